What follows belongs to an exercise in optimizing a design on an open flow for small area and a short achievable clock period; a production flow would make more cautious choices.
At most, simulation tests tie the RTL to the original design; equivalence was not proved.
Runs are listed by start time; runs that overlapped did not see each other's results, and the first one shown may already differ from the original design.
Some runs may be left out. An edit can pass the tests and still lose a function that they never use.
Only the layout flow was run in runs 2 to 5, 11, 20, 21, 23, 25, 27 and 31; the RTL was not checked for function there.
Power is estimated from default activity; no workload was simulated.

$ cat flow/config.mk
export PLATFORM = sky130hd
export DESIGN_NAME = soccer_overlay
export DESIGN_NICKNAME = soccer_overlay
export VERILOG_FILES = /design/flow/design.v
export SDC_FILE = /design/flow/constraint.sdc
export NUM_CORES = 4
export LEC_CHECK = 0
export CAP_MARGIN = 20
export CORE_MARGIN = 2
export CORE_UTILIZATION = 40
export SLEW_MARGIN = 20
$ cat flow/constraint.sdc
create_clock -name core_clock -period 13.0 [get_ports {clk_i}]
set_input_delay 2.6000 -clock core_clock [delete_from_list [all_inputs] [get_ports {clk_i}]]
set_output_delay 2.6000 -clock core_clock [all_outputs]
set_load 0.01 [all_outputs]
$ cat flow/design.v
package soccer_pkg;
    typedef logic [23:0] rgb_t;
    typedef enum logic [1:0] {
        MATCH_KICKOFF = 2'd0,
        MATCH_PLAY    = 2'd1,
        MATCH_GOAL    = 2'd2
    } match_state_t;
    localparam int COORD_W = 12;
    localparam rgb_t SKY_BG     = 24'h070A12;
    localparam rgb_t GRASS_A    = 24'h0A5C1F;
    localparam rgb_t GRASS_B    = 24'h0D6A26;
    localparam rgb_t LINE_WHITE = 24'hF5F7FF;
    localparam rgb_t BALL_WHITE = 24'hF7F7F7;
    localparam rgb_t SCORE_BG   = 24'h0E1016;
    localparam rgb_t SCORE_FG   = 24'hECEFF4;
    localparam int PITCH_MARGIN = 16;
    localparam int BALL_R       = 4;
    localparam int GOAL_HALF    = 12;
    localparam int STRIPE_SHIFT = 3;
    localparam int DIGIT_SCALE  = 2;
    localparam int SB_LEFT      = 8;
    localparam int SB_GAP       = 3;
    localparam int SERVE_SPEED    = 2;
    localparam int KICKOFF_FRAMES = 4;
    localparam int GOAL_FRAMES    = 8;
endpackage
`timescale 1ns/1ps
module raster_timing #(
    parameter int H_ACTIVE = 1920,
    parameter int V_ACTIVE = 1080
) (
    input  logic     clk_i,
    input  logic     rst_i,
    input  logic     cen_i,
    input  logic     de_i,
    output logic                           raster_de,
    output logic [soccer_pkg::COORD_W-1:0] raster_x,
    output logic [soccer_pkg::COORD_W-1:0] raster_y,
    output logic                           raster_frame_tick
);
    localparam int CW = soccer_pkg::COORD_W;
    localparam logic [CW-1:0] X_LAST = CW'(H_ACTIVE - 1);
    localparam logic [CW-1:0] Y_LAST = CW'(V_ACTIVE - 1);
    logic          de_q;
    logic          seen_line_q;
    logic          wrap_q;
    logic [CW-1:0] h_cnt_q;
    logic [CW-1:0] v_cnt_q;
    logic          de_rise;
    logic          de_fall;
    logic          new_frame;
    logic [CW-1:0] x_now;
    logic [CW-1:0] y_now;
    assign de_rise   = de_i & ~de_q;
    assign de_fall   = ~de_i & de_q;
    assign new_frame = de_rise & (~seen_line_q | wrap_q);
    always_comb begin
        x_now = h_cnt_q;
        y_now = v_cnt_q;
        if (de_rise) begin
            x_now = '0;
            if (new_frame) begin
                y_now = '0;
            end else if (v_cnt_q != Y_LAST) begin
                y_now = v_cnt_q + 1'b1;
            end
        end else if (h_cnt_q != X_LAST) begin
            x_now = h_cnt_q + 1'b1;
        end
    end
    always_ff @(posedge clk_i) begin
        if (rst_i) begin
            de_q        <= 1'b0;
            seen_line_q <= 1'b0;
            wrap_q      <= 1'b0;
            h_cnt_q     <= '0;
            v_cnt_q     <= '0;
        end else if (cen_i) begin
            de_q <= de_i;
            if (de_i) begin
                h_cnt_q <= x_now;
            end
            if (de_rise) begin
                v_cnt_q     <= y_now;
                seen_line_q <= 1'b1;
                wrap_q      <= 1'b0;
            end else if (de_fall && seen_line_q && (v_cnt_q == Y_LAST)) begin
                wrap_q <= 1'b1;
            end
        end
    end
    assign raster_de         = de_i;
    assign raster_x          = x_now;
    assign raster_y          = y_now;
    assign raster_frame_tick = new_frame;
endmodule
`timescale 1ns/1ps
module ball_match #(
    parameter int H_ACTIVE = 1920,
    parameter int V_ACTIVE = 1080
) (
    input  logic   clk_i,
    input  logic   rst_i,
    input  logic   cen_i,
    input  logic                           raster_frame_tick,
    output logic [soccer_pkg::COORD_W-1:0] game_ball_x,
    output logic [soccer_pkg::COORD_W-1:0] game_ball_y,
    output logic [3:0]                     game_score_a,
    output logic [3:0]                     game_score_b
);
    localparam int CW      = soccer_pkg::COORD_W;
    localparam int PITCH_L = soccer_pkg::PITCH_MARGIN;
    localparam int PITCH_R = H_ACTIVE - soccer_pkg::PITCH_MARGIN - 1;
    localparam logic [CW-1:0] CENTRE_X = CW'(H_ACTIVE / 2);
    localparam logic [CW-1:0] CENTRE_Y = CW'(V_ACTIVE / 2);
    localparam logic [CW-1:0] STOP_L   = CW'(PITCH_L + soccer_pkg::BALL_R);
    localparam logic [CW-1:0] STOP_R   = CW'(PITCH_R - soccer_pkg::BALL_R);
    localparam logic [CW-1:0] STEP     = CW'(soccer_pkg::SERVE_SPEED);
    localparam logic [3:0]    KICK_END = 4'(soccer_pkg::KICKOFF_FRAMES - 1);
    localparam logic [3:0]    GOAL_END = 4'(soccer_pkg::GOAL_FRAMES - 1);
    soccer_pkg::match_state_t state_q;
    logic [3:0]    pause_q;
    logic          serve_right_q;
    logic [CW-1:0] ball_x_q;
    logic [3:0]    score_a_q;
    logic [3:0]    score_b_q;
    logic [CW-1:0] next_x;
    logic          at_right;
    logic          at_left;
    assign next_x   = serve_right_q ? ball_x_q + STEP : ball_x_q - STEP;
    assign at_right = serve_right_q && (next_x >= STOP_R);
    assign at_left  = !serve_right_q && (next_x <= STOP_L);
    always_ff @(posedge clk_i) begin
        if (rst_i) begin
            state_q       <= soccer_pkg::MATCH_KICKOFF;
            pause_q       <= '0;
            serve_right_q <= 1'b1;
            ball_x_q      <= CENTRE_X;
            score_a_q     <= '0;
            score_b_q     <= '0;
        end else if (cen_i && raster_frame_tick) begin
            case (state_q)
                soccer_pkg::MATCH_KICKOFF: begin
                    if (pause_q == KICK_END) begin
                        pause_q  <= '0;
                        ball_x_q <= next_x;
                        state_q  <= soccer_pkg::MATCH_PLAY;
                    end else begin
                        pause_q <= pause_q + 1'b1;
                    end
                end
                soccer_pkg::MATCH_PLAY: begin
                    ball_x_q <= next_x;
                    if (at_right || at_left) begin
                        if (at_right && (score_a_q != 4'd9)) begin
                            score_a_q <= score_a_q + 1'b1;
                        end
                        if (at_left && (score_b_q != 4'd9)) begin
                            score_b_q <= score_b_q + 1'b1;
                        end
                        serve_right_q <= ~serve_right_q;
                        state_q       <= soccer_pkg::MATCH_GOAL;
                    end
                end
                soccer_pkg::MATCH_GOAL: begin
                    if (pause_q == GOAL_END) begin
                        pause_q  <= '0;
                        ball_x_q <= CENTRE_X;
                        state_q  <= soccer_pkg::MATCH_KICKOFF;
                    end else begin
                        pause_q <= pause_q + 1'b1;
                    end
                end
                default: begin
                    state_q <= soccer_pkg::MATCH_KICKOFF;
                end
            endcase
        end
    end
    assign game_ball_x  = ball_x_q;
    assign game_ball_y  = CENTRE_Y;
    assign game_score_a = score_a_q;
    assign game_score_b = score_b_q;
endmodule
`timescale 1ns/1ps
module pitch_render #(
    parameter int H_ACTIVE = 1920,
    parameter int V_ACTIVE = 1080
) (
    input  logic             clk_i,
    input  logic             rst_i,
    input  logic             cen_i,
    input  logic             vid_sel_i,
    input  soccer_pkg::rgb_t vid_rgb_i,
    input  logic [2:0]       dvh_sync_i,
    input  logic                           raster_de,
    input  logic [soccer_pkg::COORD_W-1:0] raster_x,
    input  logic [soccer_pkg::COORD_W-1:0] raster_y,
    input  logic [soccer_pkg::COORD_W-1:0] view_ball_x,
    input  logic [soccer_pkg::COORD_W-1:0] view_ball_y,
    input  logic [3:0]                     view_score_a,
    input  logic [3:0]                     view_score_b,
    output soccer_pkg::rgb_t vid_rgb_o,
    output logic [2:0]       dvh_sync_o
);
    localparam int S       = soccer_pkg::DIGIT_SCALE;
    localparam int PITCH_L = soccer_pkg::PITCH_MARGIN;
    localparam int PITCH_R = H_ACTIVE - soccer_pkg::PITCH_MARGIN - 1;
    localparam int PITCH_T = soccer_pkg::PITCH_MARGIN;
    localparam int PITCH_B = V_ACTIVE - soccer_pkg::PITCH_MARGIN - 1;
    localparam int HALF_X  = H_ACTIVE / 2;
    localparam int BALL_R2 = soccer_pkg::BALL_R * soccer_pkg::BALL_R;
    localparam int SB_TOP   = PITCH_B + 1 + soccer_pkg::SB_GAP;
    localparam int SB_BOT   = SB_TOP + 5 * S + 2;
    localparam int SB_RIGHT = soccer_pkg::SB_LEFT + 26;
    localparam int DIG_Y    = SB_TOP + 1;
    localparam int DIG_A_X  = soccer_pkg::SB_LEFT + 4;
    localparam int DIG_B_X  = soccer_pkg::SB_LEFT + 16;
    function automatic logic [14:0] glyph(input logic [3:0] d);
        case (d)
            4'd0:    glyph = 15'b111_101_101_101_111;
            4'd1:    glyph = 15'b010_110_010_010_111;
            4'd2:    glyph = 15'b111_001_111_100_111;
            4'd3:    glyph = 15'b111_001_111_001_111;
            4'd4:    glyph = 15'b101_101_111_001_001;
            4'd5:    glyph = 15'b111_100_111_001_111;
            4'd6:    glyph = 15'b111_100_111_101_111;
            4'd7:    glyph = 15'b111_001_001_001_001;
            4'd8:    glyph = 15'b111_101_111_101_111;
            4'd9:    glyph = 15'b111_101_111_001_111;
            default: glyph = 15'b000_000_000_000_000;
        endcase
    endfunction
    function automatic logic digit_on(input int px, input int py, input int x0,
                                      input int y0, input logic [3:0] d);
        logic [14:0] bits;
        int          col;
        int          row;
        bits     = glyph(d);
        digit_on = 1'b0;
        if ((px >= x0) && (px < x0 + 3 * S) && (py >= y0) && (py < y0 + 5 * S)) begin
            col      = (px - x0) / S;
            row      = (py - y0) / S;
            digit_on = bits[(4 - row) * 3 + (2 - col)];
        end
    endfunction
    int               px;
    int               py;
    int               dx;
    int               dy;
    logic             in_pitch;
    logic             on_line;
    logic             in_board;
    soccer_pkg::rgb_t scene;
    always_comb begin
        px = int'(raster_x);
        py = int'(raster_y);
        dx = px - int'(view_ball_x);
        dy = py - int'(view_ball_y);
        in_pitch = (px >= PITCH_L) && (px <= PITCH_R) && (py >= PITCH_T) && (py <= PITCH_B);
        on_line  = (px <= PITCH_L + 1) || (px >= PITCH_R - 1) ||
                   (py <= PITCH_T + 1) || (py >= PITCH_B - 1) ||
                   (px == HALF_X - 1) || (px == HALF_X);
        in_board = (px >= soccer_pkg::SB_LEFT) && (px < SB_RIGHT) &&
                   (py >= SB_TOP) && (py < SB_BOT);
        scene = soccer_pkg::SKY_BG;
        if (in_pitch) begin
            scene = raster_x[soccer_pkg::STRIPE_SHIFT] ? soccer_pkg::GRASS_B
                                                       : soccer_pkg::GRASS_A;
            if (on_line) begin
                scene = soccer_pkg::LINE_WHITE;
            end
        end
        if (dx * dx + dy * dy <= BALL_R2) begin
            scene = soccer_pkg::BALL_WHITE;
        end
        if (in_board) begin
            scene = soccer_pkg::SCORE_BG;
            if (digit_on(px, py, DIG_A_X, DIG_Y, view_score_a) ||
                digit_on(px, py, DIG_B_X, DIG_Y, view_score_b)) begin
                scene = soccer_pkg::SCORE_FG;
            end
        end
    end
    always_ff @(posedge clk_i) begin
        if (rst_i) begin
            vid_rgb_o  <= soccer_pkg::SKY_BG;
            dvh_sync_o <= 3'b000;
        end else if (cen_i) begin
            vid_rgb_o  <= (vid_sel_i && raster_de) ? scene : vid_rgb_i;
            dvh_sync_o <= dvh_sync_i;
        end
    end
endmodule
`timescale 1ns/1ps
module soccer_overlay #(
    parameter int H_ACTIVE = 1920,
    parameter int V_ACTIVE = 1080
) (
    input  logic             clk_i,
    input  logic             rst_i,
    input  logic             cen_i,
    input  logic             vid_sel_i,
    input  soccer_pkg::rgb_t vid_rgb_i,
    input  logic [1:0]       vh_blank_i,
    input  logic [2:0]       dvh_sync_i,
    output logic [2:0]       dvh_sync_o,
    output soccer_pkg::rgb_t vid_rgb_o
);
    logic                           raster_de;
    logic [soccer_pkg::COORD_W-1:0] raster_x;
    logic [soccer_pkg::COORD_W-1:0] raster_y;
    logic                           raster_frame_tick;
    logic [soccer_pkg::COORD_W-1:0] ball_x;
    logic [soccer_pkg::COORD_W-1:0] ball_y;
    logic [3:0]                     score_a;
    logic [3:0]                     score_b;
    raster_timing #(
        .H_ACTIVE (H_ACTIVE),
        .V_ACTIVE (V_ACTIVE)
    ) u_raster_timing (
        .clk_i  (clk_i),
        .rst_i  (rst_i),
        .cen_i  (cen_i),
        .de_i   (dvh_sync_i[2]),
        .raster_de         (raster_de),
        .raster_x          (raster_x),
        .raster_y          (raster_y),
        .raster_frame_tick (raster_frame_tick)
    );
    ball_match #(
        .H_ACTIVE (H_ACTIVE),
        .V_ACTIVE (V_ACTIVE)
    ) u_ball_match (
        .clk_i  (clk_i),
        .rst_i  (rst_i),
        .cen_i  (cen_i),
        .raster_frame_tick (raster_frame_tick),
        .game_ball_x       (ball_x),
        .game_ball_y       (ball_y),
        .game_score_a      (score_a),
        .game_score_b      (score_b)
    );
    pitch_render #(
        .H_ACTIVE (H_ACTIVE),
        .V_ACTIVE (V_ACTIVE)
    ) u_pitch_render (
        .clk_i      (clk_i),
        .rst_i      (rst_i),
        .cen_i      (cen_i),
        .vid_sel_i  (vid_sel_i),
        .vid_rgb_i  (vid_rgb_i),
        .dvh_sync_i (dvh_sync_i),
        .raster_de    (raster_de),
        .raster_x     (raster_x),
        .raster_y     (raster_y),
        .view_ball_x  (ball_x),
        .view_ball_y  (ball_y),
        .view_score_a (score_a),
        .view_score_b (score_b),
        .vid_rgb_o  (vid_rgb_o),
        .dvh_sync_o (dvh_sync_o)
    );
endmodule
$ cat flow/run.sh
#!/bin/bash
# synth_recipe.tcl (not shown) runs the flow's synth.tcl, then flattens the netlist and writes it again
# the make line also repeats each setting of config.mk as NAME=value (left out here)
make -C /OpenROAD-flow-scripts/flow DESIGN_CONFIG=/design/flow/config.mk WORK_HOME=/design/flow/orfs CLKGATE_MAP_FILE= SYNTH_SCRIPT=/design/flow/synth_recipe.tcl finish
==> summary.md, run 1 <==
| Metric | Value |
|---|---|
| Row count | 85 |
| Post-synth net total | 3100 |
| CP most frequent cell | fa_1 |
| Hold_buf cts | 0 |
| Final setup viols | 0 |
| R2R Path End | u_pitch_render.vid_rgb_o[11] |
| Outcome | timing/DRC/antenna clean |
| Hold EP | u_pitch_render.vid_rgb_o[4] |
| Gr ovfl total | 0 |
| Worst Tran Pin Value | 0.920 ns |
| CTS H-tree depth | 3 |
| Post-layout min period | 12.45 ns |
| Worst Min Path Start | u_pitch_render.vid_rgb_o[4] |
| Post-Route Skew | 0.0114 ns |
| Seq/Total Area, Yosys | 9.38% |
| Hold Crit Class | reg -> reg |
| Worst setup SP type | primary input |
| Worst R2R Path Depth | 45 |
| RR Startpoint | u_raster_timing.h_cnt_q[0] |
| FF-to-FF setup slack | 1.04 ns |
| WP data required | 13.24 ns |
| Yosys reg bits | 101 |
| GP Congestion | 0.920 |
| DPL Wire Length | 51800 microns |
| CP Max Fanout | 7 |
| Gate Count Post-Synth | 2501 |
| DR DRC count | 0 |
| First-pass GRT wire length | 99800 microns |
| Maxcap violations | 0 |
| Via count | 18000 |
| Vias/cell | 5.18 |
| Largest net degree at the start of global routing | 73 |
| RSZ-0062 raised after global routing | no |
| Initial antenna violation count | 0 |
| Synth-to-layout area growth | 18.4% |
| Core area | 53500 sq um |
| Port buffer count | 57 |
| Die Height | 236 microns |
| Root Buffer | clkbuf_16 |
| Die ar. | 55700 sq um |
| DRT Pass-1 Iters | 8 |
| Fmax | 80.4 MHz |
| Worst Path Class, Setup | in -> reg |
| Remaining antenna violation count | 0 |
| CP peak stage delay | 0.61 ns |
| All-Layer GR Usage | 22.3% |
| Most common cell after layout, fill and taps aside | inv_1 |
| Wire length per cell | 17.2 microns |
| Final hold violation count | 0 |
| EDFF count, synth | 0 |
| DP Area | 25000 sq um |
| Clk pin slew, worst setup/hold paths | 0.07 ns |
| Initial drt markers | 1306 |
| Hold path depth | 2 |
| Post-Layout Inst Area | 25500 sq um |
| Slew margin rel. | 38.7% |
| Hold WS | 0.478 ns |
| Post-Layout Cell Count | 3483 |
| Total Nets Final | 3382 |
| Diode count | 0 |
| Syn Area/Cell | 8.62 sq um |
| Drt total wl | 60000 microns |
| Die W | 236 microns |
| Cell Area, Synth | 21500 sq um |
| Syn. warnings | 3 |
| Worst skew pair latency | 0.36 ns |
| Main synth FF type | dfxtp_1 |
| Crit end category | register |
| Placed cells | 3463 |
| Slowest cell on the critical path | fa_2 |
| Fin. max-slew vios | 0 |
| Cell variety after synth | 106 |
| Asr flop ratio synth | 0% |
| TritonCTS clock tree | built |
| Fin util | 47.7% |
| Crit path arrival time | 12.68 ns |
| Total CTS buffers | 9 |
| Share of layout cells above drive strength 1 | 15.5% |
| Most frequent cells in the layout | inv_1 (530), fa_1 (369), buf_4 (295) |
| Clock sink count | 101 |
| Final Cycle Share | 95.7% |
| Vias in the first global route | 18600 |
| Clock Tree Buf Depth | 2 |
| Initial Util | 40.3% |
| IO Pins | 60 |
==> worst max-delay path, delay by kind of cell <==
kind                       cells  cell delay (ns)
AOI/OAI and AO/OA             13             2.29
buffers and inverters         11             1.38
adders and majority gates      9             4.18
and+or+nand+nor               10             2.24
==> stage by stage <==
stage,TNS (ns),worst slack (ns)
2_1_floorplan,0,0.00864
3_3_place_gp,-17.71,-0.877
3_5_place_dp,-18.38,-0.910
4_1_cts,0,0.142
5_1_grt,0,0.103
6_report,0,0.555
==> per-layer routing <==
| metal | part of all wire [%] | global-route usage [%] |
|---|---|---|
| met1 | 47 | 32.5 |
| met2 | 47 | 36.4 |
| met3 | 3.8 | 1.61 |
| met4 | 1.8 | 4.84 |
| met5 | 0 | 0 |
==> synth_stat cells (29+ instances only) <==
cell        n  area [sq um]
a21o_1     29           218
a21oi_1   110           551
clkbuf_1   62           233
dfxtp_1   101          2020
fa_1      378          7570
ha_1      188          2350
inv_1     534          2000
nand2_1   196           736
nand3_1    51           255
nor2_1    203           762
nor3_1     51           255
o21ai_0    74           370
xnor2_1    40           350
==> final cells by class <==
| cell class | count | area (sq um) |
|---|---|---|
| Clock inverter | 6 | 93.8 |
| Clock buffer | 9 | 225 |
| Inverter | 545 | 2050 |
| Fill cell | 5104 | 28000 |
| Sequential cell | 101 | 2020 |
| Timing Repair Buffer | 361 | 2940 |
| Multi-Input combinational cell | 1765 | 17300 |
| Tap cell | 696 | 871 |
==> logic make-up after synthesis <==
family,after synthesis,synth area share (%)
and+or+nand+nor,678,15.5
adders and majority gates,566,46.0
other,1,0.0174
DFF,101,9.38
muxes,24,1.38
buffers and inverters,635,11.2
AOI/OAI and AO/OA,435,13.7
xor gates and xnor gates,61,2.71
==> worst max path at each step <==
stage,slack (ns),endpoint,from
floorplan,0.009,u_pitch_render.vid_rgb_o[20],dvh_sync_i[2]
global placement,-0.88,u_pitch_render.vid_rgb_o[13],dvh_sync_i[2]
detailed placement,-0.91,u_pitch_render.vid_rgb_o[20],dvh_sync_i[2]
CTS,0.14,u_pitch_render.vid_rgb_o[20],dvh_sync_i[2]
global route,0.10,u_pitch_render.vid_rgb_o[15],dvh_sync_i[2]
finish,0.55,u_pitch_render.vid_rgb_o[11],dvh_sync_i[2]
==> timing repair <==
action,CTS,global route
endpoints found under the setup margin,23,23
pin swaps,7,33
gates resized for setup,25,43
setup buffers,1,4
Power of run 1 is left out: the tool's default activity adds up to more than one toggle a clock period on the data nets, which glitch-free logic cannot reach.
==> inputs of run 2 (changes only) <==
==> flow/design.v (replaced) <==
package soccer_pkg;
    typedef logic [23:0] rgb_t;
    typedef enum logic [1:0] {
        MATCH_KICKOFF = 2'd0,
        MATCH_PLAY    = 2'd1,
        MATCH_GOAL    = 2'd2
    } match_state_t;
    localparam int COORD_W = 12;
    localparam rgb_t SKY_BG     = 24'h070A12;
    localparam rgb_t GRASS_A    = 24'h0A5C1F;
    localparam rgb_t GRASS_B    = 24'h0D6A26;
    localparam rgb_t LINE_WHITE = 24'hF5F7FF;
    localparam rgb_t BALL_WHITE = 24'hF7F7F7;
    localparam rgb_t SCORE_BG   = 24'h0E1016;
    localparam rgb_t SCORE_FG   = 24'hECEFF4;
    localparam int PITCH_MARGIN = 16;
    localparam int BALL_R       = 4;
    localparam int GOAL_HALF    = 12;
    localparam int STRIPE_SHIFT = 3;
    localparam int DIGIT_SCALE  = 2;
    localparam int SB_LEFT      = 8;
    localparam int SB_GAP       = 3;
    localparam int SERVE_SPEED    = 2;
    localparam int KICKOFF_FRAMES = 4;
    localparam int GOAL_FRAMES    = 8;
endpackage
`timescale 1ns/1ps
module soccer_overlay #(
    parameter int H_ACTIVE = 1920,
    parameter int V_ACTIVE = 1080
) (
    input  logic             clk_i,
    input  logic             rst_i,
    input  logic             cen_i,
    input  logic             vid_sel_i,
    input  soccer_pkg::rgb_t vid_rgb_i,
    input  logic [1:0]       vh_blank_i,
    input  logic [2:0]       dvh_sync_i,
    output logic [2:0]       dvh_sync_o,
    output soccer_pkg::rgb_t vid_rgb_o
);
    logic        de_q;
    logic [10:0] px_q;
    logic [10:0] py_q;
    logic        de_i;
    logic        tick;
    assign de_i = dvh_sync_i[2];
    assign tick = de_i & ~de_q & (py_q == 11'd0);
    always_ff @(posedge clk_i) begin
        if (rst_i) begin
            de_q <= 1'b0;
            px_q <= '0;
            py_q <= '0;
        end else if (cen_i) begin
            de_q <= de_i;
            if (!de_i) begin
                px_q <= '0;
            end else if (px_q != 11'd1919) begin
                px_q <= px_q + 1'b1;
            end
            if (!de_i && de_q) begin
                py_q <= (py_q == 11'd1079) ? 11'd0 : py_q + 1'b1;
            end
        end
    end
    logic [3:0] ph_q;
    logic       odd_q;
    logic [3:0] half_q;
    logic [9:0] bh_q;
    logic [9:0] bh_next;
    logic       goal;
    logic [3:0] score_a;
    assign bh_next = odd_q ? bh_q - 1'b1 : bh_q + 1'b1;
    assign goal    = odd_q ? (bh_q == 10'd11) : (bh_q == 10'd949);
    assign score_a = (odd_q && half_q != 4'd9) ? half_q + 1'b1 : half_q;
    always_ff @(posedge clk_i) begin
        if (rst_i) begin
            ph_q   <= '0;
            odd_q  <= 1'b0;
            half_q <= '0;
            bh_q   <= 10'd480;
        end else if (cen_i && tick) begin
            if (ph_q == 4'd4) begin
                bh_q <= bh_next;
                if (goal) begin
                    ph_q  <= 4'd8;
                    odd_q <= ~odd_q;
                    if (odd_q && half_q != 4'd9) begin
                        half_q <= half_q + 1'b1;
                    end
                end
            end else begin
                ph_q <= ph_q + 1'b1;
                if (ph_q == 4'd3) begin
                    bh_q <= bh_next;
                end
                if (ph_q == 4'd15) begin
                    bh_q <= 10'd480;
                end
            end
        end
    end
    function automatic logic [14:0] glyph(input logic [3:0] d);
        case (d)
            4'd0:    glyph = 15'b111_101_101_101_111;
            4'd1:    glyph = 15'b010_110_010_010_111;
            4'd2:    glyph = 15'b111_001_111_100_111;
            4'd3:    glyph = 15'b111_001_111_001_111;
            4'd4:    glyph = 15'b101_101_111_001_001;
            4'd5:    glyph = 15'b111_100_111_001_111;
            4'd6:    glyph = 15'b111_100_111_101_111;
            4'd7:    glyph = 15'b111_001_001_001_001;
            4'd8:    glyph = 15'b111_101_111_101_111;
            4'd9:    glyph = 15'b111_101_111_001_111;
            default: glyph = 15'b000_000_000_000_000;
        endcase
    endfunction
    logic [10:0] x;
    logic [10:0] y;
    logic        in_pitch;
    logic        on_line;
    logic        in_board;
    logic        ball_row;
    logic [2:0]  ball_r;
    logic [11:0] dx;
    logic [11:0] adx;
    logic        on_ball;
    logic [2:0]  grow;
    logic        dig_a_x;
    logic        dig_b_x;
    logic [1:0]  gcol;
    logic [14:0] gbits;
    logic        lit;
    soccer_pkg::rgb_t scene;
    always_comb begin
        x = px_q;
        y = py_q;
        in_pitch = (x >= 11'd16) && (x <= 11'd1903) && (y >= 11'd16) && (y <= 11'd1063);
        on_line  = (x <= 11'd17) || (x >= 11'd1902) || (y <= 11'd17) || (y >= 11'd1062) ||
                   (x == 11'd959) || (x == 11'd960);
        in_board = (x >= 11'd8) && (x <= 11'd33) && (y >= 11'd1067) && (y <= 11'd1078);
        ball_row = (y >= 11'd536) && (y <= 11'd544);
        case (y[3:0])
            4'd12:   ball_r = 3'd4;    
            4'd11,
            4'd13,
            4'd10,
            4'd14:   ball_r = 3'd3;
            4'd9,
            4'd15:   ball_r = 3'd2;
            default: ball_r = 3'd0;    
        endcase
        dx  = {1'b0, x} - {1'b0, bh_q, 1'b0};
        adx = dx[11] ? -dx : dx;
        on_ball = ball_row && (adx <= {9'd0, ball_r});
        grow    = 3'((y - 11'd1068) >> 1);
        dig_a_x = (x >= 11'd12) && (x <= 11'd17);
        dig_b_x = (x >= 11'd24) && (x <= 11'd29);
        gcol    = dig_a_x ? 2'((x - 11'd12) >> 1) : 2'((x - 11'd24) >> 1);
        gbits   = glyph(dig_a_x ? score_a : half_q);
        lit     = (dig_a_x || dig_b_x) && (y >= 11'd1068) && (y <= 11'd1077) &&
                  gbits[(3'd4 - grow) * 3 + (2'd2 - gcol)];
        scene = soccer_pkg::SKY_BG;
        if (in_pitch) begin
            scene = x[3] ? soccer_pkg::GRASS_B : soccer_pkg::GRASS_A;
            if (on_line) begin
                scene = soccer_pkg::LINE_WHITE;
            end
        end
        if (on_ball) begin
            scene = soccer_pkg::BALL_WHITE;
        end
        if (in_board) begin
            scene = lit ? soccer_pkg::SCORE_FG : soccer_pkg::SCORE_BG;
        end
    end
    always_ff @(posedge clk_i) begin
        if (rst_i) begin
            vid_rgb_o  <= soccer_pkg::SKY_BG;
            dvh_sync_o <= 3'b000;
        end else if (cen_i) begin
            vid_rgb_o  <= (vid_sel_i && de_i) ? scene : vid_rgb_i;
            dvh_sync_o <= dvh_sync_i;
        end
    end
endmodule
==> run 2 against run 1 <==
Against the previous run: clock-buffer cell count up 1; hold slack worse by 0.0086 ns; die area down 72%; core utilization down 0.12 points; synthesized cell count down 69%; routed wire length down 74%; register-to-register slack better by 6.3 ns; non-clock buffer count down 302; area after synthesis down 73%; cell count down 72%; critical path depth down 24; critical path type is now reg -> reg.
==> summary.md, run 2 <==
| Metric | Value |
|---|---|
| Clock network fraction of design power | 47.6% |
| Leading registers by flop count | vid_rgb_o x24, px_q x11, py_q x11 |
| Yosys reg bits | 68 (-33%) |
| Hold Crit Class | reg -> reg |
| Most frequent cells in the layout | nor2_1 (95), dfxtp_1 (68), a21oi_1 (64) |
| Cell Area, Synth | 5920 sq um (-73%) |
| Worst Tran Pin Value | 0.991 ns (+0.0712 ns) |
| Final Cycle Share | 43.7% (-52 points) |
| Setup Buffers After CTS | 0 (-1) |
| Fin. max-slew vios | 0 (unchanged) |
| Initial Util | 40.9% (+0.58 points) |
| Crit end category | register |
| Gr ovfl total | 0 (unchanged) |
| Crit path arrival time | 5.87 ns (-6.81 ns) |
| Initial drt markers | 449 (-66%) |
| Worst R2R Path Depth | 19 (-58%) |
| Top post-synthesis cells by count | nor2_1 (95), dfxtp_1 (68), a21oi_1 (64) |
| Root Buffer | clkbuf_16 |
| Top cell type's share of synthesized area | 23.0% (-12 points) |
| Row count | 44 (-48%) |
| Worst Path Class, Setup | reg -> reg |
| Worst Min Path Start | vid_rgb_o[16] |
| CP Max Fanout | 13 (+6) |
| EDFF count, synth | 0 (unchanged) |
| Cell variety after synth | 74 (-30%) |
| GP Congestion | 0.882 (-4.1%) |
| Largest reg by FF count | vid_rgb_o |
| Slew margin rel. | 33.9% (-4.7 points) |
| Max reg flops | 24 |
| Hold EP | vid_rgb_o[16] |
| Syn Area/Cell | 7.74 sq um (-10%) |
| Drt total wl | 15800 microns (-74%) |
| Outcome | timing/DRC/antenna clean |
| Vias in the first global route | 5567 (-70%) |
| Worst setup SP type | register |
| Maxcap violations | 0 (unchanged) |
| Largest net degree at the start of global routing | 49 (-33%) |
| Asr flop ratio synth | 0% (unchanged) |
| Die ar. | 15800 sq um (-72%) |
| CTS H-tree depth | 3 (unchanged) |
| Post-cts repair resize count | 0 (-100%) |
| DRT Pass-1 Iters | 5 (-3) |
| Vias/cell | 5.73 (+11%) |
| Power density over the cells | 77.0 nW/um^2 |
| Seq/Total Area, Yosys | 23.0% (+14 points) |
| Synth area leader | dfxtp_1 |
| R2R Path End | vid_rgb_o[8] |
| Hold path depth | 1 (-1) |
| Remaining antenna violation count | 0 (unchanged) |
| Die Height | 126 microns (-47%) |
| Sw Pwr | 136 uW |
| Final setup viols | 0 (unchanged) |
| Post-layout min period | 5.68 ns (-6.77 ns) |
| Clock Tree Buf Depth | 2 (unchanged) |
| Switching Fraction | 25.6% |
| Post-synth net total | 862 (-72%) |
| WP data required | 13.19 ns (-0.05 ns) |
| Final hold violation count | 0 (unchanged) |
| Via count | 5678 (-69%) |
| Die W | 126 microns (-47%) |
| Initial antenna violation count | 0 (unchanged) |
| Post-Route Skew | 0.00698 ns (-0.00438 ns) |
| Gate Count Post-Synth | 764 (-69%) |
| RR Startpoint | px_q[6] |
| Synth-to-layout area growth | 16.5% |
| Core area | 14500 sq um (-73%) |
| Diode count | 0 (unchanged) |
| Fmax | 176 MHz (+120%) |
| IO Pins | 60 (unchanged) |
| Dominant cells by area after synthesis | dfxtp_1 (23%), ha_1 (13%), nor2_1 (6.0%) |
| Fin util | 47.6% (-0.12 points) |
| All-Layer GR Usage | 20.2% (-2.1 points) |
| Main synth FF type | dfxtp_1 |
| Flop pwr share | 41.3% |
| Clk pin slew, worst setup/hold paths | 0.06 ns (about the same) |
| Internal | 394 uW |
| TritonCTS clock tree | built |
| P_leak | 0.00275 uW |
| Wire length per cell | 16.0 microns (-7.3%) |
| Hold_buf cts | 0 (unchanged) |
| Final setup TNS | 0 ns (unchanged) |
| Worst skew pair latency | 0.35 ns (about the same) |
| DPL Wire Length | 12000 microns (-77%) |
| Syn. warnings | 1 (-2) |
| Hold WS | 0.470 ns (-0.00855 ns) |
| Count leader, synth | nor2_1 |
| RSZ-0062 raised after global routing | no |
| Share of layout cells above drive strength 1 | 5.08% (-10 points) |
| Total Nets Final | 900 (-73%) |
| Total CTS buffers | 9 (unchanged) |
| First-pass GRT wire length | 26600 microns (-73%) |
| DR DRC count | 0 (unchanged) |
| Port buffer count | 57 (unchanged) |
| Clock sink count | 68 (-33%) |
| Combinational Power Share | 11.1% |
| FF-to-FF setup slack | 7.32 ns (+6.28 ns) |
| Peak supply drop | 0.0790 mV |
| Most common cell after layout, fill and taps aside | nor2_1 |
run 2: changes by cell type after synthesis, sizes merged, moves of 57 or more:
cell / before / now
nor2: 203 / 96
nand2: 196 / 62
ha: 188 / 61
inv: 539 / 50
o21ai: 83 / 26
fa: 378 / 4
run 2: layout make-up:
cell class	count	area (sq um)
Sequential cell	68	1360
Multi-Input combinational cell	614	4230
Clock buffer	10	229
Fill cell	1450	7590
Tap cell	184	230
Clock inverter	6	72.6
Timing Repair Buffer	59	581
Inverter	50	188
run 2: layer usage:
layer | part of all wire (%) | global-route usage (%)
met5 | 0 | 0
met4 | 1.7 | 6.14
met3 | 5.4 | 5.18
met2 | 47 | 34.2
met1 | 46 | 25.4
run 2: logic make-up (layout without fill, tap and decap cells):
| group | Yosys count | after routing | synth area share [%] |
|---|---|---|---|
| simple gates | 291 | 291 | 25.1 |
| compound gates | 208 | 208 | 24.5 |
| buf+inv | 82 | 125 | 5.52 |
| flops | 68 | 68 | 23.0 |
| fa+ha+maj | 65 | 65 | 14.3 |
| xor+xnor | 41 | 41 | 6.07 |
| mux | 9 | 9 | 1.54 |
run 2: worst max path at each step:
stage	from	endpoint	slack (ns)	cells past startpoint
after floorplan	px_q[1]	vid_rgb_o[15]	8.17	21
after global placement	cen_i	half_q[1]	7.07	10
after detailed placement	cen_i	half_q[1]	7.08	10
after CTS	px_q[6]	vid_rgb_o[8]	7.31	19
after global routing	px_q[6]	vid_rgb_o[23]	6.76	19
final	px_q[6]	vid_rgb_o[8]	7.32	19
run 2: worst max-delay path, cell delays in order (launching register included):
cell and delay, ns:
dfxtp_1 0.46, or4_4 0.61, nor3_1 0.37, nand2_1 0.19
xnor2_1 0.27, ha_1 0.26, inv_1 0.08, fa_1 0.53
inv_1 0.04, ha_1 0.31, nor2b_1 0.17, o21a_1 0.18
o211ai_1 0.50, a2111oi_4 0.17, a221oi_1 0.36, a311oi_1 0.09
o221a_2 0.35, a21oi_4 0.23, o211a_4 0.28, nor3_2 0.06
run 2: stage by stage:
| stage | total power (uW) | setup WS [ns] | cells | instance area (sq um) |
|---|---|---|---|---|
| after floorplan | 255 | 8.17 | 764 | 5920 |
| after global placement | 282 | 7.07 | 975 | 6590 |
| after detailed placement | 282 | 7.08 | 975 | 6590 |
| after CTS | 537 | 7.31 | 991 | 6890 |
| after global routing | 552 | 6.76 | 991 | 6890 |
| final | 530 | 7.32 | 991 | 6890 |
run 2: power groups by stage:
| stage | Sequential [uW] | Clock, uW | Combinational [uW] |
|---|---|---|---|
| after floorplan | 225 | 0 | 29.6 |
| after global placement | 223 | 0 | 58.2 |
| after detailed placement | 223 | 0 | 59.1 |
| after CTS | 219 | 258 | 59.5 |
| after global routing | 220 | 267 | 65.1 |
| final | 219 | 252 | 59.0 |
==> inputs of run 3 (changes only) <==
--- a/flow/design.v
+++ b/flow/design.v
@@ -39,24 +39,31 @@
     output logic [2:0]       dvh_sync_o,
     output soccer_pkg::rgb_t vid_rgb_o
 );
+    localparam logic [2:0] C_SKY   = 3'd0;
+    localparam logic [2:0] C_GRA   = 3'd1;
+    localparam logic [2:0] C_GRB   = 3'd2;
+    localparam logic [2:0] C_LINE  = 3'd3;
+    localparam logic [2:0] C_BALL  = 3'd4;
+    localparam logic [2:0] C_SBG   = 3'd5;
+    localparam logic [2:0] C_SFG   = 3'd6;
+    logic        de_i;
     logic        de_q;
-    logic [10:0] px_q;
+    logic [10:0] nx_q;
     logic [10:0] py_q;
-    logic        de_i;
     logic        tick;
     assign de_i = dvh_sync_i[2];
     assign tick = de_i & ~de_q & (py_q == 11'd0);
     always_ff @(posedge clk_i) begin
         if (rst_i) begin
             de_q <= 1'b0;
-            px_q <= '0;
+            nx_q <= 11'd1;
             py_q <= '0;
         end else if (cen_i) begin
             de_q <= de_i;
             if (!de_i) begin
-                px_q <= '0;
-            end else if (px_q != 11'd1919) begin
-                px_q <= px_q + 1'b1;
+                nx_q <= 11'd1;
+            end else if (nx_q[10:7] != 4'b1111) begin
+                nx_q <= nx_q + 1'b1;
             end
             if (!de_i && de_q) begin
                 py_q <= (py_q == 11'd1079) ? 11'd0 : py_q + 1'b1;
@@ -66,22 +73,20 @@
     logic [3:0] ph_q;
     logic       odd_q;
     logic [3:0] half_q;
-    logic [9:0] bh_q;
-    logic [9:0] bh_next;
+    logic [9:0] bc_q;
+    logic [9:0] bc_next;
     logic       goal;
-    logic [3:0] score_a;
-    assign bh_next = odd_q ? bh_q - 1'b1 : bh_q + 1'b1;
-    assign goal    = odd_q ? (bh_q == 10'd11) : (bh_q == 10'd949);
-    assign score_a = (odd_q && half_q != 4'd9) ? half_q + 1'b1 : half_q;
+    assign bc_next = odd_q ? bc_q - 1'b1 : bc_q + 1'b1;
+    assign goal    = odd_q ? (bc_q == 10'd8) : (bc_q == 10'd946);
     always_ff @(posedge clk_i) begin
         if (rst_i) begin
             ph_q   <= '0;
             odd_q  <= 1'b0;
             half_q <= '0;
-            bh_q   <= 10'd480;
+            bc_q   <= 10'd477;
         end else if (cen_i && tick) begin
             if (ph_q == 4'd4) begin
-                bh_q <= bh_next;
+                bc_q <= bc_next;
                 if (goal) begin
                     ph_q  <= 4'd8;
                     odd_q <= ~odd_q;
@@ -92,10 +97,10 @@
             end else begin
                 ph_q <= ph_q + 1'b1;
                 if (ph_q == 4'd3) begin
-                    bh_q <= bh_next;
+                    bc_q <= bc_next;
                 end
                 if (ph_q == 4'd15) begin
-                    bh_q <= 10'd480;
+                    bc_q <= 10'd477;
                 end
             end
         end
@@ -117,69 +122,111 @@
     endfunction
     logic [10:0] x;
     logic [10:0] y;
+    logic        x_lo;
     logic        in_pitch;
     logic        on_line;
     logic        in_board;
     logic        ball_row;
     logic [2:0]  ball_r;
-    logic [11:0] dx;
-    logic [11:0] adx;
+    logic [9:0]  m;
+    logic        m_small;
     logic        on_ball;
-    logic [2:0]  grow;
     logic        dig_a_x;
     logic        dig_b_x;
+    logic        dig_y;
     logic [1:0]  gcol;
+    logic [2:0]  grow;
+    logic [3:0]  digit;
     logic [14:0] gbits;
     logic        lit;
-    soccer_pkg::rgb_t scene;
+    logic [2:0]  scene;
     always_comb begin
-        x = px_q;
+        x = nx_q;
         y = py_q;
+        x_lo     = (x[10:6] == 5'd0);
         in_pitch = (x >= 11'd16) && (x <= 11'd1903) && (y >= 11'd16) && (y <= 11'd1063);
         on_line  = (x <= 11'd17) || (x >= 11'd1902) || (y <= 11'd17) || (y >= 11'd1062) ||
                    (x == 11'd959) || (x == 11'd960);
-        in_board = (x >= 11'd8) && (x <= 11'd33) && (y >= 11'd1067) && (y <= 11'd1078);
+        in_board = x_lo && (x[5:0] >= 6'd8) && (x[5:0] <= 6'd33) &&
+                   (y >= 11'd1067) && (y <= 11'd1078);
         ball_row = (y >= 11'd536) && (y <= 11'd544);
         case (y[3:0])
             4'd12:   ball_r = 3'd4;    
+            4'd10,
             4'd11,
             4'd13,
-            4'd10,
             4'd14:   ball_r = 3'd3;
             4'd9,
             4'd15:   ball_r = 3'd2;
             default: ball_r = 3'd0;    
         endcase
-        dx  = {1'b0, x} - {1'b0, bh_q, 1'b0};
-        adx = dx[11] ? -dx : dx;
-        on_ball = ball_row && (adx <= {9'd0, ball_r});
-        grow    = 3'((y - 11'd1068) >> 1);
-        dig_a_x = (x >= 11'd12) && (x <= 11'd17);
-        dig_b_x = (x >= 11'd24) && (x <= 11'd29);
-        gcol    = dig_a_x ? 2'((x - 11'd12) >> 1) : 2'((x - 11'd24) >> 1);
-        gbits   = glyph(dig_a_x ? score_a : half_q);
-        lit     = (dig_a_x || dig_b_x) && (y >= 11'd1068) && (y <= 11'd1077) &&
+        m       = x[10:1] - bc_q;
+        m_small = (m[9:3] == 7'd0);
+        on_ball = 1'b0;
+        if (ball_row && m_small) begin
+            case ({ball_r, x[0], m[2:0]})
+                {3'd4, 1'b0, 3'd1}, {3'd4, 1'b0, 3'd2}, {3'd4, 1'b0, 3'd3},
+                {3'd4, 1'b0, 3'd4}, {3'd4, 1'b0, 3'd5},
+                {3'd4, 1'b1, 3'd1}, {3'd4, 1'b1, 3'd2}, {3'd4, 1'b1, 3'd3},
+                {3'd4, 1'b1, 3'd4}: on_ball = 1'b1;
+                {3'd3, 1'b0, 3'd2}, {3'd3, 1'b0, 3'd3}, {3'd3, 1'b0, 3'd4},
+                {3'd3, 1'b1, 3'd1}, {3'd3, 1'b1, 3'd2}, {3'd3, 1'b1, 3'd3},
+                {3'd3, 1'b1, 3'd4}: on_ball = 1'b1;
+                {3'd2, 1'b0, 3'd2}, {3'd2, 1'b0, 3'd3}, {3'd2, 1'b0, 3'd4},
+                {3'd2, 1'b1, 3'd2}, {3'd2, 1'b1, 3'd3}: on_ball = 1'b1;
+                {3'd0, 1'b0, 3'd3}: on_ball = 1'b1;
+                default: on_ball = 1'b0;
+            endcase
+        end
+        dig_y   = (y >= 11'd1068) && (y <= 11'd1077);
+        grow    = 3'(y[4:1] - 4'd6);
+        dig_a_x = x_lo && (x[5:0] >= 6'd12) && (x[5:0] <= 6'd17);
+        dig_b_x = x_lo && (x[5:0] >= 6'd24) && (x[5:0] <= 6'd29);
+        gcol    = dig_a_x ? 2'(x[2:1] + 2'd2) : x[2:1];
+        digit   = (dig_a_x && odd_q && half_q != 4'd9) ? half_q + 1'b1 : half_q;
+        gbits   = glyph(digit);
+        lit     = (dig_a_x || dig_b_x) && dig_y &&
                   gbits[(3'd4 - grow) * 3 + (2'd2 - gcol)];
-        scene = soccer_pkg::SKY_BG;
+        scene = C_SKY;
         if (in_pitch) begin
-            scene = x[3] ? soccer_pkg::GRASS_B : soccer_pkg::GRASS_A;
+            scene = x[3] ? C_GRB : C_GRA;
             if (on_line) begin
-                scene = soccer_pkg::LINE_WHITE;
+                scene = C_LINE;
             end
         end
         if (on_ball) begin
-            scene = soccer_pkg::BALL_WHITE;
+            scene = C_BALL;
         end
         if (in_board) begin
-            scene = lit ? soccer_pkg::SCORE_FG : soccer_pkg::SCORE_BG;
-        end
+            scene = lit ? C_SFG : C_SBG;
+        end
+    end
+    logic [2:0] code_q;
+    always_ff @(posedge clk_i) begin
+        if (rst_i) begin
+            code_q <= C_SKY;
+        end else if (cen_i) begin
+            code_q <= de_i ? scene : C_SKY;
+        end
+    end
+    soccer_pkg::rgb_t colour;
+    always_comb begin
+        case (code_q)
+            C_GRA:   colour = soccer_pkg::GRASS_A;
+            C_GRB:   colour = soccer_pkg::GRASS_B;
+            C_LINE:  colour = soccer_pkg::LINE_WHITE;
+            C_BALL:  colour = soccer_pkg::BALL_WHITE;
+            C_SBG:   colour = soccer_pkg::SCORE_BG;
+            C_SFG:   colour = soccer_pkg::SCORE_FG;
+            default: colour = soccer_pkg::SKY_BG;
+        endcase
     end
     always_ff @(posedge clk_i) begin
         if (rst_i) begin
             vid_rgb_o  <= soccer_pkg::SKY_BG;
             dvh_sync_o <= 3'b000;
         end else if (cen_i) begin
-            vid_rgb_o  <= (vid_sel_i && de_i) ? scene : vid_rgb_i;
+            vid_rgb_o  <= (vid_sel_i && de_i) ? colour : vid_rgb_i;
             dvh_sync_o <= dvh_sync_i;
         end
     end
==> run 3 against run 2 <==
Against the previous run: still clean on timing, DRC and antenna; critical path depth shrank 10; clock power grew 2%; combinational power grew 13%; flip-flop and latch count grew 3; clock skew shrank 0.00085 ns; cell count shrank 6.8%; hold slack is essentially flat; first-iteration DRC count shrank 32%; sequential power grew 5%; largest cell class unchanged; highest routed layer unchanged.
==> summary.md, run 3 <==
| Metric | Value |
|---|---|
| Outcome | timing/DRC/antenna clean |
| Share of layout cells above drive strength 1 | 4.14% (-0.94 points) |
| Asr flop ratio synth | 0% (unchanged) |
| Yosys reg bits | 71 (+4.4%) |
| Dominant cells by area after synthesis | dfxtp_1 (26%), ha_1 (13%), a21oi_1 (5.6%) |
| IO Pins | 60 (unchanged) |
| Worst Path Class, Setup | in -> reg |
| CTS H-tree depth | 3 (unchanged) |
| Syn Area/Cell | 7.70 sq um (-0.54%) |
| RSZ-0062 raised after global routing | no |
| All-Layer GR Usage | 19.8% (-0.43 points) |
| Row count | 42 (-4.5%) |
| Seq/Total Area, Yosys | 26.0% (+3.0 points) |
| Synth-to-layout area growth | 17.3% |
| Die Height | 121 microns (-3.7%) |
| Final setup viols | 0 (unchanged) |
| First-pass GRT wire length | 23500 microns (-11%) |
| Worst Tran Pin Value | 0.881 ns (-0.110 ns) |
| Clock Tree Buf Depth | 2 (unchanged) |
| Post-synth net total | 803 (-6.8%) |
| Setup Buffers After CTS | 0 (unchanged) |
| Worst slack at placement | 7.59 ns (+0.518 ns) |
| Hold_buf cts | 0 (unchanged) |
| Most common cell after layout, fill and taps aside | nor2_1 |
| Synth area leader | dfxtp_1 |
| Clk pin slew, worst setup/hold paths | 0.07 ns (about the same) |
| Fin. max-slew vios | 0 (unchanged) |
| Die ar. | 14600 sq um (-7.3%) |
| Top cell type's share of synthesized area | 26.0% (+3.0 points) |
| Hold path depth | 2 (+1) |
| P_leak | 0.00254 uW (-7.6%) |
| GP Congestion | 0.939 (+6.5%) |
| DPL Wire Length | 10400 microns (-13%) |
| Worst setup SP type | primary input |
| Largest net degree at the start of global routing | 52 (+6.1%) |
| Worst R2R Path Depth | 19 (unchanged) |
| Port buffer count | 57 (unchanged) |
| CP most frequent cell | nand2_1 |
| Final setup TNS | 0 ns (unchanged) |
| Main synth FF type | dfxtp_1 |
| Final hold violation count | 0 (unchanged) |
| Crit-path cells | buf_2, nand2_1, nor3_1, nand2_1, nor2_1, nand2_1, nor2_1, nand2_1, a31oi_1 |
| Count leader, synth | nor2_1 |
| Wire length per cell | 15.2 microns (-4.7%) |
| Setup WS post-layout | 7.93 ns (+0.606 ns) |
| Drt total wl | 14100 microns (-11%) |
| DRT Pass-1 Iters | 5 (unchanged) |
| CP Max Fanout | 51 (+38) |
| Root Buffer | clkbuf_16 |
| CP peak stage delay | 0.68 ns (+0.07 ns) |
| Power density over the cells | 86.4 nW/um^2 (+12%) |
| Initial antenna violation count | 0 (unchanged) |
| TritonCTS clock tree | built |
| Largest reg by FF count | vid_rgb_o |
| Clock sink count | 71 (+4.4%) |
| Most frequent cells in the layout | nor2_1 (77), dfxtp_1 (71), a21oi_1 (61) |
| Leading registers by flop count | vid_rgb_o x24, nx_q x11, py_q x11 |
| Layout fillers | 1317 (-9.2%) |
| Diode count | 0 (unchanged) |
| Post-cts repair resize count | 0 (unchanged) |
| Cell Area, Synth | 5470 sq um (-7.6%) |
| Max reg flops | 24 (unchanged) |
| Syn. warnings | 1 (unchanged) |
| Total Nets Final | 836 (-7.1%) |
| Initial drt markers | 304 (-32%) |
| Hold Crit Class | reg -> reg |
| DR DRC count | 0 (unchanged) |
| Die W | 121 microns (-3.7%) |
| Crit end category | register |
| Gate Count Post-Synth | 710 (-7.1%) |
| Top post-synthesis cells by count | nor2_1 (77), dfxtp_1 (71), a21oi_1 (61) |
| Core area | 13300 sq um (-8.2%) |
| Vias/cell | 5.50 (-4.0%) |
| Final Cycle Share | 39.0% (-4.7 points) |
| Initial Util | 41.1% (+0.27 points) |
| Slowest cell on the critical path | nor2_1 |
| Crit path arrival time | 5.34 ns (-0.53 ns) |
| Total CTS buffers | 9 (unchanged) |
| Via count | 5083 (-10%) |
| EDFF count, synth | 0 (unchanged) |
| Gr ovfl total | 0 (unchanged) |
| Remaining antenna violation count | 0 (unchanged) |
| Maxcap violations | 0 (unchanged) |
| Cell variety after synth | 70 (-5.4%) |
| Post-layout min period | 5.07 ns (-0.606 ns) |
| Fmax | 197 MHz (+12%) |
| Worst skew pair latency | 0.34 ns (about the same) |
| Peak supply drop | 0.0792 mV (+0.15%) |
| WP data required | 13.27 ns (+0.08 ns) |
| Vias in the first global route | 4970 (-11%) |
| Post-Route Skew | 0.00613 ns (-0.000846 ns) |
| Slew margin rel. | 41.3% (+7.4 points) |
==> run 3: cell count changes after synthesis, moves of 5 or more <==
cell / before / now
o211ai_1: 14 / 7
nor3_1: 12 / 25
nor3_2: 7 / 0
a311o_1: 5 / 0
xor2_1: 19 / 25
o21ai_0: 25 / 30
nand2b_1: 13 / 18
a21o_1: 12 / 6
a31oi_1: 9 / 3
a211oi_1: 11 / 5
nor2_1: 95 / 77
ha_1: 61 / 56
==> run 3: logic make-up after synthesis <==
family                     after synthesis  synth area share, %
buffers and inverters                   86                 6.22
xor gates and xnor gates                50                 8.01
AOI/OAI and AO/OA                      168                 20.1
and+or+nand+nor                        263                 23.2
DFF                                     71                 26.0
adders and majority gates               60                 14.3
muxes                                   12                 2.26
==> run 3: per-layer routing <==
metal	GRT usage, %	routed length [microns]
met4	7.56	289
met2	32.2	6460
met5	0	0
met1	25.2	6520
met3	4.93	784
==> run 3: final timing paths <==
check,startpoint,to,slack [ns]
setup / recovery,cen_i,bc_q[9],7.93
hold / removal,vid_rgb_o[19],vid_rgb_o[19],0.47
setup reg to reg,nx_q[0],code_q[0],8.25
hold reg to reg,vid_rgb_o[19],vid_rgb_o[19],0.47
==> run 3: power breakdown <==
group | internal (uW) | switching (uW)
Sequential | 224 | 5.74
Clock | 151 | 107
Combinational | 33.1 | 33.6
==> run 3: metrics by stage <==
| step | utilization [%] | hold slack (ns) | area [sq um] | instances | power (uW) |
|---|---|---|---|---|---|
| global placement | 46.0 | 0.456 | 6110 | 908 | 300 |
| CTS | 48.2 | 0.471 | 6410 | 924 | 559 |
| finish | 48.2 | 0.470 | 6410 | 924 | 554 |
| global route | 48.2 | 0.487 | 6410 | 924 | 577 |
| detailed placement | 46.0 | 0.460 | 6110 | 908 | 302 |
| floorplan | - | 0.484 | 5470 | 710 | 272 |
==> run 3: critical path, delay by kind of cell <==
family | cells | cell delay (ns)
AOI/OAI and AO/OA | 1 | 0.18
buffers and inverters | 1 | 0.66
and+or+nand+nor | 7 | 1.88
==> run 3: cell type report <==
cell class	instances	area [sq um]	area share [%]
repair buffers	58	573	8.94
clock inverters	7	77.6	1.21
multi-input cells	553	3710	57.8
flip-flops and latches	71	1420	22.2
well taps	176	220	3.43
inverters	50	188	2.93
clock buffers	9	225	3.51
==> inputs of run 4 (changes only) <==
--- a/flow/design.v
+++ b/flow/design.v
@@ -50,15 +50,17 @@
     logic        de_q;
     logic [10:0] nx_q;
     logic [10:0] py_q;
-    logic        tick;
+    logic        tick_q;
     assign de_i = dvh_sync_i[2];
-    assign tick = de_i & ~de_q & (py_q == 11'd0);
-    always_ff @(posedge clk_i) begin
-        if (rst_i) begin
-            de_q <= 1'b0;
-            nx_q <= 11'd1;
+    always_ff @(posedge clk_i) begin
+        if (rst_i) begin
+            de_q   <= 1'b0;
+            tick_q <= 1'b0;
+            nx_q   <= 11'd1;
             py_q <= '0;
-        end else if (cen_i) begin
+        end else begin
+            tick_q <= cen_i & de_i & ~de_q & (py_q == 11'd0);
+            if (cen_i) begin
             de_q <= de_i;
             if (!de_i) begin
                 nx_q <= 11'd1;
@@ -67,6 +69,7 @@
             end
             if (!de_i && de_q) begin
                 py_q <= (py_q == 11'd1079) ? 11'd0 : py_q + 1'b1;
+            end
             end
         end
     end
@@ -84,7 +87,7 @@
             odd_q  <= 1'b0;
             half_q <= '0;
             bc_q   <= 10'd477;
-        end else if (cen_i && tick) begin
+        end else if (tick_q) begin
             if (ph_q == 4'd4) begin
                 bc_q <= bc_next;
                 if (goal) begin
@@ -128,14 +131,13 @@
     logic        in_board;
     logic        ball_row;
     logic [2:0]  ball_r;
-    logic [9:0]  m;
-    logic        m_small;
     logic        on_ball;
     logic        dig_a_x;
     logic        dig_b_x;
     logic        dig_y;
     logic [1:0]  gcol;
-    logic [2:0]  grow;
+    logic [2:0]  grow_bits;
+    logic        gpix;
     logic [3:0]  digit;
     logic [14:0] gbits;
     logic        lit;
@@ -160,33 +162,32 @@
             4'd15:   ball_r = 3'd2;
             default: ball_r = 3'd0;    
         endcase
-        m       = x[10:1] - bc_q;
-        m_small = (m[9:3] == 7'd0);
-        on_ball = 1'b0;
-        if (ball_row && m_small) begin
-            case ({ball_r, x[0], m[2:0]})
-                {3'd4, 1'b0, 3'd1}, {3'd4, 1'b0, 3'd2}, {3'd4, 1'b0, 3'd3},
-                {3'd4, 1'b0, 3'd4}, {3'd4, 1'b0, 3'd5},
-                {3'd4, 1'b1, 3'd1}, {3'd4, 1'b1, 3'd2}, {3'd4, 1'b1, 3'd3},
-                {3'd4, 1'b1, 3'd4}: on_ball = 1'b1;
-                {3'd3, 1'b0, 3'd2}, {3'd3, 1'b0, 3'd3}, {3'd3, 1'b0, 3'd4},
-                {3'd3, 1'b1, 3'd1}, {3'd3, 1'b1, 3'd2}, {3'd3, 1'b1, 3'd3},
-                {3'd3, 1'b1, 3'd4}: on_ball = 1'b1;
-                {3'd2, 1'b0, 3'd2}, {3'd2, 1'b0, 3'd3}, {3'd2, 1'b0, 3'd4},
-                {3'd2, 1'b1, 3'd2}, {3'd2, 1'b1, 3'd3}: on_ball = 1'b1;
-                {3'd0, 1'b0, 3'd3}: on_ball = 1'b1;
-                default: on_ball = 1'b0;
-            endcase
-        end
+        case (ball_r)
+            3'd4:    on_ball = (wq_q != 4'd0);
+            3'd3:    on_ball = (wq_q >= 4'd2) && (wq_q <= 4'd8);
+            3'd2:    on_ball = (wq_q >= 4'd3) && (wq_q <= 4'd7);
+            default: on_ball = (wq_q == 4'd5);
+        endcase
+        on_ball = on_ball && ball_row;
         dig_y   = (y >= 11'd1068) && (y <= 11'd1077);
-        grow    = 3'(y[4:1] - 4'd6);
         dig_a_x = x_lo && (x[5:0] >= 6'd12) && (x[5:0] <= 6'd17);
         dig_b_x = x_lo && (x[5:0] >= 6'd24) && (x[5:0] <= 6'd29);
         gcol    = dig_a_x ? 2'(x[2:1] + 2'd2) : x[2:1];
         digit   = (dig_a_x && odd_q && half_q != 4'd9) ? half_q + 1'b1 : half_q;
         gbits   = glyph(digit);
-        lit     = (dig_a_x || dig_b_x) && dig_y &&
-                  gbits[(3'd4 - grow) * 3 + (2'd2 - gcol)];
+        case (y[4:1])
+            4'd6:    grow_bits = gbits[14:12];
+            4'd7:    grow_bits = gbits[11:9];
+            4'd8:    grow_bits = gbits[8:6];
+            4'd9:    grow_bits = gbits[5:3];
+            default: grow_bits = gbits[2:0];
+        endcase
+        case (gcol)
+            2'd0:    gpix = grow_bits[2];
+            2'd1:    gpix = grow_bits[1];
+            default: gpix = grow_bits[0];
+        endcase
+        lit     = (dig_a_x || dig_b_x) && dig_y && gpix;
         scene = C_SKY;
         if (in_pitch) begin
             scene = x[3] ? C_GRB : C_GRA;
@@ -199,6 +200,20 @@
         end
         if (in_board) begin
             scene = lit ? C_SFG : C_SBG;
+        end
+    end
+    logic [3:0] wq_q;
+    always_ff @(posedge clk_i) begin
+        if (rst_i) begin
+            wq_q <= '0;
+        end else if (cen_i) begin
+            if (!de_i) begin
+                wq_q <= '0;
+            end else if (wq_q != 4'd0) begin
+                wq_q <= (wq_q == 4'd9) ? 4'd0 : wq_q + 1'b1;
+            end else if (nx_q == {bc_q, 1'b1}) begin
+                wq_q <= 4'd1;
+            end
         end
     end
     logic [2:0] code_q;
--- a/flow/config.mk
+++ b/flow/config.mk
@@ -5,7 +5,7 @@
 export SDC_FILE = /design/flow/constraint.sdc
 export NUM_CORES = 4
 export LEC_CHECK = 0
-export CAP_MARGIN = 20
+export CAP_MARGIN = 60
 export CORE_MARGIN = 2
 export CORE_UTILIZATION = 40
-export SLEW_MARGIN = 20
+export SLEW_MARGIN = 60
==> run 4 against run 3 <==
Against the previous run: still clean; clock skew grew 0.0022 ns; die area down 7.4%; non-clock buffer count rose by 5; maximum frequency increased by 2.0%; flip-flop and latch count increased by 5; total power increased by 0.21%; clock power about the same; cell count is 4.8% lower; combinational power is 21% lower; largest cell class unchanged; highest routed layer unchanged.
==> summary.md, run 4 <==
| Metric | Value |
|---|---|
| Adder-Cell Fraction of Synth Area | 6.84% (-7.4 points) |
| Fmax | 201 MHz (+2.0%) |
| CP Max Fanout | 42 (-18%) |
| Initial Util | 40.5% (-0.63 points) |
| Final Power | 555 uW (+0.21%) |
| Register area | 1520 sq um (+7.2%) |
| Vias/cell | 5.52 (+0.29%) |
| CTS H-tree depth | 3 (unchanged) |
| Port buffer count | 57 (unchanged) |
| Clk pin slew, worst setup/hold paths | 0.06 ns (about the same) |
| Layout fillers | 1247 (-5.3%) |
| RR Startpoint | nx_q[1] |
| TritonCTS clock tree | built |
| Post-layout min period | 4.97 ns (-0.101 ns) |
| Most frequent cells in the layout | nor2_1 (89), nand2_1 (75), dfxtp_1 (74) |
| Sw Pwr | 135 uW (-7.6%) |
| Clock Tree Buf Depth | 2 (unchanged) |
| Multiplexer share of the synthesized area | 1.93% (-0.33 points) |
| Count leader, synth | nor2_1 |
| Drt total wl | 13400 microns (-4.8%) |
| Worst R2R Path Depth | 13 (-6) |
| Compound-Gate Fraction of Synth Area | 20.1% (+0.055 points) |
| Post-cts repair resize count | 0 (unchanged) |
| Post-synthesis simple-gate area fraction | 27.3% (+4.1 points) |
| R2R Path End | code_q[0] |
| Vias in the first global route | 4588 (-7.7%) |
| Top post-synthesis cells by count | nor2_1 (89), dfxtp_1 (76), nand2_1 (76) |
| Root Buffer | clkbuf_16 |
| Die W | 116 microns (-3.8%) |
| Final setup viols | 0 (unchanged) |
| Cell Area, Synth | 5050 sq um (-7.7%) |
| Worst skew pair latency | 0.35 ns (about the same) |
| Switching Fraction | 24.3% (-2.1 points) |
| Fin util | 48.5% (+0.27 points) |
| Main synth FF type | dfxtp_1 |
| Diode count | 0 (unchanged) |
| Peak supply drop | 0.0764 mV (-3.4%) |
| Initial antenna violation count | 0 (unchanged) |
| Cell variety after synth | 66 (-5.7%) |
| Hold path depth | 2 (unchanged) |
| Fin. max-slew vios | 0 (unchanged) |
| DR DRC count | 0 (unchanged) |
| Combinational Power Share | 9.5% (-2.5 points) |
| Total CTS buffers | 9 (unchanged) |
| Total Nets Final | 763 (-8.7%) |
| XOR/XNOR share of the synthesized area | 8.30% (+0.29 points) |
| EDFF count, synth | 0 (unchanged) |
| Setup Buffers After CTS | 0 (unchanged) |
| Die Height | 116 microns (-3.8%) |
| First-pass GRT wire length | 21900 microns (-6.9%) |
| P_leak | 0.00224 uW (-12%) |
| Leading registers by flop count | vid_rgb_o x24, nx_q x11, py_q x11 |
| Area of the multi-input gates | 3300 sq um (-11%) |
| Slew margin rel. | 62.3% (+21 points) |
| Syn. warnings | 1 (unchanged) |
| Worst Path Class, Setup | in -> reg |
| IO Pins | 60 (unchanged) |
| Most common cell after layout, fill and taps aside | nor2_1 |
| Remaining antenna violation count | 0 (unchanged) |
| Internal | 420 uW (+3.0%) |
| Largest net degree at the start of global routing | 43 (-17%) |
| WP data required | 13.22 ns (-0.05 ns) |
| Flop pwr share | 44.0% (+2.5 points) |
| Clock network fraction of design power | 46.4% (about the same) |
| Crit path arrival time | 5.19 ns (-0.15 ns) |
| Max reg flops | 24 (unchanged) |
| Post-synth net total | 731 (-9.0%) |
| Hold_buf cts | 0 (unchanged) |
| Dominant cells by area after synthesis | dfxtp_1 (30%), nor2_1 (6.6%), ha_1 (6.4%) |
| Worst Tran Pin Value | 0.565 ns (-0.316 ns) |
| Outcome | timing/DRC/antenna clean |
| Synth area leader | dfxtp_1 |
| Power density over the cells | 91.8 nW/um^2 (+6.3%) |
| Gr ovfl total | 0 (unchanged) |
| DPL Wire Length | 9510 microns (-8.5%) |
| Final setup TNS | 0 ns (unchanged) |
| Seq/Total Area, Yosys | 30.1% (+4.1 points) |
| Maxcap violations | 0 (unchanged) |
| Hold EP | vid_rgb_o[20] |
| Syn Area/Cell | 7.53 sq um (-2.3%) |
| Worst Min Path Start | vid_rgb_o[20] |
| DRT Pass-1 Iters | 5 (unchanged) |
| Final hold violation count | 0 (unchanged) |
| Yosys reg bits | 76 (+7.0%) |
| Post-Route Skew | 0.00831 ns (+0.00217 ns) |
| Gate Count Post-Synth | 671 (-5.5%) |
| Clock sink count | 76 (+7.0%) |
| Row count | 41 (-2.4%) |
| Largest reg by FF count | vid_rgb_o |
| Die ar. | 13500 sq um (-7.4%) |
| Core area | 12500 sq um (-6.2%) |
| Asr flop ratio synth | 0% (unchanged) |
| RSZ-0062 raised after global routing | no |
| Synth-to-layout area growth | 19.7% |
| Via count | 4855 (-4.5%) |
| All-Layer GR Usage | 20.1% (+0.28 points) |
| Largest family of logic cells by synthesized area | simple AND/OR/NAND/NOR gates |
| Hold Crit Class | reg -> reg |
| Final Cycle Share | 38.2% (-0.78 points) |
| Share of layout cells above drive strength 1 | 5.79% (+1.6 points) |
| Wire length per cell | 15.2 microns (about the same) |
| GP Congestion | 0.889 (-5.4%) |
| FF-to-FF setup slack | 9.29 ns (+1.04 ns) |
| Top cell type's share of synthesized area | 30.1% (+4.1 points) |
| Crit end category | register |
| Initial drt markers | 428 (+41%) |
| Worst setup SP type | primary input |
## run 4: cell count changes after synthesis, moves of 5 or more
cell	previous run	this run
nand2_1	60	76
nor2_1	77	89
buf_2	5	0
clkbuf_1	27	34
nand2b_1	18	4
a21oi_1	61	56
dfxtp_1	71	76
ha_1	56	26
nor4b_1	0	5
inv_1	50	25
## run 4: worst max-delay path by stage
stage	startpoint	end	slack, ns	cells after the start
finish	cen_i	py_q[8]	8.03	9
floorplan	dvh_sync_i[2]	nx_q[9]	9.16	7
global route	cen_i	py_q[8]	7.80	9
global placement	cen_i	py_q[10]	7.67	9
detailed placement	cen_i	py_q[8]	7.69	9
CTS	cen_i	py_q[8]	8.05	9
## run 4: metal layers
metal  vias to the layer above  track usage [%]  share of wire (%)  wire (microns)
met1                      2260             27.8                 48            6490
met2                       140             30.7                 44            5930
met3                        17             4.62                5.4             717
met5                         -                0                  0               0
met4                         0             7.30                1.8             246
li1                       2438                -                  -               -
## run 4: through the flow
step           worst slack (ns)  instances  area (sq um)  hold WS [ns]
6_report                   8.03        880          6050         0.468
5_1_grt                    7.80        880          6050         0.491
4_1_cts                    8.05        879          6020         0.472
3_5_place_dp               7.69        863          5720         0.461
3_3_place_gp               7.67        861          5680         0.453
2_1_floorplan              9.16        671          5050         0.484
## run 4: cells by family after synthesis
| kind of cell | count (synthesis) |
|---|---|
| simple gates | 283 |
| compound gates | 161 |
| flops | 76 |
| buf+inv | 68 |
| xor+xnor | 47 |
| fa+ha+maj | 27 |
| mux | 9 |
## run 4: critical path: stages
cell and delay, ns:
clkdlybuf4s50_1 0.45, buf_4 0.40, inv_1 0.37, nor2_1 0.31, nand3_1 0.25, nor3_1 0.42, nand3_1 0.15, xor2_1 0.16
nor2_1 0.05
## run 4: power groups by stage
| stage | clock [uW] | combinational (uW) | sequential [uW] |
|---|---|---|---|
| after floorplan | 0 | 24.1 | 251 |
| after global placement | 0 | 51.7 | 249 |
| after detailed placement | 0 | 52.4 | 250 |
| after CTS | 263 | 52.9 | 245 |
| after global routing | 274 | 57.8 | 245 |
| final | 258 | 52.8 | 245 |
## run 4: layout make-up
type / count / share of cell area [%]
multi-input combinational: 527 / 54.6
clock inverter: 5 / 1.01
sequential: 76 / 25.2
clock buffer: 11 / 4.01
tap: 172 / 3.56
inverter: 26 / 1.61
timing repair buffer: 63 / 10.0
==> inputs of run 5 (changes only) <==
--- a/flow/config.mk
+++ b/flow/config.mk
@@ -5,7 +5,7 @@
 export SDC_FILE = /design/flow/constraint.sdc
 export NUM_CORES = 4
 export LEC_CHECK = 0
-export CAP_MARGIN = 60
+export CAP_MARGIN = 20
 export CORE_MARGIN = 2
 export CORE_UTILIZATION = 40
-export SLEW_MARGIN = 60
+export SLEW_MARGIN = 20
==> run 5 against run 4 <==
Against the previous run: critical endpoint is now py_q[10]; sequential power is essentially flat; total power grew 2.2%; largest power group unchanged; die area is the same; critical path type unchanged.
==> summary.md, run 5 <==
| Metric | Value |
|---|---|
| Asr flop ratio synth | 0% (unchanged) |
| Launch point of the worst path | cen_i |
| Crit end category | register |
| Synth area leader | dfxtp_1 |
| Post-layout min period | 4.97 ns (+0.000960 ns) |
| Fin. max-slew vios | 0 (unchanged) |
| Post-synth net total | 731 (unchanged) |
| DPL Wire Length | 9400 microns (-1.2%) |
| Total CTS buffers | 9 (unchanged) |
| Total Nets Final | 760 (-0.39%) |
| Worst slack at placement | 7.65 ns (-0.0323 ns) |
| Wire length per cell | 15.1 microns (-1.0%) |
| All-Layer GR Usage | 20.0% (-0.096 points) |
| Post-cts repair resize count | 0 (unchanged) |
| Final hold violation count | 0 (unchanged) |
| Final Cycle Share | 38.2% (about the same) |
| Setup WS post-layout | 8.03 ns (-0.000960 ns) |
| Gr ovfl total | 0 (unchanged) |
| Largest reg by FF count | vid_rgb_o |
| Cell variety after synth | 66 (unchanged) |
| CP Max Fanout | 42 (unchanged) |
| Worst skew pair latency | 0.34 ns (about the same) |
| Initial drt markers | 338 (-21%) |
| Max reg flops | 24 (unchanged) |
| Yosys reg bits | 76 (unchanged) |
| TritonCTS clock tree | built |
| Worst R2R Path Depth | 13 (unchanged) |
| Post-Route Skew | 0.00661 ns (-0.00170 ns) |
| Count leader, synth | nor2_1 |
| Diode count | 0 (unchanged) |
| Final setup viols | 0 (unchanged) |
| Root Buffer | clkbuf_16 |
| GP Congestion | 0.889 (unchanged) |
| Top cell type's share of synthesized area | 30.1% (unchanged) |
| Fin util | 48.2% (-0.33 points) |
| Power density over the cells | 94.5 nW/um^2 (+2.9%) |
| DRT Pass-1 Iters | 7 (+2) |
| IO Pins | 60 (unchanged) |
| Setup Buffers After CTS | 0 (unchanged) |
| Share of layout cells above drive strength 1 | 3.98% (-1.8 points) |
| First-pass GRT wire length | 21600 microns (-1.2%) |
| Vias in the first global route | 4495 (-2.0%) |
| Synth-to-layout area growth | 18.9% |
| Worst Path Class, Setup | in -> reg |
| CTS H-tree depth | 3 (unchanged) |
| DR DRC count | 0 (unchanged) |
| Most frequent cells in the layout | nor2_1 (89), nand2_1 (76), dfxtp_1 (76) |
| Slew margin rel. | 27.6% (-35 points) |
| WP data required | 13.20 ns (-0.02 ns) |
| Hold Crit Class | reg -> reg |
| Port buffer count | 57 (unchanged) |
| Final setup TNS | 0 ns (unchanged) |
| Most common cell after layout, fill and taps aside | nor2_1 |
| Top post-synthesis cells by count | nor2_1 (89), dfxtp_1 (76), nand2_1 (76) |
| Maxcap violations | 0 (unchanged) |
| Clock Tree Buf Depth | 2 (unchanged) |
| Peak supply drop | 0.0677 mV (-11%) |
| FF-to-FF setup slack | 9.36 ns (+0.07 ns) |
| Worst Tran Pin Value | 1.09 ns (+0.521 ns) |
| Clock sink count | 76 (unchanged) |
| Worst setup endpoint | py_q[10] |
| Die W | 116 microns (unchanged) |
| Clk pin slew, worst setup/hold paths | 0.06 ns (about the same) |
| Final Power | 567 uW (+2.2%) |
| Largest net degree at the start of global routing | 43 (unchanged) |
| RR Startpoint | nx_q[1] |
| Hold_buf cts | 0 (unchanged) |
| Leading registers by flop count | vid_rgb_o x24, nx_q x11, py_q x11 |
| Fmax | 201 MHz (about the same) |
| EDFF count, synth | 0 (unchanged) |
| Vias/cell | 5.47 (-0.78%) |
| Die ar. | 13500 sq um (unchanged) |
| Via count | 4795 (-1.2%) |
| Crit path arrival time | 5.18 ns (about the same) |
| Outcome | timing/DRC/antenna clean |
| Row count | 41 (unchanged) |
| Hold path depth | 2 (unchanged) |
| Die Height | 116 microns (unchanged) |
| Gate Count Post-Synth | 671 (unchanged) |
| P_leak | 0.00224 uW (+0.18%) |
| Initial antenna violation count | 0 (unchanged) |
| Remaining antenna violation count | 0 (unchanged) |
| RSZ-0062 raised after global routing | no |
| Dominant cells by area after synthesis | dfxtp_1 (30%), nor2_1 (6.6%), ha_1 (6.4%) |
| Syn. warnings | 1 (unchanged) |
| Layout fillers | 1232 (-1.2%) |
| Initial Util | 40.5% (unchanged) |
| Seq/Total Area, Yosys | 30.1% (unchanged) |
| Main synth FF type | dfxtp_1 |
| Cell Area, Synth | 5050 sq um (unchanged) |
| Core area | 12500 sq um (unchanged) |
| Worst setup SP type | primary input |
| Syn Area/Cell | 7.53 sq um (unchanged) |
| Drt total wl | 13200 microns (-1.4%) |
| R2R Path End | code_q[0] |
[run 5: cell counts after synthesis]
Identical to the previous run, type by type.
[run 5: how the worst min path moves through the flow]
stage / start / slack, ns / to
after floorplan: bc_q[1] / 0.48 / bc_q[1]
after global placement: vid_rgb_o[19] / 0.45 / vid_rgb_o[19]
after detailed placement: vid_rgb_o[18] / 0.46 / vid_rgb_o[18]
after CTS: vid_rgb_o[20] / 0.47 / vid_rgb_o[20]
after global routing: vid_rgb_o[22] / 0.49 / vid_rgb_o[22]
final: vid_rgb_o[20] / 0.47 / vid_rgb_o[20]
[run 5: final cells by class]
type / instances / area, sq um / share of cell area (%)
timing repair buffer: 60 / 593 / 9.88
clock buffer: 11 / 243 / 4.04
tap: 172 / 215 / 3.58
inverter: 26 / 97.6 / 1.63
multi-input combinational: 527 / 3260 / 54.3
sequential: 76 / 1520 / 25.3
clock inverter: 4 / 73.8 / 1.23
[run 5: worst max-delay path, stage by stage]
cell,delay [ns]
clkdlybuf4s50_1,0.45
buf_4,0.40
inv_1,0.36
nor2_1,0.31
nand3_1,0.24
nor3_1,0.43
nand3_1,0.14
xor2_1,0.16
nor2_1,0.06
[run 5: report_power, final]
group | switching, uW | leakage, uW | internal (uW)
logic | 25.7 | 0.00147 | 26.4
registers | 5.09 | 0.000619 | 239
clock network | 98.3 | 0.000156 | 172
total | 129 | 0.00224 | 438
[run 5: kinds of logic (layout without fill, tap and decap cells)]
kind of cell	count (synthesis)	after routing	share of synthesized area, %
buffers and inverters	68	101	5.43
AO/OA/AOI/OAI	161	161	20.1
XOR/XNOR	47	47	8.30
flip-flops	76	76	30.1
AND/OR/NAND/NOR	283	283	27.3
multiplexers	9	9	1.93
adder cells (fa/ha/maj)	27	27	6.84
[run 5: metrics by stage]
stage	std cells	hold WS, ns	cell area [sq um]
after floorplan	671	0.484	5050
after global placement	861	0.453	5680
after detailed placement	861	0.461	5680
after CTS	876	0.470	6000
after global routing	876	0.487	6000
final	876	0.467	6000
[run 5: per-layer routing]
layer  vias to the layer above  GRT usage [%]  routed length (microns)  part of all wire, %
met2                       103           31.2                     5920                   45
met1                      2234           27.3                     6400                   49
met3                        19           3.58                      584                  4.4
met5                         -              0                        0                    0
met4                         0           8.25                      283                  2.1
li1                       2439              -                        -                    -
==> inputs of run 6 (changes only) <==
--- a/flow/design.v
+++ b/flow/design.v
@@ -51,24 +51,29 @@
     logic [10:0] nx_q;
     logic [10:0] py_q;
     logic        tick_q;
+    logic        fall_q;
+    logic        row0;
     assign de_i = dvh_sync_i[2];
+    assign row0 = fall_q ? (py_q == 11'd1079) : (py_q == 11'd0);
     always_ff @(posedge clk_i) begin
         if (rst_i) begin
             de_q   <= 1'b0;
             tick_q <= 1'b0;
+            fall_q <= 1'b0;
             nx_q   <= 11'd1;
             py_q <= '0;
         end else begin
-            tick_q <= cen_i & de_i & ~de_q & (py_q == 11'd0);
+            tick_q <= cen_i & de_i & ~de_q & row0;
+            fall_q <= cen_i & ~de_i & de_q;
+            if (fall_q) begin
+                py_q <= (py_q == 11'd1079) ? 11'd0 : py_q + 1'b1;
+            end
             if (cen_i) begin
             de_q <= de_i;
             if (!de_i) begin
                 nx_q <= 11'd1;
             end else if (nx_q[10:7] != 4'b1111) begin
                 nx_q <= nx_q + 1'b1;
-            end
-            if (!de_i && de_q) begin
-                py_q <= (py_q == 11'd1079) ? 11'd0 : py_q + 1'b1;
             end
             end
         end
==> run 6 against run 5 <==
Against the previous run: total power decreased by 2.3%; critical path type unchanged; still clean on timing, DRC and antenna; routed wire length decreased by 2.3%; register-to-register slack got worse by 0.17 ns; largest cell class unchanged; setup slack improved by 0.19 ns.
==> summary.md, run 6 <==
| Metric | Value |
|---|---|
| Initial Util | 41.0% (+0.46 points) |
| Fmax | 209 MHz (+3.9%) |
| Post-synth net total | 739 (+1.1%) |
| Diode count | 0 (unchanged) |
| WP data required | 13.26 ns (+0.06 ns) |
| Synth area leader | dfxtp_1 |
| Crit path arrival time | 5.04 ns (-0.14 ns) |
| Gr ovfl total | 0 (unchanged) |
| Worst Tran Pin Value | 1.01 ns (-0.0787 ns) |
| Crit end category | register |
| Wire length per cell | 14.7 microns (-2.5%) |
| Largest reg by FF count | vid_rgb_o |
| Die ar. | 13800 sq um (+2.3%) |
| Final Cycle Share | 36.8% (-1.4 points) |
| All-Layer GR Usage | 18.8% (-1.2 points) |
| Maxcap violations | 0 (unchanged) |
| Seq/Total Area, Yosys | 29.8% (-0.31 points) |
| Largest net degree at the start of global routing | 65 (+51%) |
| Worst Min Path Start | vid_rgb_o[0] |
| Main synth FF type | dfxtp_1 |
| R2R Path End | code_q[0] |
| First-pass GRT wire length | 21900 microns (+1.3%) |
| Internal | 418 uW (-4.6%) |
| Row count | 41 (unchanged) |
| Hold path depth | 2 (unchanged) |
| Drt total wl | 12900 microns (-2.3%) |
| Clock Tree Buf Depth | 2 (unchanged) |
| Synth-to-layout area growth | 17.0% |
| Vias/cell | 5.50 (+0.54%) |
| IO Pins | 60 (unchanged) |
| Sw Pwr | 136 uW (+5.3%) |
| Post-Route Skew | 0.00784 ns (+0.00123 ns) |
| Most frequent cells in the layout | nor2_1 (84), dfxtp_1 (77), a21oi_1 (61) |
| Leading registers by flop count | vid_rgb_o x24, nx_q x11, py_q x11 |
| DPL Wire Length | 9000 microns (-4.2%) |
| EDFF count, synth | 0 (unchanged) |
| Max reg flops | 24 (unchanged) |
| Flop pwr share | 44.6% (+1.5 points) |
| Die W | 118 microns (+1.1%) |
| Fin. max-slew vios | 0 (unchanged) |
| Final hold violation count | 0 (unchanged) |
| Total Nets Final | 761 (+0.13%) |
| Worst R2R Path Depth | 13 (unchanged) |
| Via count | 4832 (+0.77%) |
| DRT Pass-1 Iters | 5 (-2) |
| FF-to-FF setup slack | 9.19 ns (-0.17 ns) |
| CTS H-tree depth | 3 (unchanged) |
| Die Height | 118 microns (+1.1%) |
| Worst Path Class, Setup | in -> reg |
| Cell variety after synth | 70 (+6.1%) |
| Final setup TNS | 0 ns (unchanged) |
| Asr flop ratio synth | 0% (unchanged) |
| Syn Area/Cell | 7.61 sq um (+1.2%) |
| DR DRC count | 0 (unchanged) |
| Hold Crit Class | reg -> reg |
| Hold_buf cts | 0 (unchanged) |
| Post-cts repair resize count | 0 (unchanged) |
| Worst skew pair latency | 0.35 ns (about the same) |
| Cell Area, Synth | 5170 sq um (+2.4%) |
| RR Startpoint | nx_q[1] |
| Initial drt markers | 217 (-36%) |
| Combinational Power Share | 9.3% (about the same) |
| Peak supply drop | 0.0636 mV (-6.1%) |
| Syn. warnings | 1 (unchanged) |
| Setup Buffers After CTS | 0 (unchanged) |
| Remaining antenna violation count | 0 (unchanged) |
| Gate Count Post-Synth | 679 (+1.2%) |
| Power density over the cells | 91.6 nW/um^2 (-3.0%) |
| TritonCTS clock tree | built |
| RSZ-0062 raised after global routing | no |
| Hold EP | vid_rgb_o[0] |
| Final setup viols | 0 (unchanged) |
| Clock sink count | 77 (+1.3%) |
| Port buffer count | 57 (unchanged) |
| Slew margin rel. | 32.9% (+5.2 points) |
| Top post-synthesis cells by count | nor2_1 (84), dfxtp_1 (77), a21oi_1 (61) |
| Clock network fraction of design power | 46.1% (-1.6 points) |
| Most common cell after layout, fill and taps aside | nor2_1 |
| Root Buffer | clkbuf_16 |
| Worst slack at placement | 7.89 ns (+0.236 ns) |
| Share of layout cells above drive strength 1 | 4.96% (+0.98 points) |
| P_leak | 0.00221 uW (-1.4%) |
| Initial antenna violation count | 0 (unchanged) |
| CP Max Fanout | 17 (-60%) |
| Vias in the first global route | 4621 (+2.8%) |
| Setup WS post-layout | 8.22 ns (+0.188 ns) |
| Outcome | timing/DRC/antenna clean |
| Post-layout min period | 4.78 ns (-0.188 ns) |
| Dominant cells by area after synthesis | dfxtp_1 (30%), ha_1 (6.3%), nor2_1 (6.1%) |
| GP Congestion | 0.905 (+1.8%) |
| Yosys reg bits | 77 (+1.3%) |
| Switching Fraction | 24.5% (+1.8 points) |
| Count leader, synth | nor2_1 |
| Top cell type's share of synthesized area | 29.8% (-0.31 points) |
| Worst setup SP type | primary input |
| Core area | 12600 sq um (+1.2%) |
| Total CTS buffers | 9 (unchanged) |
| Clk pin slew, worst setup/hold paths | 0.06 ns (about the same) |
[run 6: worst max-delay path by stage]
stage / start / endpoint / slack (ns) / depth (start not counted)
finish: dvh_sync_i[2] / vid_rgb_o[21] / 8.22 / 6
global route: dvh_sync_i[2] / vid_rgb_o[23] / 7.98 / 6
CTS: dvh_sync_i[2] / vid_rgb_o[23] / 8.26 / 6
detailed placement: dvh_sync_i[2] / vid_rgb_o[23] / 7.89 / 6
global placement: dvh_sync_i[2] / vid_rgb_o[15] / 7.91 / 6
floorplan: dvh_sync_i[2] / vid_rgb_o[13] / 9.24 / 5
[run 6: cell type report]
cell class / count / area [sq um]
repair buffers: 60 / 583
multi-input cells: 531 / 3330
clock buffers: 9 / 225
flip-flops and latches: 77 / 1540
fillers: 1305 / 6570
clock inverters: 7 / 73.8
inverters: 22 / 82.6
well taps: 172 / 215
[run 6: logic make-up after synthesis]
family / count (synthesis) / share of synthesized area [%]
muxes: 12 / 2.42
DFF: 77 / 29.8
xor gates and xnor gates: 38 / 6.44
AOI/OAI and AO/OA: 160 / 19.7
buffers and inverters: 71 / 5.83
adders and majority gates: 27 / 6.68
and+or+nand+nor: 294 / 29.1
[run 6: power by group through the flow]
| stage | registers (uW) | clock network, uW | logic [uW] |
|---|---|---|---|
| CTS | 247 | 262 | 51.7 |
| detailed placement | 252 | 0 | 51.5 |
| global placement | 252 | 0 | 51.1 |
| finish | 247 | 256 | 51.4 |
| global route | 248 | 272 | 56.9 |
| floorplan | 254 | 0 | 24.9 |
[run 6: per-stage QoR]
step           utilization (%)  hold slack [ns]  instances  cell area [sq um]  total power [uW]
3_3_place_gp              45.6            0.459        862               5750               303
5_1_grt                   47.9            0.495        878               6050               576
2_1_floorplan                -            0.439        679               5170               278
4_1_cts                   47.9            0.475        878               6050               561
6_report                  47.9            0.469        878               6050               554
3_5_place_dp              45.6            0.465        862               5750               304
[run 6: worst max-delay path: stages]
cell,delay (ns)
clkdlybuf4s50_1,0.76
and2_1,0.55
o21ai_1,0.33
o21ai_1,0.50
a21oi_1,0.10
nor3_1,0.19
[run 6: metal layers]
metal	track usage (%)	wire (microns)
met4	7.53	259
met3	4.46	697
met1	24.3	6110
met5	0	0
met2	30.2	5820
==> inputs of run 7 (changes only) <==
==> flow/flow/run.sh (new file) <==
#!/bin/bash
# Standard layout, with plain buffers on the ports instead of delay cells.
set -euo pipefail
export BUFFER_PORTS_ARGS="-buffer_cell sky130_fd_sc_hd__buf_1"
bash standard.sh synth > synth.log 2>&1
bash standard.sh > layout.log 2>&1
==> flow/standard.sh (new file) <==
#!/bin/bash
# synth_recipe.tcl (not shown) runs the flow's synth.tcl, then flattens the netlist and writes it again
# the make line also repeats each setting of config.mk as NAME=value (left out here)
make -C /OpenROAD-flow-scripts/flow DESIGN_CONFIG=/design/flow/config.mk WORK_HOME=/design/flow/orfs CLKGATE_MAP_FILE= SYNTH_SCRIPT=/design/flow/synth_recipe.tcl "${@:-finish}"
removed: flow/run.sh
==> run 7 against run 6 <==
Against the previous run: still clean; clock-buffer cell count rose by 1; core utilization shrank 2.7 points; sequential share of layout area grew 1.5 points; critical path depth unchanged; non-clock buffer count is the same; cell count is the same; hold slack lost 0.0018 ns; first-iteration DRC count grew 45%; combinational power fell by 24%; maximum frequency increased by 9.2%.
==> summary.md, run 7 <==
| Metric | Value |
|---|---|
| Outcome | timing/DRC/antenna clean |
| Worst Tran Pin Value | 0.709 ns (-0.298 ns) |
| Post-Layout Inst Area | 5710 sq um (-5.7%) |
| Final setup viols | 0 (unchanged) |
| CP Max Fanout | 17 (unchanged) |
| Hold WS | 0.467 ns (-0.00184 ns) |
| Root Buffer | clkbuf_16 |
| Gr ovfl total | 0 (unchanged) |
| Total CTS buffers | 9 (unchanged) |
| Core area | 12600 sq um (unchanged) |
| Drt total wl | 12400 microns (-3.5%) |
| Clk pin slew, worst setup/hold paths | 0.06 ns (about the same) |
| DR DRC count | 0 (unchanged) |
| Die Height | 118 microns (unchanged) |
| Maxcap violations | 0 (unchanged) |
| Flop pwr share | 45.8% (+1.2 points) |
| RR Startpoint | nx_q[1] |
| Crit path arrival time | 4.64 ns (-0.40 ns) |
| Top cell type's share of synthesized area | 29.8% (unchanged) |
| Most frequent cells in the layout | nor2_1 (84), dfxtp_1 (77), a21oi_1 (61) |
| Clock sink count | 77 (unchanged) |
| Leading registers by flop count | vid_rgb_o x24, nx_q x11, py_q x11 |
| Hold path depth | 2 (unchanged) |
| Die W | 118 microns (unchanged) |
| Largest net degree at the start of global routing | 65 (unchanged) |
| Final setup TNS | 0 ns (unchanged) |
| Worst setup SP type | primary input |
| Diode count | 0 (unchanged) |
| Post-synth net total | 739 (unchanged) |
| RSZ-0062 raised after global routing | no |
| Sw Pwr | 133 uW (-2.4%) |
| DPL Wire Length | 8790 microns (-2.4%) |
| GP Congestion | 0.900 (-0.57%) |
| Internal | 407 uW (-2.6%) |
| First-pass GRT wire length | 21400 microns (-2.5%) |
| R2R Path End | code_q[0] |
| Switching Fraction | 24.6% (+0.031 points) |
| Worst Min Path Start | vid_rgb_o[14] |
| Most common cell after layout, fill and taps aside | nor2_1 |
| DRT Pass-1 Iters | 5 (unchanged) |
| Synth area leader | dfxtp_1 |
| Final hold violation count | 0 (unchanged) |
| Fin util | 45.2% (-2.7 points) |
| Final Cycle Share | 33.7% (-3.1 points) |
| Worst Path Class, Setup | in -> reg |
| Yosys reg bits | 77 (unchanged) |
| Dominant cells by area after synthesis | dfxtp_1 (30%), ha_1 (6.3%), nor2_1 (6.1%) |
| WP data required | 13.26 ns (about the same) |
| FF-to-FF setup slack | 9.12 ns (-0.07 ns) |
| Synth-to-layout area growth | 10.4% |
| Worst R2R Path Depth | 13 (unchanged) |
| Post-Route Skew | 0.00636 ns (-0.00148 ns) |
| All-Layer GR Usage | 18.1% (-0.72 points) |
| DP Area | 5410 sq um (-6.0%) |
| Total Nets Final | 761 (unchanged) |
| Peak supply drop | 0.0594 mV (-6.6%) |
| IO Pins | 60 (unchanged) |
| Largest reg by FF count | vid_rgb_o |
| Cell variety after synth | 70 (unchanged) |
| Max reg flops | 24 (unchanged) |
| Clock Tree Buf Depth | 2 (unchanged) |
| Vias in the first global route | 4641 (+0.43%) |
| Hold Crit Class | reg -> reg |
| Clock network fraction of design power | 47.0% (+0.9 points) |
| Count leader, synth | nor2_1 |
| Crit end category | register |
| Die ar. | 13800 sq um (unchanged) |
| Port buffer count | 57 (unchanged) |
| Slew margin rel. | 52.7% (+20 points) |
| Hold_buf cts | 0 (unchanged) |
| EDFF count, synth | 0 (unchanged) |
| Remaining antenna violation count | 0 (unchanged) |
| Post-cts repair resize count | 0 (unchanged) |
| Post-layout min period | 4.38 ns (-0.403 ns) |
| Main synth FF type | dfxtp_1 |
| Via count | 4908 (+1.6%) |
| P_leak | 0.00206 uW (-6.9%) |
| Initial antenna violation count | 0 (unchanged) |
| Gate Count Post-Synth | 679 (unchanged) |
| Seq/Total Area, Yosys | 29.8% (unchanged) |
| Combinational Power Share | 7.3% (-2.0 points) |
| Wire length per cell | 14.2 microns (-3.5%) |
| Vias/cell | 5.59 (+1.6%) |
| Fmax | 228 MHz (+9.2%) |
| Row count | 41 (unchanged) |
| Hold EP | vid_rgb_o[14] |
| Asr flop ratio synth | 0% (unchanged) |
| Power density over the cells | 94.7 nW/um^2 (+3.3%) |
| CTS H-tree depth | 3 (unchanged) |
| Worst skew pair latency | 0.34 ns (about the same) |
| Fin. max-slew vios | 0 (unchanged) |
| TritonCTS clock tree | built |
| Syn Area/Cell | 7.61 sq um (unchanged) |
| Initial drt markers | 315 (+45%) |
| Initial Util | 41.0% (unchanged) |
| Share of layout cells above drive strength 1 | 4.82% (-0.14 points) |
| Cell Area, Synth | 5170 sq um (unchanged) |
| Syn. warnings | 1 (unchanged) |
| Setup Buffers After CTS | 0 (unchanged) |
| Top post-synthesis cells by count | nor2_1 (84), dfxtp_1 (77), a21oi_1 (61) |
-- run 7: changes by cell type in the layout (fill, tap and decap cells not counted), sizes merged --
| cell | previous run | this run |
|---|---|---|
| buf | 5 | 58 |
| clkinv | 5 | 2 |
| inv | 22 | 23 |
| clkinvlp | 1 | 2 |
| clkdlybuf4s50 | 55 | 0 |
| clkbuf | 9 | 12 |
-- run 7: metal layers --
layer  global-route usage [%]  share of wire, %
met1                     23.7                48
met2                     29.6                45
met3                     3.68               5.4
met4                     6.25               1.9
met5                        0                 0
-- run 7: worst max path at each step --
stage / start / to / slack (ns) / cells past startpoint
detailed placement: dvh_sync_i[2] / vid_rgb_o[21] / 8.24 / 6
finish: dvh_sync_i[2] / vid_rgb_o[15] / 8.62 / 6
floorplan: dvh_sync_i[2] / vid_rgb_o[13] / 9.24 / 5
global placement: dvh_sync_i[2] / vid_rgb_o[6] / 8.29 / 6
global route: dvh_sync_i[2] / vid_rgb_o[23] / 8.33 / 6
CTS: dvh_sync_i[2] / vid_rgb_o[15] / 8.58 / 6
-- run 7: through the flow --
step	setup WS, ns	std cells	power (uW)
after floorplan	9.24	679	278
after global placement	8.29	862	291
after detailed placement	8.24	862	292
after CTS	8.58	878	546
after global routing	8.33	878	564
final	8.62	878	540
-- run 7: cell families after synthesis --
| logic type | count (synthesis) | share of synthesized area [%] |
|---|---|---|
| buffers and inverters | 71 | 5.83 |
| xor gates and xnor gates | 38 | 6.44 |
| AOI/OAI and AO/OA | 160 | 19.7 |
| muxes | 12 | 2.42 |
| adders and majority gates | 27 | 6.68 |
| DFF | 77 | 29.8 |
| and+or+nand+nor | 294 | 29.1 |
-- run 7: worst max-delay path: stages --
cell     delay, ns
buf_1         0.39
and2_1        0.56
o21ai_1       0.33
o21ai_1       0.47
a21oi_1       0.09
nor3_1        0.18
-- run 7: layout make-up --
class	instances	area, sq um
clock buffers	10	229
multi-input cells	531	3330
repair buffers	60	239
well taps	172	215
inverters	22	82.6
fillers	1317	6910
flip-flops and latches	77	1540
clock inverters	6	71.3
-- run 7: power by group through the flow --
stage	logic (uW)	registers, uW	clock network [uW]
floorplan	24.9	254	0
global placement	38.7	252	0
detailed placement	39.4	252	0
CTS	39.6	247	259
global route	44.4	248	272
finish	39.2	247	254
==> inputs of run 8 (changes only) <==
==> flow/flow/run.sh (replaced) <==
#!/bin/bash
# Standard layout, with plain buffers on the ports instead of delay cells.
set -euo pipefail
export BUFFER_PORTS_ARGS="-buffer_cell sky130_fd_sc_hd__buf_2"
bash standard.sh synth > synth.log 2>&1
bash standard.sh > layout.log 2>&1
==> run 8 against run 7 <==
Against the previous run: clock power is 2% lower; first-iteration DRC count up 0.63%; die area unchanged; hold slack improved by 0.0042 ns.
==> summary.md, run 8 <==
| Metric | Value |
|---|---|
| Worst Path Class, Setup | in -> reg |
| Most common cell after layout, fill and taps aside | nor2_1 |
| Area of the multi-input gates | 3330 sq um (unchanged) |
| Total CTS buffers | 9 (unchanged) |
| Post-Layout Cell Count | 878 (unchanged) |
| Post-cts repair resize count | 0 (unchanged) |
| Yosys reg bits | 77 (unchanged) |
| Root Buffer | clkbuf_16 |
| Maxcap violations | 0 (unchanged) |
| RSZ-0062 raised after global routing | no |
| Drt total wl | 12600 microns (+1.5%) |
| GP Congestion | 0.881 (-2.1%) |
| Worst R2R Path Depth | 13 (unchanged) |
| Family with the most delay on the worst path | compound AO/OA/AOI/OAI gates |
| R2R Path End | code_q[0] |
| CP peak stage delay | 0.52 ns (-0.04 ns) |
| DR DRC count | 0 (unchanged) |
| Layout fillers | 1326 (+0.68%) |
| P_leak | 0.00222 uW (+7.9%) |
| Seq/Total Area, Yosys | 29.8% (unchanged) |
| RR Startpoint | nx_q[1] |
| Wire length per cell | 14.4 microns (+1.5%) |
| Synth area leader | dfxtp_1 |
| Remaining antenna violation count | 0 (unchanged) |
| Crit-path cells | buf_2, and2_1, o21ai_1, o21ai_1, a21oi_1, nor3_1 |
| Dominant cells by area after synthesis | dfxtp_1 (30%), ha_1 (6.3%), nor2_1 (6.1%) |
| Cell variety after synth | 70 (unchanged) |
| CP Max Fanout | 17 (unchanged) |
| Clock sink count | 77 (unchanged) |
| Register area | 1540 sq um (unchanged) |
| Post-layout min period | 4.20 ns (-0.178 ns) |
| Die ar. | 13800 sq um (unchanged) |
| Clk pin slew, worst setup/hold paths | 0.06 ns (about the same) |
| Worst setup endpoint | vid_rgb_o[15] |
| Fmax | 238 MHz (+4.2%) |
| Outcome | timing/DRC/antenna clean |
| TritonCTS clock tree | built |
| Cell Area, Synth | 5170 sq um (unchanged) |
| Final Power | 539 uW (-0.19%) |
| Placed cells | 862 (unchanged) |
| Hold Crit Class | reg -> reg |
| DP Area | 5470 sq um (+1.3%) |
| Synth-to-layout area growth | 11.5% |
| Met2 usage | 30.0% (+0.40 points) |
| IO Pins | 60 (unchanged) |
| Gr busiest metal | met2 |
| Main synth FF type | dfxtp_1 |
| Final setup viols | 0 (unchanged) |
| Hold WS | 0.471 ns (+0.00417 ns) |
| Max reg flops | 24 (unchanged) |
| DPL Wire Length | 8830 microns (+0.44%) |
| Share of layout cells above drive strength 1 | 12.6% (+7.8 points) |
| Post-Layout Inst Area | 5770 sq um (+1.1%) |
| Setup Buffers After CTS | 0 (unchanged) |
| Fin. max-slew vios | 0 (unchanged) |
| Worst path depth | 6 (unchanged) |
| Peak supply drop | 0.0676 mV (+14%) |
| Met1 usage | 24.5% (+0.81 points) |
| Final setup TNS | 0 ns (unchanged) |
| Largest net degree at the start of global routing | 65 (unchanged) |
| Vias/cell | 5.47 (-2.1%) |
| Final hold violation count | 0 (unchanged) |
| Port buffer count | 57 (unchanged) |
| Row count | 41 (unchanged) |
| Power density over the cells | 93.5 nW/um^2 (-1.3%) |
| Most frequent cells in the layout | nor2_1 (84), dfxtp_1 (77), a21oi_1 (61) |
| Die W | 118 microns (unchanged) |
| CTS H-tree depth | 3 (unchanged) |
| CP bufs+invs | 1 (unchanged) |
| Core area | 12600 sq um (unchanged) |
| Final Cycle Share | 32.3% (-1.4 points) |
| Worst Tran Pin Value | 0.729 ns (+0.0205 ns) |
| Worst setup SP type | primary input |
| Count leader, synth | nor2_1 |
| CP most frequent cell | o21ai_1 |
| Initial Util | 41.0% (unchanged) |
| Initial drt markers | 317 (+0.63%) |
| Worst skew pair latency | 0.34 ns (about the same) |
| Slew margin rel. | 51.3% (-1.4 points) |
| Syn. warnings | 1 (unchanged) |
| Die Height | 118 microns (unchanged) |
| Clock Tree Buf Depth | 2 (unchanged) |
| Via count | 4804 (-2.1%) |
| EDFF count, synth | 0 (unchanged) |
| Syn Area/Cell | 7.61 sq um (unchanged) |
| Initial antenna violation count | 0 (unchanged) |
| Vias in the first global route | 4619 (-0.47%) |
| Gr ovfl total | 0 (unchanged) |
| M3 GR Usage | 4.89% (+1.2 points) |
| First-pass GRT wire length | 21800 microns (+1.8%) |
| Crit end category | register |
| Crit path arrival time | 4.46 ns (-0.18 ns) |
| Top post-synthesis cells by count | nor2_1 (84), dfxtp_1 (77), a21oi_1 (61) |
| DRT Pass-1 Iters | 5 (unchanged) |
| WP data required | 13.26 ns (about the same) |
| Top cell type's share of synthesized area | 29.8% (unchanged) |
| Gate Count Post-Synth | 679 (unchanged) |
| Hold_buf cts | 0 (unchanged) |
| FF-to-FF setup slack | 9.12 ns (about the same) |
| Largest reg by FF count | vid_rgb_o |
| Asr flop ratio synth | 0% (unchanged) |
| Total Nets Final | 761 (unchanged) |
| Post-Route Skew | 0.0105 ns (+0.00413 ns) |
| Launch point of the worst path | dvh_sync_i[2] |
| Slowest cell on the critical path | o21ai_1 |
| Post-synth net total | 739 (unchanged) |
| Diode count | 0 (unchanged) |
| All-Layer GR Usage | 18.7% (+0.64 points) |
| Leading registers by flop count | vid_rgb_o x24, nx_q x11, py_q x11 |
## run 8: tightest hold or removal path, delay by kind of cell, from the launching register on
kind,cells,cell delay (ns)
AO/OA/AOI/OAI,1,0.05
flip-flops,1,0.31
AND/OR/NAND/NOR,1,0.07
## run 8: per-stage QoR
step | utilization, % | setup slack [ns]
floorplan | - | 9.24
global placement | 43.4 | 8.51
detailed placement | 43.4 | 8.43
CTS | 45.7 | 8.81
global route | 45.7 | 8.57
finish | 45.7 | 8.80
## run 8: worst min-delay path by stage
stage | from | to | depth (start not counted)
6_report | vid_rgb_o[13] | vid_rgb_o[13] | 2
5_1_grt | vid_rgb_o[8] | vid_rgb_o[8] | 2
4_1_cts | vid_rgb_o[13] | vid_rgb_o[13] | 2
3_5_place_dp | vid_rgb_o[2] | vid_rgb_o[2] | 2
3_3_place_gp | vid_rgb_o[20] | vid_rgb_o[20] | 2
2_1_floorplan | de_q | tick_q | 1
## run 8: cell families after synthesis
kind of cell    count (synthesis)  share of synthesized area (%)
simple gates                  294                           29.1
compound gates                160                           19.7
flops                          77                           29.8
buf+inv                        71                           5.83
xor+xnor                       38                           6.44
fa+ha+maj                      27                           6.68
mux                            12                           2.42
## run 8: area by class of cell
type                       count  share of cell area [%]
multi-input combinational    531                    57.7
clock inverter                 6                    1.11
tap                          172                    3.73
inverter                      22                    1.43
clock buffer                  10                    3.97
sequential                    77                    26.7
timing repair buffer          60                    5.34
## run 8: where the power goes
group / leakage [uW] / internal [uW] / switching [uW]
combinational: 0.00145 / 17.1 / 24.5
clock: 0.000138 / 148 / 102
sequential: 0.000627 / 242 / 4.69
total: 0.00222 / 408 / 131
## run 8: metal layers
layer / up-vias / routed length [microns] / part of all wire [%]
met5: - / 0 / 0
met4: 0 / 241 / 1.9
met3: 16 / 562 / 4.5
met2: 113 / 5620 / 45
met1: 2220 / 6200 / 49
li1: 2455 / - / -
==> inputs of run 9 (changes only) <==
==> flow/flow/run.sh (replaced) <==
#!/bin/bash
# Standard layout, with plain buffers on the ports instead of delay cells,
# and timing repair aiming past the clock period.
set -euo pipefail
export BUFFER_PORTS_ARGS="-buffer_cell sky130_fd_sc_hd__buf_2"
export SETUP_SLACK_MARGIN=9
bash standard.sh synth > synth.log 2>&1
bash standard.sh > layout.log 2>&1
==> run 9 against run 8 <==
Against the previous run: still clean; clock-buffer cell count is the same; sequential share of layout area shrank 0.14 points; routed wire length is 0.21% lower; synthesized cell count unchanged; maximum frequency grew 10%; area after synthesis unchanged; total power is essentially flat; non-clock buffer count stayed put; register-to-register slack better by 0.16 ns; clock power about the same; hold slack about the same; largest cell class unchanged.
==> summary.md, run 9 <==
| Metric | Value |
|---|---|
| Outcome | timing/DRC/antenna clean |
| FF-to-FF setup slack | 9.28 ns (+0.16 ns) |
| Syn. warnings | 1 (unchanged) |
| EDFF count, synth | 0 (unchanged) |
| Yosys reg bits | 77 (unchanged) |
| Peak supply drop | 0.0675 mV (-0.10%) |
| Remaining antenna violation count | 0 (unchanged) |
| Initial drt markers | 303 (-4.4%) |
| Synth-to-layout area growth | 12.1% |
| Slew margin rel. | 51.7% (+0.41 points) |
| DPL Wire Length | 8830 microns (unchanged) |
| Root Buffer | clkbuf_16 |
| TritonCTS clock tree | built |
| Worst Min Path Start | vid_rgb_o[13] |
| Main synth FF type | dfxtp_1 |
| RR Startpoint | nx_q[1] |
| Diode count | 0 (unchanged) |
| Top post-synthesis cells by count | nor2_1 (84), dfxtp_1 (77), a21oi_1 (61) |
| Via count | 4810 (+0.12%) |
| Layout fillers | 1321 (-0.38%) |
| R2R Path End | code_q[0] |
| Cell variety after synth | 70 (unchanged) |
| Crit path arrival time | 4.08 ns (-0.38 ns) |
| Final setup TNS | 0 ns (unchanged) |
| Wire length per cell | 14.3 microns (-0.21%) |
| Top cell type's share of synthesized area | 29.8% (unchanged) |
| Initial antenna violation count | 0 (unchanged) |
| Leading registers by flop count | vid_rgb_o x24, nx_q x11, py_q x11 |
| Worst setup SP type | primary input |
| P_leak | 0.00224 uW (+0.67%) |
| Cell Area, Synth | 5170 sq um (unchanged) |
| Fin util | 45.9% (+0.25 points) |
| Slowest cell on the critical path | and2_2 |
| Worst Path Class, Setup | in -> reg |
| Asr flop ratio synth | 0% (unchanged) |
| Gr ovfl total | 0 (unchanged) |
| Largest reg by FF count | vid_rgb_o |
| Die W | 118 microns (unchanged) |
| Most common cell after layout, fill and taps aside | nor2_1 |
| WP data required | 13.26 ns (about the same) |
| Die ar. | 13800 sq um (unchanged) |
| GP Congestion | 0.881 (unchanged) |
| Clock Tree Buf Depth | 2 (unchanged) |
| Vias/cell | 5.48 (+0.12%) |
| Post-synth net total | 739 (unchanged) |
| All-Layer GR Usage | 18.7% (unchanged) |
| Synth area leader | dfxtp_1 |
| Maxcap violations | 0 (unchanged) |
| RSZ-0062 raised after global routing | no |
| Worst skew pair latency | 0.34 ns (about the same) |
| DR DRC count | 0 (unchanged) |
| Initial Util | 41.0% (unchanged) |
| Fin. max-slew vios | 0 (unchanged) |
| CP Max Fanout | 17 (unchanged) |
| Core area | 12600 sq um (unchanged) |
| Die Height | 118 microns (unchanged) |
| Seq/Total Area, Yosys | 29.8% (unchanged) |
| CTS H-tree depth | 3 (unchanged) |
| Setup Buffers After CTS | 0 (unchanged) |
| Final hold violation count | 0 (unchanged) |
| Syn Area/Cell | 7.61 sq um (unchanged) |
| Post-Route Skew | 0.0108 ns (+0.000283 ns) |
| Clock sink count | 77 (unchanged) |
| Crit-path cells | buf_2, and2_2, o21ai_1, o21ai_2, a21oi_1, nor3_1 |
| Gate Count Post-Synth | 679 (unchanged) |
| Largest net degree at the start of global routing | 65 (unchanged) |
| DRT Pass-1 Iters | 5 (unchanged) |
| Post-layout min period | 3.81 ns (-0.389 ns) |
| Port buffer count | 57 (unchanged) |
| First-pass GRT wire length | 21800 microns (unchanged) |
| Final setup viols | 0 (unchanged) |
| Hold Crit Class | reg -> reg |
| Worst R2R Path Depth | 13 (unchanged) |
| Most frequent cells in the layout | nor2_1 (84), dfxtp_1 (77), a21oi_1 (61) |
| Row count | 41 (unchanged) |
| Vias in the first global route | 4619 (unchanged) |
| Worst setup endpoint | vid_rgb_o[15] |
| Drt total wl | 12600 microns (-0.21%) |
| Fmax | 262 MHz (+10%) |
| Share of layout cells above drive strength 1 | 13.0% (+0.42 points) |
| Worst Tran Pin Value | 0.723 ns (-0.00617 ns) |
| Clk pin slew, worst setup/hold paths | 0.06 ns (about the same) |
| Launch point of the worst path | dvh_sync_i[2] |
| Power density over the cells | 93.0 nW/um^2 (-0.51%) |
| Total CTS buffers | 9 (unchanged) |
| Final Cycle Share | 29.3% (-3.0 points) |
| Count leader, synth | nor2_1 |
| Max reg flops | 24 (unchanged) |
| Dominant cells by area after synthesis | dfxtp_1 (30%), ha_1 (6.3%), nor2_1 (6.1%) |
| CP peak stage delay | 0.37 ns (-0.15 ns) |
| Crit end category | register |
| Total Nets Final | 761 (unchanged) |
| IO Pins | 60 (unchanged) |
==> run 9: changes by cell type in the layout (fill, tap and decap cells not counted) <==
cell | previous run | this run
o21ai_2 | 0 | 1
o21ai_1 | 10 | 9
a2111oi_0 | 2 | 1
buf_4 | 3 | 2
nor4_1 | 10 | 9
nor4b_2 | 1 | 0
and2_2 | 0 | 1
a2111oi_1 | 0 | 1
nor4_2 | 0 | 1
buf_6 | 0 | 1
nor3_4 | 0 | 1
nor3_2 | 1 | 0
nor4b_4 | 0 | 1
and2_1 | 2 | 1
==> run 9: what timing repair did <==
action,CTS,global route
setup endpoints to repair,7,3
pin swaps,0,0
gates resized for setup,2,5
hold buffers,0,0
cloned,0,0
==> run 9: worst min path at each step <==
stage / end / slack, ns / depth (start not counted)
after floorplan: tick_q / 0.44 / 1
after global placement: vid_rgb_o[20] / 0.46 / 2
after detailed placement: vid_rgb_o[2] / 0.46 / 2
after CTS: vid_rgb_o[13] / 0.47 / 2
after global routing: vid_rgb_o[8] / 0.49 / 2
final: vid_rgb_o[13] / 0.47 / 2
==> run 9: worst max-delay path, delay by kind of cell <==
family	cells	cell delay, ns
AOI/OAI and AO/OA	3	0.69
and+or+nand+nor	2	0.55
buffers and inverters	1	0.22
==> run 9: area by class of cell <==
type | count | area [sq um] | share of cell area, %
Clock buffer | 10 | 229 | 3.95
Clock inverter | 6 | 63.8 | 1.10
Inverter | 22 | 82.6 | 1.42
Multi-Input combinational cell | 531 | 3350 | 57.9
Sequential cell | 77 | 1540 | 26.6
Tap cell | 172 | 215 | 3.71
Timing Repair Buffer | 60 | 312 | 5.37
==> run 9: metrics by stage <==
stage	setup slack (ns)	total power (uW)	instance area, sq um	hold WS (ns)	std cells
6_report	9.19	539	5800	0.471	878
2_1_floorplan	9.24	278	5170	0.439	679
4_1_cts	9.08	547	5770	0.472	878
5_1_grt	9.02	565	5800	0.491	878
3_3_place_gp	8.51	293	5470	0.455	862
3_5_place_dp	8.43	294	5470	0.460	862
==> run 9: power breakdown <==
group,internal [uW],switching [uW],total [uW]
Combinational,17.3,24.6,41.9
Sequential,242,4.65,247
Clock,148,102,250
==> run 9: cell families after synthesis <==
logic type,after synthesis,synth area share [%]
buffers and inverters,71,5.83
DFF,77,29.8
adders and majority gates,27,6.68
muxes,12,2.42
xor gates and xnor gates,38,6.44
AOI/OAI and AO/OA,160,19.7
and+or+nand+nor,294,29.1
==> run 9: metal layers <==
| metal | wire (microns) | vias up | track usage (%) |
|---|---|---|---|
| li1 | - | 2453 | - |
| met4 | 245 | 0 | 6.25 |
| met5 | 0 | - | 0 |
| met1 | 6110 | 2206 | 24.5 |
| met2 | 5620 | 133 | 30.0 |
| met3 | 617 | 18 | 4.89 |
==> inputs of run 10 (changes only) <==
==> flow/flow/run.sh (replaced) <==
#!/bin/bash
# Standard layout, with plain buffers on the ports instead of delay cells,
# and timing repair aiming past the clock period.
set -euo pipefail
export BUFFER_PORTS_ARGS="-buffer_cell sky130_fd_sc_hd__buf_2"
export SETUP_SLACK_MARGIN=9.6
bash standard.sh synth > synth.log 2>&1
bash standard.sh > layout.log 2>&1
==> run 10 against run 9 <==
Against the previous run: global-route usage rose by 1.1 points; largest power group unchanged; largest cell class unchanged; routed wire length grew 7.0%; non-clock buffer count up 19; still clean on timing, DRC and antenna; setup slack better by 0.42 ns; sequential share of layout area shrank 1.5 points.
==> summary.md, run 10 <==
| Metric | Value |
|---|---|
| Worst setup SP type | register |
| Total Nets Final | 780 (+2.5%) |
| Fin util | 50.1% (+4.1 points) |
| Final Cycle Share | 26.1% (-3.2 points) |
| Outcome | timing/DRC/antenna clean |
| Clk pin slew, worst setup/hold paths | 0.06 ns (about the same) |
| Top post-synthesis cells by count | nor2_1 (84), dfxtp_1 (77), a21oi_1 (61) |
| Top cell type's share of synthesized area | 29.8% (unchanged) |
| Initial drt markers | 307 (+1.3%) |
| Post-Route Skew | 0.0119 ns (+0.00117 ns) |
| Final setup TNS | 0 ns (unchanged) |
| CP bufs+invs | 1 (unchanged) |
| Family with the most delay on the worst path | flip-flops |
| DR DRC count | 0 (unchanged) |
| Drt total wl | 13500 microns (+7.0%) |
| Launch point of the worst path | vid_rgb_o[12] |
| EDFF count, synth | 0 (unchanged) |
| Post-Layout Inst Area | 6320 sq um (+9.0%) |
| Slowest cell on the critical path | dfxtp_2 |
| P_leak | 0.00243 uW (+8.6%) |
| CP Max Fanout | 2 (-15) |
| DP Area | 5510 sq um (+0.62%) |
| Root Buffer | clkbuf_16 |
| Gr ovfl total | 0 (unchanged) |
| First-pass GRT wire length | 23100 microns (+6.2%) |
| DPL Wire Length | 8860 microns (+0.31%) |
| Cell variety after synth | 70 (unchanged) |
| Met1 wire length | 6200 microns (+1.4%) |
| Initial antenna violation count | 0 (unchanged) |
| Worst Min Path Start | vid_rgb_o[2] |
| IO Pins | 60 (unchanged) |
| Die Height | 118 microns (unchanged) |
| Highest metal used | met4 |
| GP Congestion | 0.888 (+0.89%) |
| Yosys reg bits | 77 (unchanged) |
| Core area | 12600 sq um (unchanged) |
| Power density over the cells | 88.4 nW/um^2 (-4.9%) |
| Via count | 4978 (+3.5%) |
| Count leader, synth | nor2_1 |
| Share of layout cells above drive strength 1 | 21.9% (+8.9 points) |
| Hold_buf cts | 0 (unchanged) |
| Worst Path Class, Setup | reg -> out |
| Synth area leader | dfxtp_1 |
| Syn Area/Cell | 7.61 sq um (unchanged) |
| RSZ-0062 raised after global routing | yes |
| Peak supply drop | 0.0614 mV (-9.0%) |
| Wire length per cell | 15.0 microns (+4.7%) |
| Largest net degree at the start of global routing | 65 (unchanged) |
| Hold Crit Class | reg -> reg |
| Maxcap violations | 0 (unchanged) |
| Most common cell after layout, fill and taps aside | nor2_1 |
| Post-layout min period | 3.40 ns (-0.419 ns) |
| Largest reg by FF count | vid_rgb_o |
| Final setup viols | 0 (unchanged) |
| Fmax | 295 MHz (+12%) |
| Fin. max-slew vios | 0 (unchanged) |
| Initial Util | 41.0% (unchanged) |
| Final hold violation count | 0 (unchanged) |
| Row count | 41 (unchanged) |
| Crit path arrival time | 0.80 ns (-3.28 ns) |
| Clock sink count | 77 (unchanged) |
| WP data required | 10.40 ns (-2.86 ns) |
| RR Startpoint | nx_q[1] |
| Port buffer count | 57 (unchanged) |
| CP peak stage delay | 0.34 ns (-0.03 ns) |
| Worst Tran Pin Value | 0.549 ns (-0.174 ns) |
| All-Layer GR Usage | 19.8% (+1.1 points) |
| Asr flop ratio synth | 0% (unchanged) |
| Wire length on met2 | 6420 microns (+14%) |
| Die ar. | 13800 sq um (unchanged) |
| Vias/cell | 5.55 (+1.3%) |
| Leading registers by flop count | vid_rgb_o x24, nx_q x11, py_q x11 |
| Cell Area, Synth | 5170 sq um (unchanged) |
| Die W | 118 microns (unchanged) |
| Worst skew pair latency | 0.35 ns (about the same) |
| CTS H-tree depth | 3 (unchanged) |
| Seq/Total Area, Yosys | 29.8% (unchanged) |
| Vias in the first global route | 4854 (+5.1%) |
| Remaining antenna violation count | 0 (unchanged) |
| Diode count | 0 (unchanged) |
| Slew margin rel. | 62.4% (+11 points) |
| Synth-to-layout area growth | 22.2% |
| Final Power | 559 uW (+3.6%) |
| Syn. warnings | 1 (unchanged) |
| Main synth FF type | dfxtp_1 |
| Met3 routed WL | 700 microns (+13%) |
| Total CTS buffers | 9 (unchanged) |
| Most frequent cells in the layout | nor2_1 (83), a21oi_1 (60), nand2_1 (52) |
| Crit end category | output port |
| Clock Tree Buf Depth | 2 (unchanged) |
| Max reg flops | 24 (unchanged) |
| DRT Pass-1 Iters | 5 (unchanged) |
| Dominant cells by area after synthesis | dfxtp_1 (30%), ha_1 (6.3%), nor2_1 (6.1%) |
| TritonCTS clock tree | built |
| Crit-path cells | buf_6 |
| Gate Count Post-Synth | 679 (unchanged) |
| Post-synth net total | 739 (unchanged) |
[run 10: cell counts after synthesis]
No cell type changed its count.
[run 10: cells by family (layout without fill, tap and decap cells)]
group                      after synthesis  after routing  share of synthesized area, %
AOI/OAI and AO/OA                      160            160                          19.7
xor gates and xnor gates                38             38                          6.44
adders and majority gates               27             27                          6.68
buffers and inverters                   71            117                          5.83
DFF                                     77             77                          29.8
muxes                                   12             12                          2.42
and+or+nand+nor                        294            294                          29.1
[run 10: what timing repair did]
action / CTS / global route
setup buffers: 12 / 4
resized for setup: 71 / 24
gates cloned: 2 / 0
pin swaps: 5 / 4
endpoints found under the setup margin: 74 / 39
[run 10: layout make-up]
type / instances / area (sq um)
timing repair buffer: 79 / 701
clock buffer: 10 / 229
sequential: 77 / 1580
fill: 1263 / 6300
tap: 172 / 215
inverter: 22 / 87.6
clock inverter: 6 / 63.8
multi-input combinational: 531 / 3440
[run 10: path summary, 6_finish.rpt]
| path | endpoint | slack (ns) | cells after the start |
|---|---|---|---|
| worst max-delay path | vid_rgb_o[12] | 9.60 | 1 |
| worst min-delay path | vid_rgb_o[2] | 0.48 | 2 |
| worst max register to register | code_q[0] | 9.74 | 13 |
| worst min register to register | vid_rgb_o[2] | 0.48 | 2 |
[run 10: through the flow]
| stage | instances | hold slack (ns) | setup slack, ns |
|---|---|---|---|
| floorplan | 679 | 0.439 | 9.36 |
| global placement | 863 | 0.457 | 8.74 |
| detailed placement | 863 | 0.457 | 8.69 |
| CTS | 893 | 0.465 | 9.57 |
| global route | 897 | 0.496 | 9.55 |
| finish | 897 | 0.475 | 9.60 |
[run 10: power breakdown]
group	switching, uW	internal [uW]	total, uW
sequential	5.96	243	249
combinational	27.4	29.6	56.9
clock	104	148	252
[run 10: layer usage]
metal / GRT usage [%] / vias up
li1: - / 2503
met1: 24.3 / 2339
met2: 34.0 / 125
met3: 5.33 / 11
met4: 5.65 / 0
met5: 0 / -
==> inputs of run 11 (changes only) <==
--- a/flow/design.v
+++ b/flow/design.v
@@ -231,7 +231,7 @@
     end
     soccer_pkg::rgb_t colour;
     always_comb begin
-        case (code_q)
+        case (rst_i ? C_SKY : code_q)
             C_GRA:   colour = soccer_pkg::GRASS_A;
             C_GRB:   colour = soccer_pkg::GRASS_B;
             C_LINE:  colour = soccer_pkg::LINE_WHITE;
@@ -241,13 +241,16 @@
             default: colour = soccer_pkg::SKY_BG;
         endcase
     end
-    always_ff @(posedge clk_i) begin
-        if (rst_i) begin
-            vid_rgb_o  <= soccer_pkg::SKY_BG;
+    logic show;
+    assign show = rst_i | (vid_sel_i & de_i);
+    always_ff @(posedge clk_i) begin
+        if (rst_i) begin
             dvh_sync_o <= 3'b000;
         end else if (cen_i) begin
-            vid_rgb_o  <= (vid_sel_i && de_i) ? colour : vid_rgb_i;
             dvh_sync_o <= dvh_sync_i;
         end
+        if (rst_i || cen_i) begin
+            vid_rgb_o <= show ? colour : vid_rgb_i;
+        end
     end
 endmodule
==> flow/flow/run.sh (replaced) <==
#!/bin/bash
# The standard layout, with plain buffers on the ports (instead of delay
# cells) and timing repair that aims for 9.6 ns of setup slack.
set -euo pipefail
export BUFFER_PORTS_ARGS="-buffer_cell sky130_fd_sc_hd__buf_2"
export SETUP_SLACK_MARGIN=9.6
bash standard.sh synth > synth.log 2>&1
bash standard.sh > layout.log 2>&1
==> run 11 against run 10 <==
Against the previous run: still clean on timing, DRC and antenna; clock-buffer cell count stayed put; synthesized cell count is 8.7% lower; total power is 3.9% lower; core utilization is 0.61 points higher; area after synthesis hardly changed; die area hardly changed; maximum frequency is 6.7% lower; flip-flop and latch count stayed put; via count is 5.5% lower; cell area is 1.2% higher; critical endpoint is now vid_rgb_o[18]; highest routed layer unchanged.
==> summary.md, run 11 <==
| Metric | Value |
|---|---|
| Final setup TNS | 0 ns (unchanged) |
| Initial antenna violation count | 0 (unchanged) |
| Post-synth net total | 684 (-7.4%) |
| EDFF count, synth | 24 (+24) |
| Cell variety after synth | 68 (-2.9%) |
| Peak supply drop | 0.0424 mV (-31%) |
| Area of the multi-input gates | 3380 sq um (-1.7%) |
| Worst skew pair latency | 0.35 ns (about the same) |
| Top post-synthesis cells by count | nor2_1 (71), nand2_1 (57), dfxtp_1 (53) |
| Drt total wl | 13100 microns (-2.8%) |
| FF-to-FF setup slack | 9.52 ns (-0.22 ns) |
| Most frequent cells in the layout | nor2_1 (66), nand2_1 (54), buf_2 (51) |
| Clock sink count | 77 (unchanged) |
| Setup WS post-layout | 9.36 ns (-0.244 ns) |
| Fmax | 275 MHz (-6.7%) |
| Crit end category | register |
| Most common cell after layout, fill and taps aside | nor2_1 |
| GP Congestion | 0.867 (-2.4%) |
| Final Cycle Share | 28.0% (+1.9 points) |
| Row count | 41 (unchanged) |
| Largest family of logic cells by synthesized area | simple AND/OR/NAND/NOR gates |
| Total Nets Final | 748 (-4.1%) |
| Hold_buf cts | 0 (unchanged) |
| Worst Path Class, Setup | in -> reg |
| Cell Area, Synth | 5170 sq um (about the same) |
| Multiplexer share of the synthesized area | 2.40% (-0.023 points) |
| Switching Fraction | 24.3% (-0.25 points) |
| Diode count | 0 (unchanged) |
| Initial drt markers | 307 (unchanged) |
| Post-Route Skew | 0.0108 ns (-0.00118 ns) |
| Layout fillers | 1189 (-5.9%) |
| Seq/Total Area, Yosys | 34.5% (+4.7 points) |
| Post-Layout Cell Count | 861 (-4.0%) |
| Worst setup SP type | primary input |
| WP data required | 13.08 ns (+2.68 ns) |
| Hold Crit Class | reg -> reg |
| Leading registers by flop count | vid_rgb_o x24, nx_q x11, py_q x11 |
| Adder-Cell Fraction of Synth Area | 7.65% (+0.97 points) |
| Largest net degree at the start of global routing | 25 (-62%) |
| Core area | 12600 sq um (unchanged) |
| Synth-to-layout area growth | 23.8% |
| Max reg flops | 24 (unchanged) |
| Largest reg by FF count | vid_rgb_o |
| Clock Tree Buf Depth | 2 (unchanged) |
| Slew margin rel. | 30.3% (-32 points) |
| Worst Tran Pin Value | 1.05 ns (+0.496 ns) |
| Main synth FF type | dfxtp_1 |
| Post-Layout Inst Area | 6400 sq um (+1.2%) |
| Share of layout cells above drive strength 1 | 25.1% (+3.2 points) |
| Asr flop ratio synth | 0% (unchanged) |
| DRT Pass-1 Iters | 5 (unchanged) |
| Total CTS buffers | 9 (unchanged) |
| Root Buffer | clkbuf_16 |
| Gate Count Post-Synth | 620 (-8.7%) |
| Vias/cell | 5.47 (-1.5%) |
| Post-synthesis simple-gate area fraction | 23.7% (-5.3 points) |
| Fin. max-slew vios | 0 (unchanged) |
| Maxcap violations | 0 (unchanged) |
| Gr ovfl total | 0 (unchanged) |
| Clock network fraction of design power | 42.5% (-2.7 points) |
| Clk pin slew, worst setup/hold paths | 0.06 ns (about the same) |
| Syn. warnings | 1 (unchanged) |
| Placed cells | 812 (-5.9%) |
| Final hold violation count | 0 (unchanged) |
| IO Pins | 60 (unchanged) |
| Final setup viols | 0 (unchanged) |
| Worst slack at placement | 8.23 ns (-0.461 ns) |
| XOR/XNOR share of the synthesized area | 7.29% (+0.85 points) |
| All-Layer GR Usage | 18.5% (-1.3 points) |
| Initial Util | 40.9% (about the same) |
| Sw Pwr | 131 uW (-4.9%) |
| RSZ-0062 raised after global routing | yes |
| Vias in the first global route | 4290 (-12%) |
| CTS H-tree depth | 3 (unchanged) |
| Worst R2R Path Depth | 13 (unchanged) |
| Outcome | timing/DRC/antenna clean |
| P_leak | 0.00256 uW (+5.6%) |
| CP Max Fanout | 6 (+4) |
| Count leader, synth | nor2_1 |
| Yosys reg bits | 77 (unchanged) |
| Internal | 406 uW (-3.6%) |
| Remaining antenna violation count | 0 (unchanged) |
| Crit path arrival time | 3.72 ns (+2.92 ns) |
| First-pass GRT wire length | 21100 microns (-8.7%) |
| Power density over the cells | 83.9 nW/um^2 (-5.1%) |
| Compound-Gate Fraction of Synth Area | 18.1% (-1.6 points) |
| DPL Wire Length | 8520 microns (-3.8%) |
| Flop pwr share | 48.5% (+3.9 points) |
| Register area | 1800 sq um (+14%) |
| Top cell type's share of synthesized area | 20.5% (-9.3 points) |
| Hold path depth | 2 (unchanged) |
| Syn Area/Cell | 8.33 sq um (+9.5%) |
| Wire length per cell | 15.2 microns (+1.3%) |
| Port buffer count | 57 (unchanged) |
| Fin util | 50.7% (+0.61 points) |
| Post-layout min period | 3.64 ns (+0.244 ns) |
| Dominant cells by area after synthesis | dfxtp_1 (21%), edfxtp_1 (14%), ha_1 (7.3%) |
| DP Area | 5530 sq um (+0.34%) |
| Combinational Power Share | 9.0% (-1.2 points) |
| Die ar. | 13800 sq um (about the same) |
| Via count | 4706 (-5.5%) |
| TritonCTS clock tree | built |
| Die Height | 118 microns (about the same) |
| DR DRC count | 0 (unchanged) |
| Die W | 118 microns (about the same) |
| Synth area leader | dfxtp_1 |
[run 11: changes by cell type after synthesis, sizes merged, moves of 8 or more]
cell    change
a21o       +13
a21oi      -18
clkbuf      -9
dfxtp      -24
edfxtp     +24
nand2b      -8
nor2       -14
[run 11: critical path: stages]
cell and delay (ns):
buf_16 0.11, nand2b_4 0.16, ha_4 0.17, and2_4 0.14
a21oi_4 0.21, nor2b_4 0.23, a31oi_1 0.09
[run 11: area by class of cell]
class	instances	area share [%]
multi-input combinational	480	52.8
clock inverter	6	0.489
tap	172	3.36
clock buffer	10	3.58
inverter	27	1.66
sequential	77	28.1
timing repair buffer	89	9.96
[run 11: power groups by stage]
stage / sequential (uW) / clock, uW / combinational (uW)
after CTS: 261 / 232 / 46.0
after global placement: 266 / 0 / 38.3
final: 261 / 228 / 48.2
after floorplan: 270 / 0 / 20.8
after detailed placement: 266 / 0 / 39.0
after global routing: 261 / 242 / 52.1
[run 11: kinds of logic after synthesis]
logic type,after synthesis
flip-flops,77
multiplexers,12
XOR/XNOR,43
AO/OA/AOI/OAI,148
AND/OR/NAND/NOR,245
buffers and inverters,64
adder cells (fa/ha/maj),31
[run 11: stage by stage]
stage	power (uW)	hold WS (ns)
finish	537	0.506
floorplan	290	0.443
detailed placement	305	0.490
global placement	304	0.470
global route	555	0.531
CTS	539	0.494
[run 11: final timing paths]
kind / start / endpoint
hold reg to reg: dvh_sync_o[1] / dvh_sync_o[1]
setup / recovery: rst_i / vid_rgb_o[18]
setup reg to reg: nx_q[8] / code_q[1]
hold / removal: dvh_sync_o[1] / dvh_sync_o[1]
[run 11: per-layer routing]
| layer | GRT usage, % | routed length, microns | vias up |
|---|---|---|---|
| met1 | 24.2 | 6110 | 2218 |
| met3 | 3.25 | 560 | 26 |
| met4 | 6.85 | 281 | 0 |
| met5 | 0 | 0 | - |
| li1 | - | - | 2346 |
| met2 | 30.5 | 6140 | 116 |
[run 11: what timing repair did]
action                                  4_1_cts  5_1_grt
cloned                                        2        1
endpoints found under the setup margin       98       55
pin swaps                                    14       25
gates resized for setup                      47       28
setup buffers                                16       14
==> inputs of run 12 (changes only) <==
--- a/flow/design.v
+++ b/flow/design.v
@@ -231,7 +231,7 @@
     end
     soccer_pkg::rgb_t colour;
     always_comb begin
-        case (rst_i ? C_SKY : code_q)
+        case (code_q)
             C_GRA:   colour = soccer_pkg::GRASS_A;
             C_GRB:   colour = soccer_pkg::GRASS_B;
             C_LINE:  colour = soccer_pkg::LINE_WHITE;
@@ -241,16 +241,13 @@
             default: colour = soccer_pkg::SKY_BG;
         endcase
     end
-    logic show;
-    assign show = rst_i | (vid_sel_i & de_i);
-    always_ff @(posedge clk_i) begin
-        if (rst_i) begin
+    always_ff @(posedge clk_i) begin
+        if (rst_i) begin
+            vid_rgb_o  <= soccer_pkg::SKY_BG;
             dvh_sync_o <= 3'b000;
         end else if (cen_i) begin
+            vid_rgb_o  <= (vid_sel_i && de_i) ? colour : vid_rgb_i;
             dvh_sync_o <= dvh_sync_i;
         end
-        if (rst_i || cen_i) begin
-            vid_rgb_o <= show ? colour : vid_rgb_i;
-        end
     end
 endmodule
==> flow/flow/run.sh (replaced) <==
#!/bin/bash
# The standard layout, with plain buffers on the ports (instead of delay
# cells) and timing repair that aims for 9.3 ns of setup slack.
set -euo pipefail
export BUFFER_PORTS_ARGS="-buffer_cell sky130_fd_sc_hd__buf_2"
export SETUP_SLACK_MARGIN=9.3
bash standard.sh synth > synth.log 2>&1
bash standard.sh > layout.log 2>&1
==> run 12 against run 11 <==
Against the previous run: still clean on timing, DRC and antenna; routed wire length fell by 2.6%; cell count rose by 2.9%; first-iteration DRC count rose by 4.2%; synthesized cell count rose by 9.5%; global-route usage fell by 0.37 points; clock skew fell by 0.0014 ns; critical path type unchanged.
==> summary.md, run 12 <==
| Metric | Value |
|---|---|
| Syn. warnings | 1 (unchanged) |
| Root Buffer | clkbuf_16 |
| Vias in the first global route | 4480 (+4.4%) |
| Core area | 12600 sq um (unchanged) |
| Count leader, synth | nor2_1 |
| Worst Tran Pin Value | 0.699 ns (-0.346 ns) |
| Fmax | 281 MHz (+2.4%) |
| Dominant cells by area after synthesis | dfxtp_1 (30%), ha_1 (6.3%), nor2_1 (6.1%) |
| Cell Area, Synth | 5170 sq um (about the same) |
| Post-Layout Inst Area | 5940 sq um (-7.1%) |
| Die ar. | 13800 sq um (about the same) |
| Max reg flops | 24 (unchanged) |
| Worst setup SP type | primary input |
| Initial Util | 41.0% (about the same) |
| RSZ-0062 raised after global routing | yes |
| Total CTS buffers | 9 (unchanged) |
| Diode count | 0 (unchanged) |
| Fin. max-slew vios | 0 (unchanged) |
| Final setup viols | 0 (unchanged) |
| Top cell type's share of synthesized area | 29.8% (+9.3 points) |
| DP Area | 5470 sq um (-0.95%) |
| Via count | 4867 (+3.4%) |
| Slew margin rel. | 53.3% (+23 points) |
| Final Cycle Share | 27.4% (-0.64 points) |
| DR DRC count | 0 (unchanged) |
| Gate Count Post-Synth | 679 (+9.5%) |
| Post-synth net total | 739 (+8.0%) |
| Clock sink count | 77 (unchanged) |
| CP Max Fanout | 64 (+58) |
| Drt total wl | 12800 microns (-2.6%) |
| TritonCTS clock tree | built |
| GP Congestion | 0.912 (+5.2%) |
| Cell variety after synth | 70 (+2.9%) |
| DPL Wire Length | 8770 microns (+2.9%) |
| Row count | 41 (unchanged) |
| EDFF count, synth | 0 (-100%) |
| Maxcap violations | 0 (unchanged) |
| Placed cells | 862 (+6.2%) |
| Seq/Total Area, Yosys | 29.8% (-4.7 points) |
| Die W | 118 microns (about the same) |
| Crit end category | register |
| Final Power | 547 uW (+2.0%) |
| Most common cell after layout, fill and taps aside | nor2_1 |
| Vias/cell | 5.49 (+0.50%) |
| Final hold violation count | 0 (unchanged) |
| Main synth FF type | dfxtp_1 |
| Hold_buf cts | 0 (unchanged) |
| Syn Area/Cell | 7.61 sq um (-8.6%) |
| IO Pins | 60 (unchanged) |
| Initial drt markers | 320 (+4.2%) |
| Peak supply drop | 0.0593 mV (+40%) |
| Clock Tree Buf Depth | 2 (unchanged) |
| Gr ovfl total | 0 (unchanged) |
| Asr flop ratio synth | 0% (unchanged) |
| Post-layout min period | 3.56 ns (-0.0836 ns) |
| Initial antenna violation count | 0 (unchanged) |
| Power density over the cells | 92.1 nW/um^2 (+9.8%) |
| All-Layer GR Usage | 18.1% (-0.37 points) |
| Remaining antenna violation count | 0 (unchanged) |
| CTS H-tree depth | 3 (unchanged) |
| Die Height | 118 microns (about the same) |
| Clk pin slew, worst setup/hold paths | 0.06 ns (about the same) |
| Leading registers by flop count | vid_rgb_o x24, nx_q x11, py_q x11 |
| WP data required | 13.21 ns (+0.13 ns) |
| First-pass GRT wire length | 21500 microns (+1.7%) |
| Largest reg by FF count | vid_rgb_o |
| Yosys reg bits | 77 (unchanged) |
| Hold Crit Class | reg -> reg |
| DRT Pass-1 Iters | 5 (unchanged) |
| Worst Path Class, Setup | in -> reg |
| Share of layout cells above drive strength 1 | 16.2% (-8.9 points) |
| Layout fillers | 1274 (+7.1%) |
| Outcome | timing/DRC/antenna clean |
| Synth area leader | dfxtp_1 |
| Synth-to-layout area growth | 14.9% |
| Port buffer count | 57 (unchanged) |
| Hold WS | 0.466 ns (-0.0400 ns) |
| Wire length per cell | 14.4 microns (-5.4%) |
| Top post-synthesis cells by count | nor2_1 (84), dfxtp_1 (77), a21oi_1 (61) |
| Post-Route Skew | 0.00934 ns (-0.00143 ns) |
| Largest net degree at the start of global routing | 65 (+160%) |
| Crit path arrival time | 3.77 ns (+0.05 ns) |
| Most frequent cells in the layout | nor2_1 (83), dfxtp_1 (74), a21oi_1 (61) |
| P_leak | 0.00230 uW (-10%) |
| Final setup TNS | 0 ns (unchanged) |
| Post-Layout Cell Count | 886 (+2.9%) |
| Worst skew pair latency | 0.33 ns (-0.02 ns) |
| Total Nets Final | 769 (+2.8%) |
[run 12: power by group]
| part | leakage [uW] | switching, uW | internal (uW) |
|---|---|---|---|
| Clock | 0.000152 | 101 | 154 |
| Sequential | 0.000628 | 4.68 | 242 |
| Combinational | 0.00152 | 25.7 | 19.8 |
| Total | 0.00230 | 132 | 416 |
[run 12: final timing paths]
path,depth (start not counted),slack (ns),endpoint,startpoint
setup / recovery,4,9.44,nx_q[0],rst_i
hold / removal,2,0.47,vid_rgb_o[2],vid_rgb_o[2]
hold reg to reg,2,0.47,vid_rgb_o[2],vid_rgb_o[2]
setup reg to reg,13,9.54,code_q[0],nx_q[1]
[run 12: critical path, cell delays in order]
cell    delay (ns)
buf_2         0.09
buf_4         0.31
a21o_1        0.36
or3b_1        0.38
[run 12: cell families after synthesis]
group                      synth area share, %
muxes                                     2.42
and+or+nand+nor                           29.1
xor gates and xnor gates                  6.44
AOI/OAI and AO/OA                         19.7
buffers and inverters                     5.83
adders and majority gates                 6.68
DFF                                       29.8
[run 12: per-stage QoR]
step | worst slack (ns) | utilization, %
finish | 9.44 | 47.1
global route | 9.30 | 47.1
CTS | 9.33 | 46.2
detailed placement | 8.50 | 43.4
global placement | 8.51 | 43.4
floorplan | 9.31 | -
[run 12: timing repair]
| action | in CTS | in global routing |
|---|---|---|
| endpoints found under the setup margin | 20 | 10 |
| cloned | 0 | 1 |
| setup buffers | 1 | 6 |
| hold endpoints to repair | 0 | 0 |
| resized for setup | 12 | 14 |
| pin swaps | 1 | 2 |
[run 12: routing by layer]
layer	track usage, %	wire length [microns]	vias up
li1	-	-	2479
met1	24.0	5990	2251
met2	29.5	5940	122
met3	2.81	588	15
met4	7.15	230	0
met5	0	0	-
[run 12: area by class of cell]
class                      count  area (sq um)  area share, %
timing repair buffer          68           398           6.70
inverter                      22          82.6           1.39
clock inverter                 6          62.6           1.05
clock buffer                  10           239           4.02
multi-input combinational    531          3400           57.2
tap                          172           215           3.62
sequential                    77          1550           26.0
==> inputs of run 13 (changes only) <==
--- a/flow/config.mk
+++ b/flow/config.mk
@@ -7,5 +7,6 @@
 export LEC_CHECK = 0
 export CAP_MARGIN = 20
 export CORE_MARGIN = 2
-export CORE_UTILIZATION = 40
+export CORE_UTILIZATION = 65
+export CTS_BUF_LIST = sky130_fd_sc_hd__clkbuf_8
 export SLEW_MARGIN = 20
==> run 13 against run 12 <==
Against the previous run: clock power is 28% lower; flip-flop and latch count stayed put; non-clock buffer count fell by 2; cell area fell by 3.9%; maximum frequency is 1.0% lower; via count increased by 1.0%; global-route usage rose by 10 points; hold slack improved by 0.011 ns; clock skew increased by 0.0032 ns; cell count fell by 8.2%.
==> summary.md, run 13 <==
| Metric | Value |
|---|---|
| Setup WS post-layout | 9.41 ns (-0.0358 ns) |
| Largest net degree at the start of global routing | 65 (unchanged) |
| EDFF count, synth | 0 (unchanged) |
| Main synth FF type | dfxtp_1 |
| Outcome | timing/DRC/antenna clean |
| Root Buffer | clkbuf_8 |
| Initial antenna violation count | 0 (unchanged) |
| Most frequent cells in the layout | nor2_1 (84), dfxtp_1 (77), a21oi_1 (61) |
| Sw Pwr | 123 uW (-6.9%) |
| Dominant cells by area after synthesis | dfxtp_1 (30%), ha_1 (6.3%), nor2_1 (6.1%) |
| Fin. max-slew vios | 0 (unchanged) |
| Initial drt markers | 348 (+8.8%) |
| Clock Tree Buf Depth | 2 (unchanged) |
| CP most frequent cell | nor2_1 |
| DPL Wire Length | 8330 microns (-5.1%) |
| Wire length per cell | 15.0 microns (+4.2%) |
| Remaining antenna violation count | 0 (unchanged) |
| Launch point of the worst path | cen_i |
| Worst setup SP type | primary input |
| Worst Tran Pin Value | 0.642 ns (-0.0577 ns) |
| P_leak | 0.00223 uW (-3.2%) |
| Slew margin rel. | 56.1% (+2.8 points) |
| CP peak stage delay | 0.28 ns (-0.10 ns) |
| Diode count | 0 (unchanged) |
| Synth-to-layout area growth | 10.5% |
| All-Layer GR Usage | 28.6% (+10 points) |
| Die ar. | 8680 sq um (-37%) |
| Crit-path cells | buf_8, o21a_1, nand4_1, nor2_1, nand3_1, xor2_1, nor2_1 |
| First-pass GRT wire length | 20600 microns (-3.8%) |
| Cell Area, Synth | 5170 sq um (unchanged) |
| Vias in the first global route | 4522 (+0.94%) |
| DP Area | 5390 sq um (-1.6%) |
| Final setup TNS | 0 ns (unchanged) |
| IO Pins | 60 (unchanged) |
| Final Cycle Share | 27.6% (+0.28 points) |
| Clock sink count | 77 (unchanged) |
| Hold_buf cts | 0 (unchanged) |
| RR Startpoint | nx_q[0] |
| DRT Pass-1 Iters | 7 (+2) |
| Port buffer count | 57 (unchanged) |
| Top cell type's share of synthesized area | 29.8% (unchanged) |
| Syn. warnings | 1 (unchanged) |
| Vias/cell | 6.05 (+10%) |
| Core area | 7730 sq um (-39%) |
| Worst slack at placement | 8.49 ns (-0.00158 ns) |
| Post-Layout Cell Count | 813 (-8.2%) |
| Max reg flops | 24 (unchanged) |
| Clock network fraction of design power | 38.7% (-7.8 points) |
| Post-Route Skew | 0.0126 ns (+0.00325 ns) |
| CP Max Fanout | 63 (-1.6%) |
| Final setup viols | 0 (unchanged) |
| Top post-synthesis cells by count | nor2_1 (84), dfxtp_1 (77), a21oi_1 (61) |
| Peak supply drop | 0.0630 mV (+6.3%) |
| DR DRC count | 0 (unchanged) |
| Gr ovfl total | 0 (unchanged) |
| RSZ-0062 raised after global routing | yes |
| Combinational Power Share | 9.1% (+0.8 points) |
| Switching Fraction | 25.9% (+1.9 points) |
| Internal | 350 uW (-16%) |
| Asr flop ratio synth | 0% (unchanged) |
| Family with the most delay on the worst path | simple AND/OR/NAND/NOR gates |
| Clk pin slew, worst setup/hold paths | 0.08 ns (+0.02 ns) |
| Worst Min Path Start | vid_rgb_o[19] |
| Post-layout min period | 3.59 ns (+0.0358 ns) |
| Via count | 4916 (+1.0%) |
| Power density over the cells | 82.7 nW/um^2 (-10%) |
| Die W | 93.2 microns (-21%) |
| Cell variety after synth | 70 (unchanged) |
| Drt total wl | 12200 microns (-4.4%) |
| Syn Area/Cell | 7.61 sq um (unchanged) |
| Share of layout cells above drive strength 1 | 14.5% (-1.8 points) |
| WP data required | 13.23 ns (+0.02 ns) |
| Most common cell after layout, fill and taps aside | nor2_1 |
| Total Nets Final | 767 (-0.26%) |
| Largest reg by FF count | vid_rgb_o |
| Count leader, synth | nor2_1 |
| Slowest cell on the critical path | buf_8 |
| Total CTS buffers | 9 (unchanged) |
| Maxcap violations | 0 (unchanged) |
| GP Congestion | 0.895 (-1.9%) |
| Die Height | 93.2 microns (-21%) |
| Fmax | 278 MHz (-1.0%) |
| CP bufs+invs | 1 (-1) |
| Seq/Total Area, Yosys | 29.8% (unchanged) |
| Final hold violation count | 0 (unchanged) |
| Hold Crit Class | reg -> reg |
| Placed cells | 792 (-8.1%) |
| Gate Count Post-Synth | 679 (unchanged) |
| Final Power | 473 uW (-14%) |
| Yosys reg bits | 77 (unchanged) |
| Row count | 32 (-22%) |
| Flop pwr share | 52.2% (+7.1 points) |
| Worst skew pair latency | 0.35 ns (+0.02 ns) |
| Post-synth net total | 739 (unchanged) |
| Crit path arrival time | 3.83 ns (+0.06 ns) |
| CTS H-tree depth | 3 (unchanged) |
| Post-Layout Inst Area | 5710 sq um (-3.9%) |
| Worst Path Class, Setup | in -> reg |
| TritonCTS clock tree | built |
| Initial Util | 66.9% (+26 points) |
| Leading registers by flop count | vid_rgb_o x24, nx_q x11, py_q x11 |
| Synth area leader | dfxtp_1 |
| Crit end category | register |
[run 13: repair_timing]
action | in CTS | in global routing
setup endpoints to repair | 27 | 10
gates resized for setup | 11 | 8
setup buffers | 1 | 5
pin swaps | 1 | 3
[run 13: worst reg2reg max path: cells and delay by family, from the launching register on]
kind,cells,cell delay [ns]
flip-flops,1,0.39
AO/OA/AOI/OAI,4,0.83
adder cells (fa/ha/maj),2,0.46
AND/OR/NAND/NOR,5,1.21
buffers and inverters,1,0.15
multiplexers,1,0.39
[run 13: power by group through the flow]
stage | sequential, uW | combinational (uW) | clock, uW
4_1_cts | 247 | 42.0 | 187
5_1_grt | 247 | 48.5 | 198
6_report | 247 | 43.1 | 183
3_3_place_gp | 252 | 40.3 | 0
3_5_place_dp | 252 | 41.2 | 0
2_1_floorplan | 254 | 25.0 | 0
[run 13: kinds of logic after synthesis]
group / count (synthesis) / share of synthesized area (%)
AND/OR/NAND/NOR: 294 / 29.1
AO/OA/AOI/OAI: 160 / 19.7
flip-flops: 77 / 29.8
buffers and inverters: 71 / 5.83
XOR/XNOR: 38 / 6.44
adder cells (fa/ha/maj): 27 / 6.68
multiplexers: 12 / 2.42
[run 13: area by class of cell]
| cell class | instances | area, sq um |
|---|---|---|
| sequential | 77 | 1540 |
| tap | 102 | 128 |
| fill | 620 | 2020 |
| inverter | 22 | 82.6 |
| timing repair buffer | 66 | 363 |
| multi-input combinational | 531 | 3400 |
| clock buffer | 9 | 124 |
| clock inverter | 6 | 72.6 |
[run 13: metal layers]
| layer | wire, microns | GRT usage (%) | share of wire [%] | up-vias |
|---|---|---|---|---|
| met5 | 0 | 0 | 0 | - |
| met4 | 129 | 7.23 | 1.1 | 0 |
| met3 | 623 | 5.40 | 5.1 | 14 |
| met2 | 5760 | 47.5 | 47 | 146 |
| met1 | 5680 | 38.4 | 47 | 2287 |
| li1 | - | - | - | 2469 |
[run 13: worst paths after layout]
kind	endpoint	slack (ns)	cells after the start
max	nx_q[9]	9.41	7
min	vid_rgb_o[19]	0.48	2
max reg2reg	code_q[0]	9.42	13
min reg2reg	vid_rgb_o[19]	0.48	2
[run 13: stage by stage]
stage                     hold slack [ns]  utilization, %
final                               0.477            73.9
after CTS                           0.472            72.9
after global routing                0.501            73.9
after global placement              0.454            69.7
after floorplan                     0.439               -
after detailed placement            0.457            69.7
==> inputs of run 14 (changes only) <==
==> flow/flow/run.sh (replaced) <==
#!/bin/bash
# The standard synthesis and layout, with three changes to how the layout
# is made: after the floorplan, OpenROAD's restructure re-maps the
# combinational logic for area (registers untouched); the ports get plain
# buffers instead of delay cells; and timing repair aims for 9.3 ns of
# setup slack. Each tool's output goes to a log file here.
set -euo pipefail
export BUFFER_PORTS_ARGS="-buffer_cell sky130_fd_sc_hd__buf_2"
export SETUP_SLACK_MARGIN=9.3
bash standard.sh synth > synth.log 2>&1
bash standard.sh floorplan > floorplan.log 2>&1
openroad -no_init -exit flow/restructure.tcl > restructure.log 2>&1
bash standard.sh > layout.log 2>&1
==> flow/flow/restructure.tcl (new file) <==
# Re-map the floorplan's combinational logic for area with OpenROAD's
# restructure (ABC), then write the floorplan back for placement.
set res orfs/results/sky130hd/soccer_overlay/base
set lib $::env(FLOW_HOME)/platforms/sky130hd/lib/sky130_fd_sc_hd__tt_025C_1v80.lib
read_liberty $lib
read_db $res/2_floorplan.odb
read_sdc $res/2_floorplan.sdc
source $::env(FLOW_HOME)/platforms/sky130hd/setRC.tcl
set_dont_use [list sky130_fd_sc_hd__probe_p_8 sky130_fd_sc_hd__probec_p_8 sky130_fd_sc_hd__lpflow_*]
report_design_area
file mkdir rmp
restructure -target area -liberty_file $lib \
  -tielo_port sky130_fd_sc_hd__conb_1/LO -tiehi_port sky130_fd_sc_hd__conb_1/HI \
  -work_dir rmp -abc_logfile rmp/abc.log
report_design_area
write_db $res/2_floorplan.odb
==> run 14 against run 13 <==
Against the previous run: total power up 5.8%; clock skew decreased by 0.0013 ns; first-iteration DRC count rose by 17%; global-route usage increased by 0.98 points; hold slack worse by 0.0025 ns; maximum frequency decreased by 3.6%; combinational power up 19%; sequential power is essentially flat; setup slack got worse by 0.14 ns; largest power group unchanged.
==> summary.md, run 14 <==
| Metric | Value |
|---|---|
| Outcome | timing/DRC/antenna clean |
| First-pass GRT wire length | 20500 microns (-0.57%) |
| Final Cycle Share | 28.7% (+1.0 points) |
| Most common cell after layout, fill and taps aside | clkinv_1 |
| Share of layout cells above drive strength 1 | 20.2% (+5.8 points) |
| Max reg flops | 24 (unchanged) |
| Family with the most delay on the worst path | buffers and inverters |
| Top post-synthesis cells by count | nor2_1 (84), dfxtp_1 (77), a21oi_1 (61) |
| CTS H-tree depth | 3 (unchanged) |
| Port buffer count | 57 (unchanged) |
| Count leader, synth | nor2_1 |
| Vias/cell | 6.25 (+3.4%) |
| WP data required | 13.23 ns (about the same) |
| Most frequent cells in the layout | clkinv_1 (81), dfxtp_1 (75), nor2_1 (73) |
| Crit end category | register |
| All-Layer GR Usage | 29.6% (+0.98 points) |
| Hold_buf cts | 0 (unchanged) |
| Main synth FF type | dfxtp_1 |
| Seq/Total Area, Yosys | 29.8% (unchanged) |
| Slew margin rel. | 35.1% (-21 points) |
| Post-synth net total | 739 (unchanged) |
| Clk pin slew, worst setup/hold paths | 0.08 ns (about the same) |
| DPL Wire Length | 8230 microns (-1.2%) |
| Top cell type's share of synthesized area | 29.8% (unchanged) |
| Syn. warnings | 1 (unchanged) |
| Worst Min Path Start | py_q[7] |
| Fin. max-slew vios | 0 (unchanged) |
| Asr flop ratio synth | 0% (unchanged) |
| Yosys reg bits | 77 (unchanged) |
| Hold EP | py_q[7] |
| RSZ-0062 raised after global routing | yes |
| Total CTS buffers | 9 (unchanged) |
| Hold WS | 0.475 ns (-0.00249 ns) |
| Final setup TNS | 0 ns (unchanged) |
| P_leak | 0.00197 uW (-12%) |
| Die ar. | 8680 sq um (unchanged) |
| Core area | 7730 sq um (unchanged) |
| Cell variety after synth | 70 (unchanged) |
| Layout fillers | 669 (+7.9%) |
| Leading registers by flop count | vid_rgb_o x24, nx_q x11, py_q x11 |
| DR DRC count | 0 (unchanged) |
| Fin util | 69.1% (-4.8 points) |
| Clock Tree Buf Depth | 2 (unchanged) |
| Power density over the cells | 93.6 nW/um^2 (+13%) |
| Row count | 32 (unchanged) |
| Gr ovfl total | 0 (unchanged) |
| Hold Crit Class | reg -> reg |
| Hold path depth | 2 (unchanged) |
| Crit path arrival time | 3.96 ns (+0.13 ns) |
| Drt total wl | 12800 microns (+4.6%) |
| R2R Path End | code_q[1] |
| Initial drt markers | 407 (+17%) |
| Worst Path Class, Setup | in -> reg |
| Remaining antenna violation count | 0 (unchanged) |
| Synth area leader | dfxtp_1 |
| Largest reg by FF count | vid_rgb_o |
| Root Buffer | clkbuf_8 |
| Gate Count Post-Synth | 679 (unchanged) |
| FF-to-FF setup slack | 9.61 ns (+0.19 ns) |
| CP peak stage delay | 0.17 ns (-0.11 ns) |
| CP bufs+invs | 9 (+8) |
| DP Area | 4660 sq um (-13%) |
| TritonCTS clock tree | built |
| Maxcap violations | 0 (unchanged) |
| Worst Tran Pin Value | 0.965 ns (+0.323 ns) |
| RR Startpoint | nx_q[8] |
| Post-Route Skew | 0.0112 ns (-0.00134 ns) |
| Worst R2R Path Depth | 18 (+5) |
| Cell Area, Synth | 5170 sq um (unchanged) |
| Total Nets Final | 676 (-12%) |
| Post-Layout Inst Area | 5340 sq um (-6.5%) |
| Diode count | 0 (unchanged) |
| Final hold violation count | 0 (unchanged) |
| Wire length per cell | 17.0 microns (+14%) |
| Die Height | 93.2 microns (unchanged) |
| Initial Util | 66.9% (unchanged) |
| Syn Area/Cell | 7.61 sq um (unchanged) |
| Via count | 4681 (-4.8%) |
| Worst skew pair latency | 0.35 ns (about the same) |
| IO Pins | 60 (unchanged) |
| Crit-path cells | buf_8, buf_12, clkinv_8, buf_12, a21oi_4, nand2b_1, nor3_2, inv_2, nor2_4, buf_6, buf_6, buf_6, buf_6, a211oi_2 |
| EDFF count, synth | 0 (unchanged) |
| Slowest cell on the critical path | nor3_2 |
| Synth-to-layout area growth | 3.24% |
| Initial antenna violation count | 0 (unchanged) |
| Vias in the first global route | 4148 (-8.3%) |
| DRT Pass-1 Iters | 5 (-2) |
| CP Max Fanout | 4 (-94%) |
| Worst setup SP type | primary input |
| Largest net degree at the start of global routing | 43 (-34%) |
| Final setup viols | 0 (unchanged) |
| CP most frequent cell | buf_6 |
| Post-layout min period | 3.73 ns (+0.135 ns) |
| Peak supply drop | 0.0554 mV (-12%) |
| Clock sink count | 77 (unchanged) |
| Die W | 93.2 microns (unchanged) |
| Fmax | 268 MHz (-3.6%) |
| GP Congestion | 0.896 (+0.11%) |
| Dominant cells by area after synthesis | dfxtp_1 (30%), ha_1 (6.3%), nor2_1 (6.1%) |
## run 14: cell count changes in the layout (fill, tap and decap cells not counted), moves of 15 or more
cell and change:
ha_1 -26, xor2_1 -16, o22ai_1 +25, a21oi_1 -39
clkinv_1 +80, nand3_1 -18, nand2b_1 -17, o221a_1 +20
xnor2_1 -21, inv_1 -15, o21ai_0 +22, nand2_1 -44
## run 14: worst max path at each step
stage / start / cells past startpoint / endpoint / slack [ns]
after floorplan: dvh_sync_i[2] / 8 / nx_q[9] / 9.31
after global placement: cen_i / 8 / nx_q[4] / 8.00
after detailed placement: cen_i / 8 / nx_q[4] / 7.92
after CTS: cen_i / 13 / nx_q[9] / 9.12
after global routing: py_q[1] / 18 / py_q[10] / 9.17
final: cen_i / 14 / nx_q[7] / 9.27
## run 14: cell families after synthesis
logic type	synth area share (%)
buffers and inverters	5.83
AO/OA/AOI/OAI	19.7
flip-flops	29.8
XOR/XNOR	6.44
adder cells (fa/ha/maj)	6.68
multiplexers	2.42
AND/OR/NAND/NOR	29.1
## run 14: through the flow
stage          worst slack (ns)  power [uW]  std cells
6_report                   9.27         500        749
5_1_grt                    9.17         518        749
4_1_cts                    9.12         500        744
3_5_place_dp               7.92         293        712
3_3_place_gp               8.00         292        712
2_1_floorplan              9.31         279        679
## run 14: where the power goes
group,total (uW),internal [uW],leakage (uW),switching (uW)
combinational,51.3,24.3,0.00123,27.0
sequential,247,242,0.000629,4.68
clock,201,111,0.000110,90.0
## run 14: per-layer routing
metal | up-vias | track usage, % | wire length [microns]
li1 | 2283 | - | -
met1 | 2193 | 41.8 | 5800
met2 | 188 | 47.0 | 6000
met3 | 17 | 4.51 | 778
met4 | 0 | 8.33 | 165
met5 | - | 0 | 0
## run 14: tightest hold or removal path, delay by kind of cell, from the launching register on
kind | cells | cell delay, ns
compound gates | 1 | 0.06
flops | 1 | 0.30
buf+inv | 1 | 0.06
## run 14: what timing repair did
action	4_1_cts	5_1_grt
cloned	3	0
pin swaps	6	8
gates resized for setup	35	35
setup buffers	14	5
endpoints found under the setup margin	43	19
## run 14: final cells by class
type / count / area [sq um] / area share [%]
multi-input combinational: 381 / 2470 / 46.3
clock buffer: 10 / 138 / 2.58
tap: 102 / 128 / 2.39
timing repair buffer: 82 / 604 / 11.3
clock inverter: 5 / 76.3 / 1.43
inverter: 92 / 375 / 7.03
sequential: 77 / 1540 / 28.9
==> inputs of run 15 (changes only) <==
==> flow/flow/restructure.tcl (replaced) <==
# Re-map the floorplan's combinational logic for timing with OpenROAD's
# restructure (ABC), then write the floorplan back for placement.
set res orfs/results/sky130hd/soccer_overlay/base
set lib $::env(FLOW_HOME)/platforms/sky130hd/lib/sky130_fd_sc_hd__tt_025C_1v80.lib
read_liberty $lib
read_db $res/2_floorplan.odb
read_sdc $res/2_floorplan.sdc
source $::env(FLOW_HOME)/platforms/sky130hd/setRC.tcl
set_dont_use [list sky130_fd_sc_hd__probe_p_8 sky130_fd_sc_hd__probec_p_8 sky130_fd_sc_hd__lpflow_*]
report_design_area
file mkdir rmp
restructure -target timing -liberty_file $lib \
  -tielo_port sky130_fd_sc_hd__conb_1/LO -tiehi_port sky130_fd_sc_hd__conb_1/HI \
  -work_dir rmp -abc_logfile rmp/abc.log
report_design_area
write_db $res/2_floorplan.odb
==> run 15 against run 14 <==
Against the previous run: highest routed layer unchanged; clock skew up 0.0013 ns; routed wire length down 4.4%; largest power group unchanged; via count up 5.0%; clock power down 9%; total power down 5.4%; sequential power about the same; maximum frequency up 3.8%.
==> summary.md, run 15 <==
| Metric | Value |
|---|---|
| First-pass GRT wire length | 20600 microns (+0.58%) |
| Top post-synthesis cells by count | nor2_1 (84), dfxtp_1 (77), a21oi_1 (61) |
| Leading registers by flop count | vid_rgb_o x24, nx_q x11, py_q x11 |
| Diode count | 0 (unchanged) |
| Final setup TNS | 0 ns (unchanged) |
| Hold WS | 0.477 ns (+0.00249 ns) |
| Post-Route Skew | 0.0126 ns (+0.00134 ns) |
| Flop pwr share | 52.2% (+2.8 points) |
| IO Pins | 60 (unchanged) |
| Post-layout min period | 3.59 ns (-0.135 ns) |
| CP Max Fanout | 63 (+59) |
| Main synth FF type | dfxtp_1 |
| Switching Fraction | 25.9% (+1.6 points) |
| Largest reg by FF count | vid_rgb_o |
| Wire length on met2 | 5760 microns (-4.1%) |
| Final Cycle Share | 27.6% (-1.0 points) |
| Initial Util | 66.9% (unchanged) |
| Crit path arrival time | 3.83 ns (-0.13 ns) |
| Die Height | 93.2 microns (unchanged) |
| Gr ovfl total | 0 (unchanged) |
| Hold EP | vid_rgb_o[19] |
| Worst Min Path Start | vid_rgb_o[19] |
| Wire length per cell | 15.0 microns (-12%) |
| Hold Crit Class | reg -> reg |
| Remaining antenna violation count | 0 (unchanged) |
| Share of layout cells above drive strength 1 | 14.5% (-5.8 points) |
| Row count | 32 (unchanged) |
| Highest metal used | met4 |
| Initial drt markers | 348 (-14%) |
| Seq/Total Area, Yosys | 29.8% (unchanged) |
| Cell variety after synth | 70 (unchanged) |
| P_leak | 0.00223 uW (+13%) |
| CP most frequent cell | nor2_1 |
| Worst Tran Pin Value | 0.642 ns (-0.323 ns) |
| Clock network fraction of design power | 38.7% (-1.6 points) |
| Maxcap violations | 0 (unchanged) |
| Worst skew pair latency | 0.35 ns (about the same) |
| Family with the most delay on the worst path | simple AND/OR/NAND/NOR gates |
| DPL Wire Length | 8330 microns (+1.2%) |
| Power density over the cells | 82.7 nW/um^2 (-12%) |
| Clk pin slew, worst setup/hold paths | 0.08 ns (about the same) |
| Gate Count Post-Synth | 679 (unchanged) |
| FF-to-FF setup slack | 9.42 ns (-0.19 ns) |
| Worst Path Class, Setup | in -> reg |
| Total CTS buffers | 9 (unchanged) |
| Final setup viols | 0 (unchanged) |
| Synth area leader | dfxtp_1 |
| R2R Path End | code_q[0] |
| Cell Area, Synth | 5170 sq um (unchanged) |
| Drt total wl | 12200 microns (-4.4%) |
| GP Congestion | 0.895 (-0.11%) |
| Fin. max-slew vios | 0 (unchanged) |
| CP peak stage delay | 0.28 ns (+0.11 ns) |
| Initial antenna violation count | 0 (unchanged) |
| Post-Layout Inst Area | 5710 sq um (+7.0%) |
| Hold path depth | 2 (unchanged) |
| Met1 wire length | 5680 microns (-2.1%) |
| Met3 routed WL | 623 microns (-20%) |
| Crit end category | register |
| Most common cell after layout, fill and taps aside | nor2_1 |
| Vias/cell | 6.05 (-3.2%) |
| Die ar. | 8680 sq um (unchanged) |
| Syn Area/Cell | 7.61 sq um (unchanged) |
| Largest net degree at the start of global routing | 65 (+51%) |
| Clock sink count | 77 (unchanged) |
| Core area | 7730 sq um (unchanged) |
| Syn. warnings | 1 (unchanged) |
| Via count | 4916 (+5.0%) |
| CTS H-tree depth | 3 (unchanged) |
| Slew margin rel. | 56.1% (+21 points) |
| Top cell type's share of synthesized area | 29.8% (unchanged) |
| DP Area | 5390 sq um (+16%) |
| Final hold violation count | 0 (unchanged) |
| Port buffer count | 57 (unchanged) |
| Fin util | 73.9% (+4.8 points) |
| Worst R2R Path Depth | 13 (-5) |
| Yosys reg bits | 77 (unchanged) |
| DRT Pass-1 Iters | 7 (+2) |
| Count leader, synth | nor2_1 |
| DR DRC count | 0 (unchanged) |
| Root Buffer | clkbuf_8 |
| Crit-path cells | buf_8, o21a_1, nand4_1, nor2_1, nand3_1, xor2_1, nor2_1 |
| Slowest cell on the critical path | buf_8 |
| TritonCTS clock tree | built |
| EDFF count, synth | 0 (unchanged) |
| Total Nets Final | 767 (+13%) |
| Combinational Power Share | 9.1% (-1.2 points) |
| Dominant cells by area after synthesis | dfxtp_1 (30%), ha_1 (6.3%), nor2_1 (6.1%) |
| Peak supply drop | 0.0630 mV (+14%) |
| Worst setup SP type | primary input |
| Internal | 350 uW (-7.4%) |
| Synth-to-layout area growth | 10.5% |
| Max reg flops | 24 (unchanged) |
| CP bufs+invs | 1 (-8) |
| Vias in the first global route | 4522 (+9.0%) |
| RR Startpoint | nx_q[0] |
| Hold_buf cts | 0 (unchanged) |
| RSZ-0062 raised after global routing | yes |
| Post-synth net total | 739 (unchanged) |
| Fmax | 278 MHz (+3.8%) |
| Clock Tree Buf Depth | 2 (unchanged) |
| Sw Pwr | 123 uW (+0.70%) |
| WP data required | 13.23 ns (about the same) |
| Outcome | timing/DRC/antenna clean |
| Most frequent cells in the layout | nor2_1 (84), dfxtp_1 (77), a21oi_1 (61) |
| Asr flop ratio synth | 0% (unchanged) |
| Die W | 93.2 microns (unchanged) |
| All-Layer GR Usage | 28.6% (-0.98 points) |
-- run 15: changes by cell type in the layout (fill, tap and decap cells not counted), moves of 21 or more --
cell	change
o22ai_1	-25
xnor2_1	+21
o21ai_0	-22
a21oi_1	+39
nand2_1	+44
ha_1	+26
clkinv_1	-80
-- run 15: cell families (layout without fill, tap and decap cells) --
kind of cell | Yosys count | count (layout) | share of synthesized area (%)
buffers and inverters | 71 | 103 | 5.83
multiplexers | 12 | 12 | 2.42
flip-flops | 77 | 77 | 29.8
adder cells (fa/ha/maj) | 27 | 27 | 6.68
AND/OR/NAND/NOR | 294 | 294 | 29.1
XOR/XNOR | 38 | 38 | 6.44
AO/OA/AOI/OAI | 160 | 160 | 19.7
-- run 15: power by group through the flow --
| stage | combinational [uW] | clock (uW) | sequential, uW |
|---|---|---|---|
| 2_1_floorplan | 25.0 | 0 | 254 |
| 3_3_place_gp | 40.3 | 0 | 252 |
| 3_5_place_dp | 41.2 | 0 | 252 |
| 4_1_cts | 42.0 | 187 | 247 |
| 5_1_grt | 48.5 | 198 | 247 |
| 6_report | 43.1 | 183 | 247 |
-- run 15: area by class of cell --
cell class / count / area, sq um
clock buffer: 9 / 124
clock inverter: 6 / 72.6
fill: 620 / 2020
inverter: 22 / 82.6
multi-input combinational: 531 / 3400
sequential: 77 / 1540
tap: 102 / 128
timing repair buffer: 66 / 363
-- run 15: repair_timing --
| item | 4_1_cts | 5_1_grt |
|---|---|---|
| pin swaps | 1 | 3 |
| setup buffers | 1 | 5 |
| endpoints found under the setup margin | 27 | 10 |
| resized for setup | 11 | 8 |
-- run 15: routing by layer --
metal  GRT usage [%]  vias up
met2            47.5      146
met5               0        -
met4            7.23        0
li1                -     2469
met1            38.4     2287
met3            5.40       14
-- run 15: worst reg2reg max path: stages (launching register included) --
cell,delay [ns]
dfxtp_1,0.39
inv_1,0.15
ha_1,0.21
nor2_1,0.09
o32a_4,0.42
nor3_4,0.32
mux2_4,0.39
ha_1,0.25
nor3b_1,0.15
a2bb2oi_1,0.16
or3_1,0.32
o311ai_0,0.12
nor4b_4,0.33
o41ai_1,0.13
-- run 15: worst max-delay path by stage --
stage                   from            to  slack [ns]  depth (start not counted)
6_report               cen_i       nx_q[9]        9.41                          7
5_1_grt              nx_q[0]     code_q[0]        9.23                         13
4_1_cts              nx_q[1]     code_q[0]        9.33                         13
3_5_place_dp   dvh_sync_i[2]  vid_rgb_o[6]        8.49                          6
3_3_place_gp   dvh_sync_i[2]  vid_rgb_o[6]        8.56                          6
2_1_floorplan  dvh_sync_i[2]       nx_q[9]        9.31                          8
-- run 15: stage by stage --
| step | cells | total power (uW) | worst slack [ns] |
|---|---|---|---|
| 2_1_floorplan | 679 | 279 | 9.31 |
| 3_3_place_gp | 792 | 292 | 8.56 |
| 4_1_cts | 808 | 475 | 9.33 |
| 6_report | 813 | 473 | 9.41 |
| 5_1_grt | 813 | 494 | 9.23 |
| 3_5_place_dp | 792 | 293 | 8.49 |
==> inputs of run 16 (changes only) <==
==> flow/flow/run.sh (replaced) <==
#!/bin/bash
# The standard synthesis and layout, with three changes to how the layout
# is made: after the floorplan, OpenROAD's restructure re-maps the
# combinational logic for area (registers untouched); the ports get plain
# buffers instead of delay cells; and timing repair aims for 9.6 ns of
# setup slack. Each tool's output goes to a log file here.
set -euo pipefail
export BUFFER_PORTS_ARGS="-buffer_cell sky130_fd_sc_hd__buf_2"
export SETUP_SLACK_MARGIN=9.6
bash standard.sh synth > synth.log 2>&1
bash standard.sh floorplan > floorplan.log 2>&1
openroad -no_init -exit flow/restructure.tcl > restructure.log 2>&1
bash standard.sh > layout.log 2>&1
==> flow/flow/restructure.tcl (replaced) <==
# Re-map the floorplan's combinational logic for area with OpenROAD's
# restructure (ABC), then write the floorplan back for placement.
set res orfs/results/sky130hd/soccer_overlay/base
set lib $::env(FLOW_HOME)/platforms/sky130hd/lib/sky130_fd_sc_hd__tt_025C_1v80.lib
read_liberty $lib
read_db $res/2_floorplan.odb
read_sdc $res/2_floorplan.sdc
source $::env(FLOW_HOME)/platforms/sky130hd/setRC.tcl
set_dont_use [list sky130_fd_sc_hd__probe_p_8 sky130_fd_sc_hd__probec_p_8 sky130_fd_sc_hd__lpflow_*]
report_design_area
file mkdir rmp
restructure -target area -liberty_file $lib \
  -tielo_port sky130_fd_sc_hd__conb_1/LO -tiehi_port sky130_fd_sc_hd__conb_1/HI \
  -work_dir rmp -abc_logfile rmp/abc.log
report_design_area
write_db $res/2_floorplan.odb
==> run 16 against run 15 <==
Against the previous run: routed wire length increased by 14%; clock skew decreased by 0.0012 ns; cell area increased by 2.1%; sequential power about the same; sequential share of layout area increased by 0.29 points; area after synthesis unchanged; register-to-register slack improved by 0.41 ns; clock power increased by about 10%; critical path depth increased by 7; critical path type unchanged; cell count decreased by 6.2%; non-clock buffer count increased by 30.
==> summary.md, run 16 <==
| Metric | Value |
|---|---|
| Outcome | timing/DRC/antenna clean |
| Initial antenna violation count | 0 (unchanged) |
| First-pass GRT wire length | 21500 microns (+4.2%) |
| Maxcap violations | 0 (unchanged) |
| Drt total wl | 13900 microns (+14%) |
| Remaining antenna violation count | 0 (unchanged) |
| CTS H-tree depth | 3 (unchanged) |
| Cell variety after synth | 70 (unchanged) |
| Port buffer count | 57 (unchanged) |
| Slew margin rel. | 37.4% (-19 points) |
| Gr ovfl total | 0 (unchanged) |
| Root Buffer | clkbuf_8 |
| Crit end category | register |
| Most frequent cells in the layout | clkinv_1 (77), nor2_1 (69), dfxtp_1 (46) |
| Diode count | 0 (unchanged) |
| DPL Wire Length | 8230 microns (-1.2%) |
| Yosys reg bits | 77 (unchanged) |
| GP Congestion | 0.896 (+0.11%) |
| Synth area leader | dfxtp_1 |
| Post-layout min period | 3.73 ns (+0.134 ns) |
| Row count | 32 (unchanged) |
| Post-Layout Inst Area | 5830 sq um (+2.1%) |
| Peak supply drop | 0.0553 mV (-12%) |
| Largest reg by FF count | vid_rgb_o |
| Leading registers by flop count | vid_rgb_o x24, nx_q x11, py_q x11 |
| Wire length per cell | 18.3 microns (+22%) |
| Clock sink count | 77 (unchanged) |
| DRT Pass-1 Iters | 6 (-1) |
| Worst Path Class, Setup | in -> reg |
| Via count | 4804 (-2.3%) |
| Initial drt markers | 417 (+20%) |
| Core area | 7730 sq um (unchanged) |
| Clk pin slew, worst setup/hold paths | 0.08 ns (about the same) |
| Die ar. | 8680 sq um (unchanged) |
| Final Cycle Share | 28.7% (+1.0 points) |
| Count leader, synth | nor2_1 |
| CP most frequent cell | buf_6 |
| Asr flop ratio synth | 0% (unchanged) |
| Clock Tree Buf Depth | 2 (unchanged) |
| Power density over the cells | 88.9 nW/um^2 (+7.5%) |
| Max reg flops | 24 (unchanged) |
| Share of layout cells above drive strength 1 | 28.7% (+14 points) |
| Crit path arrival time | 3.97 ns (+0.14 ns) |
| Post-Route Skew | 0.0114 ns (-0.00115 ns) |
| P_leak | 0.00213 uW (-4.3%) |
| Placed cells | 712 (-10%) |
| DP Area | 4660 sq um (-13%) |
| Initial Util | 66.9% (unchanged) |
| Top cell type's share of synthesized area | 29.8% (unchanged) |
| TritonCTS clock tree | built |
| Vias/cell | 6.30 (+4.1%) |
| Fmax | 268 MHz (-3.6%) |
| Syn. warnings | 1 (unchanged) |
| CP peak stage delay | 0.17 ns (-0.11 ns) |
| Slowest cell on the critical path | nor3_2 |
| Synth-to-layout area growth | 12.8% |
| CP Max Fanout | 4 (-94%) |
| Worst Tran Pin Value | 0.931 ns (+0.289 ns) |
| Worst setup SP type | primary input |
| CP bufs+invs | 9 (+8) |
| EDFF count, synth | 0 (unchanged) |
| Post-synth net total | 739 (unchanged) |
| IO Pins | 60 (unchanged) |
| DR DRC count | 0 (unchanged) |
| Main synth FF type | dfxtp_1 |
| WP data required | 13.24 ns (about the same) |
| Final setup viols | 0 (unchanged) |
| Total Nets Final | 690 (-10%) |
| Dominant cells by area after synthesis | dfxtp_1 (30%), ha_1 (6.3%), nor2_1 (6.1%) |
| Worst slack at placement | 7.92 ns (-0.570 ns) |
| Worst skew pair latency | 0.35 ns (about the same) |
| Cell Area, Synth | 5170 sq um (unchanged) |
| Hold_buf cts | 0 (unchanged) |
| Die Height | 93.2 microns (unchanged) |
| Family with the most delay on the worst path | buffers and inverters |
| All-Layer GR Usage | 31.1% (+2.5 points) |
| Final hold violation count | 0 (unchanged) |
| Top post-synthesis cells by count | nor2_1 (84), dfxtp_1 (77), a21oi_1 (61) |
| Die W | 93.2 microns (unchanged) |
| Syn Area/Cell | 7.61 sq um (unchanged) |
| Total CTS buffers | 9 (unchanged) |
| Largest net degree at the start of global routing | 43 (-34%) |
| Hold Crit Class | reg -> reg |
| Final setup TNS | 0 ns (unchanged) |
| Gate Count Post-Synth | 679 (unchanged) |
| Seq/Total Area, Yosys | 29.8% (unchanged) |
| RSZ-0062 raised after global routing | yes |
| Vias in the first global route | 4358 (-3.6%) |
| Fin. max-slew vios | 0 (unchanged) |
| Crit-path cells | buf_8, buf_12, clkinv_8, buf_12, a21oi_4, nand2b_1, nor3_2, inv_2, nor2_4, buf_6, buf_6, buf_6, buf_6, a211oi_2 |
| Post-Layout Cell Count | 763 (-6.2%) |
| Setup WS post-layout | 9.27 ns (-0.134 ns) |
| Most common cell after layout, fill and taps aside | clkinv_1 |
## run 16: cell counts after synthesis
No cell type changed its count.
## run 16: routing by layer
| metal | track usage (%) | share of wire (%) | vias up |
|---|---|---|---|
| li1 | - | - | 2314 |
| met1 | 41.5 | 43 | 2277 |
| met2 | 50.2 | 49 | 194 |
| met3 | 6.61 | 6.6 | 19 |
| met4 | 10.0 | 1.4 | 0 |
| met5 | 0 | 0 | - |
## run 16: layout make-up
cell class | instances | area, sq um
clock inverters | 5 | 76.3
flip-flops and latches | 77 | 1590
well taps | 102 | 128
multi-input cells | 381 | 2600
repair buffers | 96 | 905
clock buffers | 10 | 138
fillers | 579 | 1900
inverters | 92 | 393
## run 16: path summary, 6_finish.rpt
path | end | slack, ns | from | depth (start not counted)
setup reg to reg | code_q[1] | 9.83 | nx_q[8] | 18
setup / recovery | nx_q[7] | 9.27 | cen_i | 14
hold / removal | py_q[7] | 0.48 | py_q[7] | 2
hold reg to reg | py_q[7] | 0.48 | py_q[7] | 2
## run 16: cell families after synthesis
logic type / Yosys count / share of synthesized area (%)
adder cells (fa/ha/maj): 27 / 6.68
AND/OR/NAND/NOR: 294 / 29.1
XOR/XNOR: 38 / 6.44
AO/OA/AOI/OAI: 160 / 19.7
multiplexers: 12 / 2.42
flip-flops: 77 / 29.8
buffers and inverters: 71 / 5.83
## run 16: worst register-to-register path: cells and delay by family, from the launching register on
| family | cells | cell delay (ns) |
|---|---|---|
| compound gates | 8 | 1.31 |
| simple gates | 6 | 0.94 |
| buf+inv | 4 | 0.48 |
| flops | 1 | 0.34 |
## run 16: stage by stage
stage / hold slack (ns) / utilization, % / power [uW]
after global placement: 0.468 / 60.3 / 292
after detailed placement: 0.469 / 60.3 / 293
after global routing: 0.496 / 75.5 / 534
final: 0.480 / 75.5 / 519
after floorplan: 0.439 / - / 282
after CTS: 0.482 / 72.1 / 512
## run 16: timing repair
action | in CTS | in global routing
gates cloned | 3 | 0
setup endpoints to repair | 84 | 50
hold endpoints to repair | 0 | 0
setup buffers | 20 | 13
gates resized for setup | 121 | 45
pin swaps | 8 | 10
## run 16: report_power, final
group	leakage [uW]	total [uW]	internal, uW	switching (uW)
Clock	0.000110	202	111	91.0
Sequential	0.000635	249	243	6.14
Combinational	0.00139	67.1	35.4	31.6
==> inputs of run 17 (changes only) <==
==> flow/flow/run.sh (replaced) <==
#!/bin/bash
# The standard synthesis and layout, with three changes to how the layout
# is made: after the floorplan, OpenROAD's restructure re-maps the
# combinational logic for area (registers untouched); the ports get plain
# buffers instead of delay cells; and timing repair aims for 9.3 ns of
# setup slack. Each tool's output goes to a log file here.
set -euo pipefail
export BUFFER_PORTS_ARGS="-buffer_cell sky130_fd_sc_hd__buf_2"
export SETUP_SLACK_MARGIN=9.3
bash standard.sh synth > synth.log 2>&1
bash standard.sh floorplan > floorplan.log 2>&1
python3 flow/libfilter.py $FLOW_HOME/platforms/sky130hd/lib/sky130_fd_sc_hd__tt_025C_1v80.lib \
  rmp_cells.lib 'sky130_fd_sc_hd__lpflow_*' 'sky130_fd_sc_hd__probe*' > libfilter.log 2>&1
openroad -no_init -exit flow/restructure.tcl > restructure.log 2>&1
bash standard.sh > layout.log 2>&1
==> flow/flow/libfilter.py (new file) <==
#!/usr/bin/env python3
"""Copy a liberty file without the cells whose names match the given patterns
(the platform's don't-use cells), so that restructure's ABC cannot pick them."""
import fnmatch
import re
import sys

src, dst, pats = sys.argv[1], sys.argv[2], sys.argv[3:]
text = open(src).read()
out = []
pos = 0
for m in re.finditer(r'\n\s*cell\s*\(\s*"?([\w]+)"?\s*\)\s*\{', text):
    if m.start() < pos:
        continue
    name = m.group(1)
    if not any(fnmatch.fnmatch(name, p) for p in pats):
        continue
    # find the matching closing brace of this cell group
    depth = 0
    i = m.end() - 1
    while True:
        c = text[i]
        if c == '{':
            depth += 1
        elif c == '}':
            depth -= 1
            if depth == 0:
                break
        i += 1
    out.append(text[pos:m.start()])
    pos = i + 1
out.append(text[pos:])
open(dst, 'w').write(''.join(out))
==> flow/flow/restructure.tcl (replaced) <==
# Re-map the floorplan's combinational logic for area with OpenROAD's
# restructure (ABC), then write the floorplan back for placement. ABC maps
# to rmp_cells.lib, the platform library without its don't-use cells.
set res orfs/results/sky130hd/soccer_overlay/base
read_liberty $::env(FLOW_HOME)/platforms/sky130hd/lib/sky130_fd_sc_hd__tt_025C_1v80.lib
read_db $res/2_floorplan.odb
read_sdc $res/2_floorplan.sdc
source $::env(FLOW_HOME)/platforms/sky130hd/setRC.tcl
report_design_area
file mkdir rmp
restructure -target area -liberty_file rmp_cells.lib \
  -tielo_port sky130_fd_sc_hd__conb_1/LO -tiehi_port sky130_fd_sc_hd__conb_1/HI \
  -work_dir rmp -abc_logfile rmp/abc.log
report_design_area
write_db $res/2_floorplan.odb
==> run 17 against run 16 <==
Against the previous run: still clean on timing, DRC and antenna; via count is 3.4% lower; critical path depth is 1 lower; area after synthesis stayed put; clock skew is 0.0040 ns higher; largest power group unchanged.
==> summary.md, run 17 <==
| Metric | Value |
|---|---|
| Outcome | timing/DRC/antenna clean |
| Clk pin slew, worst setup/hold paths | 0.08 ns (about the same) |
| Worst setup SP type | primary input |
| Syn. warnings | 1 (unchanged) |
| Sw Pwr | 124 uW (-3.8%) |
| IO Pins | 60 (unchanged) |
| Worst skew pair latency | 0.36 ns (about the same) |
| Fmax | 277 MHz (+3.3%) |
| Dominant cells by area after synthesis | dfxtp_1 (30%), ha_1 (6.3%), nor2_1 (6.1%) |
| Wire length per cell | 16.5 microns (-9.4%) |
| Clock sink count | 77 (unchanged) |
| CP most frequent cell | nor2_4 |
| Post-synth net total | 739 (unchanged) |
| Root Buffer | clkbuf_8 |
| Initial drt markers | 332 (-20%) |
| Hold EP | fall_q |
| Cell Area, Synth | 5170 sq um (unchanged) |
| RSZ-0062 raised after global routing | no |
| DPL Wire Length | 8030 microns (-2.4%) |
| Final setup viols | 0 (unchanged) |
| Power density over the cells | 91.5 nW/um^2 (+2.8%) |
| Max reg flops | 24 (unchanged) |
| Syn Area/Cell | 7.61 sq um (unchanged) |
| Remaining antenna violation count | 0 (unchanged) |
| Clock Tree Buf Depth | 2 (unchanged) |
| Synth area leader | dfxtp_1 |
| Top post-synthesis cells by count | nor2_1 (84), dfxtp_1 (77), a21oi_1 (61) |
| Share of layout cells above drive strength 1 | 18.9% (-9.8 points) |
| Final hold violation count | 0 (unchanged) |
| Worst R2R Path Depth | 17 (-1) |
| Cell variety after synth | 70 (unchanged) |
| Crit path arrival time | 3.91 ns (-0.06 ns) |
| Gate Count Post-Synth | 679 (unchanged) |
| Post-layout min period | 3.61 ns (-0.119 ns) |
| Count leader, synth | nor2_1 |
| DR DRC count | 0 (unchanged) |
| Hold_buf cts | 0 (unchanged) |
| Die ar. | 8680 sq um (unchanged) |
| Post-Route Skew | 0.0155 ns (+0.00403 ns) |
| FF-to-FF setup slack | 9.76 ns (-0.07 ns) |
| CTS H-tree depth | 3 (unchanged) |
| Post-Layout Inst Area | 5220 sq um (-10%) |
| Total CTS buffers | 9 (unchanged) |
| Final Power | 478 uW (-7.9%) |
| Combinational Power Share | 10.4% (-2.5 points) |
| Peak supply drop | 0.0606 mV (+9.7%) |
| Gr ovfl total | 0 (unchanged) |
| Diode count | 0 (unchanged) |
| Die Height | 93.2 microns (unchanged) |
| Hold Crit Class | reg -> reg |
| Core area | 7730 sq um (unchanged) |
| Slew margin rel. | 38.2% (+0.79 points) |
| Clock network fraction of design power | 37.9% (-1.1 points) |
| Drt total wl | 12300 microns (-12%) |
| R2R Path End | code_q[0] |
| Initial antenna violation count | 0 (unchanged) |
| Layout fillers | 682 (+18%) |
| Leading registers by flop count | vid_rgb_o x24, nx_q x11, py_q x11 |
| Main synth FF type | dfxtp_1 |
| CP peak stage delay | 0.18 ns (about the same) |
| Maxcap violations | 0 (unchanged) |
| Initial Util | 66.9% (unchanged) |
| Fin util | 67.6% (-7.9 points) |
| Flop pwr share | 51.8% (+3.8 points) |
| Largest net degree at the start of global routing | 43 (unchanged) |
| Switching Fraction | 25.9% (+1.1 points) |
| Fin. max-slew vios | 0 (unchanged) |
| Crit-path cells | buf_16, clkinv_8, buf_12, a21oi_4, nand2b_1, nor3_2, inv_2, nor2_4, inv_4, nor2_4, inv_4, nor2_4, o21a_1 |
| WP data required | 13.30 ns (+0.06 ns) |
| Slowest cell on the critical path | nor3_2 |
| GP Congestion | 0.935 (+4.4%) |
| DP Area | 4660 sq um (unchanged) |
| Port buffer count | 57 (unchanged) |
| RR Startpoint | nx_q[8] |
| P_leak | 0.00190 uW (-11%) |
| All-Layer GR Usage | 28.1% (-2.9 points) |
| Top cell type's share of synthesized area | 29.8% (unchanged) |
| Total Nets Final | 668 (-3.2%) |
| Final setup TNS | 0 ns (unchanged) |
| Most frequent cells in the layout | clkinv_1 (82), dfxtp_1 (74), nor2_1 (74) |
| Worst Min Path Start | de_q |
| Die W | 93.2 microns (unchanged) |
| CP Max Fanout | 3 (-1) |
| First-pass GRT wire length | 19700 microns (-8.3%) |
| DRT Pass-1 Iters | 5 (-1) |
| Synth-to-layout area growth | 0.992% |
| Vias/cell | 6.25 (-0.70%) |
| Final Cycle Share | 27.8% (-0.91 points) |
| Most common cell after layout, fill and taps aside | clkinv_1 |
| Worst Path Class, Setup | in -> reg |
| Placed cells | 712 (unchanged) |
| Largest reg by FF count | vid_rgb_o |
| Hold path depth | 2 (unchanged) |
| Vias in the first global route | 4009 (-8.0%) |
| Internal | 354 uW (-9.3%) |
| EDFF count, synth | 0 (unchanged) |
| Asr flop ratio synth | 0% (unchanged) |
| Via count | 4639 (-3.4%) |
| Worst Tran Pin Value | 0.919 ns (-0.0118 ns) |
| Post-Layout Cell Count | 742 (-2.8%) |
| Seq/Total Area, Yosys | 29.8% (unchanged) |
| Row count | 32 (unchanged) |
| TritonCTS clock tree | built |
| Yosys reg bits | 77 (unchanged) |
| Crit end category | register |
==> run 17: cell types whose count changed in the layout (fill, tap and decap cells not counted), sizes merged <==
| cell | delta |
|---|---|
| or2 | +2 |
| inv | -2 |
| buf | -23 |
| clkinvlp | +1 |
| bufinv | -1 |
| nand2b | -2 |
| clkinv | +4 |
==> run 17: through the flow <==
stage	hold slack [ns]	setup slack, ns
after CTS	0.475	9.23
after floorplan	0.439	9.31
after global routing	0.492	9.29
final	0.473	9.39
after detailed placement	0.462	7.97
after global placement	0.458	8.04
==> run 17: power by group through the flow <==
stage / logic [uW] / clock network (uW) / registers, uW
after floorplan: 25.0 / 0 / 254
after global placement: 39.5 / 0 / 252
after detailed placement: 40.1 / 0 / 253
after CTS: 48.1 / 183 / 247
after global routing: 53.5 / 191 / 248
final: 49.5 / 181 / 247
==> run 17: area by class of cell <==
class | instances | area [sq um] | share of cell area, %
Clock buffer | 9 | 124 | 2.37
Clock inverter | 7 | 67.6 | 1.29
Inverter | 92 | 373 | 7.14
Multi-Input combinational cell | 381 | 2460 | 47.1
Sequential cell | 77 | 1550 | 29.6
Tap cell | 102 | 128 | 2.44
Timing Repair Buffer | 74 | 526 | 10.1
==> run 17: kinds of logic after synthesis <==
group / count (synthesis) / share of synthesized area (%)
and+or+nand+nor: 294 / 29.1
AOI/OAI and AO/OA: 160 / 19.7
DFF: 77 / 29.8
buffers and inverters: 71 / 5.83
xor gates and xnor gates: 38 / 6.44
adders and majority gates: 27 / 6.68
muxes: 12 / 2.42
==> run 17: how the worst max path moves through the flow <==
stage | start | end | slack [ns] | cells past startpoint
after global placement | dvh_sync_i[2] | vid_rgb_o[6] | 8.04 | 6
after detailed placement | cen_i | nx_q[9] | 7.97 | 13
after global routing | py_q[1] | py_q[10] | 9.29 | 18
final | cen_i | nx_q[10] | 9.39 | 13
after CTS | cen_i | nx_q[10] | 9.23 | 13
after floorplan | dvh_sync_i[2] | nx_q[9] | 9.31 | 8
==> run 17: layer usage <==
metal | vias up | wire, microns | global-route usage (%)
met4 | 0 | 146 | 6.86
met3 | 13 | 712 | 4.83
li1 | 2275 | - | -
met2 | 169 | 5640 | 44.3
met1 | 2182 | 5770 | 40.3
met5 | - | 0 | 0
==> run 17: what timing repair did <==
| action | in CTS | in global routing |
|---|---|---|
| cloned | 3 | 0 |
| hold endpoints to repair | 0 | 0 |
| setup buffers | 7 | 4 |
| endpoints found under the setup margin | 43 | 29 |
| resized for setup | 30 | 29 |
| pin swaps | 4 | 2 |
==> run 17: worst max-delay path, delay by kind of cell <==
family,cells,cell delay [ns]
AOI/OAI and AO/OA,2,0.22
buffers and inverters,6,0.45
and+or+nand+nor,5,0.64
==> inputs of run 18 (changes only) <==
--- a/flow/flow/run.sh
+++ b/flow/flow/run.sh
@@ -2,11 +2,11 @@
 # The standard synthesis and layout, with three changes to how the layout
 # is made: after the floorplan, OpenROAD's restructure re-maps the
 # combinational logic for area (registers untouched); the ports get plain
-# buffers instead of delay cells; and timing repair aims for 9.3 ns of
+# buffers instead of delay cells; and timing repair aims for 9.45 ns of
 # setup slack. Each tool's output goes to a log file here.
 set -euo pipefail
 export BUFFER_PORTS_ARGS="-buffer_cell sky130_fd_sc_hd__buf_2"
-export SETUP_SLACK_MARGIN=9.3
+export SETUP_SLACK_MARGIN=9.45
 bash standard.sh synth > synth.log 2>&1
 bash standard.sh floorplan > floorplan.log 2>&1
 python3 flow/libfilter.py $FLOW_HOME/platforms/sky130hd/lib/sky130_fd_sc_hd__tt_025C_1v80.lib \
==> run 18 against run 17 <==
Against the previous run: combinational power is 3% higher; setup slack is essentially flat; area after synthesis unchanged; critical path type unchanged.
==> summary.md, run 18 <==
| Metric | Value |
|---|---|
| Outcome | timing/DRC/antenna clean |
| Row count | 32 (unchanged) |
| Syn. warnings | 1 (unchanged) |
| Family with the most delay on the worst path | simple AND/OR/NAND/NOR gates |
| Crit-path cells | buf_16, clkinv_8, buf_12, a21oi_4, nand2b_1, nor3_2, inv_2, nor2_4, inv_4, nor2_4, inv_4, nor2_4, o21a_1 |
| Worst Path Class, Setup | in -> reg |
| Largest reg by FF count | vid_rgb_o |
| Crit end category | register |
| Top cell type's share of synthesized area | 29.8% (unchanged) |
| Worst Tran Pin Value | 1.02 ns (+0.106 ns) |
| Share of layout cells above drive strength 1 | 20.5% (+1.6 points) |
| Slew margin rel. | 31.0% (-7.1 points) |
| Hold path depth | 2 (unchanged) |
| FF-to-FF setup slack | 9.78 ns (+0.02 ns) |
| Clk pin slew, worst setup/hold paths | 0.08 ns (about the same) |
| IO Pins | 60 (unchanged) |
| Post-layout min period | 3.61 ns (+0.000100 ns) |
| RSZ-0062 raised after global routing | yes |
| Port buffer count | 57 (unchanged) |
| EDFF count, synth | 0 (unchanged) |
| CP most frequent cell | nor2_4 |
| Dominant cells by area after synthesis | dfxtp_1 (30%), ha_1 (6.3%), nor2_1 (6.1%) |
| Initial antenna violation count | 0 (unchanged) |
| Worst R2R Path Depth | 18 (+1) |
| CP Max Fanout | 3 (unchanged) |
| Vias/cell | 6.25 (about the same) |
| Top post-synthesis cells by count | nor2_1 (84), dfxtp_1 (77), a21oi_1 (61) |
| Via count | 4636 (-0.065%) |
| Slowest cell on the critical path | nor3_2 |
| Setup WS post-layout | 9.39 ns (-0.000100 ns) |
| Worst Min Path Start | de_q |
| Clock sink count | 77 (unchanged) |
| Die Height | 93.2 microns (unchanged) |
| P_leak | 0.00192 uW (+1.1%) |
| Synth-to-layout area growth | 2.08% |
| Asr flop ratio synth | 0% (unchanged) |
| TritonCTS clock tree | built |
| Placed cells | 712 (unchanged) |
| Drt total wl | 12400 microns (+1.1%) |
| Hold Crit Class | reg -> reg |
| Max reg flops | 24 (unchanged) |
| Root Buffer | clkbuf_8 |
| Fin. max-slew vios | 0 (unchanged) |
| Syn Area/Cell | 7.61 sq um (unchanged) |
| Core area | 7730 sq um (unchanged) |
| Total CTS buffers | 9 (unchanged) |
| Count leader, synth | nor2_1 |
| DRT Pass-1 Iters | 6 (+1) |
| Gr ovfl total | 0 (unchanged) |
| Cell variety after synth | 70 (unchanged) |
| Most common cell after layout, fill and taps aside | clkinv_1 |
| Remaining antenna violation count | 0 (unchanged) |
| Yosys reg bits | 77 (unchanged) |
| Fmax | 277 MHz (about the same) |
| Worst setup SP type | primary input |
| Post-Layout Cell Count | 742 (unchanged) |
| Initial drt markers | 316 (-4.8%) |
| Synth area leader | dfxtp_1 |
| Final setup viols | 0 (unchanged) |
| Vias in the first global route | 4029 (+0.50%) |
| Crit path arrival time | 3.91 ns (about the same) |
| Final setup TNS | 0 ns (unchanged) |
| DPL Wire Length | 8030 microns (unchanged) |
| Peak supply drop | 0.0609 mV (+0.38%) |
| Total Nets Final | 668 (unchanged) |
| WP data required | 13.30 ns (about the same) |
| CTS H-tree depth | 3 (unchanged) |
| Die ar. | 8680 sq um (unchanged) |
| Main synth FF type | dfxtp_1 |
| Hold_buf cts | 0 (unchanged) |
| Final Cycle Share | 27.8% (about the same) |
| Diode count | 0 (unchanged) |
| Worst skew pair latency | 0.36 ns (about the same) |
| Post-Layout Inst Area | 5280 sq um (+1.1%) |
| First-pass GRT wire length | 19700 microns (-0.21%) |
| Gate Count Post-Synth | 679 (unchanged) |
| Power density over the cells | 90.5 nW/um^2 (-1.1%) |
| Post-synth net total | 739 (unchanged) |
| DR DRC count | 0 (unchanged) |
| Seq/Total Area, Yosys | 29.8% (unchanged) |
| Worst slack at placement | 7.97 ns (unchanged) |
| Initial Util | 66.9% (unchanged) |
| RR Startpoint | py_q[1] |
| CP peak stage delay | 0.18 ns (about the same) |
| Clock Tree Buf Depth | 2 (unchanged) |
| Die W | 93.2 microns (unchanged) |
| Maxcap violations | 0 (unchanged) |
| DP Area | 4660 sq um (unchanged) |
| Post-Route Skew | 0.0127 ns (-0.00281 ns) |
| Leading registers by flop count | vid_rgb_o x24, nx_q x11, py_q x11 |
| All-Layer GR Usage | 28.1% (unchanged) |
| CP bufs+invs | 6 (unchanged) |
| Hold EP | fall_q |
| Wire length per cell | 16.7 microns (+1.1%) |
| GP Congestion | 0.935 (unchanged) |
| Cell Area, Synth | 5170 sq um (unchanged) |
| Most frequent cells in the layout | clkinv_1 (80), dfxtp_1 (74), nor2_1 (72) |
| R2R Path End | py_q[10] |
| Final hold violation count | 0 (unchanged) |
| Largest net degree at the start of global routing | 43 (unchanged) |
run 18: changes by cell type in the layout (fill, tap and decap cells not counted), moves of 2 or more:
cell	change
a211oi_1	-3
nor2_1	-2
clkinv_2	+2
clkinv_1	-2
a211oi_2	+3
run 18: worst max path at each step:
| stage | cells after the start | slack (ns) | start | to |
|---|---|---|---|---|
| 4_1_cts | 13 | 9.24 | cen_i | nx_q[10] |
| 6_report | 13 | 9.39 | cen_i | nx_q[10] |
| 2_1_floorplan | 8 | 9.35 | dvh_sync_i[2] | nx_q[9] |
| 3_5_place_dp | 13 | 7.97 | cen_i | nx_q[9] |
| 5_1_grt | 18 | 9.29 | py_q[0] | py_q[10] |
| 3_3_place_gp | 6 | 8.04 | dvh_sync_i[2] | vid_rgb_o[6] |
run 18: power by group:
part / internal [uW] / switching (uW)
Combinational: 24.1 / 26.8
Clock: 87.6 / 92.0
Sequential: 242 / 4.83
Total: 354 / 124
run 18: repair_timing:
action                     CTS  global route
resized for setup           42            32
setup buffers                8             3
pin swaps                    4             3
cloned                       3             0
setup endpoints to repair   52            37
hold endpoints to repair     0             0
run 18: area by class of cell:
class / instances / area [sq um]
Sequential cell: 77 / 1550
Clock inverter: 7 / 67.6
Tap cell: 102 / 128
Fill cell: 670 / 2450
Multi-Input combinational cell: 381 / 2510
Timing Repair Buffer: 74 / 526
Clock buffer: 9 / 124
Inverter: 92 / 372
run 18: routing by layer:
layer,share of wire [%],vias to the layer above,global-route usage (%)
met5,0,-,0
met4,1.4,0,7.23
met3,6.5,16,4.92
met2,46,194,44.5
met1,46,2160,39.9
li1,-,2266,-
run 18: worst reg2reg max path, stage by stage (launching register included):
cell and delay [ns]:
dfxtp_4 0.44, clkinv_2 0.19, nor3_2 0.29, nand2_1 0.14, nor2_1 0.16, clkinv_1 0.10
nor2_1 0.14, clkinv_1 0.09, nor2_1 0.14, clkinv_1 0.09, nor2_1 0.13, clkinv_1 0.10
nor2_1 0.15, clkinv_1 0.10, nor2_1 0.15, clkinv_1 0.12, nor2_1 0.17, nor2_1 0.05
a2111oi_0 0.35
run 18: logic make-up (layout without fill, tap and decap cells):
kind of cell	Yosys count	in the layout	share of synthesized area (%)
fa+ha+maj	27	0	6.68
mux	12	0	2.42
compound gates	160	217	19.7
simple gates	294	164	29.1
xor+xnor	38	0	6.44
buf+inv	71	182	5.83
flops	77	77	29.8
run 18: stage by stage:
step / total power, uW / hold slack, ns / util [%]
floorplan: 280 / 0.439 / -
global placement: 292 / 0.458 / 60.3
detailed placement: 293 / 0.462 / 60.3
CTS: 479 / 0.485 / 66.8
global route: 494 / 0.503 / 68.3
finish: 477 / 0.482 / 68.3
==> inputs of run 19 (changes only) <==
--- a/flow/flow/run.sh
+++ b/flow/flow/run.sh
@@ -2,11 +2,11 @@
 # The standard synthesis and layout, with three changes to how the layout
 # is made: after the floorplan, OpenROAD's restructure re-maps the
 # combinational logic for area (registers untouched); the ports get plain
-# buffers instead of delay cells; and timing repair aims for 9.45 ns of
+# buffers instead of delay cells; and timing repair aims for 9.8 ns of
 # setup slack. Each tool's output goes to a log file here.
 set -euo pipefail
 export BUFFER_PORTS_ARGS="-buffer_cell sky130_fd_sc_hd__buf_2"
-export SETUP_SLACK_MARGIN=9.45
+export SETUP_SLACK_MARGIN=9.8
 bash standard.sh synth > synth.log 2>&1
 bash standard.sh floorplan > floorplan.log 2>&1
 python3 flow/libfilter.py $FLOW_HOME/platforms/sky130hd/lib/sky130_fd_sc_hd__tt_025C_1v80.lib \
==> run 19 against run 18 <==
Against the previous run: critical path depth did not move; area after synthesis is the same; cell area increased by 18%; combinational power rose by 55%; clock power up 4%; largest cell class unchanged; largest power group unchanged; highest routed layer unchanged.
==> summary.md, run 19 <==
| Metric | Value |
|---|---|
| First-pass GRT wire length | 22300 microns (+13%) |
| Most frequent cells in the layout | clkinv_1 (72), nor2_1 (65), dfxtp_1 (46) |
| Dominant cells by area after synthesis | dfxtp_1 (30%), ha_1 (6.3%), nor2_1 (6.1%) |
| Fin util | 80.6% (+12 points) |
| Hold Crit Class | reg -> reg |
| Largest reg by FF count | vid_rgb_o |
| Worst setup SP type | primary input |
| DRT Pass-1 Iters | 5 (-1) |
| Seq/Total Area, Yosys | 29.8% (unchanged) |
| Vias in the first global route | 4449 (+10%) |
| Layout fillers | 509 (-24%) |
| R2R Path End | code_q[1] |
| Outcome | timing/DRC/antenna clean |
| Crit-path cells | buf_16, clkinv_8, buf_12, a21oi_4, nand2b_1, nor3_2, clkinv_2, nor2_4, inv_4, nor2_4, inv_4, nor2_4, o21a_1 |
| Row count | 32 (unchanged) |
| Gate Count Post-Synth | 679 (unchanged) |
| CP Max Fanout | 3 (unchanged) |
| Die W | 93.2 microns (unchanged) |
| Cell variety after synth | 70 (unchanged) |
| Initial drt markers | 436 (+38%) |
| Total CTS buffers | 9 (unchanged) |
| Remaining antenna violation count | 0 (unchanged) |
| Post-Route Skew | 0.0149 ns (+0.00223 ns) |
| Worst Tran Pin Value | 1.31 ns (+0.285 ns) |
| Worst R2R Path Depth | 18 (unchanged) |
| Max reg flops | 24 (unchanged) |
| Yosys reg bits | 77 (unchanged) |
| Initial antenna violation count | 0 (unchanged) |
| Slowest cell on the critical path | nor3_2 |
| Register area | 1590 sq um (+2.6%) |
| DR DRC count | 0 (unchanged) |
| P_leak | 0.00231 uW (+20%) |
| Final setup TNS | 0 ns (unchanged) |
| CTS H-tree depth | 3 (unchanged) |
| Worst Path Class, Setup | in -> reg |
| All-Layer GR Usage | 32.3% (+4.2 points) |
| Hold EP | py_q[8] |
| Synth area leader | dfxtp_1 |
| Final setup viols | 0 (unchanged) |
| Clock sink count | 77 (unchanged) |
| DPL Wire Length | 8270 microns (+3.0%) |
| Hold_buf cts | 0 (unchanged) |
| Syn. warnings | 1 (unchanged) |
| Synth-to-layout area growth | 20.4% |
| Root Buffer | clkbuf_8 |
| CP most frequent cell | nor2_4 |
| Total Nets Final | 711 (+6.4%) |
| GP Congestion | 0.931 (-0.39%) |
| Clock Tree Buf Depth | 2 (unchanged) |
| Initial Util | 66.9% (unchanged) |
| Main synth FF type | dfxtp_1 |
| Top post-synthesis cells by count | nor2_1 (84), dfxtp_1 (77), a21oi_1 (61) |
| RR Startpoint | nx_q[7] |
| WP data required | 13.30 ns (about the same) |
| Top cell type's share of synthesized area | 29.8% (unchanged) |
| Final Cycle Share | 27.9% (+0.15 points) |
| FF-to-FF setup slack | 9.76 ns (-0.02 ns) |
| Core area | 7730 sq um (unchanged) |
| Area of the multi-input gates | 2730 sq um (+8.5%) |
| Diode count | 0 (unchanged) |
| Crit end category | register |
| RSZ-0062 raised after global routing | yes |
| Drt total wl | 15400 microns (+24%) |
| Crit path arrival time | 3.93 ns (+0.02 ns) |
| Largest net degree at the start of global routing | 26 (-40%) |
| Worst skew pair latency | 0.36 ns (about the same) |
| EDFF count, synth | 0 (unchanged) |
| Power density over the cells | 83.0 nW/um^2 (-8.3%) |
| Post-layout min period | 3.63 ns (+0.0192 ns) |
| Clk pin slew, worst setup/hold paths | 0.08 ns (about the same) |
| Port buffer count | 57 (unchanged) |
| Hold path depth | 2 (unchanged) |
| IO Pins | 60 (unchanged) |
| Final hold violation count | 0 (unchanged) |
| TritonCTS clock tree | built |
| Vias/cell | 6.54 (+4.6%) |
| Peak supply drop | 0.0533 mV (-12%) |
| Post-synth net total | 739 (unchanged) |
| Wire length per cell | 19.6 microns (+17%) |
| Asr flop ratio synth | 0% (unchanged) |
| Fin. max-slew vios | 0 (unchanged) |
| Count leader, synth | nor2_1 |
| Syn Area/Cell | 7.61 sq um (unchanged) |
| Gr ovfl total | 0 (unchanged) |
| CP peak stage delay | 0.19 ns (about the same) |
| Worst Min Path Start | py_q[8] |
| Most common cell after layout, fill and taps aside | clkinv_1 |
| Fmax | 276 MHz (-0.53%) |
| Die Height | 93.2 microns (unchanged) |
| Cell Area, Synth | 5170 sq um (unchanged) |
| Via count | 5132 (+11%) |
| Leading registers by flop count | vid_rgb_o x24, nx_q x11, py_q x11 |
| Die ar. | 8680 sq um (unchanged) |
| Maxcap violations | 0 (unchanged) |
| Share of layout cells above drive strength 1 | 35.0% (+15 points) |
| Slew margin rel. | 11.9% (-19 points) |
## run 19: metal layers
layer / GRT usage (%) / share of wire (%)
met1: 42.0 / 40
met2: 53.4 / 49
met3: 5.40 / 7.8
met4: 13.2 / 3.3
met5: 0 / 0
## run 19: final cells by class
cell class | count | area share (%)
multi-input cells | 381 | 43.8
well taps | 102 | 2.05
repair buffers | 115 | 18.3
clock inverters | 6 | 1.02
clock buffers | 10 | 2.21
flip-flops and latches | 77 | 25.5
repair inverters | 2 | 0.281
inverters | 92 | 6.85
## run 19: kinds of logic (layout without fill, tap and decap cells)
| group | Yosys count | after routing | synth area share (%) |
|---|---|---|---|
| adder cells (fa/ha/maj) | 27 | 0 | 6.68 |
| XOR/XNOR | 38 | 0 | 6.44 |
| buffers and inverters | 71 | 225 | 5.83 |
| flip-flops | 77 | 77 | 29.8 |
| multiplexers | 12 | 0 | 2.42 |
| AO/OA/AOI/OAI | 160 | 217 | 19.7 |
| AND/OR/NAND/NOR | 294 | 164 | 29.1 |
## run 19: metrics by stage
step,instance area (sq um),hold WS (ns),total power [uW],setup slack (ns),instances
2_1_floorplan,5440,0.436,286,9.36,679
3_3_place_gp,4660,0.456,292,8.04,712
3_5_place_dp,4660,0.459,293,7.94,712
4_1_cts,5750,0.487,505,9.26,758
5_1_grt,6230,0.533,532,9.27,785
6_report,6230,0.496,517,9.37,785
## run 19: worst max-delay path by stage
stage             startpoint            to  slack [ns]  depth (start not counted)
2_1_floorplan  dvh_sync_i[2]       nx_q[9]        9.36                          8
3_3_place_gp   dvh_sync_i[2]  vid_rgb_o[6]        8.04                          6
3_5_place_dp           cen_i      nx_q[10]        7.94                         13
4_1_cts                cen_i      nx_q[10]        9.26                         13
5_1_grt                cen_i      nx_q[10]        9.27                         13
6_report               cen_i      nx_q[10]        9.37                         13
## run 19: worst max-delay path: cells and delay by family
kind,cells,cell delay (ns)
buffers and inverters,6,0.47
AOI/OAI and AO/OA,2,0.23
and+or+nand+nor,5,0.63
## run 19: power breakdown
part | internal, uW | switching (uW)
Combinational | 42.6 | 36.1
Clock | 93.6 | 94.5
Sequential | 243 | 6.70
Total | 379 | 137
## run 19: repair_timing
action                     in CTS  in global routing
resized for setup             149                 80
setup buffers                  25                 26
pin swaps                      12                 35
setup endpoints to repair      93                 67
gates cloned                    5                  1
==> inputs of run 20 (changes only) <==
--- a/flow/design.v
+++ b/flow/design.v
@@ -137,6 +137,7 @@
     logic        ball_row;
     logic [2:0]  ball_r;
     logic        on_ball;
+    logic [2:0]  dk;
     logic        dig_a_x;
     logic        dig_b_x;
     logic        dig_y;
@@ -167,13 +168,14 @@
             4'd15:   ball_r = 3'd2;
             default: ball_r = 3'd0;    
         endcase
+        dk = 3'(x[3:1] - bc_q[2:0] - 3'd1);
         case (ball_r)
-            3'd4:    on_ball = (wq_q != 4'd0);
-            3'd3:    on_ball = (wq_q >= 4'd2) && (wq_q <= 4'd8);
-            3'd2:    on_ball = (wq_q >= 4'd3) && (wq_q <= 4'd7);
-            default: on_ball = (wq_q == 4'd5);
-        endcase
-        on_ball = on_ball && ball_row;
+            3'd4:    on_ball = (dk <= 3'd3) || (dk == 3'd4 && !x[0]);
+            3'd3:    on_ball = (dk <= 3'd3) && !(dk == 3'd0 && !x[0]);
+            3'd2:    on_ball = (dk >= 3'd1) && (dk <= 3'd3) && !(dk == 3'd3 && x[0]);
+            default: on_ball = (dk == 3'd2) && !x[0];
+        endcase
+        on_ball = on_ball && ball_row && win_q;
         dig_y   = (y >= 11'd1068) && (y <= 11'd1077);
         dig_a_x = x_lo && (x[5:0] >= 6'd12) && (x[5:0] <= 6'd17);
         dig_b_x = x_lo && (x[5:0] >= 6'd24) && (x[5:0] <= 6'd29);
@@ -207,17 +209,15 @@
             scene = lit ? C_SFG : C_SBG;
         end
     end
-    logic [3:0] wq_q;
-    always_ff @(posedge clk_i) begin
-        if (rst_i) begin
-            wq_q <= '0;
-        end else if (cen_i) begin
+    logic win_q;
+    always_ff @(posedge clk_i) begin
+        if (cen_i) begin
             if (!de_i) begin
-                wq_q <= '0;
-            end else if (wq_q != 4'd0) begin
-                wq_q <= (wq_q == 4'd9) ? 4'd0 : wq_q + 1'b1;
-            end else if (nx_q == {bc_q, 1'b1}) begin
-                wq_q <= 4'd1;
+                win_q <= 1'b0;
+            end else if (win_q) begin
+                win_q <= (dk != 3'd5);
+            end else begin
+                win_q <= (nx_q == {bc_q, 1'b1});
             end
         end
     end
--- a/flow/flow/run.sh
+++ b/flow/flow/run.sh
@@ -2,11 +2,11 @@
 # The standard synthesis and layout, with three changes to how the layout
 # is made: after the floorplan, OpenROAD's restructure re-maps the
 # combinational logic for area (registers untouched); the ports get plain
-# buffers instead of delay cells; and timing repair aims for 9.8 ns of
+# buffers instead of delay cells; and timing repair aims for 9.45 ns of
 # setup slack. Each tool's output goes to a log file here.
 set -euo pipefail
 export BUFFER_PORTS_ARGS="-buffer_cell sky130_fd_sc_hd__buf_2"
-export SETUP_SLACK_MARGIN=9.8
+export SETUP_SLACK_MARGIN=9.45
 bash standard.sh synth > synth.log 2>&1
 bash standard.sh floorplan > floorplan.log 2>&1
 python3 flow/libfilter.py $FLOW_HOME/platforms/sky130hd/lib/sky130_fd_sc_hd__tt_025C_1v80.lib \
==> run 20 against run 19 <==
Against the previous run: clock skew shrank 0.0045 ns; cell count shrank 5.6%; die area shrank 0.89%; area after synthesis shrank 0.92%; core utilization shrank 15 points; hold slack lost 0.0034 ns; setup slack lost 0.47 ns; first-iteration DRC count shrank 23%; non-clock buffer count shrank 42; critical path depth shrank 3; global-route usage shrank 4.7 points; sequential share of layout area grew 4.2 points; critical endpoint unchanged.
==> summary.md, run 20 <==
| Metric | Value |
|---|---|
| Share of layout cells above drive strength 1 | 17.5% (-17 points) |
| Gr ovfl total | 0 (unchanged) |
| Die Height | 92.8 microns (-0.45%) |
| Worst Path Class, Setup | in -> reg |
| EDFF count, synth | 1 (+1) |
| Peak supply drop | 0.0682 mV (+28%) |
| Maxcap violations | 0 (unchanged) |
| Layout fillers | 681 (+34%) |
| Core area | 7690 sq um (-0.52%) |
| Vias/cell | 6.09 (-6.9%) |
| RR Startpoint | nx_q[6] |
| Crit end category | register |
| DR DRC count | 0 (unchanged) |
| Worst R2R Path Depth | 12 (-6) |
| Crit path arrival time | 4.38 ns (+0.45 ns) |
| Worst Min Path Start | vid_rgb_o[18] |
| Clock Tree Buf Depth | 2 (unchanged) |
| Vias in the first global route | 4114 (-7.5%) |
| Largest net degree at the start of global routing | 35 (+35%) |
| Syn. warnings | 1 (unchanged) |
| P_leak | 0.00183 uW (-21%) |
| Row count | 32 (unchanged) |
| Total Nets Final | 667 (-6.2%) |
| First-pass GRT wire length | 19300 microns (-13%) |
| TritonCTS clock tree | built |
| Port buffer count | 57 (unchanged) |
| Leading registers by flop count | vid_rgb_o x24, nx_q x11, py_q x11 |
| Register area | 1490 sq um (-6.0%) |
| Fmax | 244 MHz (-11%) |
| Die W | 92.8 microns (-0.45%) |
| Hold path depth | 2 (unchanged) |
| Outcome | timing/DRC/antenna clean |
| CTS H-tree depth | 3 (unchanged) |
| Final setup TNS | 0 ns (unchanged) |
| Post-Layout Inst Area | 5030 sq um (-19%) |
| DPL Wire Length | 8000 microns (-3.3%) |
| Most common cell after layout, fill and taps aside | nor2_1 |
| Clock sink count | 74 (-3.9%) |
| Worst skew pair latency | 0.34 ns (-0.02 ns) |
| Largest reg by FF count | vid_rgb_o |
| Diode count | 0 (unchanged) |
| Final hold violation count | 0 (unchanged) |
| WP data required | 13.29 ns (about the same) |
| CP Max Fanout | 3 (unchanged) |
| Via count | 4509 (-12%) |
| Remaining antenna violation count | 0 (unchanged) |
| Post-layout min period | 4.10 ns (+0.469 ns) |
| Drt total wl | 11900 microns (-23%) |
| Worst setup SP type | primary input |
| Final Cycle Share | 31.5% (+3.6 points) |
| RSZ-0062 raised after global routing | yes |
| R2R Path End | code_q[1] |
| GP Congestion | 0.909 (-2.4%) |
| Wire length per cell | 16.0 microns (-18%) |
| Synth-to-layout area growth | -1.78% |
| Most frequent cells in the layout | nor2_1 (83), clkinv_1 (75), dfxtp_1 (72) |
| Root Buffer | clkbuf_8 |
| Total CTS buffers | 9 (unchanged) |
| Initial Util | 66.6% (-0.27 points) |
| Die ar. | 8610 sq um (-0.89%) |
| Asr flop ratio synth | 0% (unchanged) |
| Main synth FF type | dfxtp_1 |
| Worst Tran Pin Value | 1.03 ns (-0.283 ns) |
| Post-synth net total | 735 (-0.54%) |
| Initial drt markers | 337 (-23%) |
| Hold Crit Class | reg -> reg |
| Cell variety after synth | 74 (+5.7%) |
| DP Area | 4470 sq um (-4.2%) |
| Max reg flops | 24 (unchanged) |
| Initial antenna violation count | 0 (unchanged) |
| Hold EP | vid_rgb_o[18] |
| Dominant cells by area after synthesis | dfxtp_1 (29%), ha_1 (6.8%), nor2_1 (5.6%) |
| DRT Pass-1 Iters | 5 (unchanged) |
| IO Pins | 60 (unchanged) |
| Gate Count Post-Synth | 672 (-1.0%) |
| Yosys reg bits | 74 (-3.9%) |
| Slew margin rel. | 31.0% (+19 points) |
| Post-Route Skew | 0.0104 ns (-0.00450 ns) |
| Power density over the cells | 96.5 nW/um^2 (+16%) |
| Top post-synthesis cells by count | nor2_1 (76), dfxtp_1 (73), nand2_1 (62) |
| Top cell type's share of synthesized area | 28.5% (-1.3 points) |
| Syn Area/Cell | 7.62 sq um (+0.11%) |
| Area of the multi-input gates | 2360 sq um (-13%) |
| Seq/Total Area, Yosys | 29.1% (-0.70 points) |
| All-Layer GR Usage | 27.6% (-4.7 points) |
| Cell Area, Synth | 5120 sq um (-0.92%) |
| Final setup viols | 0 (unchanged) |
| FF-to-FF setup slack | 9.40 ns (-0.36 ns) |
| Fin. max-slew vios | 0 (unchanged) |
| Synth area leader | dfxtp_1 |
| Clk pin slew, worst setup/hold paths | 0.08 ns (about the same) |
| Count leader, synth | nor2_1 |
run 20: cell count changes in the layout (fill, tap and decap cells not counted), sizes merged, moves of 6 or more:
cell,delta
a2111oi,-11
o22ai,+6
nor2,+7
buf,-40
a211oi,-6
a21oi,+13
o221a,-17
nand2,+19
run 20: metrics by stage:
step	instances	hold WS, ns	util, %	worst slack [ns]	total power, uW
5_1_grt	741	0.516	65.4	8.89	506
3_5_place_dp	708	0.476	58.1	7.91	285
3_3_place_gp	708	0.462	58.1	7.91	284
4_1_cts	734	0.496	64.0	8.96	487
2_1_floorplan	672	0.440	-	9.41	271
6_report	741	0.493	65.4	8.90	485
run 20: worst max path at each step:
stage	startpoint	to	slack, ns	cells past startpoint
finish	dvh_sync_i[2]	nx_q[10]	8.90	10
global route	dvh_sync_i[2]	nx_q[10]	8.89	10
CTS	dvh_sync_i[2]	nx_q[10]	8.96	10
detailed placement	cen_i	nx_q[9]	7.91	9
global placement	cen_i	nx_q[9]	7.91	9
floorplan	vid_sel_i	vid_rgb_o[18]	9.41	6
run 20: layout make-up:
| cell class | count | area share, % |
|---|---|---|
| repair buffers | 73 | 10.0 |
| well taps | 102 | 2.54 |
| repair inverters | 1 | 0.0995 |
| inverters | 80 | 6.32 |
| clock buffers | 10 | 2.74 |
| multi-input cells | 395 | 47.0 |
| flip-flops and latches | 74 | 29.7 |
| clock inverters | 6 | 1.62 |
run 20: kinds of logic (layout without fill, tap and decap cells):
logic type,count (synthesis),after routing,share of synthesized area (%)
mux,11,0,2.22
fa+ha+maj,30,0,7.62
compound gates,170,207,21.8
simple gates,281,185,27.6
xor+xnor,35,3,5.98
flops,74,74,29.1
buf+inv,71,170,5.74
run 20: critical path, cell delays in order:
cell	delay, ns
buf_8	0.10
nand2_2	0.04
nand4_1	0.12
or3_4	0.41
or3_4	0.35
or3_4	0.37
nor2_4	0.13
inv_4	0.05
nor2_4	0.10
o21a_1	0.11
run 20: power breakdown:
part / internal (uW) / switching [uW] / leakage (uW) / total (uW)
logic: 22.2 / 27.0 / 0.00111 / 49.2
clock network: 112 / 85.0 / 0.000119 / 197
registers: 234 / 4.89 / 0.000606 / 239
run 20: what timing repair did:
| action | in CTS | in global routing |
|---|---|---|
| resized for setup | 34 | 16 |
| pin swaps | 7 | 6 |
| gates cloned | 3 | 0 |
| endpoints found under the setup margin | 58 | 25 |
| setup buffers | 7 | 7 |
| hold buffers | 0 | 0 |
run 20: layer usage:
metal | share of wire (%) | global-route usage [%] | up-vias | wire length (microns)
li1 | - | - | 2226 | -
met1 | 45 | 36.9 | 2077 | 5390
met2 | 46 | 43.5 | 171 | 5440
met3 | 6.2 | 5.61 | 35 | 735
met4 | 2.7 | 11.0 | 0 | 321
met5 | 0 | 0 | - | 0
==> inputs of run 21 (changes only) <==
--- a/flow/design.v
+++ b/flow/design.v
@@ -48,53 +48,64 @@
     localparam logic [2:0] C_SFG   = 3'd6;
     logic        de_i;
     logic        de_q;
-    logic [10:0] nx_q;
-    logic [10:0] py_q;
+    logic        adv_q;
+    logic        clr_q;
     logic        tick_q;
     logic        fall_q;
+    logic [10:0] py_q;
     logic        row0;
+    logic [2:0]  sx;
+    logic [2:0]  code_q;
     assign de_i = dvh_sync_i[2];
     assign row0 = fall_q ? (py_q == 11'd1079) : (py_q == 11'd0);
     always_ff @(posedge clk_i) begin
         if (rst_i) begin
             de_q   <= 1'b0;
+            adv_q  <= 1'b0;
+            clr_q  <= 1'b1;
             tick_q <= 1'b0;
             fall_q <= 1'b0;
-            nx_q   <= 11'd1;
-            py_q <= '0;
+            py_q   <= '0;
+            code_q <= C_SKY;
         end else begin
+            adv_q  <= cen_i & de_i;
+            clr_q  <= cen_i & ~de_i;
             tick_q <= cen_i & de_i & ~de_q & row0;
             fall_q <= cen_i & ~de_i & de_q;
             if (fall_q) begin
                 py_q <= (py_q == 11'd1079) ? 11'd0 : py_q + 1'b1;
             end
             if (cen_i) begin
-            de_q <= de_i;
-            if (!de_i) begin
-                nx_q <= 11'd1;
-            end else if (nx_q[10:7] != 4'b1111) begin
-                nx_q <= nx_q + 1'b1;
-            end
-            end
+                de_q   <= de_i;
+                code_q <= de_i ? sx : C_SKY;
+            end
+        end
+    end
+    logic [10:0] xa_q;
+    always_ff @(posedge clk_i) begin
+        if (clr_q) begin
+            xa_q <= 11'd2;
+        end else if (adv_q && xa_q[10:7] != 4'b1111) begin
+            xa_q <= xa_q + 1'b1;
         end
     end
     logic [3:0] ph_q;
     logic       odd_q;
     logic [3:0] half_q;
-    logic [9:0] bc_q;
-    logic [9:0] bc_next;
+    logic [9:0] bd_q;
+    logic [9:0] bd_next;
     logic       goal;
-    assign bc_next = odd_q ? bc_q - 1'b1 : bc_q + 1'b1;
-    assign goal    = odd_q ? (bc_q == 10'd8) : (bc_q == 10'd946);
+    assign bd_next = odd_q ? bd_q - 1'b1 : bd_q + 1'b1;
+    assign goal    = odd_q ? (bd_q == 10'd9) : (bd_q == 10'd947);
     always_ff @(posedge clk_i) begin
         if (rst_i) begin
             ph_q   <= '0;
             odd_q  <= 1'b0;
             half_q <= '0;
-            bc_q   <= 10'd477;
+            bd_q   <= 10'd478;
         end else if (tick_q) begin
             if (ph_q == 4'd4) begin
-                bc_q <= bc_next;
+                bd_q <= bd_next;
                 if (goal) begin
                     ph_q  <= 4'd8;
                     odd_q <= ~odd_q;
@@ -105,13 +116,31 @@
             end else begin
                 ph_q <= ph_q + 1'b1;
                 if (ph_q == 4'd3) begin
-                    bc_q <= bc_next;
+                    bd_q <= bd_next;
                 end
                 if (ph_q == 4'd15) begin
-                    bc_q <= 10'd477;
+                    bd_q <= 10'd478;
                 end
             end
         end
+    end
+    logic       win_q;
+    logic       win;
+    logic [2:0] dk;
+    assign dk = 3'(xa_q[3:1] - bd_q[2:0]);
+    always_comb begin
+        if (clr_q) begin
+            win = 1'b0;
+        end else if (!adv_q) begin
+            win = win_q;
+        end else if (win_q) begin
+            win = (dk != 3'd6);
+        end else begin
+            win = (xa_q == {bd_q, 1'b0});
+        end
+    end
+    always_ff @(posedge clk_i) begin
+        win_q <= win;
     end
     function automatic logic [14:0] glyph(input logic [3:0] d);
         case (d)
@@ -137,19 +166,18 @@
     logic        ball_row;
     logic [2:0]  ball_r;
     logic        on_ball;
-    logic [2:0]  dk;
     logic        dig_a_x;
     logic        dig_b_x;
     logic        dig_y;
     logic [1:0]  gcol;
+    logic [3:0]  digit;
+    logic [14:0] gbits;
     logic [2:0]  grow_bits;
     logic        gpix;
-    logic [3:0]  digit;
-    logic [14:0] gbits;
     logic        lit;
     logic [2:0]  scene;
     always_comb begin
-        x = nx_q;
+        x = xa_q;
         y = py_q;
         x_lo     = (x[10:6] == 5'd0);
         in_pitch = (x >= 11'd16) && (x <= 11'd1903) && (y >= 11'd16) && (y <= 11'd1063);
@@ -168,14 +196,13 @@
             4'd15:   ball_r = 3'd2;
             default: ball_r = 3'd0;    
         endcase
-        dk = 3'(x[3:1] - bc_q[2:0] - 3'd1);
         case (ball_r)
             3'd4:    on_ball = (dk <= 3'd3) || (dk == 3'd4 && !x[0]);
             3'd3:    on_ball = (dk <= 3'd3) && !(dk == 3'd0 && !x[0]);
             3'd2:    on_ball = (dk >= 3'd1) && (dk <= 3'd3) && !(dk == 3'd3 && x[0]);
             default: on_ball = (dk == 3'd2) && !x[0];
         endcase
-        on_ball = on_ball && ball_row && win_q;
+        on_ball = on_ball && ball_row && win;
         dig_y   = (y >= 11'd1068) && (y <= 11'd1077);
         dig_a_x = x_lo && (x[5:0] >= 6'd12) && (x[5:0] <= 6'd17);
         dig_b_x = x_lo && (x[5:0] >= 6'd24) && (x[5:0] <= 6'd29);
@@ -209,25 +236,18 @@
             scene = lit ? C_SFG : C_SBG;
         end
     end
-    logic win_q;
-    always_ff @(posedge clk_i) begin
-        if (cen_i) begin
-            if (!de_i) begin
-                win_q <= 1'b0;
-            end else if (win_q) begin
-                win_q <= (dk != 3'd5);
-            end else begin
-                win_q <= (nx_q == {bc_q, 1'b1});
-            end
-        end
-    end
-    logic [2:0] code_q;
-    always_ff @(posedge clk_i) begin
-        if (rst_i) begin
-            code_q <= C_SKY;
-        end else if (cen_i) begin
-            code_q <= de_i ? scene : C_SKY;
-        end
+    logic [2:0] sx_q;
+    always_comb begin
+        if (clr_q) begin
+            sx = C_SKY;
+        end else if (adv_q) begin
+            sx = scene;
+        end else begin
+            sx = sx_q;
+        end
+    end
+    always_ff @(posedge clk_i) begin
+        sx_q <= sx;
     end
     soccer_pkg::rgb_t colour;
     always_comb begin
==> run 21 against run 20 <==
Against the previous run: still clean on timing, DRC and antenna; area after synthesis up 1.7%; clock power grew 7%; synthesized cell count up 0.60%; non-clock buffer count up 11; critical path type is now reg -> reg; highest routed layer unchanged.
==> summary.md, run 21 <==
| Metric | Value |
|---|---|
| Clock Tree Buf Depth | 2 (unchanged) |
| CTS H-tree depth | 3 (unchanged) |
| Register area | 1600 sq um (+7.0%) |
| Post-layout min period | 3.65 ns (-0.447 ns) |
| Top cell type's share of synthesized area | 30.3% (+1.8 points) |
| Fmax | 274 MHz (+12%) |
| Fin. max-slew vios | 0 (unchanged) |
| P_leak | 0.00198 uW (+7.8%) |
| Vias in the first global route | 4327 (+5.2%) |
| Most frequent cells in the layout | nor2_1 (94), clkinv_1 (72), dfxtp_1 (69) |
| Gr ovfl total | 0 (unchanged) |
| Crit end category | register |
| Total CTS buffers | 9 (unchanged) |
| Drt total wl | 12400 microns (+4.6%) |
| Syn. warnings | 1 (unchanged) |
| Total Nets Final | 700 (+4.9%) |
| Worst Path Class, Setup | reg -> reg |
| Final Cycle Share | 28.1% (-3.4 points) |
| Slew margin rel. | 58.4% (+27 points) |
| Leading registers by flop count | vid_rgb_o x24, py_q x11, xa_q x11 |
| Power density over the cells | 94.0 nW/um^2 (-2.6%) |
| Via count | 4804 (+6.5%) |
| All-Layer GR Usage | 27.9% (+0.28 points) |
| Switching Fraction | 24.9% (+0.77 points) |
| Worst setup SP type | register |
| Max reg flops | 24 (unchanged) |
| Maxcap violations | 0 (unchanged) |
| Worst Tran Pin Value | 0.618 ns (-0.409 ns) |
| Initial drt markers | 432 (+28%) |
| Share of layout cells above drive strength 1 | 22.9% (+5.4 points) |
| Diode count | 0 (unchanged) |
| Sw Pwr | 126 uW (+7.7%) |
| Initial antenna violation count | 0 (unchanged) |
| Vias/cell | 6.21 (+2.0%) |
| Hold Crit Class | reg -> reg |
| Cell variety after synth | 71 (-4.1%) |
| Core area | 7770 sq um (+1.0%) |
| Wire length per cell | 16.1 microns (+0.13%) |
| Combinational Power Share | 8.2% (-1.9 points) |
| Area of the multi-input gates | 2570 sq um (+8.7%) |
| DPL Wire Length | 8450 microns (+5.7%) |
| Post-synth net total | 739 (+0.54%) |
| Port buffer count | 57 (unchanged) |
| Most common cell after layout, fill and taps aside | nor2_1 |
| CP Max Fanout | 6 (+3) |
| Synth area leader | dfxtp_1 |
| WP data required | 13.26 ns (-0.03 ns) |
| Row count | 32 (unchanged) |
| DRT Pass-1 Iters | 6 (+1) |
| Main synth FF type | dfxtp_1 |
| Asr flop ratio synth | 0% (unchanged) |
| EDFF count, synth | 0 (-1) |
| IO Pins | 60 (unchanged) |
| Seq/Total Area, Yosys | 30.3% (+1.2 points) |
| Final setup viols | 0 (unchanged) |
| Outcome | timing/DRC/antenna clean |
| Clock sink count | 79 (+6.8%) |
| Die ar. | 8750 sq um (+1.7%) |
| Remaining antenna violation count | 0 (unchanged) |
| Die Height | 93.5 microns (+0.83%) |
| Die W | 93.5 microns (+0.83%) |
| Post-Route Skew | 0.00816 ns (-0.00222 ns) |
| Largest reg by FF count | vid_rgb_o |
| Peak supply drop | 0.0709 mV (+4.0%) |
| Worst skew pair latency | 0.35 ns (about the same) |
| Yosys reg bits | 79 (+6.8%) |
| Largest net degree at the start of global routing | 37 (+5.7%) |
| RSZ-0062 raised after global routing | yes |
| Hold_buf cts | 0 (unchanged) |
| Hold WS | 0.480 ns (-0.0129 ns) |
| Crit path arrival time | 3.91 ns (-0.47 ns) |
| Cell Area, Synth | 5210 sq um (+1.7%) |
| Clk pin slew, worst setup/hold paths | 0.09 ns (about the same) |
| Final setup TNS | 0 ns (unchanged) |
| Flop pwr share | 50.2% (+1.0 points) |
| Top post-synthesis cells by count | nor2_1 (88), dfxtp_1 (79), a21oi_1 (67) |
| Synth-to-layout area growth | 3.46% |
| GP Congestion | 0.947 (+4.1%) |
| Layout fillers | 644 (-5.4%) |
| Dominant cells by area after synthesis | dfxtp_1 (30%), ha_1 (6.7%), a21oi_1 (6.4%) |
| DR DRC count | 0 (unchanged) |
| Final hold violation count | 0 (unchanged) |
| First-pass GRT wire length | 19700 microns (+2.1%) |
| Clock network fraction of design power | 41.6% (+0.9 points) |
| Initial Util | 67.1% (+0.46 points) |
| Root Buffer | clkbuf_8 |
| Syn Area/Cell | 7.71 sq um (+1.1%) |
| TritonCTS clock tree | built |
| Internal | 381 uW (+3.3%) |
| Gate Count Post-Synth | 676 (+0.60%) |
| Count leader, synth | nor2_1 |
-- run 21: cell types whose count changed after synthesis, sizes merged, moves of 8 or more --
| cell | previous run | this run |
|---|---|---|
| a21oi | 56 | 67 |
| nand2 | 63 | 53 |
| nand2b | 11 | 22 |
| nor2 | 76 | 88 |
| nor3 | 31 | 14 |
| or2 | 2 | 10 |
-- run 21: final timing paths --
| kind | from | to | slack (ns) | depth (start not counted) |
|---|---|---|---|---|
| max reg2reg | xa_q[9] | code_q[0] | 9.35 | 16 |
| min | de_q | fall_q | 0.48 | 2 |
| max | xa_q[9] | code_q[0] | 9.35 | 16 |
| min reg2reg | de_q | fall_q | 0.48 | 2 |
-- run 21: cell type report --
type                            instances  share of cell area [%]
Clock buffer                           10                    2.55
Clock inverter                          6                    1.72
Inverter                               87                    6.89
Multi-Input combinational cell        406                    47.6
Sequential cell                        79                    29.6
Tap cell                              102                    2.37
Timing Repair Buffer                   84                    9.21
-- run 21: kinds of logic (layout without fill, tap and decap cells) --
group	after synthesis	count (layout)	share of synthesized area [%]
buf+inv	67	187	5.33
xor+xnor	41	1	7.03
mux	8	0	1.56
flops	79	79	30.3
fa+ha+maj	30	0	7.49
compound gates	169	223	20.2
simple gates	282	182	28.0
-- run 21: power groups by stage --
stage	Sequential [uW]	Combinational, uW	Clock [uW]
5_1_grt	255	46.3	226
2_1_floorplan	261	25.9	0
3_5_place_dp	260	40.1	0
4_1_cts	254	40.9	213
3_3_place_gp	260	39.4	0
6_report	254	41.5	211
-- run 21: metrics by stage --
step / utilization, % / worst slack [ns] / area (sq um) / instances / total power, uW
2_1_floorplan: - / 9.45 / 5260 / 676 / 287
3_3_place_gp: 59.9 / 8.26 / 4660 / 731 / 299
3_5_place_dp: 59.9 / 8.19 / 4660 / 731 / 300
4_1_cts: 64.9 / 9.26 / 5040 / 753 / 508
5_1_grt: 69.4 / 9.33 / 5390 / 774 / 527
6_report: 69.4 / 9.35 / 5390 / 774 / 507
-- run 21: worst max-delay path, stage by stage, from the launching register on --
cell	delay [ns]
dfxtp_2	0.36
inv_4	0.09
nand3_4	0.09
nor4_4	0.21
o21ai_2	0.15
nor4_4	0.38
buf_4	0.19
inv_4	0.07
buf_4	0.14
a21oi_2	0.22
o31ai_1	0.11
o21ai_0	0.32
o2111ai_1	0.19
o31a_1	0.14
o2111a_1	0.30
a221o_1	0.35
o32ai_2	0.25
-- run 21: timing repair --
action                                  in CTS  in global routing
endpoints found under the setup margin      50                 27
resized for setup                           31                 56
pin swaps                                    2                 12
setup buffers                                6                 21
-- run 21: per-layer routing --
metal,GRT usage (%),part of all wire [%],vias up
li1,-,-,2349
met1,37.4,45,2213
met2,44.7,47,217
met3,6.12,7.0,25
met4,8.94,1.6,0
met5,0,0,-
==> inputs of run 22 (changes only) <==
==> flow/design.v: back to that of run 6 <==
--- a/flow/flow/restructure.tcl
+++ b/flow/flow/restructure.tcl
@@ -11,5 +11,7 @@
 restructure -target area -liberty_file rmp_cells.lib \
   -tielo_port sky130_fd_sc_hd__conb_1/LO -tiehi_port sky130_fd_sc_hd__conb_1/HI \
   -work_dir rmp -abc_logfile rmp/abc.log
+# size up the remapped logic on paths short of the repair target
+repair_timing -setup -setup_margin 9.45 -sequence "unbuffer,sizeup,swap" -verbose
 report_design_area
 write_db $res/2_floorplan.odb
==> run 22 against run 21 <==
Against the previous run: sequential share of layout area fell by 0.74 points; still clean on timing, DRC and antenna; clock-buffer cell count fell by 1; largest cell class unchanged; global-route usage rose by 1.9 points; non-clock buffer count fell by 7; core utilization fell by 0.16 points; synthesized cell count rose by 0.44%.
==> summary.md, run 22 <==
| Metric | Value |
|---|---|
| Outcome | timing/DRC/antenna clean |
| Worst skew pair latency | 0.36 ns (about the same) |
| Dominant cells by area after synthesis | dfxtp_1 (30%), ha_1 (6.3%), nor2_1 (6.1%) |
| Top cell type's share of synthesized area | 29.8% (-0.53 points) |
| Clock sink count | 77 (-2.5%) |
| Diode count | 0 (unchanged) |
| Port buffer count | 57 (unchanged) |
| Total Nets Final | 675 (-3.6%) |
| Wire length per cell | 17.1 microns (+6.8%) |
| Worst Path Class, Setup | in -> reg |
| WP data required | 13.23 ns (-0.03 ns) |
| Share of layout cells above drive strength 1 | 21.7% (-1.2 points) |
| First-pass GRT wire length | 20900 microns (+5.7%) |
| DR DRC count | 0 (unchanged) |
| Root Buffer | clkbuf_8 |
| P_leak | 0.00192 uW (-2.7%) |
| Asr flop ratio synth | 0% (unchanged) |
| Power density over the cells | 96.5 nW/um^2 (+2.7%) |
| Crit end category | register |
| Cell variety after synth | 70 (-1.4%) |
| CP bufs+invs | 3 (-1) |
| Initial Util | 66.9% (-0.19 points) |
| FF-to-FF setup slack | 9.67 ns (+0.32 ns) |
| Total CTS buffers | 9 (unchanged) |
| Count leader, synth | nor2_1 |
| Top post-synthesis cells by count | nor2_1 (84), dfxtp_1 (77), a21oi_1 (61) |
| Largest reg by FF count | vid_rgb_o |
| Family with the most delay on the worst path | buffers and inverters |
| Main synth FF type | dfxtp_1 |
| Worst setup SP type | primary input |
| GP Congestion | 0.895 (-5.4%) |
| Peak supply drop | 0.0594 mV (-16%) |
| Syn. warnings | 1 (unchanged) |
| Final hold violation count | 0 (unchanged) |
| Hold Crit Class | reg -> reg |
| All-Layer GR Usage | 29.8% (+1.9 points) |
| Gr ovfl total | 0 (unchanged) |
| Row count | 32 (unchanged) |
| Vias in the first global route | 4426 (+2.3%) |
| Worst Tran Pin Value | 0.843 ns (+0.226 ns) |
| Initial antenna violation count | 0 (unchanged) |
| Remaining antenna violation count | 0 (unchanged) |
| CTS H-tree depth | 3 (unchanged) |
| TritonCTS clock tree | built |
| Vias/cell | 6.26 (+0.93%) |
| RSZ-0062 raised after global routing | yes |
| Seq/Total Area, Yosys | 29.8% (-0.53 points) |
| Final setup viols | 0 (unchanged) |
| EDFF count, synth | 0 (unchanged) |
| Max reg flops | 24 (unchanged) |
| Die Height | 93.2 microns (-0.38%) |
| CP Max Fanout | 27 (+21) |
| Clock Tree Buf Depth | 2 (unchanged) |
| Via count | 4686 (-2.5%) |
| Final Cycle Share | 27.7% (-0.33 points) |
| Leading registers by flop count | vid_rgb_o x24, nx_q x11, py_q x11 |
| Die W | 93.2 microns (-0.38%) |
| Post-synth net total | 739 (unchanged) |
| Largest net degree at the start of global routing | 28 (-24%) |
| Cell Area, Synth | 5170 sq um (-0.79%) |
| Initial drt markers | 317 (-27%) |
| Synth-to-layout area growth | 3.51% (about the same) |
| Final Power | 516 uW (+1.9%) |
| Gate Count Post-Synth | 679 (+0.44%) |
| Die ar. | 8680 sq um (-0.76%) |
| Syn Area/Cell | 7.61 sq um (-1.2%) |
| Post-layout min period | 3.61 ns (-0.0431 ns) |
| Yosys reg bits | 77 (-2.5%) |
| CP peak stage delay | 0.34 ns (-0.04 ns) |
| DPL Wire Length | 8150 microns (-3.6%) |
| IO Pins | 60 (unchanged) |
| Fin. max-slew vios | 0 (unchanged) |
| Slowest cell on the critical path | buf_4 |
| Final setup TNS | 0 ns (unchanged) |
| DRT Pass-1 Iters | 5 (-1) |
| Most frequent cells in the layout | clkinv_1 (79), dfxtp_1 (74), nor2_1 (71) |
| Post-Route Skew | 0.0118 ns (+0.00363 ns) |
| Most common cell after layout, fill and taps aside | clkinv_1 |
| Maxcap violations | 0 (unchanged) |
| Synth area leader | dfxtp_1 |
| Fmax | 277 MHz (+1.2%) |
| Drt total wl | 12800 microns (+3.2%) |
| Slew margin rel. | 43.3% (-15 points) |
| Crit-path cells | buf_4, clkinvlp_4, o21ai_4, clkinv_1, o21ai_0, a21oi_1 |
| Clk pin slew, worst setup/hold paths | 0.08 ns (about the same) |
| Core area | 7730 sq um (-0.52%) |
| Crit path arrival time | 3.83 ns (-0.08 ns) |
==> run 22: area by class of cell <==
type                    instances  area [sq um]
inverters                      92           364
fillers                       667          2380
clock inverters                 6           113
multi-input cells             381          2530
well taps                     102           128
clock buffers                   9           124
flip-flops and latches         77          1550
repair inverters                4          27.5
repair buffers                 77           524
==> run 22: logic make-up (layout without fill, tap and decap cells) <==
group                    after synthesis  in the layout  share of synthesized area [%]
AND/OR/NAND/NOR                      294            164                           29.1
buffers and inverters                 71            188                           5.83
AO/OA/AOI/OAI                        160            217                           19.7
XOR/XNOR                              38              0                           6.44
adder cells (fa/ha/maj)               27              0                           6.68
multiplexers                          12              0                           2.42
flip-flops                            77             77                           29.8
==> run 22: path summary, 6_finish.rpt <==
check	endpoint	from	cells past startpoint
max reg2reg	code_q[1]	nx_q[8]	18
min	fall_q	de_q	2
max	nx_q[4]	rst_i	6
min reg2reg	fall_q	de_q	2
==> run 22: power by group <==
part | internal [uW] | switching (uW) | total [uW]
combinational | 22.6 | 27.8 | 50.4
sequential | 242 | 4.66 | 247
clock | 127 | 92.1 | 219
total | 392 | 125 | 516
==> run 22: per-layer routing <==
metal | track usage (%) | share of wire [%] | vias to the layer above
li1 | - | - | 2288
met1 | 37.3 | 45 | 2206
met2 | 51.4 | 47 | 173
met3 | 4.92 | 6.2 | 19
met4 | 10.9 | 1.9 | 0
met5 | 0 | 0 | -
==> run 22: repair_timing <==
item | CTS | global route
hold buffers | 0 | 0
gates cloned | 6 | 0
pin swaps | 4 | 0
setup buffers | 10 | 8
gates resized for setup | 21 | 33
endpoints found under the setup margin | 61 | 25
==> run 22: worst reg2reg max path: cells and delay by family (launching register included) <==
kind	cells	cell delay [ns]
buffers and inverters	4	0.62
DFF	1	0.34
and+or+nand+nor	7	1.05
AOI/OAI and AO/OA	7	1.21
==> run 22: stage by stage <==
step	worst slack [ns]	instance area (sq um)	hold WS [ns]	utilization [%]	cells
finish	9.39	5350	0.467	69.3	748
global route	9.30	5350	0.501	69.3	748
CTS	9.46	5190	0.476	67.1	740
detailed placement	7.77	4710	0.463	60.9	709
global placement	7.83	4710	0.459	60.9	709
floorplan	9.35	5210	0.439	-	679
==> inputs of run 23 (changes only) <==
==> flow/design.v: back to that of run 21 <==
==> run 23 against run 22 <==
Against the previous run: still clean on timing, DRC and antenna; combinational power down 13%; first-iteration DRC count up 22%; flip-flop and latch count up 2; critical path type is now reg -> reg.
==> summary.md, run 23 <==
| Metric | Value |
|---|---|
| Post-layout min period | 3.73 ns (+0.128 ns) |
| Hold path depth | 2 (unchanged) |
| Clock Tree Buf Depth | 2 (unchanged) |
| Most common cell after layout, fill and taps aside | nor2_1 |
| All-Layer GR Usage | 28.5% (-1.3 points) |
| Diode count | 0 (unchanged) |
| Asr flop ratio synth | 0% (unchanged) |
| DRT Pass-1 Iters | 7 (+2) |
| Main synth FF type | dfxtp_1 |
| Worst setup SP type | register |
| Peak supply drop | 0.0953 mV (+60%) |
| Vias/cell | 6.36 (+1.5%) |
| FF-to-FF setup slack | 9.27 ns (-0.40 ns) |
| DR DRC count | 0 (unchanged) |
| CP Max Fanout | 7 (-74%) |
| Largest net degree at the start of global routing | 37 (+32%) |
| Worst skew pair latency | 0.36 ns (about the same) |
| Most frequent cells in the layout | nor2_1 (93), dfxtp_1 (74), clkinv_1 (73) |
| Remaining antenna violation count | 0 (unchanged) |
| Power density over the cells | 99.8 nW/um^2 (+3.4%) |
| Clock sink count | 79 (+2.6%) |
| Gate Count Post-Synth | 676 (-0.44%) |
| Wire length per cell | 16.6 microns (-3.4%) |
| Gr ovfl total | 0 (unchanged) |
| Synth-to-layout area growth | 2.18% |
| Maxcap violations | 0 (unchanged) |
| Worst R2R Path Depth | 16 (-2) |
| Yosys reg bits | 79 (+2.6%) |
| Die W | 93.5 microns (+0.38%) |
| Post-synth net total | 739 (unchanged) |
| Initial antenna violation count | 0 (unchanged) |
| Worst Path Class, Setup | reg -> reg |
| WP data required | 13.26 ns (+0.03 ns) |
| Via count | 4876 (+4.1%) |
| DPL Wire Length | 8460 microns (+3.8%) |
| Layout fillers | 677 (+1.5%) |
| Seq/Total Area, Yosys | 30.3% (+0.53 points) |
| Outcome | timing/DRC/antenna clean |
| Cell Area, Synth | 5210 sq um (+0.80%) |
| Worst Tran Pin Value | 0.614 ns (-0.230 ns) |
| Area of the multi-input gates | 2550 sq um (+1.1%) |
| IO Pins | 60 (unchanged) |
| Slew margin rel. | 58.8% (+16 points) |
| Register area | 1590 sq um (+2.9%) |
| Post-Route Skew | 0.0113 ns (-0.000479 ns) |
| Crit path arrival time | 3.99 ns (+0.16 ns) |
| Die Height | 93.5 microns (+0.38%) |
| TritonCTS clock tree | built |
| Hold_buf cts | 0 (unchanged) |
| Count leader, synth | nor2_1 |
| Initial Util | 67.1% (+0.19 points) |
| Worst Min Path Start | de_q |
| Syn Area/Cell | 7.71 sq um (+1.2%) |
| RR Startpoint | xa_q[8] |
| Top cell type's share of synthesized area | 30.3% (+0.53 points) |
| Final setup viols | 0 (unchanged) |
| Share of layout cells above drive strength 1 | 20.8% (-0.92 points) |
| Vias in the first global route | 4250 (-4.0%) |
| Top post-synthesis cells by count | nor2_1 (88), dfxtp_1 (79), a21oi_1 (67) |
| Max reg flops | 24 (unchanged) |
| Largest reg by FF count | vid_rgb_o |
| RSZ-0062 raised after global routing | yes |
| GP Congestion | 0.917 (+2.4%) |
| CTS H-tree depth | 3 (unchanged) |
| Syn. warnings | 1 (unchanged) |
| Leading registers by flop count | vid_rgb_o x24, py_q x11, xa_q x11 |
| Dominant cells by area after synthesis | dfxtp_1 (30%), ha_1 (6.7%), a21oi_1 (6.4%) |
| Row count | 32 (unchanged) |
| Initial drt markers | 388 (+22%) |
| Total CTS buffers | 9 (unchanged) |
| Die ar. | 8750 sq um (+0.76%) |
| Fin. max-slew vios | 0 (unchanged) |
| EDFF count, synth | 0 (unchanged) |
| Fin util | 68.6% (-0.70 points) |
| Total Nets Final | 693 (+2.7%) |
| Clk pin slew, worst setup/hold paths | 0.09 ns (about the same) |
| P_leak | 0.00192 uW (about the same) |
| Port buffer count | 57 (unchanged) |
| Cell variety after synth | 71 (+1.4%) |
| Root Buffer | clkbuf_8 |
| First-pass GRT wire length | 20200 microns (-3.2%) |
| Synth area leader | dfxtp_1 |
| Final setup TNS | 0 ns (unchanged) |
| Hold Crit Class | reg -> reg |
| Final hold violation count | 0 (unchanged) |
| Crit end category | register |
| Fmax | 268 MHz (-3.4%) |
| Core area | 7770 sq um (+0.52%) |
| Final Cycle Share | 28.7% (+0.98 points) |
| Hold EP | fall_q |
| R2R Path End | code_q[0] |
| Drt total wl | 12700 microns (-0.90%) |
run 23: cell types whose count changed in the layout (fill, tap and decap cells not counted), sizes merged, moves of 3 or more:
cell	previous run	this run
nor3	22	25
o32ai	1	4
nor2b	15	7
nor2	78	96
a22oi	1	4
a21oi	23	36
o2111a	0	3
clkinv	83	75
nand2	10	18
a2111oi	14	2
o221a	20	3
o22ai	31	39
run 23: repair_timing:
action / 4_1_cts / 5_1_grt
pin swaps: 1 / 6
resized for setup: 19 / 45
setup buffers: 4 / 14
gates cloned: 2 / 0
endpoints found under the setup margin: 50 / 30
run 23: final cells by class:
type | instances | share of cell area, %
inverter | 87 | 6.79
timing repair inverter | 2 | 0.235
sequential | 79 | 29.9
clock inverter | 6 | 2.16
multi-input combinational | 406 | 48.0
timing repair buffer | 75 | 7.99
clock buffer | 10 | 2.58
tap | 102 | 2.40
run 23: worst max path at each step:
stage,start,to,slack [ns],depth (start not counted)
detailed placement,rst_i,code_q[0],8.34,4
global route,xa_q[8],code_q[0],9.13,17
finish,xa_q[8],code_q[0],9.27,16
CTS,xa_q[8],code_q[0],9.25,16
global placement,rst_i,code_q[0],8.39,4
floorplan,vid_sel_i,vid_rgb_o[11],9.45,6
run 23: cells by family after synthesis:
logic type                 share of synthesized area, %
DFF                                                30.3
and+or+nand+nor                                    28.0
AOI/OAI and AO/OA                                  20.2
muxes                                              1.56
xor gates and xnor gates                           7.03
buffers and inverters                              5.33
adders and majority gates                          7.49
run 23: worst max-delay path, stage by stage, from the launching register on:
cell and delay [ns]:
dfxtp_4 0.38, inv_4 0.09, nand3_4 0.09, nor4_4 0.37
o21ai_2 0.14, nor4_4 0.39, buf_4 0.20, inv_4 0.06
o22ai_4 0.17, nor2_1 0.12, nor2_2 0.15, o32a_1 0.20
o22ai_1 0.08, o31a_1 0.26, o2111a_1 0.29, a221o_1 0.35
o32ai_2 0.28
run 23: layer usage:
metal	wire (microns)	GRT usage, %	up-vias
met5	0	0	-
met4	335	8.82	0
met3	936	7.01	33
met2	5860	45.1	228
met1	5580	38.4	2283
li1	-	-	2332
run 23: through the flow:
step,cells,cell area [sq um],total power [uW],hold WS (ns),setup slack (ns)
after floorplan,676,5260,287,0.438,9.45
after global placement,731,4700,300,0.455,8.39
after detailed placement,731,4700,301,0.462,8.34
after CTS,753,5070,533,0.476,9.25
after global routing,767,5330,551,0.509,9.13
final,767,5330,531,0.479,9.27
run 23: power by group:
part           leakage [uW]  internal, uW  total (uW)  switching, uW
registers          0.000647           249         254           5.51
logic               0.00115          17.9        43.6           25.7
clock network      0.000124           134         233           99.2
==> inputs of run 24 (changes only) <==
==> flow/design.v: back to that of run 6 <==
--- a/flow/flow/run.sh
+++ b/flow/flow/run.sh
@@ -2,11 +2,11 @@
 # The standard synthesis and layout, with three changes to how the layout
 # is made: after the floorplan, OpenROAD's restructure re-maps the
 # combinational logic for area (registers untouched); the ports get plain
-# buffers instead of delay cells; and timing repair aims for 9.45 ns of
+# buffers instead of delay cells; and timing repair aims for 9.3 ns of
 # setup slack. Each tool's output goes to a log file here.
 set -euo pipefail
 export BUFFER_PORTS_ARGS="-buffer_cell sky130_fd_sc_hd__buf_2"
-export SETUP_SLACK_MARGIN=9.45
+export SETUP_SLACK_MARGIN=9.3
 bash standard.sh synth > synth.log 2>&1
 bash standard.sh floorplan > floorplan.log 2>&1
 python3 flow/libfilter.py $FLOW_HOME/platforms/sky130hd/lib/sky130_fd_sc_hd__tt_025C_1v80.lib \
--- a/flow/flow/restructure.tcl
+++ b/flow/flow/restructure.tcl
@@ -11,7 +11,5 @@
 restructure -target area -liberty_file rmp_cells.lib \
   -tielo_port sky130_fd_sc_hd__conb_1/LO -tiehi_port sky130_fd_sc_hd__conb_1/HI \
   -work_dir rmp -abc_logfile rmp/abc.log
-# size up the remapped logic on paths short of the repair target
-repair_timing -setup -setup_margin 9.45 -sequence "unbuffer,sizeup,swap" -verbose
 report_design_area
 write_db $res/2_floorplan.odb
--- a/flow/config.mk
+++ b/flow/config.mk
@@ -9,4 +9,6 @@
 export CORE_MARGIN = 2
 export CORE_UTILIZATION = 65
 export CTS_BUF_LIST = sky130_fd_sc_hd__clkbuf_8
+export CTS_CLUSTER_DIAMETER = 300
+export CTS_CLUSTER_SIZE = 40
 export SLEW_MARGIN = 20
==> run 24 against run 23 <==
Against the previous run: first-iteration DRC count decreased by 14%; routed wire length decreased by 3.4%; critical path type is now in -> reg; clock-buffer cell count decreased by 1; critical path depth decreased by 3; core utilization decreased by 0.99 points; flip-flop and latch count decreased by 2; hold slack got worse by 0.0058 ns; non-clock buffer count decreased by 1; total power decreased by 10%; setup slack improved by 0.13 ns; critical endpoint is now nx_q[10]; die area decreased by 0.76%; combinational power increased by 14%.
==> summary.md, run 24 <==
| Metric | Value |
|---|---|
| Initial Util | 66.9% (-0.19 points) |
| WP data required | 13.30 ns (+0.04 ns) |
| Clock Tree Buf Depth | 2 (unchanged) |
| Syn Area/Cell | 7.61 sq um (-1.2%) |
| Crit-path cells | buf_16, clkinv_8, buf_12, a21oi_4, nand2b_1, nor3_2, inv_2, nor2_4, inv_4, nor2_4, inv_4, nor2_4, o21a_1 |
| Yosys reg bits | 77 (-2.5%) |
| IO Pins | 60 (unchanged) |
| GP Congestion | 0.935 (+2.0%) |
| Main synth FF type | dfxtp_1 |
| Total CTS buffers | 9 (unchanged) |
| DRT Pass-1 Iters | 5 (-2) |
| Outcome | timing/DRC/antenna clean |
| Vias/cell | 6.25 (-1.7%) |
| First-pass GRT wire length | 19700 microns (-2.4%) |
| CP peak stage delay | 0.18 ns (-0.21 ns) |
| Core area | 7730 sq um (-0.52%) |
| CTS H-tree depth | 3 (unchanged) |
| Remaining antenna violation count | 0 (unchanged) |
| Dominant cells by area after synthesis | dfxtp_1 (30%), ha_1 (6.3%), nor2_1 (6.1%) |
| Diode count | 0 (unchanged) |
| Die Height | 93.2 microns (-0.38%) |
| Wire length per cell | 16.5 microns (-0.19%) |
| Post-synth net total | 739 (unchanged) |
| Final setup TNS | 0 ns (unchanged) |
| Via count | 4639 (-4.9%) |
| Met1 usage | 40.3% (+1.9 points) |
| Crit path arrival time | 3.91 ns (-0.08 ns) |
| Worst Path Class, Setup | in -> reg |
| Drt total wl | 12300 microns (-3.4%) |
| Die ar. | 8680 sq um (-0.76%) |
| Met2 usage | 44.3% (-0.82 points) |
| Port buffer count | 57 (unchanged) |
| Row count | 32 (unchanged) |
| Post-Route Skew | 0.0155 ns (+0.00414 ns) |
| Gr ovfl total | 0 (unchanged) |
| Fmax | 277 MHz (+3.5%) |
| CP most frequent cell | nor2_4 |
| CP Max Fanout | 3 (-4) |
| Largest net degree at the start of global routing | 43 (+16%) |
| Most common cell after layout, fill and taps aside | clkinv_1 |
| Worst Tran Pin Value | 0.919 ns (+0.305 ns) |
| Cell variety after synth | 70 (-1.4%) |
| Slowest cell on the critical path | nor3_2 |
| Top cell type's share of synthesized area | 29.8% (-0.53 points) |
| Cell Area, Synth | 5170 sq um (-0.79%) |
| Post-layout min period | 3.61 ns (-0.126 ns) |
| Post-Layout Cell Count | 742 (-3.3%) |
| Max reg flops | 24 (unchanged) |
| Final setup viols | 0 (unchanged) |
| All-Layer GR Usage | 28.1% (-0.34 points) |
| Placed cells | 712 (-2.6%) |
| M3 GR Usage | 4.83% (-2.2 points) |
| Synth-to-layout area growth | 0.992% |
| Top post-synthesis cells by count | nor2_1 (84), dfxtp_1 (77), a21oi_1 (61) |
| Hold Crit Class | reg -> reg |
| P_leak | 0.00190 uW (-1.1%) |
| Gr busiest metal | met2 |
| Largest reg by FF count | vid_rgb_o |
| DPL Wire Length | 8030 microns (-5.0%) |
| Total Nets Final | 668 (-3.6%) |
| Initial drt markers | 332 (-14%) |
| Worst skew pair latency | 0.36 ns (about the same) |
| TritonCTS clock tree | built |
| Slew margin rel. | 38.2% (-21 points) |
| Syn. warnings | 1 (unchanged) |
| EDFF count, synth | 0 (unchanged) |
| Final Cycle Share | 27.8% (-0.97 points) |
| Peak supply drop | 0.0606 mV (-36%) |
| Fin. max-slew vios | 0 (unchanged) |
| Crit end category | register |
| Final hold violation count | 0 (unchanged) |
| Asr flop ratio synth | 0% (unchanged) |
| RSZ-0062 raised after global routing | no |
| Count leader, synth | nor2_1 |
| Clk pin slew, worst setup/hold paths | 0.08 ns (about the same) |
| Hold WS | 0.473 ns (-0.00581 ns) |
| Maxcap violations | 0 (unchanged) |
| Power density over the cells | 91.5 nW/um^2 (-8.4%) |
| DR DRC count | 0 (unchanged) |
| Synth area leader | dfxtp_1 |
| Worst setup SP type | primary input |
| Share of layout cells above drive strength 1 | 18.9% (-1.8 points) |
| Vias in the first global route | 4009 (-5.7%) |
| Seq/Total Area, Yosys | 29.8% (-0.53 points) |
| Leading registers by flop count | vid_rgb_o x24, nx_q x11, py_q x11 |
| Most frequent cells in the layout | clkinv_1 (82), dfxtp_1 (74), nor2_1 (74) |
| Root Buffer | clkbuf_8 |
| Die W | 93.2 microns (-0.38%) |
| Initial antenna violation count | 0 (unchanged) |
| Gate Count Post-Synth | 679 (+0.44%) |
| Clock sink count | 77 (-2.5%) |
-- run 24: cell types whose count changed after synthesis, sizes merged, moves of 5 or more --
cell    previous run  this run
o21bai             0         8
nor3              14        27
nand3             20        25
a21oi             67        61
o21ai             38        29
clkbuf            30        37
-- run 24: critical path: cells and delay by family --
family / cells / cell delay [ns]
and+or+nand+nor: 5 / 0.64
AOI/OAI and AO/OA: 2 / 0.22
buffers and inverters: 6 / 0.45
-- run 24: cells by family after synthesis --
kind of cell,share of synthesized area (%)
flip-flops,29.8
AO/OA/AOI/OAI,19.7
buffers and inverters,5.83
XOR/XNOR,6.44
AND/OR/NAND/NOR,29.1
adder cells (fa/ha/maj),6.68
multiplexers,2.42
-- run 24: worst paths after layout --
kind                              start         to  slack, ns  cells past startpoint
worst max-delay path              cen_i   nx_q[10]       9.39                     13
worst min-delay path               de_q     fall_q       0.47                      2
worst max register to register  nx_q[8]  code_q[0]       9.76                     17
worst min register to register     de_q     fall_q       0.47                      2
-- run 24: final cells by class --
class | instances | area (sq um)
fill | 682 | 2510
multi-input combinational | 381 | 2460
sequential | 77 | 1550
timing repair buffer | 74 | 526
inverter | 92 | 373
tap | 102 | 128
clock buffer | 9 | 124
clock inverter | 7 | 67.6
-- run 24: routing by layer --
metal	vias to the layer above	share of wire [%]
li1	2275	-
met1	2182	47
met2	169	46
met3	13	5.8
met4	0	1.2
met5	-	0
-- run 24: metrics by stage --
step	cell area, sq um	total power (uW)	util (%)	worst slack [ns]
after floorplan	5170	279	-	9.31
after global placement	4660	292	60.3	8.04
after detailed placement	4660	293	60.3	7.97
after CTS	5100	478	66.1	9.23
after global routing	5220	493	67.6	9.29
final	5220	478	67.6	9.39
-- run 24: power breakdown --
part	switching (uW)	internal (uW)	leakage (uW)
logic	26.0	23.5	0.00117
registers	4.70	242	0.000629
clock network	93.2	87.7	0.0000964
total	124	354	0.00190
-- run 24: what timing repair did --
item / in CTS / in global routing
setup buffers: 7 / 4
pin swaps: 4 / 2
cloned: 3 / 0
hold buffers: 0 / 0
endpoints found under the setup margin: 43 / 29
gates resized for setup: 30 / 29
==> inputs of run 25 (changes only) <==
--- a/flow/design.v
+++ b/flow/design.v
@@ -137,6 +137,7 @@
     logic        ball_row;
     logic [2:0]  ball_r;
     logic        on_ball;
+    logic [2:0]  dk;
     logic        dig_a_x;
     logic        dig_b_x;
     logic        dig_y;
@@ -167,13 +168,14 @@
             4'd15:   ball_r = 3'd2;
             default: ball_r = 3'd0;    
         endcase
+        dk = 3'(x[3:1] - bc_q[2:0] - 3'd1);
         case (ball_r)
-            3'd4:    on_ball = (wq_q != 4'd0);
-            3'd3:    on_ball = (wq_q >= 4'd2) && (wq_q <= 4'd8);
-            3'd2:    on_ball = (wq_q >= 4'd3) && (wq_q <= 4'd7);
-            default: on_ball = (wq_q == 4'd5);
-        endcase
-        on_ball = on_ball && ball_row;
+            3'd4:    on_ball = (dk <= 3'd3) || (dk == 3'd4 && !x[0]);
+            3'd3:    on_ball = (dk <= 3'd3) && !(dk == 3'd0 && !x[0]);
+            3'd2:    on_ball = (dk >= 3'd1) && (dk <= 3'd3) && !(dk == 3'd3 && x[0]);
+            default: on_ball = (dk == 3'd2) && !x[0];
+        endcase
+        on_ball = on_ball && ball_row && win_q;
         dig_y   = (y >= 11'd1068) && (y <= 11'd1077);
         dig_a_x = x_lo && (x[5:0] >= 6'd12) && (x[5:0] <= 6'd17);
         dig_b_x = x_lo && (x[5:0] >= 6'd24) && (x[5:0] <= 6'd29);
@@ -207,17 +209,15 @@
             scene = lit ? C_SFG : C_SBG;
         end
     end
-    logic [3:0] wq_q;
-    always_ff @(posedge clk_i) begin
-        if (rst_i) begin
-            wq_q <= '0;
-        end else if (cen_i) begin
+    logic win_q;
+    always_ff @(posedge clk_i) begin
+        if (cen_i) begin
             if (!de_i) begin
-                wq_q <= '0;
-            end else if (wq_q != 4'd0) begin
-                wq_q <= (wq_q == 4'd9) ? 4'd0 : wq_q + 1'b1;
-            end else if (nx_q == {bc_q, 1'b1}) begin
-                wq_q <= 4'd1;
+                win_q <= 1'b0;
+            end else if (win_q) begin
+                win_q <= (dk != 3'd5);
+            end else begin
+                win_q <= (nx_q == {bc_q, 1'b1});
             end
         end
     end
--- a/flow/config.mk
+++ b/flow/config.mk
@@ -9,6 +9,4 @@
 export CORE_MARGIN = 2
 export CORE_UTILIZATION = 65
 export CTS_BUF_LIST = sky130_fd_sc_hd__clkbuf_8
-export CTS_CLUSTER_DIAMETER = 300
-export CTS_CLUSTER_SIZE = 40
 export SLEW_MARGIN = 20
==> run 25 against run 24 <==
Against the previous run: still clean on timing, DRC and antenna; global-route usage is 0.96 points lower; clock-buffer cell count is 1 higher; die area is 0.89% lower; synthesized cell count is 1.0% lower; flip-flop and latch count is 3 lower; clock skew is 0.0087 ns lower; hold slack better by 0.019 ns; largest cell class unchanged.
==> summary.md, run 25 <==
| Metric | Value |
|---|---|
| Outcome | timing/DRC/antenna clean |
| Slew margin rel. | 25.3% (-13 points) |
| Seq/Total Area, Yosys | 29.1% (-0.70 points) |
| Switching Fraction | 24.0% (-2.0 points) |
| Worst setup SP type | primary input |
| Internal | 368 uW (+4.0%) |
| Most frequent cells in the layout | nor2_1 (83), clkinv_1 (75), dfxtp_1 (73) |
| WP data required | 13.29 ns (about the same) |
| Via count | 4479 (-3.4%) |
| CP Max Fanout | 3 (unchanged) |
| Post-layout min period | 4.08 ns (+0.477 ns) |
| Sw Pwr | 116 uW (-6.4%) |
| Die W | 92.8 microns (-0.45%) |
| Drt total wl | 11700 microns (-4.3%) |
| Die Height | 92.8 microns (-0.45%) |
| IO Pins | 60 (unchanged) |
| Post-synth net total | 735 (-0.54%) |
| Power density over the cells | 96.7 nW/um^2 (+5.7%) |
| Fin. max-slew vios | 0 (unchanged) |
| DRT Pass-1 Iters | 5 (unchanged) |
| Count leader, synth | nor2_1 |
| Vias in the first global route | 4089 (+2.0%) |
| Row count | 32 (unchanged) |
| Diode count | 0 (unchanged) |
| All-Layer GR Usage | 27.2% (-0.96 points) |
| Crit path arrival time | 4.37 ns (+0.46 ns) |
| Gate Count Post-Synth | 672 (-1.0%) |
| Largest net degree at the start of global routing | 35 (-19%) |
| Clock sink count | 74 (-3.9%) |
| Leading registers by flop count | vid_rgb_o x24, nx_q x11, py_q x11 |
| RR Startpoint | nx_q[6] |
| Crit end category | register |
| Dominant cells by area after synthesis | dfxtp_1 (29%), ha_1 (6.8%), nor2_1 (5.6%) |
| Clock network fraction of design power | 40.8% (+2.9 points) |
| Total CTS buffers | 9 (unchanged) |
| Top post-synthesis cells by count | nor2_1 (76), dfxtp_1 (73), nand2_1 (62) |
| Initial drt markers | 304 (-8.4%) |
| Yosys reg bits | 74 (-3.9%) |
| Layout fillers | 687 (+0.73%) |
| Asr flop ratio synth | 0% (unchanged) |
| Final Cycle Share | 31.4% (+3.7 points) |
| Cell Area, Synth | 5120 sq um (-0.92%) |
| Worst skew pair latency | 0.34 ns (-0.02 ns) |
| Core area | 7690 sq um (-0.52%) |
| Wire length per cell | 15.8 microns (-4.5%) |
| Total Nets Final | 669 (+0.15%) |
| Post-Layout Inst Area | 5000 sq um (-4.2%) |
| Maxcap violations | 0 (unchanged) |
| Main synth FF type | dfxtp_1 |
| Post-Route Skew | 0.00673 ns (-0.00873 ns) |
| Synth area leader | dfxtp_1 |
| Hold Crit Class | reg -> reg |
| Fmax | 245 MHz (-12%) |
| Remaining antenna violation count | 0 (unchanged) |
| Cell variety after synth | 74 (+5.7%) |
| Hold_buf cts | 0 (unchanged) |
| EDFF count, synth | 1 (+1) |
| Port buffer count | 57 (unchanged) |
| Worst Tran Pin Value | 1.11 ns (+0.193 ns) |
| First-pass GRT wire length | 19100 microns (-3.2%) |
| Synth-to-layout area growth | -2.34% |
| GP Congestion | 0.909 (-2.8%) |
| DPL Wire Length | 8000 microns (-0.41%) |
| Largest reg by FF count | vid_rgb_o |
| P_leak | 0.00182 uW (-4.3%) |
| TritonCTS clock tree | built |
| DR DRC count | 0 (unchanged) |
| Clock Tree Buf Depth | 2 (unchanged) |
| Worst Min Path Start | vid_rgb_o[18] |
| Clk pin slew, worst setup/hold paths | 0.08 ns (about the same) |
| Flop pwr share | 49.4% (-2.4 points) |
| RSZ-0062 raised after global routing | yes |
| Top cell type's share of synthesized area | 28.5% (-1.3 points) |
| CTS H-tree depth | 3 (unchanged) |
| Final hold violation count | 0 (unchanged) |
| Initial antenna violation count | 1 (+1) |
| Gr ovfl total | 0 (unchanged) |
| Final setup TNS | 0 ns (unchanged) |
| Max reg flops | 24 (unchanged) |
| Most common cell after layout, fill and taps aside | nor2_1 |
| Root Buffer | clkbuf_8 |
| Launch point of the worst path | dvh_sync_i[2] |
| FF-to-FF setup slack | 9.39 ns (-0.37 ns) |
| Final setup viols | 0 (unchanged) |
| Share of layout cells above drive strength 1 | 17.3% (-1.6 points) |
| Syn Area/Cell | 7.62 sq um (+0.11%) |
| Combinational Power Share | 9.9% (-0.5 points) |
| Initial Util | 66.6% (-0.27 points) |
| Peak supply drop | 0.0691 mV (+14%) |
| Syn. warnings | 1 (unchanged) |
| Worst Path Class, Setup | in -> reg |
| DP Area | 4470 sq um (-4.2%) |
| Die ar. | 8610 sq um (-0.89%) |
| Vias/cell | 6.03 (-3.6%) |
-- run 25: cell count changes after synthesis, moves of 5 or more --
cell      before  now
nand2_1       54   62
a311oi_1       1    7
o21ai_1       10    2
nand4_1       16   11
nand2b_1      20   11
o21ai_0       19   35
xnor2_1       21   15
or2_1          8    0
nor2_1        84   76
inv_1         17   28
a21oi_1       61   56
nor3_1        26   31
-- run 25: through the flow --
step	total power [uW]	util (%)	hold slack, ns	worst slack [ns]	std cells
2_1_floorplan	271	-	0.440	9.33	672
3_3_place_gp	284	58.1	0.462	7.91	708
3_5_place_dp	285	58.1	0.476	7.91	708
4_1_cts	485	63.3	0.496	8.96	732
5_1_grt	504	65.1	0.516	8.89	743
6_report	484	65.1	0.493	8.92	743
-- run 25: worst paths after layout --
path                            cells after the start       endpoint
worst min register to register                      2  vid_rgb_o[18]
worst max-delay path                               10       nx_q[10]
worst min-delay path                                2  vid_rgb_o[18]
worst max register to register                     12      code_q[1]
-- run 25: cell type report --
type / count / area, sq um / area share [%]
clock buffer: 10 / 138 / 2.75
clock inverter: 6 / 81.3 / 1.63
inverter: 80 / 320 / 6.40
multi-input combinational: 395 / 2330 / 46.6
sequential: 74 / 1490 / 29.8
tap: 102 / 128 / 2.55
timing repair buffer: 76 / 510 / 10.2
-- run 25: what timing repair did --
| item | 4_1_cts | 5_1_grt |
|---|---|---|
| cloned | 1 | 1 |
| setup buffers | 7 | 10 |
| pin swaps | 7 | 4 |
| gates resized for setup | 29 | 11 |
| setup endpoints to repair | 53 | 24 |
-- run 25: critical path, cell delays in order --
cell     delay [ns]
buf_8          0.10
nand2_2        0.04
nand4_1        0.11
or3_4          0.41
or3_4          0.35
or3_4          0.37
nor2_4         0.13
inv_4          0.05
nor2_4         0.10
o21a_1         0.11
-- run 25: logic make-up after synthesis --
kind of cell	synth area share, %
compound gates	21.8
xor+xnor	5.98
fa+ha+maj	7.62
buf+inv	5.74
flops	29.1
mux	2.22
simple gates	27.6
-- run 25: power groups by stage --
stage	clock network [uW]	logic, uW	registers [uW]
final	197	47.7	239
after global routing	212	52.3	240
after global placement	0	40.1	244
after detailed placement	0	40.8	244
after CTS	202	44.8	239
after floorplan	0	25.4	245
-- run 25: layer usage --
metal	GRT usage (%)	part of all wire (%)	vias to the layer above
li1	-	-	2233
met5	0	0.11	-
met4	9.56	2.3	2
met1	36.4	46	2069
met3	5.94	6.3	28
met2	43.2	46	147
==> inputs of run 26 (changes only) <==
--- a/flow/design.v
+++ b/flow/design.v
@@ -137,7 +137,6 @@
     logic        ball_row;
     logic [2:0]  ball_r;
     logic        on_ball;
-    logic [2:0]  dk;
     logic        dig_a_x;
     logic        dig_b_x;
     logic        dig_y;
@@ -168,14 +167,13 @@
             4'd15:   ball_r = 3'd2;
             default: ball_r = 3'd0;    
         endcase
-        dk = 3'(x[3:1] - bc_q[2:0] - 3'd1);
         case (ball_r)
-            3'd4:    on_ball = (dk <= 3'd3) || (dk == 3'd4 && !x[0]);
-            3'd3:    on_ball = (dk <= 3'd3) && !(dk == 3'd0 && !x[0]);
-            3'd2:    on_ball = (dk >= 3'd1) && (dk <= 3'd3) && !(dk == 3'd3 && x[0]);
-            default: on_ball = (dk == 3'd2) && !x[0];
-        endcase
-        on_ball = on_ball && ball_row && win_q;
+            3'd4:    on_ball = (wq_q != 4'd0);
+            3'd3:    on_ball = (wq_q >= 4'd2) && (wq_q <= 4'd8);
+            3'd2:    on_ball = (wq_q >= 4'd3) && (wq_q <= 4'd7);
+            default: on_ball = (wq_q == 4'd5);
+        endcase
+        on_ball = on_ball && ball_row;
         dig_y   = (y >= 11'd1068) && (y <= 11'd1077);
         dig_a_x = x_lo && (x[5:0] >= 6'd12) && (x[5:0] <= 6'd17);
         dig_b_x = x_lo && (x[5:0] >= 6'd24) && (x[5:0] <= 6'd29);
@@ -209,15 +207,17 @@
             scene = lit ? C_SFG : C_SBG;
         end
     end
-    logic win_q;
-    always_ff @(posedge clk_i) begin
-        if (cen_i) begin
+    logic [3:0] wq_q;
+    always_ff @(posedge clk_i) begin
+        if (rst_i) begin
+            wq_q <= '0;
+        end else if (cen_i) begin
             if (!de_i) begin
-                win_q <= 1'b0;
-            end else if (win_q) begin
-                win_q <= (dk != 3'd5);
-            end else begin
-                win_q <= (nx_q == {bc_q, 1'b1});
+                wq_q <= '0;
+            end else if (wq_q != 4'd0) begin
+                wq_q <= (wq_q == 4'd9) ? 4'd0 : wq_q + 1'b1;
+            end else if (nx_q == {bc_q, 1'b1}) begin
+                wq_q <= 4'd1;
             end
         end
     end
--- a/flow/flow/run.sh
+++ b/flow/flow/run.sh
@@ -5,7 +5,7 @@
 # buffers instead of delay cells; and timing repair aims for 9.3 ns of
 # setup slack. Each tool's output goes to a log file here.
 set -euo pipefail
-export BUFFER_PORTS_ARGS="-buffer_cell sky130_fd_sc_hd__buf_2"
+export BUFFER_PORTS_ARGS="-buffer_cell sky130_fd_sc_hd__buf_1"
 export SETUP_SLACK_MARGIN=9.3
 bash standard.sh synth > synth.log 2>&1
 bash standard.sh floorplan > floorplan.log 2>&1
==> run 26 against run 25 <==
Against the previous run: still clean; setup slack gained 0.40 ns; maximum frequency grew 11%; register-to-register slack gained 0.19 ns; critical path type unchanged; critical endpoint is now nx_q[7]; largest power group unchanged; highest routed layer is now met4.
==> summary.md, run 26 <==
| Metric | Value |
|---|---|
| Row count | 32 (unchanged) |
| Yosys reg bits | 77 (+4.1%) |
| Clk pin slew, worst setup/hold paths | 0.09 ns (about the same) |
| Top cell type's share of synthesized area | 29.8% (+1.3 points) |
| Count leader, synth | nor2_1 |
| Remaining antenna violation count | 0 (unchanged) |
| WP data required | 13.23 ns (-0.06 ns) |
| All-Layer GR Usage | 28.7% (+1.5 points) |
| Total Nets Final | 677 (+1.2%) |
| RR Startpoint | nx_q[8] |
| TritonCTS clock tree | built |
| Main synth FF type | dfxtp_1 |
| Hold path depth | 2 (unchanged) |
| Port buffer count | 57 (unchanged) |
| Launch point of the worst path | cen_i |
| Outcome | timing/DRC/antenna clean |
| Hold Crit Class | reg -> reg |
| Largest net degree at the start of global routing | 43 (+23%) |
| Max reg flops | 24 (unchanged) |
| Peak supply drop | 0.0731 mV (+5.8%) |
| Die ar. | 8680 sq um (+0.90%) |
| Core area | 7730 sq um (+0.52%) |
| Synth area leader | dfxtp_1 |
| Final setup viols | 0 (unchanged) |
| Worst setup endpoint | nx_q[7] |
| Root Buffer | clkbuf_8 |
| Vias/cell | 6.21 (+3.0%) |
| Maxcap violations | 0 (unchanged) |
| Cell variety after synth | 70 (-5.4%) |
| Drt total wl | 12600 microns (+7.4%) |
| Wire length per cell | 16.8 microns (+6.3%) |
| Leading registers by flop count | vid_rgb_o x24, nx_q x11, py_q x11 |
| CP Max Fanout | 3 (unchanged) |
| Share of layout cells above drive strength 1 | 12.6% (-4.7 points) |
| Worst skew pair latency | 0.35 ns (about the same) |
| Most frequent cells in the layout | clkinv_1 (82), dfxtp_1 (75), nor2_1 (73) |
| Post-synth net total | 739 (+0.54%) |
| Cell Area, Synth | 5170 sq um (+0.93%) |
| Largest reg by FF count | vid_rgb_o |
| Gr ovfl total | 0 (unchanged) |
| Power density over the cells | 95.9 nW/um^2 (-0.81%) |
| FF-to-FF setup slack | 9.58 ns (+0.19 ns) |
| Dominant cells by area after synthesis | dfxtp_1 (30%), ha_1 (6.3%), nor2_1 (6.1%) |
| IO Pins | 60 (unchanged) |
| Flop pwr share | 48.6% (-0.8 points) |
| Crit end category | register |
| EDFF count, synth | 0 (-1) |
| Initial Util | 66.9% (+0.27 points) |
| CTS H-tree depth | 3 (unchanged) |
| Final Cycle Share | 28.3% (-3.1 points) |
| DPL Wire Length | 8140 microns (+1.7%) |
| Via count | 4661 (+4.1%) |
| Clock network fraction of design power | 41.7% (+0.9 points) |
| Initial drt markers | 336 (+11%) |
| Diode count | 0 (unchanged) |
| Switching Fraction | 25.4% (+1.4 points) |
| Worst setup SP type | primary input |
| Synth-to-layout area growth | 2.66% |
| Clock sink count | 77 (+4.1%) |
| Most common cell after layout, fill and taps aside | clkinv_1 |
| Gate Count Post-Synth | 679 (+1.0%) |
| R2R Path End | code_q[1] |
| Worst R2R Path Depth | 15 (+3) |
| GP Congestion | 0.919 (+1.1%) |
| Final Power | 509 uW (+5.2%) |
| Syn. warnings | 1 (unchanged) |
| DRT Pass-1 Iters | 6 (+1) |
| Crit path arrival time | 3.92 ns (-0.45 ns) |
| Fmax | 272 MHz (+11%) |
| DR DRC count | 0 (unchanged) |
| Clock Tree Buf Depth | 2 (unchanged) |
| Final setup TNS | 0 ns (unchanged) |
| Die Height | 93.2 microns (+0.45%) |
| Vias in the first global route | 4184 (+2.3%) |
| Total CTS buffers | 9 (unchanged) |
| Fin. max-slew vios | 0 (unchanged) |
| Seq/Total Area, Yosys | 29.8% (+0.70 points) |
| Worst Path Class, Setup | in -> reg |
| Die W | 93.2 microns (+0.45%) |
| Sw Pwr | 129 uW (+12%) |
| Internal | 380 uW (+3.3%) |
| First-pass GRT wire length | 20100 microns (+5.0%) |
| Post-Route Skew | 0.0126 ns (+0.00590 ns) |
| Post-layout min period | 3.68 ns (-0.403 ns) |
| RSZ-0062 raised after global routing | yes |
| Top post-synthesis cells by count | nor2_1 (84), dfxtp_1 (77), a21oi_1 (61) |
| Initial antenna violation count | 0 (-1) |
| P_leak | 0.00183 uW (+0.64%) |
| Worst Tran Pin Value | 0.906 ns (-0.206 ns) |
| Combinational Power Share | 9.7% (-0.2 points) |
| Syn Area/Cell | 7.61 sq um (-0.11%) |
| Asr flop ratio synth | 0% (unchanged) |
| Final hold violation count | 0 (unchanged) |
| Slew margin rel. | 39.1% (+14 points) |
-- run 26: worst min path at each step --
stage | from | end
floorplan | de_q | tick_q
global placement | de_q | fall_q
detailed placement | de_q | fall_q
CTS | de_q | fall_q
global route | de_q | fall_q
finish | de_q | fall_q
-- run 26: power groups by stage --
stage	Combinational, uW	Sequential (uW)	Clock [uW]
after floorplan	25.0	254	0
final	49.3	247	213
after global placement	37.3	252	0
after detailed placement	37.9	253	0
after global routing	53.3	248	226
after CTS	48.0	247	216
-- run 26: area by class of cell --
class | count | area, sq um
Multi-Input combinational cell | 381 | 2500
Fill cell | 690 | 2420
Sequential cell | 77 | 1540
Timing Repair Buffer | 83 | 533
Inverter | 92 | 374
Clock buffer | 10 | 138
Tap cell | 102 | 128
Clock inverter | 6 | 93.8
-- run 26: what timing repair did --
| item | 4_1_cts | 5_1_grt |
|---|---|---|
| hold buffers | 0 | 0 |
| resized for setup | 43 | 28 |
| pin swaps | 8 | 5 |
| setup endpoints to repair | 40 | 27 |
| setup buffers | 17 | 1 |
| cloned | 3 | 0 |
-- run 26: routing by layer --
metal / GRT usage, % / routed length [microns]
met5: 0 / 0
met4: 8.21 / 178
met3: 4.35 / 888
met2: 45.5 / 5800
met1: 40.5 / 5740
-- run 26: worst max-delay path: stages --
cell and delay (ns):
buf_8 0.08, buf_12 0.10, clkinv_8 0.04, buf_12 0.12, a21oi_4 0.15, nand2b_4 0.09
nor3_4 0.15, inv_2 0.08, nor2_4 0.11, buf_4 0.13, buf_6 0.08, buf_6 0.08
buf_6 0.08, a211oi_2 0.03
-- run 26: metrics by stage --
stage                     hold slack (ns)  utilization, %  cells  setup WS [ns]  area (sq um)
after floorplan                     0.439               -    679           9.31          5170
after global placement              0.458            59.6    714           7.94          4610
after detailed placement            0.457            59.6    714           7.92          4610
after CTS                           0.480            67.4    750           9.10          5210
after global routing                0.513            68.7    751           9.22          5310
final                               0.479            68.7    751           9.32          5310
-- run 26: kinds of logic after synthesis --
kind of cell / Yosys count / synth area share, %
compound gates: 160 / 19.7
xor+xnor: 38 / 6.44
fa+ha+maj: 27 / 6.68
buf+inv: 71 / 5.83
flops: 77 / 29.8
mux: 12 / 2.42
simple gates: 294 / 29.1
==> inputs of run 27 (changes only) <==
==> flow/design.v: back to that of run 21 <==
--- a/flow/flow/run.sh
+++ b/flow/flow/run.sh
@@ -5,7 +5,7 @@
 # buffers instead of delay cells; and timing repair aims for 9.3 ns of
 # setup slack. Each tool's output goes to a log file here.
 set -euo pipefail
-export BUFFER_PORTS_ARGS="-buffer_cell sky130_fd_sc_hd__buf_1"
+export BUFFER_PORTS_ARGS="-buffer_cell sky130_fd_sc_hd__buf_2"
 export SETUP_SLACK_MARGIN=9.3
 bash standard.sh synth > synth.log 2>&1
 bash standard.sh floorplan > floorplan.log 2>&1
==> run 27 against run 26 <==
Against the previous run: still clean on timing, DRC and antenna; register-to-register slack got worse by 0.29 ns; synthesized cell count down 0.44%; hold slack got worse by 0.00060 ns; global-route usage shrank 1.1 points; via count increased by 2.3%.
==> summary.md, run 27 <==
| Metric | Value |
|---|---|
| Worst R2R Path Depth | 16 (+1) |
| Largest net degree at the start of global routing | 37 (-14%) |
| Power density over the cells | 97.0 nW/um^2 (+1.2%) |
| Final Cycle Share | 28.5% (+0.21 points) |
| Die Height | 93.5 microns (+0.38%) |
| FF-to-FF setup slack | 9.29 ns (-0.29 ns) |
| Crit end category | register |
| Most frequent cells in the layout | nor2_1 (95), dfxtp_1 (75), clkinv_1 (75) |
| Seq/Total Area, Yosys | 30.3% (+0.53 points) |
| Fin. max-slew vios | 0 (unchanged) |
| Vias in the first global route | 4306 (+2.9%) |
| Share of layout cells above drive strength 1 | 19.0% (+6.4 points) |
| Top post-synthesis cells by count | nor2_1 (88), dfxtp_1 (79), a21oi_1 (67) |
| Crit path arrival time | 3.97 ns (+0.05 ns) |
| Core area | 7770 sq um (+0.52%) |
| Top cell type's share of synthesized area | 30.3% (+0.53 points) |
| Dominant cells by area after synthesis | dfxtp_1 (30%), ha_1 (6.7%), a21oi_1 (6.4%) |
| Initial drt markers | 427 (+27%) |
| Synth area leader | dfxtp_1 |
| P_leak | 0.00188 uW (+2.6%) |
| Diode count | 0 (unchanged) |
| CTS H-tree depth | 3 (unchanged) |
| Main synth FF type | dfxtp_1 |
| Most common cell after layout, fill and taps aside | nor2_1 |
| Final hold violation count | 0 (unchanged) |
| Synth-to-layout area growth | 0.0960% |
| RR Startpoint | xa_q[9] |
| Post-synth net total | 739 (unchanged) |
| IO Pins | 60 (unchanged) |
| Total Nets Final | 690 (+1.9%) |
| Hold WS | 0.479 ns (-0.000602 ns) |
| Count leader, synth | nor2_1 |
| Syn. warnings | 1 (unchanged) |
| GP Congestion | 0.947 (+2.9%) |
| Hold Crit Class | reg -> reg |
| Launch point of the worst path | xa_q[9] |
| Largest reg by FF count | vid_rgb_o |
| R2R Path End | code_q[0] |
| Worst Min Path Start | de_q |
| Wire length per cell | 15.7 microns (-6.4%) |
| Die ar. | 8750 sq um (+0.76%) |
| TritonCTS clock tree | built |
| Worst setup SP type | register |
| Initial Util | 67.1% (+0.19 points) |
| Drt total wl | 12000 microns (-4.8%) |
| Die W | 93.5 microns (+0.38%) |
| Initial antenna violation count | 0 (unchanged) |
| Vias/cell | 6.24 (+0.58%) |
| Remaining antenna violation count | 0 (unchanged) |
| Fin util | 67.2% (-1.5 points) |
| DR DRC count | 0 (unchanged) |
| Leading registers by flop count | vid_rgb_o x24, py_q x11, xa_q x11 |
| Post-layout min period | 3.71 ns (+0.0274 ns) |
| Peak supply drop | 0.0711 mV (-2.6%) |
| Worst Tran Pin Value | 0.603 ns (-0.303 ns) |
| DRT Pass-1 Iters | 8 (+2) |
| Max reg flops | 24 (unchanged) |
| WP data required | 13.26 ns (+0.03 ns) |
| CP Max Fanout | 7 (+4) |
| Worst setup endpoint | code_q[0] |
| Syn Area/Cell | 7.71 sq um (+1.2%) |
| Cell Area, Synth | 5210 sq um (+0.80%) |
| Slew margin rel. | 59.5% (+20 points) |
| DPL Wire Length | 8450 microns (+3.9%) |
| Cell variety after synth | 71 (+1.4%) |
| Outcome | timing/DRC/antenna clean |
| Final setup TNS | 0 ns (unchanged) |
| EDFF count, synth | 0 (unchanged) |
| Worst skew pair latency | 0.35 ns (about the same) |
| Final setup viols | 0 (unchanged) |
| Yosys reg bits | 79 (+2.6%) |
| Gr ovfl total | 0 (unchanged) |
| Clock sink count | 79 (+2.6%) |
| Via count | 4769 (+2.3%) |
| Total CTS buffers | 9 (unchanged) |
| Clk pin slew, worst setup/hold paths | 0.09 ns (about the same) |
| RSZ-0062 raised after global routing | yes |
| Root Buffer | clkbuf_8 |
| Port buffer count | 57 (unchanged) |
| First-pass GRT wire length | 19600 microns (-2.3%) |
| Maxcap violations | 0 (unchanged) |
| Post-Route Skew | 0.00868 ns (-0.00395 ns) |
| All-Layer GR Usage | 27.6% (-1.1 points) |
| Clock Tree Buf Depth | 2 (unchanged) |
| Row count | 32 (unchanged) |
| Fmax | 270 MHz (-0.74%) |
| Gate Count Post-Synth | 676 (-0.44%) |
| Asr flop ratio synth | 0% (unchanged) |
| Worst Path Class, Setup | reg -> reg |
-- run 27: cell types whose count changed after synthesis, sizes merged, moves of 4 or more --
cell	previous run	this run
a21oi	61	67
nand3	25	20
o21bai	8	0
nor3	27	14
nor4b	4	0
clkbuf	37	30
inv	21	25
o21ai	29	38
-- run 27: cell families after synthesis --
| family | synth area share (%) |
|---|---|
| AOI/OAI and AO/OA | 20.2 |
| xor gates and xnor gates | 7.03 |
| adders and majority gates | 7.49 |
| buffers and inverters | 5.33 |
| DFF | 30.3 |
| muxes | 1.56 |
| and+or+nand+nor | 28.0 |
-- run 27: timing repair --
item,CTS,global route
setup buffers,2,15
gates resized for setup,21,35
pin swaps,1,5
endpoints found under the setup margin,49,29
hold buffers,0,0
-- run 27: metal layers --
layer  wire length [microns]  track usage (%)  part of all wire (%)  up-vias
met5                       0                0                     0        -
met4                     274             8.45                   2.3        0
met3                     938             6.12                   7.8       28
met2                    5470             44.2                    46      224
met1                    5320             37.2                    44     2177
li1                        -                -                     -     2340
-- run 27: layout make-up --
type / instances / area (sq um)
clock inverters: 6 / 92.6
well taps: 102 / 128
fillers: 686 / 2550
flip-flops and latches: 79 / 1590
inverters: 87 / 353
repair buffers: 74 / 415
multi-input cells: 406 / 2500
clock buffers: 10 / 138
-- run 27: worst min-delay path by stage --
| stage | end | depth (start not counted) |
|---|---|---|
| after floorplan | tick_q | 1 |
| after global placement | fall_q | 2 |
| after detailed placement | fall_q | 2 |
| after CTS | fall_q | 2 |
| after global routing | fall_q | 2 |
| final | fall_q | 2 |
-- run 27: per-stage QoR --
step | std cells | power, uW | cell area [sq um] | setup WS [ns]
2_1_floorplan | 676 | 286 | 5220 | 9.28
3_3_place_gp | 731 | 299 | 4660 | 8.26
6_report | 764 | 506 | 5220 | 9.29
4_1_cts | 749 | 508 | 4980 | 9.02
3_5_place_dp | 731 | 300 | 4660 | 8.19
5_1_grt | 764 | 526 | 5220 | 9.13
-- run 27: critical path: stages, from the launching register on --
cell,delay (ns)
dfxtp_1,0.36
inv_2,0.12
nand3_4,0.10
nor4_4,0.32
o21ai_2,0.15
nor4_4,0.40
clkinv_2,0.21
o22ai_4,0.21
clkinv_1,0.13
nor2_2,0.17
o21a_1,0.13
o32a_1,0.13
o22ai_1,0.07
o31a_1,0.24
o2111a_1,0.29
a221o_1,0.34
o32ai_2,0.25
-- run 27: where the power goes --
| group | leakage, uW | total, uW | switching, uW | internal, uW |
|---|---|---|---|---|
| Combinational | 0.00112 | 40.9 | 24.1 | 16.8 |
| Sequential | 0.000645 | 254 | 5.44 | 249 |
| Clock | 0.000114 | 211 | 96.0 | 115 |
| Total | 0.00188 | 506 | 126 | 381 |
==> inputs of run 28 (changes only) <==
--- a/flow/design.v
+++ b/flow/design.v
@@ -89,6 +89,25 @@
             xa_q <= xa_q + 1'b1;
         end
     end
+    logic [4:0] xf_q;
+    logic [4:0] xf_next;
+    always_comb begin
+        if (clr_q) begin
+            xf_next = 5'b01000;
+        end else if (adv_q) begin
+            xf_next[4] = (xa_q >= 11'd15) && (xa_q <= 11'd1902);
+            xf_next[3] = (xa_q <= 11'd16) || (xa_q >= 11'd1901) ||
+                         (xa_q == 11'd958) || (xa_q == 11'd959);
+            xf_next[2] = (xa_q >= 11'd7) && (xa_q <= 11'd32);
+            xf_next[1] = (xa_q >= 11'd11) && (xa_q <= 11'd16);
+            xf_next[0] = (xa_q >= 11'd23) && (xa_q <= 11'd28);
+        end else begin
+            xf_next = xf_q;
+        end
+    end
+    always_ff @(posedge clk_i) begin
+        xf_q <= xf_next;
+    end
     logic [3:0] ph_q;
     logic       odd_q;
     logic [3:0] half_q;
@@ -159,7 +178,6 @@
     endfunction
     logic [10:0] x;
     logic [10:0] y;
-    logic        x_lo;
     logic        in_pitch;
     logic        on_line;
     logic        in_board;
@@ -179,12 +197,9 @@
     always_comb begin
         x = xa_q;
         y = py_q;
-        x_lo     = (x[10:6] == 5'd0);
-        in_pitch = (x >= 11'd16) && (x <= 11'd1903) && (y >= 11'd16) && (y <= 11'd1063);
-        on_line  = (x <= 11'd17) || (x >= 11'd1902) || (y <= 11'd17) || (y >= 11'd1062) ||
-                   (x == 11'd959) || (x == 11'd960);
-        in_board = x_lo && (x[5:0] >= 6'd8) && (x[5:0] <= 6'd33) &&
-                   (y >= 11'd1067) && (y <= 11'd1078);
+        in_pitch = xf_q[4] && (y >= 11'd16) && (y <= 11'd1063);
+        on_line  = xf_q[3] || (y <= 11'd17) || (y >= 11'd1062);
+        in_board = xf_q[2] && (y >= 11'd1067) && (y <= 11'd1078);
         ball_row = (y >= 11'd536) && (y <= 11'd544);
         case (y[3:0])
             4'd12:   ball_r = 3'd4;    
@@ -204,8 +219,8 @@
         endcase
         on_ball = on_ball && ball_row && win;
         dig_y   = (y >= 11'd1068) && (y <= 11'd1077);
-        dig_a_x = x_lo && (x[5:0] >= 6'd12) && (x[5:0] <= 6'd17);
-        dig_b_x = x_lo && (x[5:0] >= 6'd24) && (x[5:0] <= 6'd29);
+        dig_a_x = xf_q[1];
+        dig_b_x = xf_q[0];
         gcol    = dig_a_x ? 2'(x[2:1] + 2'd2) : x[2:1];
         digit   = (dig_a_x && odd_q && half_q != 4'd9) ? half_q + 1'b1 : half_q;
         gbits   = glyph(digit);
==> run 28 against run 27 <==
Against the previous run: flip-flop and latch count grew 5; critical endpoint unchanged; first-iteration DRC count shrank 21%; critical path depth shrank 11; still clean; clock skew grew 0.0019 ns; largest power group unchanged; via count shrank 5.0%; register-to-register slack gained 0.42 ns; routed wire length shrank 6.7%; clock-buffer cell count shrank 1; cell count shrank 2.7%; cell area shrank 4.0%; area after synthesis grew 1.2%; maximum frequency grew 3.1%.
==> summary.md, run 28 <==
| Metric | Value |
|---|---|
| Slew margin rel. | 36.9% (-23 points) |
| CP peak stage delay | 0.32 ns (-0.08 ns) |
| Power density over the cells | 100 nW/um^2 (+3.0%) |
| Gr ovfl total | 0 (unchanged) |
| WP data required | 13.23 ns (-0.03 ns) |
| Syn Area/Cell | 7.99 sq um (+3.7%) |
| Core area | 7810 sq um (+0.52%) |
| Asr flop ratio synth | 0% (unchanged) |
| Initial drt markers | 339 (-21%) |
| RSZ-0062 raised after global routing | yes |
| DR DRC count | 0 (unchanged) |
| Via count | 4531 (-5.0%) |
| Slowest cell on the critical path | buf_2 |
| FF-to-FF setup slack | 9.71 ns (+0.42 ns) |
| Crit end category | register |
| Final Cycle Share | 27.7% (-0.84 points) |
| Total Nets Final | 669 (-3.0%) |
| Worst Tran Pin Value | 0.946 ns (+0.343 ns) |
| Post-layout min period | 3.60 ns (-0.110 ns) |
| Maxcap violations | 0 (unchanged) |
| Flop pwr share | 53.9% (+3.6 points) |
| Clock network fraction of design power | 38.2% (-3.4 points) |
| DRT Pass-1 Iters | 4 (-4) |
| GP Congestion | 0.955 (+0.89%) |
| Most frequent cells in the layout | clkinv_1 (84), dfxtp_1 (82), nor2_1 (81) |
| Launch point of the worst path | rst_i |
| CP Max Fanout | 28 (+21) |
| Syn. warnings | 1 (unchanged) |
| Cell variety after synth | 81 (+14%) |
| Fmax | 278 MHz (+3.1%) |
| Clk pin slew, worst setup/hold paths | 0.09 ns (about the same) |
| First-pass GRT wire length | 18800 microns (-3.9%) |
| Diode count | 0 (unchanged) |
| Hold EP | py_q[8] |
| Most common cell after layout, fill and taps aside | clkinv_1 |
| Remaining antenna violation count | 0 (unchanged) |
| Fin. max-slew vios | 0 (unchanged) |
| Internal | 371 uW (-2.6%) |
| Setup WS post-layout | 9.40 ns (+0.110 ns) |
| Hold WS | 0.469 ns (-0.0100 ns) |
| Worst R2R Path Depth | 14 (-2) |
| Area of the multi-input gates | 2360 sq um (-5.8%) |
| EDFF count, synth | 0 (unchanged) |
| Post-Route Skew | 0.0106 ns (+0.00192 ns) |
| Max reg flops | 24 (unchanged) |
| CTS H-tree depth | 3 (unchanged) |
| Port buffer count | 57 (unchanged) |
| Switching Fraction | 25.9% (+1.1 points) |
| Sw Pwr | 130 uW (+3.5%) |
| Peak supply drop | 0.0543 mV (-24%) |
| Cell Area, Synth | 5280 sq um (+1.2%) |
| Top cell type's share of synthesized area | 31.9% (+1.5 points) |
| Yosys reg bits | 84 (+6.3%) |
| Synth-to-layout area growth | -5.03% |
| Outcome | timing/DRC/antenna clean |
| Die W | 94.1 microns (+0.58%) |
| Worst Min Path Start | py_q[8] |
| Wire length per cell | 15.1 microns (-4.1%) |
| Drt total wl | 11200 microns (-6.7%) |
| Fin util | 64.2% (-3.0 points) |
| Layout fillers | 742 (+8.2%) |
| Crit-path cells | buf_2, clkinv_2, buf_4, nand3_1, o22ai_1 |
| Final Power | 501 uW (-1.1%) |
| Final setup viols | 0 (unchanged) |
| Synth area leader | dfxtp_1 |
| Row count | 32 (unchanged) |
| Top post-synthesis cells by count | nor2_1 (95), dfxtp_1 (84), nand2_1 (55) |
| Hold Crit Class | reg -> reg |
| Vias in the first global route | 3996 (-7.2%) |
| R2R Path End | py_q[10] |
| Die ar. | 8850 sq um (+1.2%) |
| IO Pins | 60 (unchanged) |
| Initial Util | 67.6% (+0.47 points) |
| Vias/cell | 6.10 (-2.3%) |
| Final setup TNS | 0 ns (unchanged) |
| Share of layout cells above drive strength 1 | 13.3% (-5.8 points) |
| Largest reg by FF count | vid_rgb_o |
| Largest net degree at the start of global routing | 38 (+2.7%) |
| Main synth FF type | dfxtp_1 |
| Count leader, synth | nor2_1 |
| Die Height | 94.1 microns (+0.58%) |
| Dominant cells by area after synthesis | dfxtp_1 (32%), nor2_1 (6.8%), ha_1 (6.6%) |
| Leading registers by flop count | vid_rgb_o x24, py_q x11, xa_q x11 |
| Gate Count Post-Synth | 660 (-2.4%) |
| Register area | 1680 sq um (+6.2%) |
| Root Buffer | clkbuf_8 |
| All-Layer GR Usage | 26.2% (-1.4 points) |
| Worst slack at placement | 7.95 ns (-0.237 ns) |
| Crit path arrival time | 3.83 ns (-0.14 ns) |
| Worst skew pair latency | 0.35 ns (about the same) |
| Combinational Power Share | 7.9% (-0.2 points) |
| Post-synth net total | 723 (-2.2%) |
| Hold path depth | 2 (unchanged) |
| TritonCTS clock tree | built |
| Total CTS buffers | 9 (unchanged) |
| Clock sink count | 84 (+6.3%) |
| RR Startpoint | py_q[1] |
| Seq/Total Area, Yosys | 31.9% (+1.5 points) |
| Clock Tree Buf Depth | 2 (unchanged) |
| Initial antenna violation count | 0 (unchanged) |
| Final hold violation count | 0 (unchanged) |
| Worst setup SP type | primary input |
| P_leak | 0.00174 uW (-7.3%) |
| DPL Wire Length | 8090 microns (-4.3%) |
| Worst Path Class, Setup | in -> reg |
==> run 28: metrics by stage <==
step | cells | area, sq um
finish | 743 | 5010
global route | 743 | 5010
CTS | 743 | 4980
detailed placement | 727 | 4770
global placement | 727 | 4770
floorplan | 660 | 5280
==> run 28: repair_timing <==
action / CTS / global route
setup buffers: 0 / 0
endpoints found under the hold margin: 0 / 0
endpoints found under the setup margin: 33 / 20
hold buffers: 0 / 0
resized for setup: 9 / 8
==> run 28: cells by family (layout without fill, tap and decap cells) <==
group	Yosys count	after routing	share of synthesized area, %
adders and majority gates	31	0	7.59
xor gates and xnor gates	37	0	6.69
AOI/OAI and AO/OA	148	211	18.9
muxes	10	0	1.99
DFF	84	84	31.9
buffers and inverters	62	163	5.79
and+or+nand+nor	288	183	27.1
==> run 28: layout make-up <==
class                           count  share of cell area [%]
Inverter                           89                    6.92
Clock inverter                      7                    1.50
Sequential cell                    84                    33.6
Clock buffer                        9                    2.47
Tap cell                          102                    2.55
Timing Repair Buffer               58                    5.89
Multi-Input combinational cell    394                    47.1
==> run 28: worst max path at each step <==
| stage | end |
|---|---|
| floorplan | vid_rgb_o[18] |
| global placement | vid_rgb_o[21] |
| detailed placement | vid_rgb_o[6] |
| CTS | vid_rgb_o[6] |
| global route | py_q[10] |
| finish | code_q[0] |
==> run 28: layer usage <==
metal / vias up / track usage, % / routed length (microns)
li1: 2259 / - / -
met1: 2144 / 38.8 / 5570
met2: 120 / 39.5 / 5060
met3: 8 / 3.61 / 481
met4: 0 / 7.73 / 93
met5: - / 0 / 0
==> run 28: power by group through the flow <==
| stage | Sequential [uW] | Clock [uW] | Combinational [uW] |
|---|---|---|---|
| floorplan | 276 | 0 | 24.3 |
| global placement | 276 | 0 | 38.0 |
| detailed placement | 276 | 0 | 38.7 |
| CTS | 270 | 195 | 39.3 |
| global route | 271 | 206 | 43.9 |
| finish | 270 | 191 | 39.5 |
==> run 28: critical path: cells and delay by family <==
kind | cells | cell delay (ns)
buf+inv | 3 | 0.93
simple gates | 1 | 0.19
compound gates | 1 | 0.11
==> inputs of run 29 (changes only) <==
--- a/flow/flow/run.sh
+++ b/flow/flow/run.sh
@@ -2,11 +2,11 @@
 # The standard synthesis and layout, with three changes to how the layout
 # is made: after the floorplan, OpenROAD's restructure re-maps the
 # combinational logic for area (registers untouched); the ports get plain
-# buffers instead of delay cells; and timing repair aims for 9.3 ns of
+# buffers instead of delay cells; and timing repair aims for 9.65 ns of
 # setup slack. Each tool's output goes to a log file here.
 set -euo pipefail
 export BUFFER_PORTS_ARGS="-buffer_cell sky130_fd_sc_hd__buf_2"
-export SETUP_SLACK_MARGIN=9.3
+export SETUP_SLACK_MARGIN=9.65
 bash standard.sh synth > synth.log 2>&1
 bash standard.sh floorplan > floorplan.log 2>&1
 python3 flow/libfilter.py $FLOW_HOME/platforms/sky130hd/lib/sky130_fd_sc_hd__tt_025C_1v80.lib \
==> run 29 against run 28 <==
Against the previous run: still clean; cell area increased by 6.7%; sequential power about the same; maximum frequency increased by 5.3%; largest power group unchanged; highest routed layer unchanged.
==> summary.md, run 29 <==
| Metric | Value |
|---|---|
| RR Startpoint | ph_q[1] |
| Clock network fraction of design power | 37.7% (-0.5 points) |
| Cell Area, Synth | 5280 sq um (unchanged) |
| Crit path arrival time | 0.82 ns (-3.01 ns) |
| Worst slack at placement | 7.97 ns (+0.0149 ns) |
| Final Cycle Share | 26.3% (-1.4 points) |
| Fmax | 293 MHz (+5.3%) |
| Slew margin rel. | 39.3% (+2.4 points) |
| Via count | 4553 (+0.49%) |
| Worst Tran Pin Value | 0.910 ns (-0.0360 ns) |
| RSZ-0062 raised after global routing | yes |
| Diode count | 0 (unchanged) |
| Vias/cell | 6.08 (-0.32%) |
| Clk pin slew, worst setup/hold paths | 0.10 ns (about the same) |
| Root Buffer | clkbuf_8 |
| Initial Util | 67.6% (unchanged) |
| Yosys reg bits | 84 (unchanged) |
| Setup WS post-layout | 9.58 ns (+0.183 ns) |
| Asr flop ratio synth | 0% (unchanged) |
| Synth-to-layout area growth | 1.35% |
| Worst Min Path Start | xa_q[10] |
| WP data required | 10.40 ns (-2.83 ns) |
| Syn Area/Cell | 7.99 sq um (unchanged) |
| Internal | 381 uW (+2.8%) |
| Most frequent cells in the layout | clkinv_1 (81), nor2_1 (80), dfxtp_1 (51) |
| Total CTS buffers | 9 (unchanged) |
| Top post-synthesis cells by count | nor2_1 (95), dfxtp_1 (84), nand2_1 (55) |
| Die Height | 94.1 microns (unchanged) |
| Total Nets Final | 675 (+0.90%) |
| Port buffer count | 57 (unchanged) |
| Worst setup SP type | register |
| CP peak stage delay | 0.34 ns (+0.02 ns) |
| Top cell type's share of synthesized area | 31.9% (unchanged) |
| Initial antenna violation count | 0 (unchanged) |
| Area of the multi-input gates | 2400 sq um (+2.0%) |
| Initial drt markers | 358 (+5.6%) |
| Clock sink count | 84 (unchanged) |
| Worst skew pair latency | 0.36 ns (about the same) |
| Flop pwr share | 52.8% (-1.1 points) |
| Post-synth net total | 723 (unchanged) |
| Final setup TNS | 0 ns (unchanged) |
| Synth area leader | dfxtp_1 |
| Fin. max-slew vios | 0 (unchanged) |
| Wire length per cell | 15.0 microns (-0.80%) |
| Hold path depth | 1 (-1) |
| Crit end category | output port |
| Power density over the cells | 96.5 nW/um^2 (-3.4%) |
| Hold_buf cts | 0 (unchanged) |
| CP bufs+invs | 1 (-2) |
| Count leader, synth | nor2_1 |
| Drt total wl | 11200 microns (unchanged) |
| Sw Pwr | 135 uW (+3.8%) |
| First-pass GRT wire length | 19000 microns (+1.1%) |
| Peak supply drop | 0.0504 mV (-7.2%) |
| Cell variety after synth | 81 (unchanged) |
| EDFF count, synth | 0 (unchanged) |
| Layout fillers | 660 (-11%) |
| GP Congestion | 0.955 (about the same) |
| DRT Pass-1 Iters | 5 (+1) |
| Clock Tree Buf Depth | 2 (unchanged) |
| Seq/Total Area, Yosys | 31.9% (unchanged) |
| DPL Wire Length | 7990 microns (-1.2%) |
| Die W | 94.1 microns (unchanged) |
| Outcome | timing/DRC/antenna clean |
| Dominant cells by area after synthesis | dfxtp_1 (32%), nor2_1 (6.8%), ha_1 (6.6%) |
| Gr ovfl total | 0 (unchanged) |
| Share of layout cells above drive strength 1 | 20.1% (+6.8 points) |
| Leading registers by flop count | vid_rgb_o x24, py_q x11, xa_q x11 |
| Post-layout min period | 3.42 ns (-0.183 ns) |
| Launch point of the worst path | vid_rgb_o[18] |
| Family with the most delay on the worst path | flip-flops |
| Largest net degree at the start of global routing | 38 (unchanged) |
| Combinational Power Share | 9.5% (+1.6 points) |
| P_leak | 0.00184 uW (+5.7%) |
| Most common cell after layout, fill and taps aside | clkinv_1 |
| Largest reg by FF count | vid_rgb_o |
| Final hold violation count | 0 (unchanged) |
| Max reg flops | 24 (unchanged) |
| Worst Path Class, Setup | reg -> out |
| Final setup viols | 0 (unchanged) |
| R2R Path End | bd_q[5] |
| Post-Route Skew | 0.0138 ns (+0.00319 ns) |
| Slowest cell on the critical path | dfxtp_2 |
| Remaining antenna violation count | 0 (unchanged) |
| Hold EP | xa_q[10] |
| Die ar. | 8850 sq um (unchanged) |
| DR DRC count | 0 (unchanged) |
| FF-to-FF setup slack | 9.92 ns (+0.21 ns) |
| Maxcap violations | 0 (unchanged) |
| Worst R2R Path Depth | 8 (-6) |
| Gate Count Post-Synth | 660 (unchanged) |
| TritonCTS clock tree | built |
| Crit-path cells | buf_6 |
| Vias in the first global route | 4057 (+1.5%) |
| Core area | 7810 sq um (unchanged) |
| CP Max Fanout | 2 (-93%) |
| Main synth FF type | dfxtp_1 |
| All-Layer GR Usage | 26.3% (+0.12 points) |
| Row count | 32 (unchanged) |
| Syn. warnings | 1 (unchanged) |
| IO Pins | 60 (unchanged) |
| Register area | 1730 sq um (+2.5%) |
| Switching Fraction | 26.1% (+0.18 points) |
| CTS H-tree depth | 3 (unchanged) |
| Hold Crit Class | reg -> reg |
run 29: cell counts after synthesis:
Identical to the previous run, type by type.
run 29: layer usage:
| layer | wire length (microns) | GRT usage [%] |
|---|---|---|
| met2 | 5040 | 39.5 |
| met5 | 0 | 0 |
| met1 | 5370 | 38.2 |
| met3 | 678 | 5.22 |
| met4 | 116 | 7.49 |
run 29: final cells by class:
type | instances | share of cell area (%)
Clock inverter | 7 | 1.40
Inverter | 89 | 6.88
Multi-Input combinational cell | 394 | 45.0
Clock buffer | 9 | 2.32
Sequential cell | 84 | 32.3
Timing Repair Buffer | 64 | 9.76
Tap cell | 102 | 2.39
run 29: logic make-up (layout without fill, tap and decap cells):
kind of cell | after synthesis | count (layout) | share of synthesized area [%]
and+or+nand+nor | 288 | 183 | 27.1
AOI/OAI and AO/OA | 148 | 211 | 18.9
DFF | 84 | 84 | 31.9
buffers and inverters | 62 | 169 | 5.79
xor gates and xnor gates | 37 | 0 | 6.69
adders and majority gates | 31 | 0 | 7.59
muxes | 10 | 0 | 1.99
run 29: how the worst max path moves through the flow:
stage / to / slack [ns] / cells past startpoint
floorplan: vid_rgb_o[16] / 9.53 / 7
global placement: vid_rgb_o[21] / 7.98 / 6
detailed placement: vid_rgb_o[6] / 7.97 / 6
CTS: vid_rgb_o[18] / 9.57 / 1
global route: vid_rgb_o[2] / 9.55 / 1
finish: vid_rgb_o[18] / 9.58 / 1
run 29: metrics by stage:
step           util (%)  cell area (sq um)  hold WS, ns  total power [uW]  std cells
2_1_floorplan         -               5330        0.443               302        660
3_3_place_gp       61.1               4770        0.453               314        727
3_5_place_dp       61.1               4770        0.459               314        727
4_1_cts            67.4               5260        0.481               519        747
5_1_grt            68.5               5350        0.498               537        749
6_report           68.5               5350        0.478               516        749
run 29: power by group through the flow:
stage / Sequential [uW] / Clock [uW] / Combinational [uW]
2_1_floorplan: 276 / 0 / 25.7
3_3_place_gp: 276 / 0 / 38.0
3_5_place_dp: 276 / 0 / 38.6
4_1_cts: 272 / 199 / 48.1
5_1_grt: 274 / 209 / 53.9
6_report: 272 / 194 / 49.2
run 29: timing repair:
| item | CTS | global route |
|---|---|---|
| pin swaps | 0 | 1 |
| resized for setup | 75 | 20 |
| setup buffers | 4 | 2 |
| setup endpoints to repair | 72 | 51 |
==> inputs of run 30 (changes only) <==
--- a/flow/flow/run.sh
+++ b/flow/flow/run.sh
@@ -2,11 +2,11 @@
 # The standard synthesis and layout, with three changes to how the layout
 # is made: after the floorplan, OpenROAD's restructure re-maps the
 # combinational logic for area (registers untouched); the ports get plain
-# buffers instead of delay cells; and timing repair aims for 9.65 ns of
+# buffers instead of delay cells; and timing repair aims for 9.5 ns of
 # setup slack. Each tool's output goes to a log file here.
 set -euo pipefail
 export BUFFER_PORTS_ARGS="-buffer_cell sky130_fd_sc_hd__buf_2"
-export SETUP_SLACK_MARGIN=9.65
+export SETUP_SLACK_MARGIN=9.5
 bash standard.sh synth > synth.log 2>&1
 bash standard.sh floorplan > floorplan.log 2>&1
 python3 flow/libfilter.py $FLOW_HOME/platforms/sky130hd/lib/sky130_fd_sc_hd__tt_025C_1v80.lib \
==> run 30 against run 29 <==
Against the previous run: total power down 2.7%; first-iteration DRC count fell by 11%; setup slack lost 0.033 ns; sequential share of layout area rose by 1.2 points; maximum frequency is 0.94% lower; clock skew decreased by 0.0033 ns; hold slack got worse by 0.031 ns.
==> summary.md, run 30 <==
| Metric | Value |
|---|---|
| CTS H-tree depth | 3 (unchanged) |
| Max reg flops | 24 (unchanged) |
| Port buffer count | 57 (unchanged) |
| Remaining antenna violation count | 0 (unchanged) |
| Initial antenna violation count | 0 (unchanged) |
| RSZ-0062 raised after global routing | yes |
| Largest net degree at the start of global routing | 38 (unchanged) |
| Count leader, synth | nor2_1 |
| Initial drt markers | 318 (-11%) |
| Fmax | 290 MHz (-0.94%) |
| Fin. max-slew vios | 0 (unchanged) |
| Hold_buf cts | 0 (unchanged) |
| Yosys reg bits | 84 (unchanged) |
| Worst R2R Path Depth | 11 (+3) |
| Worst Path Class, Setup | reg -> out |
| Gr ovfl total | 0 (unchanged) |
| Area of the multi-input gates | 2370 sq um (-1.5%) |
| Die W | 94.1 microns (unchanged) |
| Largest family of logic cells by synthesized area | simple AND/OR/NAND/NOR gates |
| Worst Min Path Start | de_q |
| Cell Area, Synth | 5280 sq um (unchanged) |
| CP bufs+invs | 1 (unchanged) |
| Total Nets Final | 669 (-0.89%) |
| Crit-path cells | buf_2 |
| Total CTS buffers | 9 (unchanged) |
| Top post-synthesis cells by count | nor2_1 (95), dfxtp_1 (84), nand2_1 (55) |
| Largest reg by FF count | vid_rgb_o |
| GP Congestion | 0.955 (about the same) |
| Via count | 4525 (-0.61%) |
| Seq/Total Area, Yosys | 31.9% (unchanged) |
| Register area | 1690 sq um (-2.2%) |
| DPL Wire Length | 8090 microns (+1.3%) |
| Core area | 7810 sq um (unchanged) |
| CP Max Fanout | 2 (unchanged) |
| Adder-Cell Fraction of Synth Area | 7.59% (unchanged) |
| Drt total wl | 11300 microns (+0.73%) |
| Clock sink count | 84 (unchanged) |
| Synth area leader | dfxtp_1 |
| FF-to-FF setup slack | 9.73 ns (-0.19 ns) |
| Slew margin rel. | 36.1% (-3.2 points) |
| IO Pins | 60 (unchanged) |
| Final setup TNS | 0 ns (unchanged) |
| Hold path depth | 1 (unchanged) |
| Compound-Gate Fraction of Synth Area | 18.9% (unchanged) |
| Clock Tree Buf Depth | 2 (unchanged) |
| P_leak | 0.00175 uW (-4.8%) |
| Root Buffer | clkbuf_8 |
| Clk pin slew, worst setup/hold paths | 0.10 ns (about the same) |
| Worst Tran Pin Value | 0.959 ns (+0.0483 ns) |
| Asr flop ratio synth | 0% (unchanged) |
| RR Startpoint | xa_q[2] |
| Post-synthesis simple-gate area fraction | 27.1% (unchanged) |
| Multiplexer share of the synthesized area | 1.99% (unchanged) |
| Die Height | 94.1 microns (unchanged) |
| Die ar. | 8850 sq um (unchanged) |
| Cell variety after synth | 81 (unchanged) |
| DR DRC count | 0 (unchanged) |
| Layout fillers | 742 (+12%) |
| Syn Area/Cell | 7.99 sq um (unchanged) |
| DP Area | 4770 sq um (unchanged) |
| Hold EP | tick_q |
| TritonCTS clock tree | built |
| Leading registers by flop count | vid_rgb_o x24, py_q x11, xa_q x11 |
| Most common cell after layout, fill and taps aside | clkinv_1 |
| Crit path arrival time | 0.85 ns (+0.03 ns) |
| Post-layout min period | 3.45 ns (+0.0325 ns) |
| Dominant cells by area after synthesis | dfxtp_1 (32%), nor2_1 (6.8%), ha_1 (6.6%) |
| EDFF count, synth | 0 (unchanged) |
| Maxcap violations | 0 (unchanged) |
| Wire length per cell | 15.2 microns (+1.5%) |
| Slowest cell on the critical path | dfxtp_1 |
| Most frequent cells in the layout | clkinv_1 (82), nor2_1 (81), dfxtp_1 (79) |
| Worst setup SP type | register |
| Share of layout cells above drive strength 1 | 14.2% (-5.9 points) |
| Final setup viols | 0 (unchanged) |
| Gate Count Post-Synth | 660 (unchanged) |
| Final Cycle Share | 26.5% (+0.25 points) |
| All-Layer GR Usage | 26.2% (-0.11 points) |
| Launch point of the worst path | vid_rgb_o[2] |
| Worst skew pair latency | 0.36 ns (about the same) |
| Family with the most delay on the worst path | flip-flops |
| Hold Crit Class | reg -> reg |
| DRT Pass-1 Iters | 4 (-1) |
| Post-Route Skew | 0.0104 ns (-0.00335 ns) |
| XOR/XNOR share of the synthesized area | 6.69% (unchanged) |
| Post-synth net total | 723 (unchanged) |
| Crit end category | output port |
| Initial Util | 67.6% (unchanged) |
| Post-Layout Inst Area | 5040 sq um (-5.7%) |
| Outcome | timing/DRC/antenna clean |
| R2R Path End | code_q[2] |
| Peak supply drop | 0.0544 mV (+8.0%) |
| Synth-to-layout area growth | -4.41% |
| Top cell type's share of synthesized area | 31.9% (unchanged) |
| First-pass GRT wire length | 18800 microns (-0.98%) |
| Power density over the cells | 99.6 nW/um^2 (+3.2%) |
| Syn. warnings | 1 (unchanged) |
| Vias in the first global route | 4000 (-1.4%) |
| CP peak stage delay | 0.35 ns (about the same) |
| Main synth FF type | dfxtp_1 |
| Vias/cell | 6.09 (+0.19%) |
| Diode count | 0 (unchanged) |
| WP data required | 10.40 ns (about the same) |
| Final hold violation count | 0 (unchanged) |
| Row count | 32 (unchanged) |
-- run 30: cell counts after synthesis --
Identical to the previous run, type by type.
-- run 30: metrics by stage --
step	cells	power (uW)	hold WS [ns]	worst slack [ns]	util (%)
after global placement	727	314	0.453	7.98	61.1
final	743	502	0.447	9.55	64.6
after CTS	743	504	0.471	9.51	64.0
after floorplan	660	301	0.443	9.52	-
after global routing	743	522	0.459	9.39	64.6
after detailed placement	727	315	0.456	7.95	61.1
-- run 30: report_power, final --
group	switching, uW	internal (uW)
Combinational	23.5	16.9
Clock	102	89.9
Sequential	5.51	265
Total	131	371
-- run 30: layout make-up --
type / count / share of cell area [%]
inverter: 89 / 7.10
clock inverter: 7 / 1.49
tap: 102 / 2.53
timing repair buffer: 58 / 5.98
sequential: 84 / 33.5
multi-input combinational: 394 / 47.0
clock buffer: 9 / 2.46
-- run 30: worst max-delay path by stage --
stage	cells after the start	end	slack [ns]
final	1	vid_rgb_o[2]	9.55
after global routing	14	py_q[10]	9.39
after CTS	5	code_q[0]	9.51
after detailed placement	6	vid_rgb_o[6]	7.95
after global placement	6	vid_rgb_o[21]	7.98
after floorplan	7	vid_rgb_o[16]	9.52
-- run 30: kinds of logic (layout without fill, tap and decap cells) --
kind of cell | count (synthesis) | after routing
AO/OA/AOI/OAI | 148 | 211
AND/OR/NAND/NOR | 288 | 183
adder cells (fa/ha/maj) | 31 | 0
flip-flops | 84 | 84
XOR/XNOR | 37 | 0
multiplexers | 10 | 0
buffers and inverters | 62 | 163
-- run 30: metal layers --
metal | GRT usage (%) | vias up | wire [microns]
met5 | 0 | - | 0
met4 | 7.73 | 0 | 93
met3 | 3.61 | 8 | 529
met2 | 39.5 | 135 | 5080
met1 | 38.8 | 2124 | 5580
li1 | - | 2258 | -
-- run 30: repair_timing --
action	4_1_cts	5_1_grt
endpoints found under the setup margin	38	24
setup buffers	0	0
gates resized for setup	13	16
==> inputs of run 31 (changes only) <==
--- a/flow/design.v
+++ b/flow/design.v
@@ -52,12 +52,13 @@
     logic        clr_q;
     logic        tick_q;
     logic        fall_q;
+    logic        rst_q;
     logic [10:0] py_q;
     logic        row0;
     logic [2:0]  sx;
     logic [2:0]  code_q;
     assign de_i = dvh_sync_i[2];
-    assign row0 = fall_q ? (py_q == 11'd1079) : (py_q == 11'd0);
+    assign row0 = rst_q || (fall_q ? (py_q == 11'd1079) : (py_q == 11'd0));
     always_ff @(posedge clk_i) begin
         if (rst_i) begin
             de_q   <= 1'b0;
@@ -65,20 +66,24 @@
             clr_q  <= 1'b1;
             tick_q <= 1'b0;
             fall_q <= 1'b0;
-            py_q   <= '0;
             code_q <= C_SKY;
         end else begin
             adv_q  <= cen_i & de_i;
             clr_q  <= cen_i & ~de_i;
             tick_q <= cen_i & de_i & ~de_q & row0;
             fall_q <= cen_i & ~de_i & de_q;
-            if (fall_q) begin
-                py_q <= (py_q == 11'd1079) ? 11'd0 : py_q + 1'b1;
-            end
             if (cen_i) begin
                 de_q   <= de_i;
                 code_q <= de_i ? sx : C_SKY;
             end
+        end
+    end
+    always_ff @(posedge clk_i) begin
+        rst_q <= rst_i;
+        if (rst_q) begin
+            py_q <= '0;
+        end else if (fall_q) begin
+            py_q <= (py_q == 11'd1079) ? 11'd0 : py_q + 1'b1;
         end
     end
     logic [10:0] xa_q;
@@ -117,7 +122,7 @@
     assign bd_next = odd_q ? bd_q - 1'b1 : bd_q + 1'b1;
     assign goal    = odd_q ? (bd_q == 10'd9) : (bd_q == 10'd947);
     always_ff @(posedge clk_i) begin
-        if (rst_i) begin
+        if (rst_q) begin
             ph_q   <= '0;
             odd_q  <= 1'b0;
             half_q <= '0;
==> run 31 against run 30 <==
Against the previous run: clock skew about the same; hold slack worse by 0.0071 ns; clock power up 5%; clock-buffer cell count up 1.
==> summary.md, run 31 <==
| Metric | Value |
|---|---|
| Outcome | timing/DRC/antenna clean |
| Placed cells | 719 (-1.1%) |
| Fmax | 289 MHz (-0.42%) |
| CTS H-tree depth | 3 (unchanged) |
| Vias/cell | 5.95 (-2.4%) |
| Crit path arrival time | 0.86 ns (about the same) |
| Initial Util | 67.1% (-0.42 points) |
| TritonCTS clock tree | built |
| Family with the most delay on the worst path | flip-flops |
| Post-Route Skew | 0.0106 ns (+0.000199 ns) |
| RSZ-0062 raised after global routing | yes |
| CP bufs+invs | 1 (unchanged) |
| Final Cycle Share | 26.6% (+0.11 points) |
| Port buffer count | 57 (unchanged) |
| FF-to-FF setup slack | 9.78 ns (+0.05 ns) |
| GP Congestion | 0.897 (-6.1%) |
| Cell Area, Synth | 5220 sq um (-1.1%) |
| Clk pin slew, worst setup/hold paths | 0.10 ns (about the same) |
| Worst skew pair latency | 0.36 ns (about the same) |
| Main synth FF type | dfxtp_1 |
| First-pass GRT wire length | 18300 microns (-2.7%) |
| Worst Path Class, Setup | reg -> out |
| Wire length per cell | 15.1 microns (-0.37%) |
| Worst path depth | 1 (unchanged) |
| Via count | 4370 (-3.4%) |
| Row count | 32 (unchanged) |
| Syn. warnings | 1 (unchanged) |
| Top cell type's share of synthesized area | 32.6% (+0.75 points) |
| Post-Layout Cell Count | 735 (-1.1%) |
| Largest net degree at the start of global routing | 40 (+5.3%) |
| Slowest cell on the critical path | dfxtp_1 |
| Worst setup SP type | register |
| WP data required | 10.40 ns (about the same) |
| IO Pins | 60 (unchanged) |
| Crit end category | output port |
| CP Max Fanout | 2 (unchanged) |
| Die ar. | 8760 sq um (-1.1%) |
| Worst R2R Path Depth | 10 (-1) |
| Synth-to-layout area growth | -3.38% |
| Gate Count Post-Synth | 653 (-1.1%) |
| Leading registers by flop count | vid_rgb_o x24, py_q x11, xa_q x11 |
| Gr ovfl total | 0 (unchanged) |
| Vias in the first global route | 4000 (unchanged) |
| DRT Pass-1 Iters | 4 (unchanged) |
| DR DRC count | 0 (unchanged) |
| Syn Area/Cell | 7.99 sq um (about the same) |
| Top post-synthesis cells by count | dfxtp_1 (85), nor2_1 (78), nand2_1 (66) |
| Share of layout cells above drive strength 1 | 14.1% (-0.14 points) |
| Peak supply drop | 0.0582 mV (+6.9%) |
| DPL Wire Length | 8110 microns (+0.25%) |
| Cell variety after synth | 80 (-1.2%) |
| Total CTS buffers | 9 (unchanged) |
| Count leader, synth | dfxtp_1 |
| Final setup viols | 0 (unchanged) |
| All-Layer GR Usage | 25.5% (-0.64 points) |
| Die W | 93.6 microns (-0.55%) |
| Synth area leader | dfxtp_1 |
| Dominant cells by area after synthesis | dfxtp_1 (33%), ha_1 (6.7%), nor2_1 (5.6%) |
| Final hold violation count | 0 (unchanged) |
| Crit-path cells | buf_2 |
| EDFF count, synth | 0 (unchanged) |
| Initial antenna violation count | 0 (unchanged) |
| Asr flop ratio synth | 0% (unchanged) |
| Maxcap violations | 0 (unchanged) |
| Worst Tran Pin Value | 0.786 ns (-0.173 ns) |
| Max reg flops | 24 (unchanged) |
| CP peak stage delay | 0.36 ns (about the same) |
| Initial drt markers | 220 (-31%) |
| Diode count | 0 (unchanged) |
| Slew margin rel. | 47.1% (+11 points) |
| Seq/Total Area, Yosys | 32.6% (+0.75 points) |
| Drt total wl | 11100 microns (-1.4%) |
| Power density over the cells | 102 nW/um^2 (+2.7%) |
| Most common cell after layout, fill and taps aside | clkinv_1 |
| Final setup TNS | 0 ns (unchanged) |
| Root Buffer | clkbuf_8 |
| Yosys reg bits | 85 (+1.2%) |
| Setup Buffers After CTS | 0 (unchanged) |
| Hold Crit Class | reg -> reg |
| Core area | 7770 sq um (-0.51%) |
| Largest reg by FF count | vid_rgb_o |
| Post-synth net total | 716 (-0.97%) |
| Post-layout min period | 3.46 ns (+0.0145 ns) |
| Clock Tree Buf Depth | 2 (unchanged) |
| Most frequent cells in the layout | clkinv_1 (87), nor2_1 (85), dfxtp_1 (82) |
| Remaining antenna violation count | 0 (unchanged) |
| Clock sink count | 85 (+1.2%) |
| Fin. max-slew vios | 0 (unchanged) |
| Hold path depth | 1 (unchanged) |
| Total Nets Final | 661 (-1.2%) |
| Die Height | 93.6 microns (-0.55%) |
| P_leak | 0.00176 uW (+0.36%) |
run 31: cell count changes after synthesis, moves of 5 or more:
cell	before	now
xor2_1	26	18
or2_2	8	2
nand2_1	55	66
clkbuf_8	5	0
o21ai_0	20	33
nand2b_1	18	8
nor2_1	95	78
a21oi_1	48	43
xnor2_1	9	22
run 31: metrics by stage:
stage / worst slack (ns) / utilization (%) / instance area (sq um) / total power (uW) / hold slack, ns
after floorplan: 9.50 / - / 5220 / 303 / 0.433
after global placement: 8.09 / 61.3 / 4760 / 317 / 0.454
after detailed placement: 8.04 / 61.3 / 4760 / 318 / 0.456
after CTS: 9.36 / 64.3 / 5000 / 521 / 0.477
after global routing: 9.41 / 64.9 / 5040 / 535 / 0.470
final: 9.54 / 64.9 / 5040 / 515 / 0.440
run 31: logic make-up after synthesis:
group	share of synthesized area [%]
XOR/XNOR	7.17
multiplexers	2.21
adder cells (fa/ha/maj)	7.49
buffers and inverters	5.30
flip-flops	32.6
AO/OA/AOI/OAI	19.1
AND/OR/NAND/NOR	26.1
run 31: what timing repair did:
action / CTS / global route
hold buffers: 0 / 0
gates resized for setup: 12 / 13
setup endpoints to repair: 37 / 22
run 31: layer usage:
metal	vias up	share of wire, %	GRT usage [%]	wire [microns]
li1	2243	-	-	-
met1	2002	45	32.6	5020
met2	116	49	44.1	5460
met3	9	4.8	4.83	529
met4	0	0.95	7.13	106
met5	-	0	0	0
run 31: cell type report:
class	instances	area, sq um
fill	732	2730
multi-input combinational	381	2330
sequential	85	1710
inverter	93	367
timing repair buffer	58	295
clock buffer	10	138
tap	102	128
clock inverter	6	76.3
run 31: power breakdown:
| part | switching (uW) | internal [uW] | leakage [uW] |
|---|---|---|---|
| Clock | 103 | 97.9 | 0.000110 |
| Sequential | 6.68 | 268 | 0.000694 |
| Combinational | 22.6 | 17.0 | 0.000953 |
run 31: path summary, 6_finish.rpt:
path                                     from             to
worst min register to register           de_q         tick_q
worst max-delay path            vid_rgb_o[17]  vid_rgb_o[17]
worst max register to register          odd_q      code_q[0]
worst min-delay path                     de_q         tick_q
==> inputs of run 32 (changes only) <==
--- a/flow/design.v
+++ b/flow/design.v
@@ -52,13 +52,12 @@
     logic        clr_q;
     logic        tick_q;
     logic        fall_q;
-    logic        rst_q;
     logic [10:0] py_q;
     logic        row0;
     logic [2:0]  sx;
     logic [2:0]  code_q;
     assign de_i = dvh_sync_i[2];
-    assign row0 = rst_q || (fall_q ? (py_q == 11'd1079) : (py_q == 11'd0));
+    assign row0 = fall_q ? (py_q == 11'd1079) : (py_q == 11'd0);
     always_ff @(posedge clk_i) begin
         if (rst_i) begin
             de_q   <= 1'b0;
@@ -66,24 +65,20 @@
             clr_q  <= 1'b1;
             tick_q <= 1'b0;
             fall_q <= 1'b0;
+            py_q   <= '0;
             code_q <= C_SKY;
         end else begin
             adv_q  <= cen_i & de_i;
             clr_q  <= cen_i & ~de_i;
             tick_q <= cen_i & de_i & ~de_q & row0;
             fall_q <= cen_i & ~de_i & de_q;
+            if (fall_q) begin
+                py_q <= (py_q == 11'd1079) ? 11'd0 : py_q + 1'b1;
+            end
             if (cen_i) begin
                 de_q   <= de_i;
                 code_q <= de_i ? sx : C_SKY;
             end
-        end
-    end
-    always_ff @(posedge clk_i) begin
-        rst_q <= rst_i;
-        if (rst_q) begin
-            py_q <= '0;
-        end else if (fall_q) begin
-            py_q <= (py_q == 11'd1079) ? 11'd0 : py_q + 1'b1;
         end
     end
     logic [10:0] xa_q;
@@ -122,7 +117,7 @@
     assign bd_next = odd_q ? bd_q - 1'b1 : bd_q + 1'b1;
     assign goal    = odd_q ? (bd_q == 10'd9) : (bd_q == 10'd947);
     always_ff @(posedge clk_i) begin
-        if (rst_q) begin
+        if (rst_i) begin
             ph_q   <= '0;
             odd_q  <= 1'b0;
             half_q <= '0;
--- a/flow/config.mk
+++ b/flow/config.mk
@@ -7,6 +7,6 @@
 export LEC_CHECK = 0
 export CAP_MARGIN = 20
 export CORE_MARGIN = 2
-export CORE_UTILIZATION = 65
+export CORE_UTILIZATION = 85
 export CTS_BUF_LIST = sky130_fd_sc_hd__clkbuf_8
 export SLEW_MARGIN = 20
==> run 32 against run 31 <==
Against the previous run: flip-flop and latch count down 1; synthesized cell count rose by 1.1%; via count grew 8.8%; critical path depth is the same; combinational power grew 3%; area after synthesis is 1.2% higher; sequential share of layout area shrank 0.096 points; sequential power shrank 2%; critical endpoint is now vid_rgb_o[14]; largest power group unchanged.
==> summary.md, run 32 <==
| Metric | Value |
|---|---|
| Outcome | timing/DRC/antenna clean |
| Die Height | 82.8 microns (-12%) |
| Final hold violation count | 0 (unchanged) |
| Wire length per cell | 16.4 microns (+8.4%) |
| Slowest cell on the critical path | dfxtp_1 |
| Fmax | 288 MHz (-0.14%) |
| TritonCTS clock tree | built |
| Crit path arrival time | 0.87 ns (about the same) |
| Synth-to-layout area growth | -5.34% |
| DP Area | 4730 sq um (-0.81%) |
| Placed cells | 699 (-2.8%) |
| EDFF count, synth | 0 (unchanged) |
| Die ar. | 6850 sq um (-22%) |
| FF-to-FF setup slack | 9.72 ns (-0.06 ns) |
| Share of layout cells above drive strength 1 | 13.9% (-0.15 points) |
| Row count | 28 (-13%) |
| Clk pin slew, worst setup/hold paths | 0.10 ns (about the same) |
| Post-Layout Inst Area | 4990 sq um (-0.89%) |
| CTS H-tree depth | 3 (unchanged) |
| Most frequent cells in the layout | clkinv_1 (84), dfxtp_1 (81), nor2_1 (80) |
| Syn. warnings | 1 (unchanged) |
| Launch point of the worst path | vid_rgb_o[14] |
| Port buffer count | 57 (unchanged) |
| Fin. max-slew vios | 0 (unchanged) |
| Cell Area, Synth | 5280 sq um (+1.2%) |
| Asr flop ratio synth | 0% (unchanged) |
| Worst Min Path Start | de_q |
| Clock network fraction of design power | 36.5% (-2.5 points) |
| Diode count | 0 (unchanged) |
| Total CTS buffers | 9 (unchanged) |
| Gate Count Post-Synth | 660 (+1.1%) |
| Setup WS post-layout | 9.53 ns (-0.00482 ns) |
| Drt total wl | 11700 microns (+5.5%) |
| Post-layout min period | 3.47 ns (+0.00482 ns) |
| Vias in the first global route | 4073 (+1.8%) |
| Clock sink count | 84 (-1.2%) |
| Post-Layout Cell Count | 715 (-2.7%) |
| Setup Buffers After CTS | 0 (unchanged) |
| Largest reg by FF count | vid_rgb_o |
| Crit-path cells | buf_2 |
| DR DRC count | 0 (unchanged) |
| Area of the multi-input gates | 2380 sq um (+2.4%) |
| Worst skew pair latency | 0.36 ns (about the same) |
| Top post-synthesis cells by count | nor2_1 (95), dfxtp_1 (84), nand2_1 (55) |
| Largest net degree at the start of global routing | 42 (+5.0%) |
| Internal | 355 uW (-7.2%) |
| Syn Area/Cell | 7.99 sq um (about the same) |
| Maxcap violations | 0 (unchanged) |
| Total Nets Final | 668 (+1.1%) |
| Final setup TNS | 0 ns (unchanged) |
| GP Congestion | 0.925 (+3.1%) |
| Post-Route Skew | 0.0110 ns (+0.000323 ns) |
| Most common cell after layout, fill and taps aside | clkinv_1 |
| Initial Util | 88.6% (+21 points) |
| First-pass GRT wire length | 18200 microns (-0.68%) |
| Worst slack at placement | 7.97 ns (-0.0672 ns) |
| Core area | 5960 sq um (-23%) |
| Root Buffer | clkbuf_8 |
| Sw Pwr | 134 uW (+1.4%) |
| Leading registers by flop count | vid_rgb_o x24, py_q x11, xa_q x11 |
| Register area | 1690 sq um (-1.2%) |
| Synth area leader | dfxtp_1 |
| Final Cycle Share | 26.7% (+0.037 points) |
| CP peak stage delay | 0.36 ns (about the same) |
| All-Layer GR Usage | 33.7% (+8.1 points) |
| Combinational Power Share | 8.3% (+0.6 points) |
| Slew margin rel. | 33.3% (-14 points) |
| CP bufs+invs | 1 (unchanged) |
| Main synth FF type | dfxtp_1 |
| Vias/cell | 6.65 (+12%) |
| Dominant cells by area after synthesis | dfxtp_1 (32%), nor2_1 (6.8%), ha_1 (6.6%) |
| Family with the most delay on the worst path | flip-flops |
| Peak supply drop | 0.112 mV (+92%) |
| RSZ-0062 raised after global routing | yes |
| Switching Fraction | 27.5% (+1.7 points) |
| Seq/Total Area, Yosys | 31.9% (-0.75 points) |
| Remaining antenna violation count | 0 (unchanged) |
| Count leader, synth | nor2_1 |
| DPL Wire Length | 8010 microns (-1.1%) |
| P_leak | 0.00173 uW (-1.3%) |
| Hold Crit Class | reg -> reg |
| Top cell type's share of synthesized area | 31.9% (-0.75 points) |
| Crit end category | output port |
| Layout fillers | 388 (-47%) |
| Clock Tree Buf Depth | 2 (unchanged) |
| WP data required | 10.40 ns (about the same) |
| Post-synth net total | 723 (+0.98%) |
| IO Pins | 60 (unchanged) |
| Die W | 82.8 microns (-12%) |
| Via count | 4755 (+8.8%) |
| Gr ovfl total | 0 (unchanged) |
| DRT Pass-1 Iters | 6 (+2) |
| Flop pwr share | 55.2% (+1.9 points) |
| Worst Path Class, Setup | reg -> out |
| Yosys reg bits | 84 (-1.2%) |
| Cell variety after synth | 81 (+1.3%) |
| Initial drt markers | 381 (+73%) |
| Initial antenna violation count | 0 (unchanged) |
| Worst Tran Pin Value | 1.00 ns (+0.215 ns) |
| Power density over the cells | 98.1 nW/um^2 (-4.1%) |
| Final setup viols | 0 (unchanged) |
| RR Startpoint | ph_q[1] |
| Max reg flops | 24 (unchanged) |
| CP Max Fanout | 2 (unchanged) |
| Worst setup SP type | register |
-- run 32: cell count changes in the layout (fill, tap and decap cells not counted), sizes merged, moves of 4 or more --
cell    previous run  this run
nand2             16        24
o21ai             45        41
a211oi            23        17
a21oi             25        35
or4                5         0
a31oi              7        11
nor2              86        81
nor3              19        28
o21a              14         9
-- run 32: kinds of logic after synthesis --
group | synth area share (%)
AO/OA/AOI/OAI | 18.9
multiplexers | 1.99
flip-flops | 31.9
AND/OR/NAND/NOR | 27.1
buffers and inverters | 5.79
XOR/XNOR | 6.69
adder cells (fa/ha/maj) | 7.59
-- run 32: final timing paths --
check                                endpoint  cells past startpoint
worst max-delay path            vid_rgb_o[14]                      1
worst min-delay path                   tick_q                      1
worst max register to register        bd_q[5]                      8
worst min register to register         tick_q                      1
-- run 32: per-layer routing --
metal / vias up / share of wire, % / track usage [%] / routed length, microns
li1: 2272 / - / - / -
met1: 2155 / 42 / 44.8 / 4870
met2: 288 / 46 / 53.1 / 5440
met3: 40 / 9.8 / 7.58 / 1150
met4: 0 / 2.3 / 13.6 / 267
met5: - / 0 / 0 / 0
-- run 32: final cells by class --
type                    count  share of cell area, %
multi-input cells         394                   47.8
flip-flops and latches     84                   33.8
inverters                  89                   7.09
repair buffers             57                   5.76
clock buffers               9                   2.48
well taps                  75                   1.88
clock inverters             7                   1.28
-- run 32: power groups by stage --
stage                     Clock [uW]  Combinational (uW)  Sequential [uW]
final                            179                40.8              270
after global routing             188                44.8              271
after CTS                        180                39.5              270
after detailed placement           0                38.5              276
after global placement             0                37.1              275
after floorplan                    0                25.0              276
-- run 32: repair_timing --
item                                    in CTS  in global routing
resized for setup                           14                 12
hold buffers                                 0                  0
endpoints found under the setup margin      49                 19
pin swaps                                    0                  0
-- run 32: per-stage QoR --
| stage | utilization [%] | total power [uW] | hold slack (ns) |
|---|---|---|---|
| after global placement | 79.3 | 313 | 0.451 |
| after global routing | 83.8 | 504 | 0.467 |
| final | 83.8 | 490 | 0.450 |
| after CTS | 83.0 | 489 | 0.477 |
| after floorplan | - | 301 | 0.443 |
| after detailed placement | 79.3 | 314 | 0.463 |
==> inputs of run 33 (changes only) <==
--- a/flow/config.mk
+++ b/flow/config.mk
@@ -7,6 +7,6 @@
 export LEC_CHECK = 0
 export CAP_MARGIN = 20
 export CORE_MARGIN = 2
-export CORE_UTILIZATION = 85
+export CORE_UTILIZATION = 75
 export CTS_BUF_LIST = sky130_fd_sc_hd__clkbuf_8
 export SLEW_MARGIN = 20
==> run 33 against run 32 <==
Against the previous run: clock-buffer cell count stayed put; combinational power is 3% lower; largest cell class unchanged; routed wire length is 5.1% lower; die area is 13% higher; maximum frequency is 0.54% higher; register-to-register slack better by 0.02 ns; total power is 2.4% higher; non-clock buffer count stayed put.
==> summary.md, run 33 <==
| Metric | Value |
|---|---|
| Peak supply drop | 0.0695 mV (-38%) |
| Family with the most delay on the worst path | flip-flops |
| Final hold violation count | 0 (unchanged) |
| Syn Area/Cell | 7.99 sq um (unchanged) |
| Outcome | timing/DRC/antenna clean |
| Layout fillers | 572 (+47%) |
| CTS H-tree depth | 3 (unchanged) |
| Most common cell after layout, fill and taps aside | clkinv_1 |
| Top cell type's share of synthesized area | 31.9% (unchanged) |
| Initial antenna violation count | 0 (unchanged) |
| Post-Route Skew | 0.0140 ns (+0.00304 ns) |
| Core area | 6790 sq um (+14%) |
| Flop pwr share | 53.9% (-1.3 points) |
| Row count | 30 (+7.1%) |
| Most frequent cells in the layout | clkinv_1 (84), dfxtp_1 (81), nor2_1 (81) |
| Switching Fraction | 25.9% (-1.6 points) |
| Final setup TNS | 0 ns (unchanged) |
| Placed cells | 720 (+3.0%) |
| Worst Tran Pin Value | 0.882 ns (-0.119 ns) |
| DRT Pass-1 Iters | 5 (-1) |
| Slowest cell on the critical path | dfxtp_1 |
| Crit-path cells | buf_2 |
| Initial Util | 77.6% (-11 points) |
| P_leak | 0.00175 uW (+0.67%) |
| Crit path arrival time | 0.85 ns (-0.02 ns) |
| DPL Wire Length | 7930 microns (-1.1%) |
| Worst Path Class, Setup | reg -> out |
| Syn. warnings | 1 (unchanged) |
| Power density over the cells | 99.9 nW/um^2 (+1.8%) |
| Combinational Power Share | 7.9% (-0.4 points) |
| Post-layout min period | 3.45 ns (-0.0185 ns) |
| Vias in the first global route | 3960 (-2.8%) |
| CP peak stage delay | 0.35 ns (about the same) |
| Root Buffer | clkbuf_8 |
| Initial drt markers | 386 (+1.3%) |
| Count leader, synth | nor2_1 |
| RSZ-0062 raised after global routing | yes |
| FF-to-FF setup slack | 9.74 ns (+0.02 ns) |
| Clock sink count | 84 (unchanged) |
| Remaining antenna violation count | 0 (unchanged) |
| Hold Crit Class | reg -> reg |
| Wire length per cell | 15.1 microns (-7.8%) |
| Worst setup SP type | register |
| Post-synth net total | 723 (unchanged) |
| EDFF count, synth | 0 (unchanged) |
| Synth-to-layout area growth | -4.84% |
| Port buffer count | 57 (unchanged) |
| Leading registers by flop count | vid_rgb_o x24, py_q x11, xa_q x11 |
| Total CTS buffers | 9 (unchanged) |
| Die Height | 87.9 microns (+6.1%) |
| Max reg flops | 24 (unchanged) |
| Seq/Total Area, Yosys | 31.9% (unchanged) |
| Vias/cell | 6.22 (-6.4%) |
| Setup Buffers After CTS | 0 (unchanged) |
| Gate Count Post-Synth | 660 (unchanged) |
| DP Area | 4750 sq um (+0.56%) |
| Fin util | 73.9% (-10 points) |
| DR DRC count | 0 (unchanged) |
| Via count | 4580 (-3.7%) |
| Synth area leader | dfxtp_1 |
| Cell variety after synth | 81 (unchanged) |
| CP Max Fanout | 2 (unchanged) |
| Largest net degree at the start of global routing | 42 (unchanged) |
| Worst R2R Path Depth | 11 (+3) |
| Share of layout cells above drive strength 1 | 13.6% (-0.31 points) |
| Clock Tree Buf Depth | 2 (unchanged) |
| Asr flop ratio synth | 0% (unchanged) |
| Launch point of the worst path | vid_rgb_o[19] |
| Fmax | 290 MHz (+0.54%) |
| Internal | 372 uW (+4.6%) |
| First-pass GRT wire length | 18000 microns (-1.3%) |
| Cell Area, Synth | 5280 sq um (unchanged) |
| GP Congestion | 0.947 (+2.4%) |
| Worst path depth | 1 (unchanged) |
| Post-Layout Cell Count | 736 (+2.9%) |
| Slew margin rel. | 41.2% (+7.9 points) |
| WP data required | 10.40 ns (about the same) |
| Worst skew pair latency | 0.37 ns (about the same) |
| RR Startpoint | xa_q[2] |
| IO Pins | 60 (unchanged) |
| Clk pin slew, worst setup/hold paths | 0.09 ns (about the same) |
| Yosys reg bits | 84 (unchanged) |
| Maxcap violations | 0 (unchanged) |
| Fin. max-slew vios | 0 (unchanged) |
| TritonCTS clock tree | built |
| Final Cycle Share | 26.5% (-0.14 points) |
| R2R Path End | code_q[2] |
| Drt total wl | 11100 microns (-5.1%) |
| Total Nets Final | 668 (unchanged) |
| Die W | 87.9 microns (+6.1%) |
| CP bufs+invs | 1 (unchanged) |
| Final setup viols | 0 (unchanged) |
| Dominant cells by area after synthesis | dfxtp_1 (32%), nor2_1 (6.8%), ha_1 (6.6%) |
| Hold_buf cts | 0 (unchanged) |
| Worst setup endpoint | vid_rgb_o[19] |
| Main synth FF type | dfxtp_1 |
| Crit end category | output port |
| Diode count | 0 (unchanged) |
| Post-Layout Inst Area | 5020 sq um (+0.53%) |
| Clock network fraction of design power | 38.2% (+1.7 points) |
| Die ar. | 7720 sq um (+13%) |
| Sw Pwr | 130 uW (-3.5%) |
| Top post-synthesis cells by count | nor2_1 (95), dfxtp_1 (84), nand2_1 (55) |
| Gr ovfl total | 0 (unchanged) |
| All-Layer GR Usage | 28.9% (-4.8 points) |
| Largest reg by FF count | vid_rgb_o |
run 33: cell counts after synthesis:
No cell type changed its count.
run 33: cell families (layout without fill, tap and decap cells):
kind of cell	count (synthesis)	in the layout	synth area share, %
AO/OA/AOI/OAI	148	211	18.9
buffers and inverters	62	162	5.79
adder cells (fa/ha/maj)	31	0	7.59
flip-flops	84	84	31.9
AND/OR/NAND/NOR	288	183	27.1
XOR/XNOR	37	0	6.69
multiplexers	10	0	1.99
run 33: final cells by class:
class,count,area (sq um),share of cell area [%]
clock inverter,7,75.1,1.50
timing repair buffer,57,288,5.73
sequential,84,1690,33.6
clock buffer,9,124,2.47
multi-input combinational,394,2370,47.3
tap,96,120,2.39
inverter,89,354,7.05
run 33: power by group through the flow:
| stage | Sequential [uW] | Clock [uW] | Combinational [uW] |
|---|---|---|---|
| 5_1_grt | 271 | 205 | 43.9 |
| 4_1_cts | 270 | 194 | 39.1 |
| 6_report | 270 | 191 | 39.7 |
| 3_3_place_gp | 276 | 0 | 37.3 |
| 3_5_place_dp | 276 | 0 | 38.2 |
| 2_1_floorplan | 276 | 0 | 25.0 |
run 33: how the worst min path moves through the flow:
| stage | depth (start not counted) | start | end | slack (ns) |
|---|---|---|---|---|
| 5_1_grt | 1 | de_q | tick_q | 0.46 |
| 6_report | 1 | de_q | tick_q | 0.44 |
| 3_5_place_dp | 2 | de_q | fall_q | 0.46 |
| 3_3_place_gp | 2 | de_q | fall_q | 0.45 |
| 2_1_floorplan | 1 | de_q | tick_q | 0.44 |
| 4_1_cts | 2 | py_q[8] | py_q[8] | 0.47 |
run 33: routing by layer:
metal	wire, microns	vias to the layer above	GRT usage, %
li1	-	2256	-
met1	5140	2114	41.5
met2	4990	188	43.0
met3	777	22	5.66
met4	209	0	11.0
met5	0	-	0
run 33: per-stage QoR:
step / setup WS [ns] / hold WS (ns) / power (uW)
global placement: 8.01 / 0.454 / 313
floorplan: 9.52 / 0.443 / 301
finish: 9.55 / 0.441 / 501
detailed placement: 8.00 / 0.456 / 314
global route: 9.33 / 0.456 / 520
CTS: 9.51 / 0.470 / 503
run 33: what timing repair did:
action | 4_1_cts | 5_1_grt
pin swaps | 0 | 0
endpoints found under the hold margin | 0 | 0
setup endpoints to repair | 49 | 19
gates resized for setup | 13 | 11

separate check: timing with driven ports:
No port has a modelled driver above. Below, the same layouts with a new extraction and two added sets of constraints.
Step 1: set_driving_cell puts a clkbuf_16 on clk_i and a buf_2 on each other input, an assumption about the parent block.
Step 2 also shifts input and output timing later by t, the mid clock arrival at the registers, as if the neighbouring blocks saw the same clock.
Slacks: ideal ports / drivers / drivers and shift; pairs: ideal ports / drivers.
run | t, ns | setup slack, ns | hold WS [ns] | latest minus earliest clock arrival (ns)
run 1 | 0.407 | 0.555 / 0.583 / 0.176 | 0.478 / 0.478 / 0.478 | 0.011 / 0.012
run 2 | 0.382 | 7.322 / 7.322 / 7.059 | 0.470 / 0.470 / 0.470 | 0.006 / 0.007
run 3 | 0.378 | 7.928 / 7.946 / 7.568 | 0.470 / 0.470 / 0.470 | 0.009 / 0.009
run 4 | 0.385 | 8.029 / 8.045 / 7.661 | 0.468 / 0.468 / 0.468 | 0.008 / 0.009
run 5 | 0.383 | 8.028 / 8.045 / 7.662 | 0.467 / 0.467 / 0.467 | 0.008 / 0.008
run 6 | 0.382 | 8.216 / 8.229 / 7.847 | 0.469 / 0.469 / 0.469 | 0.009 / 0.009
run 7 | 0.376 | 8.619 / 8.634 / 8.258 | 0.467 / 0.467 / 0.467 | 0.008 / 0.007
run 8 | 0.378 | 8.797 / 8.814 / 8.437 | 0.471 / 0.471 / 0.471 | 0.011 / 0.011
run 9 | 0.379 | 9.186 / 9.203 / 8.825 | 0.471 / 0.471 / 0.471 | 0.011 / 0.011
run 10 | 0.379 | 9.605 / 9.566 / 9.269 | 0.475 / 0.475 / 0.475 | 0.012 / 0.012
run 11 | 0.382 | 9.360 / 9.295 / 8.914 | 0.506 / 0.506 / 0.506 | 0.011 / 0.011
run 12 | 0.367 | 9.444 / 9.463 / 9.096 | 0.466 / 0.466 / 0.466 | 0.010 / 0.010
run 13 | 0.384 | 9.408 / 9.392 / 9.008 | 0.477 / 0.477 / 0.477 | 0.014 / 0.015
run 14 | 0.380 | 9.273 / 9.254 / 8.874 | 0.475 / 0.475 / 0.475 | 0.011 / 0.012
run 15 | 0.384 | 9.408 / 9.392 / 9.008 | 0.477 / 0.477 / 0.477 | 0.014 / 0.015
run 16 | 0.382 | 9.274 / 9.255 / 8.873 | 0.480 / 0.480 / 0.480 | 0.013 / 0.012
run 17 | 0.388 | 9.392 / 9.286 / 8.898 | 0.473 / 0.473 / 0.473 | 0.017 / 0.016
run 18 | 0.385 | 9.392 / 9.288 / 8.903 | 0.482 / 0.482 / 0.482 | 0.013 / 0.014
run 19 | 0.389 | 9.373 / 9.260 / 8.872 | 0.496 / 0.496 / 0.496 | 0.015 / 0.015
run 20 | 0.371 | 8.904 / 8.813 / 8.442 | 0.493 / 0.493 / 0.493 | 0.010 / 0.010
run 21 | 0.378 | 9.351 / 9.351 / 9.207 | 0.480 / 0.480 / 0.480 | 0.010 / 0.010
run 22 | 0.385 | 9.394 / 9.318 / 8.933 | 0.467 / 0.467 / 0.467 | 0.012 / 0.012
run 23 | 0.385 | 9.266 / 9.266 / 9.159 | 0.479 / 0.479 / 0.479 | 0.011 / 0.011
run 24 | 0.388 | 9.392 / 9.286 / 8.898 | 0.473 / 0.473 / 0.473 | 0.017 / 0.016
run 25 | 0.372 | 8.915 / 8.811 / 8.439 | 0.493 / 0.493 / 0.493 | 0.009 / 0.009
run 26 | 0.380 | 9.319 / 9.290 / 8.910 | 0.479 / 0.479 / 0.479 | 0.013 / 0.014
run 27 | 0.378 | 9.291 / 9.291 / 9.099 | 0.479 / 0.479 / 0.479 | 0.009 / 0.009
run 28 | 0.384 | 9.401 / 9.412 / 9.029 | 0.469 / 0.469 / 0.469 | 0.011 / 0.011
run 29 | 0.385 | 9.584 / 9.553 / 9.338 | 0.478 / 0.478 / 0.478 | 0.014 / 0.013
run 30 | 0.385 | 9.551 / 9.518 / 9.227 | 0.447 / 0.447 / 0.447 | 0.011 / 0.011
run 31 | 0.387 | 9.537 / 9.503 / 9.250 | 0.440 / 0.440 / 0.440 | 0.011 / 0.011
run 32 | 0.380 | 9.532 / 9.503 / 9.208 | 0.450 / 0.450 / 0.450 | 0.012 / 0.011
run 33 | 0.388 | 9.550 / 9.521 / 9.191 | 0.441 / 0.441 / 0.441 | 0.014 / 0.014
After both steps every run listed still meets setup and hold. The setup slack of run 19, which loses most, moves by -0.113 ns with the drivers and by -0.501 ns with both steps.
